Context: an optimization exercise on an open-source flow, tuned for small area and a short achievable clock period. The choices shown serve that exercise and are no tape-out recipe.
At most, simulation tests tie the RTL to the original design; equivalence was not proved.
The runs stand in the order in which they began. Some may have run side by side, so a run need not build on the results above it, and the first need not be the original design.
Some runs may be left out. An edit can pass the tests and still lose a function that they never use.
Only the layout flow was run in runs 3, 4, 9, 11 to 13 and 15; the RTL was not checked for function there.
No driver is modelled on the clock port, so clocking that relies on it looks cheaper here than on a real chip.
Power is estimated from default activity; no workload was simulated.

File: design/flow/run.sh
#!/bin/bash
# synth_recipe.tcl (not shown) runs the flow's synth.tcl, then flattens the netlist and writes it again
# the make line also repeats each setting of config.mk as NAME=value (left out here)
make -C /OpenROAD-flow-scripts/flow DESIGN_CONFIG=/design/flow/config.mk WORK_HOME=/design/flow/orfs CLKGATE_MAP_FILE= SYNTH_SCRIPT=/design/flow/synth_recipe.tcl finish
File: design/flow/config.mk
export PLATFORM = sky130hd
export DESIGN_NAME = neuron_mac
export DESIGN_NICKNAME = neuron_mac
export VERILOG_FILES = /design/flow/design.v
export SDC_FILE = /design/flow/constraint.sdc
export NUM_CORES = 4
export LEC_CHECK = 0
export CAP_MARGIN = 20
export CORE_MARGIN = 2
export CORE_UTILIZATION = 40
export SLEW_MARGIN = 20
File: design/flow/constraint.sdc
create_clock -name core_clock -period 11.0 [get_ports {clk}]
set_input_delay 2.2000 -clock core_clock [delete_from_list [all_inputs] [get_ports {clk}]]
set_output_delay 2.2000 -clock core_clock [all_outputs]
set_load 0.01 [all_outputs]
File: design/flow/design.v
module neuron_mac #(
    parameter int BITS       = 32,
    parameter int NUM_INPUTS = 3,
    parameter int W_BITS     = 16,
    parameter int B_BITS     = 32
) (
    input  logic                     clk,
    input  logic                     rst,
    input  logic                     start,
    input  logic                     in_valid,
    output logic                     in_ready,
    input  logic signed [BITS-1:0]   x_in,
    input  logic                     w_we,
    input  logic [7:0]               w_addr,
    input  logic signed [W_BITS-1:0] w_data,
    input  logic                     bias_we,
    input  logic signed [B_BITS-1:0] bias_data,
    output logic [BITS+24:0]         mult_sum_out,
    output logic [31:0]              counter,
    output logic                     out_valid
);
    localparam int OW = BITS + 25;
    localparam int PW = BITS + W_BITS;
    localparam int AW = NUM_INPUTS > 1 ? $clog2(NUM_INPUTS) : 1;
    typedef enum logic [1:0] {IDLE, ACC, BIAS, DONE} state_t;
    state_t                    state_q, state_d;
    logic [OW-1:0]             acc_q, acc_d, sum_q, sum_d;
    logic [31:0]               cnt_q, cnt_d;
    logic signed [W_BITS-1:0]  w_q [NUM_INPUTS];
    logic signed [B_BITS-1:0]  bias_q;
    logic signed [W_BITS-1:0]  w_sel;
    logic signed [PW-1:0]      prod;
    logic                      idle;
    assign idle         = state_q == IDLE;
    assign in_ready     = state_q == ACC;
    assign out_valid    = state_q == DONE;
    assign mult_sum_out = sum_q;
    assign counter      = cnt_q;
    assign w_sel        = cnt_q < 32'(NUM_INPUTS) ? w_q[cnt_q[AW-1:0]] : '0;
    assign prod         = x_in * w_sel;
    always_comb begin
        state_d = state_q;
        acc_d   = acc_q;
        cnt_d   = cnt_q;
        sum_d   = sum_q;
        unique case (state_q)
            IDLE: if (start) begin
                state_d = ACC;
                acc_d   = '0;
                cnt_d   = '0;
            end
            ACC: if (in_valid) begin
                acc_d   = acc_q + {{(OW-PW){prod[PW-1]}}, prod};
                cnt_d   = cnt_q + 32'd1;
                state_d = cnt_q == 32'(NUM_INPUTS - 1) ? BIAS : ACC;
            end
            BIAS: begin
                sum_d   = acc_q + {{(OW-B_BITS){bias_q[B_BITS-1]}}, bias_q};
                state_d = DONE;
            end
            default: state_d = IDLE;
        endcase
    end
    always_ff @(posedge clk or posedge rst) begin
        if (rst) begin
            state_q <= IDLE;
            acc_q   <= '0;
            sum_q   <= '0;
            cnt_q   <= '0;
        end else begin
            state_q <= state_d;
            acc_q   <= acc_d;
            sum_q   <= sum_d;
            cnt_q   <= cnt_d;
        end
    end
    always_ff @(posedge clk or posedge rst) begin
        if (rst) begin
            bias_q <= '0;
            for (int i = 0; i < NUM_INPUTS; i++) w_q[i] <= '0;
        end else if (idle) begin
            if (bias_we) bias_q <= bias_data;
            for (int i = 0; i < NUM_INPUTS; i++)
                if (w_we && w_addr == 8'(i)) w_q[i] <= w_data;
        end
    end
endmodule
==> results of run 1 <==
==> synthesized netlist by cell type, drive strengths merged (34+ instances only) <==
cell,count
inv,627
nor3,34
nand4,38
mux2,80
nor2,186
clkbuf,151
nand2,515
nand3,42
o21ai,173
xnor2,88
and2,204
a21o,67
fa,488
xor2,76
ha,232
dfrtp,228
a21oi,187
==> cell type report <==
type                    count  area, um2
multi-input cells        2774      24740
clock buffers              29      650.6
clock inverters            16      250.2
repair buffers            410       3734
flip-flops and latches    228       5705
diodes                      1      2.502
fillers                  8009      43460
inverters                 627       2361
well taps                1070       1339
==> critical path: cells and delay by family <==
kind            cells  cell delay [ps]
compound gates     16             3030
xor+xnor            1              290
fa+ha+maj           8             3430
buf+inv             7             1080
simple gates        4              930
==> kinds of logic (layout without fill, tap and decap cells) <==
family,count (synthesis),after routing,share of synthesized area
and+or+nand+nor,1152,1152,0.1625
adders and majority gates,720,720,0.3806
xor gates and xnor gates,165,165,0.04386
AOI/OAI and AO/OA,648,648,0.1226
DFF,228,228,0.1714
other,0,1,0
buffers and inverters,790,1082,0.08933
muxes,89,89,0.02976
==> metal layers <==
layer  track usage  wire [um]  part of all wire  vias to the layer above
li1              -          -                 -                    12716
met1        0.2712      37940              0.42                    13437
met2        0.3785      46140              0.51                      528
met3       0.02936       3875             0.043                      118
met4       0.05141       2311             0.026                        2
met5             0         11           0.00012                        -
==> metrics by stage <==
stage	TNS [ps]	setup slack, ps	power (mW)	hold WS [ps]
floorplan	0	717.1	3.385	480.2
global placement	-207.8	-88.72	4.544	456.4
detailed placement	-485.8	-136.2	4.559	459.1
CTS	0	401.4	5.537	473.8
global route	0	21.61	5.949	495.5
finish	0	466.1	5.494	470.6
==> flip-flops by register name (all words and copies together) (netlist names) <==
name     count
acc_q       57
sum_q       57
cnt_q       32
w_q         48
bias_q      32
state_q      2
==> worst max-delay path by stage <==
stage,end,slack (ps),cells after the start
3_3_place_gp,acc_q[56],-90,36
5_1_grt,acc_q[52],20,41
4_1_cts,acc_q[56],400,36
3_5_place_dp,acc_q[56],-140,34
2_1_floorplan,acc_q[56],720,36
6_report,acc_q[56],470,36
==> power breakdown <==
group          internal, mW  leakage (nW)  total (mW)  switching (mW)
combinational          1.37          15.7        3.22            1.84
clock                 0.568         0.437       0.952           0.384
sequential             1.09          3.01        1.33           0.236
==> notes.md, run 1 <==
outcome=finished clean; HP Start=sum_q[47]; Post-CTS Hold Buffers=0; pin count of the biggest net entering global routing=137; initial antenna violation count=2; Setup-failing EPs final=0; Overall Global Routing Usage=0.2123; Arrival @ worst endpoint=roughly 11000 ps; Max FO, Critical Path=5; Routed Antenna Nets=0; post-synthesis register bit count=228; share of cells above drive strength 1=0.09843; Worst Path Required=approximately 11000 ps; CTS buffer count=25; VDD IR max=176.9 uV; register area share after synthesis=0.1714; Final Instance Area=38780 um2; kind of critical path=input pin to register; Port Buffers=184; Final HPWL DP=73970 um; P_leak=19.14 nW; Cells after Synth=3792; fin util=0.4715; cell mode on critical path=fa_1; Worst-Margin Slew=1140 ps; DP Area=37810 um2; die area=~86000 um2; WHS Endpoint=sum_q[47]; first-pass detailed-route iteration total=5; Clock Path Buffers=3; FP Rows=around 110; Synth-to-Final Area Change=16.48%; clk latency of the worst-skew pair=570 ps; synth top area cells=fa_1 (29%), dfrtp_1 (17%), ha_1 (8.7%); EDFF count, synth=0; max frequency=approximately 95 MHz; Post-Route WL=about 90000 um; CTS tree=built; ys async rst share=1.000; flop2flop setup slack=roughly 660 ps; final hold viol count=0; final instance count without filler cells=~5.2k; htree depth=1; Hold Path Depth=2; Placer Congestion=0.9166; Pwr Density=roughly 140 nW/um2; clk_skew=27.20 ps; Vias=~27k; Residual DRC=0; post-CTS sizing=0; share of the synthesized area in the top cell type=0.2934; grt ovf=0; I/O pin count=185; RSZ-0062 raised after global routing=false; Hold Path Class=register to register; Critical Path Sink Type=register; R2R cell count=38; CTS Sinks=228; Die W=292.5 um; FF-to-FF End=acc_q[56]; initial core utilization=0.4048; Die Height=292.5 um; Avg Synthesized Cell Area=8.780 um2; RR Startpoint=cnt_q[0]; mapped cell area=33290 um2; leading cell type in the layout, fill and taps excluded=inv_1; Worst path slowest cell=fa_1; yosys warns=2; Slew Viols, Final=0; CP peak stage delay=510 ps; WL per Instance=around 18 um; Clock Tree Root=clkbuf_16; period utilisation layout=0.9576; first-pass GRT wire length=146200 um; vias per cell=5.199; startpoint class of the critical path=input pin; post-layout minimum cycle time=10530 ps; total of max-cap violations=0; area leader, netlist=fa_1; core box area=82240 um2; number of global-route vias before repair=27.60k; post-CTS setup buffers=0; Cell variety after synth=73; main flop type after synthesis=dfrtp_1; CP startpoint=x_in[7]; clock transition at the registers of the reported paths=60 ps; Rel. slew slack=0.2384; Nets=4880; Post-Place Cells=approximately 5k; Initial DRC Count=between 1k and 1.5k; commonest non-fill, non-tap cells in the layout=inv_1 (626), nand2_1 (514), fa_1 (488), ha_1 (231), dfrtp_1 (228)
==> run 2, diff against run 1 <==
==> design/flow/design.v (replaced) <==
module neuron_mac #(
    parameter int BITS       = 32,
    parameter int NUM_INPUTS = 3,
    parameter int W_BITS     = 16,
    parameter int B_BITS     = 32
) (
    input  logic                     clk,
    input  logic                     rst,
    input  logic                     start,
    input  logic                     in_valid,
    output logic                     in_ready,
    input  logic signed [BITS-1:0]   x_in,
    input  logic                     w_we,
    input  logic [7:0]               w_addr,
    input  logic signed [W_BITS-1:0] w_data,
    input  logic                     bias_we,
    input  logic signed [B_BITS-1:0] bias_data,
    output logic [BITS+24:0]         mult_sum_out,
    output logic [31:0]              counter,
    output logic                     out_valid
);
    localparam int W = 49;
    localparam logic [1:0] IDLE = 2'd0, ACC = 2'd1, BIAS = 2'd2, DONE = 2'd3;
    logic [1:0]    state_q, state_d;
    logic [1:0]    cnt_q;
    logic [15:0]   w0_q, w1_q, w2_q;
    logic [31:0]   bias_q, bias_d;
    logic [W-1:0]  sum_q, init;
    logic [W-1:0]  acc_s;           
    logic [5:0]   acc_cb, cb_d, sum_cb;  
    logic [5:0]   ao;
    logic [6:1]   cin;
    logic [W-1:0]  res;
    logic [W-1:0]  acc_d, tr_a, tr_b;
    logic [31:0]   x_q;
    logic [7:0]    neg_q, one_q, two_q;
    logic          act_q;
    logic [15:0]   wcur;
    logic [16:0]   wx;
    logic [7:0]    neg_d, one_d, two_d;
    logic          idle, go, take;
    logic [32:0]   pp0, pp1, pp2, pp3, pp4, pp5, pp6, pp7;
    assign idle      = state_q == IDLE;
    assign go        = idle & start;
    assign take      = (state_q == ACC) & in_valid;
    assign in_ready  = state_q == ACC;
    assign out_valid = state_q == DONE;
    assign counter   = {30'd0, cnt_q};
    always_comb begin
        state_d = state_q;
        case (state_q)
            IDLE:    if (start) state_d = ACC;
            ACC:     if (in_valid && cnt_q == 2'd2) state_d = BIAS;
            BIAS:    state_d = DONE;
            default: state_d = IDLE;
        endcase
    end
    always_ff @(posedge clk or posedge rst) begin
        if (rst) begin
            state_q <= IDLE;
            cnt_q   <= 2'd0;
        end else begin
            state_q <= state_d;
            if (go)        cnt_q <= 2'd0;
            else if (take) cnt_q <= cnt_q + 2'd1;
        end
    end
    assign bias_d = (idle && bias_we) ? bias_data : bias_q;
    always_ff @(posedge clk or posedge rst) begin
        if (rst) begin
            bias_q <= '0;
            w0_q   <= '0;
            w1_q   <= '0;
            w2_q   <= '0;
        end else begin
            bias_q <= bias_d;
            if (idle && w_we && w_addr == 8'd0) w0_q <= w_data;
            if (idle && w_we && w_addr == 8'd1) w1_q <= w_data;
            if (idle && w_we && w_addr == 8'd2) w2_q <= w_data;
        end
    end
    assign wcur = cnt_q == 2'd0 ? w0_q : cnt_q == 2'd1 ? w1_q : w2_q;
    assign wx   = {wcur, 1'b0};
    always_comb begin
        for (int i = 0; i < 8; i++) begin
            neg_d[i] = take & wx[2*i+2] & ~(wx[2*i+1] & wx[2*i]);
            one_d[i] = take & (wx[2*i+1] ^ wx[2*i]);
            two_d[i] = take & ((wx[2*i+2] & ~wx[2*i+1] & ~wx[2*i]) | (~wx[2*i+2] & wx[2*i+1] & wx[2*i]));
        end
    end
    always_ff @(posedge clk) begin
        x_q   <= x_in;
        neg_q <= neg_d;
        one_q <= one_d;
        two_q <= two_d;
        act_q <= take;
    end
    assign pp0 = {~(((one_q[0] | two_q[0]) & x_q[31]) ^ neg_q[0]) & act_q,
                   (({32{one_q[0]}} & x_q) | ({32{two_q[0]}} & {x_q[30:0], 1'b0})) ^ {32{neg_q[0]}}};
    assign pp1 = {~(((one_q[1] | two_q[1]) & x_q[31]) ^ neg_q[1]) & act_q,
                   (({32{one_q[1]}} & x_q) | ({32{two_q[1]}} & {x_q[30:0], 1'b0})) ^ {32{neg_q[1]}}};
    assign pp2 = {~(((one_q[2] | two_q[2]) & x_q[31]) ^ neg_q[2]) & act_q,
                   (({32{one_q[2]}} & x_q) | ({32{two_q[2]}} & {x_q[30:0], 1'b0})) ^ {32{neg_q[2]}}};
    assign pp3 = {~(((one_q[3] | two_q[3]) & x_q[31]) ^ neg_q[3]) & act_q,
                   (({32{one_q[3]}} & x_q) | ({32{two_q[3]}} & {x_q[30:0], 1'b0})) ^ {32{neg_q[3]}}};
    assign pp4 = {~(((one_q[4] | two_q[4]) & x_q[31]) ^ neg_q[4]) & act_q,
                   (({32{one_q[4]}} & x_q) | ({32{two_q[4]}} & {x_q[30:0], 1'b0})) ^ {32{neg_q[4]}}};
    assign pp5 = {~(((one_q[5] | two_q[5]) & x_q[31]) ^ neg_q[5]) & act_q,
                   (({32{one_q[5]}} & x_q) | ({32{two_q[5]}} & {x_q[30:0], 1'b0})) ^ {32{neg_q[5]}}};
    assign pp6 = {~(((one_q[6] | two_q[6]) & x_q[31]) ^ neg_q[6]) & act_q,
                   (({32{one_q[6]}} & x_q) | ({32{two_q[6]}} & {x_q[30:0], 1'b0})) ^ {32{neg_q[6]}}};
    assign pp7 = {~(((one_q[7] | two_q[7]) & x_q[31]) ^ neg_q[7]) & act_q,
                   (({32{one_q[7]}} & x_q) | ({32{two_q[7]}} & {x_q[30:0], 1'b0})) ^ {32{neg_q[7]}}};
    wire hs0, hc0;
    nm_ha u_ha0 (.a(acc_s[14]), .b(neg_q[7]), .s(hs0), .co(hc0));
    wire hs1, hc1;
    nm_ha u_ha1 (.a(acc_s[15]), .b(pp0[15]), .s(hs1), .co(hc1));
    wire fs0, fc0;
    nm_fa u_fa0 (.a(acc_cb[1]), .b(acc_s[16]), .c(pp0[16]), .s(fs0), .co(fc0));
    wire hs2, hc2;
    nm_ha u_ha2 (.a(acc_s[17]), .b(pp0[17]), .s(hs2), .co(hc2));
    wire hs3, hc3;
    nm_ha u_ha3 (.a(acc_s[18]), .b(pp0[18]), .s(hs3), .co(hc3));
    wire hs4, hc4;
    nm_ha u_ha4 (.a(acc_s[19]), .b(pp0[19]), .s(hs4), .co(hc4));
    wire hs5, hc5;
    nm_ha u_ha5 (.a(acc_s[20]), .b(pp0[20]), .s(hs5), .co(hc5));
    wire hs6, hc6;
    nm_ha u_ha6 (.a(acc_s[21]), .b(pp0[21]), .s(hs6), .co(hc6));
    wire hs7, hc7;
    nm_ha u_ha7 (.a(acc_s[22]), .b(pp0[22]), .s(hs7), .co(hc7));
    wire hs8, hc8;
    nm_ha u_ha8 (.a(acc_s[23]), .b(pp0[23]), .s(hs8), .co(hc8));
    wire fs1, fc1;
    nm_fa u_fa1 (.a(acc_cb[2]), .b(acc_s[24]), .c(pp0[24]), .s(fs1), .co(fc1));
    wire hs9, hc9;
    nm_ha u_ha9 (.a(acc_s[25]), .b(pp0[25]), .s(hs9), .co(hc9));
    wire hs10, hc10;
    nm_ha u_ha10 (.a(acc_s[26]), .b(pp0[26]), .s(hs10), .co(hc10));
    wire hs11, hc11;
    nm_ha u_ha11 (.a(acc_s[27]), .b(pp0[27]), .s(hs11), .co(hc11));
    wire hs12, hc12;
    nm_ha u_ha12 (.a(acc_s[28]), .b(pp0[28]), .s(hs12), .co(hc12));
    wire hs13, hc13;
    nm_ha u_ha13 (.a(acc_s[29]), .b(pp0[29]), .s(hs13), .co(hc13));
    wire hs14, hc14;
    nm_ha u_ha14 (.a(acc_s[30]), .b(pp0[30]), .s(hs14), .co(hc14));
    wire hs15, hc15;
    nm_ha u_ha15 (.a(acc_s[31]), .b(pp0[31]), .s(hs15), .co(hc15));
    wire fs2, fc2;
    nm_fa u_fa2 (.a(acc_cb[3]), .b(acc_s[32]), .c(pp0[32]), .s(fs2), .co(fc2));
    wire fs3, fc3;
    nm_fa u_fa3 (.a(acc_cb[0]), .b(acc_s[8]), .c(neg_q[4]), .s(fs3), .co(fc3));
    wire hs16, hc16;
    nm_ha u_ha16 (.a(acc_s[9]), .b(pp0[9]), .s(hs16), .co(hc16));
    wire fs4, fc4;
    nm_fa u_fa4 (.a(acc_s[10]), .b(neg_q[5]), .c(pp0[10]), .s(fs4), .co(fc4));
    wire hs17, hc17;
    nm_ha u_ha17 (.a(pp1[8]), .b(pp2[6]), .s(hs17), .co(hc17));
    wire fs5, fc5;
    nm_fa u_fa5 (.a(acc_s[11]), .b(pp0[11]), .c(pp1[9]), .s(fs5), .co(fc5));
    wire hs18, hc18;
    nm_ha u_ha18 (.a(pp2[7]), .b(pp3[5]), .s(hs18), .co(hc18));
    wire fs6, fc6;
    nm_fa u_fa6 (.a(acc_s[12]), .b(neg_q[6]), .c(pp0[12]), .s(fs6), .co(fc6));
    wire fs7, fc7;
    nm_fa u_fa7 (.a(pp1[10]), .b(pp2[8]), .c(pp3[6]), .s(fs7), .co(fc7));
    wire hs19, hc19;
    nm_ha u_ha19 (.a(pp4[4]), .b(pp5[2]), .s(hs19), .co(hc19));
    wire fs8, fc8;
    nm_fa u_fa8 (.a(acc_s[13]), .b(pp0[13]), .c(pp1[11]), .s(fs8), .co(fc8));
    wire fs9, fc9;
    nm_fa u_fa9 (.a(pp2[9]), .b(pp3[7]), .c(pp4[5]), .s(fs9), .co(fc9));
    wire hs20, hc20;
    nm_ha u_ha20 (.a(pp5[3]), .b(pp6[1]), .s(hs20), .co(hc20));
    wire fs10, fc10;
    nm_fa u_fa10 (.a(hs0), .b(pp0[14]), .c(pp1[12]), .s(fs10), .co(fc10));
    wire fs11, fc11;
    nm_fa u_fa11 (.a(pp2[10]), .b(pp3[8]), .c(pp4[6]), .s(fs11), .co(fc11));
    wire fs12, fc12;
    nm_fa u_fa12 (.a(pp5[4]), .b(pp6[2]), .c(pp7[0]), .s(fs12), .co(fc12));
    wire fs13, fc13;
    nm_fa u_fa13 (.a(hc0), .b(pp1[13]), .c(pp2[11]), .s(fs13), .co(fc13));
    wire fs14, fc14;
    nm_fa u_fa14 (.a(pp3[9]), .b(pp4[7]), .c(pp5[5]), .s(fs14), .co(fc14));
    wire fs15, fc15;
    nm_fa u_fa15 (.a(pp6[3]), .b(pp7[1]), .c(hs1), .s(fs15), .co(fc15));
    wire fs16, fc16;
    nm_fa u_fa16 (.a(pp1[14]), .b(pp2[12]), .c(pp3[10]), .s(fs16), .co(fc16));
    wire fs17, fc17;
    nm_fa u_fa17 (.a(pp4[8]), .b(pp5[6]), .c(pp6[4]), .s(fs17), .co(fc17));
    wire fs18, fc18;
    nm_fa u_fa18 (.a(pp7[2]), .b(hc1), .c(fs0), .s(fs18), .co(fc18));
    wire fs19, fc19;
    nm_fa u_fa19 (.a(pp1[15]), .b(pp2[13]), .c(pp3[11]), .s(fs19), .co(fc19));
    wire fs20, fc20;
    nm_fa u_fa20 (.a(pp4[9]), .b(pp5[7]), .c(pp6[5]), .s(fs20), .co(fc20));
    wire fs21, fc21;
    nm_fa u_fa21 (.a(pp7[3]), .b(hs2), .c(fc0), .s(fs21), .co(fc21));
    wire fs22, fc22;
    nm_fa u_fa22 (.a(pp1[16]), .b(pp2[14]), .c(pp3[12]), .s(fs22), .co(fc22));
    wire fs23, fc23;
    nm_fa u_fa23 (.a(pp4[10]), .b(pp5[8]), .c(pp6[6]), .s(fs23), .co(fc23));
    wire fs24, fc24;
    nm_fa u_fa24 (.a(pp7[4]), .b(hc2), .c(hs3), .s(fs24), .co(fc24));
    wire fs25, fc25;
    nm_fa u_fa25 (.a(pp1[17]), .b(pp2[15]), .c(pp3[13]), .s(fs25), .co(fc25));
    wire fs26, fc26;
    nm_fa u_fa26 (.a(pp4[11]), .b(pp5[9]), .c(pp6[7]), .s(fs26), .co(fc26));
    wire fs27, fc27;
    nm_fa u_fa27 (.a(pp7[5]), .b(hc3), .c(hs4), .s(fs27), .co(fc27));
    wire fs28, fc28;
    nm_fa u_fa28 (.a(pp1[18]), .b(pp2[16]), .c(pp3[14]), .s(fs28), .co(fc28));
    wire fs29, fc29;
    nm_fa u_fa29 (.a(pp4[12]), .b(pp5[10]), .c(pp6[8]), .s(fs29), .co(fc29));
    wire fs30, fc30;
    nm_fa u_fa30 (.a(pp7[6]), .b(hc4), .c(hs5), .s(fs30), .co(fc30));
    wire fs31, fc31;
    nm_fa u_fa31 (.a(pp1[19]), .b(pp2[17]), .c(pp3[15]), .s(fs31), .co(fc31));
    wire fs32, fc32;
    nm_fa u_fa32 (.a(pp4[13]), .b(pp5[11]), .c(pp6[9]), .s(fs32), .co(fc32));
    wire fs33, fc33;
    nm_fa u_fa33 (.a(pp7[7]), .b(hc5), .c(hs6), .s(fs33), .co(fc33));
    wire fs34, fc34;
    nm_fa u_fa34 (.a(pp1[20]), .b(pp2[18]), .c(pp3[16]), .s(fs34), .co(fc34));
    wire fs35, fc35;
    nm_fa u_fa35 (.a(pp4[14]), .b(pp5[12]), .c(pp6[10]), .s(fs35), .co(fc35));
    wire fs36, fc36;
    nm_fa u_fa36 (.a(pp7[8]), .b(hc6), .c(hs7), .s(fs36), .co(fc36));
    wire fs37, fc37;
    nm_fa u_fa37 (.a(pp1[21]), .b(pp2[19]), .c(pp3[17]), .s(fs37), .co(fc37));
    wire fs38, fc38;
    nm_fa u_fa38 (.a(pp4[15]), .b(pp5[13]), .c(pp6[11]), .s(fs38), .co(fc38));
    wire fs39, fc39;
    nm_fa u_fa39 (.a(pp7[9]), .b(hc7), .c(hs8), .s(fs39), .co(fc39));
    wire fs40, fc40;
    nm_fa u_fa40 (.a(pp1[22]), .b(pp2[20]), .c(pp3[18]), .s(fs40), .co(fc40));
    wire fs41, fc41;
    nm_fa u_fa41 (.a(pp4[16]), .b(pp5[14]), .c(pp6[12]), .s(fs41), .co(fc41));
    wire fs42, fc42;
    nm_fa u_fa42 (.a(pp7[10]), .b(hc8), .c(fs1), .s(fs42), .co(fc42));
    wire fs43, fc43;
    nm_fa u_fa43 (.a(pp1[23]), .b(pp2[21]), .c(pp3[19]), .s(fs43), .co(fc43));
    wire fs44, fc44;
    nm_fa u_fa44 (.a(pp4[17]), .b(pp5[15]), .c(pp6[13]), .s(fs44), .co(fc44));
    wire fs45, fc45;
    nm_fa u_fa45 (.a(pp7[11]), .b(hs9), .c(fc1), .s(fs45), .co(fc45));
    wire fs46, fc46;
    nm_fa u_fa46 (.a(pp1[24]), .b(pp2[22]), .c(pp3[20]), .s(fs46), .co(fc46));
    wire fs47, fc47;
    nm_fa u_fa47 (.a(pp4[18]), .b(pp5[16]), .c(pp6[14]), .s(fs47), .co(fc47));
    wire fs48, fc48;
    nm_fa u_fa48 (.a(pp7[12]), .b(hc9), .c(hs10), .s(fs48), .co(fc48));
    wire fs49, fc49;
    nm_fa u_fa49 (.a(pp1[25]), .b(pp2[23]), .c(pp3[21]), .s(fs49), .co(fc49));
    wire fs50, fc50;
    nm_fa u_fa50 (.a(pp4[19]), .b(pp5[17]), .c(pp6[15]), .s(fs50), .co(fc50));
    wire fs51, fc51;
    nm_fa u_fa51 (.a(pp7[13]), .b(hc10), .c(hs11), .s(fs51), .co(fc51));
    wire fs52, fc52;
    nm_fa u_fa52 (.a(pp1[26]), .b(pp2[24]), .c(pp3[22]), .s(fs52), .co(fc52));
    wire fs53, fc53;
    nm_fa u_fa53 (.a(pp4[20]), .b(pp5[18]), .c(pp6[16]), .s(fs53), .co(fc53));
    wire fs54, fc54;
    nm_fa u_fa54 (.a(pp7[14]), .b(hc11), .c(hs12), .s(fs54), .co(fc54));
    wire fs55, fc55;
    nm_fa u_fa55 (.a(pp1[27]), .b(pp2[25]), .c(pp3[23]), .s(fs55), .co(fc55));
    wire fs56, fc56;
    nm_fa u_fa56 (.a(pp4[21]), .b(pp5[19]), .c(pp6[17]), .s(fs56), .co(fc56));
    wire fs57, fc57;
    nm_fa u_fa57 (.a(pp7[15]), .b(hc12), .c(hs13), .s(fs57), .co(fc57));
    wire fs58, fc58;
    nm_fa u_fa58 (.a(pp1[28]), .b(pp2[26]), .c(pp3[24]), .s(fs58), .co(fc58));
    wire fs59, fc59;
    nm_fa u_fa59 (.a(pp4[22]), .b(pp5[20]), .c(pp6[18]), .s(fs59), .co(fc59));
    wire fs60, fc60;
    nm_fa u_fa60 (.a(pp7[16]), .b(hc13), .c(hs14), .s(fs60), .co(fc60));
    wire fs61, fc61;
    nm_fa u_fa61 (.a(pp1[29]), .b(pp2[27]), .c(pp3[25]), .s(fs61), .co(fc61));
    wire fs62, fc62;
    nm_fa u_fa62 (.a(pp4[23]), .b(pp5[21]), .c(pp6[19]), .s(fs62), .co(fc62));
    wire fs63, fc63;
    nm_fa u_fa63 (.a(pp7[17]), .b(hc14), .c(hs15), .s(fs63), .co(fc63));
    wire fs64, fc64;
    nm_fa u_fa64 (.a(pp1[30]), .b(pp2[28]), .c(pp3[26]), .s(fs64), .co(fc64));
    wire fs65, fc65;
    nm_fa u_fa65 (.a(pp4[24]), .b(pp5[22]), .c(pp6[20]), .s(fs65), .co(fc65));
    wire fs66, fc66;
    nm_fa u_fa66 (.a(pp7[18]), .b(hc15), .c(fs2), .s(fs66), .co(fc66));
    wire fs67, fc67;
    nm_fa u_fa67 (.a(acc_s[33]), .b(pp1[31]), .c(pp2[29]), .s(fs67), .co(fc67));
    wire fs68, fc68;
    nm_fa u_fa68 (.a(pp3[27]), .b(pp4[25]), .c(pp5[23]), .s(fs68), .co(fc68));
    wire fs69, fc69;
    nm_fa u_fa69 (.a(pp6[21]), .b(pp7[19]), .c(fc2), .s(fs69), .co(fc69));
    wire fs70, fc70;
    nm_fa u_fa70 (.a(acc_s[34]), .b(pp1[32]), .c(pp2[30]), .s(fs70), .co(fc70));
    wire fs71, fc71;
    nm_fa u_fa71 (.a(pp3[28]), .b(pp4[26]), .c(pp5[24]), .s(fs71), .co(fc71));
    wire hs21, hc21;
    nm_ha u_ha21 (.a(pp6[22]), .b(pp7[20]), .s(hs21), .co(hc21));
    wire fs72, fc72;
    nm_fa u_fa72 (.a(acc_s[35]), .b(pp2[31]), .c(pp3[29]), .s(fs72), .co(fc72));
    wire fs73, fc73;
    nm_fa u_fa73 (.a(pp4[27]), .b(pp5[25]), .c(pp6[23]), .s(fs73), .co(fc73));
    wire fs74, fc74;
    nm_fa u_fa74 (.a(acc_s[36]), .b(pp2[32]), .c(pp3[30]), .s(fs74), .co(fc74));
    wire hs22, hc22;
    nm_ha u_ha22 (.a(pp4[28]), .b(pp5[26]), .s(hs22), .co(hc22));
    wire fs75, fc75;
    nm_fa u_fa75 (.a(acc_s[37]), .b(pp3[31]), .c(pp4[29]), .s(fs75), .co(fc75));
    wire hs23, hc23;
    nm_ha u_ha23 (.a(acc_s[38]), .b(pp3[32]), .s(hs23), .co(hc23));
    wire hs24, hc24;
    nm_ha u_ha24 (.a(acc_s[4]), .b(neg_q[2]), .s(hs24), .co(hc24));
    wire hs25, hc25;
    nm_ha u_ha25 (.a(acc_s[5]), .b(pp0[5]), .s(hs25), .co(hc25));
    wire fs76, fc76;
    nm_fa u_fa76 (.a(acc_s[6]), .b(neg_q[3]), .c(pp0[6]), .s(fs76), .co(fc76));
    wire hs26, hc26;
    nm_ha u_ha26 (.a(pp1[4]), .b(pp2[2]), .s(hs26), .co(hc26));
    wire fs77, fc77;
    nm_fa u_fa77 (.a(acc_s[7]), .b(pp0[7]), .c(pp1[5]), .s(fs77), .co(fc77));
    wire hs27, hc27;
    nm_ha u_ha27 (.a(pp2[3]), .b(pp3[1]), .s(hs27), .co(hc27));
    wire fs78, fc78;
    nm_fa u_fa78 (.a(fs3), .b(pp0[8]), .c(pp1[6]), .s(fs78), .co(fc78));
    wire fs79, fc79;
    nm_fa u_fa79 (.a(pp2[4]), .b(pp3[2]), .c(pp4[0]), .s(fs79), .co(fc79));
    wire fs80, fc80;
    nm_fa u_fa80 (.a(fc3), .b(pp1[7]), .c(pp2[5]), .s(fs80), .co(fc80));
    wire fs81, fc81;
    nm_fa u_fa81 (.a(pp3[3]), .b(pp4[1]), .c(hs16), .s(fs81), .co(fc81));
    wire fs82, fc82;
    nm_fa u_fa82 (.a(pp3[4]), .b(pp4[2]), .c(pp5[0]), .s(fs82), .co(fc82));
    wire fs83, fc83;
    nm_fa u_fa83 (.a(hc16), .b(hs17), .c(fs4), .s(fs83), .co(fc83));
    wire fs84, fc84;
    nm_fa u_fa84 (.a(pp4[3]), .b(pp5[1]), .c(hc17), .s(fs84), .co(fc84));
    wire fs85, fc85;
    nm_fa u_fa85 (.a(hs18), .b(fc4), .c(fs5), .s(fs85), .co(fc85));
    wire fs86, fc86;
    nm_fa u_fa86 (.a(pp6[0]), .b(hc18), .c(hs19), .s(fs86), .co(fc86));
    wire fs87, fc87;
    nm_fa u_fa87 (.a(fc5), .b(fs6), .c(fs7), .s(fs87), .co(fc87));
    wire fs88, fc88;
    nm_fa u_fa88 (.a(hc19), .b(hs20), .c(fc6), .s(fs88), .co(fc88));
    wire fs89, fc89;
    nm_fa u_fa89 (.a(fc7), .b(fs8), .c(fs9), .s(fs89), .co(fc89));
    wire fs90, fc90;
    nm_fa u_fa90 (.a(hc20), .b(fc8), .c(fc9), .s(fs90), .co(fc90));
    wire fs91, fc91;
    nm_fa u_fa91 (.a(fs10), .b(fs11), .c(fs12), .s(fs91), .co(fc91));
    wire fs92, fc92;
    nm_fa u_fa92 (.a(fc10), .b(fc11), .c(fc12), .s(fs92), .co(fc92));
    wire fs93, fc93;
    nm_fa u_fa93 (.a(fs13), .b(fs14), .c(fs15), .s(fs93), .co(fc93));
    wire fs94, fc94;
    nm_fa u_fa94 (.a(fc13), .b(fc14), .c(fs16), .s(fs94), .co(fc94));
    wire fs95, fc95;
    nm_fa u_fa95 (.a(fs17), .b(fc15), .c(fs18), .s(fs95), .co(fc95));
    wire fs96, fc96;
    nm_fa u_fa96 (.a(fc16), .b(fc17), .c(fs19), .s(fs96), .co(fc96));
    wire fs97, fc97;
    nm_fa u_fa97 (.a(fs20), .b(fc18), .c(fs21), .s(fs97), .co(fc97));
    wire fs98, fc98;
    nm_fa u_fa98 (.a(fc19), .b(fc20), .c(fs22), .s(fs98), .co(fc98));
    wire fs99, fc99;
    nm_fa u_fa99 (.a(fs23), .b(fs24), .c(fc21), .s(fs99), .co(fc99));
    wire fs100, fc100;
    nm_fa u_fa100 (.a(fc22), .b(fc23), .c(fs25), .s(fs100), .co(fc100));
    wire fs101, fc101;
    nm_fa u_fa101 (.a(fs26), .b(fc24), .c(fs27), .s(fs101), .co(fc101));
    wire fs102, fc102;
    nm_fa u_fa102 (.a(fc25), .b(fc26), .c(fs28), .s(fs102), .co(fc102));
    wire fs103, fc103;
    nm_fa u_fa103 (.a(fs29), .b(fc27), .c(fs30), .s(fs103), .co(fc103));
    wire fs104, fc104;
    nm_fa u_fa104 (.a(fc28), .b(fc29), .c(fs31), .s(fs104), .co(fc104));
    wire fs105, fc105;
    nm_fa u_fa105 (.a(fs32), .b(fc30), .c(fs33), .s(fs105), .co(fc105));
    wire fs106, fc106;
    nm_fa u_fa106 (.a(fc31), .b(fc32), .c(fs34), .s(fs106), .co(fc106));
    wire fs107, fc107;
    nm_fa u_fa107 (.a(fs35), .b(fc33), .c(fs36), .s(fs107), .co(fc107));
    wire fs108, fc108;
    nm_fa u_fa108 (.a(fc34), .b(fc35), .c(fs37), .s(fs108), .co(fc108));
    wire fs109, fc109;
    nm_fa u_fa109 (.a(fs38), .b(fc36), .c(fs39), .s(fs109), .co(fc109));
    wire fs110, fc110;
    nm_fa u_fa110 (.a(fc37), .b(fc38), .c(fs40), .s(fs110), .co(fc110));
    wire fs111, fc111;
    nm_fa u_fa111 (.a(fs41), .b(fc39), .c(fs42), .s(fs111), .co(fc111));
    wire fs112, fc112;
    nm_fa u_fa112 (.a(fc40), .b(fc41), .c(fs43), .s(fs112), .co(fc112));
    wire fs113, fc113;
    nm_fa u_fa113 (.a(fs44), .b(fc42), .c(fs45), .s(fs113), .co(fc113));
    wire fs114, fc114;
    nm_fa u_fa114 (.a(fc43), .b(fc44), .c(fs46), .s(fs114), .co(fc114));
    wire fs115, fc115;
    nm_fa u_fa115 (.a(fs47), .b(fs48), .c(fc45), .s(fs115), .co(fc115));
    wire fs116, fc116;
    nm_fa u_fa116 (.a(fc46), .b(fc47), .c(fs49), .s(fs116), .co(fc116));
    wire fs117, fc117;
    nm_fa u_fa117 (.a(fs50), .b(fc48), .c(fs51), .s(fs117), .co(fc117));
    wire fs118, fc118;
    nm_fa u_fa118 (.a(fc49), .b(fc50), .c(fs52), .s(fs118), .co(fc118));
    wire fs119, fc119;
    nm_fa u_fa119 (.a(fs53), .b(fc51), .c(fs54), .s(fs119), .co(fc119));
    wire fs120, fc120;
    nm_fa u_fa120 (.a(fc52), .b(fc53), .c(fs55), .s(fs120), .co(fc120));
    wire fs121, fc121;
    nm_fa u_fa121 (.a(fs56), .b(fc54), .c(fs57), .s(fs121), .co(fc121));
    wire fs122, fc122;
    nm_fa u_fa122 (.a(fc55), .b(fc56), .c(fs58), .s(fs122), .co(fc122));
    wire fs123, fc123;
    nm_fa u_fa123 (.a(fs59), .b(fc57), .c(fs60), .s(fs123), .co(fc123));
    wire fs124, fc124;
    nm_fa u_fa124 (.a(fc58), .b(fc59), .c(fs61), .s(fs124), .co(fc124));
    wire fs125, fc125;
    nm_fa u_fa125 (.a(fs62), .b(fc60), .c(fs63), .s(fs125), .co(fc125));
    wire fs126, fc126;
    nm_fa u_fa126 (.a(fc61), .b(fc62), .c(fs64), .s(fs126), .co(fc126));
    wire fs127, fc127;
    nm_fa u_fa127 (.a(fs65), .b(fc63), .c(fs66), .s(fs127), .co(fc127));
    wire fs128, fc128;
    nm_fa u_fa128 (.a(fc64), .b(fc65), .c(fs67), .s(fs128), .co(fc128));
    wire fs129, fc129;
    nm_fa u_fa129 (.a(fs68), .b(fc66), .c(fs69), .s(fs129), .co(fc129));
    wire fs130, fc130;
    nm_fa u_fa130 (.a(hs21), .b(fc67), .c(fc68), .s(fs130), .co(fc130));
    wire fs131, fc131;
    nm_fa u_fa131 (.a(fs70), .b(fs71), .c(fc69), .s(fs131), .co(fc131));
    wire fs132, fc132;
    nm_fa u_fa132 (.a(pp7[21]), .b(hc21), .c(fc70), .s(fs132), .co(fc132));
    wire fs133, fc133;
    nm_fa u_fa133 (.a(fc71), .b(fs72), .c(fs73), .s(fs133), .co(fc133));
    wire fs134, fc134;
    nm_fa u_fa134 (.a(pp6[24]), .b(pp7[22]), .c(hs22), .s(fs134), .co(fc134));
    wire fs135, fc135;
    nm_fa u_fa135 (.a(fc72), .b(fc73), .c(fs74), .s(fs135), .co(fc135));
    wire fs136, fc136;
    nm_fa u_fa136 (.a(pp5[27]), .b(pp6[25]), .c(pp7[23]), .s(fs136), .co(fc136));
    wire fs137, fc137;
    nm_fa u_fa137 (.a(hc22), .b(fc74), .c(fs75), .s(fs137), .co(fc137));
    wire fs138, fc138;
    nm_fa u_fa138 (.a(pp4[30]), .b(pp5[28]), .c(pp6[26]), .s(fs138), .co(fc138));
    wire fs139, fc139;
    nm_fa u_fa139 (.a(pp7[24]), .b(hs23), .c(fc75), .s(fs139), .co(fc139));
    wire fs140, fc140;
    nm_fa u_fa140 (.a(acc_s[39]), .b(pp4[31]), .c(pp5[29]), .s(fs140), .co(fc140));
    wire fs141, fc141;
    nm_fa u_fa141 (.a(pp6[27]), .b(pp7[25]), .c(hc23), .s(fs141), .co(fc141));
    wire fs142, fc142;
    nm_fa u_fa142 (.a(acc_cb[4]), .b(acc_s[40]), .c(pp4[32]), .s(fs142), .co(fc142));
    wire fs143, fc143;
    nm_fa u_fa143 (.a(pp5[30]), .b(pp6[28]), .c(pp7[26]), .s(fs143), .co(fc143));
    wire fs144, fc144;
    nm_fa u_fa144 (.a(acc_s[41]), .b(pp5[31]), .c(pp6[29]), .s(fs144), .co(fc144));
    wire hs28, hc28;
    nm_ha u_ha28 (.a(acc_s[42]), .b(pp5[32]), .s(hs28), .co(hc28));
    wire hs29, hc29;
    nm_ha u_ha29 (.a(acc_s[2]), .b(neg_q[1]), .s(hs29), .co(hc29));
    wire hs30, hc30;
    nm_ha u_ha30 (.a(acc_s[3]), .b(pp0[3]), .s(hs30), .co(hc30));
    wire fs145, fc145;
    nm_fa u_fa145 (.a(hs24), .b(pp0[4]), .c(pp1[2]), .s(fs145), .co(fc145));
    wire fs146, fc146;
    nm_fa u_fa146 (.a(hc24), .b(pp1[3]), .c(pp2[1]), .s(fs146), .co(fc146));
    wire fs147, fc147;
    nm_fa u_fa147 (.a(pp3[0]), .b(hc25), .c(hs26), .s(fs147), .co(fc147));
    wire fs148, fc148;
    nm_fa u_fa148 (.a(hc26), .b(hs27), .c(fc76), .s(fs148), .co(fc148));
    wire fs149, fc149;
    nm_fa u_fa149 (.a(hc27), .b(fc77), .c(fs78), .s(fs149), .co(fc149));
    wire fs150, fc150;
    nm_fa u_fa150 (.a(fc78), .b(fc79), .c(fs80), .s(fs150), .co(fc150));
    wire fs151, fc151;
    nm_fa u_fa151 (.a(fc80), .b(fs82), .c(fc81), .s(fs151), .co(fc151));
    wire fs152, fc152;
    nm_fa u_fa152 (.a(fc82), .b(fs84), .c(fc83), .s(fs152), .co(fc152));
    wire fs153, fc153;
    nm_fa u_fa153 (.a(fc84), .b(fs86), .c(fc85), .s(fs153), .co(fc153));
    wire fs154, fc154;
    nm_fa u_fa154 (.a(fc86), .b(fc87), .c(fs88), .s(fs154), .co(fc154));
    wire fs155, fc155;
    nm_fa u_fa155 (.a(fc88), .b(fc89), .c(fs90), .s(fs155), .co(fc155));
    wire fs156, fc156;
    nm_fa u_fa156 (.a(fc90), .b(fc91), .c(fs92), .s(fs156), .co(fc156));
    wire fs157, fc157;
    nm_fa u_fa157 (.a(fc92), .b(fs94), .c(fc93), .s(fs157), .co(fc157));
    wire fs158, fc158;
    nm_fa u_fa158 (.a(fc94), .b(fs96), .c(fc95), .s(fs158), .co(fc158));
    wire fs159, fc159;
    nm_fa u_fa159 (.a(fc96), .b(fs98), .c(fs99), .s(fs159), .co(fc159));
    wire fs160, fc160;
    nm_fa u_fa160 (.a(fc98), .b(fs100), .c(fc99), .s(fs160), .co(fc160));
    wire fs161, fc161;
    nm_fa u_fa161 (.a(fc100), .b(fs102), .c(fc101), .s(fs161), .co(fc161));
    wire fs162, fc162;
    nm_fa u_fa162 (.a(fc102), .b(fs104), .c(fc103), .s(fs162), .co(fc162));
    wire fs163, fc163;
    nm_fa u_fa163 (.a(fc104), .b(fs106), .c(fc105), .s(fs163), .co(fc163));
    wire fs164, fc164;
    nm_fa u_fa164 (.a(fc106), .b(fs108), .c(fc107), .s(fs164), .co(fc164));
    wire fs165, fc165;
    nm_fa u_fa165 (.a(fc108), .b(fs110), .c(fc109), .s(fs165), .co(fc165));
    wire fs166, fc166;
    nm_fa u_fa166 (.a(fc110), .b(fs112), .c(fc111), .s(fs166), .co(fc166));
    wire fs167, fc167;
    nm_fa u_fa167 (.a(fc112), .b(fs114), .c(fs115), .s(fs167), .co(fc167));
    wire fs168, fc168;
    nm_fa u_fa168 (.a(fc114), .b(fs116), .c(fc115), .s(fs168), .co(fc168));
    wire fs169, fc169;
    nm_fa u_fa169 (.a(fc116), .b(fs118), .c(fc117), .s(fs169), .co(fc169));
    wire fs170, fc170;
    nm_fa u_fa170 (.a(fc118), .b(fs120), .c(fc119), .s(fs170), .co(fc170));
    wire fs171, fc171;
    nm_fa u_fa171 (.a(fc120), .b(fs122), .c(fc121), .s(fs171), .co(fc171));
    wire fs172, fc172;
    nm_fa u_fa172 (.a(fc122), .b(fs124), .c(fc123), .s(fs172), .co(fc172));
    wire fs173, fc173;
    nm_fa u_fa173 (.a(fc124), .b(fs126), .c(fc125), .s(fs173), .co(fc173));
    wire fs174, fc174;
    nm_fa u_fa174 (.a(fc126), .b(fs128), .c(fc127), .s(fs174), .co(fc174));
    wire fs175, fc175;
    nm_fa u_fa175 (.a(fc128), .b(fs130), .c(fs131), .s(fs175), .co(fc175));
    wire fs176, fc176;
    nm_fa u_fa176 (.a(fc130), .b(fs132), .c(fs133), .s(fs176), .co(fc176));
    wire fs177, fc177;
    nm_fa u_fa177 (.a(fs134), .b(fc132), .c(fc133), .s(fs177), .co(fc177));
    wire fs178, fc178;
    nm_fa u_fa178 (.a(fs136), .b(fc134), .c(fc135), .s(fs178), .co(fc178));
    wire fs179, fc179;
    nm_fa u_fa179 (.a(fc136), .b(fs138), .c(fc137), .s(fs179), .co(fc179));
    wire fs180, fc180;
    nm_fa u_fa180 (.a(fc138), .b(fs140), .c(fs141), .s(fs180), .co(fc180));
    wire fs181, fc181;
    nm_fa u_fa181 (.a(fc140), .b(fs142), .c(fs143), .s(fs181), .co(fc181));
    wire fs182, fc182;
    nm_fa u_fa182 (.a(pp7[27]), .b(fc142), .c(fc143), .s(fs182), .co(fc182));
    wire fs183, fc183;
    nm_fa u_fa183 (.a(pp6[30]), .b(pp7[28]), .c(hs28), .s(fs183), .co(fc183));
    wire fs184, fc184;
    nm_fa u_fa184 (.a(acc_s[43]), .b(pp6[31]), .c(pp7[29]), .s(fs184), .co(fc184));
    wire hs31, hc31;
    nm_ha u_ha31 (.a(acc_s[44]), .b(pp6[32]), .s(hs31), .co(hc31));
    wire hs32, hc32;
    nm_ha u_ha32 (.a(acc_s[0]), .b(neg_q[0]), .s(hs32), .co(hc32));
    wire hs33, hc33;
    nm_ha u_ha33 (.a(acc_s[1]), .b(pp0[1]), .s(hs33), .co(hc33));
    wire fs185, fc185;
    nm_fa u_fa185 (.a(hs29), .b(pp0[2]), .c(pp1[0]), .s(fs185), .co(fc185));
    wire fs186, fc186;
    nm_fa u_fa186 (.a(hc29), .b(pp1[1]), .c(hs30), .s(fs186), .co(fc186));
    wire fs187, fc187;
    nm_fa u_fa187 (.a(pp2[0]), .b(hc30), .c(fs145), .s(fs187), .co(fc187));
    wire fs188, fc188;
    nm_fa u_fa188 (.a(hs25), .b(fc145), .c(fs146), .s(fs188), .co(fc188));
    wire fs189, fc189;
    nm_fa u_fa189 (.a(fc146), .b(fs76), .c(fs147), .s(fs189), .co(fc189));
    wire fs190, fc190;
    nm_fa u_fa190 (.a(fs77), .b(fc147), .c(fs148), .s(fs190), .co(fc190));
    wire fs191, fc191;
    nm_fa u_fa191 (.a(fs79), .b(fc148), .c(fs149), .s(fs191), .co(fc191));
    wire fs192, fc192;
    nm_fa u_fa192 (.a(fs81), .b(fc149), .c(fs150), .s(fs192), .co(fc192));
    wire fs193, fc193;
    nm_fa u_fa193 (.a(fc150), .b(fs83), .c(fs151), .s(fs193), .co(fc193));
    wire fs194, fc194;
    nm_fa u_fa194 (.a(fs85), .b(fc151), .c(fs152), .s(fs194), .co(fc194));
    wire fs195, fc195;
    nm_fa u_fa195 (.a(fs87), .b(fc152), .c(fs153), .s(fs195), .co(fc195));
    wire fs196, fc196;
    nm_fa u_fa196 (.a(fs89), .b(fc153), .c(fs154), .s(fs196), .co(fc196));
    wire fs197, fc197;
    nm_fa u_fa197 (.a(fs91), .b(fc154), .c(fs155), .s(fs197), .co(fc197));
    wire fs198, fc198;
    nm_fa u_fa198 (.a(fs93), .b(fc155), .c(fs156), .s(fs198), .co(fc198));
    wire fs199, fc199;
    nm_fa u_fa199 (.a(fc156), .b(fs95), .c(fs157), .s(fs199), .co(fc199));
    wire fs200, fc200;
    nm_fa u_fa200 (.a(fs97), .b(fc157), .c(fs158), .s(fs200), .co(fc200));
    wire fs201, fc201;
    nm_fa u_fa201 (.a(fc97), .b(fs159), .c(fc158), .s(fs201), .co(fc201));
    wire fs202, fc202;
    nm_fa u_fa202 (.a(fs101), .b(fc159), .c(fs160), .s(fs202), .co(fc202));
    wire fs203, fc203;
    nm_fa u_fa203 (.a(fs103), .b(fc160), .c(fs161), .s(fs203), .co(fc203));
    wire fs204, fc204;
    nm_fa u_fa204 (.a(fs105), .b(fc161), .c(fs162), .s(fs204), .co(fc204));
    wire fs205, fc205;
    nm_fa u_fa205 (.a(fs107), .b(fc162), .c(fs163), .s(fs205), .co(fc205));
    wire fs206, fc206;
    nm_fa u_fa206 (.a(fs109), .b(fc163), .c(fs164), .s(fs206), .co(fc206));
    wire fs207, fc207;
    nm_fa u_fa207 (.a(fs111), .b(fc164), .c(fs165), .s(fs207), .co(fc207));
    wire fs208, fc208;
    nm_fa u_fa208 (.a(fs113), .b(fc165), .c(fs166), .s(fs208), .co(fc208));
    wire fs209, fc209;
    nm_fa u_fa209 (.a(fc113), .b(fs167), .c(fc166), .s(fs209), .co(fc209));
    wire fs210, fc210;
    nm_fa u_fa210 (.a(fs117), .b(fc167), .c(fs168), .s(fs210), .co(fc210));
    wire fs211, fc211;
    nm_fa u_fa211 (.a(fs119), .b(fc168), .c(fs169), .s(fs211), .co(fc211));
    wire fs212, fc212;
    nm_fa u_fa212 (.a(fs121), .b(fc169), .c(fs170), .s(fs212), .co(fc212));
    wire fs213, fc213;
    nm_fa u_fa213 (.a(fs123), .b(fc170), .c(fs171), .s(fs213), .co(fc213));
    wire fs214, fc214;
    nm_fa u_fa214 (.a(fs125), .b(fc171), .c(fs172), .s(fs214), .co(fc214));
    wire fs215, fc215;
    nm_fa u_fa215 (.a(fs127), .b(fc172), .c(fs173), .s(fs215), .co(fc215));
    wire fs216, fc216;
    nm_fa u_fa216 (.a(fs129), .b(fc173), .c(fs174), .s(fs216), .co(fc216));
    wire fs217, fc217;
    nm_fa u_fa217 (.a(fc129), .b(fs175), .c(fc174), .s(fs217), .co(fc217));
    wire fs218, fc218;
    nm_fa u_fa218 (.a(fc131), .b(fs176), .c(fc175), .s(fs218), .co(fc218));
    wire fs219, fc219;
    nm_fa u_fa219 (.a(fs135), .b(fs177), .c(fc176), .s(fs219), .co(fc219));
    wire fs220, fc220;
    nm_fa u_fa220 (.a(fs137), .b(fc177), .c(fs178), .s(fs220), .co(fc220));
    wire fs221, fc221;
    nm_fa u_fa221 (.a(fs139), .b(fc178), .c(fs179), .s(fs221), .co(fc221));
    wire fs222, fc222;
    nm_fa u_fa222 (.a(fc139), .b(fs180), .c(fc179), .s(fs222), .co(fc222));
    wire fs223, fc223;
    nm_fa u_fa223 (.a(fc141), .b(fs181), .c(fc180), .s(fs223), .co(fc223));
    wire fs224, fc224;
    nm_fa u_fa224 (.a(fs144), .b(fc181), .c(fs182), .s(fs224), .co(fc224));
    wire fs225, fc225;
    nm_fa u_fa225 (.a(fc144), .b(fs183), .c(fc182), .s(fs225), .co(fc225));
    wire fs226, fc226;
    nm_fa u_fa226 (.a(hc28), .b(fs184), .c(fc183), .s(fs226), .co(fc226));
    wire fs227, fc227;
    nm_fa u_fa227 (.a(pp7[30]), .b(hs31), .c(fc184), .s(fs227), .co(fc227));
    wire fs228, fc228;
    nm_fa u_fa228 (.a(acc_s[45]), .b(pp7[31]), .c(hc31), .s(fs228), .co(fc228));
    wire hs34, hc34;
    nm_ha u_ha34 (.a(acc_s[46]), .b(pp7[32]), .s(hs34), .co(hc34));
    assign tr_a = {acc_cb[5], acc_s[47], hs34, fs228, fs227, fs226, fs225, fs224, fs223, fc221, fc220, fc219, fs219, fs218, fc216, fc215, fc214, fc213, fc212, fc211, fc210, fs210, fc208, fc207, fc206, fc205, fc204, fc203, fc202, fs202, fc200, fc199, fc198, fc197, fc196, fc195, fc194, fc193, fc192, fc191, fc190, fc189, fc188, fc187, fc186, fc185, hc33, hc32, hs32};
    assign tr_b = {acc_s[48], hc34, fc228, fc227, fc226, fc225, fc224, fc223, fc222, fs222, fs221, fs220, fc218, fc217, fs217, fs216, fs215, fs214, fs213, fs212, fs211, fc209, fs209, fs208, fs207, fs206, fs205, fs204, fs203, fc201, fs201, fs200, fs199, fs198, fs197, fs196, fs195, fs194, fs193, fs192, fs191, fs190, fs189, fs188, fs187, fs186, fs185, hs33, pp0[0]};
    assign init = {1'b1, 1'b0, 1'b0, 1'b0, 1'b0, 1'b0, 1'b0, 1'b0, 1'b0, 1'b0, 1'b0, 1'b0, 1'b0, 1'b0, 1'b0, 1'b0, ~bias_d[31], bias_d};
    always_ff @(posedge clk) begin
        if (go) begin
            acc_s  <= init;
            acc_cb <= '0;
        end else begin
            acc_s  <= acc_d;
            acc_cb <= cb_d;
        end
    end
    nm_add8c u_add0 (.a(tr_a[7:0]), .b(tr_b[7:0]), .s(acc_d[7:0]), .co(cb_d[0]));
    nm_add8c u_add1 (.a(tr_a[15:8]), .b(tr_b[15:8]), .s(acc_d[15:8]), .co(cb_d[1]));
    nm_add8c u_add2 (.a(tr_a[23:16]), .b(tr_b[23:16]), .s(acc_d[23:16]), .co(cb_d[2]));
    nm_add8c u_add3 (.a(tr_a[31:24]), .b(tr_b[31:24]), .s(acc_d[31:24]), .co(cb_d[3]));
    nm_add8c u_add4 (.a(tr_a[39:32]), .b(tr_b[39:32]), .s(acc_d[39:32]), .co(cb_d[4]));
    nm_add8c u_add5 (.a(tr_a[47:40]), .b(tr_b[47:40]), .s(acc_d[47:40]), .co(cb_d[5]));
    nm_add1 u_add6 (.a(tr_a[48:48]), .b(tr_b[48:48]), .s(acc_d[48:48]));
    always_ff @(posedge clk or posedge rst) begin
        if (rst) begin
            sum_q  <= '0;
            sum_cb <= '0;
        end else if (state_q == BIAS) begin
            sum_q  <= acc_d;
            sum_cb <= cb_d;
        end
    end
    assign ao[0] = &sum_q[7:0];
    assign ao[1] = &sum_q[15:8];
    assign ao[2] = &sum_q[23:16];
    assign ao[3] = &sum_q[31:24];
    assign ao[4] = &sum_q[39:32];
    assign ao[5] = &sum_q[47:40];
    assign cin[1] = (sum_cb[0]);
    assign cin[2] = (sum_cb[0] & ao[1]) | (sum_cb[1]);
    assign cin[3] = (sum_cb[0] & ao[1] & ao[2]) | (sum_cb[1] & ao[2]) | (sum_cb[2]);
    assign cin[4] = (sum_cb[0] & ao[1] & ao[2] & ao[3]) | (sum_cb[1] & ao[2] & ao[3]) | (sum_cb[2] & ao[3]) | (sum_cb[3]);
    assign cin[5] = (sum_cb[0] & ao[1] & ao[2] & ao[3] & ao[4]) | (sum_cb[1] & ao[2] & ao[3] & ao[4]) | (sum_cb[2] & ao[3] & ao[4]) | (sum_cb[3] & ao[4]) | (sum_cb[4]);
    assign cin[6] = (sum_cb[0] & ao[1] & ao[2] & ao[3] & ao[4] & ao[5]) | (sum_cb[1] & ao[2] & ao[3] & ao[4] & ao[5]) | (sum_cb[2] & ao[3] & ao[4] & ao[5]) | (sum_cb[3] & ao[4] & ao[5]) | (sum_cb[4] & ao[5]) | (sum_cb[5]);
    assign res[0] = sum_q[0];
    assign res[1] = sum_q[1];
    assign res[2] = sum_q[2];
    assign res[3] = sum_q[3];
    assign res[4] = sum_q[4];
    assign res[5] = sum_q[5];
    assign res[6] = sum_q[6];
    assign res[7] = sum_q[7];
    assign res[8] = sum_q[8] ^ cin[1];
    assign res[9] = sum_q[9] ^ (cin[1] & (&sum_q[8:8]));
    assign res[10] = sum_q[10] ^ (cin[1] & (&sum_q[9:8]));
    assign res[11] = sum_q[11] ^ (cin[1] & (&sum_q[10:8]));
    assign res[12] = sum_q[12] ^ (cin[1] & (&sum_q[11:8]));
    assign res[13] = sum_q[13] ^ (cin[1] & (&sum_q[12:8]));
    assign res[14] = sum_q[14] ^ (cin[1] & (&sum_q[13:8]));
    assign res[15] = sum_q[15] ^ (cin[1] & (&sum_q[14:8]));
    assign res[16] = sum_q[16] ^ cin[2];
    assign res[17] = sum_q[17] ^ (cin[2] & (&sum_q[16:16]));
    assign res[18] = sum_q[18] ^ (cin[2] & (&sum_q[17:16]));
    assign res[19] = sum_q[19] ^ (cin[2] & (&sum_q[18:16]));
    assign res[20] = sum_q[20] ^ (cin[2] & (&sum_q[19:16]));
    assign res[21] = sum_q[21] ^ (cin[2] & (&sum_q[20:16]));
    assign res[22] = sum_q[22] ^ (cin[2] & (&sum_q[21:16]));
    assign res[23] = sum_q[23] ^ (cin[2] & (&sum_q[22:16]));
    assign res[24] = sum_q[24] ^ cin[3];
    assign res[25] = sum_q[25] ^ (cin[3] & (&sum_q[24:24]));
    assign res[26] = sum_q[26] ^ (cin[3] & (&sum_q[25:24]));
    assign res[27] = sum_q[27] ^ (cin[3] & (&sum_q[26:24]));
    assign res[28] = sum_q[28] ^ (cin[3] & (&sum_q[27:24]));
    assign res[29] = sum_q[29] ^ (cin[3] & (&sum_q[28:24]));
    assign res[30] = sum_q[30] ^ (cin[3] & (&sum_q[29:24]));
    assign res[31] = sum_q[31] ^ (cin[3] & (&sum_q[30:24]));
    assign res[32] = sum_q[32] ^ cin[4];
    assign res[33] = sum_q[33] ^ (cin[4] & (&sum_q[32:32]));
    assign res[34] = sum_q[34] ^ (cin[4] & (&sum_q[33:32]));
    assign res[35] = sum_q[35] ^ (cin[4] & (&sum_q[34:32]));
    assign res[36] = sum_q[36] ^ (cin[4] & (&sum_q[35:32]));
    assign res[37] = sum_q[37] ^ (cin[4] & (&sum_q[36:32]));
    assign res[38] = sum_q[38] ^ (cin[4] & (&sum_q[37:32]));
    assign res[39] = sum_q[39] ^ (cin[4] & (&sum_q[38:32]));
    assign res[40] = sum_q[40] ^ cin[5];
    assign res[41] = sum_q[41] ^ (cin[5] & (&sum_q[40:40]));
    assign res[42] = sum_q[42] ^ (cin[5] & (&sum_q[41:40]));
    assign res[43] = sum_q[43] ^ (cin[5] & (&sum_q[42:40]));
    assign res[44] = sum_q[44] ^ (cin[5] & (&sum_q[43:40]));
    assign res[45] = sum_q[45] ^ (cin[5] & (&sum_q[44:40]));
    assign res[46] = sum_q[46] ^ (cin[5] & (&sum_q[45:40]));
    assign res[47] = sum_q[47] ^ (cin[5] & (&sum_q[46:40]));
    assign res[48] = sum_q[48] ^ cin[6];
    assign mult_sum_out = {{(57-W){res[W-1]}}, res};
endmodule
module nm_fa (input logic a, input logic b, input logic c, output logic s, output logic co);
    assign s  = a ^ b ^ c;
    assign co = (a & b) | (a & c) | (b & c);
endmodule
module nm_ha (input logic a, input logic b, output logic s, output logic co);
    assign s  = a ^ b;
    assign co = a & b;
endmodule
module nm_add1 (input logic [0:0] a, input logic [0:0] b, output logic [0:0] s);
    assign s = a ^ b;
endmodule
module nm_add8c (input logic [7:0] a, input logic [7:0] b, output logic [7:0] s, output logic co);
    logic [7:0] g0, p0;
    assign g0 = a & b;
    assign p0 = a ^ b;
    wire g1_1 = g0[1] | (p0[1] & g0[0]);
    wire p1_1 = p0[1] & p0[0];
    wire g1_3 = g0[3] | (p0[3] & g0[2]);
    wire p1_3 = p0[3] & p0[2];
    wire g1_5 = g0[5] | (p0[5] & g0[4]);
    wire p1_5 = p0[5] & p0[4];
    wire g1_7 = g0[7] | (p0[7] & g0[6]);
    wire p1_7 = p0[7] & p0[6];
    wire g2_2 = g0[2] | (p0[2] & g1_1);
    wire p2_2 = p0[2] & p1_1;
    wire g2_3 = g1_3 | (p1_3 & g1_1);
    wire p2_3 = p1_3 & p1_1;
    wire g2_6 = g0[6] | (p0[6] & g1_5);
    wire p2_6 = p0[6] & p1_5;
    wire g2_7 = g1_7 | (p1_7 & g1_5);
    wire p2_7 = p1_7 & p1_5;
    wire g3_4 = g0[4] | (p0[4] & g2_3);
    wire p3_4 = p0[4] & p2_3;
    wire g3_5 = g1_5 | (p1_5 & g2_3);
    wire p3_5 = p1_5 & p2_3;
    wire g3_6 = g2_6 | (p2_6 & g2_3);
    wire p3_6 = p2_6 & p2_3;
    wire g3_7 = g2_7 | (p2_7 & g2_3);
    wire p3_7 = p2_7 & p2_3;
    assign s[0] = p0[0];
    assign s[1] = p0[1] ^ g0[0];
    assign s[2] = p0[2] ^ g1_1;
    assign s[3] = p0[3] ^ g2_2;
    assign s[4] = p0[4] ^ g2_3;
    assign s[5] = p0[5] ^ g3_4;
    assign s[6] = p0[6] ^ g3_5;
    assign s[7] = p0[7] ^ g3_6;
    assign co = g3_7;
endmodule
==> design/flow/flow/run.sh (new file) <==
#!/bin/bash
set -euo pipefail
MARGIN=7
TNS=10
bash standard.sh SETUP_SLACK_MARGIN=$MARGIN TNS_END_PERCENT=$TNS finish > make_finish.log 2>&1
==> design/flow/standard.sh (new file) <==
#!/bin/bash
# synth_recipe.tcl (not shown) runs the flow's synth.tcl, then flattens the netlist and writes it again
# the make line also repeats each setting of config.mk as NAME=value (left out here)
make -C /OpenROAD-flow-scripts/flow DESIGN_CONFIG=/design/flow/config.mk WORK_HOME=/design/flow/orfs CLKGATE_MAP_FILE= SYNTH_SCRIPT=/design/flow/synth_recipe.tcl "${@:-finish}"
--- a/design/flow/config.mk
+++ b/design/flow/config.mk
@@ -8,4 +8,5 @@
 export CAP_MARGIN = 20
 export CORE_MARGIN = 2
-export CORE_UTILIZATION = 40
+export CORE_UTILIZATION = 45
 export SLEW_MARGIN = 20
+export SYNTH_HIERARCHICAL = 1
removed: design/flow/run.sh
==> run 2 against run 1 <==
Compared with the run above: clock skew down 1.5 ps; sequential cell count is 23 higher; worst hold slack improved by 26 ps; worst setup slack improved by 5600 ps; critical endpoint is now sum_q[29]; maximum frequency rose by 110%; area after synthesis down 35%; still clean; synthesized cell count shrank 48%; critical path depth is 21 lower; register-to-register slack better by 5400 ps; via count fell by 43%; die area down 42%.
==> notes.md, run 2 <==
EDFF count, synth=0 (unchanged); post-synthesis xor/xnor area fraction=0.1298 (was 0.04386); post-synthesis mux area share=0.07852 (was 0.02976); htree depth=1 (unchanged); register area share after synthesis=0.2649 (was 0.1714); final total power=4.407 mW (was 5.494 mW); Die Height=223.1 um (was 292.5 um); Critical Path Sink Type=register (unchanged); Die W=223.1 um (was 292.5 um); DP Area=23220 um2 (was 37810 um2); largest registers=acc_s (49), sum_q (49) (was acc_q (57), sum_q (57), w_q (48)); post-synthesis register bit count=251 (was 228); mapped cell area=21590 um2 (was 33290 um2); first-pass GRT wire length=94020 um (was 146200 um); startpoint class of the critical path=register (was input pin); WL per Instance=22.72 um (was 17.51 um); total of max-cap violations=0 (unchanged); multi-input logic area=14940 um2 (was 24740 um2); TNS Setup=0 ps (unchanged); largest family of logic cells by synthesized area=adder cells (unchanged); Worst Path Required=11470 ps (was 11430 ps); Initial DRC Count=1274 (was 1417); Worst-Margin Slew=987.3 ps (was 1140 ps); initial antenna violation count=0 (was 2); Clock Path Buffers=3 (unchanged); P_leak=10.86 nW (was 19.14 nW); Post-CTS Hold Buffers=0 (unchanged); pin count of the biggest net entering global routing=75 (was 137); Pwr Density=175.2 nW/um2 (was 141.7 nW/um2); Final Instance Area=25160 um2 (was 38780 um2); main flop type after synthesis=dfrtp_1 (unchanged); synth top area cells=fa_1 (23%), dfrtp_1 (16%), xnor2_1 (12%) (was fa_1 (29%), dfrtp_1 (17%), ha_1 (8.7%)); ys async rst share=0.5538 (was 1.000); period utilisation layout=0.4480 (was 0.9576); Overall Global Routing Usage=0.2430 (was 0.2123); Seq. cell area=5832 um2 (was 5705 um2); CTS buffer count=30 (was 25); vias per cell=5.719 (was 5.199); VDD IR max=127.0 uV (was 176.9 uV); clock transition at the registers of the reported paths=60 ps (about the same); Adder-Cell Fraction of Synth Area=0.2846 (was 0.3806); Setup-failing EPs final=0 (unchanged); Routed Antenna Nets=0 (unchanged); Compound-Gate Fraction of Synth Area=0.1219 (was 0.1226); leading cell type in the layout, fill and taps excluded=xnor2_1 (was inv_1); core box area=47550 um2 (was 82240 um2); Fillers=4182 (was 8009); share of the synthesized area in the top cell type=0.2290 (was 0.2934); RSZ-0062 raised after global routing=true (was false); area leader, netlist=fa_1 (unchanged); Max FO, Critical Path=16 (was 5); outcome=finished clean (unchanged); commonest non-fill, non-tap cells in the layout=xnor2_1 (285), a22oi_1 (243), fa_1 (236), nand2_1 (145), dfrtp_1 (139) (was inv_1 (626), nand2_1 (514), fa_1 (488), ha_1 (231), dfrtp_1 (228)); Nets=2460 (was 4880); Vias=15.22k (was 26.80k); Cells after Synth=1968 (was 3792); die area=49750 um2 (was 85560 um2); Clock Tree Root=clkbuf_16 (unchanged); Cell variety after synth=56 (was 73); simple-gate share of the synthesized area=0.06357 (was 0.1625); Arrival @ worst endpoint=5400 ps (was 10970 ps); Avg Synthesized Cell Area=10.97 um2 (was 8.780 um2); most common cell in the netlist=xnor2_1 (was inv_1); Post-Route WL=60490 um (was 90280 um); Placer Congestion=0.8305 (was 0.9166); FP Rows=80 (was 105); share of cells above drive strength 1=0.1886 (was 0.09843); Commonest cells post-synth=xnor2_1 (288), a22oi_1 (248), fa_1 (247) (was inv_1 (627), nand2_1 (515), fa_1 (488)); CTS Sinks=251 (was 228); initial core utilization=0.4541 (was 0.4048); Hold Path Class=register to register (unchanged); post-layout minimum cycle time=4928 ps (was 10530 ps); clk_skew=25.72 ps (was 27.20 ps); CTS tree=built (unchanged); clk latency of the worst-skew pair=590 ps (was 570 ps); yosys warns=7 (was 2); first-pass detailed-route iteration total=6 (was 5); Slew Viols, Final=0 (unchanged); max frequency=202.9 MHz (was 94.93 MHz); number of global-route vias before repair=16.58k (was 27.60k); final hold viol count=0 (unchanged); Diodes inserted=0 (was 1); Synth-to-Final Area Change=16.52% (was 16.48%); Rel. slew slack=0.3418 (was 0.2384); Residual DRC=0 (unchanged); kind of critical path=register to register (was input pin to register); Final HPWL DP=39880 um (was 73970 um); Port Buffers=154 (was 184); grt ovf=0 (unchanged); fin util=0.5292 (was 0.4715); I/O pin count=185 (unchanged)
## run 2: cell count changes after synthesis, moves of 136 or more
cell,before,now
inv_1,627,46
nand2_1,515,148
fa_1,488,247
a22oi_1,17,248
xnor2_1,88,288
nor2_1,186,13
and2_1,204,33
a21oi_1,185,24
o21ai_0,169,25
ha_1,232,96
## run 2: logic make-up (layout without fill, tap and decap cells)
| group | Yosys count | in the layout |
|---|---|---|
| compound gates | 353 | 353 |
| xor+xnor | 320 | 320 |
| fa+ha+maj | 343 | 343 |
| buf+inv | 273 | 323 |
| flops | 251 | 251 |
| mux | 149 | 149 |
| other cells | 1 | 30 |
| simple gates | 278 | 278 |
## run 2: stage by stage
step / std cells / hold WS, ps / worst slack [ps]
after floorplan: 1997 / 464.6 / 5906
after global placement: 2570 / 479.7 / 5728
after detailed placement: 2570 / 486.0 / 5656
after CTS: 2650 / 499.8 / 6064
after global routing: 2662 / 504.4 / 5945
final: 2662 / 496.9 / 6072
## run 2: final timing paths
kind	startpoint	endpoint	slack, ps	cells past startpoint
min in group asynchronous	rst	bias_q[11]	1950	2
max in group asynchronous	rst	bias_q[29]	7770	3
hold reg to reg	bias_q[18]	bias_q[18]	500	1
hold / removal	bias_q[18]	bias_q[18]	500	1
setup / recovery	x_q[22]	sum_q[29]	6070	15
setup reg to reg	x_q[22]	sum_q[29]	6070	15
## run 2: where the power goes
group | internal, mW | leakage, nW | switching (mW)
Clock | 0.599 | 0.501 | 0.417
Combinational | 0.993 | 7.63 | 1.01
Sequential | 1.18 | 2.72 | 0.206
## run 2: cell type report
| class | count | area share |
|---|---|---|
| clock buffer | 41 | 0.03427 |
| clock inverter | 15 | 0.006714 |
| sequential | 251 | 0.2318 |
| multi-input combinational | 1473 | 0.5939 |
| inverter | 47 | 0.007261 |
| timing repair buffer | 220 | 0.09543 |
| tap | 615 | 0.03058 |
## run 2: what timing repair did
action                                  in CTS  in global routing
setup buffers                               21                  9
endpoints found under the setup margin     141                143
cloned                                       3                  3
pin swaps                                   18                 16
resized for setup                          194                 54
## run 2: Yosys stat by module, one instance, submodules excluded
module,cell area [um2],copies in the design,cells,flops+latches
nm_fa,20.02,229,1,0
nm_add8c,300.3,6,33,0
neuron_mac,14760,1,1505,251
nm_ha,12.51,35,1,0
nm_add1,8.758,1,1,0
## run 2: per-layer routing
metal,vias up,global-route usage,routed length [um]
li1,6758,-,-
met1,7733,0.3085,24320
met2,605,0.4135,29670
met3,128,0.04715,4576
met4,0,0.08746,1916
met5,-,0,0
## run 2: critical path: stages (launching register included)
cell and delay (ps):
dfxtp_1 300, buf_4 250, a22oi_1 150, xnor2_1 280, ha_1 300, fa_1 390, fa_1 420, fa_1 510
fa_1 420, ha_1 210, fa_2 390, a21o_1 190, a21o_1 180, fa_1 370, xor2_1 180, mux2_2 260
==> run 3, diff against run 2 <==
--- a/design/flow/design.v
+++ b/design/flow/design.v
@@ -688,45 +688,45 @@
     assign res[6] = sum_q[6];
     assign res[7] = sum_q[7];
-    assign res[8] = sum_q[8] ^ cin[1];
-    assign res[9] = sum_q[9] ^ (cin[1] & (&sum_q[8:8]));
-    assign res[10] = sum_q[10] ^ (cin[1] & (&sum_q[9:8]));
-    assign res[11] = sum_q[11] ^ (cin[1] & (&sum_q[10:8]));
-    assign res[12] = sum_q[12] ^ (cin[1] & (&sum_q[11:8]));
-    assign res[13] = sum_q[13] ^ (cin[1] & (&sum_q[12:8]));
-    assign res[14] = sum_q[14] ^ (cin[1] & (&sum_q[13:8]));
-    assign res[15] = sum_q[15] ^ (cin[1] & (&sum_q[14:8]));
-    assign res[16] = sum_q[16] ^ cin[2];
-    assign res[17] = sum_q[17] ^ (cin[2] & (&sum_q[16:16]));
-    assign res[18] = sum_q[18] ^ (cin[2] & (&sum_q[17:16]));
-    assign res[19] = sum_q[19] ^ (cin[2] & (&sum_q[18:16]));
-    assign res[20] = sum_q[20] ^ (cin[2] & (&sum_q[19:16]));
-    assign res[21] = sum_q[21] ^ (cin[2] & (&sum_q[20:16]));
-    assign res[22] = sum_q[22] ^ (cin[2] & (&sum_q[21:16]));
-    assign res[23] = sum_q[23] ^ (cin[2] & (&sum_q[22:16]));
-    assign res[24] = sum_q[24] ^ cin[3];
-    assign res[25] = sum_q[25] ^ (cin[3] & (&sum_q[24:24]));
-    assign res[26] = sum_q[26] ^ (cin[3] & (&sum_q[25:24]));
-    assign res[27] = sum_q[27] ^ (cin[3] & (&sum_q[26:24]));
-    assign res[28] = sum_q[28] ^ (cin[3] & (&sum_q[27:24]));
-    assign res[29] = sum_q[29] ^ (cin[3] & (&sum_q[28:24]));
-    assign res[30] = sum_q[30] ^ (cin[3] & (&sum_q[29:24]));
-    assign res[31] = sum_q[31] ^ (cin[3] & (&sum_q[30:24]));
-    assign res[32] = sum_q[32] ^ cin[4];
-    assign res[33] = sum_q[33] ^ (cin[4] & (&sum_q[32:32]));
-    assign res[34] = sum_q[34] ^ (cin[4] & (&sum_q[33:32]));
-    assign res[35] = sum_q[35] ^ (cin[4] & (&sum_q[34:32]));
-    assign res[36] = sum_q[36] ^ (cin[4] & (&sum_q[35:32]));
-    assign res[37] = sum_q[37] ^ (cin[4] & (&sum_q[36:32]));
-    assign res[38] = sum_q[38] ^ (cin[4] & (&sum_q[37:32]));
-    assign res[39] = sum_q[39] ^ (cin[4] & (&sum_q[38:32]));
-    assign res[40] = sum_q[40] ^ cin[5];
-    assign res[41] = sum_q[41] ^ (cin[5] & (&sum_q[40:40]));
-    assign res[42] = sum_q[42] ^ (cin[5] & (&sum_q[41:40]));
-    assign res[43] = sum_q[43] ^ (cin[5] & (&sum_q[42:40]));
-    assign res[44] = sum_q[44] ^ (cin[5] & (&sum_q[43:40]));
-    assign res[45] = sum_q[45] ^ (cin[5] & (&sum_q[44:40]));
-    assign res[46] = sum_q[46] ^ (cin[5] & (&sum_q[45:40]));
-    assign res[47] = sum_q[47] ^ (cin[5] & (&sum_q[46:40]));
-    assign res[48] = sum_q[48] ^ cin[6];
+    nm_x2 u_r8 (.a(sum_q[8]), .b(cin[1]), .y(res[8]));
+    nm_x2 u_r9 (.a(sum_q[9]), .b(cin[1] & (&sum_q[8:8])), .y(res[9]));
+    nm_x2 u_r10 (.a(sum_q[10]), .b(cin[1] & (&sum_q[9:8])), .y(res[10]));
+    nm_x2 u_r11 (.a(sum_q[11]), .b(cin[1] & (&sum_q[10:8])), .y(res[11]));
+    nm_x2 u_r12 (.a(sum_q[12]), .b(cin[1] & (&sum_q[11:8])), .y(res[12]));
+    nm_x2 u_r13 (.a(sum_q[13]), .b(cin[1] & (&sum_q[12:8])), .y(res[13]));
+    nm_x2 u_r14 (.a(sum_q[14]), .b(cin[1] & (&sum_q[13:8])), .y(res[14]));
+    nm_x2 u_r15 (.a(sum_q[15]), .b(cin[1] & (&sum_q[14:8])), .y(res[15]));
+    nm_x2 u_r16 (.a(sum_q[16]), .b(cin[2]), .y(res[16]));
+    nm_x2 u_r17 (.a(sum_q[17]), .b(cin[2] & (&sum_q[16:16])), .y(res[17]));
+    nm_x2 u_r18 (.a(sum_q[18]), .b(cin[2] & (&sum_q[17:16])), .y(res[18]));
+    nm_x2 u_r19 (.a(sum_q[19]), .b(cin[2] & (&sum_q[18:16])), .y(res[19]));
+    nm_x2 u_r20 (.a(sum_q[20]), .b(cin[2] & (&sum_q[19:16])), .y(res[20]));
+    nm_x2 u_r21 (.a(sum_q[21]), .b(cin[2] & (&sum_q[20:16])), .y(res[21]));
+    nm_x2 u_r22 (.a(sum_q[22]), .b(cin[2] & (&sum_q[21:16])), .y(res[22]));
+    nm_x2 u_r23 (.a(sum_q[23]), .b(cin[2] & (&sum_q[22:16])), .y(res[23]));
+    nm_x2 u_r24 (.a(sum_q[24]), .b(cin[3]), .y(res[24]));
+    nm_x2 u_r25 (.a(sum_q[25]), .b(cin[3] & (&sum_q[24:24])), .y(res[25]));
+    nm_x2 u_r26 (.a(sum_q[26]), .b(cin[3] & (&sum_q[25:24])), .y(res[26]));
+    nm_x2 u_r27 (.a(sum_q[27]), .b(cin[3] & (&sum_q[26:24])), .y(res[27]));
+    nm_x2 u_r28 (.a(sum_q[28]), .b(cin[3] & (&sum_q[27:24])), .y(res[28]));
+    nm_x2 u_r29 (.a(sum_q[29]), .b(cin[3] & (&sum_q[28:24])), .y(res[29]));
+    nm_x2 u_r30 (.a(sum_q[30]), .b(cin[3] & (&sum_q[29:24])), .y(res[30]));
+    nm_x2 u_r31 (.a(sum_q[31]), .b(cin[3] & (&sum_q[30:24])), .y(res[31]));
+    nm_x2 u_r32 (.a(sum_q[32]), .b(cin[4]), .y(res[32]));
+    nm_x2 u_r33 (.a(sum_q[33]), .b(cin[4] & (&sum_q[32:32])), .y(res[33]));
+    nm_x2 u_r34 (.a(sum_q[34]), .b(cin[4] & (&sum_q[33:32])), .y(res[34]));
+    nm_x2 u_r35 (.a(sum_q[35]), .b(cin[4] & (&sum_q[34:32])), .y(res[35]));
+    nm_x2 u_r36 (.a(sum_q[36]), .b(cin[4] & (&sum_q[35:32])), .y(res[36]));
+    nm_x2 u_r37 (.a(sum_q[37]), .b(cin[4] & (&sum_q[36:32])), .y(res[37]));
+    nm_x2 u_r38 (.a(sum_q[38]), .b(cin[4] & (&sum_q[37:32])), .y(res[38]));
+    nm_x2 u_r39 (.a(sum_q[39]), .b(cin[4] & (&sum_q[38:32])), .y(res[39]));
+    nm_x2 u_r40 (.a(sum_q[40]), .b(cin[5]), .y(res[40]));
+    nm_x2 u_r41 (.a(sum_q[41]), .b(cin[5] & (&sum_q[40:40])), .y(res[41]));
+    nm_x2 u_r42 (.a(sum_q[42]), .b(cin[5] & (&sum_q[41:40])), .y(res[42]));
+    nm_x2 u_r43 (.a(sum_q[43]), .b(cin[5] & (&sum_q[42:40])), .y(res[43]));
+    nm_x2 u_r44 (.a(sum_q[44]), .b(cin[5] & (&sum_q[43:40])), .y(res[44]));
+    nm_x2 u_r45 (.a(sum_q[45]), .b(cin[5] & (&sum_q[44:40])), .y(res[45]));
+    nm_x2 u_r46 (.a(sum_q[46]), .b(cin[5] & (&sum_q[45:40])), .y(res[46]));
+    nm_x2 u_r47 (.a(sum_q[47]), .b(cin[5] & (&sum_q[46:40])), .y(res[47]));
+    nm_x2 u_r48 (.a(sum_q[48]), .b(cin[6]), .y(res[48]));
     assign mult_sum_out = {{(57-W){res[W-1]}}, res};
 endmodule
@@ -735,4 +735,7 @@
     assign co = (a & b) | (a & c) | (b & c);
 endmodule
+module nm_x2 (input logic a, input logic b, output logic y);
+    assign y = a ^ b;
+endmodule
 module nm_ha (input logic a, input logic b, output logic s, output logic co);
     assign s  = a ^ b;
@@ -744,6 +747,12 @@
 module nm_add8c (input logic [7:0] a, input logic [7:0] b, output logic [7:0] s, output logic co);
     logic [7:0] g0, p0;
-    assign g0 = a & b;
-    assign p0 = a ^ b;
+    nm_ha u_gp0 (.a(a[0]), .b(b[0]), .s(p0[0]), .co(g0[0]));
+    nm_ha u_gp1 (.a(a[1]), .b(b[1]), .s(p0[1]), .co(g0[1]));
+    nm_ha u_gp2 (.a(a[2]), .b(b[2]), .s(p0[2]), .co(g0[2]));
+    nm_ha u_gp3 (.a(a[3]), .b(b[3]), .s(p0[3]), .co(g0[3]));
+    nm_ha u_gp4 (.a(a[4]), .b(b[4]), .s(p0[4]), .co(g0[4]));
+    nm_ha u_gp5 (.a(a[5]), .b(b[5]), .s(p0[5]), .co(g0[5]));
+    nm_ha u_gp6 (.a(a[6]), .b(b[6]), .s(p0[6]), .co(g0[6]));
+    nm_ha u_gp7 (.a(a[7]), .b(b[7]), .s(p0[7]), .co(g0[7]));
     wire g1_1 = g0[1] | (p0[1] & g0[0]);
     wire p1_1 = p0[1] & p0[0];
@@ -771,11 +780,11 @@
     wire p3_7 = p2_7 & p2_3;
     assign s[0] = p0[0];
-    assign s[1] = p0[1] ^ g0[0];
-    assign s[2] = p0[2] ^ g1_1;
-    assign s[3] = p0[3] ^ g2_2;
-    assign s[4] = p0[4] ^ g2_3;
-    assign s[5] = p0[5] ^ g3_4;
-    assign s[6] = p0[6] ^ g3_5;
-    assign s[7] = p0[7] ^ g3_6;
+    nm_x2 u_s1 (.a(p0[1]), .b(g0[0]), .y(s[1]));
+    nm_x2 u_s2 (.a(p0[2]), .b(g1_1), .y(s[2]));
+    nm_x2 u_s3 (.a(p0[3]), .b(g2_2), .y(s[3]));
+    nm_x2 u_s4 (.a(p0[4]), .b(g2_3), .y(s[4]));
+    nm_x2 u_s5 (.a(p0[5]), .b(g3_4), .y(s[5]));
+    nm_x2 u_s6 (.a(p0[6]), .b(g3_5), .y(s[6]));
+    nm_x2 u_s7 (.a(p0[7]), .b(g3_6), .y(s[7]));
     assign co = g3_7;
 endmodule
==> design/flow/flow/run.sh (replaced) <==
#!/bin/bash
# Own flow: the standard layout (standard.sh, with the standard synthesis unchanged), with
#  - every port still buffered by buffer_ports, with a plain buffer cell instead of the delay
#    buffer it picks by default.
# make's full output goes to make_finish.log; each ORFS step logs to orfs/logs/.
set -euo pipefail
MARGIN=7
TNS=10
BUFCELL=sky130_fd_sc_hd__buf_1
bash standard.sh SETUP_SLACK_MARGIN=$MARGIN TNS_END_PERCENT=$TNS \
  "BUFFER_PORTS_ARGS=-buffer_cell $BUFCELL" finish > make_finish.log 2>&1
==> run 3 against run 2 <==
Compared with the run above: still clean; worst hold slack lost 7.4 ps; area after synthesis is essentially flat; first-iteration DRC count grew 2.5%; synthesized cell count grew 1.4%; power shrank 6.1%; sequential cell count is the same; critical path depth is the same.
==> notes.md, run 3 <==
Post-CTS Hold Buffers=0 (unchanged); R2R cell count=15 (unchanged); synth top area cells=fa_1 (21%), dfrtp_1 (16%), xnor2_1 (10%) (was fa_1 (23%), dfrtp_1 (16%), xnor2_1 (12%)); clock transition at the registers of the reported paths=60 ps (about the same); period utilisation layout=0.4390 (was 0.4480); share of the synthesized area in the top cell type=0.2124 (was 0.2290); total of max-cap violations=0 (unchanged); yosys warns=7 (unchanged); largest registers=acc_s (49), sum_q (49) (unchanged); Slew Viols, Final=0 (unchanged); VDD IR max=120.2 uV (was 127.0 uV); Commonest cells post-synth=xnor2_1 (257), a22oi_1 (248), fa_1 (229) (was xnor2_1 (288), a22oi_1 (248), fa_1 (247)); Post-Route WL=58820 um (was 60490 um); final total power=4.137 mW (was 4.407 mW); post-synthesis register bit count=251 (unchanged); Die Height=223.0 um (was 223.1 um); fin util=0.5076 (was 0.5292); Placer Congestion=0.8383 (was 0.8305); Port Buffers=154 (unchanged); final hold viol count=0 (unchanged); register area share after synthesis=0.2650 (was 0.2649); mapped cell area=21590 um2 (about the same); Diodes inserted=0 (unchanged); grt ovf=0 (unchanged); Hold Path Class=register to register (unchanged); initial antenna violation count=1 (was 0); startpoint class of the critical path=register (unchanged); Routed Antenna Nets=0 (unchanged); CTS buffer count=28 (was 30); post-layout minimum cycle time=4829 ps (was 4928 ps); TNS Setup=0 ps (unchanged); RSZ-0062 raised after global routing=true (unchanged); P_leak=10.78 nW (was 10.86 nW); die area=49740 um2 (was 49750 um2); Avg Synthesized Cell Area=10.82 um2 (was 10.97 um2); WL per Instance=22.00 um (was 22.72 um); pin count of the biggest net entering global routing=61 (was 75); Max FO, Critical Path=7 (was 16); Worst Path Required=11470 ps (about the same); htree depth=1 (unchanged); leading cell type in the layout, fill and taps excluded=xnor2_1 (unchanged); Residual DRC=0 (unchanged); Clock Tree Root=clkbuf_16 (unchanged); number of global-route vias before repair=16.05k (was 16.58k); Setup-failing EPs final=0 (unchanged); max frequency=207.1 MHz (was 202.9 MHz); Die W=223.0 um (was 223.1 um); Nets=2458 (was 2460); Initial DRC Count=1306 (was 1274); area leader, netlist=fa_1 (unchanged); Met3 Wirelength=4128 um (was 4576 um); Critical Path Sink Type=register (unchanged); Pwr Density=171.4 nW/um2 (was 175.2 nW/um2); Rel. slew slack=0.2783 (was 0.3418); share of cells above drive strength 1=0.1846 (was 0.1886); wl on met1=24870 um (was 24320 um); Final HPWL DP=39590 um (was 39880 um); most common cell in the netlist=xnor2_1 (unchanged); ys async rst share=0.5538 (unchanged); clk_skew=29.53 ps (was 25.72 ps); first-pass detailed-route iteration total=6 (unchanged); FP Rows=80 (unchanged); Cell variety after synth=54 (was 56); core box area=47550 um2 (unchanged); commonest non-fill, non-tap cells in the layout=xnor2_1 (252), a22oi_1 (242), fa_1 (217), buf_1 (144), nand2_1 (143) (was xnor2_1 (285), a22oi_1 (243), fa_1 (236), nand2_1 (145), dfrtp_1 (139)); I/O pin count=185 (unchanged); CTS Sinks=251 (unchanged); met2 wire length=28340 um (was 29670 um); initial core utilization=0.4540 (was 0.4541); first-pass GRT wire length=92090 um (was 94020 um); clk latency of the worst-skew pair=600 ps (was 590 ps); DR top layer=met4 (unchanged); Hold Path Depth=1 (unchanged); Synth-to-Final Area Change=11.79% (was 16.52%); CTS tree=built (unchanged); Overall Global Routing Usage=0.2362 (was 0.2430); main flop type after synthesis=dfrtp_1 (unchanged); vias per cell=5.705 (was 5.719); Cells after Synth=1996 (was 1968); Arrival @ worst endpoint=5300 ps (was 5400 ps); kind of critical path=register to register (unchanged); Worst-Margin Slew=1082 ps (was 987.3 ps); Clock Path Buffers=3 (unchanged); EDFF count, synth=0 (unchanged); outcome=finished clean (unchanged); Vias=15.26k (was 15.22k)
-- run 3: cell count changes in the layout (fill, tap and decap cells not counted), moves of 12 or more --
cell             change
inv_1               -25
clkdlybuf4s50_1    -122
xor2_1              +55
and2_1              +13
xnor2_1             -33
fa_1                -19
ha_1                -12
buf_1              +144
a21o_1              +12
-- run 3: worst max-delay path: stages (launching register included) --
cell       delay, ps
dfxtp_4          360
buf_4            150
clkbuf_16        160
a22oi_1          220
xnor2_1          200
ha_1             310
fa_1             470
fa_1             400
fa_1             470
fa_1             500
ha_2             320
and2_1           180
a31o_1           180
or3_4            340
xor2_2           190
mux2_2           270
-- run 3: cells by family after synthesis --
group,after synthesis,share of synthesized area
mux,147,0.07575
fa+ha+maj,326,0.2686
simple gates,293,0.06724
xor+xnor,349,0.1416
other cells,1,0.0001737
compound gates,375,0.1270
flops,251,0.2650
buf+inv,254,0.05460
-- run 3: cell type report --
cell class	count	area [um2]
clock inverters	7	87.58
clock buffers	44	810.8
multi-input cells	1520	15240
well taps	615	769.5
fillers	4203	23410
flip-flops and latches	251	5823
inverters	22	86.33
repair buffers	215	1318
-- run 3: path summary, 6_finish.rpt --
kind / from / to / slack, ps
setup / recovery: one_q[0] / sum_q[31] / 6170
hold / removal: w1_q[9] / w1_q[9] / 490
setup reg to reg: one_q[0] / sum_q[31] / 6170
hold reg to reg: w1_q[9] / w1_q[9] / 490
max in group asynchronous: rst / sum_cb[2] / 7780
min in group asynchronous: rst / w2_q[8] / 1590
-- run 3: repair_timing --
action	4_1_cts	5_1_grt
gates cloned	2	2
setup buffers	10	17
pin swaps	15	44
gates resized for setup	73	110
endpoints found under the setup margin	124	122
-- run 3: per-stage QoR --
step	hold WS, ps	cell area (um2)	setup WS, ps	std cells
CTS	491.4	23430	6201	2654
global placement	466.7	22190	5912	2591
global route	503.3	24130	6051	2674
detailed placement	477.9	22190	5832	2591
finish	489.5	24130	6171	2674
floorplan	457.8	21700	6065	2025
-- run 3: Yosys stat by module, one instance, submodules excluded --
module	copies in the design	flops+latches	cells
neuron_mac	1	251	1480
nm_ha	83	0	1
nm_add8c	6	0	20
nm_fa	229	0	1
nm_x2	83	0	1
nm_add1	1	0	1
-- run 3: layer usage --
| layer | global-route usage | up-vias |
|---|---|---|
| met1 | 0.3199 | 7709 |
| met2 | 0.3894 | 610 |
| li1 | - | 6832 |
| met5 | 0 | - |
| met3 | 0.04043 | 104 |
| met4 | 0.06885 | 0 |
-- run 3: report_power, final --
group          switching, mW  internal, mW  leakage (nW)
clock                  0.397         0.529         0.435
combinational           1.00         0.833          7.62
sequential             0.202          1.17          2.73
total                   1.60          2.54          10.8
==> run 4, diff against run 3 <==
--- a/design/flow/design.v
+++ b/design/flow/design.v
@@ -732,6 +732,11 @@
 endmodule
 module nm_fa (input logic a, input logic b, input logic c, output logic s, output logic co);
-    assign s  = a ^ b ^ c;
-    assign co = (a & b) | (a & c) | (b & c);
+    logic t;
+    nm_x2  u_x0 (.a(a), .b(b), .y(t));
+    nm_x2  u_x1 (.a(t), .b(c), .y(s));
+    nm_maj u_m (.a(a), .b(b), .c(c), .y(co));
+endmodule
+module nm_maj (input logic a, input logic b, input logic c, output logic y);
+    assign y = (a & b) | (a & c) | (b & c);
 endmodule
 module nm_x2 (input logic a, input logic b, output logic y);
==> run 4 against run 3 <==
Compared with the run above: global-route usage fell by 0.61 points; sequential share of layout area fell by 3.0 points; utilization is 3.0 points higher; still clean on timing, DRC and antenna; area after synthesis rose by 9.3%; sequential power is essentially flat; register-to-register slack better by 570 ps; wire length rose by 16%; die area grew 9.1%; critical endpoint is now mult_sum_out[54].
==> notes.md, run 4 <==
outcome=finished clean (unchanged); vias per cell=5.591 (was 5.705); crit-path cells=and3_4 -> a41o_4 -> o211a_4 -> a2bb2oi_4 -> o31ai_4 -> xor2_2 -> buf_6 -> buf_2 (was buf_4 -> clkbuf_16 -> a22oi_1 -> xnor2_1 -> ha_1 -> fa_1 -> fa_1 -> fa_1 -> fa_1 -> ha_2 -> and2_1 -> a31o_1 -> or3_4 -> xor2_2 -> mux2_2); Hold Path Depth=1 (unchanged); post-synthesis xor/xnor area fraction=0.2996 (was 0.1416); Post-Route WL=68170 um (was 58820 um); Die W=233.0 um (was 223.0 um); fin util=0.5377 (was 0.5076); Setup-failing EPs final=0 (unchanged); number of global-route vias before repair=18.03k (was 16.05k); Final HPWL DP=43150 um (was 39590 um); Hold Path Class=register to register (unchanged); Avg Synthesized Cell Area=9.614 um2 (was 10.82 um2); simple-gate share of the synthesized area=0.06152 (was 0.06723); commonest non-fill, non-tap cells in the layout=xor2_1 (514), xnor2_1 (236), maj3_2 (229), a22oi_1 (221), nand2_1 (144) (was xnor2_1 (252), a22oi_1 (242), fa_1 (217), buf_1 (144), nand2_1 (143)); flop2flop setup slack=6740 ps (was 6170 ps); share of cells above drive strength 1=0.2940 (was 0.1846); I/O pin count=185 (unchanged); RR Startpoint=one_q[1] (was one_q[0]); max frequency=208.8 MHz (was 207.1 MHz); WHS Endpoint=bias_q[13] (was w1_q[9]); GR peak layer=met2 (unchanged); grt met3 use=0.03554 (was 0.04043); Cell variety after synth=54 (unchanged); R2R cell count=17 (was 15); Rel. slew slack=0.3580 (was 0.2783); Final Instance Area=27750 um2 (was 24130 um2); share of the synthesized area in the top cell type=0.2042 (was 0.2124); total of max-cap violations=0 (unchanged); multi-input logic area=17600 um2 (was 15240 um2); Post-CTS Hold Buffers=0 (unchanged); Nets=2779 (was 2458); Fillers=4654 (was 4203); GR Util met2=0.3810 (was 0.3894); Critical Path Stages=8 (was 15); FF-to-FF End=sum_q[23] (was sum_q[31]); Cells after Synth=2454 (was 1996); period utilisation layout=0.4354 (was 0.4390); post-synthesis register bit count=251 (unchanged); Pwr Density=162.1 nW/um2 (was 171.4 nW/um2); HP Start=bias_q[13] (was w1_q[9]); Arrival @ worst endpoint=2590 ps (was 5300 ps); P_leak=13.85 nW (was 10.78 nW); Post-Place Cells=3114 (was 2591); synth top area cells=xor2_1 (20%), dfrtp_1 (15%), maj3_2 (11%) (was fa_1 (21%), dfrtp_1 (16%), xnor2_1 (10%)); Compound-Gate Fraction of Synth Area=0.1162 (was 0.1271); core box area=51610 um2 (was 47550 um2); Residual DRC=0 (unchanged); largest family of logic cells by synthesized area=XOR/XNOR gates (was adder cells); Synth-to-Final Area Change=17.64% (was 11.79%); CP peak stage delay=380 ps (was 500 ps); Vias=18.41k (was 15.26k); RSZ-0062 raised after global routing=true (unchanged); pin count of the biggest net entering global routing=72 (was 61); CTS Sinks=251 (unchanged); initial core utilization=0.4571 (was 0.4540); family with the most delay on the worst path=compound AO/OA/AOI/OAI gates (was adder cells); Worst-Margin Slew=962.0 ps (was 1082 ps); Diodes inserted=0 (unchanged); worst hold slack=494.3 ps (was 489.5 ps); Overall Global Routing Usage=0.2300 (was 0.2362); Max FO, Critical Path=9 (was 7); Worst path slowest cell=dfrtp_1 (was fa_1); initial antenna violation count=0 (was 1); TNS Setup=0 ps (unchanged); Adder-Cell Fraction of Synth Area=0.1607 (was 0.2686); clk_skew=30.41 ps (was 29.53 ps); clk latency of the worst-skew pair=610 ps (was 600 ps); VDD IR max=138.3 uV (was 120.2 uV); Worst Path Required=8800 ps (was 11470 ps); first-pass GRT wire length=99290 um (was 92090 um); WL per Instance=20.71 um (was 22.00 um); final hold viol count=0 (unchanged); FP Rows=83 (was 80); die area=54280 um2 (was 49740 um2); Port Buffers=154 (unchanged); area leader, netlist=xor2_1 (was fa_1); post-synthesis mux area share=0.06931 (was 0.07575); Commonest cells post-synth=xor2_1 (550), xnor2_1 (257), a22oi_1 (248) (was xnor2_1 (257), a22oi_1 (248), fa_1 (229)); Placer Congestion=0.8312 (was 0.8383); most common cell in the netlist=xor2_1 (was xnor2_1); yosys warns=7 (unchanged); clock transition at the registers of the reported paths=60 ps (about the same); startpoint class of the critical path=register (unchanged); DP Area=24280 um2 (was 22190 um2); ys async rst share=0.5538 (unchanged); number of buffers and inverters on the critical path=2 (unchanged); Die Height=233.0 um (was 223.0 um); CTS tree=built (unchanged); grt ovf=0 (unchanged); register area share after synthesis=0.2425 (was 0.2650); mapped cell area=23590 um2 (was 21590 um2); main flop type after synthesis=dfrtp_1 (unchanged); EDFF count, synth=0 (unchanged); CTS buffer count=30 (was 28); leading cell type in the layout, fill and taps excluded=xor2_1 (was xnor2_1); Clock Tree Root=clkbuf_16 (unchanged); kind of critical path=register to output port (was register to register); Critical Path Sink Type=output port (was register); met1 Usage GRT=0.3039 (was 0.3199); first-pass detailed-route iteration total=6 (unchanged); post-layout minimum cycle time=4789 ps (was 4829 ps); Slew Viols, Final=0 (unchanged); largest registers=acc_s (49), sum_q (49) (unchanged); Initial DRC Count=1352 (was 1306); Clock Path Buffers=3 (unchanged); final instance count without filler cells=3292 (was 2674); Seq. cell area=5877 um2 (was 5823 um2); htree depth=1 (unchanged); Routed Antenna Nets=0 (unchanged)
## run 4: cell types whose count changed after synthesis
cell,change
fa_1,-229
maj3_2,+229
xor2_1,+458
## run 4: area by class of cell
| cell class | instances | share of cell area |
|---|---|---|
| clock buffers | 42 | 0.02975 |
| inverters | 22 | 0.003111 |
| repair buffers | 305 | 0.08367 |
| well taps | 680 | 0.03066 |
| multi-input cells | 1978 | 0.6343 |
| clock inverters | 14 | 0.006762 |
| flip-flops and latches | 251 | 0.2117 |
## run 4: metal layers
layer	part of all wire	routed length (um)
met5	0	0
met4	0.032	2148
met3	0.068	4663
met2	0.47	31880
met1	0.43	29480
## run 4: where the power goes
part	total, mW	switching [mW]	internal [mW]	leakage (nW)
sequential	1.38	0.205	1.17	2.74
combinational	2.09	1.17	0.922	10.6
clock	1.03	0.433	0.598	0.486
## run 4: worst max path at each step
stage,startpoint,endpoint,slack [ps]
after global placement,sum_cb[0],mult_sum_out[52],6020
after detailed placement,sum_cb[0],mult_sum_out[54],6010
after CTS,sum_q[13],mult_sum_out[54],6200
after global routing,sum_q[10],mult_sum_out[38],6080
final,sum_q[13],mult_sum_out[54],6210
after floorplan,sum_cb[0],mult_sum_out[49],6440
## run 4: modules after synthesis (local to each module, per instance), a selection
module      cell area, um2  times used  cells  flip-flops and latches
nm_add8c             137.6           6     20                       0
nm_add1              8.758           1      1                       0
nm_maj               11.26         229      1                       0
nm_x2                8.758         541      1                       0
nm_ha                12.51          83      1                       0
neuron_mac           14400           1   1480                     251
## run 4: cells by family (layout without fill, tap and decap cells)
kind of cell,Yosys count,in the layout
xor+xnor,807,807
compound gates,375,375
fa+ha+maj,326,326
simple gates,293,293
buf+inv,254,383
flops,251,251
mux,147,147
other cells,1,30
## run 4: stage by stage
step | power (mW) | worst slack, ps
2_1_floorplan | 2.847 | 6438
3_3_place_gp | 3.232 | 6025
3_5_place_dp | 3.278 | 6014
4_1_cts | 4.362 | 6200
5_1_grt | 4.810 | 6085
6_report | 4.500 | 6211
## run 4: timing repair
action,CTS,global route
endpoints found under the setup margin,99,117
setup buffers,15,95
resized for setup,26,272
endpoints found under the hold margin,0,0
gates cloned,0,12
pin swaps,11,169
==> run 5, diff against run 4 <==
--- a/design/flow/design.v
+++ b/design/flow/design.v
@@ -29,5 +29,5 @@
     logic [W-1:0]  acc_s;           
     logic [5:0]   acc_cb, cb_d, sum_cb;  
-    logic [5:0]   ao;
+    logic [5:0]   ao_d, sum_ao;  
     logic [6:1]   cin;
     logic [W-1:0]  res;
@@ -36,4 +36,5 @@
     logic [7:0]    neg_q, one_q, two_q;
     logic          act_q;
+    logic          first_q;          
     logic [15:0]   wcur;
     logic [16:0]   wx;
@@ -95,4 +96,5 @@
         two_q <= two_d;
         act_q <= take;
+        first_q <= go;
     end
     assign pp0 = {~(((one_q[0] | two_q[0]) & x_q[31]) ^ neg_q[0]) & act_q,
@@ -642,7 +644,7 @@
     assign tr_a = {acc_cb[5], acc_s[47], hs34, fs228, fs227, fs226, fs225, fs224, fs223, fc221, fc220, fc219, fs219, fs218, fc216, fc215, fc214, fc213, fc212, fc211, fc210, fs210, fc208, fc207, fc206, fc205, fc204, fc203, fc202, fs202, fc200, fc199, fc198, fc197, fc196, fc195, fc194, fc193, fc192, fc191, fc190, fc189, fc188, fc187, fc186, fc185, hc33, hc32, hs32};
     assign tr_b = {acc_s[48], hc34, fc228, fc227, fc226, fc225, fc224, fc223, fc222, fs222, fs221, fs220, fc218, fc217, fs217, fs216, fs215, fs214, fs213, fs212, fs211, fc209, fs209, fs208, fs207, fs206, fs205, fs204, fs203, fc201, fs201, fs200, fs199, fs198, fs197, fs196, fs195, fs194, fs193, fs192, fs191, fs190, fs189, fs188, fs187, fs186, fs185, hs33, pp0[0]};
-    assign init = {1'b1, 1'b0, 1'b0, 1'b0, 1'b0, 1'b0, 1'b0, 1'b0, 1'b0, 1'b0, 1'b0, 1'b0, 1'b0, 1'b0, 1'b0, 1'b0, ~bias_d[31], bias_d};
+    assign init = {1'b1, 1'b0, 1'b0, 1'b0, 1'b0, 1'b0, 1'b0, 1'b0, 1'b0, 1'b0, 1'b0, 1'b0, 1'b0, 1'b0, 1'b0, 1'b0, ~bias_q[31], bias_q};
     always_ff @(posedge clk) begin
-        if (go) begin
+        if (first_q) begin
             acc_s  <= init;
             acc_cb <= '0;
@@ -652,10 +654,10 @@
         end
     end
-    nm_add8c u_add0 (.a(tr_a[7:0]), .b(tr_b[7:0]), .s(acc_d[7:0]), .co(cb_d[0]));
-    nm_add8c u_add1 (.a(tr_a[15:8]), .b(tr_b[15:8]), .s(acc_d[15:8]), .co(cb_d[1]));
-    nm_add8c u_add2 (.a(tr_a[23:16]), .b(tr_b[23:16]), .s(acc_d[23:16]), .co(cb_d[2]));
-    nm_add8c u_add3 (.a(tr_a[31:24]), .b(tr_b[31:24]), .s(acc_d[31:24]), .co(cb_d[3]));
-    nm_add8c u_add4 (.a(tr_a[39:32]), .b(tr_b[39:32]), .s(acc_d[39:32]), .co(cb_d[4]));
-    nm_add8c u_add5 (.a(tr_a[47:40]), .b(tr_b[47:40]), .s(acc_d[47:40]), .co(cb_d[5]));
+    nm_add8c u_add0 (.a(tr_a[7:0]), .b(tr_b[7:0]), .s(acc_d[7:0]), .co(cb_d[0]), .ao(ao_d[0]));
+    nm_add8c u_add1 (.a(tr_a[15:8]), .b(tr_b[15:8]), .s(acc_d[15:8]), .co(cb_d[1]), .ao(ao_d[1]));
+    nm_add8c u_add2 (.a(tr_a[23:16]), .b(tr_b[23:16]), .s(acc_d[23:16]), .co(cb_d[2]), .ao(ao_d[2]));
+    nm_add8c u_add3 (.a(tr_a[31:24]), .b(tr_b[31:24]), .s(acc_d[31:24]), .co(cb_d[3]), .ao(ao_d[3]));
+    nm_add8c u_add4 (.a(tr_a[39:32]), .b(tr_b[39:32]), .s(acc_d[39:32]), .co(cb_d[4]), .ao(ao_d[4]));
+    nm_add8c u_add5 (.a(tr_a[47:40]), .b(tr_b[47:40]), .s(acc_d[47:40]), .co(cb_d[5]), .ao(ao_d[5]));
     nm_add1 u_add6 (.a(tr_a[48:48]), .b(tr_b[48:48]), .s(acc_d[48:48]));
     always_ff @(posedge clk or posedge rst) begin
@@ -663,21 +665,17 @@
             sum_q  <= '0;
             sum_cb <= '0;
+            sum_ao <= '0;
         end else if (state_q == BIAS) begin
             sum_q  <= acc_d;
             sum_cb <= cb_d;
+            sum_ao <= ao_d;
         end
     end
-    assign ao[0] = &sum_q[7:0];
-    assign ao[1] = &sum_q[15:8];
-    assign ao[2] = &sum_q[23:16];
-    assign ao[3] = &sum_q[31:24];
-    assign ao[4] = &sum_q[39:32];
-    assign ao[5] = &sum_q[47:40];
     assign cin[1] = (sum_cb[0]);
-    assign cin[2] = (sum_cb[0] & ao[1]) | (sum_cb[1]);
-    assign cin[3] = (sum_cb[0] & ao[1] & ao[2]) | (sum_cb[1] & ao[2]) | (sum_cb[2]);
-    assign cin[4] = (sum_cb[0] & ao[1] & ao[2] & ao[3]) | (sum_cb[1] & ao[2] & ao[3]) | (sum_cb[2] & ao[3]) | (sum_cb[3]);
-    assign cin[5] = (sum_cb[0] & ao[1] & ao[2] & ao[3] & ao[4]) | (sum_cb[1] & ao[2] & ao[3] & ao[4]) | (sum_cb[2] & ao[3] & ao[4]) | (sum_cb[3] & ao[4]) | (sum_cb[4]);
-    assign cin[6] = (sum_cb[0] & ao[1] & ao[2] & ao[3] & ao[4] & ao[5]) | (sum_cb[1] & ao[2] & ao[3] & ao[4] & ao[5]) | (sum_cb[2] & ao[3] & ao[4] & ao[5]) | (sum_cb[3] & ao[4] & ao[5]) | (sum_cb[4] & ao[5]) | (sum_cb[5]);
+    assign cin[2] = (sum_cb[0] & sum_ao[1]) | (sum_cb[1]);
+    assign cin[3] = (sum_cb[0] & sum_ao[1] & sum_ao[2]) | (sum_cb[1] & sum_ao[2]) | (sum_cb[2]);
+    assign cin[4] = (sum_cb[0] & sum_ao[1] & sum_ao[2] & sum_ao[3]) | (sum_cb[1] & sum_ao[2] & sum_ao[3]) | (sum_cb[2] & sum_ao[3]) | (sum_cb[3]);
+    assign cin[5] = (sum_cb[0] & sum_ao[1] & sum_ao[2] & sum_ao[3] & sum_ao[4]) | (sum_cb[1] & sum_ao[2] & sum_ao[3] & sum_ao[4]) | (sum_cb[2] & sum_ao[3] & sum_ao[4]) | (sum_cb[3] & sum_ao[4]) | (sum_cb[4]);
+    assign cin[6] = (sum_cb[0] & sum_ao[1] & sum_ao[2] & sum_ao[3] & sum_ao[4] & sum_ao[5]) | (sum_cb[1] & sum_ao[2] & sum_ao[3] & sum_ao[4] & sum_ao[5]) | (sum_cb[2] & sum_ao[3] & sum_ao[4] & sum_ao[5]) | (sum_cb[3] & sum_ao[4] & sum_ao[5]) | (sum_cb[4] & sum_ao[5]) | (sum_cb[5]);
     assign res[0] = sum_q[0];
     assign res[1] = sum_q[1];
@@ -732,11 +730,6 @@
 endmodule
 module nm_fa (input logic a, input logic b, input logic c, output logic s, output logic co);
-    logic t;
-    nm_x2  u_x0 (.a(a), .b(b), .y(t));
-    nm_x2  u_x1 (.a(t), .b(c), .y(s));
-    nm_maj u_m (.a(a), .b(b), .c(c), .y(co));
-endmodule
-module nm_maj (input logic a, input logic b, input logic c, output logic y);
-    assign y = (a & b) | (a & c) | (b & c);
+    assign s  = a ^ b ^ c;
+    assign co = (a & b) | (a & c) | (b & c);
 endmodule
 module nm_x2 (input logic a, input logic b, output logic y);
@@ -750,5 +743,5 @@
     assign s = a ^ b;
 endmodule
-module nm_add8c (input logic [7:0] a, input logic [7:0] b, output logic [7:0] s, output logic co);
+module nm_add8c (input logic [7:0] a, input logic [7:0] b, output logic [7:0] s, output logic co, output logic ao);
     logic [7:0] g0, p0;
     nm_ha u_gp0 (.a(a[0]), .b(b[0]), .s(p0[0]), .co(g0[0]));
@@ -793,3 +786,4 @@
     nm_x2 u_s7 (.a(p0[7]), .b(g3_6), .y(s[7]));
     assign co = g3_7;
+    assign ao = &p0;    
 endmodule
==> design/flow/flow/run.sh (replaced) <==
#!/bin/bash
# Own flow: the standard layout (standard.sh, with the standard synthesis unchanged), with
#  - every port still buffered by buffer_ports, with a plain buffer cell instead of the delay
#    buffer it picks by default;
#  - after CTS, flow/skew.tcl (POST_CTS_TCL hook) clocks the multiplier's launch registers from
#    buffers on the clock root, so their clock arrives earlier (skew for internal paths only).
# make's full output goes to make_finish.log; each ORFS step logs to orfs/logs/.
set -euo pipefail
MARGIN=7
TNS=10
BUFCELL=sky130_fd_sc_hd__buf_1
bash standard.sh SETUP_SLACK_MARGIN=$MARGIN TNS_END_PERCENT=$TNS \
  "BUFFER_PORTS_ARGS=-buffer_cell $BUFCELL" "POST_CTS_TCL=$PWD/flow/skew.tcl" \
  finish > make_finish.log 2>&1
==> design/flow/flow/skew.tcl (new file) <==
# POST_CTS hook: clock the registers that launch the multiplier stage (x_q and the Booth digit
# registers neg_q/one_q/two_q) from new clock buffers driven by the clock root buffer instead
# of the leaf buffers. Their clock then arrives earlier than the other registers' clocks.
# They launch only into the multiplier tree (internal register-to-register paths), so this
# skew helps those paths; the input paths into them lose the same amount.
set block [ord::get_db_block]
set db [ord::get_db]
set root [$block findInst clkbuf_0_clk]
if { $root == "NULL" } { error "skew.tcl: no clock root buffer clkbuf_0_clk" }
set rnet [[$root findITerm X] getNet]
set master [$db findMaster sky130_fd_sc_hd__clkbuf_16]
set sinks {}
foreach inst [$block getInsts] {
  if { [regexp {^(x_q|neg_q|one_q|two_q)\\?\[} [$inst getName]] || [regexp {^act_q} [$inst getName]] } {
    lappend sinks $inst
  }
}
puts "skew.tcl: [llength $sinks] early-clocked registers"
# split the sinks into four groups by quadrant (median x, then median y), one buffer each
proc median { vals } {
  set s [lsort -integer $vals]
  return [lindex $s [expr {[llength $s] / 2}]]
}
set xs {}
foreach s $sinks { lappend xs [lindex [$s getLocation] 0] }
set mx [median $xs]
set halves [list {} {}]
foreach s $sinks {
  set h [expr {[lindex [$s getLocation] 0] < $mx ? 0 : 1}]
  lset halves $h [concat [lindex $halves $h] [list $s]]
}
set groups {}
foreach half $halves {
  if { [llength $half] == 0 } { continue }
  set ys {}
  foreach s $half { lappend ys [lindex [$s getLocation] 1] }
  set my [median $ys]
  set lo {}; set hi {}
  foreach s $half {
    if { [lindex [$s getLocation] 1] < $my } { lappend lo $s } else { lappend hi $s }
  }
  lappend groups $lo $hi
}
set k 0
foreach grp $groups {
  if { [llength $grp] == 0 } { continue }
  set sx 0; set sy 0
  foreach s $grp { set loc [$s getLocation]; incr sx [lindex $loc 0]; incr sy [lindex $loc 1] }
  set cx [expr {$sx / [llength $grp]}]; set cy [expr {$sy / [llength $grp]}]
  set buf [odb::dbInst_create $block $master "clkbuf_early_$k"]
  set net [odb::dbNet_create $block "clk_early_$k"]
  $net setSigType CLOCK
  [$buf findITerm A] connect $rnet
  [$buf findITerm X] connect $net
  $buf setLocation $cx $cy
  $buf setPlacementStatus PLACED
  foreach s $grp {
    set it [$s findITerm CLK]
    $it disconnect
    $it connect $net
  }
  incr k
}
set_placement_padding -global -left $::env(CELL_PAD_IN_SITES_DETAIL_PLACEMENT) -right $::env(CELL_PAD_IN_SITES_DETAIL_PLACEMENT)
detailed_placement
check_placement -verbose
estimate_parasitics -placement
report_clock_skew
report_worst_slack -max
==> run 5 against run 4 <==
Compared with the run above: final cell count fell by 21%; still clean; sequential cell count rose by 6; worst hold slack got worse by 12 ps; critical endpoint is now mult_sum_out[36]; synthesized cell count fell by 22%; area after synthesis fell by 8.4%; design area fell by 14%; combinational power fell by 18%; register-to-register slack got worse by 200 ps.
==> notes.md, run 5 <==
CP startpoint=sum_cb[0] (was sum_q[13]); vias per cell=5.729 (was 5.591); initial core utilization=0.4544 (was 0.4571); die area=49780 um2 (was 54280 um2); Net Switching=1.591 mW (was 1.809 mW); Hold Path Class=register to register (unchanged); Initial DRC Count=976 (was 1352); CTS Sinks=257 (was 251); period utilisation layout=0.4229 (was 0.4354); Pwr Density=180.9 nW/um2 (was 162.1 nW/um2); CTS tree=built (unchanged); TNS Setup=0 ps (unchanged); Overall Global Routing Usage=0.2331 (was 0.2300); Internal Power=2.717 mW (was 2.691 mW); leading cell type in the layout, fill and taps excluded=xnor2_1 (was xor2_1); I/O pin count=185 (unchanged); RSZ-0062 raised after global routing=true (unchanged); mapped cell area=21600 um2 (was 23590 um2); Synth-to-Final Area Change=10.26% (was 17.64%); Combinational Power Share=0.400 (was 0.465); Slew Viols, Final=0 (unchanged); Arrival @ worst endpoint=2450 ps (was 2590 ps); Critical Path Sink Type=output port (unchanged); number of global-route vias before repair=15.89k (was 18.03k); Die W=223.1 um (was 233.0 um); Final Instance Area=23820 um2 (was 27750 um2); yosys warns=7 (unchanged); final hold viol count=0 (unchanged); Worst-Margin Slew=968.0 ps (was 962.0 ps); grt ovf=0 (unchanged); HP Start=bias_q[31] (was bias_q[13]); Cells after Synth=1919 (was 2454); VDD IR max=171.3 uV (was 138.3 uV); core box area=47550 um2 (was 51610 um2); clock power share=0.260 (was 0.229); largest registers=acc_s (49), sum_q (49) (unchanged); Placer Congestion=0.8253 (was 0.8312); Vias=14.84k (was 18.41k); first-pass detailed-route iteration total=6 (unchanged); pin count of the biggest net entering global routing=63 (was 72); startpoint class of the critical path=register (unchanged); Post-Route WL=56920 um (was 68170 um); P_leak=10.54 nW (was 13.85 nW); Rel. slew slack=0.3547 (was 0.3580); Routed Antenna Nets=0 (unchanged); outcome=finished clean (unchanged); share of cells above drive strength 1=0.1905 (was 0.2940); kind of critical path=register to output port (unchanged); max frequency=215.0 MHz (was 208.8 MHz); clk latency of the worst-skew pair=650 ps (was 610 ps); Port Buffers=154 (unchanged); clock transition at the registers of the reported paths=60 ps (about the same); commonest non-fill, non-tap cells in the layout=xnor2_1 (257), a22oi_1 (246), fa_1 (227), mux2_2 (172), dfrtp_1 (144) (was xor2_1 (514), xnor2_1 (236), maj3_2 (229), a22oi_1 (221), nand2_1 (144)); Max FO, Critical Path=3 (was 9); clk_skew=313.6 ps (was 30.41 ps); Fillers=4228 (was 4654); Avg Synthesized Cell Area=11.26 um2 (was 9.614 um2); Nets=2372 (was 2779); Residual DRC=0 (unchanged); RR Startpoint=x_q[28] (was one_q[1]); Sw Ratio=0.3692 (was 0.4020); FP Rows=80 (was 83); total of max-cap violations=0 (unchanged); DP Area=22270 um2 (was 24280 um2); Worst Path Required=8800 ps (about the same); first-pass GRT wire length=90720 um (was 99290 um); Flop pwr share=0.340 (was 0.306); WL per Instance=21.98 um (was 20.71 um); initial antenna violation count=0 (unchanged); Die Height=223.1 um (was 233.0 um); Setup-failing EPs final=0 (unchanged); post-layout minimum cycle time=4652 ps (was 4789 ps); Final HPWL DP=38030 um (was 43150 um)
==> run 5: layout make-up, without the clock buffers <==
| type | instances | area [um2] | area share |
|---|---|---|---|
| Multi-Input combinational cell | 1418 | 14820 | 0.6221 |
| Timing Repair Buffer | 195 | 1030 | 0.04323 |
| Tap cell | 615 | 769.5 | 0.03230 |
| Clock inverter | 11 | 172.7 | 0.007249 |
| Sequential cell | 257 | 5917 | 0.2484 |
| Antenna cell | 1 | 2.502 | 0.0001051 |
| Inverter | 46 | 182.7 | 0.007669 |
| Buffer | 4 | 100.1 | 0.004202 |
==> run 5: metal layers <==
metal	routed length (um)	GRT usage	vias up	share of wire
met5	0	0	-	0
met4	2169	0.09483	0	0.038
met3	3739	0.04649	126	0.066
met2	26510	0.3740	563	0.47
met1	24500	0.3099	7573	0.43
li1	-	-	6577	-
==> run 5: stage by stage <==
stage | instances | worst slack [ps] | hold slack (ps) | power [mW] | utilization
floorplan | 1948 | 6557 | 437.3 | 2.756 | -
global placement | 2515 | 5790 | 480.8 | 3.143 | 0.4684
detailed placement | 2515 | 5693 | 481.2 | 3.172 | 0.4684
global route | 2589 | 6204 | 516.8 | 4.628 | 0.5009
finish | 2590 | 6348 | 482.1 | 4.308 | 0.5010
==> run 5: worst paths after layout <==
path,end,slack (ps),cells after the start
max,mult_sum_out[36],6350,9
min,acc_s[32],480,1
max reg2reg,sum_q[31],6540,13
min reg2reg,acc_s[32],480,1
max in group asynchronous,bias_q[24],7980,3
min in group asynchronous,w2_q[2],1730,2
==> run 5: worst max-delay path, stage by stage (launching register included) <==
cell and delay [ps]:
dfrtp_1 390, a21o_4 230, a21oi_4 140, buf_12 150, clkinvlp_4 120, a32oi_4 210
inv_2 80, and3_4 190, xor2_1 150, buf_2 150
==> run 5: power by group through the flow <==
stage                     Clock (mW)  Combinational (mW)  Sequential [mW]
after global placement             0                1.67             1.47
after detailed placement           0                1.70             1.47
after floorplan                    0                1.41             1.35
after global routing            1.19                1.94             1.50
final                           1.12                1.72             1.46
==> run 6, diff against run 5 <==
--- a/design/flow/flow/run.sh
+++ b/design/flow/flow/run.sh
@@ -8,5 +8,5 @@
 set -euo pipefail
 MARGIN=7
-TNS=10
+TNS=100
 BUFCELL=sky130_fd_sc_hd__buf_1
 bash standard.sh SETUP_SLACK_MARGIN=$MARGIN TNS_END_PERCENT=$TNS \
--- a/design/flow/config.mk
+++ b/design/flow/config.mk
@@ -9,4 +9,6 @@
 export CORE_MARGIN = 2
 export CORE_UTILIZATION = 45
+export CTS_CLUSTER_DIAMETER = 120
+export CTS_CLUSTER_SIZE = 40
 export SLEW_MARGIN = 20
 export SYNTH_HIERARCHICAL = 1
==> run 6 against run 5 <==
Compared with the run above: via count grew 2.9%; design area is 6.5% higher; maximum frequency increased by 1.3%; still clean on timing, DRC and antenna; critical endpoint is now mult_sum_out[56].
==> notes.md, run 6 <==
clock transition at the registers of the reported paths=120 ps (was 60 ps); WL per Instance=22.99 um (was 21.98 um); kind of critical path=register to output port (unchanged); initial antenna violation count=0 (unchanged); Setup-failing EPs final=0 (unchanged); period utilisation layout=0.4174 (was 0.4229); Vias=15.27k (was 14.84k); I/O pin count=185 (unchanged); clk_skew=253.0 ps (was 313.6 ps); Residual DRC=0 (unchanged); Routed Antenna Nets=0 (unchanged); final instance count without filler cells=2625 (was 2590); vias per cell=5.818 (was 5.729); TNS Setup=0 ps (unchanged); Pwr Density=169.5 nW/um2 (was 180.9 nW/um2); CP peak stage delay=410 ps (was 390 ps); startpoint class of the critical path=register (unchanged); Post-Route WL=60360 um (was 56920 um); fin util=0.5337 (was 0.5010); number of buffers and inverters on the critical path=3 (was 4); Die W=223.1 um (unchanged); yosys warns=7 (unchanged); grt ovf=0 (unchanged); Initial DRC Count=1165 (was 976); Worst path slowest cell=dfrtp_1 (unchanged); Avg Synthesized Cell Area=11.26 um2 (unchanged); commonest non-fill, non-tap cells in the layout=xnor2_1 (252), a22oi_1 (232), fa_1 (203), dfrtp_1 (144), mux2_2 (137) (was xnor2_1 (257), a22oi_1 (246), fa_1 (227), mux2_2 (172), dfrtp_1 (144)); Port Buffers=154 (unchanged); mapped cell area=21600 um2 (unchanged); max frequency=217.8 MHz (was 215.0 MHz); pin count of the biggest net entering global routing=66 (was 63); Rel. slew slack=0.2261 (was 0.3547); cell mode on critical path=a21o_4; Max FO, Critical Path=5 (was 3); Slew Viols, Final=0 (unchanged); final hold viol count=0 (unchanged); Critical Path Sink Type=output port (unchanged); initial core utilization=0.4544 (unchanged); Hold Path Class=register to register (unchanged); core box area=47550 um2 (unchanged); Worst Path Required=8800 ps (about the same); P_leak=10.98 nW (was 10.54 nW); worst slack at placement=5743 ps (was 5693 ps); CTS tree=built (unchanged); FP Rows=80 (unchanged); Nets=2424 (was 2372); share of cells above drive strength 1=0.2897 (was 0.1905); Final WS setup=6408 ps (was 6348 ps); Arrival @ worst endpoint=2390 ps (was 2450 ps); Final HPWL DP=38420 um (was 38030 um); Overall Global Routing Usage=0.2409 (was 0.2331); Die Height=223.1 um (unchanged); post-layout minimum cycle time=4592 ps (was 4652 ps); first-pass detailed-route iteration total=7 (was 6); Worst-Margin Slew=1161 ps (was 968.0 ps); crit-path cells=a21o_4 -> a21oi_4 -> buf_12 -> o21a_4 -> inv_4 -> a21o_4 -> xor2_4 -> buf_2 (was a21o_4 -> a21oi_4 -> buf_12 -> clkinvlp_4 -> a32oi_4 -> inv_2 -> and3_4 -> xor2_1 -> buf_2); CTS Sinks=257 (unchanged); VDD IR max=210.3 uV (was 171.3 uV); Placer Congestion=0.8228 (was 0.8253); largest registers=acc_s (49), sum_q (49) (unchanged); Cells after Synth=1919 (unchanged); RSZ-0062 raised after global routing=true (unchanged); number of global-route vias before repair=16.01k (was 15.89k); total of max-cap violations=0 (unchanged); outcome=finished clean (unchanged); Synth-to-Final Area Change=17.46% (was 10.26%); first-pass GRT wire length=93470 um (was 90720 um); die area=49780 um2 (unchanged); Post-Place Cells=2515 (unchanged); clk latency of the worst-skew pair=600 ps (was 650 ps); family with the most delay on the worst path=compound AO/OA/AOI/OAI gates (unchanged); leading cell type in the layout, fill and taps excluded=xnor2_1 (unchanged)
[run 6: cell types whose count changed in the layout (fill, tap and decap cells not counted), sizes merged]
cell      delta
inv          +4
clkbuf      -26
buf         +64
clkinvlp     -2
clkinv       -4
bufinv       -3
bufbuf       +2
[run 6: metrics by stage]
| step | power, mW | cell area, um2 | hold WS, ps |
|---|---|---|---|
| global route | 4.610 | 25370 | 496.5 |
| global placement | 3.175 | 22400 | 482.9 |
| finish | 4.301 | 25380 | 483.1 |
| floorplan | 2.794 | 22090 | 437.3 |
| detailed placement | 3.215 | 22400 | 485.2 |
[run 6: cell type report, without the clock buffers]
type	instances	area [um2]
repair buffers	264	2063
inverters	46	193.9
fillers	4082	22170
clock inverters	6	117.6
flip-flops and latches	257	5987
well taps	615	769.5
multi-input cells	1418	15810
diodes	1	2.502
plain buffers	4	100.1
[run 6: worst paths after layout]
check	startpoint	end	slack (ps)	cells after the start
max	sum_ao[1]	mult_sum_out[56]	6410	8
min	bias_q[8]	acc_s[8]	480	1
min in group asynchronous	rst	w2_q[4]	1620	2
min reg2reg	bias_q[8]	acc_s[8]	480	1
max reg2reg	one_q[0]	acc_s[29]	6600	16
max in group asynchronous	rst	sum_q[19]	8130	3
[run 6: power breakdown]
group	switching [mW]	total [mW]	internal, mW
clock	0.396	0.720	0.324
combinational	1.04	2.11	1.08
sequential	0.262	1.47	1.21
total	1.69	4.30	2.61
[run 6: metal layers]
metal,vias up,share of wire,routed length (um),GRT usage
met3,144,0.070,4238,0.04451
met2,670,0.48,28760,0.3947
met1,7803,0.42,25200,0.3212
met4,0,0.036,2163,0.08378
met5,-,0,0,0
li1,6655,-,-,-
==> run 7, diff against run 6 <==
--- a/design/flow/design.v
+++ b/design/flow/design.v
@@ -36,5 +36,4 @@
     logic [7:0]    neg_q, one_q, two_q;
     logic          act_q;
-    logic          first_q;          
     logic [15:0]   wcur;
     logic [16:0]   wx;
@@ -96,5 +95,4 @@
         two_q <= two_d;
         act_q <= take;
-        first_q <= go;
     end
     assign pp0 = {~(((one_q[0] | two_q[0]) & x_q[31]) ^ neg_q[0]) & act_q,
@@ -644,7 +642,7 @@
     assign tr_a = {acc_cb[5], acc_s[47], hs34, fs228, fs227, fs226, fs225, fs224, fs223, fc221, fc220, fc219, fs219, fs218, fc216, fc215, fc214, fc213, fc212, fc211, fc210, fs210, fc208, fc207, fc206, fc205, fc204, fc203, fc202, fs202, fc200, fc199, fc198, fc197, fc196, fc195, fc194, fc193, fc192, fc191, fc190, fc189, fc188, fc187, fc186, fc185, hc33, hc32, hs32};
     assign tr_b = {acc_s[48], hc34, fc228, fc227, fc226, fc225, fc224, fc223, fc222, fs222, fs221, fs220, fc218, fc217, fs217, fs216, fs215, fs214, fs213, fs212, fs211, fc209, fs209, fs208, fs207, fs206, fs205, fs204, fs203, fc201, fs201, fs200, fs199, fs198, fs197, fs196, fs195, fs194, fs193, fs192, fs191, fs190, fs189, fs188, fs187, fs186, fs185, hs33, pp0[0]};
-    assign init = {1'b1, 1'b0, 1'b0, 1'b0, 1'b0, 1'b0, 1'b0, 1'b0, 1'b0, 1'b0, 1'b0, 1'b0, 1'b0, 1'b0, 1'b0, 1'b0, ~bias_q[31], bias_q};
+    assign init = {1'b1, 1'b0, 1'b0, 1'b0, 1'b0, 1'b0, 1'b0, 1'b0, 1'b0, 1'b0, 1'b0, 1'b0, 1'b0, 1'b0, 1'b0, 1'b0, ~bias_d[31], bias_d};
     always_ff @(posedge clk) begin
-        if (first_q) begin
+        if (go) begin
             acc_s  <= init;
             acc_cb <= '0;
--- a/design/flow/flow/run.sh
+++ b/design/flow/flow/run.sh
@@ -8,5 +8,5 @@
 set -euo pipefail
 MARGIN=7
-TNS=100
+TNS=10
 BUFCELL=sky130_fd_sc_hd__buf_1
 bash standard.sh SETUP_SLACK_MARGIN=$MARGIN TNS_END_PERCENT=$TNS \
--- a/design/flow/config.mk
+++ b/design/flow/config.mk
@@ -9,6 +9,4 @@
 export CORE_MARGIN = 2
 export CORE_UTILIZATION = 45
-export CTS_CLUSTER_DIAMETER = 120
-export CTS_CLUSTER_SIZE = 40
 export SLEW_MARGIN = 20
 export SYNTH_HIERARCHICAL = 1
==> run 7 against run 6 <==
Compared with the run above: synthesized cell count is 3.3% higher; utilization is 3.1 points lower; via count is 0.50% lower; final cell count is 1.2% higher; power is 0.66% higher; wire length is 2.9% lower; critical path depth stayed put; sequential cell count is 1 lower; worst setup slack worse by 18 ps; clock power is 57% higher; combinational power is 15% lower; critical endpoint is now mult_sum_out[54].
==> notes.md, run 7 <==
DP Area=22220 um2 (was 22400 um2); Max FO, Critical Path=5 (unchanged); leading cell type in the layout, fill and taps excluded=xnor2_1 (unchanged); mapped cell area=21580 um2 (was 21600 um2); I/O pin count=185 (unchanged); crit-path cells=a21o_4 -> a21oi_4 -> buf_12 -> o21a_4 -> inv_4 -> a21o_4 -> xor2_4 -> buf_2 (unchanged); Final HPWL DP=38580 um (was 38420 um); final total power=4.330 mW (was 4.301 mW); pin count of the biggest net entering global routing=64 (was 66); VDD IR max=122.2 uV (was 210.3 uV); Initial DRC Count=1156 (was 1165); first-pass GRT wire length=93910 um (was 93470 um); cell mode on critical path=a21o_4 (unchanged); CTS tree=built (unchanged); period utilisation layout=0.4190 (was 0.4174); Residual DRC=0 (unchanged); RSZ-0062 raised after global routing=true (unchanged); Post-Route WL=58640 um (was 60360 um); Rel. slew slack=0.3394 (was 0.2261); WL per Instance=22.07 um (was 22.99 um); CP peak stage delay=390 ps (was 410 ps); FF-to-FF End=sum_q[21] (was acc_s[29]); vias per cell=5.719 (was 5.818); R2R cell count=16 (unchanged); die area=49720 um2 (was 49780 um2); FP Rows=80 (unchanged); Final WS setup=6391 ps (was 6408 ps); outcome=finished clean (unchanged); P_leak=10.84 nW (was 10.98 nW); Placer Congestion=0.8233 (was 0.8228); commonest non-fill, non-tap cells in the layout=xnor2_1 (256), a22oi_1 (246), fa_1 (226), dfrtp_1 (144) (was xnor2_1 (252), a22oi_1 (232), fa_1 (203), dfrtp_1 (144), mux2_2 (137)); Cells after Synth=1983 (was 1919); Pwr Density=181.2 nW/um2 (was 169.5 nW/um2); HP Start=bias_q[25] (was bias_q[8]); grt ovf=0 (unchanged); Worst path slowest cell=dfrtp_1 (unchanged); worst slack at placement=6015 ps (was 5743 ps); Routed Antenna Nets=0 (unchanged); Slew Viols, Final=0 (unchanged); clk_skew=315.3 ps (was 253.0 ps); Final Instance Area=23890 um2 (was 25380 um2); kind of critical path=register to output port (unchanged); Synth-to-Final Area Change=10.72% (was 17.46%); Hold Path Depth=1 (unchanged); Port Buffers=154 (unchanged); yosys warns=7 (unchanged); core box area=47550 um2 (unchanged); initial antenna violation count=0 (unchanged); CTS Sinks=256 (was 257); total of max-cap violations=0 (unchanged); WHS Endpoint=bias_q[25] (was acc_s[8]); Avg Synthesized Cell Area=10.88 um2 (was 11.26 um2); Hold Path Class=register to register (unchanged); share of cells above drive strength 1=0.1769 (was 0.2897); Arrival @ worst endpoint=2410 ps (was 2390 ps); Setup-failing EPs final=0 (unchanged); Die W=223.0 um (was 223.1 um); max frequency=216.9 MHz (was 217.8 MHz); Die Height=223.0 um (was 223.1 um); flop2flop setup slack=6600 ps (about the same); Nets=2438 (was 2424); Worst-Margin Slew=989.8 ps (was 1161 ps); TNS Setup=0 ps (unchanged); Critical Path Sink Type=output port (unchanged); clk latency of the worst-skew pair=660 ps (was 600 ps); Overall Global Routing Usage=0.2416 (was 0.2409); clock transition at the registers of the reported paths=60 ps (was 120 ps); final hold viol count=0 (unchanged); RR Startpoint=one_q[0] (unchanged); number of buffers and inverters on the critical path=3 (unchanged); number of global-route vias before repair=16.45k (was 16.01k); Vias=15.20k (was 15.27k); post-layout minimum cycle time=4609 ps (was 4592 ps); family with the most delay on the worst path=compound AO/OA/AOI/OAI gates (unchanged); initial core utilization=0.4539 (was 0.4544); Worst Path Required=8800 ps (about the same); startpoint class of the critical path=register (unchanged); first-pass detailed-route iteration total=7 (unchanged); largest registers=acc_s (49), sum_q (49) (unchanged)
## run 7: changes by cell type in the layout (fill, tap and decap cells not counted), moves of 19 or more
cell	change
and2_1	+24
buf_1	+27
buf_2	-25
buf_6	-31
fa_1	+23
fa_2	-23
ha_1	+23
ha_4	-19
mux2_4	-34
nand2_1	+96
nor2b_1	-19
## run 7: area by class of cell, without the clock buffers
| type | instances | area, um2 |
|---|---|---|
| fill | 4289 | 23650 |
| multi-input combinational | 1479 | 14810 |
| sequential | 256 | 5927 |
| timing repair buffer | 201 | 1072 |
| tap | 615 | 769.5 |
| inverter | 47 | 190.2 |
| clock inverter | 12 | 135.1 |
| buffer | 4 | 100.1 |
| antenna | 1 | 2.502 |
## run 7: power by group
part,switching (mW),internal [mW],total (mW)
Clock,0.460,0.672,1.13
Sequential,0.213,1.20,1.41
Combinational,0.996,0.791,1.79
Total,1.67,2.66,4.33
## run 7: worst max path at each step
stage	startpoint	to	slack, ps	depth (start not counted)
floorplan	one_q[0]	sum_q[22]	6550	16
global placement	sum_cb[0]	mult_sum_out[36]	5610	8
detailed placement	one_q[0]	sum_q[37]	6020	16
global route	sum_cb[0]	mult_sum_out[36]	6290	9
finish	sum_ao[1]	mult_sum_out[54]	6390	8
## run 7: through the flow
stage	util	std cells	hold WS, ps
finish	0.5025	2657	490.9
global route	0.5024	2656	507.8
detailed placement	0.4673	2574	484.7
global placement	0.4672	2574	481.0
floorplan	-	2012	464.6
## run 7: per-layer routing
layer | vias to the layer above | global-route usage | share of wire
li1 | 6740 | - | -
met3 | 134 | 0.05031 | 0.073
met5 | - | 0 | 0
met1 | 7689 | 0.3147 | 0.42
met2 | 632 | 0.3945 | 0.47
met4 | 0 | 0.09591 | 0.037
==> run 8, diff against run 7 <==
--- a/design/flow/design.v
+++ b/design/flow/design.v
@@ -36,4 +36,5 @@
     logic [7:0]    neg_q, one_q, two_q;
     logic          act_q;
+    logic          first_q;          
     logic [15:0]   wcur;
     logic [16:0]   wx;
@@ -95,4 +96,5 @@
         two_q <= two_d;
         act_q <= take;
+        first_q <= go;
     end
     assign pp0 = {~(((one_q[0] | two_q[0]) & x_q[31]) ^ neg_q[0]) & act_q,
@@ -642,7 +644,7 @@
     assign tr_a = {acc_cb[5], acc_s[47], hs34, fs228, fs227, fs226, fs225, fs224, fs223, fc221, fc220, fc219, fs219, fs218, fc216, fc215, fc214, fc213, fc212, fc211, fc210, fs210, fc208, fc207, fc206, fc205, fc204, fc203, fc202, fs202, fc200, fc199, fc198, fc197, fc196, fc195, fc194, fc193, fc192, fc191, fc190, fc189, fc188, fc187, fc186, fc185, hc33, hc32, hs32};
     assign tr_b = {acc_s[48], hc34, fc228, fc227, fc226, fc225, fc224, fc223, fc222, fs222, fs221, fs220, fc218, fc217, fs217, fs216, fs215, fs214, fs213, fs212, fs211, fc209, fs209, fs208, fs207, fs206, fs205, fs204, fs203, fc201, fs201, fs200, fs199, fs198, fs197, fs196, fs195, fs194, fs193, fs192, fs191, fs190, fs189, fs188, fs187, fs186, fs185, hs33, pp0[0]};
-    assign init = {1'b1, 1'b0, 1'b0, 1'b0, 1'b0, 1'b0, 1'b0, 1'b0, 1'b0, 1'b0, 1'b0, 1'b0, 1'b0, 1'b0, 1'b0, 1'b0, ~bias_d[31], bias_d};
+    assign init = {1'b1, 1'b0, 1'b0, 1'b0, 1'b0, 1'b0, 1'b0, 1'b0, 1'b0, 1'b0, 1'b0, 1'b0, 1'b0, 1'b0, 1'b0, 1'b0, ~bias_q[31], bias_q};
     always_ff @(posedge clk) begin
-        if (go) begin
+        if (first_q) begin
             acc_s  <= init;
             acc_cb <= '0;
--- a/design/flow/config.mk
+++ b/design/flow/config.mk
@@ -8,5 +8,5 @@
 export CAP_MARGIN = 20
 export CORE_MARGIN = 2
-export CORE_UTILIZATION = 45
+export CORE_UTILIZATION = 55
 export SLEW_MARGIN = 20
 export SYNTH_HIERARCHICAL = 1
==> run 8 against run 7 <==
Compared with the run above: sequential cell count grew 1; largest power group unchanged; synthesized cell count shrank 3.2%; die area shrank 18%; global-route usage grew 4.4 points; design area shrank 1.3%; highest routed layer unchanged; final cell count shrank 6.4%; power shrank 0.84%; wire length shrank 3.4%; first-iteration DRC count grew 3.6%; critical path depth is the same; area after synthesis grew 0.11%; clock skew grew 5.3 ps; still clean on timing, DRC and antenna.
==> notes.md, run 8 <==
Die W=202.2 um (was 223.0 um); TNS Setup=0 ps (unchanged); mapped cell area=21600 um2 (was 21580 um2); largest registers=acc_s (49), sum_q (49) (unchanged); kind of critical path=register to output port (unchanged); leading cell type in the layout, fill and taps excluded=xnor2_1 (unchanged); initial antenna violation count=1 (was 0); startpoint class of the critical path=register (unchanged); Overall Global Routing Usage=0.2860 (was 0.2416); Setup-failing EPs final=0 (unchanged); Residual DRC=0 (unchanged); share of cells above drive strength 1=0.1851 (was 0.1769); Max FO, Critical Path=7 (was 5); outcome=finished clean (unchanged); Rel. slew slack=0.3292 (was 0.3394); commonest non-fill, non-tap cells in the layout=xnor2_1 (257), a22oi_1 (246), fa_1 (227), mux2_2 (172), dfrtp_1 (144) (was xnor2_1 (256), a22oi_1 (246), fa_1 (226), dfrtp_1 (144)); first-pass GRT wire length=90730 um (was 93910 um); Arrival @ worst endpoint=2550 ps (was 2410 ps); core box area=38740 um2 (was 47550 um2); Vias=14.78k (was 15.20k); final total power=4.293 mW (was 4.330 mW); crit-path cells=a21o_4 -> a21oi_4 -> buf_12 -> o21a_2 -> inv_1 -> a21o_4 -> xor2_4 -> buf_1 (was a21o_4 -> a21oi_4 -> buf_12 -> o21a_4 -> inv_4 -> a21o_4 -> xor2_4 -> buf_2); clk_skew=320.6 ps (was 315.3 ps); CP peak stage delay=390 ps (about the same); Worst-Margin Slew=1006 ps (was 989.8 ps); Die Height=202.2 um (was 223.0 um); Avg Synthesized Cell Area=11.26 um2 (was 10.88 um2); grt ovf=0 (unchanged); Hold Path Class=register to register (unchanged); Slew Viols, Final=0 (unchanged); number of global-route vias before repair=15.70k (was 16.45k); Pwr Density=182.0 nW/um2 (was 181.2 nW/um2); clock transition at the registers of the reported paths=60 ps (about the same); Post-Route WL=56620 um (was 58640 um); cell mode on critical path=a21o_4 (unchanged); WL per Instance=22.77 um (was 22.07 um); Nets=2365 (was 2438); I/O pin count=185 (unchanged); final instance count without filler cells=2486 (was 2657); Critical Path Sink Type=output port (unchanged); Initial DRC Count=1198 (was 1156); vias per cell=5.944 (was 5.719); Post-Place Cells=2416 (was 2574); Port Buffers=154 (unchanged); first-pass detailed-route iteration total=6 (was 7); max frequency=210.7 MHz (was 216.9 MHz); Placer Congestion=0.8152 (was 0.8233); Routed Antenna Nets=0 (unchanged); Synth-to-Final Area Change=9.174% (was 10.72%); final hold viol count=0 (unchanged); period utilisation layout=0.4315 (was 0.4190); clk latency of the worst-skew pair=660 ps (about the same); yosys warns=7 (unchanged); Worst Path Required=8800 ps (about the same); FP Rows=72 (was 80); pin count of the biggest net entering global routing=77 (was 64); total of max-cap violations=0 (unchanged); die area=40880 um2 (was 49720 um2); CTS tree=built (unchanged); initial core utilization=0.5577 (was 0.4539); Worst path slowest cell=dfrtp_1 (unchanged); RSZ-0062 raised after global routing=true (unchanged); Final HPWL DP=37410 um (was 38580 um); CTS Sinks=257 (was 256); Cells after Synth=1919 (was 1983); post-layout minimum cycle time=4747 ps (was 4609 ps); VDD IR max=243.7 uV (was 122.2 uV); P_leak=10.48 nW (was 10.84 nW)
run 8: per-stage QoR:
step                      setup WS, ps  hold WS, ps  utilization  cell area (um2)
after floorplan                   6557        437.3            -            21850
after global placement            5752        477.6       0.5714            22140
after detailed placement          5743        487.4       0.5714            22140
after global routing              6114        518.3       0.6088            23580
final                             6253        489.6       0.6089            23590
run 8: layout make-up, without the clock buffers:
cell class / count / area, um2
Timing Repair Buffer: 188 / 952.2
Multi-Input combinational cell: 1418 / 14780
Antenna cell: 1 / 2.502
Clock inverter: 9 / 87.58
Tap cell: 518 / 648.1
Fill cell: 3239 / 15150
Buffer: 4 / 100.1
Sequential cell: 257 / 5928
Inverter: 46 / 180.2
run 8: worst max-delay path: cells and delay by family (launching register included):
family	cells	cell delay (ps)
XOR/XNOR	1	180
flip-flops	1	390
buffers and inverters	3	430
AO/OA/AOI/OAI	4	910
run 8: routing by layer:
metal  share of wire  up-vias  GRT usage  wire length (um)
met5               0        -          0                 0
met4           0.029        0    0.09541              1649
met3           0.077      100    0.05885              4380
met2            0.45      618     0.4373             25310
met1            0.45     7494     0.4080             25270
li1                -     6564          -                 -
run 8: final timing paths:
check                                start          endpoint  slack [ps]  depth (start not counted)
max in group asynchronous              rst         sum_q[40]        8340                          3
worst max-delay path             sum_cb[0]  mult_sum_out[54]        6250                          8
min in group asynchronous              rst         bias_q[0]        1450                          2
worst min register to register  bias_q[18]         acc_s[18]         490                          1
worst max register to register     x_q[21]         sum_q[30]        6480                         14
worst min-delay path            bias_q[18]         acc_s[18]         490                          1
run 8: power by group:
group          internal (mW)  switching (mW)  total (mW)
clock network          0.653           0.456        1.11
registers               1.21           0.251        1.46
logic                  0.817           0.903        1.72
total                   2.68            1.61        4.29
==> run 9, diff against run 8 <==
--- a/design/flow/design.v
+++ b/design/flow/design.v
@@ -32,4 +32,6 @@
     logic [6:1]   cin;
     logic [W-1:0]  res;
+    logic [W-1:0]  accin_s, o_s;    
+    logic [5:0]   accin_cb, acc_ao, o_cb, o_ao;
     logic [W-1:0]  acc_d, tr_a, tr_b;
     logic [31:0]   x_q;
@@ -115,55 +117,55 @@
                    (({32{one_q[7]}} & x_q) | ({32{two_q[7]}} & {x_q[30:0], 1'b0})) ^ {32{neg_q[7]}}};
     wire hs0, hc0;
-    nm_ha u_ha0 (.a(acc_s[14]), .b(neg_q[7]), .s(hs0), .co(hc0));
+    nm_ha u_ha0 (.a(accin_s[14]), .b(neg_q[7]), .s(hs0), .co(hc0));
     wire hs1, hc1;
-    nm_ha u_ha1 (.a(acc_s[15]), .b(pp0[15]), .s(hs1), .co(hc1));
+    nm_ha u_ha1 (.a(accin_s[15]), .b(pp0[15]), .s(hs1), .co(hc1));
     wire fs0, fc0;
-    nm_fa u_fa0 (.a(acc_cb[1]), .b(acc_s[16]), .c(pp0[16]), .s(fs0), .co(fc0));
+    nm_fa u_fa0 (.a(accin_cb[1]), .b(accin_s[16]), .c(pp0[16]), .s(fs0), .co(fc0));
     wire hs2, hc2;
-    nm_ha u_ha2 (.a(acc_s[17]), .b(pp0[17]), .s(hs2), .co(hc2));
+    nm_ha u_ha2 (.a(accin_s[17]), .b(pp0[17]), .s(hs2), .co(hc2));
     wire hs3, hc3;
-    nm_ha u_ha3 (.a(acc_s[18]), .b(pp0[18]), .s(hs3), .co(hc3));
+    nm_ha u_ha3 (.a(accin_s[18]), .b(pp0[18]), .s(hs3), .co(hc3));
     wire hs4, hc4;
-    nm_ha u_ha4 (.a(acc_s[19]), .b(pp0[19]), .s(hs4), .co(hc4));
+    nm_ha u_ha4 (.a(accin_s[19]), .b(pp0[19]), .s(hs4), .co(hc4));
     wire hs5, hc5;
-    nm_ha u_ha5 (.a(acc_s[20]), .b(pp0[20]), .s(hs5), .co(hc5));
+    nm_ha u_ha5 (.a(accin_s[20]), .b(pp0[20]), .s(hs5), .co(hc5));
     wire hs6, hc6;
-    nm_ha u_ha6 (.a(acc_s[21]), .b(pp0[21]), .s(hs6), .co(hc6));
+    nm_ha u_ha6 (.a(accin_s[21]), .b(pp0[21]), .s(hs6), .co(hc6));
     wire hs7, hc7;
-    nm_ha u_ha7 (.a(acc_s[22]), .b(pp0[22]), .s(hs7), .co(hc7));
+    nm_ha u_ha7 (.a(accin_s[22]), .b(pp0[22]), .s(hs7), .co(hc7));
     wire hs8, hc8;
-    nm_ha u_ha8 (.a(acc_s[23]), .b(pp0[23]), .s(hs8), .co(hc8));
+    nm_ha u_ha8 (.a(accin_s[23]), .b(pp0[23]), .s(hs8), .co(hc8));
     wire fs1, fc1;
-    nm_fa u_fa1 (.a(acc_cb[2]), .b(acc_s[24]), .c(pp0[24]), .s(fs1), .co(fc1));
+    nm_fa u_fa1 (.a(accin_cb[2]), .b(accin_s[24]), .c(pp0[24]), .s(fs1), .co(fc1));
     wire hs9, hc9;
-    nm_ha u_ha9 (.a(acc_s[25]), .b(pp0[25]), .s(hs9), .co(hc9));
+    nm_ha u_ha9 (.a(accin_s[25]), .b(pp0[25]), .s(hs9), .co(hc9));
     wire hs10, hc10;
-    nm_ha u_ha10 (.a(acc_s[26]), .b(pp0[26]), .s(hs10), .co(hc10));
+    nm_ha u_ha10 (.a(accin_s[26]), .b(pp0[26]), .s(hs10), .co(hc10));
     wire hs11, hc11;
-    nm_ha u_ha11 (.a(acc_s[27]), .b(pp0[27]), .s(hs11), .co(hc11));
+    nm_ha u_ha11 (.a(accin_s[27]), .b(pp0[27]), .s(hs11), .co(hc11));
     wire hs12, hc12;
-    nm_ha u_ha12 (.a(acc_s[28]), .b(pp0[28]), .s(hs12), .co(hc12));
+    nm_ha u_ha12 (.a(accin_s[28]), .b(pp0[28]), .s(hs12), .co(hc12));
     wire hs13, hc13;
-    nm_ha u_ha13 (.a(acc_s[29]), .b(pp0[29]), .s(hs13), .co(hc13));
+    nm_ha u_ha13 (.a(accin_s[29]), .b(pp0[29]), .s(hs13), .co(hc13));
     wire hs14, hc14;
-    nm_ha u_ha14 (.a(acc_s[30]), .b(pp0[30]), .s(hs14), .co(hc14));
+    nm_ha u_ha14 (.a(accin_s[30]), .b(pp0[30]), .s(hs14), .co(hc14));
     wire hs15, hc15;
-    nm_ha u_ha15 (.a(acc_s[31]), .b(pp0[31]), .s(hs15), .co(hc15));
+    nm_ha u_ha15 (.a(accin_s[31]), .b(pp0[31]), .s(hs15), .co(hc15));
     wire fs2, fc2;
-    nm_fa u_fa2 (.a(acc_cb[3]), .b(acc_s[32]), .c(pp0[32]), .s(fs2), .co(fc2));
+    nm_fa u_fa2 (.a(accin_cb[3]), .b(accin_s[32]), .c(pp0[32]), .s(fs2), .co(fc2));
     wire fs3, fc3;
-    nm_fa u_fa3 (.a(acc_cb[0]), .b(acc_s[8]), .c(neg_q[4]), .s(fs3), .co(fc3));
+    nm_fa u_fa3 (.a(accin_cb[0]), .b(accin_s[8]), .c(neg_q[4]), .s(fs3), .co(fc3));
     wire hs16, hc16;
-    nm_ha u_ha16 (.a(acc_s[9]), .b(pp0[9]), .s(hs16), .co(hc16));
+    nm_ha u_ha16 (.a(accin_s[9]), .b(pp0[9]), .s(hs16), .co(hc16));
     wire fs4, fc4;
-    nm_fa u_fa4 (.a(acc_s[10]), .b(neg_q[5]), .c(pp0[10]), .s(fs4), .co(fc4));
+    nm_fa u_fa4 (.a(accin_s[10]), .b(neg_q[5]), .c(pp0[10]), .s(fs4), .co(fc4));
     wire hs17, hc17;
     nm_ha u_ha17 (.a(pp1[8]), .b(pp2[6]), .s(hs17), .co(hc17));
     wire fs5, fc5;
-    nm_fa u_fa5 (.a(acc_s[11]), .b(pp0[11]), .c(pp1[9]), .s(fs5), .co(fc5));
+    nm_fa u_fa5 (.a(accin_s[11]), .b(pp0[11]), .c(pp1[9]), .s(fs5), .co(fc5));
     wire hs18, hc18;
     nm_ha u_ha18 (.a(pp2[7]), .b(pp3[5]), .s(hs18), .co(hc18));
     wire fs6, fc6;
-    nm_fa u_fa6 (.a(acc_s[12]), .b(neg_q[6]), .c(pp0[12]), .s(fs6), .co(fc6));
+    nm_fa u_fa6 (.a(accin_s[12]), .b(neg_q[6]), .c(pp0[12]), .s(fs6), .co(fc6));
     wire fs7, fc7;
     nm_fa u_fa7 (.a(pp1[10]), .b(pp2[8]), .c(pp3[6]), .s(fs7), .co(fc7));
@@ -171,5 +173,5 @@
     nm_ha u_ha19 (.a(pp4[4]), .b(pp5[2]), .s(hs19), .co(hc19));
     wire fs8, fc8;
-    nm_fa u_fa8 (.a(acc_s[13]), .b(pp0[13]), .c(pp1[11]), .s(fs8), .co(fc8));
+    nm_fa u_fa8 (.a(accin_s[13]), .b(pp0[13]), .c(pp1[11]), .s(fs8), .co(fc8));
     wire fs9, fc9;
     nm_fa u_fa9 (.a(pp2[9]), .b(pp3[7]), .c(pp4[5]), .s(fs9), .co(fc9));
@@ -291,5 +293,5 @@
     nm_fa u_fa66 (.a(pp7[18]), .b(hc15), .c(fs2), .s(fs66), .co(fc66));
     wire fs67, fc67;
-    nm_fa u_fa67 (.a(acc_s[33]), .b(pp1[31]), .c(pp2[29]), .s(fs67), .co(fc67));
+    nm_fa u_fa67 (.a(accin_s[33]), .b(pp1[31]), .c(pp2[29]), .s(fs67), .co(fc67));
     wire fs68, fc68;
     nm_fa u_fa68 (.a(pp3[27]), .b(pp4[25]), .c(pp5[23]), .s(fs68), .co(fc68));
@@ -297,5 +299,5 @@
     nm_fa u_fa69 (.a(pp6[21]), .b(pp7[19]), .c(fc2), .s(fs69), .co(fc69));
     wire fs70, fc70;
-    nm_fa u_fa70 (.a(acc_s[34]), .b(pp1[32]), .c(pp2[30]), .s(fs70), .co(fc70));
+    nm_fa u_fa70 (.a(accin_s[34]), .b(pp1[32]), .c(pp2[30]), .s(fs70), .co(fc70));
     wire fs71, fc71;
     nm_fa u_fa71 (.a(pp3[28]), .b(pp4[26]), .c(pp5[24]), .s(fs71), .co(fc71));
@@ -303,25 +305,25 @@
     nm_ha u_ha21 (.a(pp6[22]), .b(pp7[20]), .s(hs21), .co(hc21));
     wire fs72, fc72;
-    nm_fa u_fa72 (.a(acc_s[35]), .b(pp2[31]), .c(pp3[29]), .s(fs72), .co(fc72));
+    nm_fa u_fa72 (.a(accin_s[35]), .b(pp2[31]), .c(pp3[29]), .s(fs72), .co(fc72));
     wire fs73, fc73;
     nm_fa u_fa73 (.a(pp4[27]), .b(pp5[25]), .c(pp6[23]), .s(fs73), .co(fc73));
     wire fs74, fc74;
-    nm_fa u_fa74 (.a(acc_s[36]), .b(pp2[32]), .c(pp3[30]), .s(fs74), .co(fc74));
+    nm_fa u_fa74 (.a(accin_s[36]), .b(pp2[32]), .c(pp3[30]), .s(fs74), .co(fc74));
     wire hs22, hc22;
     nm_ha u_ha22 (.a(pp4[28]), .b(pp5[26]), .s(hs22), .co(hc22));
     wire fs75, fc75;
-    nm_fa u_fa75 (.a(acc_s[37]), .b(pp3[31]), .c(pp4[29]), .s(fs75), .co(fc75));
+    nm_fa u_fa75 (.a(accin_s[37]), .b(pp3[31]), .c(pp4[29]), .s(fs75), .co(fc75));
     wire hs23, hc23;
-    nm_ha u_ha23 (.a(acc_s[38]), .b(pp3[32]), .s(hs23), .co(hc23));
+    nm_ha u_ha23 (.a(accin_s[38]), .b(pp3[32]), .s(hs23), .co(hc23));
     wire hs24, hc24;
-    nm_ha u_ha24 (.a(acc_s[4]), .b(neg_q[2]), .s(hs24), .co(hc24));
+    nm_ha u_ha24 (.a(accin_s[4]), .b(neg_q[2]), .s(hs24), .co(hc24));
     wire hs25, hc25;
-    nm_ha u_ha25 (.a(acc_s[5]), .b(pp0[5]), .s(hs25), .co(hc25));
+    nm_ha u_ha25 (.a(accin_s[5]), .b(pp0[5]), .s(hs25), .co(hc25));
     wire fs76, fc76;
-    nm_fa u_fa76 (.a(acc_s[6]), .b(neg_q[3]), .c(pp0[6]), .s(fs76), .co(fc76));
+    nm_fa u_fa76 (.a(accin_s[6]), .b(neg_q[3]), .c(pp0[6]), .s(fs76), .co(fc76));
     wire hs26, hc26;
     nm_ha u_ha26 (.a(pp1[4]), .b(pp2[2]), .s(hs26), .co(hc26));
     wire fs77, fc77;
-    nm_fa u_fa77 (.a(acc_s[7]), .b(pp0[7]), .c(pp1[5]), .s(fs77), .co(fc77));
+    nm_fa u_fa77 (.a(accin_s[7]), .b(pp0[7]), .c(pp1[5]), .s(fs77), .co(fc77));
     wire hs27, hc27;
     nm_ha u_ha27 (.a(pp2[3]), .b(pp3[1]), .s(hs27), .co(hc27));
@@ -451,19 +453,19 @@
     nm_fa u_fa139 (.a(pp7[24]), .b(hs23), .c(fc75), .s(fs139), .co(fc139));
     wire fs140, fc140;
-    nm_fa u_fa140 (.a(acc_s[39]), .b(pp4[31]), .c(pp5[29]), .s(fs140), .co(fc140));
+    nm_fa u_fa140 (.a(accin_s[39]), .b(pp4[31]), .c(pp5[29]), .s(fs140), .co(fc140));
     wire fs141, fc141;
     nm_fa u_fa141 (.a(pp6[27]), .b(pp7[25]), .c(hc23), .s(fs141), .co(fc141));
     wire fs142, fc142;
-    nm_fa u_fa142 (.a(acc_cb[4]), .b(acc_s[40]), .c(pp4[32]), .s(fs142), .co(fc142));
+    nm_fa u_fa142 (.a(accin_cb[4]), .b(accin_s[40]), .c(pp4[32]), .s(fs142), .co(fc142));
     wire fs143, fc143;
     nm_fa u_fa143 (.a(pp5[30]), .b(pp6[28]), .c(pp7[26]), .s(fs143), .co(fc143));
     wire fs144, fc144;
-    nm_fa u_fa144 (.a(acc_s[41]), .b(pp5[31]), .c(pp6[29]), .s(fs144), .co(fc144));
+    nm_fa u_fa144 (.a(accin_s[41]), .b(pp5[31]), .c(pp6[29]), .s(fs144), .co(fc144));
     wire hs28, hc28;
-    nm_ha u_ha28 (.a(acc_s[42]), .b(pp5[32]), .s(hs28), .co(hc28));
+    nm_ha u_ha28 (.a(accin_s[42]), .b(pp5[32]), .s(hs28), .co(hc28));
     wire hs29, hc29;
-    nm_ha u_ha29 (.a(acc_s[2]), .b(neg_q[1]), .s(hs29), .co(hc29));
+    nm_ha u_ha29 (.a(accin_s[2]), .b(neg_q[1]), .s(hs29), .co(hc29));
     wire hs30, hc30;
-    nm_ha u_ha30 (.a(acc_s[3]), .b(pp0[3]), .s(hs30), .co(hc30));
+    nm_ha u_ha30 (.a(accin_s[3]), .b(pp0[3]), .s(hs30), .co(hc30));
     wire fs145, fc145;
     nm_fa u_fa145 (.a(hs24), .b(pp0[4]), .c(pp1[2]), .s(fs145), .co(fc145));
@@ -545,11 +547,11 @@
     nm_fa u_fa183 (.a(pp6[30]), .b(pp7[28]), .c(hs28), .s(fs183), .co(fc183));
     wire fs184, fc184;
-    nm_fa u_fa184 (.a(acc_s[43]), .b(pp6[31]), .c(pp7[29]), .s(fs184), .co(fc184));
+    nm_fa u_fa184 (.a(accin_s[43]), .b(pp6[31]), .c(pp7[29]), .s(fs184), .co(fc184));
     wire hs31, hc31;
-    nm_ha u_ha31 (.a(acc_s[44]), .b(pp6[32]), .s(hs31), .co(hc31));
+    nm_ha u_ha31 (.a(accin_s[44]), .b(pp6[32]), .s(hs31), .co(hc31));
     wire hs32, hc32;
-    nm_ha u_ha32 (.a(acc_s[0]), .b(neg_q[0]), .s(hs32), .co(hc32));
+    nm_ha u_ha32 (.a(accin_s[0]), .b(neg_q[0]), .s(hs32), .co(hc32));
     wire hs33, hc33;
-    nm_ha u_ha33 (.a(acc_s[1]), .b(pp0[1]), .s(hs33), .co(hc33));
+    nm_ha u_ha33 (.a(accin_s[1]), .b(pp0[1]), .s(hs33), .co(hc33));
     wire fs185, fc185;
     nm_fa u_fa185 (.a(hs29), .b(pp0[2]), .c(pp1[0]), .s(fs185), .co(fc185));
@@ -639,18 +641,16 @@
     nm_fa u_fa227 (.a(pp7[30]), .b(hs31), .c(fc184), .s(fs227), .co(fc227));
     wire fs228, fc228;
-    nm_fa u_fa228 (.a(acc_s[45]), .b(pp7[31]), .c(hc31), .s(fs228), .co(fc228));
+    nm_fa u_fa228 (.a(accin_s[45]), .b(pp7[31]), .c(hc31), .s(fs228), .co(fc228));
     wire hs34, hc34;
-    nm_ha u_ha34 (.a(acc_s[46]), .b(pp7[32]), .s(hs34), .co(hc34));
-    assign tr_a = {acc_cb[5], acc_s[47], hs34, fs228, fs227, fs226, fs225, fs224, fs223, fc221, fc220, fc219, fs219, fs218, fc216, fc215, fc214, fc213, fc212, fc211, fc210, fs210, fc208, fc207, fc206, fc205, fc204, fc203, fc202, fs202, fc200, fc199, fc198, fc197, fc196, fc195, fc194, fc193, fc192, fc191, fc190, fc189, fc188, fc187, fc186, fc185, hc33, hc32, hs32};
-    assign tr_b = {acc_s[48], hc34, fc228, fc227, fc226, fc225, fc224, fc223, fc222, fs222, fs221, fs220, fc218, fc217, fs217, fs216, fs215, fs214, fs213, fs212, fs211, fc209, fs209, fs208, fs207, fs206, fs205, fs204, fs203, fc201, fs201, fs200, fs199, fs198, fs197, fs196, fs195, fs194, fs193, fs192, fs191, fs190, fs189, fs188, fs187, fs186, fs185, hs33, pp0[0]};
+    nm_ha u_ha34 (.a(accin_s[46]), .b(pp7[32]), .s(hs34), .co(hc34));
+    assign tr_a = {accin_cb[5], accin_s[47], hs34, fs228, fs227, fs226, fs225, fs224, fs223, fc221, fc220, fc219, fs219, fs218, fc216, fc215, fc214, fc213, fc212, fc211, fc210, fs210, fc208, fc207, fc206, fc205, fc204, fc203, fc202, fs202, fc200, fc199, fc198, fc197, fc196, fc195, fc194, fc193, fc192, fc191, fc190, fc189, fc188, fc187, fc186, fc185, hc33, hc32, hs32};
+    assign tr_b = {accin_s[48], hc34, fc228, fc227, fc226, fc225, fc224, fc223, fc222, fs222, fs221, fs220, fc218, fc217, fs217, fs216, fs215, fs214, fs213, fs212, fs211, fc209, fs209, fs208, fs207, fs206, fs205, fs204, fs203, fc201, fs201, fs200, fs199, fs198, fs197, fs196, fs195, fs194, fs193, fs192, fs191, fs190, fs189, fs188, fs187, fs186, fs185, hs33, pp0[0]};
     assign init = {1'b1, 1'b0, 1'b0, 1'b0, 1'b0, 1'b0, 1'b0, 1'b0, 1'b0, 1'b0, 1'b0, 1'b0, 1'b0, 1'b0, 1'b0, 1'b0, ~bias_q[31], bias_q};
+    assign accin_s  = first_q ? init : acc_s;
+    assign accin_cb = first_q ? '0 : acc_cb;
     always_ff @(posedge clk) begin
-        if (first_q) begin
-            acc_s  <= init;
-            acc_cb <= '0;
-        end else begin
-            acc_s  <= acc_d;
-            acc_cb <= cb_d;
-        end
+        acc_s  <= acc_d;
+        acc_cb <= cb_d;
+        acc_ao <= ao_d;
     end
     nm_add8c u_add0 (.a(tr_a[7:0]), .b(tr_b[7:0]), .s(acc_d[7:0]), .co(cb_d[0]), .ao(ao_d[0]));
@@ -666,65 +666,68 @@
             sum_cb <= '0;
             sum_ao <= '0;
-        end else if (state_q == BIAS) begin
-            sum_q  <= acc_d;
-            sum_cb <= cb_d;
-            sum_ao <= ao_d;
+        end else if (state_q == DONE) begin
+            sum_q  <= acc_s;
+            sum_cb <= acc_cb;
+            sum_ao <= acc_ao;
         end
     end
-    assign cin[1] = (sum_cb[0]);
-    assign cin[2] = (sum_cb[0] & sum_ao[1]) | (sum_cb[1]);
-    assign cin[3] = (sum_cb[0] & sum_ao[1] & sum_ao[2]) | (sum_cb[1] & sum_ao[2]) | (sum_cb[2]);
-    assign cin[4] = (sum_cb[0] & sum_ao[1] & sum_ao[2] & sum_ao[3]) | (sum_cb[1] & sum_ao[2] & sum_ao[3]) | (sum_cb[2] & sum_ao[3]) | (sum_cb[3]);
-    assign cin[5] = (sum_cb[0] & sum_ao[1] & sum_ao[2] & sum_ao[3] & sum_ao[4]) | (sum_cb[1] & sum_ao[2] & sum_ao[3] & sum_ao[4]) | (sum_cb[2] & sum_ao[3] & sum_ao[4]) | (sum_cb[3] & sum_ao[4]) | (sum_cb[4]);
-    assign cin[6] = (sum_cb[0] & sum_ao[1] & sum_ao[2] & sum_ao[3] & sum_ao[4] & sum_ao[5]) | (sum_cb[1] & sum_ao[2] & sum_ao[3] & sum_ao[4] & sum_ao[5]) | (sum_cb[2] & sum_ao[3] & sum_ao[4] & sum_ao[5]) | (sum_cb[3] & sum_ao[4] & sum_ao[5]) | (sum_cb[4] & sum_ao[5]) | (sum_cb[5]);
-    assign res[0] = sum_q[0];
-    assign res[1] = sum_q[1];
-    assign res[2] = sum_q[2];
-    assign res[3] = sum_q[3];
-    assign res[4] = sum_q[4];
-    assign res[5] = sum_q[5];
-    assign res[6] = sum_q[6];
-    assign res[7] = sum_q[7];
-    nm_x2 u_r8 (.a(sum_q[8]), .b(cin[1]), .y(res[8]));
-    nm_x2 u_r9 (.a(sum_q[9]), .b(cin[1] & (&sum_q[8:8])), .y(res[9]));
-    nm_x2 u_r10 (.a(sum_q[10]), .b(cin[1] & (&sum_q[9:8])), .y(res[10]));
-    nm_x2 u_r11 (.a(sum_q[11]), .b(cin[1] & (&sum_q[10:8])), .y(res[11]));
-    nm_x2 u_r12 (.a(sum_q[12]), .b(cin[1] & (&sum_q[11:8])), .y(res[12]));
-    nm_x2 u_r13 (.a(sum_q[13]), .b(cin[1] & (&sum_q[12:8])), .y(res[13]));
-    nm_x2 u_r14 (.a(sum_q[14]), .b(cin[1] & (&sum_q[13:8])), .y(res[14]));
-    nm_x2 u_r15 (.a(sum_q[15]), .b(cin[1] & (&sum_q[14:8])), .y(res[15]));
-    nm_x2 u_r16 (.a(sum_q[16]), .b(cin[2]), .y(res[16]));
-    nm_x2 u_r17 (.a(sum_q[17]), .b(cin[2] & (&sum_q[16:16])), .y(res[17]));
-    nm_x2 u_r18 (.a(sum_q[18]), .b(cin[2] & (&sum_q[17:16])), .y(res[18]));
-    nm_x2 u_r19 (.a(sum_q[19]), .b(cin[2] & (&sum_q[18:16])), .y(res[19]));
-    nm_x2 u_r20 (.a(sum_q[20]), .b(cin[2] & (&sum_q[19:16])), .y(res[20]));
-    nm_x2 u_r21 (.a(sum_q[21]), .b(cin[2] & (&sum_q[20:16])), .y(res[21]));
-    nm_x2 u_r22 (.a(sum_q[22]), .b(cin[2] & (&sum_q[21:16])), .y(res[22]));
-    nm_x2 u_r23 (.a(sum_q[23]), .b(cin[2] & (&sum_q[22:16])), .y(res[23]));
-    nm_x2 u_r24 (.a(sum_q[24]), .b(cin[3]), .y(res[24]));
-    nm_x2 u_r25 (.a(sum_q[25]), .b(cin[3] & (&sum_q[24:24])), .y(res[25]));
-    nm_x2 u_r26 (.a(sum_q[26]), .b(cin[3] & (&sum_q[25:24])), .y(res[26]));
-    nm_x2 u_r27 (.a(sum_q[27]), .b(cin[3] & (&sum_q[26:24])), .y(res[27]));
-    nm_x2 u_r28 (.a(sum_q[28]), .b(cin[3] & (&sum_q[27:24])), .y(res[28]));
-    nm_x2 u_r29 (.a(sum_q[29]), .b(cin[3] & (&sum_q[28:24])), .y(res[29]));
-    nm_x2 u_r30 (.a(sum_q[30]), .b(cin[3] & (&sum_q[29:24])), .y(res[30]));
-    nm_x2 u_r31 (.a(sum_q[31]), .b(cin[3] & (&sum_q[30:24])), .y(res[31]));
-    nm_x2 u_r32 (.a(sum_q[32]), .b(cin[4]), .y(res[32]));
-    nm_x2 u_r33 (.a(sum_q[33]), .b(cin[4] & (&sum_q[32:32])), .y(res[33]));
-    nm_x2 u_r34 (.a(sum_q[34]), .b(cin[4] & (&sum_q[33:32])), .y(res[34]));
-    nm_x2 u_r35 (.a(sum_q[35]), .b(cin[4] & (&sum_q[34:32])), .y(res[35]));
-    nm_x2 u_r36 (.a(sum_q[36]), .b(cin[4] & (&sum_q[35:32])), .y(res[36]));
-    nm_x2 u_r37 (.a(sum_q[37]), .b(cin[4] & (&sum_q[36:32])), .y(res[37]));
-    nm_x2 u_r38 (.a(sum_q[38]), .b(cin[4] & (&sum_q[37:32])), .y(res[38]));
-    nm_x2 u_r39 (.a(sum_q[39]), .b(cin[4] & (&sum_q[38:32])), .y(res[39]));
-    nm_x2 u_r40 (.a(sum_q[40]), .b(cin[5]), .y(res[40]));
-    nm_x2 u_r41 (.a(sum_q[41]), .b(cin[5] & (&sum_q[40:40])), .y(res[41]));
-    nm_x2 u_r42 (.a(sum_q[42]), .b(cin[5] & (&sum_q[41:40])), .y(res[42]));
-    nm_x2 u_r43 (.a(sum_q[43]), .b(cin[5] & (&sum_q[42:40])), .y(res[43]));
-    nm_x2 u_r44 (.a(sum_q[44]), .b(cin[5] & (&sum_q[43:40])), .y(res[44]));
-    nm_x2 u_r45 (.a(sum_q[45]), .b(cin[5] & (&sum_q[44:40])), .y(res[45]));
-    nm_x2 u_r46 (.a(sum_q[46]), .b(cin[5] & (&sum_q[45:40])), .y(res[46]));
-    nm_x2 u_r47 (.a(sum_q[47]), .b(cin[5] & (&sum_q[46:40])), .y(res[47]));
-    nm_x2 u_r48 (.a(sum_q[48]), .b(cin[6]), .y(res[48]));
+    assign o_s  = (state_q == DONE) ? acc_s  : sum_q;
+    assign o_cb = (state_q == DONE) ? acc_cb : sum_cb;
+    assign o_ao = (state_q == DONE) ? acc_ao : sum_ao;
+    assign cin[1] = (o_cb[0]);
+    assign cin[2] = (o_cb[0] & o_ao[1]) | (o_cb[1]);
+    assign cin[3] = (o_cb[0] & o_ao[1] & o_ao[2]) | (o_cb[1] & o_ao[2]) | (o_cb[2]);
+    assign cin[4] = (o_cb[0] & o_ao[1] & o_ao[2] & o_ao[3]) | (o_cb[1] & o_ao[2] & o_ao[3]) | (o_cb[2] & o_ao[3]) | (o_cb[3]);
+    assign cin[5] = (o_cb[0] & o_ao[1] & o_ao[2] & o_ao[3] & o_ao[4]) | (o_cb[1] & o_ao[2] & o_ao[3] & o_ao[4]) | (o_cb[2] & o_ao[3] & o_ao[4]) | (o_cb[3] & o_ao[4]) | (o_cb[4]);
+    assign cin[6] = (o_cb[0] & o_ao[1] & o_ao[2] & o_ao[3] & o_ao[4] & o_ao[5]) | (o_cb[1] & o_ao[2] & o_ao[3] & o_ao[4] & o_ao[5]) | (o_cb[2] & o_ao[3] & o_ao[4] & o_ao[5]) | (o_cb[3] & o_ao[4] & o_ao[5]) | (o_cb[4] & o_ao[5]) | (o_cb[5]);
+    assign res[0] = o_s[0];
+    assign res[1] = o_s[1];
+    assign res[2] = o_s[2];
+    assign res[3] = o_s[3];
+    assign res[4] = o_s[4];
+    assign res[5] = o_s[5];
+    assign res[6] = o_s[6];
+    assign res[7] = o_s[7];
+    nm_x2 u_r8 (.a(o_s[8]), .b(cin[1]), .y(res[8]));
+    nm_x2 u_r9 (.a(o_s[9]), .b(cin[1] & (&o_s[8:8])), .y(res[9]));
+    nm_x2 u_r10 (.a(o_s[10]), .b(cin[1] & (&o_s[9:8])), .y(res[10]));
+    nm_x2 u_r11 (.a(o_s[11]), .b(cin[1] & (&o_s[10:8])), .y(res[11]));
+    nm_x2 u_r12 (.a(o_s[12]), .b(cin[1] & (&o_s[11:8])), .y(res[12]));
+    nm_x2 u_r13 (.a(o_s[13]), .b(cin[1] & (&o_s[12:8])), .y(res[13]));
+    nm_x2 u_r14 (.a(o_s[14]), .b(cin[1] & (&o_s[13:8])), .y(res[14]));
+    nm_x2 u_r15 (.a(o_s[15]), .b(cin[1] & (&o_s[14:8])), .y(res[15]));
+    nm_x2 u_r16 (.a(o_s[16]), .b(cin[2]), .y(res[16]));
+    nm_x2 u_r17 (.a(o_s[17]), .b(cin[2] & (&o_s[16:16])), .y(res[17]));
+    nm_x2 u_r18 (.a(o_s[18]), .b(cin[2] & (&o_s[17:16])), .y(res[18]));
+    nm_x2 u_r19 (.a(o_s[19]), .b(cin[2] & (&o_s[18:16])), .y(res[19]));
+    nm_x2 u_r20 (.a(o_s[20]), .b(cin[2] & (&o_s[19:16])), .y(res[20]));
+    nm_x2 u_r21 (.a(o_s[21]), .b(cin[2] & (&o_s[20:16])), .y(res[21]));
+    nm_x2 u_r22 (.a(o_s[22]), .b(cin[2] & (&o_s[21:16])), .y(res[22]));
+    nm_x2 u_r23 (.a(o_s[23]), .b(cin[2] & (&o_s[22:16])), .y(res[23]));
+    nm_x2 u_r24 (.a(o_s[24]), .b(cin[3]), .y(res[24]));
+    nm_x2 u_r25 (.a(o_s[25]), .b(cin[3] & (&o_s[24:24])), .y(res[25]));
+    nm_x2 u_r26 (.a(o_s[26]), .b(cin[3] & (&o_s[25:24])), .y(res[26]));
+    nm_x2 u_r27 (.a(o_s[27]), .b(cin[3] & (&o_s[26:24])), .y(res[27]));
+    nm_x2 u_r28 (.a(o_s[28]), .b(cin[3] & (&o_s[27:24])), .y(res[28]));
+    nm_x2 u_r29 (.a(o_s[29]), .b(cin[3] & (&o_s[28:24])), .y(res[29]));
+    nm_x2 u_r30 (.a(o_s[30]), .b(cin[3] & (&o_s[29:24])), .y(res[30]));
+    nm_x2 u_r31 (.a(o_s[31]), .b(cin[3] & (&o_s[30:24])), .y(res[31]));
+    nm_x2 u_r32 (.a(o_s[32]), .b(cin[4]), .y(res[32]));
+    nm_x2 u_r33 (.a(o_s[33]), .b(cin[4] & (&o_s[32:32])), .y(res[33]));
+    nm_x2 u_r34 (.a(o_s[34]), .b(cin[4] & (&o_s[33:32])), .y(res[34]));
+    nm_x2 u_r35 (.a(o_s[35]), .b(cin[4] & (&o_s[34:32])), .y(res[35]));
+    nm_x2 u_r36 (.a(o_s[36]), .b(cin[4] & (&o_s[35:32])), .y(res[36]));
+    nm_x2 u_r37 (.a(o_s[37]), .b(cin[4] & (&o_s[36:32])), .y(res[37]));
+    nm_x2 u_r38 (.a(o_s[38]), .b(cin[4] & (&o_s[37:32])), .y(res[38]));
+    nm_x2 u_r39 (.a(o_s[39]), .b(cin[4] & (&o_s[38:32])), .y(res[39]));
+    nm_x2 u_r40 (.a(o_s[40]), .b(cin[5]), .y(res[40]));
+    nm_x2 u_r41 (.a(o_s[41]), .b(cin[5] & (&o_s[40:40])), .y(res[41]));
+    nm_x2 u_r42 (.a(o_s[42]), .b(cin[5] & (&o_s[41:40])), .y(res[42]));
+    nm_x2 u_r43 (.a(o_s[43]), .b(cin[5] & (&o_s[42:40])), .y(res[43]));
+    nm_x2 u_r44 (.a(o_s[44]), .b(cin[5] & (&o_s[43:40])), .y(res[44]));
+    nm_x2 u_r45 (.a(o_s[45]), .b(cin[5] & (&o_s[44:40])), .y(res[45]));
+    nm_x2 u_r46 (.a(o_s[46]), .b(cin[5] & (&o_s[45:40])), .y(res[46]));
+    nm_x2 u_r47 (.a(o_s[47]), .b(cin[5] & (&o_s[46:40])), .y(res[47]));
+    nm_x2 u_r48 (.a(o_s[48]), .b(cin[6]), .y(res[48]));
     assign mult_sum_out = {{(57-W){res[W-1]}}, res};
 endmodule
--- a/design/flow/flow/skew.tcl
+++ b/design/flow/flow/skew.tcl
@@ -1,7 +1,8 @@
-# POST_CTS hook: clock the registers that launch the multiplier stage (x_q and the Booth digit
-# registers neg_q/one_q/two_q) from new clock buffers driven by the clock root buffer instead
-# of the leaf buffers. Their clock then arrives earlier than the other registers' clocks.
-# They launch only into the multiplier tree (internal register-to-register paths), so this
-# skew helps those paths; the input paths into them lose the same amount.
+# POST_CTS hook: clock the registers that launch the multiplier stage (x_q, the Booth digit
+# registers neg_q/one_q/two_q, act_q and first_q) from new clock buffers driven by the clock
+# root buffer instead of the leaf buffers. Their clock then arrives earlier than the other
+# registers' clocks. They launch only into the multiplier tree and the accumulator's start
+# select (internal register-to-register paths), so this skew helps those paths; the input
+# paths into them lose the same amount.
 set block [ord::get_db_block]
 set db [ord::get_db]
@@ -12,5 +13,5 @@
 set sinks {}
 foreach inst [$block getInsts] {
-  if { [regexp {^(x_q|neg_q|one_q|two_q)\\?\[} [$inst getName]] || [regexp {^act_q} [$inst getName]] } {
+  if { [regexp {^(x_q|neg_q|one_q|two_q)\\?\[} [$inst getName]] || [regexp {^(act_q|first_q)} [$inst getName]] } {
     lappend sinks $inst
   }
--- a/design/flow/config.mk
+++ b/design/flow/config.mk
@@ -8,5 +8,5 @@
 export CAP_MARGIN = 20
 export CORE_MARGIN = 2
-export CORE_UTILIZATION = 55
+export CORE_UTILIZATION = 45
 export SLEW_MARGIN = 20
 export SYNTH_HIERARCHICAL = 1
==> run 9 against run 8 <==
Compared with the run above: sequential power is 3% lower; worst setup slack worse by 370 ps; global-route usage fell by 4.0 points; sequential share of layout area shrank 0.42 points; via count is 4.3% higher; wire length is 7.3% higher; largest power group unchanged.
==> notes.md, run 9 <==
Routed Antenna Nets=0 (unchanged); Final WS setup=5886 ps (was 6253 ps); P_leak=10.78 nW (was 10.48 nW); Fillers=4319 (was 3239); yosys warns=7 (unchanged); Arrival @ worst endpoint=2910 ps (was 2550 ps); Final HPWL DP=40370 um (was 37410 um); leading cell type in the layout, fill and taps excluded=xnor2_1 (unchanged); clk_skew=330.9 ps (was 320.6 ps); Worst Path Required=8800 ps (about the same); Nets=2434 (was 2365); Cells after Synth=1975 (was 1919); startpoint class of the critical path=register (unchanged); first-pass GRT wire length=95540 um (was 90730 um); post-layout minimum cycle time=5114 ps (was 4747 ps); Rel. slew slack=0.3159 (was 0.3292); Slew Viols, Final=0 (unchanged); TNS Setup=0 ps (unchanged); Setup-failing EPs final=0 (unchanged); Seq. cell area=5984 um2 (was 5928 um2); CTS Sinks=262 (was 257); share of cells above drive strength 1=0.1727 (was 0.1851); Overall Global Routing Usage=0.2461 (was 0.2860); Placer Congestion=0.8314 (was 0.8152); Hold Path Class=register to register (unchanged); clk latency of the worst-skew pair=680 ps (was 660 ps); multi-input logic area=14990 um2 (was 14780 um2); VDD IR max=183.1 uV (was 243.7 uV); Die W=224.8 um (was 202.2 um); Residual DRC=0 (unchanged); Die Height=224.8 um (was 202.2 um); initial antenna violation count=1 (unchanged); Critical Path Sink Type=output port (unchanged); Synth-to-Final Area Change=10.38% (was 9.174%); period utilisation layout=0.4649 (was 0.4315); WL per Instance=22.91 um (was 22.77 um); die area=50530 um2 (was 40880 um2); R2R cell count=14 (unchanged); largest registers=acc_s (49), sum_q (49) (unchanged); initial core utilization=0.4575 (was 0.5577); core box area=47950 um2 (was 38740 um2); first-pass detailed-route iteration total=6 (unchanged); max frequency=195.5 MHz (was 210.7 MHz); pin count of the biggest net entering global routing=63 (was 77); Vias=15.42k (was 14.78k); kind of critical path=register to output port (unchanged); commonest non-fill, non-tap cells in the layout=xnor2_1 (257), a22oi_1 (248), fa_1 (229), mux2_2 (152), dfrtp_1 (144) (was xnor2_1 (257), a22oi_1 (246), fa_1 (227), mux2_2 (172), dfrtp_1 (144)); clock transition at the registers of the reported paths=60 ps (about the same); final hold viol count=0 (unchanged); RSZ-0062 raised after global routing=true (unchanged); Initial DRC Count=1278 (was 1198); Avg Synthesized Cell Area=11.11 um2 (was 11.26 um2); Max FO, Critical Path=6 (was 7); number of global-route vias before repair=16.61k (was 15.70k); final instance count without filler cells=2653 (was 2486); CTS tree=built (unchanged); grt ovf=0 (unchanged); FP Rows=80 (was 72); vias per cell=5.812 (was 5.944); worst hold slack=485.8 ps (was 489.6 ps); worst slack at placement=5511 ps (was 5743 ps); Port Buffers=154 (unchanged); Hold Path Depth=1 (unchanged); I/O pin count=185 (unchanged); Diodes inserted=0 (was 1); Worst-Margin Slew=1025 ps (was 1006 ps); outcome=finished clean (unchanged); Pwr Density=192.8 nW/um2 (was 182.0 nW/um2); Post-Route WL=60780 um (was 56620 um); total of max-cap violations=0 (unchanged); Post-Place Cells=2570 (was 2416); mapped cell area=21930 um2 (was 21600 um2)
run 9: worst paths after layout:
path                            startpoint          endpoint  slack, ps
worst max-delay path            state_q[0]  mult_sum_out[47]       5890
worst min-delay path              acc_s[2]          sum_q[2]        490
worst max register to register     first_q         acc_s[29]       6140
worst min register to register    acc_s[2]          sum_q[2]        490
max in group asynchronous              rst         sum_q[25]       8210
min in group asynchronous              rst           w1_q[4]       1580
run 9: worst max-delay path, stage by stage, from the launching register on:
cell,delay (ps)
dfrtp_1,400
ha_4,250
buf_12,160
mux2i_4,190
a2111oi_4,280
buf_6,200
o211ai_1,90
buf_4,170
a211oi_2,200
xor2_1,150
buf_2,140
run 9: metal layers:
layer | routed length [um] | GRT usage | up-vias | part of all wire
met5 | 0 | 0 | - | 0
met1 | 25850 | 0.3271 | 7861 | 0.43
li1 | - | - | 6790 | -
met4 | 1714 | 0.08118 | 0 | 0.028
met2 | 28350 | 0.3998 | 645 | 0.47
met3 | 4855 | 0.05317 | 122 | 0.080
run 9: metrics by stage:
| step | util | power, mW | area, um2 |
|---|---|---|---|
| floorplan | - | 2.923 | 22140 |
| global placement | 0.4710 | 3.369 | 22580 |
| detailed placement | 0.4710 | 3.404 | 22580 |
| global route | 0.5050 | 5.008 | 24210 |
| finish | 0.5050 | 4.667 | 24210 |
run 9: power by group:
group | total (mW) | switching [mW] | internal (mW)
clock | 1.17 | 0.476 | 0.696
combinational | 2.08 | 1.16 | 0.916
sequential | 1.41 | 0.184 | 1.23
total | 4.67 | 1.82 | 2.84
run 9: layout make-up, without the clock buffers:
| class | instances | area share |
|---|---|---|
| Buffer | 4 | 0.004134 |
| Clock inverter | 14 | 0.005375 |
| Multi-Input combinational cell | 1449 | 0.6190 |
| Inverter | 63 | 0.009922 |
| Tap cell | 615 | 0.03178 |
| Timing Repair Buffer | 202 | 0.04300 |
| Sequential cell | 262 | 0.2472 |
==> run 10, diff against run 9 <==
==> design/flow/design.v: back to that of run 5 <==
--- a/design/flow/flow/skew.tcl
+++ b/design/flow/flow/skew.tcl
@@ -1,8 +1,7 @@
-# POST_CTS hook: clock the registers that launch the multiplier stage (x_q, the Booth digit
-# registers neg_q/one_q/two_q, act_q and first_q) from new clock buffers driven by the clock
-# root buffer instead of the leaf buffers. Their clock then arrives earlier than the other
-# registers' clocks. They launch only into the multiplier tree and the accumulator's start
-# select (internal register-to-register paths), so this skew helps those paths; the input
-# paths into them lose the same amount.
+# POST_CTS hook: clock the registers that launch the multiplier stage (x_q and the Booth digit
+# registers neg_q/one_q/two_q) from new clock buffers driven by the clock root buffer instead
+# of the leaf buffers. Their clock then arrives earlier than the other registers' clocks.
+# They launch only into the multiplier tree (internal register-to-register paths), so this
+# skew helps those paths; the input paths into them lose the same amount.
 set block [ord::get_db_block]
 set db [ord::get_db]
@@ -13,5 +12,5 @@
 set sinks {}
 foreach inst [$block getInsts] {
-  if { [regexp {^(x_q|neg_q|one_q|two_q)\\?\[} [$inst getName]] || [regexp {^(act_q|first_q)} [$inst getName]] } {
+  if { [regexp {^(x_q|neg_q|one_q|two_q)\\?\[} [$inst getName]] || [regexp {^act_q} [$inst getName]] } {
     lappend sinks $inst
   }
--- a/design/flow/config.mk
+++ b/design/flow/config.mk
@@ -9,4 +9,6 @@
 export CORE_MARGIN = 2
 export CORE_UTILIZATION = 45
+export CTS_CLUSTER_DIAMETER = 100
+export CTS_CLUSTER_SIZE = 30
 export SLEW_MARGIN = 20
 export SYNTH_HIERARCHICAL = 1
==> run 10 against run 9 <==
Compared with the run above: global-route usage is 1.5 points lower; combinational power fell by 17%; worst hold slack improved by 4.5 ps; design area shrank 4.0%; first-iteration DRC count fell by 17%; sequential power increased by 4%; die area decreased by 1.5%; clock skew down 76 ps; utilization shrank 1.6 points; synthesized cell count fell by 2.8%; critical path type unchanged.
==> notes.md, run 10 <==
largest registers=acc_s (49), sum_q (49) (unchanged); Flop pwr share=0.379 (was 0.303); Hold Path Depth=1 (unchanged); crit-path cells=a21o_4 -> a21oi_4 -> buf_12 -> clkinvlp_4 -> buf_6 -> and3_4 -> and2_4 -> xor2_1 -> buf_2 (was ha_4 -> buf_12 -> mux2i_4 -> a2111oi_4 -> buf_6 -> o211ai_1 -> buf_4 -> a211oi_2 -> xor2_1 -> buf_2); vias per cell=5.740 (was 5.812); Die Height=223.1 um (was 224.8 um); TNS Setup=0 ps (unchanged); CP startpoint=sum_cb[0] (was state_q[0]); Hold Path Class=register to register (unchanged); Overall Global Routing Usage=0.2312 (was 0.2461); worst hold slack=490.3 ps (was 485.8 ps); Pwr Density=165.8 nW/um2 (was 192.8 nW/um2); WL per Instance=22.03 um (was 22.91 um); Final HPWL DP=38030 um (was 40370 um); Max FO, Critical Path=3 (was 6); Post-Place Cells=2515 (was 2570); Routed Antenna Nets=0 (unchanged); worst slack at placement=5693 ps (was 5511 ps); DP Area=22270 um2 (was 22580 um2); fin util=0.4889 (was 0.5050); clock transition at the registers of the reported paths=100 ps (was 60 ps); final hold viol count=0 (unchanged); Internal Power=2.335 mW (was 2.844 mW); first-pass GRT wire length=90020 um (was 95540 um); VDD IR max=148.0 uV (was 183.1 uV); share of cells above drive strength 1=0.1828 (was 0.1727); RR Startpoint=x_q[16] (was first_q); clk_skew=254.6 ps (was 330.9 ps); Worst path slowest cell=dfrtp_1 (unchanged); max frequency=217.6 MHz (was 195.5 MHz); Arrival @ worst endpoint=2400 ps (was 2910 ps); first-pass detailed-route iteration total=6 (unchanged); initial antenna violation count=0 (was 1); Slew Viols, Final=0 (unchanged); Fillers=4269 (was 4319); total of max-cap violations=0 (unchanged); Final WS setup=6404 ps (was 5886 ps); Placer Congestion=0.8253 (was 0.8314); Residual DRC=0 (unchanged); I/O pin count=185 (unchanged); Initial DRC Count=1067 (was 1278); initial core utilization=0.4544 (was 0.4575); leading cell type in the layout, fill and taps excluded=xnor2_1 (unchanged); RSZ-0062 raised after global routing=true (unchanged); outcome=finished clean (unchanged); P_leak=10.25 nW (was 10.78 nW); Avg Synthesized Cell Area=11.26 um2 (was 11.11 um2); post-layout minimum cycle time=4596 ps (was 5114 ps); Setup-failing EPs final=0 (unchanged); Worst-Margin Slew=957.8 ps (was 1025 ps); grt ovf=0 (unchanged); period utilisation layout=0.4178 (was 0.4649); number of global-route vias before repair=15.76k (was 16.61k); mapped cell area=21600 um2 (was 21930 um2); Rel. slew slack=0.3615 (was 0.3159); core box area=47550 um2 (was 47950 um2); clock power share=0.174 (was 0.251); HP Start=bias_q[31] (was acc_s[2]); Combinational Power Share=0.447 (was 0.446); Synth-to-Final Area Change=7.604% (was 10.38%); Sw Ratio=0.3939 (was 0.3907); Cells after Synth=1919 (was 1975); FP Rows=80 (unchanged); Net Switching=1.518 mW (was 1.824 mW); final instance count without filler cells=2559 (was 2653); commonest non-fill, non-tap cells in the layout=xnor2_1 (257), a22oi_1 (246), fa_1 (227), mux2_2 (172), dfrtp_1 (144) (was xnor2_1 (257), a22oi_1 (248), fa_1 (229), mux2_2 (152), dfrtp_1 (144)); CTS tree=built (unchanged); Critical Path Sink Type=output port (unchanged); die area=49780 um2 (was 50530 um2); Post-Route WL=56360 um (was 60780 um); CTS Sinks=257 (was 262); startpoint class of the critical path=register (unchanged); Vias=14.69k (was 15.42k); Die W=223.1 um (was 224.8 um); pin count of the biggest net entering global routing=63 (unchanged); Worst Path Required=8800 ps (about the same); R2R cell count=14 (unchanged); yosys warns=7 (unchanged); Port Buffers=154 (unchanged); CP peak stage delay=410 ps (was 400 ps); clk latency of the worst-skew pair=600 ps (was 680 ps); final total power=3.853 mW (was 4.667 mW); Final Instance Area=23250 um2 (was 24210 um2); Nets=2356 (was 2434); kind of critical path=register to output port (unchanged)
[run 10: cell type report, without the clock buffers]
cell class              instances  area, um2  area share
well taps                     615      769.5     0.03310
repair buffers                195       1042     0.04484
plain buffers                   4      100.1    0.004306
diodes                          2      5.005   0.0002153
inverters                      46      182.7    0.007858
multi-input cells            1418      14820      0.6374
flip-flops and latches        257       5931      0.2551
clock inverters                 5      47.55    0.002045
[run 10: final timing paths]
kind,slack (ps),endpoint
setup / recovery,6400,mult_sum_out[27]
hold / removal,490,acc_s[32]
setup reg to reg,6530,sum_q[21]
hold reg to reg,490,acc_s[32]
max in group asynchronous,7920,bias_q[25]
min in group asynchronous,1770,w0_q[1]
[run 10: power groups by stage]
stage          registers [mW]  logic (mW)  clock network (mW)
2_1_floorplan            1.35        1.41                   0
3_3_place_gp             1.47        1.67                   0
3_5_place_dp             1.47        1.70                   0
5_1_grt                  1.50        1.94               0.725
6_report                 1.46        1.72               0.670
[run 10: critical path: cells and delay by family, from the launching register on]
family          cells  cell delay [ps]
buf+inv             4              560
flops               1              410
compound gates      2              370
simple gates        2              330
xor+xnor            1              150
[run 10: layer usage]
| metal | GRT usage | vias to the layer above | share of wire |
|---|---|---|---|
| li1 | - | 6528 | - |
| met1 | 0.3089 | 7505 | 0.43 |
| met2 | 0.3710 | 551 | 0.47 |
| met3 | 0.04623 | 104 | 0.069 |
| met4 | 0.09006 | 0 | 0.034 |
| met5 | 0 | - | 0 |
==> run 11, diff against run 10 <==
--- a/design/flow/design.v
+++ b/design/flow/design.v
@@ -92,26 +92,274 @@
     always_ff @(posedge clk) begin
         x_q   <= x_in;
-        neg_q <= neg_d;
-        one_q <= one_d;
-        two_q <= two_d;
         act_q <= take;
         first_q <= go;
     end
-    assign pp0 = {~(((one_q[0] | two_q[0]) & x_q[31]) ^ neg_q[0]) & act_q,
-                   (({32{one_q[0]}} & x_q) | ({32{two_q[0]}} & {x_q[30:0], 1'b0})) ^ {32{neg_q[0]}}};
-    assign pp1 = {~(((one_q[1] | two_q[1]) & x_q[31]) ^ neg_q[1]) & act_q,
-                   (({32{one_q[1]}} & x_q) | ({32{two_q[1]}} & {x_q[30:0], 1'b0})) ^ {32{neg_q[1]}}};
-    assign pp2 = {~(((one_q[2] | two_q[2]) & x_q[31]) ^ neg_q[2]) & act_q,
-                   (({32{one_q[2]}} & x_q) | ({32{two_q[2]}} & {x_q[30:0], 1'b0})) ^ {32{neg_q[2]}}};
-    assign pp3 = {~(((one_q[3] | two_q[3]) & x_q[31]) ^ neg_q[3]) & act_q,
-                   (({32{one_q[3]}} & x_q) | ({32{two_q[3]}} & {x_q[30:0], 1'b0})) ^ {32{neg_q[3]}}};
-    assign pp4 = {~(((one_q[4] | two_q[4]) & x_q[31]) ^ neg_q[4]) & act_q,
-                   (({32{one_q[4]}} & x_q) | ({32{two_q[4]}} & {x_q[30:0], 1'b0})) ^ {32{neg_q[4]}}};
-    assign pp5 = {~(((one_q[5] | two_q[5]) & x_q[31]) ^ neg_q[5]) & act_q,
-                   (({32{one_q[5]}} & x_q) | ({32{two_q[5]}} & {x_q[30:0], 1'b0})) ^ {32{neg_q[5]}}};
-    assign pp6 = {~(((one_q[6] | two_q[6]) & x_q[31]) ^ neg_q[6]) & act_q,
-                   (({32{one_q[6]}} & x_q) | ({32{two_q[6]}} & {x_q[30:0], 1'b0})) ^ {32{neg_q[6]}}};
-    assign pp7 = {~(((one_q[7] | two_q[7]) & x_q[31]) ^ neg_q[7]) & act_q,
-                   (({32{one_q[7]}} & x_q) | ({32{two_q[7]}} & {x_q[30:0], 1'b0})) ^ {32{neg_q[7]}}};
+    logic [7:0]    neg_h, one_h, two_h;
+    nm_dreg u_dig_lo (.clk(clk), .d({neg_d, one_d, two_d}), .q({neg_q, one_q, two_q}));
+    nm_dreg u_dig_hi (.clk(clk), .d({neg_d, one_d, two_d}), .q({neg_h, one_h, two_h}));
+    assign pp0 = {~(((one_h[0] | two_h[0]) & x_q[31]) ^ neg_h[0]) & act_q,
+                   ((one_h[0] & x_q[31]) | (two_h[0] & x_q[30])) ^ neg_h[0],
+                   ((one_h[0] & x_q[30]) | (two_h[0] & x_q[29])) ^ neg_h[0],
+                   ((one_h[0] & x_q[29]) | (two_h[0] & x_q[28])) ^ neg_h[0],
+                   ((one_h[0] & x_q[28]) | (two_h[0] & x_q[27])) ^ neg_h[0],
+                   ((one_h[0] & x_q[27]) | (two_h[0] & x_q[26])) ^ neg_h[0],
+                   ((one_h[0] & x_q[26]) | (two_h[0] & x_q[25])) ^ neg_h[0],
+                   ((one_h[0] & x_q[25]) | (two_h[0] & x_q[24])) ^ neg_h[0],
+                   ((one_h[0] & x_q[24]) | (two_h[0] & x_q[23])) ^ neg_h[0],
+                   ((one_h[0] & x_q[23]) | (two_h[0] & x_q[22])) ^ neg_h[0],
+                   ((one_h[0] & x_q[22]) | (two_h[0] & x_q[21])) ^ neg_h[0],
+                   ((one_h[0] & x_q[21]) | (two_h[0] & x_q[20])) ^ neg_h[0],
+                   ((one_h[0] & x_q[20]) | (two_h[0] & x_q[19])) ^ neg_h[0],
+                   ((one_h[0] & x_q[19]) | (two_h[0] & x_q[18])) ^ neg_h[0],
+                   ((one_h[0] & x_q[18]) | (two_h[0] & x_q[17])) ^ neg_h[0],
+                   ((one_h[0] & x_q[17]) | (two_h[0] & x_q[16])) ^ neg_h[0],
+                   ((one_q[0] & x_q[16]) | (two_q[0] & x_q[15])) ^ neg_q[0],
+                   ((one_q[0] & x_q[15]) | (two_q[0] & x_q[14])) ^ neg_q[0],
+                   ((one_q[0] & x_q[14]) | (two_q[0] & x_q[13])) ^ neg_q[0],
+                   ((one_q[0] & x_q[13]) | (two_q[0] & x_q[12])) ^ neg_q[0],
+                   ((one_q[0] & x_q[12]) | (two_q[0] & x_q[11])) ^ neg_q[0],
+                   ((one_q[0] & x_q[11]) | (two_q[0] & x_q[10])) ^ neg_q[0],
+                   ((one_q[0] & x_q[10]) | (two_q[0] & x_q[9])) ^ neg_q[0],
+                   ((one_q[0] & x_q[9]) | (two_q[0] & x_q[8])) ^ neg_q[0],
+                   ((one_q[0] & x_q[8]) | (two_q[0] & x_q[7])) ^ neg_q[0],
+                   ((one_q[0] & x_q[7]) | (two_q[0] & x_q[6])) ^ neg_q[0],
+                   ((one_q[0] & x_q[6]) | (two_q[0] & x_q[5])) ^ neg_q[0],
+                   ((one_q[0] & x_q[5]) | (two_q[0] & x_q[4])) ^ neg_q[0],
+                   ((one_q[0] & x_q[4]) | (two_q[0] & x_q[3])) ^ neg_q[0],
+                   ((one_q[0] & x_q[3]) | (two_q[0] & x_q[2])) ^ neg_q[0],
+                   ((one_q[0] & x_q[2]) | (two_q[0] & x_q[1])) ^ neg_q[0],
+                   ((one_q[0] & x_q[1]) | (two_q[0] & x_q[0])) ^ neg_q[0],
+                   ((one_q[0] & x_q[0]) | (two_q[0] & 1'b0)) ^ neg_q[0]};
+    assign pp1 = {~(((one_h[1] | two_h[1]) & x_q[31]) ^ neg_h[1]) & act_q,
+                   ((one_h[1] & x_q[31]) | (two_h[1] & x_q[30])) ^ neg_h[1],
+                   ((one_h[1] & x_q[30]) | (two_h[1] & x_q[29])) ^ neg_h[1],
+                   ((one_h[1] & x_q[29]) | (two_h[1] & x_q[28])) ^ neg_h[1],
+                   ((one_h[1] & x_q[28]) | (two_h[1] & x_q[27])) ^ neg_h[1],
+                   ((one_h[1] & x_q[27]) | (two_h[1] & x_q[26])) ^ neg_h[1],
+                   ((one_h[1] & x_q[26]) | (two_h[1] & x_q[25])) ^ neg_h[1],
+                   ((one_h[1] & x_q[25]) | (two_h[1] & x_q[24])) ^ neg_h[1],
+                   ((one_h[1] & x_q[24]) | (two_h[1] & x_q[23])) ^ neg_h[1],
+                   ((one_h[1] & x_q[23]) | (two_h[1] & x_q[22])) ^ neg_h[1],
+                   ((one_h[1] & x_q[22]) | (two_h[1] & x_q[21])) ^ neg_h[1],
+                   ((one_h[1] & x_q[21]) | (two_h[1] & x_q[20])) ^ neg_h[1],
+                   ((one_h[1] & x_q[20]) | (two_h[1] & x_q[19])) ^ neg_h[1],
+                   ((one_h[1] & x_q[19]) | (two_h[1] & x_q[18])) ^ neg_h[1],
+                   ((one_h[1] & x_q[18]) | (two_h[1] & x_q[17])) ^ neg_h[1],
+                   ((one_h[1] & x_q[17]) | (two_h[1] & x_q[16])) ^ neg_h[1],
+                   ((one_q[1] & x_q[16]) | (two_q[1] & x_q[15])) ^ neg_q[1],
+                   ((one_q[1] & x_q[15]) | (two_q[1] & x_q[14])) ^ neg_q[1],
+                   ((one_q[1] & x_q[14]) | (two_q[1] & x_q[13])) ^ neg_q[1],
+                   ((one_q[1] & x_q[13]) | (two_q[1] & x_q[12])) ^ neg_q[1],
+                   ((one_q[1] & x_q[12]) | (two_q[1] & x_q[11])) ^ neg_q[1],
+                   ((one_q[1] & x_q[11]) | (two_q[1] & x_q[10])) ^ neg_q[1],
+                   ((one_q[1] & x_q[10]) | (two_q[1] & x_q[9])) ^ neg_q[1],
+                   ((one_q[1] & x_q[9]) | (two_q[1] & x_q[8])) ^ neg_q[1],
+                   ((one_q[1] & x_q[8]) | (two_q[1] & x_q[7])) ^ neg_q[1],
+                   ((one_q[1] & x_q[7]) | (two_q[1] & x_q[6])) ^ neg_q[1],
+                   ((one_q[1] & x_q[6]) | (two_q[1] & x_q[5])) ^ neg_q[1],
+                   ((one_q[1] & x_q[5]) | (two_q[1] & x_q[4])) ^ neg_q[1],
+                   ((one_q[1] & x_q[4]) | (two_q[1] & x_q[3])) ^ neg_q[1],
+                   ((one_q[1] & x_q[3]) | (two_q[1] & x_q[2])) ^ neg_q[1],
+                   ((one_q[1] & x_q[2]) | (two_q[1] & x_q[1])) ^ neg_q[1],
+                   ((one_q[1] & x_q[1]) | (two_q[1] & x_q[0])) ^ neg_q[1],
+                   ((one_q[1] & x_q[0]) | (two_q[1] & 1'b0)) ^ neg_q[1]};
+    assign pp2 = {~(((one_h[2] | two_h[2]) & x_q[31]) ^ neg_h[2]) & act_q,
+                   ((one_h[2] & x_q[31]) | (two_h[2] & x_q[30])) ^ neg_h[2],
+                   ((one_h[2] & x_q[30]) | (two_h[2] & x_q[29])) ^ neg_h[2],
+                   ((one_h[2] & x_q[29]) | (two_h[2] & x_q[28])) ^ neg_h[2],
+                   ((one_h[2] & x_q[28]) | (two_h[2] & x_q[27])) ^ neg_h[2],
+                   ((one_h[2] & x_q[27]) | (two_h[2] & x_q[26])) ^ neg_h[2],
+                   ((one_h[2] & x_q[26]) | (two_h[2] & x_q[25])) ^ neg_h[2],
+                   ((one_h[2] & x_q[25]) | (two_h[2] & x_q[24])) ^ neg_h[2],
+                   ((one_h[2] & x_q[24]) | (two_h[2] & x_q[23])) ^ neg_h[2],
+                   ((one_h[2] & x_q[23]) | (two_h[2] & x_q[22])) ^ neg_h[2],
+                   ((one_h[2] & x_q[22]) | (two_h[2] & x_q[21])) ^ neg_h[2],
+                   ((one_h[2] & x_q[21]) | (two_h[2] & x_q[20])) ^ neg_h[2],
+                   ((one_h[2] & x_q[20]) | (two_h[2] & x_q[19])) ^ neg_h[2],
+                   ((one_h[2] & x_q[19]) | (two_h[2] & x_q[18])) ^ neg_h[2],
+                   ((one_h[2] & x_q[18]) | (two_h[2] & x_q[17])) ^ neg_h[2],
+                   ((one_h[2] & x_q[17]) | (two_h[2] & x_q[16])) ^ neg_h[2],
+                   ((one_q[2] & x_q[16]) | (two_q[2] & x_q[15])) ^ neg_q[2],
+                   ((one_q[2] & x_q[15]) | (two_q[2] & x_q[14])) ^ neg_q[2],
+                   ((one_q[2] & x_q[14]) | (two_q[2] & x_q[13])) ^ neg_q[2],
+                   ((one_q[2] & x_q[13]) | (two_q[2] & x_q[12])) ^ neg_q[2],
+                   ((one_q[2] & x_q[12]) | (two_q[2] & x_q[11])) ^ neg_q[2],
+                   ((one_q[2] & x_q[11]) | (two_q[2] & x_q[10])) ^ neg_q[2],
+                   ((one_q[2] & x_q[10]) | (two_q[2] & x_q[9])) ^ neg_q[2],
+                   ((one_q[2] & x_q[9]) | (two_q[2] & x_q[8])) ^ neg_q[2],
+                   ((one_q[2] & x_q[8]) | (two_q[2] & x_q[7])) ^ neg_q[2],
+                   ((one_q[2] & x_q[7]) | (two_q[2] & x_q[6])) ^ neg_q[2],
+                   ((one_q[2] & x_q[6]) | (two_q[2] & x_q[5])) ^ neg_q[2],
+                   ((one_q[2] & x_q[5]) | (two_q[2] & x_q[4])) ^ neg_q[2],
+                   ((one_q[2] & x_q[4]) | (two_q[2] & x_q[3])) ^ neg_q[2],
+                   ((one_q[2] & x_q[3]) | (two_q[2] & x_q[2])) ^ neg_q[2],
+                   ((one_q[2] & x_q[2]) | (two_q[2] & x_q[1])) ^ neg_q[2],
+                   ((one_q[2] & x_q[1]) | (two_q[2] & x_q[0])) ^ neg_q[2],
+                   ((one_q[2] & x_q[0]) | (two_q[2] & 1'b0)) ^ neg_q[2]};
+    assign pp3 = {~(((one_h[3] | two_h[3]) & x_q[31]) ^ neg_h[3]) & act_q,
+                   ((one_h[3] & x_q[31]) | (two_h[3] & x_q[30])) ^ neg_h[3],
+                   ((one_h[3] & x_q[30]) | (two_h[3] & x_q[29])) ^ neg_h[3],
+                   ((one_h[3] & x_q[29]) | (two_h[3] & x_q[28])) ^ neg_h[3],
+                   ((one_h[3] & x_q[28]) | (two_h[3] & x_q[27])) ^ neg_h[3],
+                   ((one_h[3] & x_q[27]) | (two_h[3] & x_q[26])) ^ neg_h[3],
+                   ((one_h[3] & x_q[26]) | (two_h[3] & x_q[25])) ^ neg_h[3],
+                   ((one_h[3] & x_q[25]) | (two_h[3] & x_q[24])) ^ neg_h[3],
+                   ((one_h[3] & x_q[24]) | (two_h[3] & x_q[23])) ^ neg_h[3],
+                   ((one_h[3] & x_q[23]) | (two_h[3] & x_q[22])) ^ neg_h[3],
+                   ((one_h[3] & x_q[22]) | (two_h[3] & x_q[21])) ^ neg_h[3],
+                   ((one_h[3] & x_q[21]) | (two_h[3] & x_q[20])) ^ neg_h[3],
+                   ((one_h[3] & x_q[20]) | (two_h[3] & x_q[19])) ^ neg_h[3],
+                   ((one_h[3] & x_q[19]) | (two_h[3] & x_q[18])) ^ neg_h[3],
+                   ((one_h[3] & x_q[18]) | (two_h[3] & x_q[17])) ^ neg_h[3],
+                   ((one_h[3] & x_q[17]) | (two_h[3] & x_q[16])) ^ neg_h[3],
+                   ((one_q[3] & x_q[16]) | (two_q[3] & x_q[15])) ^ neg_q[3],
+                   ((one_q[3] & x_q[15]) | (two_q[3] & x_q[14])) ^ neg_q[3],
+                   ((one_q[3] & x_q[14]) | (two_q[3] & x_q[13])) ^ neg_q[3],
+                   ((one_q[3] & x_q[13]) | (two_q[3] & x_q[12])) ^ neg_q[3],
+                   ((one_q[3] & x_q[12]) | (two_q[3] & x_q[11])) ^ neg_q[3],
+                   ((one_q[3] & x_q[11]) | (two_q[3] & x_q[10])) ^ neg_q[3],
+                   ((one_q[3] & x_q[10]) | (two_q[3] & x_q[9])) ^ neg_q[3],
+                   ((one_q[3] & x_q[9]) | (two_q[3] & x_q[8])) ^ neg_q[3],
+                   ((one_q[3] & x_q[8]) | (two_q[3] & x_q[7])) ^ neg_q[3],
+                   ((one_q[3] & x_q[7]) | (two_q[3] & x_q[6])) ^ neg_q[3],
+                   ((one_q[3] & x_q[6]) | (two_q[3] & x_q[5])) ^ neg_q[3],
+                   ((one_q[3] & x_q[5]) | (two_q[3] & x_q[4])) ^ neg_q[3],
+                   ((one_q[3] & x_q[4]) | (two_q[3] & x_q[3])) ^ neg_q[3],
+                   ((one_q[3] & x_q[3]) | (two_q[3] & x_q[2])) ^ neg_q[3],
+                   ((one_q[3] & x_q[2]) | (two_q[3] & x_q[1])) ^ neg_q[3],
+                   ((one_q[3] & x_q[1]) | (two_q[3] & x_q[0])) ^ neg_q[3],
+                   ((one_q[3] & x_q[0]) | (two_q[3] & 1'b0)) ^ neg_q[3]};
+    assign pp4 = {~(((one_h[4] | two_h[4]) & x_q[31]) ^ neg_h[4]) & act_q,
+                   ((one_h[4] & x_q[31]) | (two_h[4] & x_q[30])) ^ neg_h[4],
+                   ((one_h[4] & x_q[30]) | (two_h[4] & x_q[29])) ^ neg_h[4],
+                   ((one_h[4] & x_q[29]) | (two_h[4] & x_q[28])) ^ neg_h[4],
+                   ((one_h[4] & x_q[28]) | (two_h[4] & x_q[27])) ^ neg_h[4],
+                   ((one_h[4] & x_q[27]) | (two_h[4] & x_q[26])) ^ neg_h[4],
+                   ((one_h[4] & x_q[26]) | (two_h[4] & x_q[25])) ^ neg_h[4],
+                   ((one_h[4] & x_q[25]) | (two_h[4] & x_q[24])) ^ neg_h[4],
+                   ((one_h[4] & x_q[24]) | (two_h[4] & x_q[23])) ^ neg_h[4],
+                   ((one_h[4] & x_q[23]) | (two_h[4] & x_q[22])) ^ neg_h[4],
+                   ((one_h[4] & x_q[22]) | (two_h[4] & x_q[21])) ^ neg_h[4],
+                   ((one_h[4] & x_q[21]) | (two_h[4] & x_q[20])) ^ neg_h[4],
+                   ((one_h[4] & x_q[20]) | (two_h[4] & x_q[19])) ^ neg_h[4],
+                   ((one_h[4] & x_q[19]) | (two_h[4] & x_q[18])) ^ neg_h[4],
+                   ((one_h[4] & x_q[18]) | (two_h[4] & x_q[17])) ^ neg_h[4],
+                   ((one_h[4] & x_q[17]) | (two_h[4] & x_q[16])) ^ neg_h[4],
+                   ((one_q[4] & x_q[16]) | (two_q[4] & x_q[15])) ^ neg_q[4],
+                   ((one_q[4] & x_q[15]) | (two_q[4] & x_q[14])) ^ neg_q[4],
+                   ((one_q[4] & x_q[14]) | (two_q[4] & x_q[13])) ^ neg_q[4],
+                   ((one_q[4] & x_q[13]) | (two_q[4] & x_q[12])) ^ neg_q[4],
+                   ((one_q[4] & x_q[12]) | (two_q[4] & x_q[11])) ^ neg_q[4],
+                   ((one_q[4] & x_q[11]) | (two_q[4] & x_q[10])) ^ neg_q[4],
+                   ((one_q[4] & x_q[10]) | (two_q[4] & x_q[9])) ^ neg_q[4],
+                   ((one_q[4] & x_q[9]) | (two_q[4] & x_q[8])) ^ neg_q[4],
+                   ((one_q[4] & x_q[8]) | (two_q[4] & x_q[7])) ^ neg_q[4],
+                   ((one_q[4] & x_q[7]) | (two_q[4] & x_q[6])) ^ neg_q[4],
+                   ((one_q[4] & x_q[6]) | (two_q[4] & x_q[5])) ^ neg_q[4],
+                   ((one_q[4] & x_q[5]) | (two_q[4] & x_q[4])) ^ neg_q[4],
+                   ((one_q[4] & x_q[4]) | (two_q[4] & x_q[3])) ^ neg_q[4],
+                   ((one_q[4] & x_q[3]) | (two_q[4] & x_q[2])) ^ neg_q[4],
+                   ((one_q[4] & x_q[2]) | (two_q[4] & x_q[1])) ^ neg_q[4],
+                   ((one_q[4] & x_q[1]) | (two_q[4] & x_q[0])) ^ neg_q[4],
+                   ((one_q[4] & x_q[0]) | (two_q[4] & 1'b0)) ^ neg_q[4]};
+    assign pp5 = {~(((one_h[5] | two_h[5]) & x_q[31]) ^ neg_h[5]) & act_q,
+                   ((one_h[5] & x_q[31]) | (two_h[5] & x_q[30])) ^ neg_h[5],
+                   ((one_h[5] & x_q[30]) | (two_h[5] & x_q[29])) ^ neg_h[5],
+                   ((one_h[5] & x_q[29]) | (two_h[5] & x_q[28])) ^ neg_h[5],
+                   ((one_h[5] & x_q[28]) | (two_h[5] & x_q[27])) ^ neg_h[5],
+                   ((one_h[5] & x_q[27]) | (two_h[5] & x_q[26])) ^ neg_h[5],
+                   ((one_h[5] & x_q[26]) | (two_h[5] & x_q[25])) ^ neg_h[5],
+                   ((one_h[5] & x_q[25]) | (two_h[5] & x_q[24])) ^ neg_h[5],
+                   ((one_h[5] & x_q[24]) | (two_h[5] & x_q[23])) ^ neg_h[5],
+                   ((one_h[5] & x_q[23]) | (two_h[5] & x_q[22])) ^ neg_h[5],
+                   ((one_h[5] & x_q[22]) | (two_h[5] & x_q[21])) ^ neg_h[5],
+                   ((one_h[5] & x_q[21]) | (two_h[5] & x_q[20])) ^ neg_h[5],
+                   ((one_h[5] & x_q[20]) | (two_h[5] & x_q[19])) ^ neg_h[5],
+                   ((one_h[5] & x_q[19]) | (two_h[5] & x_q[18])) ^ neg_h[5],
+                   ((one_h[5] & x_q[18]) | (two_h[5] & x_q[17])) ^ neg_h[5],
+                   ((one_h[5] & x_q[17]) | (two_h[5] & x_q[16])) ^ neg_h[5],
+                   ((one_q[5] & x_q[16]) | (two_q[5] & x_q[15])) ^ neg_q[5],
+                   ((one_q[5] & x_q[15]) | (two_q[5] & x_q[14])) ^ neg_q[5],
+                   ((one_q[5] & x_q[14]) | (two_q[5] & x_q[13])) ^ neg_q[5],
+                   ((one_q[5] & x_q[13]) | (two_q[5] & x_q[12])) ^ neg_q[5],
+                   ((one_q[5] & x_q[12]) | (two_q[5] & x_q[11])) ^ neg_q[5],
+                   ((one_q[5] & x_q[11]) | (two_q[5] & x_q[10])) ^ neg_q[5],
+                   ((one_q[5] & x_q[10]) | (two_q[5] & x_q[9])) ^ neg_q[5],
+                   ((one_q[5] & x_q[9]) | (two_q[5] & x_q[8])) ^ neg_q[5],
+                   ((one_q[5] & x_q[8]) | (two_q[5] & x_q[7])) ^ neg_q[5],
+                   ((one_q[5] & x_q[7]) | (two_q[5] & x_q[6])) ^ neg_q[5],
+                   ((one_q[5] & x_q[6]) | (two_q[5] & x_q[5])) ^ neg_q[5],
+                   ((one_q[5] & x_q[5]) | (two_q[5] & x_q[4])) ^ neg_q[5],
+                   ((one_q[5] & x_q[4]) | (two_q[5] & x_q[3])) ^ neg_q[5],
+                   ((one_q[5] & x_q[3]) | (two_q[5] & x_q[2])) ^ neg_q[5],
+                   ((one_q[5] & x_q[2]) | (two_q[5] & x_q[1])) ^ neg_q[5],
+                   ((one_q[5] & x_q[1]) | (two_q[5] & x_q[0])) ^ neg_q[5],
+                   ((one_q[5] & x_q[0]) | (two_q[5] & 1'b0)) ^ neg_q[5]};
+    assign pp6 = {~(((one_h[6] | two_h[6]) & x_q[31]) ^ neg_h[6]) & act_q,
+                   ((one_h[6] & x_q[31]) | (two_h[6] & x_q[30])) ^ neg_h[6],
+                   ((one_h[6] & x_q[30]) | (two_h[6] & x_q[29])) ^ neg_h[6],
+                   ((one_h[6] & x_q[29]) | (two_h[6] & x_q[28])) ^ neg_h[6],
+                   ((one_h[6] & x_q[28]) | (two_h[6] & x_q[27])) ^ neg_h[6],
+                   ((one_h[6] & x_q[27]) | (two_h[6] & x_q[26])) ^ neg_h[6],
+                   ((one_h[6] & x_q[26]) | (two_h[6] & x_q[25])) ^ neg_h[6],
+                   ((one_h[6] & x_q[25]) | (two_h[6] & x_q[24])) ^ neg_h[6],
+                   ((one_h[6] & x_q[24]) | (two_h[6] & x_q[23])) ^ neg_h[6],
+                   ((one_h[6] & x_q[23]) | (two_h[6] & x_q[22])) ^ neg_h[6],
+                   ((one_h[6] & x_q[22]) | (two_h[6] & x_q[21])) ^ neg_h[6],
+                   ((one_h[6] & x_q[21]) | (two_h[6] & x_q[20])) ^ neg_h[6],
+                   ((one_h[6] & x_q[20]) | (two_h[6] & x_q[19])) ^ neg_h[6],
+                   ((one_h[6] & x_q[19]) | (two_h[6] & x_q[18])) ^ neg_h[6],
+                   ((one_h[6] & x_q[18]) | (two_h[6] & x_q[17])) ^ neg_h[6],
+                   ((one_h[6] & x_q[17]) | (two_h[6] & x_q[16])) ^ neg_h[6],
+                   ((one_q[6] & x_q[16]) | (two_q[6] & x_q[15])) ^ neg_q[6],
+                   ((one_q[6] & x_q[15]) | (two_q[6] & x_q[14])) ^ neg_q[6],
+                   ((one_q[6] & x_q[14]) | (two_q[6] & x_q[13])) ^ neg_q[6],
+                   ((one_q[6] & x_q[13]) | (two_q[6] & x_q[12])) ^ neg_q[6],
+                   ((one_q[6] & x_q[12]) | (two_q[6] & x_q[11])) ^ neg_q[6],
+                   ((one_q[6] & x_q[11]) | (two_q[6] & x_q[10])) ^ neg_q[6],
+                   ((one_q[6] & x_q[10]) | (two_q[6] & x_q[9])) ^ neg_q[6],
+                   ((one_q[6] & x_q[9]) | (two_q[6] & x_q[8])) ^ neg_q[6],
+                   ((one_q[6] & x_q[8]) | (two_q[6] & x_q[7])) ^ neg_q[6],
+                   ((one_q[6] & x_q[7]) | (two_q[6] & x_q[6])) ^ neg_q[6],
+                   ((one_q[6] & x_q[6]) | (two_q[6] & x_q[5])) ^ neg_q[6],
+                   ((one_q[6] & x_q[5]) | (two_q[6] & x_q[4])) ^ neg_q[6],
+                   ((one_q[6] & x_q[4]) | (two_q[6] & x_q[3])) ^ neg_q[6],
+                   ((one_q[6] & x_q[3]) | (two_q[6] & x_q[2])) ^ neg_q[6],
+                   ((one_q[6] & x_q[2]) | (two_q[6] & x_q[1])) ^ neg_q[6],
+                   ((one_q[6] & x_q[1]) | (two_q[6] & x_q[0])) ^ neg_q[6],
+                   ((one_q[6] & x_q[0]) | (two_q[6] & 1'b0)) ^ neg_q[6]};
+    assign pp7 = {~(((one_h[7] | two_h[7]) & x_q[31]) ^ neg_h[7]) & act_q,
+                   ((one_h[7] & x_q[31]) | (two_h[7] & x_q[30])) ^ neg_h[7],
+                   ((one_h[7] & x_q[30]) | (two_h[7] & x_q[29])) ^ neg_h[7],
+                   ((one_h[7] & x_q[29]) | (two_h[7] & x_q[28])) ^ neg_h[7],
+                   ((one_h[7] & x_q[28]) | (two_h[7] & x_q[27])) ^ neg_h[7],
+                   ((one_h[7] & x_q[27]) | (two_h[7] & x_q[26])) ^ neg_h[7],
+                   ((one_h[7] & x_q[26]) | (two_h[7] & x_q[25])) ^ neg_h[7],
+                   ((one_h[7] & x_q[25]) | (two_h[7] & x_q[24])) ^ neg_h[7],
+                   ((one_h[7] & x_q[24]) | (two_h[7] & x_q[23])) ^ neg_h[7],
+                   ((one_h[7] & x_q[23]) | (two_h[7] & x_q[22])) ^ neg_h[7],
+                   ((one_h[7] & x_q[22]) | (two_h[7] & x_q[21])) ^ neg_h[7],
+                   ((one_h[7] & x_q[21]) | (two_h[7] & x_q[20])) ^ neg_h[7],
+                   ((one_h[7] & x_q[20]) | (two_h[7] & x_q[19])) ^ neg_h[7],
+                   ((one_h[7] & x_q[19]) | (two_h[7] & x_q[18])) ^ neg_h[7],
+                   ((one_h[7] & x_q[18]) | (two_h[7] & x_q[17])) ^ neg_h[7],
+                   ((one_h[7] & x_q[17]) | (two_h[7] & x_q[16])) ^ neg_h[7],
+                   ((one_q[7] & x_q[16]) | (two_q[7] & x_q[15])) ^ neg_q[7],
+                   ((one_q[7] & x_q[15]) | (two_q[7] & x_q[14])) ^ neg_q[7],
+                   ((one_q[7] & x_q[14]) | (two_q[7] & x_q[13])) ^ neg_q[7],
+                   ((one_q[7] & x_q[13]) | (two_q[7] & x_q[12])) ^ neg_q[7],
+                   ((one_q[7] & x_q[12]) | (two_q[7] & x_q[11])) ^ neg_q[7],
+                   ((one_q[7] & x_q[11]) | (two_q[7] & x_q[10])) ^ neg_q[7],
+                   ((one_q[7] & x_q[10]) | (two_q[7] & x_q[9])) ^ neg_q[7],
+                   ((one_q[7] & x_q[9]) | (two_q[7] & x_q[8])) ^ neg_q[7],
+                   ((one_q[7] & x_q[8]) | (two_q[7] & x_q[7])) ^ neg_q[7],
+                   ((one_q[7] & x_q[7]) | (two_q[7] & x_q[6])) ^ neg_q[7],
+                   ((one_q[7] & x_q[6]) | (two_q[7] & x_q[5])) ^ neg_q[7],
+                   ((one_q[7] & x_q[5]) | (two_q[7] & x_q[4])) ^ neg_q[7],
+                   ((one_q[7] & x_q[4]) | (two_q[7] & x_q[3])) ^ neg_q[7],
+                   ((one_q[7] & x_q[3]) | (two_q[7] & x_q[2])) ^ neg_q[7],
+                   ((one_q[7] & x_q[2]) | (two_q[7] & x_q[1])) ^ neg_q[7],
+                   ((one_q[7] & x_q[1]) | (two_q[7] & x_q[0])) ^ neg_q[7],
+                   ((one_q[7] & x_q[0]) | (two_q[7] & 1'b0)) ^ neg_q[7]};
     wire hs0, hc0;
     nm_ha u_ha0 (.a(acc_s[14]), .b(neg_q[7]), .s(hs0), .co(hc0));
@@ -788,2 +1036,5 @@
     assign ao = &p0;    
 endmodule
+module nm_dreg (input logic clk, input logic [23:0] d, output logic [23:0] q);
+    always_ff @(posedge clk) q <= d;
+endmodule
--- a/design/flow/flow/skew.tcl
+++ b/design/flow/flow/skew.tcl
@@ -1,7 +1,8 @@
-# POST_CTS hook: clock the registers that launch the multiplier stage (x_q and the Booth digit
-# registers neg_q/one_q/two_q) from new clock buffers driven by the clock root buffer instead
-# of the leaf buffers. Their clock then arrives earlier than the other registers' clocks.
-# They launch only into the multiplier tree (internal register-to-register paths), so this
-# skew helps those paths; the input paths into them lose the same amount.
+# POST_CTS hook: clock the registers that launch the multiplier stage (x_q, the Booth digit
+# registers neg_q/one_q/two_q or their copies u_dig_*, act_q and first_q) from new clock
+# buffers driven by the clock root buffer instead of the leaf buffers. Their clock then
+# arrives earlier than the other registers' clocks. They launch only into the multiplier tree
+# and the accumulator's start select (internal register-to-register paths), so this skew
+# helps those paths; the input paths into them lose the same amount.
 set block [ord::get_db_block]
 set db [ord::get_db]
@@ -12,6 +13,7 @@
 set sinks {}
 foreach inst [$block getInsts] {
-  if { [regexp {^(x_q|neg_q|one_q|two_q)\\?\[} [$inst getName]] || [regexp {^act_q} [$inst getName]] } {
-    lappend sinks $inst
+  set name [$inst getName]
+  if { [regexp {^(x_q|neg_q|one_q|two_q)\\?\[} $name] || [regexp {^(act_q|first_q|u_dig_)} $name] } {
+    if { [$inst findITerm CLK] != "NULL" } { lappend sinks $inst }
   }
 }
==> run 11 against run 10 <==
Compared with the run above: worst hold slack gained 13 ps; sequential power rose by 7%; sequential share of layout area increased by 1.8 points; power is 7.2% higher; synthesized cell count increased by 0.73%; design area rose by 1.7%; area after synthesis up 2.0%; final cell count increased by 0.66%; global-route usage decreased by 0.79 points; sequential cell count grew 24; critical path depth unchanged; largest power group unchanged.
==> notes.md, run 11 <==
outcome=finished clean (unchanged); Arrival @ worst endpoint=2490 ps (was 2400 ps); Pwr Density=174.8 nW/um2 (was 165.8 nW/um2); initial core utilization=0.4531 (was 0.4544); CTS tree=built (unchanged); Hold Path Depth=1 (unchanged); Internal Power=2.521 mW (was 2.335 mW); Fillers=4462 (was 4269); fin util=0.4859 (was 0.4889); Vias=14.68k (was 14.69k); startpoint class of the critical path=register (unchanged); Routed Antenna Nets=0 (unchanged); Synth-to-Final Area Change=7.244% (was 7.604%); commonest non-fill, non-tap cells in the layout=xnor2_1 (256), a22oi_1 (246), fa_1 (227), mux2_2 (172), dfrtp_1 (144) (was xnor2_1 (257), a22oi_1 (246), fa_1 (227), mux2_2 (172), dfrtp_1 (144)); kind of critical path=register to output port (unchanged); vias per cell=5.698 (was 5.740); clock transition at the registers of the reported paths=100 ps (about the same); die area=50760 um2 (was 49780 um2); R2R cell count=14 (unchanged); worst hold slack=503.3 ps (was 490.3 ps); Worst Path Required=8800 ps (about the same); first-pass GRT wire length=88330 um (was 90020 um); RR Startpoint=x_q[18] (was x_q[16]); share of cells above drive strength 1=0.1899 (was 0.1828); yosys warns=8 (was 7); leading cell type in the layout, fill and taps excluded=xnor2_1 (unchanged); clk latency of the worst-skew pair=600 ps (about the same); Max FO, Critical Path=5 (was 3); Post-Route WL=55090 um (was 56360 um); Avg Synthesized Cell Area=11.40 um2 (was 11.26 um2); Nets=2365 (was 2356); pin count of the biggest net entering global routing=68 (was 63); HP Start=bias_q[31] (unchanged); I/O pin count=185 (unchanged); mapped cell area=22040 um2 (was 21600 um2); Critical Path Sink Type=output port (unchanged); Die W=225.3 um (was 223.1 um); Combinational Power Share=0.440 (was 0.447); flop2flop setup slack=6530 ps (about the same); Final HPWL DP=40380 um (was 38030 um); clock power share=0.181 (was 0.174); Cells after Synth=1933 (was 1919); Initial DRC Count=1197 (was 1067); Hold Path Class=register to register (unchanged); clk_skew=258.2 ps (was 254.6 ps); core box area=48650 um2 (was 47550 um2); total of max-cap violations=0 (unchanged); Placer Congestion=0.8654 (was 0.8253); Flop pwr share=0.379 (about the same); first-pass detailed-route iteration total=6 (unchanged); grt ovf=0 (unchanged); P_leak=10.41 nW (was 10.25 nW); WL per Instance=21.39 um (was 22.03 um); Die Height=225.3 um (was 223.1 um); Port Buffers=154 (unchanged); period utilisation layout=0.4260 (was 0.4178); FF-to-FF End=sum_q[22] (was sum_q[21]); Overall Global Routing Usage=0.2234 (was 0.2312); Worst-Margin Slew=1062 ps (was 957.8 ps); number of global-route vias before repair=15.72k (was 15.76k); initial antenna violation count=0 (unchanged); FP Rows=81 (was 80); Residual DRC=0 (unchanged); Rel. slew slack=0.2918 (was 0.3615); CTS Sinks=281 (was 257); Slew Viols, Final=0 (unchanged); largest registers=acc_s (49), sum_q (49) (unchanged); post-layout minimum cycle time=4686 ps (was 4596 ps); Diodes inserted=0 (was 2); WHS Endpoint=acc_s[32] (unchanged); TNS Setup=0 ps (unchanged); final total power=4.132 mW (was 3.853 mW); max frequency=213.4 MHz (was 217.6 MHz); Setup-failing EPs final=0 (unchanged); VDD IR max=159.0 uV (was 148.0 uV); Sw Ratio=0.3899 (was 0.3939); RSZ-0062 raised after global routing=true (unchanged); final hold viol count=0 (unchanged); Net Switching=1.611 mW (was 1.518 mW)
run 11: worst max path at each step:
stage | cells past startpoint | to | from | slack (ps)
3_5_place_dp | 8 | mult_sum_out[35] | sum_cb[0] | 5740
2_1_floorplan | 16 | sum_q[30] | x_q[24] | 6550
5_1_grt | 9 | mult_sum_out[33] | sum_ao[1] | 6200
3_3_place_gp | 8 | mult_sum_out[36] | sum_cb[0] | 5790
6_report | 9 | mult_sum_out[35] | sum_ao[1] | 6310
run 11: stage by stage:
step	cells	cell area (um2)	setup slack, ps
after floorplan	1962	22280	6551
after global placement	2526	22580	5792
after detailed placement	2526	22580	5737
after global routing	2576	23640	6204
final	2576	23640	6314
run 11: power by group through the flow:
stage               sequential (mW)  combinational (mW)  clock, mW
finish                         1.56                1.82      0.750
global route                   1.61                2.05      0.813
detailed placement             1.58                1.80          0
global placement               1.58                1.76          0
floorplan                      1.45                1.50          0
run 11: worst max-delay path, stage by stage, from the launching register on:
cell	delay, ps
dfrtp_1	400
a21o_4	260
a21oi_4	170
buf_12	150
clkinvlp_4	110
a32oi_4	220
inv_2	80
and2_4	170
xor2_1	170
buf_2	160
run 11: final cells by class, without the clock buffers:
class | instances | area (um2) | share of cell area
buffer | 4 | 100.1 | 0.004235
multi-input combinational | 1414 | 14780 | 0.6253
timing repair buffer | 181 | 829.5 | 0.03510
inverter | 48 | 190.2 | 0.008046
clock inverter | 7 | 90.09 | 0.003811
tap | 622 | 778.2 | 0.03293
sequential | 281 | 6457 | 0.2732
run 11: layer usage:
layer	up-vias	track usage	routed length, um
met5	-	0	0
met4	0	0.06046	1491
met3	82	0.04094	3760
met2	518	0.3623	25650
met1	7493	0.3076	24190
li1	6585	-	-
==> run 12, diff against run 11 <==
--- a/design/flow/design.v
+++ b/design/flow/design.v
@@ -67,4 +67,9 @@
         end
     end
+    logic       wsel_ok;
+    logic [2:0] wen_lo, wen_hi;
+    assign wsel_ok = idle & w_we & ~|w_addr[7:2];
+    nm_wdec u_wdec_lo (.ok(wsel_ok), .a(w_addr[1:0]), .en(wen_lo));
+    nm_wdec u_wdec_hi (.ok(wsel_ok), .a(w_addr[1:0]), .en(wen_hi));
     assign bias_d = (idle && bias_we) ? bias_data : bias_q;
     always_ff @(posedge clk or posedge rst) begin
@@ -76,7 +81,14 @@
         end else begin
             bias_q <= bias_d;
-            if (idle && w_we && w_addr == 8'd0) w0_q <= w_data;
-            if (idle && w_we && w_addr == 8'd1) w1_q <= w_data;
-            if (idle && w_we && w_addr == 8'd2) w2_q <= w_data;
+            for (int i = 0; i < 8; i++) begin
+                if (wen_lo[0]) w0_q[i] <= w_data[i];
+                if (wen_lo[1]) w1_q[i] <= w_data[i];
+                if (wen_lo[2]) w2_q[i] <= w_data[i];
+            end
+            for (int i = 8; i < 16; i++) begin
+                if (wen_hi[0]) w0_q[i] <= w_data[i];
+                if (wen_hi[1]) w1_q[i] <= w_data[i];
+                if (wen_hi[2]) w2_q[i] <= w_data[i];
+            end
         end
     end
@@ -92,274 +104,26 @@
     always_ff @(posedge clk) begin
         x_q   <= x_in;
+        neg_q <= neg_d;
+        one_q <= one_d;
+        two_q <= two_d;
         act_q <= take;
         first_q <= go;
     end
-    logic [7:0]    neg_h, one_h, two_h;
-    nm_dreg u_dig_lo (.clk(clk), .d({neg_d, one_d, two_d}), .q({neg_q, one_q, two_q}));
-    nm_dreg u_dig_hi (.clk(clk), .d({neg_d, one_d, two_d}), .q({neg_h, one_h, two_h}));
-    assign pp0 = {~(((one_h[0] | two_h[0]) & x_q[31]) ^ neg_h[0]) & act_q,
-                   ((one_h[0] & x_q[31]) | (two_h[0] & x_q[30])) ^ neg_h[0],
-                   ((one_h[0] & x_q[30]) | (two_h[0] & x_q[29])) ^ neg_h[0],
-                   ((one_h[0] & x_q[29]) | (two_h[0] & x_q[28])) ^ neg_h[0],
-                   ((one_h[0] & x_q[28]) | (two_h[0] & x_q[27])) ^ neg_h[0],
-                   ((one_h[0] & x_q[27]) | (two_h[0] & x_q[26])) ^ neg_h[0],
-                   ((one_h[0] & x_q[26]) | (two_h[0] & x_q[25])) ^ neg_h[0],
-                   ((one_h[0] & x_q[25]) | (two_h[0] & x_q[24])) ^ neg_h[0],
-                   ((one_h[0] & x_q[24]) | (two_h[0] & x_q[23])) ^ neg_h[0],
-                   ((one_h[0] & x_q[23]) | (two_h[0] & x_q[22])) ^ neg_h[0],
-                   ((one_h[0] & x_q[22]) | (two_h[0] & x_q[21])) ^ neg_h[0],
-                   ((one_h[0] & x_q[21]) | (two_h[0] & x_q[20])) ^ neg_h[0],
-                   ((one_h[0] & x_q[20]) | (two_h[0] & x_q[19])) ^ neg_h[0],
-                   ((one_h[0] & x_q[19]) | (two_h[0] & x_q[18])) ^ neg_h[0],
-                   ((one_h[0] & x_q[18]) | (two_h[0] & x_q[17])) ^ neg_h[0],
-                   ((one_h[0] & x_q[17]) | (two_h[0] & x_q[16])) ^ neg_h[0],
-                   ((one_q[0] & x_q[16]) | (two_q[0] & x_q[15])) ^ neg_q[0],
-                   ((one_q[0] & x_q[15]) | (two_q[0] & x_q[14])) ^ neg_q[0],
-                   ((one_q[0] & x_q[14]) | (two_q[0] & x_q[13])) ^ neg_q[0],
-                   ((one_q[0] & x_q[13]) | (two_q[0] & x_q[12])) ^ neg_q[0],
-                   ((one_q[0] & x_q[12]) | (two_q[0] & x_q[11])) ^ neg_q[0],
-                   ((one_q[0] & x_q[11]) | (two_q[0] & x_q[10])) ^ neg_q[0],
-                   ((one_q[0] & x_q[10]) | (two_q[0] & x_q[9])) ^ neg_q[0],
-                   ((one_q[0] & x_q[9]) | (two_q[0] & x_q[8])) ^ neg_q[0],
-                   ((one_q[0] & x_q[8]) | (two_q[0] & x_q[7])) ^ neg_q[0],
-                   ((one_q[0] & x_q[7]) | (two_q[0] & x_q[6])) ^ neg_q[0],
-                   ((one_q[0] & x_q[6]) | (two_q[0] & x_q[5])) ^ neg_q[0],
-                   ((one_q[0] & x_q[5]) | (two_q[0] & x_q[4])) ^ neg_q[0],
-                   ((one_q[0] & x_q[4]) | (two_q[0] & x_q[3])) ^ neg_q[0],
-                   ((one_q[0] & x_q[3]) | (two_q[0] & x_q[2])) ^ neg_q[0],
-                   ((one_q[0] & x_q[2]) | (two_q[0] & x_q[1])) ^ neg_q[0],
-                   ((one_q[0] & x_q[1]) | (two_q[0] & x_q[0])) ^ neg_q[0],
-                   ((one_q[0] & x_q[0]) | (two_q[0] & 1'b0)) ^ neg_q[0]};
-    assign pp1 = {~(((one_h[1] | two_h[1]) & x_q[31]) ^ neg_h[1]) & act_q,
-                   ((one_h[1] & x_q[31]) | (two_h[1] & x_q[30])) ^ neg_h[1],
-                   ((one_h[1] & x_q[30]) | (two_h[1] & x_q[29])) ^ neg_h[1],
-                   ((one_h[1] & x_q[29]) | (two_h[1] & x_q[28])) ^ neg_h[1],
-                   ((one_h[1] & x_q[28]) | (two_h[1] & x_q[27])) ^ neg_h[1],
-                   ((one_h[1] & x_q[27]) | (two_h[1] & x_q[26])) ^ neg_h[1],
-                   ((one_h[1] & x_q[26]) | (two_h[1] & x_q[25])) ^ neg_h[1],
-                   ((one_h[1] & x_q[25]) | (two_h[1] & x_q[24])) ^ neg_h[1],
-                   ((one_h[1] & x_q[24]) | (two_h[1] & x_q[23])) ^ neg_h[1],
-                   ((one_h[1] & x_q[23]) | (two_h[1] & x_q[22])) ^ neg_h[1],
-                   ((one_h[1] & x_q[22]) | (two_h[1] & x_q[21])) ^ neg_h[1],
-                   ((one_h[1] & x_q[21]) | (two_h[1] & x_q[20])) ^ neg_h[1],
-                   ((one_h[1] & x_q[20]) | (two_h[1] & x_q[19])) ^ neg_h[1],
-                   ((one_h[1] & x_q[19]) | (two_h[1] & x_q[18])) ^ neg_h[1],
-                   ((one_h[1] & x_q[18]) | (two_h[1] & x_q[17])) ^ neg_h[1],
-                   ((one_h[1] & x_q[17]) | (two_h[1] & x_q[16])) ^ neg_h[1],
-                   ((one_q[1] & x_q[16]) | (two_q[1] & x_q[15])) ^ neg_q[1],
-                   ((one_q[1] & x_q[15]) | (two_q[1] & x_q[14])) ^ neg_q[1],
-                   ((one_q[1] & x_q[14]) | (two_q[1] & x_q[13])) ^ neg_q[1],
-                   ((one_q[1] & x_q[13]) | (two_q[1] & x_q[12])) ^ neg_q[1],
-                   ((one_q[1] & x_q[12]) | (two_q[1] & x_q[11])) ^ neg_q[1],
-                   ((one_q[1] & x_q[11]) | (two_q[1] & x_q[10])) ^ neg_q[1],
-                   ((one_q[1] & x_q[10]) | (two_q[1] & x_q[9])) ^ neg_q[1],
-                   ((one_q[1] & x_q[9]) | (two_q[1] & x_q[8])) ^ neg_q[1],
-                   ((one_q[1] & x_q[8]) | (two_q[1] & x_q[7])) ^ neg_q[1],
-                   ((one_q[1] & x_q[7]) | (two_q[1] & x_q[6])) ^ neg_q[1],
-                   ((one_q[1] & x_q[6]) | (two_q[1] & x_q[5])) ^ neg_q[1],
-                   ((one_q[1] & x_q[5]) | (two_q[1] & x_q[4])) ^ neg_q[1],
-                   ((one_q[1] & x_q[4]) | (two_q[1] & x_q[3])) ^ neg_q[1],
-                   ((one_q[1] & x_q[3]) | (two_q[1] & x_q[2])) ^ neg_q[1],
-                   ((one_q[1] & x_q[2]) | (two_q[1] & x_q[1])) ^ neg_q[1],
-                   ((one_q[1] & x_q[1]) | (two_q[1] & x_q[0])) ^ neg_q[1],
-                   ((one_q[1] & x_q[0]) | (two_q[1] & 1'b0)) ^ neg_q[1]};
-    assign pp2 = {~(((one_h[2] | two_h[2]) & x_q[31]) ^ neg_h[2]) & act_q,
-                   ((one_h[2] & x_q[31]) | (two_h[2] & x_q[30])) ^ neg_h[2],
-                   ((one_h[2] & x_q[30]) | (two_h[2] & x_q[29])) ^ neg_h[2],
-                   ((one_h[2] & x_q[29]) | (two_h[2] & x_q[28])) ^ neg_h[2],
-                   ((one_h[2] & x_q[28]) | (two_h[2] & x_q[27])) ^ neg_h[2],
-                   ((one_h[2] & x_q[27]) | (two_h[2] & x_q[26])) ^ neg_h[2],
-                   ((one_h[2] & x_q[26]) | (two_h[2] & x_q[25])) ^ neg_h[2],
-                   ((one_h[2] & x_q[25]) | (two_h[2] & x_q[24])) ^ neg_h[2],
-                   ((one_h[2] & x_q[24]) | (two_h[2] & x_q[23])) ^ neg_h[2],
-                   ((one_h[2] & x_q[23]) | (two_h[2] & x_q[22])) ^ neg_h[2],
-                   ((one_h[2] & x_q[22]) | (two_h[2] & x_q[21])) ^ neg_h[2],
-                   ((one_h[2] & x_q[21]) | (two_h[2] & x_q[20])) ^ neg_h[2],
-                   ((one_h[2] & x_q[20]) | (two_h[2] & x_q[19])) ^ neg_h[2],
-                   ((one_h[2] & x_q[19]) | (two_h[2] & x_q[18])) ^ neg_h[2],
-                   ((one_h[2] & x_q[18]) | (two_h[2] & x_q[17])) ^ neg_h[2],
-                   ((one_h[2] & x_q[17]) | (two_h[2] & x_q[16])) ^ neg_h[2],
-                   ((one_q[2] & x_q[16]) | (two_q[2] & x_q[15])) ^ neg_q[2],
-                   ((one_q[2] & x_q[15]) | (two_q[2] & x_q[14])) ^ neg_q[2],
-                   ((one_q[2] & x_q[14]) | (two_q[2] & x_q[13])) ^ neg_q[2],
-                   ((one_q[2] & x_q[13]) | (two_q[2] & x_q[12])) ^ neg_q[2],
-                   ((one_q[2] & x_q[12]) | (two_q[2] & x_q[11])) ^ neg_q[2],
-                   ((one_q[2] & x_q[11]) | (two_q[2] & x_q[10])) ^ neg_q[2],
-                   ((one_q[2] & x_q[10]) | (two_q[2] & x_q[9])) ^ neg_q[2],
-                   ((one_q[2] & x_q[9]) | (two_q[2] & x_q[8])) ^ neg_q[2],
-                   ((one_q[2] & x_q[8]) | (two_q[2] & x_q[7])) ^ neg_q[2],
-                   ((one_q[2] & x_q[7]) | (two_q[2] & x_q[6])) ^ neg_q[2],
-                   ((one_q[2] & x_q[6]) | (two_q[2] & x_q[5])) ^ neg_q[2],
-                   ((one_q[2] & x_q[5]) | (two_q[2] & x_q[4])) ^ neg_q[2],
-                   ((one_q[2] & x_q[4]) | (two_q[2] & x_q[3])) ^ neg_q[2],
-                   ((one_q[2] & x_q[3]) | (two_q[2] & x_q[2])) ^ neg_q[2],
-                   ((one_q[2] & x_q[2]) | (two_q[2] & x_q[1])) ^ neg_q[2],
-                   ((one_q[2] & x_q[1]) | (two_q[2] & x_q[0])) ^ neg_q[2],
-                   ((one_q[2] & x_q[0]) | (two_q[2] & 1'b0)) ^ neg_q[2]};
-    assign pp3 = {~(((one_h[3] | two_h[3]) & x_q[31]) ^ neg_h[3]) & act_q,
-                   ((one_h[3] & x_q[31]) | (two_h[3] & x_q[30])) ^ neg_h[3],
-                   ((one_h[3] & x_q[30]) | (two_h[3] & x_q[29])) ^ neg_h[3],
-                   ((one_h[3] & x_q[29]) | (two_h[3] & x_q[28])) ^ neg_h[3],
-                   ((one_h[3] & x_q[28]) | (two_h[3] & x_q[27])) ^ neg_h[3],
-                   ((one_h[3] & x_q[27]) | (two_h[3] & x_q[26])) ^ neg_h[3],
-                   ((one_h[3] & x_q[26]) | (two_h[3] & x_q[25])) ^ neg_h[3],
-                   ((one_h[3] & x_q[25]) | (two_h[3] & x_q[24])) ^ neg_h[3],
-                   ((one_h[3] & x_q[24]) | (two_h[3] & x_q[23])) ^ neg_h[3],
-                   ((one_h[3] & x_q[23]) | (two_h[3] & x_q[22])) ^ neg_h[3],
-                   ((one_h[3] & x_q[22]) | (two_h[3] & x_q[21])) ^ neg_h[3],
-                   ((one_h[3] & x_q[21]) | (two_h[3] & x_q[20])) ^ neg_h[3],
-                   ((one_h[3] & x_q[20]) | (two_h[3] & x_q[19])) ^ neg_h[3],
-                   ((one_h[3] & x_q[19]) | (two_h[3] & x_q[18])) ^ neg_h[3],
-                   ((one_h[3] & x_q[18]) | (two_h[3] & x_q[17])) ^ neg_h[3],
-                   ((one_h[3] & x_q[17]) | (two_h[3] & x_q[16])) ^ neg_h[3],
-                   ((one_q[3] & x_q[16]) | (two_q[3] & x_q[15])) ^ neg_q[3],
-                   ((one_q[3] & x_q[15]) | (two_q[3] & x_q[14])) ^ neg_q[3],
-                   ((one_q[3] & x_q[14]) | (two_q[3] & x_q[13])) ^ neg_q[3],
-                   ((one_q[3] & x_q[13]) | (two_q[3] & x_q[12])) ^ neg_q[3],
-                   ((one_q[3] & x_q[12]) | (two_q[3] & x_q[11])) ^ neg_q[3],
-                   ((one_q[3] & x_q[11]) | (two_q[3] & x_q[10])) ^ neg_q[3],
-                   ((one_q[3] & x_q[10]) | (two_q[3] & x_q[9])) ^ neg_q[3],
-                   ((one_q[3] & x_q[9]) | (two_q[3] & x_q[8])) ^ neg_q[3],
-                   ((one_q[3] & x_q[8]) | (two_q[3] & x_q[7])) ^ neg_q[3],
-                   ((one_q[3] & x_q[7]) | (two_q[3] & x_q[6])) ^ neg_q[3],
-                   ((one_q[3] & x_q[6]) | (two_q[3] & x_q[5])) ^ neg_q[3],
-                   ((one_q[3] & x_q[5]) | (two_q[3] & x_q[4])) ^ neg_q[3],
-                   ((one_q[3] & x_q[4]) | (two_q[3] & x_q[3])) ^ neg_q[3],
-                   ((one_q[3] & x_q[3]) | (two_q[3] & x_q[2])) ^ neg_q[3],
-                   ((one_q[3] & x_q[2]) | (two_q[3] & x_q[1])) ^ neg_q[3],
-                   ((one_q[3] & x_q[1]) | (two_q[3] & x_q[0])) ^ neg_q[3],
-                   ((one_q[3] & x_q[0]) | (two_q[3] & 1'b0)) ^ neg_q[3]};
-    assign pp4 = {~(((one_h[4] | two_h[4]) & x_q[31]) ^ neg_h[4]) & act_q,
-                   ((one_h[4] & x_q[31]) | (two_h[4] & x_q[30])) ^ neg_h[4],
-                   ((one_h[4] & x_q[30]) | (two_h[4] & x_q[29])) ^ neg_h[4],
-                   ((one_h[4] & x_q[29]) | (two_h[4] & x_q[28])) ^ neg_h[4],
-                   ((one_h[4] & x_q[28]) | (two_h[4] & x_q[27])) ^ neg_h[4],
-                   ((one_h[4] & x_q[27]) | (two_h[4] & x_q[26])) ^ neg_h[4],
-                   ((one_h[4] & x_q[26]) | (two_h[4] & x_q[25])) ^ neg_h[4],
-                   ((one_h[4] & x_q[25]) | (two_h[4] & x_q[24])) ^ neg_h[4],
-                   ((one_h[4] & x_q[24]) | (two_h[4] & x_q[23])) ^ neg_h[4],
-                   ((one_h[4] & x_q[23]) | (two_h[4] & x_q[22])) ^ neg_h[4],
-                   ((one_h[4] & x_q[22]) | (two_h[4] & x_q[21])) ^ neg_h[4],
-                   ((one_h[4] & x_q[21]) | (two_h[4] & x_q[20])) ^ neg_h[4],
-                   ((one_h[4] & x_q[20]) | (two_h[4] & x_q[19])) ^ neg_h[4],
-                   ((one_h[4] & x_q[19]) | (two_h[4] & x_q[18])) ^ neg_h[4],
-                   ((one_h[4] & x_q[18]) | (two_h[4] & x_q[17])) ^ neg_h[4],
-                   ((one_h[4] & x_q[17]) | (two_h[4] & x_q[16])) ^ neg_h[4],
-                   ((one_q[4] & x_q[16]) | (two_q[4] & x_q[15])) ^ neg_q[4],
-                   ((one_q[4] & x_q[15]) | (two_q[4] & x_q[14])) ^ neg_q[4],
-                   ((one_q[4] & x_q[14]) | (two_q[4] & x_q[13])) ^ neg_q[4],
-                   ((one_q[4] & x_q[13]) | (two_q[4] & x_q[12])) ^ neg_q[4],
-                   ((one_q[4] & x_q[12]) | (two_q[4] & x_q[11])) ^ neg_q[4],
-                   ((one_q[4] & x_q[11]) | (two_q[4] & x_q[10])) ^ neg_q[4],
-                   ((one_q[4] & x_q[10]) | (two_q[4] & x_q[9])) ^ neg_q[4],
-                   ((one_q[4] & x_q[9]) | (two_q[4] & x_q[8])) ^ neg_q[4],
-                   ((one_q[4] & x_q[8]) | (two_q[4] & x_q[7])) ^ neg_q[4],
-                   ((one_q[4] & x_q[7]) | (two_q[4] & x_q[6])) ^ neg_q[4],
-                   ((one_q[4] & x_q[6]) | (two_q[4] & x_q[5])) ^ neg_q[4],
-                   ((one_q[4] & x_q[5]) | (two_q[4] & x_q[4])) ^ neg_q[4],
-                   ((one_q[4] & x_q[4]) | (two_q[4] & x_q[3])) ^ neg_q[4],
-                   ((one_q[4] & x_q[3]) | (two_q[4] & x_q[2])) ^ neg_q[4],
-                   ((one_q[4] & x_q[2]) | (two_q[4] & x_q[1])) ^ neg_q[4],
-                   ((one_q[4] & x_q[1]) | (two_q[4] & x_q[0])) ^ neg_q[4],
-                   ((one_q[4] & x_q[0]) | (two_q[4] & 1'b0)) ^ neg_q[4]};
-    assign pp5 = {~(((one_h[5] | two_h[5]) & x_q[31]) ^ neg_h[5]) & act_q,
-                   ((one_h[5] & x_q[31]) | (two_h[5] & x_q[30])) ^ neg_h[5],
-                   ((one_h[5] & x_q[30]) | (two_h[5] & x_q[29])) ^ neg_h[5],
-                   ((one_h[5] & x_q[29]) | (two_h[5] & x_q[28])) ^ neg_h[5],
-                   ((one_h[5] & x_q[28]) | (two_h[5] & x_q[27])) ^ neg_h[5],
-                   ((one_h[5] & x_q[27]) | (two_h[5] & x_q[26])) ^ neg_h[5],
-                   ((one_h[5] & x_q[26]) | (two_h[5] & x_q[25])) ^ neg_h[5],
-                   ((one_h[5] & x_q[25]) | (two_h[5] & x_q[24])) ^ neg_h[5],
-                   ((one_h[5] & x_q[24]) | (two_h[5] & x_q[23])) ^ neg_h[5],
-                   ((one_h[5] & x_q[23]) | (two_h[5] & x_q[22])) ^ neg_h[5],
-                   ((one_h[5] & x_q[22]) | (two_h[5] & x_q[21])) ^ neg_h[5],
-                   ((one_h[5] & x_q[21]) | (two_h[5] & x_q[20])) ^ neg_h[5],
-                   ((one_h[5] & x_q[20]) | (two_h[5] & x_q[19])) ^ neg_h[5],
-                   ((one_h[5] & x_q[19]) | (two_h[5] & x_q[18])) ^ neg_h[5],
-                   ((one_h[5] & x_q[18]) | (two_h[5] & x_q[17])) ^ neg_h[5],
-                   ((one_h[5] & x_q[17]) | (two_h[5] & x_q[16])) ^ neg_h[5],
-                   ((one_q[5] & x_q[16]) | (two_q[5] & x_q[15])) ^ neg_q[5],
-                   ((one_q[5] & x_q[15]) | (two_q[5] & x_q[14])) ^ neg_q[5],
-                   ((one_q[5] & x_q[14]) | (two_q[5] & x_q[13])) ^ neg_q[5],
-                   ((one_q[5] & x_q[13]) | (two_q[5] & x_q[12])) ^ neg_q[5],
-                   ((one_q[5] & x_q[12]) | (two_q[5] & x_q[11])) ^ neg_q[5],
-                   ((one_q[5] & x_q[11]) | (two_q[5] & x_q[10])) ^ neg_q[5],
-                   ((one_q[5] & x_q[10]) | (two_q[5] & x_q[9])) ^ neg_q[5],
-                   ((one_q[5] & x_q[9]) | (two_q[5] & x_q[8])) ^ neg_q[5],
-                   ((one_q[5] & x_q[8]) | (two_q[5] & x_q[7])) ^ neg_q[5],
-                   ((one_q[5] & x_q[7]) | (two_q[5] & x_q[6])) ^ neg_q[5],
-                   ((one_q[5] & x_q[6]) | (two_q[5] & x_q[5])) ^ neg_q[5],
-                   ((one_q[5] & x_q[5]) | (two_q[5] & x_q[4])) ^ neg_q[5],
-                   ((one_q[5] & x_q[4]) | (two_q[5] & x_q[3])) ^ neg_q[5],
-                   ((one_q[5] & x_q[3]) | (two_q[5] & x_q[2])) ^ neg_q[5],
-                   ((one_q[5] & x_q[2]) | (two_q[5] & x_q[1])) ^ neg_q[5],
-                   ((one_q[5] & x_q[1]) | (two_q[5] & x_q[0])) ^ neg_q[5],
-                   ((one_q[5] & x_q[0]) | (two_q[5] & 1'b0)) ^ neg_q[5]};
-    assign pp6 = {~(((one_h[6] | two_h[6]) & x_q[31]) ^ neg_h[6]) & act_q,
-                   ((one_h[6] & x_q[31]) | (two_h[6] & x_q[30])) ^ neg_h[6],
-                   ((one_h[6] & x_q[30]) | (two_h[6] & x_q[29])) ^ neg_h[6],
-                   ((one_h[6] & x_q[29]) | (two_h[6] & x_q[28])) ^ neg_h[6],
-                   ((one_h[6] & x_q[28]) | (two_h[6] & x_q[27])) ^ neg_h[6],
-                   ((one_h[6] & x_q[27]) | (two_h[6] & x_q[26])) ^ neg_h[6],
-                   ((one_h[6] & x_q[26]) | (two_h[6] & x_q[25])) ^ neg_h[6],
-                   ((one_h[6] & x_q[25]) | (two_h[6] & x_q[24])) ^ neg_h[6],
-                   ((one_h[6] & x_q[24]) | (two_h[6] & x_q[23])) ^ neg_h[6],
-                   ((one_h[6] & x_q[23]) | (two_h[6] & x_q[22])) ^ neg_h[6],
-                   ((one_h[6] & x_q[22]) | (two_h[6] & x_q[21])) ^ neg_h[6],
-                   ((one_h[6] & x_q[21]) | (two_h[6] & x_q[20])) ^ neg_h[6],
-                   ((one_h[6] & x_q[20]) | (two_h[6] & x_q[19])) ^ neg_h[6],
-                   ((one_h[6] & x_q[19]) | (two_h[6] & x_q[18])) ^ neg_h[6],
-                   ((one_h[6] & x_q[18]) | (two_h[6] & x_q[17])) ^ neg_h[6],
-                   ((one_h[6] & x_q[17]) | (two_h[6] & x_q[16])) ^ neg_h[6],
-                   ((one_q[6] & x_q[16]) | (two_q[6] & x_q[15])) ^ neg_q[6],
-                   ((one_q[6] & x_q[15]) | (two_q[6] & x_q[14])) ^ neg_q[6],
-                   ((one_q[6] & x_q[14]) | (two_q[6] & x_q[13])) ^ neg_q[6],
-                   ((one_q[6] & x_q[13]) | (two_q[6] & x_q[12])) ^ neg_q[6],
-                   ((one_q[6] & x_q[12]) | (two_q[6] & x_q[11])) ^ neg_q[6],
-                   ((one_q[6] & x_q[11]) | (two_q[6] & x_q[10])) ^ neg_q[6],
-                   ((one_q[6] & x_q[10]) | (two_q[6] & x_q[9])) ^ neg_q[6],
-                   ((one_q[6] & x_q[9]) | (two_q[6] & x_q[8])) ^ neg_q[6],
-                   ((one_q[6] & x_q[8]) | (two_q[6] & x_q[7])) ^ neg_q[6],
-                   ((one_q[6] & x_q[7]) | (two_q[6] & x_q[6])) ^ neg_q[6],
-                   ((one_q[6] & x_q[6]) | (two_q[6] & x_q[5])) ^ neg_q[6],
-                   ((one_q[6] & x_q[5]) | (two_q[6] & x_q[4])) ^ neg_q[6],
-                   ((one_q[6] & x_q[4]) | (two_q[6] & x_q[3])) ^ neg_q[6],
-                   ((one_q[6] & x_q[3]) | (two_q[6] & x_q[2])) ^ neg_q[6],
-                   ((one_q[6] & x_q[2]) | (two_q[6] & x_q[1])) ^ neg_q[6],
-                   ((one_q[6] & x_q[1]) | (two_q[6] & x_q[0])) ^ neg_q[6],
-                   ((one_q[6] & x_q[0]) | (two_q[6] & 1'b0)) ^ neg_q[6]};
-    assign pp7 = {~(((one_h[7] | two_h[7]) & x_q[31]) ^ neg_h[7]) & act_q,
-                   ((one_h[7] & x_q[31]) | (two_h[7] & x_q[30])) ^ neg_h[7],
-                   ((one_h[7] & x_q[30]) | (two_h[7] & x_q[29])) ^ neg_h[7],
-                   ((one_h[7] & x_q[29]) | (two_h[7] & x_q[28])) ^ neg_h[7],
-                   ((one_h[7] & x_q[28]) | (two_h[7] & x_q[27])) ^ neg_h[7],
-                   ((one_h[7] & x_q[27]) | (two_h[7] & x_q[26])) ^ neg_h[7],
-                   ((one_h[7] & x_q[26]) | (two_h[7] & x_q[25])) ^ neg_h[7],
-                   ((one_h[7] & x_q[25]) | (two_h[7] & x_q[24])) ^ neg_h[7],
-                   ((one_h[7] & x_q[24]) | (two_h[7] & x_q[23])) ^ neg_h[7],
-                   ((one_h[7] & x_q[23]) | (two_h[7] & x_q[22])) ^ neg_h[7],
-                   ((one_h[7] & x_q[22]) | (two_h[7] & x_q[21])) ^ neg_h[7],
-                   ((one_h[7] & x_q[21]) | (two_h[7] & x_q[20])) ^ neg_h[7],
-                   ((one_h[7] & x_q[20]) | (two_h[7] & x_q[19])) ^ neg_h[7],
-                   ((one_h[7] & x_q[19]) | (two_h[7] & x_q[18])) ^ neg_h[7],
-                   ((one_h[7] & x_q[18]) | (two_h[7] & x_q[17])) ^ neg_h[7],
-                   ((one_h[7] & x_q[17]) | (two_h[7] & x_q[16])) ^ neg_h[7],
-                   ((one_q[7] & x_q[16]) | (two_q[7] & x_q[15])) ^ neg_q[7],
-                   ((one_q[7] & x_q[15]) | (two_q[7] & x_q[14])) ^ neg_q[7],
-                   ((one_q[7] & x_q[14]) | (two_q[7] & x_q[13])) ^ neg_q[7],
-                   ((one_q[7] & x_q[13]) | (two_q[7] & x_q[12])) ^ neg_q[7],
-                   ((one_q[7] & x_q[12]) | (two_q[7] & x_q[11])) ^ neg_q[7],
-                   ((one_q[7] & x_q[11]) | (two_q[7] & x_q[10])) ^ neg_q[7],
-                   ((one_q[7] & x_q[10]) | (two_q[7] & x_q[9])) ^ neg_q[7],
-                   ((one_q[7] & x_q[9]) | (two_q[7] & x_q[8])) ^ neg_q[7],
-                   ((one_q[7] & x_q[8]) | (two_q[7] & x_q[7])) ^ neg_q[7],
-                   ((one_q[7] & x_q[7]) | (two_q[7] & x_q[6])) ^ neg_q[7],
-                   ((one_q[7] & x_q[6]) | (two_q[7] & x_q[5])) ^ neg_q[7],
-                   ((one_q[7] & x_q[5]) | (two_q[7] & x_q[4])) ^ neg_q[7],
-                   ((one_q[7] & x_q[4]) | (two_q[7] & x_q[3])) ^ neg_q[7],
-                   ((one_q[7] & x_q[3]) | (two_q[7] & x_q[2])) ^ neg_q[7],
-                   ((one_q[7] & x_q[2]) | (two_q[7] & x_q[1])) ^ neg_q[7],
-                   ((one_q[7] & x_q[1]) | (two_q[7] & x_q[0])) ^ neg_q[7],
-                   ((one_q[7] & x_q[0]) | (two_q[7] & 1'b0)) ^ neg_q[7]};
+    assign pp0 = {~(((one_q[0] | two_q[0]) & x_q[31]) ^ neg_q[0]) & act_q,
+                   (({32{one_q[0]}} & x_q) | ({32{two_q[0]}} & {x_q[30:0], 1'b0})) ^ {32{neg_q[0]}}};
+    assign pp1 = {~(((one_q[1] | two_q[1]) & x_q[31]) ^ neg_q[1]) & act_q,
+                   (({32{one_q[1]}} & x_q) | ({32{two_q[1]}} & {x_q[30:0], 1'b0})) ^ {32{neg_q[1]}}};
+    assign pp2 = {~(((one_q[2] | two_q[2]) & x_q[31]) ^ neg_q[2]) & act_q,
+                   (({32{one_q[2]}} & x_q) | ({32{two_q[2]}} & {x_q[30:0], 1'b0})) ^ {32{neg_q[2]}}};
+    assign pp3 = {~(((one_q[3] | two_q[3]) & x_q[31]) ^ neg_q[3]) & act_q,
+                   (({32{one_q[3]}} & x_q) | ({32{two_q[3]}} & {x_q[30:0], 1'b0})) ^ {32{neg_q[3]}}};
+    assign pp4 = {~(((one_q[4] | two_q[4]) & x_q[31]) ^ neg_q[4]) & act_q,
+                   (({32{one_q[4]}} & x_q) | ({32{two_q[4]}} & {x_q[30:0], 1'b0})) ^ {32{neg_q[4]}}};
+    assign pp5 = {~(((one_q[5] | two_q[5]) & x_q[31]) ^ neg_q[5]) & act_q,
+                   (({32{one_q[5]}} & x_q) | ({32{two_q[5]}} & {x_q[30:0], 1'b0})) ^ {32{neg_q[5]}}};
+    assign pp6 = {~(((one_q[6] | two_q[6]) & x_q[31]) ^ neg_q[6]) & act_q,
+                   (({32{one_q[6]}} & x_q) | ({32{two_q[6]}} & {x_q[30:0], 1'b0})) ^ {32{neg_q[6]}}};
+    assign pp7 = {~(((one_q[7] | two_q[7]) & x_q[31]) ^ neg_q[7]) & act_q,
+                   (({32{one_q[7]}} & x_q) | ({32{two_q[7]}} & {x_q[30:0], 1'b0})) ^ {32{neg_q[7]}}};
     wire hs0, hc0;
     nm_ha u_ha0 (.a(acc_s[14]), .b(neg_q[7]), .s(hs0), .co(hc0));
@@ -1036,5 +800,7 @@
     assign ao = &p0;    
 endmodule
-module nm_dreg (input logic clk, input logic [23:0] d, output logic [23:0] q);
-    always_ff @(posedge clk) q <= d;
+module nm_wdec (input logic ok, input logic [1:0] a, output logic [2:0] en);
+    assign en[0] = ok & (a == 2'd0);
+    assign en[1] = ok & (a == 2'd1);
+    assign en[2] = ok & (a == 2'd2);
 endmodule
==> run 12 against run 11 <==
Compared with the run above: wire length is 4.7% higher; first-iteration DRC count is 3.2% lower; sequential share of layout area is 1.9 points lower; worst setup slack better by 41 ps; synthesized cell count is 0.36% lower; power is 1.5% lower; register-to-register slack worse by 20 ps; worst hold slack hardly changed; largest cell class unchanged; largest power group unchanged.
==> notes.md, run 12 <==
outcome=finished clean (unchanged); DP Area=22240 um2 (was 22580 um2); Seq. cell area=5948 um2 (was 6457 um2); Nets=2362 (was 2365); Synth-to-Final Area Change=7.827% (was 7.244%); Final WS setup=6355 ps (was 6314 ps); commonest non-fill, non-tap cells in the layout=xnor2_1 (255), a22oi_1 (246), fa_1 (227), mux2_2 (172), dfrtp_1 (144) (was xnor2_1 (256), a22oi_1 (246), fa_1 (227), mux2_2 (172), dfrtp_1 (144)); total of max-cap violations=0 (unchanged); Sw Ratio=0.4014 (was 0.3899); Die Height=223.4 um (was 225.3 um); Fillers=4305 (was 4462); Worst Path Required=8800 ps (about the same); Initial DRC Count=1159 (was 1197); Setup-failing EPs final=0 (unchanged); post-layout minimum cycle time=4645 ps (was 4686 ps); cell mode on critical path=buf_4; VDD IR max=102.8 uV (was 159.0 uV); Max FO, Critical Path=6 (was 5); max frequency=215.3 MHz (was 213.4 MHz); core box area=47650 um2 (was 48650 um2); grt ovf=0 (unchanged); CTS Sinks=257 (was 281); initial core utilization=0.4546 (was 0.4531); share of cells above drive strength 1=0.1891 (was 0.1899); Internal Power=2.436 mW (was 2.521 mW); initial antenna violation count=1 (was 0); Post-Place Cells=2515 (was 2526); FP Rows=80 (was 81); clk latency of the worst-skew pair=600 ps (about the same); worst hold slack=503.1 ps (was 503.3 ps); die area=49910 um2 (was 50760 um2); Flop pwr share=0.364 (was 0.379); P_leak=10.27 nW (was 10.41 nW); Residual DRC=0 (unchanged); Port Buffers=154 (unchanged); period utilisation layout=0.4223 (was 0.4260); Overall Global Routing Usage=0.2358 (was 0.2234); Slew Viols, Final=0 (unchanged); I/O pin count=185 (unchanged); CP peak stage delay=380 ps (was 400 ps); clock power share=0.183 (was 0.181); Final Instance Area=23360 um2 (was 23640 um2); leading cell type in the layout, fill and taps excluded=xnor2_1 (unchanged); pin count of the biggest net entering global routing=64 (was 68); mapped cell area=21660 um2 (was 22040 um2); Routed Antenna Nets=0 (unchanged); final total power=4.070 mW (was 4.132 mW); Pwr Density=174.2 nW/um2 (was 174.8 nW/um2); final instance count without filler cells=2567 (was 2576); Worst-Margin Slew=973.6 ps (was 1062 ps); first-pass GRT wire length=90490 um (was 88330 um); Final HPWL DP=39010 um (was 40380 um); clk_skew=258.5 ps (was 258.2 ps); Avg Synthesized Cell Area=11.25 um2 (was 11.40 um2); Vias=14.74k (was 14.68k); WL per Instance=22.46 um (was 21.39 um); Net Switching=1.633 mW (was 1.611 mW); largest registers=acc_s (49), sum_q (49) (unchanged); Cells after Synth=1926 (was 1933); Post-Route WL=57650 um (was 55090 um); first-pass detailed-route iteration total=6 (unchanged); Placer Congestion=0.8898 (was 0.8654); yosys warns=7 (was 8); final hold viol count=0 (unchanged); fin util=0.4902 (was 0.4859); number of global-route vias before repair=15.72k (unchanged); Rel. slew slack=0.3509 (was 0.2918); Critical Path Sink Type=output port (unchanged); worst slack at placement=6009 ps (was 5737 ps); vias per cell=5.743 (was 5.698); Hold Path Class=register to register (unchanged); RSZ-0062 raised after global routing=true (unchanged); CTS tree=built (unchanged); kind of critical path=register to output port (unchanged); startpoint class of the critical path=register (unchanged); multi-input logic area=14800 um2 (was 14780 um2); TNS Setup=0 ps (unchanged); Die W=223.4 um (was 225.3 um); Combinational Power Share=0.454 (was 0.440); crit-path cells=a21o_4 -> a21oi_4 -> buf_12 -> buf_4 -> o21a_4 -> buf_4 -> nor3b_1 -> xor2_1 -> buf_1 (was a21o_4 -> a21oi_4 -> buf_12 -> clkinvlp_4 -> a32oi_4 -> inv_2 -> and2_4 -> xor2_1 -> buf_2); Worst path slowest cell=dfrtp_1 (unchanged); Arrival @ worst endpoint=2450 ps (was 2490 ps); clock transition at the registers of the reported paths=100 ps (about the same)
## run 12: final timing paths
kind                                 start               end  slack [ps]  depth (start not counted)
worst min register to register  bias_q[31]         acc_s[32]         500                          1
worst min-delay path            bias_q[31]         acc_s[32]         500                          1
worst max register to register     x_q[20]         sum_q[23]        6510                         13
worst max-delay path             sum_cb[0]  mult_sum_out[45]        6350                          9
max in group asynchronous              rst         sum_q[26]        8010                          3
min in group asynchronous              rst           w1_q[1]        1670                          2
## run 12: worst max-delay path, delay by kind of cell (launching register included)
family | cells | cell delay (ps)
AO/OA/AOI/OAI | 3 | 430
flip-flops | 1 | 380
buffers and inverters | 4 | 600
AND/OR/NAND/NOR | 1 | 260
XOR/XNOR | 1 | 190
## run 12: cell type report, without the clock buffers
class,instances,area share
antenna,1,0.0001071
timing repair buffer,196,0.04425
multi-input combinational,1419,0.6337
inverter,49,0.008303
tap,615,0.03295
buffer,4,0.004286
sequential,257,0.2547
clock inverter,11,0.005625
## run 12: metal layers
layer,vias up,global-route usage,part of all wire
li1,6540,-,-
met3,128,0.04004,0.063
met4,0,0.09656,0.039
met5,-,0,0
met1,7508,0.3066,0.42
met2,566,0.3914,0.48
## run 12: power by group through the flow
stage | clock (mW) | combinational, mW | sequential [mW]
global route | 0.809 | 2.08 | 1.52
global placement | 0 | 1.79 | 1.49
detailed placement | 0 | 1.82 | 1.49
floorplan | 0 | 1.52 | 1.36
finish | 0.744 | 1.85 | 1.48
==> run 13, diff against run 12 <==
==> design/flow/design.v (replaced) <==
module neuron_mac #(
    parameter int BITS       = 32,
    parameter int NUM_INPUTS = 3,
    parameter int W_BITS     = 16,
    parameter int B_BITS     = 32
) (
    input  logic                     clk,
    input  logic                     rst,
    input  logic                     start,
    input  logic                     in_valid,
    output logic                     in_ready,
    input  logic signed [BITS-1:0]   x_in,
    input  logic                     w_we,
    input  logic [7:0]               w_addr,
    input  logic signed [W_BITS-1:0] w_data,
    input  logic                     bias_we,
    input  logic signed [B_BITS-1:0] bias_data,
    output logic [BITS+24:0]         mult_sum_out,
    output logic [31:0]              counter,
    output logic                     out_valid
);
    localparam int W = 49;
    localparam logic [1:0] IDLE = 2'd0, ACC = 2'd1, BIAS = 2'd2, DONE = 2'd3;
    logic [1:0]    state_q, state_d;
    logic [1:0]    cnt_q;
    logic [15:0]   w0_q, w1_q, w2_q;
    logic [31:0]   bias_q, bias_d;
    logic [W-1:0]  sum_q, init;
    logic [W-1:0]  acc_s;           
    logic [6:0]   acc_cb, cb_d, sum_cb;  
    logic [6:0]   ao_d, sum_ao;  
    logic [7:1]   cin;
    logic [W-1:0]  res;
    logic [W-1:0]  acc_d, tr_a, tr_b;
    logic [31:0]   x_q;
    logic [7:0]    neg_q, one_q, two_q;
    logic          act_q;
    logic          first_q;          
    logic [15:0]   wcur;
    logic [16:0]   wx;
    logic [7:0]    neg_d, one_d, two_d;
    logic          idle, go, take;
    logic [32:0]   pp0, pp1, pp2, pp3, pp4, pp5, pp6, pp7;
    assign idle      = state_q == IDLE;
    assign go        = idle & start;
    assign take      = (state_q == ACC) & in_valid;
    assign in_ready  = state_q == ACC;
    assign out_valid = state_q == DONE;
    assign counter   = {30'd0, cnt_q};
    always_comb begin
        state_d = state_q;
        case (state_q)
            IDLE:    if (start) state_d = ACC;
            ACC:     if (in_valid && cnt_q == 2'd2) state_d = BIAS;
            BIAS:    state_d = DONE;
            default: state_d = IDLE;
        endcase
    end
    always_ff @(posedge clk or posedge rst) begin
        if (rst) begin
            state_q <= IDLE;
            cnt_q   <= 2'd0;
        end else begin
            state_q <= state_d;
            if (go)        cnt_q <= 2'd0;
            else if (take) cnt_q <= cnt_q + 2'd1;
        end
    end
    logic       wsel_ok;
    logic [2:0] wen_lo, wen_hi;
    assign wsel_ok = idle & w_we & ~|w_addr[7:2];
    nm_wdec u_wdec_lo (.ok(wsel_ok), .a(w_addr[1:0]), .en(wen_lo));
    nm_wdec u_wdec_hi (.ok(wsel_ok), .a(w_addr[1:0]), .en(wen_hi));
    assign bias_d = (idle && bias_we) ? bias_data : bias_q;
    always_ff @(posedge clk or posedge rst) begin
        if (rst) begin
            bias_q <= '0;
            w0_q   <= '0;
            w1_q   <= '0;
            w2_q   <= '0;
        end else begin
            bias_q <= bias_d;
            for (int i = 0; i < 8; i++) begin
                if (wen_lo[0]) w0_q[i] <= w_data[i];
                if (wen_lo[1]) w1_q[i] <= w_data[i];
                if (wen_lo[2]) w2_q[i] <= w_data[i];
            end
            for (int i = 8; i < 16; i++) begin
                if (wen_hi[0]) w0_q[i] <= w_data[i];
                if (wen_hi[1]) w1_q[i] <= w_data[i];
                if (wen_hi[2]) w2_q[i] <= w_data[i];
            end
        end
    end
    assign wcur = cnt_q == 2'd0 ? w0_q : cnt_q == 2'd1 ? w1_q : w2_q;
    assign wx   = {wcur, 1'b0};
    always_comb begin
        for (int i = 0; i < 8; i++) begin
            neg_d[i] = take & wx[2*i+2] & ~(wx[2*i+1] & wx[2*i]);
            one_d[i] = take & (wx[2*i+1] ^ wx[2*i]);
            two_d[i] = take & ((wx[2*i+2] & ~wx[2*i+1] & ~wx[2*i]) | (~wx[2*i+2] & wx[2*i+1] & wx[2*i]));
        end
    end
    always_ff @(posedge clk) begin
        x_q   <= x_in;
        neg_q <= neg_d;
        one_q <= one_d;
        two_q <= two_d;
        act_q <= take;
        first_q <= go;
    end
    assign pp0 = {~(((one_q[0] | two_q[0]) & x_q[31]) ^ neg_q[0]) & act_q,
                   (({32{one_q[0]}} & x_q) | ({32{two_q[0]}} & {x_q[30:0], 1'b0})) ^ {32{neg_q[0]}}};
    assign pp1 = {~(((one_q[1] | two_q[1]) & x_q[31]) ^ neg_q[1]) & act_q,
                   (({32{one_q[1]}} & x_q) | ({32{two_q[1]}} & {x_q[30:0], 1'b0})) ^ {32{neg_q[1]}}};
    assign pp2 = {~(((one_q[2] | two_q[2]) & x_q[31]) ^ neg_q[2]) & act_q,
                   (({32{one_q[2]}} & x_q) | ({32{two_q[2]}} & {x_q[30:0], 1'b0})) ^ {32{neg_q[2]}}};
    assign pp3 = {~(((one_q[3] | two_q[3]) & x_q[31]) ^ neg_q[3]) & act_q,
                   (({32{one_q[3]}} & x_q) | ({32{two_q[3]}} & {x_q[30:0], 1'b0})) ^ {32{neg_q[3]}}};
    assign pp4 = {~(((one_q[4] | two_q[4]) & x_q[31]) ^ neg_q[4]) & act_q,
                   (({32{one_q[4]}} & x_q) | ({32{two_q[4]}} & {x_q[30:0], 1'b0})) ^ {32{neg_q[4]}}};
    assign pp5 = {~(((one_q[5] | two_q[5]) & x_q[31]) ^ neg_q[5]) & act_q,
                   (({32{one_q[5]}} & x_q) | ({32{two_q[5]}} & {x_q[30:0], 1'b0})) ^ {32{neg_q[5]}}};
    assign pp6 = {~(((one_q[6] | two_q[6]) & x_q[31]) ^ neg_q[6]) & act_q,
                   (({32{one_q[6]}} & x_q) | ({32{two_q[6]}} & {x_q[30:0], 1'b0})) ^ {32{neg_q[6]}}};
    assign pp7 = {~(((one_q[7] | two_q[7]) & x_q[31]) ^ neg_q[7]) & act_q,
                   (({32{one_q[7]}} & x_q) | ({32{two_q[7]}} & {x_q[30:0], 1'b0})) ^ {32{neg_q[7]}}};
    wire hs0, hc0;
    nm_ha u_ha0 (.a(acc_s[14]), .b(neg_q[7]), .s(hs0), .co(hc0));
    wire hs1, hc1;
    nm_ha u_ha1 (.a(acc_s[15]), .b(pp0[15]), .s(hs1), .co(hc1));
    wire fs0, fc0;
    nm_fa u_fa0 (.a(acc_cb[0]), .b(acc_s[16]), .c(pp0[16]), .s(fs0), .co(fc0));
    wire hs2, hc2;
    nm_ha u_ha2 (.a(acc_s[17]), .b(pp0[17]), .s(hs2), .co(hc2));
    wire hs3, hc3;
    nm_ha u_ha3 (.a(acc_s[18]), .b(pp0[18]), .s(hs3), .co(hc3));
    wire hs4, hc4;
    nm_ha u_ha4 (.a(acc_s[19]), .b(pp0[19]), .s(hs4), .co(hc4));
    wire fs1, fc1;
    nm_fa u_fa1 (.a(acc_cb[1]), .b(acc_s[20]), .c(pp0[20]), .s(fs1), .co(fc1));
    wire hs5, hc5;
    nm_ha u_ha5 (.a(acc_s[21]), .b(pp0[21]), .s(hs5), .co(hc5));
    wire hs6, hc6;
    nm_ha u_ha6 (.a(acc_s[22]), .b(pp0[22]), .s(hs6), .co(hc6));
    wire hs7, hc7;
    nm_ha u_ha7 (.a(acc_s[23]), .b(pp0[23]), .s(hs7), .co(hc7));
    wire fs2, fc2;
    nm_fa u_fa2 (.a(acc_cb[2]), .b(acc_s[24]), .c(pp0[24]), .s(fs2), .co(fc2));
    wire hs8, hc8;
    nm_ha u_ha8 (.a(acc_s[25]), .b(pp0[25]), .s(hs8), .co(hc8));
    wire hs9, hc9;
    nm_ha u_ha9 (.a(acc_s[26]), .b(pp0[26]), .s(hs9), .co(hc9));
    wire hs10, hc10;
    nm_ha u_ha10 (.a(acc_s[27]), .b(pp0[27]), .s(hs10), .co(hc10));
    wire fs3, fc3;
    nm_fa u_fa3 (.a(acc_cb[3]), .b(acc_s[28]), .c(pp0[28]), .s(fs3), .co(fc3));
    wire hs11, hc11;
    nm_ha u_ha11 (.a(acc_s[29]), .b(pp0[29]), .s(hs11), .co(hc11));
    wire hs12, hc12;
    nm_ha u_ha12 (.a(acc_s[30]), .b(pp0[30]), .s(hs12), .co(hc12));
    wire hs13, hc13;
    nm_ha u_ha13 (.a(acc_s[31]), .b(pp0[31]), .s(hs13), .co(hc13));
    wire fs4, fc4;
    nm_fa u_fa4 (.a(acc_cb[4]), .b(acc_s[32]), .c(pp0[32]), .s(fs4), .co(fc4));
    wire hs14, hc14;
    nm_ha u_ha14 (.a(acc_s[8]), .b(neg_q[4]), .s(hs14), .co(hc14));
    wire hs15, hc15;
    nm_ha u_ha15 (.a(acc_s[9]), .b(pp0[9]), .s(hs15), .co(hc15));
    wire fs5, fc5;
    nm_fa u_fa5 (.a(acc_s[10]), .b(neg_q[5]), .c(pp0[10]), .s(fs5), .co(fc5));
    wire hs16, hc16;
    nm_ha u_ha16 (.a(pp1[8]), .b(pp2[6]), .s(hs16), .co(hc16));
    wire fs6, fc6;
    nm_fa u_fa6 (.a(acc_s[11]), .b(pp0[11]), .c(pp1[9]), .s(fs6), .co(fc6));
    wire hs17, hc17;
    nm_ha u_ha17 (.a(pp2[7]), .b(pp3[5]), .s(hs17), .co(hc17));
    wire fs7, fc7;
    nm_fa u_fa7 (.a(acc_s[12]), .b(neg_q[6]), .c(pp0[12]), .s(fs7), .co(fc7));
    wire fs8, fc8;
    nm_fa u_fa8 (.a(pp1[10]), .b(pp2[8]), .c(pp3[6]), .s(fs8), .co(fc8));
    wire hs18, hc18;
    nm_ha u_ha18 (.a(pp4[4]), .b(pp5[2]), .s(hs18), .co(hc18));
    wire fs9, fc9;
    nm_fa u_fa9 (.a(acc_s[13]), .b(pp0[13]), .c(pp1[11]), .s(fs9), .co(fc9));
    wire fs10, fc10;
    nm_fa u_fa10 (.a(pp2[9]), .b(pp3[7]), .c(pp4[5]), .s(fs10), .co(fc10));
    wire hs19, hc19;
    nm_ha u_ha19 (.a(pp5[3]), .b(pp6[1]), .s(hs19), .co(hc19));
    wire fs11, fc11;
    nm_fa u_fa11 (.a(hs0), .b(pp0[14]), .c(pp1[12]), .s(fs11), .co(fc11));
    wire fs12, fc12;
    nm_fa u_fa12 (.a(pp2[10]), .b(pp3[8]), .c(pp4[6]), .s(fs12), .co(fc12));
    wire fs13, fc13;
    nm_fa u_fa13 (.a(pp5[4]), .b(pp6[2]), .c(pp7[0]), .s(fs13), .co(fc13));
    wire fs14, fc14;
    nm_fa u_fa14 (.a(hc0), .b(pp1[13]), .c(pp2[11]), .s(fs14), .co(fc14));
    wire fs15, fc15;
    nm_fa u_fa15 (.a(pp3[9]), .b(pp4[7]), .c(pp5[5]), .s(fs15), .co(fc15));
    wire fs16, fc16;
    nm_fa u_fa16 (.a(pp6[3]), .b(pp7[1]), .c(hs1), .s(fs16), .co(fc16));
    wire fs17, fc17;
    nm_fa u_fa17 (.a(pp1[14]), .b(pp2[12]), .c(pp3[10]), .s(fs17), .co(fc17));
    wire fs18, fc18;
    nm_fa u_fa18 (.a(pp4[8]), .b(pp5[6]), .c(pp6[4]), .s(fs18), .co(fc18));
    wire fs19, fc19;
    nm_fa u_fa19 (.a(pp7[2]), .b(hc1), .c(fs0), .s(fs19), .co(fc19));
    wire fs20, fc20;
    nm_fa u_fa20 (.a(pp1[15]), .b(pp2[13]), .c(pp3[11]), .s(fs20), .co(fc20));
    wire fs21, fc21;
    nm_fa u_fa21 (.a(pp4[9]), .b(pp5[7]), .c(pp6[5]), .s(fs21), .co(fc21));
    wire fs22, fc22;
    nm_fa u_fa22 (.a(pp7[3]), .b(hs2), .c(fc0), .s(fs22), .co(fc22));
    wire fs23, fc23;
    nm_fa u_fa23 (.a(pp1[16]), .b(pp2[14]), .c(pp3[12]), .s(fs23), .co(fc23));
    wire fs24, fc24;
    nm_fa u_fa24 (.a(pp4[10]), .b(pp5[8]), .c(pp6[6]), .s(fs24), .co(fc24));
    wire fs25, fc25;
    nm_fa u_fa25 (.a(pp7[4]), .b(hc2), .c(hs3), .s(fs25), .co(fc25));
    wire fs26, fc26;
    nm_fa u_fa26 (.a(pp1[17]), .b(pp2[15]), .c(pp3[13]), .s(fs26), .co(fc26));
    wire fs27, fc27;
    nm_fa u_fa27 (.a(pp4[11]), .b(pp5[9]), .c(pp6[7]), .s(fs27), .co(fc27));
    wire fs28, fc28;
    nm_fa u_fa28 (.a(pp7[5]), .b(hc3), .c(hs4), .s(fs28), .co(fc28));
    wire fs29, fc29;
    nm_fa u_fa29 (.a(pp1[18]), .b(pp2[16]), .c(pp3[14]), .s(fs29), .co(fc29));
    wire fs30, fc30;
    nm_fa u_fa30 (.a(pp4[12]), .b(pp5[10]), .c(pp6[8]), .s(fs30), .co(fc30));
    wire fs31, fc31;
    nm_fa u_fa31 (.a(pp7[6]), .b(hc4), .c(fs1), .s(fs31), .co(fc31));
    wire fs32, fc32;
    nm_fa u_fa32 (.a(pp1[19]), .b(pp2[17]), .c(pp3[15]), .s(fs32), .co(fc32));
    wire fs33, fc33;
    nm_fa u_fa33 (.a(pp4[13]), .b(pp5[11]), .c(pp6[9]), .s(fs33), .co(fc33));
    wire fs34, fc34;
    nm_fa u_fa34 (.a(pp7[7]), .b(hs5), .c(fc1), .s(fs34), .co(fc34));
    wire fs35, fc35;
    nm_fa u_fa35 (.a(pp1[20]), .b(pp2[18]), .c(pp3[16]), .s(fs35), .co(fc35));
    wire fs36, fc36;
    nm_fa u_fa36 (.a(pp4[14]), .b(pp5[12]), .c(pp6[10]), .s(fs36), .co(fc36));
    wire fs37, fc37;
    nm_fa u_fa37 (.a(pp7[8]), .b(hc5), .c(hs6), .s(fs37), .co(fc37));
    wire fs38, fc38;
    nm_fa u_fa38 (.a(pp1[21]), .b(pp2[19]), .c(pp3[17]), .s(fs38), .co(fc38));
    wire fs39, fc39;
    nm_fa u_fa39 (.a(pp4[15]), .b(pp5[13]), .c(pp6[11]), .s(fs39), .co(fc39));
    wire fs40, fc40;
    nm_fa u_fa40 (.a(pp7[9]), .b(hc6), .c(hs7), .s(fs40), .co(fc40));
    wire fs41, fc41;
    nm_fa u_fa41 (.a(pp1[22]), .b(pp2[20]), .c(pp3[18]), .s(fs41), .co(fc41));
    wire fs42, fc42;
    nm_fa u_fa42 (.a(pp4[16]), .b(pp5[14]), .c(pp6[12]), .s(fs42), .co(fc42));
    wire fs43, fc43;
    nm_fa u_fa43 (.a(pp7[10]), .b(hc7), .c(fs2), .s(fs43), .co(fc43));
    wire fs44, fc44;
    nm_fa u_fa44 (.a(pp1[23]), .b(pp2[21]), .c(pp3[19]), .s(fs44), .co(fc44));
    wire fs45, fc45;
    nm_fa u_fa45 (.a(pp4[17]), .b(pp5[15]), .c(pp6[13]), .s(fs45), .co(fc45));
    wire fs46, fc46;
    nm_fa u_fa46 (.a(pp7[11]), .b(hs8), .c(fc2), .s(fs46), .co(fc46));
    wire fs47, fc47;
    nm_fa u_fa47 (.a(pp1[24]), .b(pp2[22]), .c(pp3[20]), .s(fs47), .co(fc47));
    wire fs48, fc48;
    nm_fa u_fa48 (.a(pp4[18]), .b(pp5[16]), .c(pp6[14]), .s(fs48), .co(fc48));
    wire fs49, fc49;
    nm_fa u_fa49 (.a(pp7[12]), .b(hc8), .c(hs9), .s(fs49), .co(fc49));
    wire fs50, fc50;
    nm_fa u_fa50 (.a(pp1[25]), .b(pp2[23]), .c(pp3[21]), .s(fs50), .co(fc50));
    wire fs51, fc51;
    nm_fa u_fa51 (.a(pp4[19]), .b(pp5[17]), .c(pp6[15]), .s(fs51), .co(fc51));
    wire fs52, fc52;
    nm_fa u_fa52 (.a(pp7[13]), .b(hc9), .c(hs10), .s(fs52), .co(fc52));
    wire fs53, fc53;
    nm_fa u_fa53 (.a(pp1[26]), .b(pp2[24]), .c(pp3[22]), .s(fs53), .co(fc53));
    wire fs54, fc54;
    nm_fa u_fa54 (.a(pp4[20]), .b(pp5[18]), .c(pp6[16]), .s(fs54), .co(fc54));
    wire fs55, fc55;
    nm_fa u_fa55 (.a(pp7[14]), .b(hc10), .c(fs3), .s(fs55), .co(fc55));
    wire fs56, fc56;
    nm_fa u_fa56 (.a(pp1[27]), .b(pp2[25]), .c(pp3[23]), .s(fs56), .co(fc56));
    wire fs57, fc57;
    nm_fa u_fa57 (.a(pp4[21]), .b(pp5[19]), .c(pp6[17]), .s(fs57), .co(fc57));
    wire fs58, fc58;
    nm_fa u_fa58 (.a(pp7[15]), .b(hs11), .c(fc3), .s(fs58), .co(fc58));
    wire fs59, fc59;
    nm_fa u_fa59 (.a(pp1[28]), .b(pp2[26]), .c(pp3[24]), .s(fs59), .co(fc59));
    wire fs60, fc60;
    nm_fa u_fa60 (.a(pp4[22]), .b(pp5[20]), .c(pp6[18]), .s(fs60), .co(fc60));
    wire fs61, fc61;
    nm_fa u_fa61 (.a(pp7[16]), .b(hc11), .c(hs12), .s(fs61), .co(fc61));
    wire fs62, fc62;
    nm_fa u_fa62 (.a(pp1[29]), .b(pp2[27]), .c(pp3[25]), .s(fs62), .co(fc62));
    wire fs63, fc63;
    nm_fa u_fa63 (.a(pp4[23]), .b(pp5[21]), .c(pp6[19]), .s(fs63), .co(fc63));
    wire fs64, fc64;
    nm_fa u_fa64 (.a(pp7[17]), .b(hc12), .c(hs13), .s(fs64), .co(fc64));
    wire fs65, fc65;
    nm_fa u_fa65 (.a(pp1[30]), .b(pp2[28]), .c(pp3[26]), .s(fs65), .co(fc65));
    wire fs66, fc66;
    nm_fa u_fa66 (.a(pp4[24]), .b(pp5[22]), .c(pp6[20]), .s(fs66), .co(fc66));
    wire fs67, fc67;
    nm_fa u_fa67 (.a(pp7[18]), .b(hc13), .c(fs4), .s(fs67), .co(fc67));
    wire fs68, fc68;
    nm_fa u_fa68 (.a(acc_s[33]), .b(pp1[31]), .c(pp2[29]), .s(fs68), .co(fc68));
    wire fs69, fc69;
    nm_fa u_fa69 (.a(pp3[27]), .b(pp4[25]), .c(pp5[23]), .s(fs69), .co(fc69));
    wire fs70, fc70;
    nm_fa u_fa70 (.a(pp6[21]), .b(pp7[19]), .c(fc4), .s(fs70), .co(fc70));
    wire fs71, fc71;
    nm_fa u_fa71 (.a(acc_s[34]), .b(pp1[32]), .c(pp2[30]), .s(fs71), .co(fc71));
    wire fs72, fc72;
    nm_fa u_fa72 (.a(pp3[28]), .b(pp4[26]), .c(pp5[24]), .s(fs72), .co(fc72));
    wire hs20, hc20;
    nm_ha u_ha20 (.a(pp6[22]), .b(pp7[20]), .s(hs20), .co(hc20));
    wire fs73, fc73;
    nm_fa u_fa73 (.a(acc_s[35]), .b(pp2[31]), .c(pp3[29]), .s(fs73), .co(fc73));
    wire fs74, fc74;
    nm_fa u_fa74 (.a(pp4[27]), .b(pp5[25]), .c(pp6[23]), .s(fs74), .co(fc74));
    wire fs75, fc75;
    nm_fa u_fa75 (.a(acc_cb[5]), .b(acc_s[36]), .c(pp2[32]), .s(fs75), .co(fc75));
    wire fs76, fc76;
    nm_fa u_fa76 (.a(pp3[30]), .b(pp4[28]), .c(pp5[26]), .s(fs76), .co(fc76));
    wire fs77, fc77;
    nm_fa u_fa77 (.a(acc_s[37]), .b(pp3[31]), .c(pp4[29]), .s(fs77), .co(fc77));
    wire hs21, hc21;
    nm_ha u_ha21 (.a(acc_s[38]), .b(pp3[32]), .s(hs21), .co(hc21));
    wire hs22, hc22;
    nm_ha u_ha22 (.a(acc_s[4]), .b(neg_q[2]), .s(hs22), .co(hc22));
    wire hs23, hc23;
    nm_ha u_ha23 (.a(acc_s[5]), .b(pp0[5]), .s(hs23), .co(hc23));
    wire fs78, fc78;
    nm_fa u_fa78 (.a(acc_s[6]), .b(neg_q[3]), .c(pp0[6]), .s(fs78), .co(fc78));
    wire hs24, hc24;
    nm_ha u_ha24 (.a(pp1[4]), .b(pp2[2]), .s(hs24), .co(hc24));
    wire fs79, fc79;
    nm_fa u_fa79 (.a(acc_s[7]), .b(pp0[7]), .c(pp1[5]), .s(fs79), .co(fc79));
    wire hs25, hc25;
    nm_ha u_ha25 (.a(pp2[3]), .b(pp3[1]), .s(hs25), .co(hc25));
    wire fs80, fc80;
    nm_fa u_fa80 (.a(hs14), .b(pp0[8]), .c(pp1[6]), .s(fs80), .co(fc80));
    wire fs81, fc81;
    nm_fa u_fa81 (.a(pp2[4]), .b(pp3[2]), .c(pp4[0]), .s(fs81), .co(fc81));
    wire fs82, fc82;
    nm_fa u_fa82 (.a(hc14), .b(pp1[7]), .c(pp2[5]), .s(fs82), .co(fc82));
    wire fs83, fc83;
    nm_fa u_fa83 (.a(pp3[3]), .b(pp4[1]), .c(hs15), .s(fs83), .co(fc83));
    wire fs84, fc84;
    nm_fa u_fa84 (.a(pp3[4]), .b(pp4[2]), .c(pp5[0]), .s(fs84), .co(fc84));
    wire fs85, fc85;
    nm_fa u_fa85 (.a(hc15), .b(hs16), .c(fs5), .s(fs85), .co(fc85));
    wire fs86, fc86;
    nm_fa u_fa86 (.a(pp4[3]), .b(pp5[1]), .c(hc16), .s(fs86), .co(fc86));
    wire fs87, fc87;
    nm_fa u_fa87 (.a(hs17), .b(fc5), .c(fs6), .s(fs87), .co(fc87));
    wire fs88, fc88;
    nm_fa u_fa88 (.a(pp6[0]), .b(hc17), .c(hs18), .s(fs88), .co(fc88));
    wire fs89, fc89;
    nm_fa u_fa89 (.a(fc6), .b(fs7), .c(fs8), .s(fs89), .co(fc89));
    wire fs90, fc90;
    nm_fa u_fa90 (.a(hc18), .b(hs19), .c(fc7), .s(fs90), .co(fc90));
    wire fs91, fc91;
    nm_fa u_fa91 (.a(fc8), .b(fs10), .c(fs9), .s(fs91), .co(fc91));
    wire fs92, fc92;
    nm_fa u_fa92 (.a(hc19), .b(fc10), .c(fc9), .s(fs92), .co(fc92));
    wire fs93, fc93;
    nm_fa u_fa93 (.a(fs11), .b(fs12), .c(fs13), .s(fs93), .co(fc93));
    wire fs94, fc94;
    nm_fa u_fa94 (.a(fc11), .b(fc12), .c(fc13), .s(fs94), .co(fc94));
    wire fs95, fc95;
    nm_fa u_fa95 (.a(fs14), .b(fs15), .c(fs16), .s(fs95), .co(fc95));
    wire fs96, fc96;
    nm_fa u_fa96 (.a(fc14), .b(fc15), .c(fs17), .s(fs96), .co(fc96));
    wire fs97, fc97;
    nm_fa u_fa97 (.a(fs18), .b(fc16), .c(fs19), .s(fs97), .co(fc97));
    wire fs98, fc98;
    nm_fa u_fa98 (.a(fc17), .b(fc18), .c(fs20), .s(fs98), .co(fc98));
    wire fs99, fc99;
    nm_fa u_fa99 (.a(fs21), .b(fc19), .c(fs22), .s(fs99), .co(fc99));
    wire fs100, fc100;
    nm_fa u_fa100 (.a(fc20), .b(fc21), .c(fs23), .s(fs100), .co(fc100));
    wire fs101, fc101;
    nm_fa u_fa101 (.a(fs24), .b(fs25), .c(fc22), .s(fs101), .co(fc101));
    wire fs102, fc102;
    nm_fa u_fa102 (.a(fc23), .b(fc24), .c(fs26), .s(fs102), .co(fc102));
    wire fs103, fc103;
    nm_fa u_fa103 (.a(fs27), .b(fc25), .c(fs28), .s(fs103), .co(fc103));
    wire fs104, fc104;
    nm_fa u_fa104 (.a(fc26), .b(fc27), .c(fs29), .s(fs104), .co(fc104));
    wire fs105, fc105;
    nm_fa u_fa105 (.a(fs30), .b(fc28), .c(fs31), .s(fs105), .co(fc105));
    wire fs106, fc106;
    nm_fa u_fa106 (.a(fc29), .b(fc30), .c(fs32), .s(fs106), .co(fc106));
    wire fs107, fc107;
    nm_fa u_fa107 (.a(fs33), .b(fc31), .c(fs34), .s(fs107), .co(fc107));
    wire fs108, fc108;
    nm_fa u_fa108 (.a(fc32), .b(fc33), .c(fs35), .s(fs108), .co(fc108));
    wire fs109, fc109;
    nm_fa u_fa109 (.a(fs36), .b(fs37), .c(fc34), .s(fs109), .co(fc109));
    wire fs110, fc110;
    nm_fa u_fa110 (.a(fc35), .b(fc36), .c(fs38), .s(fs110), .co(fc110));
    wire fs111, fc111;
    nm_fa u_fa111 (.a(fs39), .b(fc37), .c(fs40), .s(fs111), .co(fc111));
    wire fs112, fc112;
    nm_fa u_fa112 (.a(fc38), .b(fc39), .c(fs41), .s(fs112), .co(fc112));
    wire fs113, fc113;
    nm_fa u_fa113 (.a(fs42), .b(fc40), .c(fs43), .s(fs113), .co(fc113));
    wire fs114, fc114;
    nm_fa u_fa114 (.a(fc41), .b(fc42), .c(fs44), .s(fs114), .co(fc114));
    wire fs115, fc115;
    nm_fa u_fa115 (.a(fs45), .b(fc43), .c(fs46), .s(fs115), .co(fc115));
    wire fs116, fc116;
    nm_fa u_fa116 (.a(fc44), .b(fc45), .c(fs47), .s(fs116), .co(fc116));
    wire fs117, fc117;
    nm_fa u_fa117 (.a(fs48), .b(fs49), .c(fc46), .s(fs117), .co(fc117));
    wire fs118, fc118;
    nm_fa u_fa118 (.a(fc47), .b(fc48), .c(fs50), .s(fs118), .co(fc118));
    wire fs119, fc119;
    nm_fa u_fa119 (.a(fs51), .b(fc49), .c(fs52), .s(fs119), .co(fc119));
    wire fs120, fc120;
    nm_fa u_fa120 (.a(fc50), .b(fc51), .c(fs53), .s(fs120), .co(fc120));
    wire fs121, fc121;
    nm_fa u_fa121 (.a(fs54), .b(fc52), .c(fs55), .s(fs121), .co(fc121));
    wire fs122, fc122;
    nm_fa u_fa122 (.a(fc53), .b(fc54), .c(fs56), .s(fs122), .co(fc122));
    wire fs123, fc123;
    nm_fa u_fa123 (.a(fs57), .b(fc55), .c(fs58), .s(fs123), .co(fc123));
    wire fs124, fc124;
    nm_fa u_fa124 (.a(fc56), .b(fc57), .c(fs59), .s(fs124), .co(fc124));
    wire fs125, fc125;
    nm_fa u_fa125 (.a(fs60), .b(fs61), .c(fc58), .s(fs125), .co(fc125));
    wire fs126, fc126;
    nm_fa u_fa126 (.a(fc59), .b(fc60), .c(fs62), .s(fs126), .co(fc126));
    wire fs127, fc127;
    nm_fa u_fa127 (.a(fs63), .b(fc61), .c(fs64), .s(fs127), .co(fc127));
    wire fs128, fc128;
    nm_fa u_fa128 (.a(fc62), .b(fc63), .c(fs65), .s(fs128), .co(fc128));
    wire fs129, fc129;
    nm_fa u_fa129 (.a(fs66), .b(fc64), .c(fs67), .s(fs129), .co(fc129));
    wire fs130, fc130;
    nm_fa u_fa130 (.a(fc65), .b(fc66), .c(fs68), .s(fs130), .co(fc130));
    wire fs131, fc131;
    nm_fa u_fa131 (.a(fs69), .b(fc67), .c(fs70), .s(fs131), .co(fc131));
    wire fs132, fc132;
    nm_fa u_fa132 (.a(hs20), .b(fc68), .c(fc69), .s(fs132), .co(fc132));
    wire fs133, fc133;
    nm_fa u_fa133 (.a(fs71), .b(fs72), .c(fc70), .s(fs133), .co(fc133));
    wire fs134, fc134;
    nm_fa u_fa134 (.a(pp7[21]), .b(hc20), .c(fc71), .s(fs134), .co(fc134));
    wire fs135, fc135;
    nm_fa u_fa135 (.a(fc72), .b(fs73), .c(fs74), .s(fs135), .co(fc135));
    wire fs136, fc136;
    nm_fa u_fa136 (.a(pp6[24]), .b(pp7[22]), .c(fc73), .s(fs136), .co(fc136));
    wire fs137, fc137;
    nm_fa u_fa137 (.a(fc74), .b(fs75), .c(fs76), .s(fs137), .co(fc137));
    wire fs138, fc138;
    nm_fa u_fa138 (.a(pp5[27]), .b(pp6[25]), .c(pp7[23]), .s(fs138), .co(fc138));
    wire fs139, fc139;
    nm_fa u_fa139 (.a(fc75), .b(fc76), .c(fs77), .s(fs139), .co(fc139));
    wire fs140, fc140;
    nm_fa u_fa140 (.a(pp4[30]), .b(pp5[28]), .c(pp6[26]), .s(fs140), .co(fc140));
    wire fs141, fc141;
    nm_fa u_fa141 (.a(pp7[24]), .b(hs21), .c(fc77), .s(fs141), .co(fc141));
    wire fs142, fc142;
    nm_fa u_fa142 (.a(acc_s[39]), .b(pp4[31]), .c(pp5[29]), .s(fs142), .co(fc142));
    wire fs143, fc143;
    nm_fa u_fa143 (.a(pp6[27]), .b(pp7[25]), .c(hc21), .s(fs143), .co(fc143));
    wire fs144, fc144;
    nm_fa u_fa144 (.a(acc_s[40]), .b(pp4[32]), .c(pp5[30]), .s(fs144), .co(fc144));
    wire hs26, hc26;
    nm_ha u_ha26 (.a(pp6[28]), .b(pp7[26]), .s(hs26), .co(hc26));
    wire fs145, fc145;
    nm_fa u_fa145 (.a(acc_s[41]), .b(pp5[31]), .c(pp6[29]), .s(fs145), .co(fc145));
    wire fs146, fc146;
    nm_fa u_fa146 (.a(acc_cb[6]), .b(acc_s[42]), .c(pp5[32]), .s(fs146), .co(fc146));
    wire hs27, hc27;
    nm_ha u_ha27 (.a(acc_s[2]), .b(neg_q[1]), .s(hs27), .co(hc27));
    wire hs28, hc28;
    nm_ha u_ha28 (.a(acc_s[3]), .b(pp0[3]), .s(hs28), .co(hc28));
    wire fs147, fc147;
    nm_fa u_fa147 (.a(hs22), .b(pp0[4]), .c(pp1[2]), .s(fs147), .co(fc147));
    wire fs148, fc148;
    nm_fa u_fa148 (.a(hc22), .b(pp1[3]), .c(pp2[1]), .s(fs148), .co(fc148));
    wire fs149, fc149;
    nm_fa u_fa149 (.a(pp3[0]), .b(hc23), .c(hs24), .s(fs149), .co(fc149));
    wire fs150, fc150;
    nm_fa u_fa150 (.a(hc24), .b(hs25), .c(fc78), .s(fs150), .co(fc150));
    wire fs151, fc151;
    nm_fa u_fa151 (.a(hc25), .b(fc79), .c(fs80), .s(fs151), .co(fc151));
    wire fs152, fc152;
    nm_fa u_fa152 (.a(fc80), .b(fc81), .c(fs82), .s(fs152), .co(fc152));
    wire fs153, fc153;
    nm_fa u_fa153 (.a(fc82), .b(fs84), .c(fc83), .s(fs153), .co(fc153));
    wire fs154, fc154;
    nm_fa u_fa154 (.a(fc84), .b(fs86), .c(fc85), .s(fs154), .co(fc154));
    wire fs155, fc155;
    nm_fa u_fa155 (.a(fc86), .b(fs88), .c(fc87), .s(fs155), .co(fc155));
    wire fs156, fc156;
    nm_fa u_fa156 (.a(fc88), .b(fc89), .c(fs90), .s(fs156), .co(fc156));
    wire fs157, fc157;
    nm_fa u_fa157 (.a(fc90), .b(fc91), .c(fs92), .s(fs157), .co(fc157));
    wire fs158, fc158;
    nm_fa u_fa158 (.a(fc92), .b(fc93), .c(fs94), .s(fs158), .co(fc158));
    wire fs159, fc159;
    nm_fa u_fa159 (.a(fc94), .b(fs96), .c(fc95), .s(fs159), .co(fc159));
    wire fs160, fc160;
    nm_fa u_fa160 (.a(fc96), .b(fs98), .c(fc97), .s(fs160), .co(fc160));
    wire fs161, fc161;
    nm_fa u_fa161 (.a(fc98), .b(fs100), .c(fs101), .s(fs161), .co(fc161));
    wire fs162, fc162;
    nm_fa u_fa162 (.a(fc100), .b(fs102), .c(fc101), .s(fs162), .co(fc162));
    wire fs163, fc163;
    nm_fa u_fa163 (.a(fc102), .b(fs104), .c(fc103), .s(fs163), .co(fc163));
    wire fs164, fc164;
    nm_fa u_fa164 (.a(fc104), .b(fs106), .c(fc105), .s(fs164), .co(fc164));
    wire fs165, fc165;
    nm_fa u_fa165 (.a(fc106), .b(fs108), .c(fs109), .s(fs165), .co(fc165));
    wire fs166, fc166;
    nm_fa u_fa166 (.a(fc108), .b(fs110), .c(fc109), .s(fs166), .co(fc166));
    wire fs167, fc167;
    nm_fa u_fa167 (.a(fc110), .b(fs112), .c(fc111), .s(fs167), .co(fc167));
    wire fs168, fc168;
    nm_fa u_fa168 (.a(fc112), .b(fs114), .c(fc113), .s(fs168), .co(fc168));
    wire fs169, fc169;
    nm_fa u_fa169 (.a(fc114), .b(fs116), .c(fs117), .s(fs169), .co(fc169));
    wire fs170, fc170;
    nm_fa u_fa170 (.a(fc116), .b(fs118), .c(fc117), .s(fs170), .co(fc170));
    wire fs171, fc171;
    nm_fa u_fa171 (.a(fc118), .b(fs120), .c(fc119), .s(fs171), .co(fc171));
    wire fs172, fc172;
    nm_fa u_fa172 (.a(fc120), .b(fs122), .c(fc121), .s(fs172), .co(fc172));
    wire fs173, fc173;
    nm_fa u_fa173 (.a(fc122), .b(fs124), .c(fs125), .s(fs173), .co(fc173));
    wire fs174, fc174;
    nm_fa u_fa174 (.a(fc124), .b(fs126), .c(fc125), .s(fs174), .co(fc174));
    wire fs175, fc175;
    nm_fa u_fa175 (.a(fc126), .b(fs128), .c(fc127), .s(fs175), .co(fc175));
    wire fs176, fc176;
    nm_fa u_fa176 (.a(fc128), .b(fs130), .c(fc129), .s(fs176), .co(fc176));
    wire fs177, fc177;
    nm_fa u_fa177 (.a(fc130), .b(fs132), .c(fs133), .s(fs177), .co(fc177));
    wire fs178, fc178;
    nm_fa u_fa178 (.a(fc132), .b(fs134), .c(fs135), .s(fs178), .co(fc178));
    wire fs179, fc179;
    nm_fa u_fa179 (.a(fc134), .b(fc135), .c(fs136), .s(fs179), .co(fc179));
    wire fs180, fc180;
    nm_fa u_fa180 (.a(fs138), .b(fc136), .c(fc137), .s(fs180), .co(fc180));
    wire fs181, fc181;
    nm_fa u_fa181 (.a(fc138), .b(fs140), .c(fc139), .s(fs181), .co(fc181));
    wire fs182, fc182;
    nm_fa u_fa182 (.a(fc140), .b(fs142), .c(fs143), .s(fs182), .co(fc182));
    wire fs183, fc183;
    nm_fa u_fa183 (.a(hs26), .b(fc142), .c(fs144), .s(fs183), .co(fc183));
    wire fs184, fc184;
    nm_fa u_fa184 (.a(pp7[27]), .b(hc26), .c(fc144), .s(fs184), .co(fc184));
    wire fs185, fc185;
    nm_fa u_fa185 (.a(pp6[30]), .b(pp7[28]), .c(fc145), .s(fs185), .co(fc185));
    wire fs186, fc186;
    nm_fa u_fa186 (.a(acc_s[43]), .b(pp6[31]), .c(pp7[29]), .s(fs186), .co(fc186));
    wire hs29, hc29;
    nm_ha u_ha29 (.a(acc_s[44]), .b(pp6[32]), .s(hs29), .co(hc29));
    wire hs30, hc30;
    nm_ha u_ha30 (.a(acc_s[0]), .b(neg_q[0]), .s(hs30), .co(hc30));
    wire hs31, hc31;
    nm_ha u_ha31 (.a(acc_s[1]), .b(pp0[1]), .s(hs31), .co(hc31));
    wire fs187, fc187;
    nm_fa u_fa187 (.a(hs27), .b(pp0[2]), .c(pp1[0]), .s(fs187), .co(fc187));
    wire fs188, fc188;
    nm_fa u_fa188 (.a(hc27), .b(pp1[1]), .c(hs28), .s(fs188), .co(fc188));
    wire fs189, fc189;
    nm_fa u_fa189 (.a(pp2[0]), .b(hc28), .c(fs147), .s(fs189), .co(fc189));
    wire fs190, fc190;
    nm_fa u_fa190 (.a(hs23), .b(fc147), .c(fs148), .s(fs190), .co(fc190));
    wire fs191, fc191;
    nm_fa u_fa191 (.a(fc148), .b(fs78), .c(fs149), .s(fs191), .co(fc191));
    wire fs192, fc192;
    nm_fa u_fa192 (.a(fs79), .b(fc149), .c(fs150), .s(fs192), .co(fc192));
    wire fs193, fc193;
    nm_fa u_fa193 (.a(fs81), .b(fc150), .c(fs151), .s(fs193), .co(fc193));
    wire fs194, fc194;
    nm_fa u_fa194 (.a(fs83), .b(fc151), .c(fs152), .s(fs194), .co(fc194));
    wire fs195, fc195;
    nm_fa u_fa195 (.a(fc152), .b(fs85), .c(fs153), .s(fs195), .co(fc195));
    wire fs196, fc196;
    nm_fa u_fa196 (.a(fs87), .b(fc153), .c(fs154), .s(fs196), .co(fc196));
    wire fs197, fc197;
    nm_fa u_fa197 (.a(fs89), .b(fc154), .c(fs155), .s(fs197), .co(fc197));
    wire fs198, fc198;
    nm_fa u_fa198 (.a(fs91), .b(fc155), .c(fs156), .s(fs198), .co(fc198));
    wire fs199, fc199;
    nm_fa u_fa199 (.a(fs93), .b(fc156), .c(fs157), .s(fs199), .co(fc199));
    wire fs200, fc200;
    nm_fa u_fa200 (.a(fs95), .b(fc157), .c(fs158), .s(fs200), .co(fc200));
    wire fs201, fc201;
    nm_fa u_fa201 (.a(fc158), .b(fs97), .c(fs159), .s(fs201), .co(fc201));
    wire fs202, fc202;
    nm_fa u_fa202 (.a(fs99), .b(fc159), .c(fs160), .s(fs202), .co(fc202));
    wire fs203, fc203;
    nm_fa u_fa203 (.a(fc99), .b(fs161), .c(fc160), .s(fs203), .co(fc203));
    wire fs204, fc204;
    nm_fa u_fa204 (.a(fs103), .b(fc161), .c(fs162), .s(fs204), .co(fc204));
    wire fs205, fc205;
    nm_fa u_fa205 (.a(fs105), .b(fc162), .c(fs163), .s(fs205), .co(fc205));
    wire fs206, fc206;
    nm_fa u_fa206 (.a(fs107), .b(fc163), .c(fs164), .s(fs206), .co(fc206));
    wire fs207, fc207;
    nm_fa u_fa207 (.a(fc107), .b(fs165), .c(fc164), .s(fs207), .co(fc207));
    wire fs208, fc208;
    nm_fa u_fa208 (.a(fs111), .b(fc165), .c(fs166), .s(fs208), .co(fc208));
    wire fs209, fc209;
    nm_fa u_fa209 (.a(fs113), .b(fc166), .c(fs167), .s(fs209), .co(fc209));
    wire fs210, fc210;
    nm_fa u_fa210 (.a(fs115), .b(fc167), .c(fs168), .s(fs210), .co(fc210));
    wire fs211, fc211;
    nm_fa u_fa211 (.a(fc115), .b(fs169), .c(fc168), .s(fs211), .co(fc211));
    wire fs212, fc212;
    nm_fa u_fa212 (.a(fs119), .b(fc169), .c(fs170), .s(fs212), .co(fc212));
    wire fs213, fc213;
    nm_fa u_fa213 (.a(fs121), .b(fc170), .c(fs171), .s(fs213), .co(fc213));
    wire fs214, fc214;
    nm_fa u_fa214 (.a(fs123), .b(fc171), .c(fs172), .s(fs214), .co(fc214));
    wire fs215, fc215;
    nm_fa u_fa215 (.a(fc123), .b(fs173), .c(fc172), .s(fs215), .co(fc215));
    wire fs216, fc216;
    nm_fa u_fa216 (.a(fs127), .b(fc173), .c(fs174), .s(fs216), .co(fc216));
    wire fs217, fc217;
    nm_fa u_fa217 (.a(fs129), .b(fc174), .c(fs175), .s(fs217), .co(fc217));
    wire fs218, fc218;
    nm_fa u_fa218 (.a(fs131), .b(fc175), .c(fs176), .s(fs218), .co(fc218));
    wire fs219, fc219;
    nm_fa u_fa219 (.a(fc131), .b(fs177), .c(fc176), .s(fs219), .co(fc219));
    wire fs220, fc220;
    nm_fa u_fa220 (.a(fc133), .b(fs178), .c(fc177), .s(fs220), .co(fc220));
    wire fs221, fc221;
    nm_fa u_fa221 (.a(fs137), .b(fc178), .c(fs179), .s(fs221), .co(fc221));
    wire fs222, fc222;
    nm_fa u_fa222 (.a(fs139), .b(fc179), .c(fs180), .s(fs222), .co(fc222));
    wire fs223, fc223;
    nm_fa u_fa223 (.a(fs141), .b(fc180), .c(fs181), .s(fs223), .co(fc223));
    wire fs224, fc224;
    nm_fa u_fa224 (.a(fc141), .b(fs182), .c(fc181), .s(fs224), .co(fc224));
    wire fs225, fc225;
    nm_fa u_fa225 (.a(fc143), .b(fs183), .c(fc182), .s(fs225), .co(fc225));
    wire fs226, fc226;
    nm_fa u_fa226 (.a(fs145), .b(fc183), .c(fs184), .s(fs226), .co(fc226));
    wire fs227, fc227;
    nm_fa u_fa227 (.a(fs146), .b(fc184), .c(fs185), .s(fs227), .co(fc227));
    wire fs228, fc228;
    nm_fa u_fa228 (.a(fc146), .b(fs186), .c(fc185), .s(fs228), .co(fc228));
    wire fs229, fc229;
    nm_fa u_fa229 (.a(pp7[30]), .b(hs29), .c(fc186), .s(fs229), .co(fc229));
    wire fs230, fc230;
    nm_fa u_fa230 (.a(acc_s[45]), .b(pp7[31]), .c(hc29), .s(fs230), .co(fc230));
    wire hs32, hc32;
    nm_ha u_ha32 (.a(acc_s[46]), .b(pp7[32]), .s(hs32), .co(hc32));
    assign tr_a = {acc_s[48], acc_s[47], hs32, fs230, fs229, fs228, fc226, fs226, fs225, fc223, fc222, fc221, fs221, fs220, fc218, fc217, fc216, fs216, fc214, fc213, fc212, fs212, fc210, fc209, fc208, fs208, fc206, fc205, fc204, fs204, fc202, fc201, fc200, fc199, fc198, fc197, fc196, fc195, fc194, fc193, fc192, fc191, fc190, fc189, fc188, fc187, hc31, hc30, hs30};
    assign tr_b = {1'b0, hc32, fc230, fc229, fc228, fc227, fs227, fc225, fc224, fs224, fs223, fs222, fc220, fc219, fs219, fs218, fs217, fc215, fs215, fs214, fs213, fc211, fs211, fs210, fs209, fc207, fs207, fs206, fs205, fc203, fs203, fs202, fs201, fs200, fs199, fs198, fs197, fs196, fs195, fs194, fs193, fs192, fs191, fs190, fs189, fs188, fs187, hs31, pp0[0]};
    assign init = {1'b1, 1'b0, 1'b0, 1'b0, 1'b0, 1'b0, 1'b0, 1'b0, 1'b0, 1'b0, 1'b0, 1'b0, 1'b0, 1'b0, 1'b0, 1'b0, ~bias_q[31], bias_q};
    always_ff @(posedge clk) begin
        if (first_q) begin
            acc_s  <= init;
            acc_cb <= '0;
        end else begin
            acc_s  <= acc_d;
            acc_cb <= cb_d;
        end
    end
    nm_add16c u_add0 (.a(tr_a[15:0]), .b(tr_b[15:0]), .s(acc_d[15:0]), .co(cb_d[0]), .ao(ao_d[0]));
    nm_add4c u_add1 (.a(tr_a[19:16]), .b(tr_b[19:16]), .s(acc_d[19:16]), .co(cb_d[1]), .ao(ao_d[1]));
    nm_add4c u_add2 (.a(tr_a[23:20]), .b(tr_b[23:20]), .s(acc_d[23:20]), .co(cb_d[2]), .ao(ao_d[2]));
    nm_add4c u_add3 (.a(tr_a[27:24]), .b(tr_b[27:24]), .s(acc_d[27:24]), .co(cb_d[3]), .ao(ao_d[3]));
    nm_add4c u_add4 (.a(tr_a[31:28]), .b(tr_b[31:28]), .s(acc_d[31:28]), .co(cb_d[4]), .ao(ao_d[4]));
    nm_add4c u_add5 (.a(tr_a[35:32]), .b(tr_b[35:32]), .s(acc_d[35:32]), .co(cb_d[5]), .ao(ao_d[5]));
    nm_add6c u_add6 (.a(tr_a[41:36]), .b(tr_b[41:36]), .s(acc_d[41:36]), .co(cb_d[6]), .ao(ao_d[6]));
    nm_add7 u_add7 (.a(tr_a[48:42]), .b(tr_b[48:42]), .s(acc_d[48:42]));
    always_ff @(posedge clk or posedge rst) begin
        if (rst) begin
            sum_q  <= '0;
            sum_cb <= '0;
            sum_ao <= '0;
        end else if (state_q == BIAS) begin
            sum_q  <= acc_d;
            sum_cb <= cb_d;
            sum_ao <= ao_d;
        end
    end
    assign cin[1] = (sum_cb[0]);
    assign cin[2] = (sum_cb[0] & sum_ao[1]) | (sum_cb[1]);
    assign cin[3] = (sum_cb[0] & sum_ao[1] & sum_ao[2]) | (sum_cb[1] & sum_ao[2]) | (sum_cb[2]);
    assign cin[4] = (sum_cb[0] & sum_ao[1] & sum_ao[2] & sum_ao[3]) | (sum_cb[1] & sum_ao[2] & sum_ao[3]) | (sum_cb[2] & sum_ao[3]) | (sum_cb[3]);
    assign cin[5] = (sum_cb[0] & sum_ao[1] & sum_ao[2] & sum_ao[3] & sum_ao[4]) | (sum_cb[1] & sum_ao[2] & sum_ao[3] & sum_ao[4]) | (sum_cb[2] & sum_ao[3] & sum_ao[4]) | (sum_cb[3] & sum_ao[4]) | (sum_cb[4]);
    assign cin[6] = (sum_cb[0] & sum_ao[1] & sum_ao[2] & sum_ao[3] & sum_ao[4] & sum_ao[5]) | (sum_cb[1] & sum_ao[2] & sum_ao[3] & sum_ao[4] & sum_ao[5]) | (sum_cb[2] & sum_ao[3] & sum_ao[4] & sum_ao[5]) | (sum_cb[3] & sum_ao[4] & sum_ao[5]) | (sum_cb[4] & sum_ao[5]) | (sum_cb[5]);
    assign cin[7] = (sum_cb[0] & sum_ao[1] & sum_ao[2] & sum_ao[3] & sum_ao[4] & sum_ao[5] & sum_ao[6]) | (sum_cb[1] & sum_ao[2] & sum_ao[3] & sum_ao[4] & sum_ao[5] & sum_ao[6]) | (sum_cb[2] & sum_ao[3] & sum_ao[4] & sum_ao[5] & sum_ao[6]) | (sum_cb[3] & sum_ao[4] & sum_ao[5] & sum_ao[6]) | (sum_cb[4] & sum_ao[5] & sum_ao[6]) | (sum_cb[5] & sum_ao[6]) | (sum_cb[6]);
    assign res[0] = sum_q[0];
    assign res[1] = sum_q[1];
    assign res[2] = sum_q[2];
    assign res[3] = sum_q[3];
    assign res[4] = sum_q[4];
    assign res[5] = sum_q[5];
    assign res[6] = sum_q[6];
    assign res[7] = sum_q[7];
    assign res[8] = sum_q[8];
    assign res[9] = sum_q[9];
    assign res[10] = sum_q[10];
    assign res[11] = sum_q[11];
    assign res[12] = sum_q[12];
    assign res[13] = sum_q[13];
    assign res[14] = sum_q[14];
    assign res[15] = sum_q[15];
    nm_x2 u_r16 (.a(sum_q[16]), .b(cin[1]), .y(res[16]));
    nm_x2 u_r17 (.a(sum_q[17]), .b(cin[1] & (&sum_q[16:16])), .y(res[17]));
    nm_x2 u_r18 (.a(sum_q[18]), .b(cin[1] & (&sum_q[17:16])), .y(res[18]));
    nm_x2 u_r19 (.a(sum_q[19]), .b(cin[1] & (&sum_q[18:16])), .y(res[19]));
    nm_x2 u_r20 (.a(sum_q[20]), .b(cin[2]), .y(res[20]));
    nm_x2 u_r21 (.a(sum_q[21]), .b(cin[2] & (&sum_q[20:20])), .y(res[21]));
    nm_x2 u_r22 (.a(sum_q[22]), .b(cin[2] & (&sum_q[21:20])), .y(res[22]));
    nm_x2 u_r23 (.a(sum_q[23]), .b(cin[2] & (&sum_q[22:20])), .y(res[23]));
    nm_x2 u_r24 (.a(sum_q[24]), .b(cin[3]), .y(res[24]));
    nm_x2 u_r25 (.a(sum_q[25]), .b(cin[3] & (&sum_q[24:24])), .y(res[25]));
    nm_x2 u_r26 (.a(sum_q[26]), .b(cin[3] & (&sum_q[25:24])), .y(res[26]));
    nm_x2 u_r27 (.a(sum_q[27]), .b(cin[3] & (&sum_q[26:24])), .y(res[27]));
    nm_x2 u_r28 (.a(sum_q[28]), .b(cin[4]), .y(res[28]));
    nm_x2 u_r29 (.a(sum_q[29]), .b(cin[4] & (&sum_q[28:28])), .y(res[29]));
    nm_x2 u_r30 (.a(sum_q[30]), .b(cin[4] & (&sum_q[29:28])), .y(res[30]));
    nm_x2 u_r31 (.a(sum_q[31]), .b(cin[4] & (&sum_q[30:28])), .y(res[31]));
    nm_x2 u_r32 (.a(sum_q[32]), .b(cin[5]), .y(res[32]));
    nm_x2 u_r33 (.a(sum_q[33]), .b(cin[5] & (&sum_q[32:32])), .y(res[33]));
    nm_x2 u_r34 (.a(sum_q[34]), .b(cin[5] & (&sum_q[33:32])), .y(res[34]));
    nm_x2 u_r35 (.a(sum_q[35]), .b(cin[5] & (&sum_q[34:32])), .y(res[35]));
    nm_x2 u_r36 (.a(sum_q[36]), .b(cin[6]), .y(res[36]));
    nm_x2 u_r37 (.a(sum_q[37]), .b(cin[6] & (&sum_q[36:36])), .y(res[37]));
    nm_x2 u_r38 (.a(sum_q[38]), .b(cin[6] & (&sum_q[37:36])), .y(res[38]));
    nm_x2 u_r39 (.a(sum_q[39]), .b(cin[6] & (&sum_q[38:36])), .y(res[39]));
    nm_x2 u_r40 (.a(sum_q[40]), .b(cin[6] & (&sum_q[39:36])), .y(res[40]));
    nm_x2 u_r41 (.a(sum_q[41]), .b(cin[6] & (&sum_q[40:36])), .y(res[41]));
    nm_x2 u_r42 (.a(sum_q[42]), .b(cin[7]), .y(res[42]));
    nm_x2 u_r43 (.a(sum_q[43]), .b(cin[7] & (&sum_q[42:42])), .y(res[43]));
    nm_x2 u_r44 (.a(sum_q[44]), .b(cin[7] & (&sum_q[43:42])), .y(res[44]));
    nm_x2 u_r45 (.a(sum_q[45]), .b(cin[7] & (&sum_q[44:42])), .y(res[45]));
    nm_x2 u_r46 (.a(sum_q[46]), .b(cin[7] & (&sum_q[45:42])), .y(res[46]));
    nm_x2 u_r47 (.a(sum_q[47]), .b(cin[7] & (&sum_q[46:42])), .y(res[47]));
    nm_x2 u_r48 (.a(sum_q[48]), .b(cin[7] & (&sum_q[47:42])), .y(res[48]));
    assign mult_sum_out = {{(57-W){res[W-1]}}, res};
endmodule
module nm_fa (input logic a, input logic b, input logic c, output logic s, output logic co);
    assign s  = a ^ b ^ c;
    assign co = (a & b) | (a & c) | (b & c);
endmodule
module nm_x2 (input logic a, input logic b, output logic y);
    assign y = a ^ b;
endmodule
module nm_ha (input logic a, input logic b, output logic s, output logic co);
    assign s  = a ^ b;
    assign co = a & b;
endmodule
module nm_add4c (input logic [3:0] a, input logic [3:0] b, output logic [3:0] s, output logic co, output logic ao);
    logic [3:0] g0, p0;
    nm_ha u_gp0 (.a(a[0]), .b(b[0]), .s(p0[0]), .co(g0[0]));
    nm_ha u_gp1 (.a(a[1]), .b(b[1]), .s(p0[1]), .co(g0[1]));
    nm_ha u_gp2 (.a(a[2]), .b(b[2]), .s(p0[2]), .co(g0[2]));
    nm_ha u_gp3 (.a(a[3]), .b(b[3]), .s(p0[3]), .co(g0[3]));
    wire g1_1 = g0[1] | (p0[1] & g0[0]);
    wire p1_1 = p0[1] & p0[0];
    wire g1_3 = g0[3] | (p0[3] & g0[2]);
    wire p1_3 = p0[3] & p0[2];
    wire g2_2 = g0[2] | (p0[2] & g1_1);
    wire p2_2 = p0[2] & p1_1;
    wire g2_3 = g1_3 | (p1_3 & g1_1);
    wire p2_3 = p1_3 & p1_1;
    assign s[0] = p0[0];
    nm_x2 u_s1 (.a(p0[1]), .b(g0[0]), .y(s[1]));
    nm_x2 u_s2 (.a(p0[2]), .b(g1_1), .y(s[2]));
    nm_x2 u_s3 (.a(p0[3]), .b(g2_2), .y(s[3]));
    assign co = g2_3;
    assign ao = &p0;    
endmodule
module nm_add6c (input logic [5:0] a, input logic [5:0] b, output logic [5:0] s, output logic co, output logic ao);
    logic [5:0] g0, p0;
    nm_ha u_gp0 (.a(a[0]), .b(b[0]), .s(p0[0]), .co(g0[0]));
    nm_ha u_gp1 (.a(a[1]), .b(b[1]), .s(p0[1]), .co(g0[1]));
    nm_ha u_gp2 (.a(a[2]), .b(b[2]), .s(p0[2]), .co(g0[2]));
    nm_ha u_gp3 (.a(a[3]), .b(b[3]), .s(p0[3]), .co(g0[3]));
    nm_ha u_gp4 (.a(a[4]), .b(b[4]), .s(p0[4]), .co(g0[4]));
    nm_ha u_gp5 (.a(a[5]), .b(b[5]), .s(p0[5]), .co(g0[5]));
    wire g1_1 = g0[1] | (p0[1] & g0[0]);
    wire p1_1 = p0[1] & p0[0];
    wire g1_3 = g0[3] | (p0[3] & g0[2]);
    wire p1_3 = p0[3] & p0[2];
    wire g1_5 = g0[5] | (p0[5] & g0[4]);
    wire p1_5 = p0[5] & p0[4];
    wire g2_2 = g0[2] | (p0[2] & g1_1);
    wire p2_2 = p0[2] & p1_1;
    wire g2_3 = g1_3 | (p1_3 & g1_1);
    wire p2_3 = p1_3 & p1_1;
    wire g3_4 = g0[4] | (p0[4] & g2_3);
    wire p3_4 = p0[4] & p2_3;
    wire g3_5 = g1_5 | (p1_5 & g2_3);
    wire p3_5 = p1_5 & p2_3;
    assign s[0] = p0[0];
    nm_x2 u_s1 (.a(p0[1]), .b(g0[0]), .y(s[1]));
    nm_x2 u_s2 (.a(p0[2]), .b(g1_1), .y(s[2]));
    nm_x2 u_s3 (.a(p0[3]), .b(g2_2), .y(s[3]));
    nm_x2 u_s4 (.a(p0[4]), .b(g2_3), .y(s[4]));
    nm_x2 u_s5 (.a(p0[5]), .b(g3_4), .y(s[5]));
    assign co = g3_5;
    assign ao = &p0;    
endmodule
module nm_add7 (input logic [6:0] a, input logic [6:0] b, output logic [6:0] s);
    logic [6:0] g0, p0;
    nm_ha u_gp0 (.a(a[0]), .b(b[0]), .s(p0[0]), .co(g0[0]));
    nm_ha u_gp1 (.a(a[1]), .b(b[1]), .s(p0[1]), .co(g0[1]));
    nm_ha u_gp2 (.a(a[2]), .b(b[2]), .s(p0[2]), .co(g0[2]));
    nm_ha u_gp3 (.a(a[3]), .b(b[3]), .s(p0[3]), .co(g0[3]));
    nm_ha u_gp4 (.a(a[4]), .b(b[4]), .s(p0[4]), .co(g0[4]));
    nm_ha u_gp5 (.a(a[5]), .b(b[5]), .s(p0[5]), .co(g0[5]));
    nm_ha u_gp6 (.a(a[6]), .b(b[6]), .s(p0[6]), .co(g0[6]));
    wire g1_1 = g0[1] | (p0[1] & g0[0]);
    wire p1_1 = p0[1] & p0[0];
    wire g1_3 = g0[3] | (p0[3] & g0[2]);
    wire p1_3 = p0[3] & p0[2];
    wire g1_5 = g0[5] | (p0[5] & g0[4]);
    wire p1_5 = p0[5] & p0[4];
    wire g2_2 = g0[2] | (p0[2] & g1_1);
    wire p2_2 = p0[2] & p1_1;
    wire g2_3 = g1_3 | (p1_3 & g1_1);
    wire p2_3 = p1_3 & p1_1;
    wire g2_6 = g0[6] | (p0[6] & g1_5);
    wire p2_6 = p0[6] & p1_5;
    wire g3_4 = g0[4] | (p0[4] & g2_3);
    wire p3_4 = p0[4] & p2_3;
    wire g3_5 = g1_5 | (p1_5 & g2_3);
    wire p3_5 = p1_5 & p2_3;
    wire g3_6 = g2_6 | (p2_6 & g2_3);
    wire p3_6 = p2_6 & p2_3;
    assign s[0] = p0[0];
    nm_x2 u_s1 (.a(p0[1]), .b(g0[0]), .y(s[1]));
    nm_x2 u_s2 (.a(p0[2]), .b(g1_1), .y(s[2]));
    nm_x2 u_s3 (.a(p0[3]), .b(g2_2), .y(s[3]));
    nm_x2 u_s4 (.a(p0[4]), .b(g2_3), .y(s[4]));
    nm_x2 u_s5 (.a(p0[5]), .b(g3_4), .y(s[5]));
    nm_x2 u_s6 (.a(p0[6]), .b(g3_5), .y(s[6]));
endmodule
module nm_add16c (input logic [15:0] a, input logic [15:0] b, output logic [15:0] s, output logic co, output logic ao);
    logic [15:0] g0, p0;
    nm_ha u_gp0 (.a(a[0]), .b(b[0]), .s(p0[0]), .co(g0[0]));
    nm_ha u_gp1 (.a(a[1]), .b(b[1]), .s(p0[1]), .co(g0[1]));
    nm_ha u_gp2 (.a(a[2]), .b(b[2]), .s(p0[2]), .co(g0[2]));
    nm_ha u_gp3 (.a(a[3]), .b(b[3]), .s(p0[3]), .co(g0[3]));
    nm_ha u_gp4 (.a(a[4]), .b(b[4]), .s(p0[4]), .co(g0[4]));
    nm_ha u_gp5 (.a(a[5]), .b(b[5]), .s(p0[5]), .co(g0[5]));
    nm_ha u_gp6 (.a(a[6]), .b(b[6]), .s(p0[6]), .co(g0[6]));
    nm_ha u_gp7 (.a(a[7]), .b(b[7]), .s(p0[7]), .co(g0[7]));
    nm_ha u_gp8 (.a(a[8]), .b(b[8]), .s(p0[8]), .co(g0[8]));
    nm_ha u_gp9 (.a(a[9]), .b(b[9]), .s(p0[9]), .co(g0[9]));
    nm_ha u_gp10 (.a(a[10]), .b(b[10]), .s(p0[10]), .co(g0[10]));
    nm_ha u_gp11 (.a(a[11]), .b(b[11]), .s(p0[11]), .co(g0[11]));
    nm_ha u_gp12 (.a(a[12]), .b(b[12]), .s(p0[12]), .co(g0[12]));
    nm_ha u_gp13 (.a(a[13]), .b(b[13]), .s(p0[13]), .co(g0[13]));
    nm_ha u_gp14 (.a(a[14]), .b(b[14]), .s(p0[14]), .co(g0[14]));
    nm_ha u_gp15 (.a(a[15]), .b(b[15]), .s(p0[15]), .co(g0[15]));
    wire g1_1 = g0[1] | (p0[1] & g0[0]);
    wire p1_1 = p0[1] & p0[0];
    wire g1_3 = g0[3] | (p0[3] & g0[2]);
    wire p1_3 = p0[3] & p0[2];
    wire g1_5 = g0[5] | (p0[5] & g0[4]);
    wire p1_5 = p0[5] & p0[4];
    wire g1_7 = g0[7] | (p0[7] & g0[6]);
    wire p1_7 = p0[7] & p0[6];
    wire g1_9 = g0[9] | (p0[9] & g0[8]);
    wire p1_9 = p0[9] & p0[8];
    wire g1_11 = g0[11] | (p0[11] & g0[10]);
    wire p1_11 = p0[11] & p0[10];
    wire g1_13 = g0[13] | (p0[13] & g0[12]);
    wire p1_13 = p0[13] & p0[12];
    wire g1_15 = g0[15] | (p0[15] & g0[14]);
    wire p1_15 = p0[15] & p0[14];
    wire g2_2 = g0[2] | (p0[2] & g1_1);
    wire p2_2 = p0[2] & p1_1;
    wire g2_3 = g1_3 | (p1_3 & g1_1);
    wire p2_3 = p1_3 & p1_1;
    wire g2_6 = g0[6] | (p0[6] & g1_5);
    wire p2_6 = p0[6] & p1_5;
    wire g2_7 = g1_7 | (p1_7 & g1_5);
    wire p2_7 = p1_7 & p1_5;
    wire g2_10 = g0[10] | (p0[10] & g1_9);
    wire p2_10 = p0[10] & p1_9;
    wire g2_11 = g1_11 | (p1_11 & g1_9);
    wire p2_11 = p1_11 & p1_9;
    wire g2_14 = g0[14] | (p0[14] & g1_13);
    wire p2_14 = p0[14] & p1_13;
    wire g2_15 = g1_15 | (p1_15 & g1_13);
    wire p2_15 = p1_15 & p1_13;
    wire g3_4 = g0[4] | (p0[4] & g2_3);
    wire p3_4 = p0[4] & p2_3;
    wire g3_5 = g1_5 | (p1_5 & g2_3);
    wire p3_5 = p1_5 & p2_3;
    wire g3_6 = g2_6 | (p2_6 & g2_3);
    wire p3_6 = p2_6 & p2_3;
    wire g3_7 = g2_7 | (p2_7 & g2_3);
    wire p3_7 = p2_7 & p2_3;
    wire g3_12 = g0[12] | (p0[12] & g2_11);
    wire p3_12 = p0[12] & p2_11;
    wire g3_13 = g1_13 | (p1_13 & g2_11);
    wire p3_13 = p1_13 & p2_11;
    wire g3_14 = g2_14 | (p2_14 & g2_11);
    wire p3_14 = p2_14 & p2_11;
    wire g3_15 = g2_15 | (p2_15 & g2_11);
    wire p3_15 = p2_15 & p2_11;
    wire g4_8 = g0[8] | (p0[8] & g3_7);
    wire p4_8 = p0[8] & p3_7;
    wire g4_9 = g1_9 | (p1_9 & g3_7);
    wire p4_9 = p1_9 & p3_7;
    wire g4_10 = g2_10 | (p2_10 & g3_7);
    wire p4_10 = p2_10 & p3_7;
    wire g4_11 = g2_11 | (p2_11 & g3_7);
    wire p4_11 = p2_11 & p3_7;
    wire g4_12 = g3_12 | (p3_12 & g3_7);
    wire p4_12 = p3_12 & p3_7;
    wire g4_13 = g3_13 | (p3_13 & g3_7);
    wire p4_13 = p3_13 & p3_7;
    wire g4_14 = g3_14 | (p3_14 & g3_7);
    wire p4_14 = p3_14 & p3_7;
    wire g4_15 = g3_15 | (p3_15 & g3_7);
    wire p4_15 = p3_15 & p3_7;
    assign s[0] = p0[0];
    nm_x2 u_s1 (.a(p0[1]), .b(g0[0]), .y(s[1]));
    nm_x2 u_s2 (.a(p0[2]), .b(g1_1), .y(s[2]));
    nm_x2 u_s3 (.a(p0[3]), .b(g2_2), .y(s[3]));
    nm_x2 u_s4 (.a(p0[4]), .b(g2_3), .y(s[4]));
    nm_x2 u_s5 (.a(p0[5]), .b(g3_4), .y(s[5]));
    nm_x2 u_s6 (.a(p0[6]), .b(g3_5), .y(s[6]));
    nm_x2 u_s7 (.a(p0[7]), .b(g3_6), .y(s[7]));
    nm_x2 u_s8 (.a(p0[8]), .b(g3_7), .y(s[8]));
    nm_x2 u_s9 (.a(p0[9]), .b(g4_8), .y(s[9]));
    nm_x2 u_s10 (.a(p0[10]), .b(g4_9), .y(s[10]));
    nm_x2 u_s11 (.a(p0[11]), .b(g4_10), .y(s[11]));
    nm_x2 u_s12 (.a(p0[12]), .b(g4_11), .y(s[12]));
    nm_x2 u_s13 (.a(p0[13]), .b(g4_12), .y(s[13]));
    nm_x2 u_s14 (.a(p0[14]), .b(g4_13), .y(s[14]));
    nm_x2 u_s15 (.a(p0[15]), .b(g4_14), .y(s[15]));
    assign co = g4_15;
    assign ao = &p0;    
endmodule
module nm_wdec (input logic ok, input logic [1:0] a, output logic [2:0] en);
    assign en[0] = ok & (a == 2'd0);
    assign en[1] = ok & (a == 2'd1);
    assign en[2] = ok & (a == 2'd2);
endmodule
==> run 13 against run 12 <==
Compared with the run above: still clean on timing, DRC and antenna; power is 2.1% lower; sequential cell count is 3 higher; maximum frequency is 2.2% higher; combinational power is 7% lower; sequential share of layout area is 0.20 points higher; register-to-register slack better by 260 ps; critical path depth is 1 lower; worst setup slack better by 98 ps.
==> notes.md, run 13 <==
Setup-failing EPs final=0 (unchanged); Slew Viols, Final=0 (unchanged); Post-Route WL=57850 um (was 57650 um); pin count of the biggest net entering global routing=65 (was 64); Avg Synthesized Cell Area=11.40 um2 (was 11.25 um2); Critical Path Sink Type=output port (unchanged); mapped cell area=21760 um2 (was 21660 um2); CTS tree=built (unchanged); Synth-to-Final Area Change=8.217% (was 7.827%); CP startpoint=sum_cb[2] (was sum_cb[0]); Pwr Density=169.2 nW/um2 (was 174.2 nW/um2); Residual DRC=0 (unchanged); final hold viol count=0 (unchanged); flop2flop setup slack=6770 ps (was 6510 ps); commonest non-fill, non-tap cells in the layout=xnor2_1 (256), a22oi_1 (244), fa_1 (229), mux2_2 (174), dfrtp_1 (143) (was xnor2_1 (255), a22oi_1 (246), fa_1 (227), mux2_2 (172), dfrtp_1 (144)); Rel. slew slack=0.2379 (was 0.3509); total of max-cap violations=0 (unchanged); yosys warns=7 (unchanged); Max FO, Critical Path=9 (was 6); outcome=finished clean (unchanged); first-pass detailed-route iteration total=6 (unchanged); largest registers=acc_s (49), sum_q (49) (unchanged); grt ovf=0 (unchanged); Port Buffers=154 (unchanged); Arrival @ worst endpoint=2350 ps (was 2450 ps); vias per cell=5.752 (was 5.743); clock transition at the registers of the reported paths=100 ps (about the same); Die W=223.9 um (was 223.4 um); WL per Instance=22.70 um (was 22.46 um); Final HPWL DP=38570 um (was 39010 um); period utilisation layout=0.4133 (was 0.4223); FP Rows=80 (unchanged); TNS Setup=0 ps (unchanged); Worst Path Required=8800 ps (about the same); crit-path cells=a211oi_4 -> buf_6 -> o21ai_4 -> a31oi_4 -> nor3b_2 -> xor2_2 -> buf_6 -> buf_2 (was a21o_4 -> a21oi_4 -> buf_12 -> buf_4 -> o21a_4 -> buf_4 -> nor3b_1 -> xor2_1 -> buf_1); Worst path slowest cell=dfrtp_2 (was dfrtp_1); Initial DRC Count=1160 (was 1159); Nets=2345 (was 2362); CP peak stage delay=440 ps (was 380 ps); Placer Congestion=0.8341 (was 0.8898); VDD IR max=258.4 uV (was 102.8 uV); initial antenna violation count=2 (was 1); core box area=47750 um2 (was 47650 um2); fin util=0.4932 (was 0.4902); post-layout minimum cycle time=4547 ps (was 4645 ps); RR Startpoint=one_q[0] (was x_q[20]); startpoint class of the critical path=register (unchanged); initial core utilization=0.4557 (was 0.4546); I/O pin count=185 (unchanged); Vias=14.66k (was 14.74k); Hold Path Class=register to register (unchanged); number of global-route vias before repair=15.73k (was 15.72k); P_leak=10.42 nW (was 10.27 nW); Overall Global Routing Usage=0.2371 (was 0.2358); leading cell type in the layout, fill and taps excluded=xnor2_1 (unchanged); cell mode on critical path=buf_6 (was buf_4); first-pass GRT wire length=91930 um (was 90490 um); share of cells above drive strength 1=0.1961 (was 0.1891); clk_skew=266.7 ps (was 258.5 ps); kind of critical path=register to output port (unchanged); RSZ-0062 raised after global routing=true (unchanged); die area=50130 um2 (was 49910 um2); CTS Sinks=260 (was 257); Routed Antenna Nets=0 (unchanged); Worst-Margin Slew=1143 ps (was 973.6 ps); Cells after Synth=1909 (was 1926); clk latency of the worst-skew pair=620 ps (was 600 ps); max frequency=219.9 MHz (was 215.3 MHz); Die Height=223.9 um (was 223.4 um); HP Start=bias_q[31] (unchanged)
[run 13: final timing paths]
path / cells past startpoint / to
worst max register to register: 14 / sum_q[35]
worst min-delay path: 1 / acc_s[32]
worst max-delay path: 8 / mult_sum_out[54]
max in group asynchronous: 3 / sum_cb[2]
min in group asynchronous: 2 / w2_q[13]
worst min register to register: 1 / acc_s[32]
[run 13: worst max-delay path, delay by kind of cell, from the launching register on]
kind | cells | cell delay (ps)
AO/OA/AOI/OAI | 3 | 500
flip-flops | 1 | 440
buffers and inverters | 3 | 400
AND/OR/NAND/NOR | 1 | 250
XOR/XNOR | 1 | 160
[run 13: metal layers]
metal	up-vias	GRT usage	part of all wire
met5	-	0	0
met2	551	0.3893	0.47
met3	109	0.04342	0.069
met4	0	0.07398	0.030
met1	7516	0.3187	0.43
li1	6487	-	-
[run 13: report_power, final]
part / internal, mW / leakage, nW / total [mW] / switching, mW
sequential: 1.23 / 2.83 / 1.47 / 0.241
clock: 0.369 / 0.315 / 0.794 / 0.425
combinational: 0.839 / 7.28 / 1.72 / 0.881
total: 2.44 / 10.4 / 3.98 / 1.55
[run 13: metrics by stage]
| step | setup slack (ps) | hold slack [ps] | instance area, um2 | cells | total power, mW |
|---|---|---|---|---|---|
| 3_5_place_dp | 6149 | 459.2 | 22270 | 2487 | 3.178 |
| 3_3_place_gp | 6058 | 468.7 | 22270 | 2487 | 3.150 |
| 2_1_floorplan | 6716 | 433.4 | 22020 | 1939 | 2.808 |
| 6_report | 6453 | 453.2 | 23550 | 2549 | 3.984 |
| 5_1_grt | 6339 | 481.2 | 23550 | 2548 | 4.296 |
[run 13: final cells by class, without the clock buffers]
| cell class | instances | area, um2 |
|---|---|---|
| antenna | 1 | 2.502 |
| buffer | 4 | 100.1 |
| clock inverter | 9 | 127.6 |
| fill | 4320 | 24200 |
| inverter | 21 | 82.58 |
| multi-input combinational | 1417 | 14890 |
| sequential | 260 | 6045 |
| tap | 615 | 769.5 |
| timing repair buffer | 203 | 1097 |
==> run 14, diff against run 13 <==
--- a/design/flow/design.v
+++ b/design/flow/design.v
@@ -28,8 +28,10 @@
     logic [W-1:0]  sum_q, init;
     logic [W-1:0]  acc_s;           
-    logic [6:0]   acc_cb, cb_d, sum_cb;  
-    logic [6:0]   ao_d, sum_ao;  
+    logic [6:0]   acc_cb, cb_d;  
+    logic [6:0]   ao_d;  
     logic [7:1]   cin;
     logic [W-1:0]  res;
+    logic [7:1]   g2_d, sum_g2;
+    logic [7:2]   p2_d, sum_p2;
     logic [W-1:0]  acc_d, tr_a, tr_b;
     logic [31:0]   x_q;
@@ -677,19 +679,32 @@
         if (rst) begin
             sum_q  <= '0;
-            sum_cb <= '0;
-            sum_ao <= '0;
+            sum_g2 <= '0;
+            sum_p2 <= '0;
         end else if (state_q == BIAS) begin
             sum_q  <= acc_d;
-            sum_cb <= cb_d;
-            sum_ao <= ao_d;
+            sum_g2 <= g2_d;
+            sum_p2 <= p2_d;
         end
     end
-    assign cin[1] = (sum_cb[0]);
-    assign cin[2] = (sum_cb[0] & sum_ao[1]) | (sum_cb[1]);
-    assign cin[3] = (sum_cb[0] & sum_ao[1] & sum_ao[2]) | (sum_cb[1] & sum_ao[2]) | (sum_cb[2]);
-    assign cin[4] = (sum_cb[0] & sum_ao[1] & sum_ao[2] & sum_ao[3]) | (sum_cb[1] & sum_ao[2] & sum_ao[3]) | (sum_cb[2] & sum_ao[3]) | (sum_cb[3]);
-    assign cin[5] = (sum_cb[0] & sum_ao[1] & sum_ao[2] & sum_ao[3] & sum_ao[4]) | (sum_cb[1] & sum_ao[2] & sum_ao[3] & sum_ao[4]) | (sum_cb[2] & sum_ao[3] & sum_ao[4]) | (sum_cb[3] & sum_ao[4]) | (sum_cb[4]);
-    assign cin[6] = (sum_cb[0] & sum_ao[1] & sum_ao[2] & sum_ao[3] & sum_ao[4] & sum_ao[5]) | (sum_cb[1] & sum_ao[2] & sum_ao[3] & sum_ao[4] & sum_ao[5]) | (sum_cb[2] & sum_ao[3] & sum_ao[4] & sum_ao[5]) | (sum_cb[3] & sum_ao[4] & sum_ao[5]) | (sum_cb[4] & sum_ao[5]) | (sum_cb[5]);
-    assign cin[7] = (sum_cb[0] & sum_ao[1] & sum_ao[2] & sum_ao[3] & sum_ao[4] & sum_ao[5] & sum_ao[6]) | (sum_cb[1] & sum_ao[2] & sum_ao[3] & sum_ao[4] & sum_ao[5] & sum_ao[6]) | (sum_cb[2] & sum_ao[3] & sum_ao[4] & sum_ao[5] & sum_ao[6]) | (sum_cb[3] & sum_ao[4] & sum_ao[5] & sum_ao[6]) | (sum_cb[4] & sum_ao[5] & sum_ao[6]) | (sum_cb[5] & sum_ao[6]) | (sum_cb[6]);
+    assign g2_d[1] = cb_d[0];
+    assign g2_d[2] = cb_d[1] | (ao_d[1] & cb_d[0]);
+    assign p2_d[2] = ao_d[1] & ao_d[0];
+    assign g2_d[3] = cb_d[2] | (ao_d[2] & cb_d[1]);
+    assign p2_d[3] = ao_d[2] & ao_d[1];
+    assign g2_d[4] = cb_d[3] | (ao_d[3] & cb_d[2]);
+    assign p2_d[4] = ao_d[3] & ao_d[2];
+    assign g2_d[5] = cb_d[4] | (ao_d[4] & cb_d[3]);
+    assign p2_d[5] = ao_d[4] & ao_d[3];
+    assign g2_d[6] = cb_d[5] | (ao_d[5] & cb_d[4]);
+    assign p2_d[6] = ao_d[5] & ao_d[4];
+    assign g2_d[7] = cb_d[6] | (ao_d[6] & cb_d[5]);
+    assign p2_d[7] = ao_d[6] & ao_d[5];
+    assign cin[1] = (sum_g2[1]);
+    assign cin[2] = (sum_g2[2]);
+    assign cin[3] = (sum_g2[3]) | (sum_g2[1] & sum_p2[3]);
+    assign cin[4] = (sum_g2[4]) | (sum_g2[2] & sum_p2[4]);
+    assign cin[5] = (sum_g2[5]) | (sum_g2[3] & sum_p2[5]) | (sum_g2[1] & sum_p2[5] & sum_p2[3]);
+    assign cin[6] = (sum_g2[6]) | (sum_g2[4] & sum_p2[6]) | (sum_g2[2] & sum_p2[6] & sum_p2[4]);
+    assign cin[7] = (sum_g2[7]) | (sum_g2[5] & sum_p2[7]) | (sum_g2[3] & sum_p2[7] & sum_p2[5]) | (sum_g2[1] & sum_p2[7] & sum_p2[5] & sum_p2[3]);
     assign res[0] = sum_q[0];
     assign res[1] = sum_q[1];
==> run 14 against run 13 <==
Compared with the run above: still clean on timing, DRC and antenna; combinational power rose by 8%; worst setup slack improved by 120 ps; worst hold slack better by 31 ps; wire length increased by 1.8%; register-to-register slack barely moved; maximum frequency rose by 2.7%; via count grew 1.2%; critical path depth is the same; first-iteration DRC count increased by 9.9%; design area about the same; critical endpoint is now mult_sum_out[56].
==> notes.md, run 14 <==
max frequency=225.8 MHz (was 219.9 MHz); core box area=47550 um2 (was 47750 um2); kind of critical path=register to output port (unchanged); crit-path cells=a21o_4 -> a21o_4 -> a21oi_4 -> buf_12 -> nor3_2 -> xor2_2 -> buf_6 -> buf_2 (was a211oi_4 -> buf_6 -> o21ai_4 -> a31oi_4 -> nor3b_2 -> xor2_2 -> buf_6 -> buf_2); VDD IR max=194.2 uV (was 258.4 uV); FF-to-FF End=sum_q[23] (was sum_q[35]); flop2flop setup slack=6780 ps (was 6770 ps); Routed Antenna Nets=0 (unchanged); clk_skew=251.2 ps (was 266.7 ps); RR Startpoint=x_q[20] (was one_q[0]); Nets=2354 (was 2345); initial core utilization=0.4550 (was 0.4557); mapped cell area=21630 um2 (was 21760 um2); WHS Endpoint=acc_s[6] (was acc_s[32]); leading cell type in the layout, fill and taps excluded=xnor2_1 (unchanged); fin util=0.4950 (was 0.4932); pin count of the biggest net entering global routing=62 (was 65); Fillers=4310 (was 4320); yosys warns=7 (unchanged); initial antenna violation count=3 (was 2); Post-Route WL=58880 um (was 57850 um); Setup-failing EPs final=0 (unchanged); total of max-cap violations=0 (unchanged); grt ovf=0 (unchanged); family with the most delay on the worst path=compound AO/OA/AOI/OAI gates (unchanged); period utilisation layout=0.4026 (was 0.4133); R2R cell count=13 (was 14); Die W=223.3 um (was 223.9 um); Avg Synthesized Cell Area=11.29 um2 (was 11.40 um2); vias per cell=5.807 (was 5.752); Synth-to-Final Area Change=8.791% (was 8.217%); commonest non-fill, non-tap cells in the layout=xnor2_1 (254), a22oi_1 (242), fa_1 (225), mux2_2 (163), dfrtp_1 (144) (was xnor2_1 (256), a22oi_1 (244), fa_1 (229), mux2_2 (174), dfrtp_1 (143)); final instance count without filler cells=2556 (was 2549); Hold Path Depth=1 (unchanged); clk latency of the worst-skew pair=600 ps (was 620 ps); die area=49840 um2 (was 50130 um2); CP peak stage delay=420 ps (was 440 ps); number of global-route vias before repair=16.01k (was 15.73k); Rel. slew slack=0.4321 (was 0.2379); post-layout minimum cycle time=4429 ps (was 4547 ps); cell mode on critical path=a21o_4 (was buf_6); I/O pin count=185 (unchanged); Placer Congestion=0.8149 (was 0.8341); Initial DRC Count=1275 (was 1160); Post-Place Cells=2494 (was 2487); Critical Path Sink Type=output port (unchanged); Pwr Density=169.8 nW/um2 (was 169.2 nW/um2); Die Height=223.3 um (was 223.9 um); Port Buffers=154 (unchanged); Max FO, Critical Path=9 (unchanged); clock transition at the registers of the reported paths=100 ps (about the same); Worst Path Required=8800 ps (about the same); CTS tree=built (unchanged); FP Rows=80 (unchanged); P_leak=10.26 nW (was 10.42 nW); share of cells above drive strength 1=0.1898 (was 0.1961); WL per Instance=23.04 um (was 22.70 um); Residual DRC=0 (unchanged); final hold viol count=0 (unchanged); Vias=14.84k (was 14.66k); worst slack at placement=5996 ps (was 6149 ps); Cells after Synth=1916 (was 1909); Slew Viols, Final=0 (unchanged); RSZ-0062 raised after global routing=true (unchanged); first-pass detailed-route iteration total=6 (unchanged); startpoint class of the critical path=register (unchanged); Hold Path Class=register to register (unchanged); number of buffers and inverters on the critical path=3 (unchanged); Arrival @ worst endpoint=2230 ps (was 2350 ps); first-pass GRT wire length=94240 um (was 91930 um); Final WS setup=6571 ps (was 6453 ps); largest registers=acc_s (49), sum_q (49) (unchanged); Overall Global Routing Usage=0.2451 (was 0.2371); Final HPWL DP=38720 um (was 38570 um); Worst path slowest cell=dfrtp_1 (was dfrtp_2); CTS Sinks=259 (was 260); HP Start=bias_q[6] (was bias_q[31]); outcome=finished clean (unchanged); TNS Setup=0 ps (unchanged); Worst-Margin Slew=842.9 ps (was 1143 ps)
## run 14: layout make-up, without the clock buffers
type | instances | area [um2] | area share
multi-input combinational | 1422 | 14850 | 0.6308
sequential | 259 | 6041 | 0.2567
timing repair buffer | 209 | 1286 | 0.05465
tap | 615 | 769.5 | 0.03270
buffer | 4 | 100.1 | 0.004253
inverter | 23 | 90.09 | 0.003828
clock inverter | 6 | 61.31 | 0.002605
antenna | 2 | 5.005 | 0.0002127
## run 14: how the worst max path moves through the flow
stage / start / slack [ps] / to / depth (start not counted)
floorplan: one_q[0] / 6720 / sum_q[27] / 14
global placement: x_q[24] / 6030 / sum_q[27] / 12
detailed placement: x_q[24] / 6000 / sum_q[27] / 12
global route: sum_p2[3] / 6480 / mult_sum_out[53] / 8
finish: sum_p2[3] / 6570 / mult_sum_out[56] / 8
## run 14: power by group
part	total [mW]	switching, mW	internal, mW
Combinational	1.86	0.963	0.898
Sequential	1.46	0.232	1.23
Clock	0.675	0.381	0.294
## run 14: routing by layer
metal  vias to the layer above  routed length, um  GRT usage
met3                       130               4273    0.04004
met4                         2               2107    0.09484
li1                       6522                  -          -
met1                      7585              24920     0.3342
met2                       603              27560     0.3931
met5                         -                 13          0
## run 14: metrics by stage
| step | hold WS, ps | cell area [um2] | power, mW |
|---|---|---|---|
| global placement | 480.2 | 22200 | 3.248 |
| floorplan | 433.4 | 21910 | 2.862 |
| finish | 484.3 | 23540 | 3.996 |
| global route | 504.1 | 23530 | 4.323 |
| detailed placement | 486.4 | 22200 | 3.280 |
==> run 15, diff against run 14 <==
--- a/design/flow/design.v
+++ b/design/flow/design.v
@@ -34,4 +34,5 @@
     logic [7:1]   g2_d, sum_g2;
     logic [7:2]   p2_d, sum_p2;
+    logic [2:0]    sgn;             
     logic [W-1:0]  acc_d, tr_a, tr_b;
     logic [31:0]   x_q;
@@ -755,6 +756,9 @@
     nm_x2 u_r46 (.a(sum_q[46]), .b(cin[7] & (&sum_q[45:42])), .y(res[46]));
     nm_x2 u_r47 (.a(sum_q[47]), .b(cin[7] & (&sum_q[46:42])), .y(res[47]));
-    nm_x2 u_r48 (.a(sum_q[48]), .b(cin[7] & (&sum_q[47:42])), .y(res[48]));
-    assign mult_sum_out = {{(57-W){res[W-1]}}, res};
+    nm_x2 u_r48_0 (.a(sum_q[48]), .b(cin[7] & (&sum_q[47:42])), .y(sgn[0]));
+    nm_x2 u_r48_1 (.a(sum_q[48]), .b(cin[7] & (&sum_q[47:42])), .y(sgn[1]));
+    nm_x2 u_r48_2 (.a(sum_q[48]), .b(cin[7] & (&sum_q[47:42])), .y(sgn[2]));
+    assign res[48] = sgn[0];
+    assign mult_sum_out = {{3{sgn[2]}}, {3{sgn[1]}}, {2{sgn[0]}}, res};
 endmodule
 module nm_fa (input logic a, input logic b, input logic c, output logic s, output logic co);
==> run 15 against run 14 <==
Compared with the run above: worst hold slack gained 14 ps; sequential share of layout area shrank 0.54 points; area after synthesis is essentially flat; critical path type unchanged; critical path depth shrank 2; combinational power is essentially flat; clock skew grew 9.0 ps.
==> notes.md, run 15 <==
Max FO, Critical Path=4 (was 9); leading cell type in the layout, fill and taps excluded=xnor2_1 (unchanged); total of max-cap violations=0 (unchanged); WHS Endpoint=acc_s[9] (was acc_s[6]); Vias=15.03k (was 14.84k); core box area=47650 um2 (was 47550 um2); Worst Path Required=8800 ps (about the same); Arrival @ worst endpoint=2200 ps (was 2230 ps); post-layout minimum cycle time=4403 ps (was 4429 ps); Synth-to-Final Area Change=11.07% (was 8.791%); I/O pin count=185 (unchanged); share of cells above drive strength 1=0.2068 (was 0.1898); Initial DRC Count=1441 (was 1275); Hold Path Class=register to register (unchanged); clk_skew=260.2 ps (was 251.2 ps); number of global-route vias before repair=16.31k (was 16.01k); FP Rows=80 (unchanged); Post-Place Cells=2496 (was 2494); R2R cell count=13 (unchanged); Nets=2368 (was 2354); period utilisation layout=0.4002 (was 0.4026); Die W=223.3 um (about the same); family with the most delay on the worst path=compound AO/OA/AOI/OAI gates (unchanged); FF-to-FF End=acc_s[19] (was sum_q[23]); CTS tree=built (unchanged); worst hold slack=498.7 ps (was 484.3 ps); pin count of the biggest net entering global routing=79 (was 62); Slew Viols, Final=0 (unchanged); VDD IR max=152.6 uV (was 194.2 uV); Routed Antenna Nets=0 (unchanged); Post-Route WL=60930 um (was 58880 um); final hold viol count=0 (unchanged); WL per Instance=23.72 um (was 23.04 um); Rel. slew slack=0.2908 (was 0.4321); outcome=finished clean (unchanged); startpoint class of the critical path=register (unchanged); final total power=4.072 mW (was 3.996 mW); Fillers=4345 (was 4310); first-pass detailed-route iteration total=7 (was 6); final instance count without filler cells=2569 (was 2556); largest registers=acc_s (49), sum_q (49) (unchanged); CTS Sinks=259 (unchanged); Worst path slowest cell=dfrtp_2 (was dfrtp_1); first-pass GRT wire length=96190 um (was 94240 um); Port Buffers=154 (unchanged); RR Startpoint=one_q[0] (was x_q[20]); Overall Global Routing Usage=0.2516 (was 0.2451); flop2flop setup slack=6760 ps (was 6780 ps); Placer Congestion=0.8184 (was 0.8149); Avg Synthesized Cell Area=11.29 um2 (about the same); P_leak=10.44 nW (was 10.26 nW); Residual DRC=0 (unchanged); Hold Path Depth=1 (unchanged); die area=49850 um2 (was 49840 um2); TNS Setup=0 ps (unchanged); Cells after Synth=1916 (unchanged); initial core utilization=0.4541 (was 0.4550); Critical Path Sink Type=output port (unchanged); Die Height=223.3 um (about the same); CP peak stage delay=460 ps (was 420 ps); max frequency=227.1 MHz (was 225.8 MHz); cell mode on critical path=a21o_4 (unchanged); kind of critical path=register to output port (unchanged); Setup-failing EPs final=0 (unchanged); Diodes inserted=0 (was 2); HP Start=bias_q[9] (was bias_q[6]); clock transition at the registers of the reported paths=100 ps (about the same); mapped cell area=21640 um2 (was 21630 um2); RSZ-0062 raised after global routing=true (unchanged); crit-path cells=a21o_4 -> a21o_4 -> and2_1 -> and3_1 -> xor2_1 -> buf_2 (was a21o_4 -> a21o_4 -> a21oi_4 -> buf_12 -> nor3_2 -> xor2_2 -> buf_6 -> buf_2); initial antenna violation count=1 (was 3); vias per cell=5.852 (was 5.807); Final HPWL DP=38700 um (was 38720 um); yosys warns=7 (unchanged); Worst-Margin Slew=1064 ps (was 842.9 ps); commonest non-fill, non-tap cells in the layout=xnor2_1 (252), a22oi_1 (242), fa_1 (217), mux2_2 (161), dfrtp_1 (144) (was xnor2_1 (254), a22oi_1 (242), fa_1 (225), mux2_2 (163), dfrtp_1 (144)); grt ovf=0 (unchanged); clk latency of the worst-skew pair=600 ps (about the same); Pwr Density=169.4 nW/um2 (was 169.8 nW/um2); number of buffers and inverters on the critical path=1 (was 3)
-- run 15: cell types whose count changed in the layout (fill, tap and decap cells not counted), sizes merged --
cell and delta:
bufbuf +8, diode -2, clkbuf +2, buf +2
inv +1, xor2 +2
-- run 15: metal layers --
metal | track usage | wire length [um] | vias to the layer above
met5 | 0 | 13 | -
met4 | 0.09462 | 2251 | 2
met3 | 0.05834 | 5033 | 157
met2 | 0.4149 | 29130 | 688
met1 | 0.3230 | 24500 | 7627
li1 | - | - | 6559
-- run 15: worst max path at each step --
stage               startpoint          endpoint  slack [ps]  cells after the start
detailed placement    neg_q[2]         sum_q[41]        6200                     12
global placement      neg_q[2]         sum_q[41]        6220                     12
floorplan             one_q[0]         sum_q[27]        6720                     14
finish               sum_g2[2]  mult_sum_out[39]        6600                      6
global route         sum_g2[1]  mult_sum_out[54]        6500                      7
-- run 15: final cells by class, without the clock buffers --
type | count | area (um2) | share of cell area
multi-input combinational | 1424 | 14990 | 0.6236
tap | 615 | 769.5 | 0.03202
buffer | 4 | 100.1 | 0.004165
timing repair buffer | 220 | 1584 | 0.06591
inverter | 23 | 90.09 | 0.003749
sequential | 259 | 6038 | 0.2513
clock inverter | 7 | 102.6 | 0.004269
-- run 15: power breakdown --
| group | switching (mW) | internal [mW] | total, mW |
|---|---|---|---|
| clock | 0.407 | 0.319 | 0.726 |
| combinational | 0.971 | 0.911 | 1.88 |
| sequential | 0.235 | 1.23 | 1.46 |
-- run 15: per-stage QoR --
step                      setup slack, ps  instance area (um2)    util
after floorplan                      6716                21910       -
after detailed placement             6201                22220  0.4663
final                                6597                24030  0.5044
after global placement               6223                22220  0.4663
after global routing                 6501                24030  0.5044
-- run 15: worst reg2reg max path, stage by stage (launching register included) --
cell,delay (ps)
dfxtp_4,380
buf_12,160
a22oi_2,230
xnor2_2,160
fa_1,460
fa_1,460
fa_1,410
fa_1,480
fa_1,540
ha_4,220
a21o_1,220
a21o_1,190
xor2_1,170
mux2_2,280

## separate check: timing with driven ports
The flow's constraints put no driver on any port. The routed layouts listed below were extracted and timed again, unchanged, in two steps. Step 1, drivers: a clkbuf_16 drives clk and a buf_2 each remaining input, both assumed. Step 2, shift: input delay + t, output delay - t, t = (earliest + latest rising clock arrival at the registers) / 2. This alone moves slack from input paths to output paths. Slacks: no drivers / after step 1 / after step 2; pairs: no drivers / after step 1.
| run | shift t [ns] | setup WS [ns] | latest minus earliest clock arrival (ns) | worst register clock-pin slew, ns |
|---|---|---|---|---|
| run 1 | 0.612 | 0.466 / 0.500 / -0.112 | 0.027 / 0.028 | 0.08 / 0.08 |
| run 2 | 0.637 | 6.072 / 6.061 / 6.072 | 0.026 / 0.025 | 0.07 / 0.07 |
| run 3 | 0.644 | 6.171 / 6.171 / 6.171 | 0.031 / 0.030 | 0.06 / 0.06 |
| run 4 | 0.655 | 6.211 / 6.155 / 6.741 | 0.030 / 0.031 | 0.07 / 0.07 |
| run 5 | 0.550 | 6.348 / 6.291 / 6.545 | 0.314 / 0.314 | 0.11 / 0.11 |
| run 6 | 0.530 | 6.408 / 6.349 / 6.600 | 0.253 / 0.253 | 0.12 / 0.12 |
| run 7 | 0.560 | 6.391 / 6.334 / 6.575 | 0.315 / 0.315 | 0.10 / 0.10 |
| run 8 | 0.562 | 6.253 / 6.195 / 6.481 | 0.322 / 0.322 | 0.11 / 0.11 |
| run 9 | 0.567 | 5.886 / 5.829 / 6.141 | 0.331 / 0.331 | 0.11 / 0.11 |
| run 10 | 0.526 | 6.404 / 6.347 / 6.526 | 0.255 / 0.255 | 0.11 / 0.11 |
| run 11 | 0.525 | 6.314 / 6.258 / 6.529 | 0.259 / 0.258 | 0.10 / 0.10 |
| run 12 | 0.530 | 6.355 / 6.299 / 6.481 | 0.259 / 0.259 | 0.11 / 0.11 |
| run 13 | 0.541 | 6.453 / 6.396 / 6.419 | 0.267 / 0.267 | 0.11 / 0.11 |
| run 14 | 0.532 | 6.571 / 6.513 / 6.432 | 0.251 / 0.251 | 0.11 / 0.11 |
| run 15 | 0.535 | 6.597 / 6.537 / 6.427 | 0.261 / 0.260 | 0.10 / 0.10 |
In run 5, run 7, run 8 and run 9 the clock reaches the registers at very different times; t lies between them, and the last value is a rough guide only. Met with ideal ports but missed after step 2: setup timing in run 1. For run 1, which loses most, drivers alone change the setup slack by +0.034 ns; drivers and shift together by -0.578 ns.
